Context: an optimization exercise on an open-source flow, tuned for small area, a short achievable clock period and few clock cycles per item. The choices shown serve that exercise and are no tape-out recipe. RTL that was checked went through simulation tests only; none was proved equivalent to the original. Order is by start time. A run may have started before the one above it ended, and the first run may already hold edits. Not every run is shown, and edits may drop behaviour that the tests do not exercise. Function not checked in runs 2 to 17, 20 to 22, 26 to 30, 34, 35, 39 and 44 to 46: the RTL went through the layout flow alone. Power is estimated from default activity; no workload was simulated.

[flow/config.mk]
export PLATFORM = sky130hd
export DESIGN_NAME = fusion_blend_v2
export DESIGN_NICKNAME = fusion_blend_v2
export VERILOG_FILES = /design/flow/design.v
export SDC_FILE = /design/flow/constraint.sdc
export NUM_CORES = 4
export LEC_CHECK = 0
export CAP_MARGIN = 20
export CORE_MARGIN = 2
export CORE_UTILIZATION = 40
export SLEW_MARGIN = 20
[flow/constraint.sdc]
create_clock -name core_clock -period 5.5 [get_ports {clk}]
set_input_delay 1.1000 -clock core_clock [delete_from_list [all_inputs] [get_ports {clk}]]
set_output_delay 1.1000 -clock core_clock [all_outputs]
set_load 0.01 [all_outputs]
[flow/design.v]
package fusion_pkg;
  typedef enum logic [1:0] {
    MODE_TRUNC    = 2'd0,
    MODE_ROUND    = 2'd1,
    MODE_PASS_NEW = 2'd2,
    MODE_PASS_OLD = 2'd3
  } mode_e;
  function automatic int beats_per_frame(input int image_dim, input int pixels_per_beat);
    beats_per_frame = (image_dim * image_dim) / pixels_per_beat;
  endfunction
  function automatic int cnt_width(input int n);
    cnt_width = (n > 1) ? $clog2(n) : 1;
  endfunction
endpackage
module fusion_lane
#(
  parameter int PIX_W = 8,
  parameter int WGT_W = 8
) (
  input  logic             clk,
  input  logic             rst,
  input  logic             en,
  input  fusion_pkg::mode_e mode_s2,
  input  logic [PIX_W-1:0] x_in,
  input  logic [PIX_W-1:0] y_in,
  input  logic [WGT_W-1:0] d_in,
  output logic [PIX_W-1:0] fused
);
  localparam int PROD_W = PIX_W + WGT_W;
  localparam int SUM_W  = PROD_W + 1;
  localparam logic [SUM_W-1:0] PIX_MAX = SUM_W'((1 << PIX_W) - 1);
  logic [PIX_W-1:0]  x1_q, x1_d, y1_q, y1_d;
  logic [WGT_W-1:0]  d1_q, d1_d;
  logic [PROD_W-1:0] px2_q, px2_d, py2_q, py2_d;
  logic [PIX_W-1:0]  x2_q, x2_d, y2_q, y2_d;
  logic [PIX_W-1:0]  res3_q, res3_d;
  logic [WGT_W-1:0]  dbar;
  logic [SUM_W-1:0]  rnd, sum, shifted;
  logic [PIX_W-1:0]  blend, res;
  always_comb begin
    dbar    = ~d1_q;
    rnd     = (mode_s2 == fusion_pkg::MODE_ROUND) ? (SUM_W'(1) << (WGT_W - 1)) : '0;
    sum     = SUM_W'(px2_q) + SUM_W'(py2_q) + rnd;
    shifted = sum >> WGT_W;
    blend   = (shifted > PIX_MAX) ? PIX_MAX[PIX_W-1:0] : shifted[PIX_W-1:0];
    case (mode_s2)
      fusion_pkg::MODE_PASS_NEW: res = y2_q;
      fusion_pkg::MODE_PASS_OLD: res = x2_q;
      default:       res = blend;
    endcase
    x1_d   = x1_q;
    y1_d   = y1_q;
    d1_d   = d1_q;
    px2_d  = px2_q;
    py2_d  = py2_q;
    x2_d   = x2_q;
    y2_d   = y2_q;
    res3_d = res3_q;
    if (en) begin
      x1_d   = x_in;
      y1_d   = y_in;
      d1_d   = d_in;
      px2_d  = PROD_W'(x1_q) * PROD_W'(dbar);
      py2_d  = PROD_W'(y1_q) * PROD_W'(d1_q);
      x2_d   = x1_q;
      y2_d   = y1_q;
      res3_d = res;
    end
  end
  always_ff @(posedge clk) begin
    if (rst) begin
      x1_q   <= '0;
      y1_q   <= '0;
      d1_q   <= '0;
      px2_q  <= '0;
      py2_q  <= '0;
      x2_q   <= '0;
      y2_q   <= '0;
      res3_q <= '0;
    end else begin
      x1_q   <= x1_d;
      y1_q   <= y1_d;
      d1_q   <= d1_d;
      px2_q  <= px2_d;
      py2_q  <= py2_d;
      x2_q   <= x2_d;
      y2_q   <= y2_d;
      res3_q <= res3_d;
    end
  end
  assign fused = res3_q;
endmodule
module fusion_blend_v2
#(
  parameter int PIXELS_PER_BEAT = 16,
  parameter int PIX_W           = 8,
  parameter int WGT_W           = 8,
  parameter int IMAGE_DIM       = 512
) (
  input  logic                             clk,
  input  logic                             rst,
  input  logic [1:0]                       mode,
  input  logic                             in_valid,
  output logic                             in_ready,
  input  logic [PIX_W*PIXELS_PER_BEAT-1:0] old_frame,
  input  logic [PIX_W*PIXELS_PER_BEAT-1:0] new_frame,
  input  logic [WGT_W*PIXELS_PER_BEAT-1:0] weight,
  output logic                             out_valid,
  input  logic                             out_ready,
  output logic [PIX_W*PIXELS_PER_BEAT-1:0] fused_frame,
  output logic                             out_last,
  output logic                             frame_done
);
  localparam int BPF   = fusion_pkg::beats_per_frame(IMAGE_DIM, PIXELS_PER_BEAT);
  localparam int CNT_W = fusion_pkg::cnt_width(BPF);
  localparam logic [CNT_W-1:0] LAST_IDX = CNT_W'(BPF - 1);
  logic             en, acc, out_hs, first_beat;
  fusion_pkg::mode_e            mode_in, mode_eff;
  logic             v1_q, v1_d, v2_q, v2_d, v3_q, v3_d;
  fusion_pkg::mode_e            mode1_q, mode1_d, mode2_q, mode2_d, mode_lat_q, mode_lat_d;
  logic [CNT_W-1:0] in_cnt_q, in_cnt_d, out_cnt_q, out_cnt_d;
  logic             done_q, done_d;
  logic [PIX_W*PIXELS_PER_BEAT-1:0] fused_w;
  assign en     = !v3_q || out_ready;
  assign acc    = in_valid && en;
  assign out_hs = v3_q && out_ready;
  always_comb begin
    mode_in    = fusion_pkg::mode_e'(mode);
    first_beat = (in_cnt_q == '0);
    mode_eff   = first_beat ? mode_in : mode_lat_q;
    v1_d       = v1_q;
    v2_d       = v2_q;
    v3_d       = v3_q;
    mode1_d    = mode1_q;
    mode2_d    = mode2_q;
    mode_lat_d = mode_lat_q;
    in_cnt_d   = in_cnt_q;
    out_cnt_d  = out_cnt_q;
    done_d     = out_hs && (out_cnt_q == LAST_IDX);
    if (en) begin
      v1_d    = in_valid;
      v2_d    = v1_q;
      v3_d    = v2_q;
      mode1_d = mode_eff;
      mode2_d = mode1_q;
    end
    if (acc) begin
      in_cnt_d = (in_cnt_q == LAST_IDX) ? '0 : in_cnt_q + CNT_W'(1);
      if (first_beat) mode_lat_d = mode_in;
    end
    if (out_hs) begin
      out_cnt_d = (out_cnt_q == LAST_IDX) ? '0 : out_cnt_q + CNT_W'(1);
    end
  end
  always_ff @(posedge clk) begin
    if (rst) begin
      v1_q       <= 1'b0;
      v2_q       <= 1'b0;
      v3_q       <= 1'b0;
      mode1_q    <= fusion_pkg::MODE_TRUNC;
      mode2_q    <= fusion_pkg::MODE_TRUNC;
      mode_lat_q <= fusion_pkg::MODE_TRUNC;
      in_cnt_q   <= '0;
      out_cnt_q  <= '0;
      done_q     <= 1'b0;
    end else begin
      v1_q       <= v1_d;
      v2_q       <= v2_d;
      v3_q       <= v3_d;
      mode1_q    <= mode1_d;
      mode2_q    <= mode2_d;
      mode_lat_q <= mode_lat_d;
      in_cnt_q   <= in_cnt_d;
      out_cnt_q  <= out_cnt_d;
      done_q     <= done_d;
    end
  end
  for (genvar i = 0; i < PIXELS_PER_BEAT; i++) begin : g_lane
    fusion_lane #(
      .PIX_W (PIX_W),
      .WGT_W (WGT_W)
    ) u_lane (
      .clk     (clk),
      .rst     (rst),
      .en      (en),
      .mode_s2 (mode2_q),
      .x_in    (old_frame[i*PIX_W +: PIX_W]),
      .y_in    (new_frame[i*PIX_W +: PIX_W]),
      .d_in    (weight[i*WGT_W +: WGT_W]),
      .fused   (fused_w[i*PIX_W +: PIX_W])
    );
  end
  assign in_ready    = en;
  assign out_valid   = v3_q;
  assign out_last    = v3_q && (out_cnt_q == LAST_IDX);
  assign frame_done  = done_q;
  assign fused_frame = fused_w;
endmodule
[flow/run.sh]
#!/bin/bash
# synth_recipe.tcl (not shown) runs the flow's synth.tcl, then flattens the netlist and writes it again
# the make line also repeats each setting of config.mk as NAME=value (left out here)
make -C /OpenROAD-flow-scripts/flow DESIGN_CONFIG=/design/flow/config.mk WORK_HOME=/design/flow/orfs CLKGATE_MAP_FILE= SYNTH_SCRIPT=/design/flow/synth_recipe.tcl finish
==> results of run 1 <==
kinds of logic (layout without fill, tap and decap cells):
group                    Yosys count  in the layout
AND/OR/NAND/NOR                 5265           5265
adder cells (fa/ha/maj)         2771           2771
AO/OA/AOI/OAI                   2460           2460
buffers and inverters           2407           2644
flip-flops                      1318           1318
XOR/XNOR                         377            377
multiplexers                     139            139
other                              0              6
cells in the mapped netlist, types with 23 or more instances:
cell	count	share of area
xor2_1	165	0.012
o211ai_1	37	0.0022
a21boi_0	61	0.0037
nor3_1	226	0.0091
a22o_1	24	0.0017
or3_1	159	0.0080
o21ai_0	389	0.016
a221oi_1	49	0.0035
nor2_1	300	0.0091
a211oi_1	77	0.0047
xnor2_1	210	0.015
nand4_1	34	0.0017
nor2b_1	967	0.049
and2_1	878	0.044
o21bai_1	23	0.0014
a21oi_1	1353	0.055
a41oi_1	25	0.0018
clkbuf_1	709	0.021
mux2i_1	92	0.0074
mux2_2	46	0.0042
fa_1	1152	0.19
a21o_1	110	0.0067
and3_1	31	0.0016
ha_1	1619	0.16
nand2b_1	152	0.0077
nand2_1	2292	0.069
nand3b_1	23	0.0014
o22ai_1	43	0.0022
a31oi_1	30	0.0015
or2_2	27	0.0014
nand3_1	119	0.0048
o21a_1	118	0.0071
inv_1	1665	0.050
dfxtp_1	1318	0.21
worst min-delay path by stage:
stage | from | endpoint | slack (ns) | depth (start not counted)
global placement | g_lane[8].u_lane.res3_q[3] | g_lane[8].u_lane.res3_q[3] | 0.43 | 2
floorplan | g_lane[6].u_lane.x2_q[1] | g_lane[6].u_lane.x2_q[1] | 0.43 | 2
finish | g_lane[8].u_lane.res3_q[3] | g_lane[8].u_lane.res3_q[3] | 0.45 | 2
global route | g_lane[1].u_lane.x2_q[0] | g_lane[1].u_lane.x2_q[0] | 0.46 | 2
detailed placement | g_lane[8].u_lane.res3_q[3] | g_lane[8].u_lane.res3_q[3] | 0.44 | 2
CTS | g_lane[8].u_lane.res3_q[3] | g_lane[8].u_lane.res3_q[3] | 0.45 | 2
worst max-delay path, stage by stage (launching register included):
cell      delay, ns
dfxtp_1        0.75
nor2b_1        0.15
fa_1           0.55
inv_1          0.06
fa_1           0.54
inv_1          0.05
fa_1           0.48
inv_1          0.05
fa_1           0.48
inv_1          0.04
ha_1           0.32
a21boi_0       0.34
o211ai_1       0.16
a21boi_0       0.25
nor3_1         0.06
or3_1          0.31
a21oi_1        0.14
report_power, final:
part / switching, mW / total, mW / internal [mW]
clock network: 4.76 / 11.7 / 6.90
registers: 1.37 / 12.2 / 10.8
logic: 8.29 / 15.0 / 6.76
total: 14.4 / 38.9 / 24.5
area by class of cell:
| class | count | area, sq um | share of cell area |
|---|---|---|---|
| clock inverter | 69 | 822 | 0.00592 |
| multi-input combinational | 11000 | 88600 | 0.638 |
| inverter | 1665 | 6260 | 0.0451 |
| timing repair buffer | 674 | 6630 | 0.0478 |
| sequential | 1318 | 26400 | 0.190 |
| clock buffer | 236 | 4930 | 0.0355 |
| antenna | 6 | 15.0 | 0.000108 |
| tap | 4120 | 5150 | 0.0371 |
per-stage QoR:
stage | util | instance area [sq um] | cells | setup WS [ns] | hold WS (ns)
2_1_floorplan | - | 124000 | 14700 | 1.12 | 0.428
3_5_place_dp | 0.431 | 133000 | 18800 | 0.712 | 0.436
4_1_cts | 0.450 | 139000 | 19100 | 0.689 | 0.445
6_report | 0.450 | 139000 | 19100 | 0.693 | 0.445
3_3_place_gp | 0.431 | 133000 | 18800 | 0.744 | 0.435
5_1_grt | 0.450 | 139000 | 19100 | 0.320 | 0.458
routing by layer:
metal  wire, microns  part of all wire
met1          161000              0.47
met3           15800             0.047
met4            7290             0.022
met2          155000              0.46
met5              66           0.00020
flip-flops by register name, indices dropped and copies added (netlist names), 14 cells and up:
signal,flops
g_lane.u_lane.d1_q,128
g_lane.u_lane.px2_q,256
g_lane.u_lane.py2_q,256
g_lane.u_lane.res3_q,128
g_lane.u_lane.x1_q,128
g_lane.u_lane.x2_q,128
g_lane.u_lane.y1_q,128
g_lane.u_lane.y2_q,128
in_cnt_q,14
out_cnt_q,14
==> reports/qor.yml, run 1 <==
status: "timing/DRC/antenna clean"
grt_use_met2: 0.353
fillers: 30600
core_sq_um: 309000
synth_compound_area_frac: 0.116
cts_max_path_buffers: 4
reg2regPathDepth: 16
grt_pass1_vias: 97100
drc: 0
htreeDepth: 4
hold_class: "flip-flop to flip-flop"
cts.repair.resized: 0
crit_start: "g_lane[11].u_lane.d1_q[2]"
rr_endpoint: "g_lane[11].u_lane.px2_q[11]"
ioPinCount: 522
syn_inst: 14700
r2r_slack_ns: 0.69
layout_min_cycle_time_ns: 4.81
grt_setup_unrepaired: "false"
cp_max_fo: 17
postSynth.asyncResetShare: 0
final_cell_mix: "nand2_1, inv_1, ha_1, a21oi_1, dfxtp_1"
grtUsageMet3: 0.0245
area_growth_pct: 12.0
drv_slew: 0
power_mw: 38.9
ys_warn_count: 2
ant_nets: 0
ys_seq_area_frac: 0.213
drt-wirelength-per-cell_microns: 17.7
synthAdderAreaFrac: 0.349
drive_above_1_share: 0.0363
gp_congestion: 0.842
hold_violations: 0
die_h_microns: 561
ir_worst_vdd_v: 0.000215
die-area_sq_um: 314000
grt_use_total: 0.215
clock_sinks: 1318
startpoint_type: "flip-flop"
post_synth_num_cell_types: 81
synth-simple-area-share: 0.211
crit_type: "flip-flop to flip-flop"
insertion_delay_ns: 0.86
worstMarginPinSlew_ns: 1.15
drt_iter0_drc: 5262
synth-xor-area-share: 0.0267
vias: 97400
endpoint_kind: "flip-flop"
final_nets: 18000
synth.cell_area_sq_um: 124000
cts_tree: "built"
synth_edf_count: 0
reg2reg_from: "g_lane[11].u_lane.d1_q[2]"
path_clk_slew_ns: 0.06
io_buffers: 521
layout_commonest_cell: "nand2_1"
skew_ns: 0.0520
ctsRootBufferMaster: "clkbuf_16"
synth_comb_area_leader: "adder cells"
gr-total-overflow: 0
vias_per_cell: 5.10
grt_first_pass_wirelength_microns: 545000
syn_avg_cell_area_sq_um: 8.41
p_per_area_nw_per_um2: 280
yosys_most_used_dff: "dfxtp_1"
met1_usage: 0.301
hpwlAfterDp_microns: 250000
muxShareOfSynthArea: 0.0117
cts_hold_buf: 0
drt_first_pass_iters: 5
initial_utilization: 0.402
rows: 204
required_ns: 6.24
crit_end: "g_lane[11].u_lane.px2_q[11]"
max_freq_ghz: 0.208
leakage_nw: 67.3
finalWirelength_microns: 338000
ys_ff_latch: 1318
synth_nets: 17900
numCtsBuffers: 172
fin_crit_sh: 0.874
grt.busiest_layer: "met2"
fp.dieW_microns: 561
drv_cap: 0
post_cts_buffers: 0
grt_antenna_before_repair: 31
setup_viol: 0
grt_max_degree: 200
critPathArrivalTime_ns: 5.55
setup_tns_ns: 0
slew_headroom: 0.231
Testbench counts, summed over its fixed seeds: cycles 65,548, items 65,536.
==> run 2, diff against run 1 <==
==> flow/design.v (replaced) <==
package fusion_pkg;
  typedef enum logic [1:0] {
    MODE_TRUNC    = 2'd0,
    MODE_ROUND    = 2'd1,
    MODE_PASS_NEW = 2'd2,
    MODE_PASS_OLD = 2'd3
  } mode_e;
  function automatic int beats_per_frame(input int image_dim, input int pixels_per_beat);
    beats_per_frame = (image_dim * image_dim) / pixels_per_beat;
  endfunction
  function automatic int cnt_width(input int n);
    cnt_width = (n > 1) ? $clog2(n) : 1;
  endfunction
endpackage
module fusion_lane
#(
  parameter int PIX_W = 8,
  parameter int WGT_W = 8
) (
  input  fusion_pkg::mode_e mode,
  input  logic [PIX_W-1:0] x_in,
  input  logic [PIX_W-1:0] y_in,
  input  logic [WGT_W-1:0] d_in,
  output logic [PIX_W-1:0] fused
);
  localparam int SUM_W = PIX_W + WGT_W;
  logic [SUM_W-1:0] sum;
  always_comb begin
    sum = (mode == fusion_pkg::MODE_ROUND) ? (SUM_W'(1) << (WGT_W - 1)) : '0;
    for (int j = 0; j < WGT_W; j++)
      sum = sum + (SUM_W'(d_in[j] ? y_in : x_in) << j);
    case (mode)
      fusion_pkg::MODE_PASS_NEW: fused = y_in;
      fusion_pkg::MODE_PASS_OLD: fused = x_in;
      default:                   fused = sum[SUM_W-1:WGT_W];
    endcase
  end
endmodule
module fusion_blend_v2
#(
  parameter int PIXELS_PER_BEAT = 16,
  parameter int PIX_W           = 8,
  parameter int WGT_W           = 8,
  parameter int IMAGE_DIM       = 512
) (
  input  logic                             clk,
  input  logic                             rst,
  input  logic [1:0]                       mode,
  input  logic                             in_valid,
  output logic                             in_ready,
  input  logic [PIX_W*PIXELS_PER_BEAT-1:0] old_frame,
  input  logic [PIX_W*PIXELS_PER_BEAT-1:0] new_frame,
  input  logic [WGT_W*PIXELS_PER_BEAT-1:0] weight,
  output logic                             out_valid,
  input  logic                             out_ready,
  output logic [PIX_W*PIXELS_PER_BEAT-1:0] fused_frame,
  output logic                             out_last,
  output logic                             frame_done
);
  localparam int BPF   = fusion_pkg::beats_per_frame(IMAGE_DIM, PIXELS_PER_BEAT);
  localparam int CNT_W = fusion_pkg::cnt_width(BPF);
  localparam logic [CNT_W-1:0] LAST_IDX = CNT_W'(BPF - 1);
  logic             en, acc, out_hs, first_beat, is_last;
  fusion_pkg::mode_e mode_eff, mode_lat_q;
  logic             v_q, last_q, done_q;
  logic [CNT_W-1:0] cnt_q;
  logic [PIX_W*PIXELS_PER_BEAT-1:0] fused_w, res_q;
  assign en     = !v_q || out_ready;
  assign acc    = in_valid && en;
  assign out_hs = v_q && out_ready;
  assign first_beat = (cnt_q == '0);
  assign is_last    = (cnt_q == LAST_IDX);
  assign mode_eff   = first_beat ? fusion_pkg::mode_e'(mode) : mode_lat_q;
  always_ff @(posedge clk) begin
    if (rst) begin
      v_q        <= 1'b0;
      mode_lat_q <= fusion_pkg::MODE_TRUNC;
      cnt_q      <= '0;
      done_q     <= 1'b0;
    end else begin
      if (en) v_q <= in_valid;
      if (acc) begin
        cnt_q <= is_last ? '0 : cnt_q + CNT_W'(1);
        if (first_beat) mode_lat_q <= fusion_pkg::mode_e'(mode);
      end
      done_q <= out_hs && last_q;
    end
  end
  always_ff @(posedge clk) begin
    if (en) begin
      res_q  <= fused_w;
      last_q <= is_last;
    end
  end
  for (genvar i = 0; i < PIXELS_PER_BEAT; i++) begin : g_lane
    fusion_lane #(
      .PIX_W (PIX_W),
      .WGT_W (WGT_W)
    ) u_lane (
      .mode  (mode_eff),
      .x_in  (old_frame[i*PIX_W +: PIX_W]),
      .y_in  (new_frame[i*PIX_W +: PIX_W]),
      .d_in  (weight[i*WGT_W +: WGT_W]),
      .fused (fused_w[i*PIX_W +: PIX_W])
    );
  end
  assign in_ready    = en;
  assign out_valid   = v_q;
  assign out_last    = last_q;
  assign frame_done  = done_q;
  assign fused_frame = res_q;
endmodule
==> reports/qor.yml, run 2 <==
status: "failed layout checks"
check.faults: "negative setup slack"
drc: 0
syn_avg_cell_area_sq_um: 10.1
gr-total-overflow: 0
drv_slew: 0
postSynth.asyncResetShare: 0
synth_top_cell_by_area: "fa_1"
synth.cell_area_sq_um: 43900
synthTopCellsByArea: "fa_1, mux2i_1, ha_1"
initial_utilization: 0.403
gp_congestion: 0.894
grt_antenna_before_repair: 25
p_per_area_nw_per_um2: 526
max_stage_delay_ns: 0.54
die-area_sq_um: 112000
ys_seq_area_frac: 0.0965
htreeDepth: 4
die_h_microns: 335
grt_pass1_vias: 37800
drv_cap: 0
drt-wirelength-per-cell_microns: 19.6
ctsRootBufferMaster: "clkbuf_16"
required_ns: 5.75
vias: 35300
grt_setup_unrepaired: "true"
fillers: 9750
dpl_worst_slack_ns: -0.704
skew_ns: 0.00975
ys_ff_latch: 147
synth_most_common_cell: "inv_1"
top_regs: "res_q (128), cnt_q (14), mode_lat_q (2)"
layout_min_cycle_time_ns: 5.62
worstPathCellList: "inv_2 -> ha_4 -> nor3b_4 -> and4_4 -> mux2i_4 -> nand2b_4 -> inv_12 -> buf_6 -> ha_4 -> inv_2 -> fa_2 -> fa_2 -> fa_2 -> inv_2 -> fa_2 -> ha_4 -> nand3_2 -> or4_4 -> and3_4 -> o31ai_4 -> xnor2_1 -> a21oi_1"
area_growth_pct: 31.4
largest_reg_flops: 128
ant_nets: 0
critPathArrivalTime_ns: 5.87
path_clk_slew_ns: 0.08
drive_above_1_share: 0.291
yosys_most_used_dff: "edfxtp_1"
cp_slowest_cell: "fa_2"
io_buffers: 521
vias_per_cell: 5.19
hold_violations: 0
setup_viol: 10
final_util: 0.530
leakage_nw: 27.5
largest_register: "res_q"
grt_use_total: 0.237
cp_max_fo: 7
drt_first_pass_iters: 5
post_synth_num_cell_types: 81
numCtsBuffers: 17
final_cell_mix: "buf_4, inv_1, mux2i_1, fa_1, clkdlybuf4s50_1"
r2r_slack_ns: -0.12
slew_headroom: 0.295
rows: 121
crit_family: "adder cells"
power_mw: 30.4
clock_sinks: 147
finalWirelength_microns: 133000
layout_commonest_cell: "buf_4"
seq_area_sq_um: 4240
ioPinCount: 522
ys_top_cells_by_count: "inv_1, mux2i_1, fa_1, mux2_2, ha_1"
max_freq_ghz: 0.178
crit_type: "flip-flop to flip-flop"
core_sq_um: 109000
grt_max_degree: 95
fin_crit_sh: 1.02
crit_top_cell: "fa_2"
ys_warn_count: 2
fp.dieW_microns: 335
multi_input_area_sq_um: 36400
cts_max_path_buffers: 2
endpoint_kind: "flip-flop"
path_buf_inv: 5
synth_edf_count: 129
syn_inst: 4345
cts_tree: "built"
grt_first_pass_wirelength_microns: 210000
netlist.area_leader.share: 0.272
hpwlAfterDp_microns: 111000
worstMarginPinSlew_ns: 1.06
drt_iter0_drc: 1691
layout_setup_ws_ns: -0.117
cts_hold_buf: 0
synth_nets: 5760
final_nets: 6774
insertion_delay_ns: 0.51
startpoint_type: "flip-flop"
ir_worst_vdd_v: 0.000353
hold_class: "flip-flop to flip-flop"
==> run 2: cell count changes after synthesis, sizes merged, moves of 425 or more <==
cell	before	now
clkbuf	713	286
nor2b	967	35
fa	1152	596
dfxtp	1318	18
and2	879	7
ha	1619	429
mux2	46	471
nand2	2292	95
a21oi	1354	59
mux2i	93	630
inv	1665	697
==> run 2: per-layer routing <==
| metal | share of wire | track usage | vias to the layer above |
|---|---|---|---|
| met4 | 0.022 | 0.0595 | 32 |
| met3 | 0.055 | 0.0411 | 149 |
| met2 | 0.47 | 0.388 | 738 |
| li1 | - | - | 16800 |
| met5 | 0.0015 | 0 | - |
| met1 | 0.46 | 0.325 | 17500 |
==> run 2: what timing repair did <==
item	in CTS	in global routing
pin swaps	26	86
setup buffers	3	11
setup endpoints to repair	94	103
resized for setup	67	184
cloned	0	0
==> run 2: final timing paths <==
| path | from | endpoint | depth (start not counted) |
|---|---|---|---|
| worst min-delay path | last_q | done_q | 1 |
| worst max register to register | cnt_q[0] | res_q[117] | 22 |
| worst max-delay path | cnt_q[0] | res_q[117] | 22 |
| worst min register to register | last_q | done_q | 1 |
==> run 2: per-stage QoR <==
step	TNS [ns]	std cells	instance area [sq um]	hold WS (ns)
after floorplan	-0.0548	4345	44000	0.493
after global placement	-49.56	6745	55800	0.522
after detailed placement	-55.46	6745	55800	0.525
after CTS	-0.429	6780	56800	0.540
after global routing	-9.63	6787	57700	0.573
final	-0.510	6792	57700	0.539
==> run 2: cell type report <==
cell class                      instances  area share
Antenna cell                            6    0.000260
Clock buffer                           20     0.00848
Clock inverter                         12     0.00223
Inverter                              697      0.0456
Multi-Input combinational cell       3112       0.631
Sequential cell                       147      0.0735
Tap cell                             1414      0.0307
Timing Repair Buffer                 1384       0.208
==> run 2: cells by family after synthesis <==
group	Yosys count	synth area share
AO/OA/AOI/OAI	473	0.0770
XOR/XNOR	72	0.0144
adder cells (fa/ha/maj)	1025	0.394
buffers and inverters	1086	0.100
flip-flops	147	0.0965
multiplexers	1101	0.266
AND/OR/NAND/NOR	441	0.0514
==> run 2: where the power goes <==
part / internal (mW) / switching (mW)
sequential: 2.22 / 0.337
combinational: 13.2 / 13.2
clock: 0.706 / 0.644
==> run 2: worst reg2reg max path, delay by kind of cell, from the launching register on <==
kind	cells	cell delay (ns)
compound gates	2	0.30
xor+xnor	1	0.14
fa+ha+maj	7	2.60
buf+inv	5	0.34
flops	1	0.33
mux	1	0.25
simple gates	6	1.39
## Run 3: large edit since run 2, in outline
flow/design.v: 112 -> 306 lines; modules unchanged: 0
  fusion_lane: edited, 24 -> 201 lines, shown in part
  fusion_blend_v2: edited, 74 -> 91 lines, not shown
==> module fusion_lane, changes in run 3, first 35 of 222 lines <==
@@ -1,24 +1,201 @@
 module fusion_lane
-#(
-  parameter int PIX_W = 8,
-  parameter int WGT_W = 8
-) (
-  input  fusion_pkg::mode_e mode,
-  input  logic [PIX_W-1:0] x_in,
-  input  logic [PIX_W-1:0] y_in,
-  input  logic [WGT_W-1:0] d_in,
-  output logic [PIX_W-1:0] fused
+(
+  input  logic       clk,
+  input  logic       en,           
+  input  logic       frc_one,      
+  input  logic       frc_zero,     
+  input  logic       c_half,       
+  input  logic       c_pass,       
+  input  logic [7:0] x_in,
+  input  logic [7:0] y_in,
+  input  logic [7:0] d_in,
+  output logic [7:0] fused
 );
-  localparam int SUM_W = PIX_W + WGT_W;
-  logic [SUM_W-1:0] sum;
-  always_comb begin
-    sum = (mode == fusion_pkg::MODE_ROUND) ? (SUM_W'(1) << (WGT_W - 1)) : '0;
-    for (int j = 0; j < WGT_W; j++)
-      sum = sum + (SUM_W'(d_in[j] ? y_in : x_in) << j);
-    case (mode)
-      fusion_pkg::MODE_PASS_NEW: fused = y_in;
-      fusion_pkg::MODE_PASS_OLD: fused = x_in;
-      default:                   fused = sum[SUM_W-1:WGT_W];
-    endcase
+  logic [7:0] deff;
==> reports/qor.yml, run 3 <==
holdPathStages: 0
io_buffers: 521
cts_max_path_buffers: 3
multi_input_area_sq_um: 35700
synth.cell_area_sq_um: 67800
min_to: "last_q[1]"
worstMarginPinSlew_ns: 1.14
area_growth_pct: 17.3
seq_area_sq_um: 27400
drive_above_1_share: 0.208
layout_commonest_cell: "inv_1"
grt_use_total: 0.191
syn_avg_cell_area_sq_um: 13.4
p_per_area_nw_per_um2: 574
final_cell_mix: "inv_1, edfxtp_1, mux2_2, fa_1, clkdlybuf4s50_1"
drt-wirelength-per-cell_microns: 20.2
die-area_sq_um: 173000
drv_slew: 0
vias: 39700
grt_setup_unrepaired: "false"
ys_warn_count: 2
numCtsBuffers: 111
grt_pass1_vias: 44000
path_clk_slew_ns: 0.06
syn_inst: 5070
vias_per_cell: 4.95
required_ns: 5.98
fp.dieW_microns: 416
fin_area_sq_um: 79500
endpoint_kind: "flip-flop"
rr_endpoint: "g_lane[15].u_lane.r91"
slew_headroom: 0.242
core_sq_um: 169000
drv_cap: 0
ys_top_cells_by_count: "inv_1, edfxtp_1, mux2_2, fa_1, ha_1"
leakage_nw: 34.2
crit_type: "flip-flop to flip-flop"
ant_nets: 0
grt_antenna_before_repair: 34
layout_min_cycle_time_ns: 3.79
ys_seq_area_frac: 0.404
setup_viol: 0
clock_sinks: 919
netlist.area_leader.share: 0.398
htreeDepth: 3
post_synth_num_cell_types: 72
hold_violations: 0
rows: 151
dpl_worst_slack_ns: 1.46
cts_hold_buf: 0
r2r_slack_ns: 1.71
cts.repair.resized: 0
yosys_most_used_dff: "edfxtp_1"
critPathArrivalTime_ns: 4.26
die_h_microns: 416
drt_first_pass_iters: 5
gr-total-overflow: 0
ioPinCount: 522
ys_ff_latch: 919
ir_worst_vdd_v: 0.000356
hold_class: "flip-flop to flip-flop"
insertion_delay_ns: 0.74
synth_nets: 6550
fillers: 15200
synth_edf_count: 899
status: "timing/DRC/antenna clean"
layout_setup_ws_ns: 1.71
cp_max_fo: 64
hold-worst-slack_ns: 0.425
skew_ns: 0.0194
synth_top_cell_by_area: "edfxtp_1"
hpwlAfterDp_microns: 120000
fin_crit_sh: 0.688
reg2reg_from: "mode_q[1]"
drt_iter0_drc: 1928
startpoint_type: "flip-flop"
final_nets: 7170
hold_path_startpoint: "last_q[0]"
drc: 0
grt_first_pass_wirelength_microns: 256000
postPlaceCellArea_sq_um: 75800
cts_tree: "built"
max_freq_ghz: 0.264
postSynth.asyncResetShare: 0
initial_utilization: 0.401
synthTopCellsByArea: "edfxtp_1, fa_1, mux2_2"
largest_register: "g_lane.u_lane.fused"
reg2regPathDepth: 7
gp_congestion: 0.845
synth_most_common_cell: "inv_1"
ctsRootBufferMaster: "clkbuf_16"
grt_max_degree: 178
finalWirelength_microns: 162000
post_cts_buffers: 0
largest_reg_flops: 128
-- run 3: cells by family after synthesis --
logic type / after synthesis / share of synthesized area
DFF: 919 / 0.404
muxes: 1027 / 0.167
buffers and inverters: 1246 / 0.0698
AOI/OAI and AO/OA: 408 / 0.0472
xor gates and xnor gates: 92 / 0.0119
and+or+nand+nor: 288 / 0.0224
adders and majority gates: 1090 / 0.277
-- run 3: metal layers --
metal | track usage | vias to the layer above | share of wire
met2 | 0.333 | 723 | 0.51
li1 | - | 18500 | -
met4 | 0.0744 | 0 | 0.033
met5 | 0 | - | 0
met1 | 0.239 | 20300 | 0.42
met3 | 0.0279 | 247 | 0.038
-- run 3: worst max-delay path, cell delays in order, from the launching register on --
cell	delay [ns]
dfxtp_4	0.37
inv_8	0.48
nor2_4	0.08
buf_4	0.39
a21oi_2	0.68
mux2_2	0.43
fa_1	0.56
fa_1	0.41
-- run 3: worst max-delay path by stage --
stage,from,endpoint,slack [ns]
after floorplan,out_ready,g_lane[0].u_lane.fused[0],-9.68
after global placement,weight[77],g_lane[9].u_lane.r87,1.48
after detailed placement,weight[77],g_lane[9].u_lane.r87,1.46
after CTS,mode_q[1],g_lane[15].u_lane.r87,1.65
after global routing,mode_q[1],g_lane[11].u_lane.r91,1.54
final,mode_q[1],g_lane[15].u_lane.r91,1.71
-- run 3: metrics by stage --
stage               TNS [ns]  std cells  utilization  total power [mW]
finish                     0       8022        0.470              45.6
floorplan           -8709.38       5070            -              31.7
global placement           0       7795        0.449              38.2
global route               0       8020        0.470              50.3
CTS                        0       7999        0.470              46.4
detailed placement         0       7795        0.449              38.8
-- run 3: area by class of cell --
class | count | area share
multi-input combinational | 2905 | 0.449
clock inverter | 68 | 0.00794
antenna | 23 | 0.000724
tap | 2218 | 0.0349
timing repair buffer | 540 | 0.0684
sequential | 919 | 0.345
inverter | 1213 | 0.0574
clock buffer | 136 | 0.0371
-- run 3: report_power, final --
part	internal (mW)	switching [mW]	total, mW
Clock	4.22	3.07	7.29
Sequential	11.6	0.646	12.2
Combinational	11.7	14.4	26.1
--- run 4: outline of the changes from run 3 ---
flow/design.v: 306 -> 231 lines; modules unchanged: 0
  fusion_lane: edited, 201 -> 124 lines, shown in part
  fusion_blend_v2: edited, 91 -> 93 lines
==> module fusion_lane, changes in run 4, first 7 of 279 lines <==
@@ -8,2 +8,4 @@
   input  logic       c_pass,       
+  input  logic       sel_y,        
+  input  logic       sel_x,        
   input  logic [7:0] x_in,
@@ -17,5 +19,4 @@
   logic [7:0] blend;
==> module fusion_blend_v2, changes in run 4 <==
@@ -24,5 +24,5 @@
   localparam logic [CNT_W-1:0] LAST_IDX = CNT_W'(BPF - 1);
-  localparam int NST = 2;    
-  localparam bit CUT = 1;    
-  localparam bit PASSMUX = 0;
+  localparam int NST = 1;    
+  localparam bit CUT = 0;    
+  localparam bit PASSMUX = 1;
   logic             en, acc, out_hs, first_beat, is_last, hold0;
@@ -81,2 +81,4 @@
       .c_pass   (c_pass),
+      .sel_y    (sel_y),
+      .sel_x    (sel_x),
       .x_in     (old_frame[i*PIX_W +: PIX_W]),
==> reports/qor.yml, run 4 <==
syn_avg_cell_area_sq_um: 9.92
muxShareOfSynthArea: 0.285
synthAdderAreaFrac: 0.372
cp_slowest_cell: "fa_1"
finalNonFillerCells: 6512
max_stage_delay_ns: 0.56
drive_above_1_share: 0.292
largest_reg_flops: 128
drt-wirelength-per-cell_microns: 19.1
area_growth_pct: 29.2
gp_congestion: 0.888
largest_register: "g_lane.u_lane.fused"
postSynth.asyncResetShare: 0
core_sq_um: 103000
drt_iter0_drc: 1413
drc: 0
synth_comb_area_leader: "adder cells"
htreeDepth: 4
status: "timing/DRC/antenna clean"
ir_worst_vdd_v: 0.000290
grt_antenna_before_repair: 31
worstPathCellList: "clkdlybuf4s50_1 -> mux2_2 -> maj3_1 -> fa_1 -> inv_1 -> fa_1 -> fa_1 -> inv_1 -> ha_1 -> o2111ai_1 -> a31oi_2 -> o2111ai_1 -> nand4b_1 -> buf_4 -> nand2_1 -> a221oi_1"
crit_family: "adder cells"
vias: 33400
fp.dieW_microns: 326
worstMarginPinSlew_ns: 0.942
skew_ns: 0.0142
synth_compound_area_frac: 0.0704
final_nets: 6376
synth_nets: 5448
die-area_sq_um: 106000
numCtsBuffers: 17
path_buf_inv: 4
synth-simple-area-share: 0.0482
fin_crit_sh: 0.972
layout_min_cycle_time_ns: 5.35
dp.cells: 6459
p_per_area_nw_per_um2: 454
cts_hold_buf: 0
critPathArrivalTime_ns: 5.69
startpoint_type: "input pin"
synth.cell_area_sq_um: 41400
gr-total-overflow: 0
insertion_delay_ns: 0.52
fillers: 9446
top_regs: "g_lane.u_lane.fused (128), cnt_q (14), mode_q (2)"
grt_pass1_vias: 35600
synth_top_cell_by_area: "fa_1"
final_cell_mix: "inv_1, buf_4, mux2_2, fa_1, clkdlybuf4s50_1"
synth_most_common_cell: "inv_1"
setup_tns_ns: 0
die_h_microns: 326
yosys_most_used_dff: "edfxtp_1"
ioPinCount: 522
grt_max_degree: 165
ys_warn_count: 2
finalWirelength_microns: 125000
path_clk_slew_ns: 0.09
grt_use_total: 0.237
ctsRootBufferMaster: "clkbuf_16"
drv_slew: 0
drv_cap: 0
setup_viol: 0
hpwlAfterDp_microns: 102000
required_ns: 5.84
synth-xor-area-share: 0.0246
synthTopCellsByArea: "fa_1, mux2_2, ha_1"
crit_top_cell: "fa_1"
ys_ff_latch: 148
post_synth_num_cell_types: 69
drt_first_pass_iters: 5
netlist.area_leader.share: 0.271
grt_setup_unrepaired: "false"
vias_per_cell: 5.12
cp_max_fo: 4
max_freq_ghz: 0.187
leakage_nw: 25.1
hold_class: "flip-flop to flip-flop"
cts_max_path_buffers: 2
synth_edf_count: 129
endpoint_kind: "flip-flop"
slew_headroom: 0.372
ant_nets: 0
rows: 118
clock_sinks: 148
cts_tree: "built"
ys_top_cells_by_count: "inv_1, mux2_2, fa_1, mux2i_1, ha_1"
io_buffers: 521
syn_inst: 4176
hold_violations: 0
initial_utilization: 0.401
ys_seq_area_frac: 0.103
grt_first_pass_wirelength_microns: 199000
crit_type: "input pin to flip-flop"
layout_commonest_cell: "inv_1"
run 4: cell count changes after synthesis, sizes merged, moves of 80 or more:
cell / delta
fa: -128
ha: -80
inv: -475
a21oi: -99
edfxtp: -770
mux2: -136
clkbuf: +264
mux2i: +201
run 4: per-stage QoR:
| step | worst slack (ns) | power [mW] | hold WS (ns) | instance area, sq um | util |
|---|---|---|---|---|---|
| after global routing | 0.00112 | 27.0 | 0.529 | 53500 | 0.518 |
| after CTS | 0.0232 | 24.3 | 0.507 | 53200 | 0.515 |
| final | 0.154 | 24.3 | 0.505 | 53500 | 0.519 |
| after detailed placement | -0.507 | 22.7 | 0.493 | 52600 | 0.510 |
| after floorplan | 0.0140 | 14.8 | 0.460 | 41500 | - |
| after global placement | -0.546 | 22.5 | 0.476 | 52600 | 0.510 |
run 4: power by group:
group | internal, mW | switching [mW]
clock | 0.636 | 0.702
combinational | 10.1 | 10.1
sequential | 2.44 | 0.284
total | 13.2 | 11.1
run 4: cell families after synthesis:
family	Yosys count
mux	1092
buf+inv	1072
fa+ha+maj	898
compound gates	449
simple gates	404
flops	148
xor+xnor	113
run 4: final timing paths:
check             startpoint                    endpoint  slack [ns]  cells after the start
setup reg to reg   mode_q[0]  g_lane[15].u_lane.fused[7]        0.77                     16
hold reg to reg    mode_ok_q                   mode_ok_q        0.50                      2
setup / recovery   weight[1]   g_lane[0].u_lane.fused[7]        0.15                     16
hold / removal     mode_ok_q                   mode_ok_q        0.50                      2
run 4: per-layer routing:
layer,vias up,wire [microns],GRT usage,part of all wire
met4,36,2810,0.0666,0.023
met5,-,227,0,0.0018
met1,16600,55100,0.308,0.44
met2,702,60600,0.406,0.49
li1,15800,-,-,-
met3,177,5860,0.0379,0.047
run 4: layout make-up:
| cell class | instances | area, sq um | share of cell area |
|---|---|---|---|
| antenna | 15 | 37.5 | 0.000701 |
| tap | 1380 | 1730 | 0.0323 |
| sequential | 148 | 4260 | 0.0796 |
| clock buffer | 18 | 450 | 0.00842 |
| clock inverter | 14 | 150 | 0.00281 |
| multi-input combinational | 2956 | 33300 | 0.623 |
| inverter | 739 | 2770 | 0.0518 |
| timing repair buffer | 1242 | 10800 | 0.201 |
run 4: worst reg2reg max path: cells and delay by family (launching register included):
kind	cells	cell delay, ns
buffers and inverters	3	0.30
flip-flops	1	0.36
AND/OR/NAND/NOR	3	0.28
adder cells (fa/ha/maj)	5	2.21
AO/OA/AOI/OAI	5	1.34
run 4: timing repair:
item,CTS,global route
setup buffers,0,6
gates resized for setup,0,60
endpoints found under the setup margin,0,43
==> run 5, diff against run 4 <==
--- a/flow/config.mk
+++ b/flow/config.mk
@@ -10,2 +10,3 @@
 export CORE_UTILIZATION = 40
+export SETUP_SLACK_MARGIN = 1.5
 export SLEW_MARGIN = 20
==> reports/qor.yml, run 5 <==
grt_first_pass_wirelength_microns: 208000
grt_setup_unrepaired: "true"
htreeDepth: 4
grt.busiest_layer: "met2"
startpoint_type: "input pin"
ys_warn_count: 2
grt_use_met2: 0.421
final_util: 0.569
endpoint_kind: "flip-flop"
layout_min_cycle_time_ns: 4.74
slew_headroom: 0.307
fin_crit_sh: 0.862
yosys_most_used_dff: "edfxtp_1"
crit_type: "input pin to flip-flop"
drv_cap: 0
skew_ns: 0.0176
drv_slew: 0
cts_tree: "built"
crit_end: "g_lane[12].u_lane.fused[2]"
die-area_sq_um: 106000
gp_congestion: 0.891
rows: 118
finalWirelength_microns: 132000
ys_seq_area_frac: 0.103
leakage_nw: 27.0
hold_violations: 0
grt_antenna_before_repair: 24
r2r_slack_ns: 0.98
ys_ff_latch: 148
hold-worst-slack_ns: 0.501
fp.dieW_microns: 326
fin_area_sq_um: 58700
drt_iter0_drc: 1350
path_clk_slew_ns: 0.08
synth_edf_count: 129
grt_pass1_vias: 37200
path_buf_inv: 8
ant_nets: 0
top_regs: "g_lane.u_lane.fused (128), cnt_q (14), mode_q (2)"
final_cell_mix: "buf_4, inv_1, mux2_2, fa_1, mux2i_1"
final_nets: 6551
drive_above_1_share: 0.497
grtUsageMet3: 0.0348
synth_top_cell_by_area: "fa_1"
drc: 0
max_stage_delay_ns: 0.53
ctsRootBufferMaster: "clkbuf_16"
area_growth_pct: 41.8
cp_max_fo: 3
status: "timing/DRC/antenna clean"
p_per_area_nw_per_um2: 556
met1_usage: 0.327
die_h_microns: 326
worstPathCellList: "buf_6 -> buf_6 -> mux2_4 -> maj3_2 -> fa_2 -> inv_2 -> fa_1 -> fa_1 -> inv_2 -> ha_4 -> and2_4 -> a22oi_2 -> buf_4 -> buf_4 -> buf_6 -> nand2_4 -> o21ai_2 -> nand2b_1 -> xnor2_1 -> buf_4 -> o21ai_0"
syn_inst: 4176
drt-wirelength-per-cell_microns: 19.7
numCtsBuffers: 17
cts_max_path_buffers: 2
layout_commonest_cell: "buf_4"
rr_endpoint: "g_lane[9].u_lane.fused[4]"
ir_worst_vdd_v: 0.000371
largest_register: "g_lane.u_lane.fused"
reg2reg_from: "mode_q[1]"
hpwlAfterDp_microns: 103000
synth_nets: 5448
required_ns: 5.74
postPlaceCellArea_sq_um: 54200
initial_utilization: 0.401
postSynth.asyncResetShare: 0
gr-total-overflow: 0
critPathArrivalTime_ns: 4.98
post_synth_num_cell_types: 69
largest_reg_flops: 128
max_freq_ghz: 0.211
grt_use_total: 0.247
io_buffers: 521
path_depth: 21
netlist.area_leader.share: 0.271
worstMarginPinSlew_ns: 1.04
vias_per_cell: 5.14
clock_sinks: 148
core_sq_um: 103000
ys_top_cells_by_count: "inv_1, mux2_2, fa_1, mux2i_1, ha_1"
drt_first_pass_iters: 5
insertion_delay_ns: 0.53
synthTopCellsByArea: "fa_1, mux2_2, ha_1"
crit_start: "new_frame[102]"
synth.cell_area_sq_um: 41400
hold_class: "flip-flop to flip-flop"
vias: 34400
synth_most_common_cell: "inv_1"
reg2regPathDepth: 17
syn_avg_cell_area_sq_um: 9.92
ioPinCount: 522
grt_max_degree: 165
setup_viol: 0
crit_family: "adder cells"
cp_slowest_cell: "fa_2"
-- run 5: cell types whose count changed in the layout (fill, tap and decap cells not counted), sizes merged, moves of 8 or more --
| cell | before | now |
|---|---|---|
| dlygate4sd2 | 0 | 44 |
| clkdlybuf4s50 | 499 | 139 |
| inv | 750 | 742 |
| dlymetal6s2s | 22 | 8 |
| clkdlybuf4s15 | 0 | 48 |
| buf | 721 | 1134 |
| clkbuf | 18 | 64 |
-- run 5: how the worst min path moves through the flow --
stage / start / end / slack (ns) / depth (start not counted)
global placement: mode_ok_q / mode_ok_q / 0.47 / 2
detailed placement: mode_ok_q / mode_ok_q / 0.49 / 2
floorplan: mode_ok_q / mode_ok_q / 0.46 / 2
global route: mode_ok_q / mode_ok_q / 0.56 / 2
finish: cnt_q[4] / cnt_q[4] / 0.50 / 2
CTS: mode_ok_q / mode_ok_q / 0.51 / 2
-- run 5: worst register-to-register path, cell delays in order, from the launching register on --
cell and delay (ns):
dfxtp_4 0.37, nor2b_4 0.14, buf_4 0.42, maj3_2 0.30, fa_1 0.41, inv_1 0.08
fa_1 0.45, fa_1 0.52, inv_2 0.05, ha_4 0.25, nand3_2 0.07, nand2_2 0.05
a41o_1 0.24, o41ai_4 0.38, buf_4 0.22, o21bai_1 0.08, xnor2_1 0.13, o21ai_1 0.07
-- run 5: kinds of logic after synthesis --
kind of cell / count (synthesis) / share of synthesized area
compound gates: 449 / 0.0704
xor+xnor: 113 / 0.0246
flops: 148 / 0.103
mux: 1092 / 0.285
simple gates: 404 / 0.0482
fa+ha+maj: 898 / 0.372
buf+inv: 1072 / 0.0976
-- run 5: timing repair --
action                     in CTS  in global routing
setup endpoints to repair     128                128
resized for setup            1854                436
setup buffers                 123                 61
cloned                          1                  0
hold buffers                    0                  0
pin swaps                     445                359
-- run 5: metrics by stage --
step / instances / setup TNS (ns) / worst slack (ns) / power [mW]
after floorplan: 4176 / 0 / 0.332 / 16.8
after global placement: 6455 / -7.71 / -0.384 / 24.6
after detailed placement: 6455 / -9.37 / -0.396 / 24.8
after CTS: 6611 / 0 / 0.618 / 30.2
after global routing: 6684 / 0 / 0.653 / 35.4
final: 6686 / 0 / 0.759 / 32.6
-- run 5: layer usage --
layer  vias to the layer above  part of all wire
li1                      16200                 -
met1                     17400              0.45
met2                       678              0.49
met3                       146             0.040
met4                        16             0.024
met5                         -           0.00076
-- run 5: final cells by class --
cell class              instances  area [sq um]
well taps                    1380          1730
clock inverters                11          90.1
repair buffers               1417         11800
diodes                         14          35.0
clock buffers                  21           493
inverters                     739          2780
flip-flops and latches        148          4260
fillers                      8936         44500
multi-input cells            2956         37600
-- run 5: where the power goes --
| part | total, mW | internal (mW) | leakage [nW] | switching [mW] |
|---|---|---|---|---|
| sequential | 2.70 | 2.44 | 1.51 | 0.265 |
| combinational | 28.6 | 14.9 | 25.2 | 13.7 |
| clock | 1.32 | 0.649 | 0.269 | 0.668 |
| total | 32.6 | 18.0 | 27.0 | 14.7 |
==> run 6, diff against run 5 <==
--- a/flow/config.mk
+++ b/flow/config.mk
@@ -10,3 +10,3 @@
 export CORE_UTILIZATION = 40
-export SETUP_SLACK_MARGIN = 1.5
+export SETUP_SLACK_MARGIN = 1.0
 export SLEW_MARGIN = 20
==> reports/qor.yml, run 6 <==
startpoint_type: "input pin"
ys_seq_area_frac: 0.103
vias: 34000
ys_warn_count: 2
synth_nets: 5448
largest_register: "g_lane.u_lane.fused"
skew_ns: 0.0161
crit_type: "input pin to flip-flop"
ant_nets: 0
netlist.area_leader.share: 0.271
final_nets: 6483
leakage_nw: 26.6
grt_first_pass_wirelength_microns: 201000
area_growth_pct: 39.4
seq_power_share: 0.089
path_buf_inv: 6
drv_slew: 0
drive_above_1_share: 0.479
syn_inst: 4176
fin_area_sq_um: 57800
ys_top_cells_by_count: "inv_1, mux2_2, fa_1, mux2i_1, ha_1"
hpwlAfterDp_microns: 100000
fp.dieW_microns: 326
cp_max_fo: 5
worstMarginPinSlew_ns: 1.08
status: "timing/DRC/antenna clean"
ioPinCount: 522
layout_setup_ws_ns: 0.747
cp_slowest_cell: "fa_1"
hold_class: "flip-flop to flip-flop"
hold_violations: 0
finalWirelength_microns: 127000
grt_pass1_vias: 36300
insertion_delay_ns: 0.52
endpoint_kind: "flip-flop"
post_synth_num_cell_types: 69
crit_top_cell: "inv_2"
synth_top_cell_by_area: "fa_1"
grt_use_total: 0.238
ir_worst_vdd_v: 0.000393
drt-wirelength-per-cell_microns: 19.2
hold-worst-slack_ns: 0.504
numCtsBuffers: 17
required_ns: 5.74
crit_family: "adder cells"
ctsRootBufferMaster: "clkbuf_16"
vias_per_cell: 5.14
synth_most_common_cell: "inv_1"
grt_max_degree: 132
pwr-share-clk: 0.043
cts_max_path_buffers: 2
critPathArrivalTime_ns: 5.00
worstPathCellList: "buf_12 -> mux2_4 -> fa_1 -> inv_2 -> fa_2 -> inv_2 -> fa_1 -> inv_2 -> fa_1 -> inv_2 -> ha_4 -> or2_4 -> a21oi_4 -> buf_6 -> a311oi_4 -> o21a_1 -> or3_1 -> a21oi_2 -> a21oi_1"
dpl_worst_slack_ns: -0.300
p_per_area_nw_per_um2: 526
top_regs: "g_lane.u_lane.fused (128), cnt_q (14), mode_q (2)"
synth_edf_count: 129
io_buffers: 521
cts_tree: "built"
rows: 118
drt_iter0_drc: 1522
cts_hold_buf: 0
p_int_mw: 16.5
path_clk_slew_ns: 0.09
final_cell_mix: "buf_4, inv_1, mux2_2, fa_1, mux2i_1"
fin_crit_sh: 0.864
max_freq_ghz: 0.210
syn_avg_cell_area_sq_um: 9.92
gp_congestion: 0.868
p_switching_mw: 13.9
slew_headroom: 0.279
htreeDepth: 4
sw_frac_of_total: 0.458
die-area_sq_um: 106000
postSynth.asyncResetShare: 0
comb_power_share: 0.868
grt_antenna_before_repair: 21
synth.cell_area_sq_um: 41400
yosys_most_used_dff: "edfxtp_1"
layout_min_cycle_time_ns: 4.75
die_h_microns: 326
setup_tns_ns: 0
setup_viol: 0
postPlaceCellArea_sq_um: 54000
synthTopCellsByArea: "fa_1, mux2_2, ha_1"
layout_commonest_cell: "buf_4"
max_stage_delay_ns: 0.55
ys_ff_latch: 148
core_sq_um: 103000
drt_first_pass_iters: 6
drc: 0
grt_setup_unrepaired: "true"
gr-total-overflow: 0
clock_sinks: 148
initial_utilization: 0.401
largest_reg_flops: 128
final_util: 0.560
drv_cap: 0
## run 6: cell counts after synthesis
Identical to the previous run, type by type.
## run 6: through the flow
step	power [mW]	cells
floorplan	16.8	4176
global placement	24.1	6423
detailed placement	24.3	6423
CTS	28.3	6547
global route	33.2	6609
finish	30.4	6612
## run 6: worst paths after layout
path | cells after the start | from | slack (ns) | to
max | 19 | weight[100] | 0.75 | g_lane[12].u_lane.fused[5]
min | 2 | mode_ok_q | 0.50 | mode_ok_q
max reg2reg | 16 | mode_q[0] | 0.91 | g_lane[15].u_lane.fused[7]
min reg2reg | 2 | mode_ok_q | 0.50 | mode_ok_q
## run 6: logic make-up after synthesis
| family | Yosys count | synth area share |
|---|---|---|
| multiplexers | 1092 | 0.285 |
| buffers and inverters | 1072 | 0.0976 |
| adder cells (fa/ha/maj) | 898 | 0.372 |
| AO/OA/AOI/OAI | 449 | 0.0704 |
| AND/OR/NAND/NOR | 404 | 0.0482 |
| flip-flops | 148 | 0.103 |
| XOR/XNOR | 113 | 0.0246 |
## run 6: power groups by stage
stage	Sequential [mW]	Clock (mW)	Combinational [mW]
global route	2.73	1.39	29.0
finish	2.69	1.31	26.4
global placement	2.73	0	21.3
CTS	2.70	1.37	24.2
detailed placement	2.72	0	21.6
floorplan	2.86	0	14.0
## run 6: layout make-up
cell class	instances	area [sq um]
diodes	8	20.0
repair buffers	1349	11200
inverters	739	2780
well taps	1380	1730
multi-input cells	2956	37200
fillers	8985	45400
clock buffers	17	425
flip-flops and latches	148	4260
clock inverters	15	176
## run 6: timing repair
action / in CTS / in global routing
setup buffers: 92 / 57
gates resized for setup: 1564 / 594
setup endpoints to repair: 128 / 114
pin swaps: 357 / 386
## run 6: layer usage
layer,vias to the layer above,global-route usage,share of wire
met5,-,0,0.0015
met4,30,0.0739,0.029
met3,186,0.0420,0.048
met2,725,0.398,0.48
met1,17000,0.312,0.44
li1,16100,-,-
## run 6: worst register-to-register path, cell delays in order, from the launching register on
cell	delay [ns]
dfxtp_4	0.36
nor2b_4	0.15
buf_4	0.39
maj3_2	0.33
fa_1	0.41
inv_1	0.08
fa_1	0.42
fa_1	0.52
inv_2	0.05
ha_4	0.22
nand3_2	0.06
nand2_1	0.05
a41o_1	0.21
o41a_1	0.41
a41o_1	0.21
o21a_1	0.21
o31a_1	0.24
==> run 7: too many edits to list; what changed since run 6 <==
flow/design.v: 231 -> 284 lines; modules unchanged: 0
  fusion_lane: edited, 124 -> 179 lines, shown in part
  fusion_blend_v2: edited, 93 -> 91 lines
==> module fusion_lane as of run 7, first 17 of 179 lines <==
module fusion_lane
(
  input  logic       clk,
  input  logic       en,           
  input  logic       frc_one,      
  input  logic       frc_zero,     
  input  logic       c_half,       
  input  logic       c_pass,       
  input  logic [7:0] x_in,
  input  logic [7:0] y_in,
  input  logic [7:0] d_in,
  output logic [7:0] fused
);
  logic [7:0] deff;
  logic [7:0] pp0, pp1, pp2, pp3, pp4, pp5, pp6, pp7;
  logic [15:0] row_a, row_b, sum;
  logic [7:0] blend;
==> module fusion_blend_v2, changes in run 7 <==
@@ -25,4 +25,4 @@
   localparam int NST = 1;    
-  localparam bit CUT = 0;    
-  localparam bit PASSMUX = 1;
+  localparam bit CUT = 1;    
+  localparam bit PASSMUX = 0;
   logic             en, acc, out_hs, first_beat, is_last, hold0;
@@ -81,4 +81,2 @@
       .c_pass   (c_pass),
-      .sel_y    (sel_y),
-      .sel_x    (sel_x),
       .x_in     (old_frame[i*PIX_W +: PIX_W]),
==> reports/qor.yml, run 7 <==
power_mw: 30.7
ys_ff_latch: 468
startpoint_type: "flip-flop"
die-area_sq_um: 132000
grt_max_degree: 144
cts_max_path_buffers: 3
grt_setup_unrepaired: "true"
sw_frac_of_total: 0.405
yosys_most_used_dff: "edfxtp_1"
finalWirelength_microns: 136000
synth_top_cell_by_area: "fa_1"
fillers: 11500
final_util: 0.481
core_sq_um: 128000
crit_start: "g_lane[14].u_lane.r123"
synthTopCellsByArea: "fa_1, edfxtp_1, mux2_2"
ys_warn_count: 2
postSynth.asyncResetShare: 0
htreeDepth: 3
synth_most_common_cell: "fa_1"
required_ns: 4.40
reg2reg_from: "mode_q[1]"
hold_violations: 0
leakage_nw: 27.4
reg2regPathDepth: 12
hold_class: "flip-flop to flip-flop"
fin_crit_sh: 0.804
drt-wirelength-per-cell_microns: 21.4
vias: 33100
p_switching_mw: 12.4
gr-total-overflow: 0
initial_utilization: 0.404
syn_avg_cell_area_sq_um: 12.5
p_per_area_nw_per_um2: 500
numCtsBuffers: 69
insertion_delay_ns: 0.66
drt_iter0_drc: 1586
layout_min_cycle_time_ns: 4.42
setup_tns_ns: 0
io_buffers: 521
worstMarginPinSlew_ns: 1.01
grt_use_total: 0.208
ir_worst_vdd_v: 0.000638
path_clk_slew_ns: 0.06
comb_power_share: 0.629
synth_edf_count: 449
critPathArrivalTime_ns: 3.32
drc: 0
rows: 131
die_h_microns: 363
netlist.area_leader.share: 0.266
max_freq_ghz: 0.226
hpwlAfterDp_microns: 103000
ys_seq_area_frac: 0.268
ant_nets: 0
grt_pass1_vias: 36500
seq_power_share: 0.222
hold-worst-slack_ns: 0.501
grt_first_pass_wirelength_microns: 213000
cp_max_fo: 4
synth.cell_area_sq_um: 51700
slew_headroom: 0.326
gp_congestion: 0.860
dp.cells: 6203
p_int_mw: 18.3
drv_cap: 0
clock_sinks: 468
crit_end: "fused_frame[117]"
ctsRootBufferMaster: "clkbuf_16"
status: "timing/DRC/antenna clean"
layout_commonest_cell: "fa_1"
grt_antenna_before_repair: 33
crit_type: "flip-flop to output pin"
cts_hold_buf: 0
drt_first_pass_iters: 7
rr_endpoint: "g_lane[9].u_lane.r129"
skew_ns: 0.0249
pwr-share-clk: 0.149
r2r_slack_ns: 1.18
setup_viol: 0
synth_nets: 5612
final_nets: 6099
vias_per_cell: 5.23
area_growth_pct: 18.9
finalNonFillerCells: 6342
drv_slew: 0
cts_tree: "built"
syn_inst: 4132
ys_top_cells_by_count: "fa_1, inv_1, mux2_2, edfxtp_1"
ioPinCount: 522
post_synth_num_cell_types: 55
final_cell_mix: "fa_1, inv_1, mux2_2, clkdlybuf4s50_1, edfxtp_1"
drive_above_1_share: 0.181
endpoint_kind: "output pin"
fp.dieW_microns: 363
## run 7: how the worst min path moves through the flow
| stage | from | end | slack, ns | cells after the start |
|---|---|---|---|---|
| 2_1_floorplan | cnt_q[13] | cnt_q[13] | 0.46 | 2 |
| 3_3_place_gp | cnt_q[13] | cnt_q[13] | 0.48 | 2 |
| 3_5_place_dp | cnt_q[13] | cnt_q[13] | 0.48 | 2 |
| 4_1_cts | cnt_q[13] | cnt_q[13] | 0.50 | 2 |
| 5_1_grt | cnt_q[13] | cnt_q[13] | 0.53 | 2 |
| 6_report | cnt_q[13] | cnt_q[13] | 0.50 | 2 |
## run 7: metal layers
metal | track usage | share of wire
met1 | 0.278 | 0.44
met2 | 0.337 | 0.47
met3 | 0.0550 | 0.067
met4 | 0.0482 | 0.019
met5 | 0 | 0.0018
## run 7: final cells by class
| class | count | area [sq um] | area share |
|---|---|---|---|
| Inverter | 631 | 2380 | 0.0388 |
| Antenna cell | 11 | 27.5 | 0.000448 |
| Multi-Input combinational cell | 2877 | 35100 | 0.571 |
| Clock buffer | 86 | 1920 | 0.0312 |
| Sequential cell | 468 | 13900 | 0.226 |
| Timing Repair Buffer | 572 | 5730 | 0.0932 |
| Clock inverter | 35 | 388 | 0.00631 |
| Tap cell | 1662 | 2080 | 0.0338 |
## run 7: critical path, cell delays in order (launching register included)
cell and delay (ns):
edfxtp_1 0.37, ha_1 0.32, a21o_1 0.18, a21o_1 0.17
a211o_1 0.37, a311o_1 0.37, buf_4 0.17, a21oi_1 0.17
xnor2_1 0.21, dlygate4sd2_1 0.32
## run 7: power by group through the flow
stage	clock (mW)	combinational (mW)	sequential [mW]
finish	4.57	19.3	6.83
global route	4.84	21.9	6.99
CTS	4.73	19.5	6.85
detailed placement	0	19.2	6.91
global placement	0	19.0	6.87
floorplan	0	11.5	6.76
## run 7: per-stage QoR
step	area (sq um)	setup WS, ns
CTS	61200	0.995
floorplan	51800	-0.199
global route	61400	0.927
finish	61400	1.08
detailed placement	58800	0.659
global placement	58800	0.701
## run 7: logic make-up after synthesis
logic type	synth area share
AOI/OAI and AO/OA	0.0482
adders and majority gates	0.364
muxes	0.214
xor gates and xnor gates	0.0173
DFF	0.268
buffers and inverters	0.0605
and+or+nand+nor	0.0282
## run 7: repair_timing
| item | CTS | global route |
|---|---|---|
| setup buffers | 2 | 4 |
| resized for setup | 19 | 50 |
| endpoints found under the setup margin | 22 | 51 |
| hold endpoints to repair | 0 | 0 |
| cloned | 0 | 1 |
| pin swaps | 3 | 7 |
==> run 8, diff against run 7 <==
--- a/flow/config.mk
+++ b/flow/config.mk
@@ -10,3 +10,2 @@
 export CORE_UTILIZATION = 40
-export SETUP_SLACK_MARGIN = 1.0
 export SLEW_MARGIN = 20
==> reports/qor.yml, run 8 <==
vias_per_cell: 5.25
ys_seq_area_frac: 0.268
critPathArrivalTime_ns: 3.61
reg2regPathDepth: 10
post_cts_buffers: 0
vias: 33200
layout_commonest_cell: "fa_1"
crit_type: "flip-flop to output pin"
slew_headroom: 0.361
fp.dieW_microns: 363
drt_iter0_drc: 1750
cts_hold_buf: 0
postSynth.asyncResetShare: 0
max_freq_ghz: 0.212
final_cell_mix: "fa_1, inv_1, mux2_2, clkdlybuf4s50_1, edfxtp_1"
status: "timing/DRC/antenna clean"
numCtsBuffers: 66
worstMarginPinSlew_ns: 0.959
ctsRootBufferMaster: "clkbuf_16"
cts.repair.resized: 0
grt_use_total: 0.207
synth_top_cell_by_area: "fa_1"
hold-worst-slack_ns: 0.489
grt_pass1_vias: 36400
hpwlAfterDp_microns: 102000
leakage_nw: 27.1
synth_nets: 5612
syn_inst: 4132
cts_tree: "built"
synth_most_common_cell: "fa_1"
insertion_delay_ns: 0.64
post_synth_num_cell_types: 55
grt_antenna_before_repair: 15
gp_congestion: 0.887
netlist.area_leader.share: 0.266
synth.cell_area_sq_um: 51700
ioPinCount: 522
required_ns: 4.40
path_clk_slew_ns: 0.06
fillers: 11500
grt_max_degree: 139
initial_utilization: 0.404
htreeDepth: 3
fin_crit_sh: 0.856
setup_viol: 0
drive_above_1_share: 0.169
endpoint_kind: "output pin"
grt_setup_unrepaired: "false"
finalWirelength_microns: 134000
dp.cells: 6195
gr-total-overflow: 0
drv_slew: 0
clock_sinks: 468
syn_avg_cell_area_sq_um: 12.5
ant_nets: 0
area_growth_pct: 17.7
io_buffers: 521
grt_first_pass_wirelength_microns: 213000
synth_edf_count: 449
finalNonFillerCells: 6319
die-area_sq_um: 132000
layout_min_cycle_time_ns: 4.71
ys_top_cells_by_count: "fa_1, inv_1, mux2_2, edfxtp_1"
rows: 131
p_per_area_nw_per_um2: 499
die_h_microns: 363
core_sq_um: 128000
hold_violations: 0
cts_max_path_buffers: 3
ir_worst_vdd_v: 0.000583
startpoint_type: "flip-flop"
drt-wirelength-per-cell_microns: 21.2
ys_ff_latch: 468
skew_ns: 0.0250
cp_max_fo: 4
synthTopCellsByArea: "fa_1, edfxtp_1, mux2_2"
drt_first_pass_iters: 5
hold_class: "flip-flop to flip-flop"
holdPathStages: 2
drc: 0
final_nets: 6081
drv_cap: 0
ys_warn_count: 2
yosys_most_used_dff: "edfxtp_1"
==> run 8: area by class of cell <==
cell class,instances,area (sq um),area share
antenna,7,17.5,0.000288
clock buffer,79,1780,0.0293
clock inverter,38,474,0.00779
inverter,631,2380,0.0390
multi-input combinational,2877,34700,0.570
sequential,468,13900,0.228
tap,1662,2080,0.0342
timing repair buffer,557,5540,0.0910
==> run 8: power breakdown <==
group          switching, mW  internal (mW)
Clock                   1.76           2.72
Combinational           9.98           9.06
Sequential             0.473           6.35
Total                   12.2           18.1
==> run 8: final timing paths <==
kind | start | endpoint | slack [ns]
worst max register to register | mode_q[1] | g_lane[9].u_lane.r129 | 1.04
worst max-delay path | g_lane[5].u_lane.r127 | fused_frame[46] | 0.79
worst min register to register | cnt_q[1] | cnt_q[1] | 0.49
worst min-delay path | cnt_q[1] | cnt_q[1] | 0.49
==> run 8: critical path, cell delays in order, from the launching register on <==
cell and delay [ns]:
edfxtp_1 0.38, ha_1 0.35, nand3_1 0.08, or3_1 0.44
a21o_1 0.22, a31oi_1 0.25, a21o_1 0.19, xor2_1 0.39
clkdlybuf4s50_1 0.67
==> run 8: metrics by stage <==
stage | utilization | setup WS, ns | setup TNS, ns | power [mW] | area [sq um]
3_5_place_dp | 0.458 | 0.629 | 0 | 26.1 | 58600
2_1_floorplan | - | -0.199 | -0.329 | 18.2 | 51700
5_1_grt | 0.476 | 0.602 | 0 | 33.3 | 60800
6_report | 0.476 | 0.791 | 0 | 30.3 | 60800
3_3_place_gp | 0.458 | 0.646 | 0 | 25.9 | 58600
4_1_cts | 0.476 | 0.689 | 0 | 30.9 | 60800
==> run 8: cell families after synthesis <==
kind of cell	after synthesis	synth area share
buffers and inverters	787	0.0605
xor gates and xnor gates	102	0.0173
AOI/OAI and AO/OA	368	0.0482
DFF	468	0.268
and+or+nand+nor	291	0.0282
muxes	1026	0.214
adders and majority gates	1090	0.364
==> run 8: layer usage <==
layer / routed length [microns] / global-route usage / vias up
li1: - / - / 15300
met1: 59000 / 0.277 / 17000
met2: 65100 / 0.349 / 747
met3: 7410 / 0.0373 / 155
met4: 2670 / 0.0490 / 14
met5: 90 / 0 / -
==> run 9, diff against run 8 <==
--- a/flow/config.mk
+++ b/flow/config.mk
@@ -7,2 +7,3 @@
 export LEC_CHECK = 0
+export ABC_CLOCK_PERIOD_IN_PS = 2500
 export CAP_MARGIN = 20
@@ -10,2 +11,3 @@
 export CORE_UTILIZATION = 40
+export SETUP_SLACK_MARGIN = 1.0
 export SLEW_MARGIN = 20
==> reports/qor.yml, run 9 <==
layout_min_cycle_time_ns: 4.42
grt_setup_unrepaired: "true"
drive_above_1_share: 0.181
syn_inst: 4132
synth_edf_count: 449
setup_tns_ns: 0
die-area_sq_um: 132000
path_clk_slew_ns: 0.06
grt_antenna_before_repair: 33
holdPathStages: 2
crit_type: "flip-flop to output pin"
cts_hold_buf: 0
area_growth_pct: 18.9
ctsRootBufferMaster: "clkbuf_16"
slew_headroom: 0.326
netlist.area_leader.share: 0.266
power_mw: 30.7
cp_max_fo: 4
required_ns: 4.40
worstMarginPinSlew_ns: 1.01
synth_most_common_cell: "fa_1"
numCtsBuffers: 69
hold_violations: 0
core_sq_um: 128000
final_cell_mix: "fa_1, inv_1, mux2_2, clkdlybuf4s50_1, edfxtp_1"
vias_per_cell: 5.23
skew_ns: 0.0249
grt_use_total: 0.208
post_synth_num_cell_types: 55
insertion_delay_ns: 0.66
vias: 33100
r2r_slack_ns: 1.18
status: "timing/DRC/antenna clean"
drc: 0
grt_pass1_vias: 36500
syn_avg_cell_area_sq_um: 12.5
cts_tree: "built"
grt_max_degree: 144
ir_worst_vdd_v: 0.000638
leakage_nw: 27.4
endpoint_kind: "output pin"
hold_path_startpoint: "cnt_q[13]"
htreeDepth: 3
die_h_microns: 363
postSynth.asyncResetShare: 0
crit_start: "g_lane[14].u_lane.r123"
final_nets: 6099
initial_utilization: 0.404
gp_congestion: 0.860
gr-total-overflow: 0
hpwlAfterDp_microns: 103000
drt-wirelength-per-cell_microns: 21.4
hold_class: "flip-flop to flip-flop"
ys_ff_latch: 468
max_freq_ghz: 0.226
fin_crit_sh: 0.804
finalNonFillerCells: 6342
setup_viol: 0
drt_iter0_drc: 1586
p_per_area_nw_per_um2: 500
drv_cap: 0
layout_commonest_cell: "fa_1"
fp.dieW_microns: 363
yosys_most_used_dff: "edfxtp_1"
ys_warn_count: 2
finalWirelength_microns: 136000
synth_top_cell_by_area: "fa_1"
reg2regPathDepth: 12
ys_top_cells_by_count: "fa_1, inv_1, mux2_2, edfxtp_1"
clock_sinks: 468
synthTopCellsByArea: "fa_1, edfxtp_1, mux2_2"
ioPinCount: 522
dp.cells: 6203
grt_first_pass_wirelength_microns: 213000
reg2reg_from: "mode_q[1]"
final_util: 0.481
synth.cell_area_sq_um: 51700
synth_nets: 5612
cts_max_path_buffers: 3
ys_seq_area_frac: 0.268
postPlaceCellArea_sq_um: 58800
rows: 131
drv_slew: 0
ant_nets: 0
critPathArrivalTime_ns: 3.32
startpoint_type: "flip-flop"
fin_area_sq_um: 61400
drt_first_pass_iters: 7
io_buffers: 521
==> run 9: path summary, 6_finish.rpt <==
| kind | endpoint |
|---|---|
| worst max-delay path | fused_frame[117] |
| worst min-delay path | cnt_q[13] |
| worst max register to register | g_lane[9].u_lane.r129 |
| worst min register to register | cnt_q[13] |
==> run 9: repair_timing <==
item                       in CTS  in global routing
pin swaps                       3                  7
setup endpoints to repair      22                 51
gates cloned                    0                  1
setup buffers                   2                  4
gates resized for setup        19                 50
==> run 9: per-layer routing <==
metal | GRT usage | vias up | wire, microns
met1 | 0.278 | 16900 | 60300
met3 | 0.0550 | 184 | 9040
met4 | 0.0482 | 40 | 2640
li1 | - | 15300 | -
met2 | 0.337 | 761 | 63700
met5 | 0 | - | 247
==> run 9: report_power, final <==
group	switching [mW]	internal, mW
Combinational	10.1	9.16
Clock	1.80	2.76
Sequential	0.482	6.35
Total	12.4	18.3
==> run 9: cell type report <==
class / instances / area [sq um]
fillers: 11500 / 66400
multi-input cells: 2877 / 35100
flip-flops and latches: 468 / 13900
repair buffers: 572 / 5730
inverters: 631 / 2380
well taps: 1662 / 2080
clock buffers: 86 / 1920
clock inverters: 35 / 388
diodes: 11 / 27.5
==> run 9: kinds of logic after synthesis <==
group	count (synthesis)	synth area share
adder cells (fa/ha/maj)	1090	0.364
AND/OR/NAND/NOR	291	0.0282
buffers and inverters	787	0.0605
AO/OA/AOI/OAI	368	0.0482
multiplexers	1026	0.214
flip-flops	468	0.268
XOR/XNOR	102	0.0173
==> run 9: worst max-delay path, cell delays in order, from the launching register on <==
cell and delay [ns]:
edfxtp_1 0.37, ha_1 0.32, a21o_1 0.18, a21o_1 0.17
a211o_1 0.37, a311o_1 0.37, buf_4 0.17, a21oi_1 0.17
xnor2_1 0.21, dlygate4sd2_1 0.32
==> run 9: stage by stage <==
step                hold WS (ns)  setup WS, ns
finish                     0.501          1.08
global route               0.529         0.927
CTS                        0.499         0.995
detailed placement         0.483         0.659
global placement           0.476         0.701
floorplan                  0.457        -0.199
==> run 10, diff against run 9 <==
--- a/flow/config.mk
+++ b/flow/config.mk
@@ -7,3 +7,3 @@
 export LEC_CHECK = 0
-export ABC_CLOCK_PERIOD_IN_PS = 2500
+export ABC_CLOCK_PERIOD_IN_PS = 1500
 export CAP_MARGIN = 20
==> reports/qor.yml, run 10 <==
cts_hold_buf: 0
post_synth_num_cell_types: 55
yosys_most_used_dff: "edfxtp_1"
slew_headroom: 0.326
drt_first_pass_iters: 7
finalWirelength_microns: 136000
grt_first_pass_wirelength_microns: 213000
rows: 131
hold_class: "flip-flop to flip-flop"
worstPathCellList: "ha_1 -> a21o_1 -> a21o_1 -> a211o_1 -> a311o_1 -> buf_4 -> a21oi_1 -> xnor2_1 -> dlygate4sd2_1"
hold-worst-slack_ns: 0.501
finalNonFillerCells: 6342
endpoint_kind: "output pin"
drive_above_1_share: 0.181
ys_seq_area_frac: 0.268
synth_nets: 5612
dp.cells: 6203
leakage_nw: 27.4
ant_nets: 0
final_cell_mix: "fa_1, inv_1, mux2_2, clkdlybuf4s50_1, edfxtp_1"
path_buf_inv: 2
vias: 33100
grt_max_degree: 144
crit_type: "flip-flop to output pin"
synthTopCellsByArea: "fa_1, edfxtp_1, mux2_2"
startpoint_type: "flip-flop"
ir_worst_vdd_v: 0.000638
skew_ns: 0.0249
layout_commonest_cell: "fa_1"
dpl_worst_slack_ns: 0.659
setup_tns_ns: 0
ys_warn_count: 2
status: "timing/DRC/antenna clean"
numCtsBuffers: 69
cts_max_path_buffers: 3
gp_congestion: 0.860
worstMarginPinSlew_ns: 1.01
core_sq_um: 128000
hpwlAfterDp_microns: 103000
holdPathStages: 2
vias_per_cell: 5.23
setup_viol: 0
postPlaceCellArea_sq_um: 58800
reg2regPathDepth: 12
rr_endpoint: "g_lane[9].u_lane.r129"
crit_start: "g_lane[14].u_lane.r123"
path_clk_slew_ns: 0.06
required_ns: 4.40
min_to: "cnt_q[13]"
r2r_slack_ns: 1.18
ys_ff_latch: 468
die_h_microns: 363
grt_antenna_before_repair: 33
synth.cell_area_sq_um: 51700
grt_use_total: 0.208
hold_violations: 0
fin_area_sq_um: 61400
die-area_sq_um: 132000
grt_setup_unrepaired: "true"
ioPinCount: 522
max_stage_delay_ns: 0.37
ctsRootBufferMaster: "clkbuf_16"
gr-total-overflow: 0
fin_crit_sh: 0.804
final_nets: 6099
ys_top_cells_by_count: "fa_1, inv_1, mux2_2, edfxtp_1"
hold_path_startpoint: "cnt_q[13]"
synth_most_common_cell: "fa_1"
synth_top_cell_by_area: "fa_1"
p_per_area_nw_per_um2: 500
layout_min_cycle_time_ns: 4.42
grt_pass1_vias: 36500
max_freq_ghz: 0.226
drt-wirelength-per-cell_microns: 21.4
drc: 0
clock_sinks: 468
cp_max_fo: 4
layout_setup_ws_ns: 1.08
area_growth_pct: 18.9
drv_slew: 0
initial_utilization: 0.404
cp_slowest_cell: "edfxtp_1"
netlist.area_leader.share: 0.266
fp.dieW_microns: 363
critPathArrivalTime_ns: 3.32
crit_top_cell: "a21o_1"
htreeDepth: 3
io_buffers: 521
reg2reg_from: "mode_q[1]"
crit_family: "compound AO/OA/AOI/OAI gates"
synth_edf_count: 449
postSynth.asyncResetShare: 0
cts_tree: "built"
drv_cap: 0
syn_avg_cell_area_sq_um: 12.5
syn_inst: 4132
drt_iter0_drc: 1586
insertion_delay_ns: 0.66
-- run 10: cell counts after synthesis --
No cell type changed its count.
-- run 10: worst min-delay path: cells and delay by family (launching register included) --
family,cells,cell delay [ns]
flops,1,0.33
compound gates,2,0.13
-- run 10: worst max path at each step --
stage	slack, ns	cells after the start	to
floorplan	-0.20	2	in_ready
global placement	0.70	9	g_lane[14].u_lane.r129
detailed placement	0.66	9	g_lane[14].u_lane.r129
CTS	1.0	8	fused_frame[116]
global route	0.93	9	fused_frame[117]
finish	1.08	9	fused_frame[117]
-- run 10: repair_timing --
action / 4_1_cts / 5_1_grt
setup buffers: 2 / 4
gates resized for setup: 19 / 50
endpoints found under the setup margin: 22 / 51
endpoints found under the hold margin: 0 / 0
pin swaps: 3 / 7
cloned: 0 / 1
-- run 10: kinds of logic after synthesis --
logic type                 after synthesis  share of synthesized area
AOI/OAI and AO/OA                      368                     0.0482
xor gates and xnor gates               102                     0.0173
adders and majority gates             1090                      0.364
buffers and inverters                  787                     0.0605
DFF                                    468                      0.268
muxes                                 1026                      0.214
and+or+nand+nor                        291                     0.0282
-- run 10: area by class of cell --
type	instances	area, sq um
fillers	11500	66400
multi-input cells	2877	35100
flip-flops and latches	468	13900
repair buffers	572	5730
inverters	631	2380
well taps	1662	2080
clock buffers	86	1920
clock inverters	35	388
diodes	11	27.5
-- run 10: stage by stage --
| stage | power, mW | utilization |
|---|---|---|
| 2_1_floorplan | 18.3 | - |
| 3_3_place_gp | 25.9 | 0.460 |
| 3_5_place_dp | 26.1 | 0.460 |
| 4_1_cts | 31.1 | 0.478 |
| 5_1_grt | 33.7 | 0.481 |
| 6_report | 30.7 | 0.481 |
-- run 10: per-layer routing --
layer,vias up,global-route usage,wire length (microns),share of wire
met5,-,0,247,0.0018
met4,40,0.0482,2640,0.019
met3,184,0.0550,9040,0.067
met2,761,0.337,63700,0.47
met1,16900,0.278,60300,0.44
li1,15300,-,-,-
-- run 10: power breakdown --
group / internal (mW) / switching, mW / leakage (nW)
logic: 9.16 / 10.1 / 21.3
clock network: 2.76 / 1.80 / 1.11
registers: 6.35 / 0.482 / 4.98
total: 18.3 / 12.4 / 27.4
==> run 11, diff against run 10 <==
==> flow/flow/run.sh (new file) <==
#!/bin/bash
# Own layout flow: the standard layout (standard.sh, unchanged synthesis and steps), with
# the port buffers that global placement inserts made plain buffers instead of the default
# delay-buffer cell. Every input and output port still gets its own buffer.
set -euo pipefail
export BUFFER_PORTS_ARGS="-buffer_cell sky130_fd_sc_hd__buf_2"
bash standard.sh > standard.log 2>&1
==> flow/standard.sh (new file) <==
#!/bin/bash
# synth_recipe.tcl (not shown) runs the flow's synth.tcl, then flattens the netlist and writes it again
# the make line also repeats each setting of config.mk as NAME=value (left out here)
make -C /OpenROAD-flow-scripts/flow DESIGN_CONFIG=/design/flow/config.mk WORK_HOME=/design/flow/orfs CLKGATE_MAP_FILE= SYNTH_SCRIPT=/design/flow/synth_recipe.tcl "${@:-finish}"
--- a/flow/config.mk
+++ b/flow/config.mk
@@ -7,3 +7,2 @@
 export LEC_CHECK = 0
-export ABC_CLOCK_PERIOD_IN_PS = 1500
 export CAP_MARGIN = 20
@@ -11,3 +10,3 @@
 export CORE_UTILIZATION = 40
-export SETUP_SLACK_MARGIN = 1.0
+export SETUP_SLACK_MARGIN = 2.5
 export SLEW_MARGIN = 20
removed: flow/run.sh
==> reports/qor.yml, run 11 <==
status: "timing/DRC/antenna clean"
initial_utilization: 0.404
max_freq_ghz: 0.247
final_nets: 6689
syn_inst: 4132
dp.cells: 6173
required_ns: 4.40
multi_input_area_sq_um: 41000
clock_sinks: 468
max_stage_delay_ns: 0.43
grtUsageMet3: 0.0455
cts_tree: "built"
ant_nets: 0
path_buf_inv: 1
vias: 37000
fillers: 10300
postSynth.asyncResetShare: 0
crit_type: "flip-flop to output pin"
crit_top_cell: "a21o_1"
grt_max_degree: 162
vias_per_cell: 5.32
ys_warn_count: 2
setup_tns_ns: 0
p_per_area_nw_per_um2: 483
worstMarginPinSlew_ns: 1.05
hpwlAfterDp_microns: 102000
drt_first_pass_iters: 5
drv_slew: 0
grt_pass1_vias: 39600
synth.cell_area_sq_um: 51700
final_cell_mix: "buf_2, edfxtp_1, mux2_2, fa_2, inv_2"
die-area_sq_um: 132000
cp_max_fo: 2
drt-wirelength-per-cell_microns: 23.2
grt.busiest_layer: "met2"
post_synth_num_cell_types: 55
crit_family: "compound AO/OA/AOI/OAI gates"
endpoint_kind: "output pin"
final_util: 0.559
insertion_delay_ns: 0.66
leakage_nw: 31.1
ys_top_cells_by_count: "fa_1, inv_1, mux2_2, edfxtp_1"
hold_violations: 0
core_sq_um: 128000
cts_max_path_buffers: 3
area_growth_pct: 38.4
finalNonFillerCells: 6940
synth_edf_count: 449
layout_commonest_cell: "buf_2"
drt_iter0_drc: 2223
drv_cap: 0
seq_area_sq_um: 13900
netlist.area_leader.share: 0.266
dpl_worst_slack_ns: 1.07
rows: 131
grt_first_pass_wirelength_microns: 238000
ir_worst_vdd_v: 0.000464
grt_use_met2: 0.393
finalWirelength_microns: 161000
hold_class: "flip-flop to flip-flop"
cp_slowest_cell: "or3_4"
io_buffers: 521
layout_min_cycle_time_ns: 4.04
slew_headroom: 0.303
ys_ff_latch: 468
numCtsBuffers: 66
synth_top_cell_by_area: "fa_1"
syn_avg_cell_area_sq_um: 12.5
grt_use_total: 0.237
startpoint_type: "flip-flop"
htreeDepth: 3
ctsRootBufferMaster: "clkbuf_16"
skew_ns: 0.0378
critPathArrivalTime_ns: 2.94
ys_seq_area_frac: 0.268
gr-total-overflow: 0
grt_antenna_before_repair: 38
setup_viol: 0
layout_setup_ws_ns: 1.46
cts_hold_buf: 0
ioPinCount: 522
synth_most_common_cell: "fa_1"
grt_setup_unrepaired: "true"
fin_crit_sh: 0.735
drc: 0
fp.dieW_microns: 363
gp_congestion: 0.851
path_clk_slew_ns: 0.06
r2r_slack_ns: 1.50
yosys_most_used_dff: "edfxtp_1"
die_h_microns: 363
met1_usage: 0.309
drive_above_1_share: 0.607
synthTopCellsByArea: "fa_1, edfxtp_1, mux2_2"
synth_nets: 5612
worstPathCellList: "ha_1 -> a311oi_2 -> or3_4 -> a21o_1 -> a31oi_4 -> a21o_1 -> xor2_2 -> buf_2"
-- run 11: changes by cell type in the layout (fill, tap and decap cells not counted), moves of 343 or more --
cell             change
buf_2              +493
fa_2               +379
clkdlybuf4s50_1    -507
inv_2              +343
fa_1               -379
inv_1              -343
-- run 11: area by class of cell --
cell class,count,share of cell area
timing repair inverter,1,0.000122
inverter,631,0.0333
tap,1662,0.0291
clock buffer,77,0.0240
antenna,23,0.000805
sequential,468,0.194
multi-input combinational,2879,0.574
timing repair buffer,1162,0.141
clock inverter,37,0.00441
-- run 11: worst min-delay path, delay by kind of cell (launching register included) --
family | cells | cell delay, ns
AOI/OAI and AO/OA | 2 | 0.13
DFF | 1 | 0.32
-- run 11: final timing paths --
path | from | endpoint | cells past startpoint
worst max-delay path | g_lane[4].u_lane.r117 | fused_frame[38] | 8
worst min-delay path | cnt_q[13] | cnt_q[13] | 2
worst max register to register | mode_q[1] | g_lane[8].u_lane.r131 | 19
worst min register to register | cnt_q[13] | cnt_q[13] | 2
-- run 11: logic make-up after synthesis --
kind of cell | synth area share
xor gates and xnor gates | 0.0173
AOI/OAI and AO/OA | 0.0482
buffers and inverters | 0.0605
muxes | 0.214
adders and majority gates | 0.364
and+or+nand+nor | 0.0282
DFF | 0.268
-- run 11: metal layers --
| metal | vias up | share of wire | wire [microns] |
|---|---|---|---|
| met3 | 299 | 0.055 | 8800 |
| met5 | - | 0.00050 | 80 |
| met4 | 12 | 0.039 | 6230 |
| met1 | 19100 | 0.42 | 67800 |
| met2 | 1002 | 0.49 | 78300 |
| li1 | 16500 | - | - |
-- run 11: power breakdown --
group / internal [mW] / switching [mW]
combinational: 11.3 / 12.2
sequential: 6.36 / 0.595
clock: 2.41 / 1.74
total: 20.0 / 14.5
-- run 11: through the flow --
stage | hold WS, ns | power [mW] | area [sq um]
floorplan | 0.457 | 18.6 | 53200
global placement | 0.469 | 24.0 | 56500
detailed placement | 0.482 | 24.4 | 56500
CTS | 0.492 | 32.9 | 68200
global route | 0.539 | 37.5 | 71500
finish | 0.495 | 34.6 | 71500
-- run 11: repair_timing --
item                                    4_1_cts  5_1_grt
pin swaps                                   629      414
gates resized for setup                    1475      529
endpoints found under the setup margin      484      492
setup buffers                               454      156
cloned                                       17        3
==> run 12, diff against run 11 <==
--- a/flow/config.mk
+++ b/flow/config.mk
@@ -10,3 +10,3 @@
 export CORE_UTILIZATION = 40
-export SETUP_SLACK_MARGIN = 2.5
+export SETUP_SLACK_MARGIN = 1.5
 export SLEW_MARGIN = 20
==> reports/qor.yml, run 12 <==
hold_violations: 0
hpwlAfterDp_microns: 103000
slew_headroom: 0.262
grt_first_pass_wirelength_microns: 216000
worstMarginPinSlew_ns: 1.11
die-area_sq_um: 132000
layout_setup_ws_ns: 1.45
initial_utilization: 0.404
ys_warn_count: 2
io_buffers: 521
max_stage_delay_ns: 0.45
ioPinCount: 522
clock_sinks: 468
synth.cell_area_sq_um: 51700
drc: 0
crit_top_cell: "a21o_1"
layout_commonest_cell: "fa_1"
synth-xor-area-share: 0.0173
syn_avg_cell_area_sq_um: 12.5
area_growth_pct: 20.8
drive_above_1_share: 0.375
synth_top_cell_by_area: "fa_1"
final_cell_mix: "fa_1, inv_1, mux2_2, buf_2, edfxtp_1"
setup_tns_ns: 0
synthAdderAreaFrac: 0.364
post_synth_num_cell_types: 55
rows: 131
syn_inst: 4132
endpoint_kind: "output pin"
cts_tree: "built"
path_clk_slew_ns: 0.05
ys_ff_latch: 468
finalNonFillerCells: 6566
vias_per_cell: 5.25
die_h_microns: 363
cts_max_path_buffers: 3
gr-total-overflow: 0
gp_congestion: 0.862
htreeDepth: 3
synth_nets: 5612
startpoint_type: "flip-flop"
drv_cap: 0
setup_viol: 0
grt_setup_unrepaired: "true"
grt_max_degree: 157
synthTopCellsByArea: "fa_1, edfxtp_1, mux2_2"
insertion_delay_ns: 0.65
max_freq_ghz: 0.247
final_nets: 6325
layout_min_cycle_time_ns: 4.05
drt-wirelength-per-cell_microns: 21.8
fin_crit_sh: 0.737
synth_edf_count: 449
drt_iter0_drc: 1775
hold_class: "flip-flop to flip-flop"
synth-simple-area-share: 0.0282
power_mw: 29.4
dp.cells: 6172
worstPathCellList: "ha_1 -> a21o_1 -> a21o_1 -> a211o_4 -> a311o_2 -> a21oi_2 -> xnor2_1 -> buf_2"
ys_seq_area_frac: 0.268
synth_comb_area_leader: "adder cells"
postSynth.asyncResetShare: 0
hold-worst-slack_ns: 0.494
fp.dieW_microns: 363
yosys_most_used_dff: "edfxtp_1"
status: "timing/DRC/antenna clean"
numCtsBuffers: 66
cp_slowest_cell: "a311o_2"
drv_slew: 0
fillers: 11500
grt_antenna_before_repair: 35
ir_worst_vdd_v: 0.000452
synth_compound_area_frac: 0.0482
grt_use_total: 0.213
crit_type: "flip-flop to output pin"
cp_max_fo: 3
required_ns: 4.40
leakage_nw: 28.7
vias: 34500
ctsRootBufferMaster: "clkbuf_16"
muxShareOfSynthArea: 0.214
skew_ns: 0.0259
dpl_worst_slack_ns: 1.01
cts_hold_buf: 0
drt_first_pass_iters: 5
finalWirelength_microns: 143000
critPathArrivalTime_ns: 2.95
p_per_area_nw_per_um2: 471
netlist.area_leader.share: 0.266
core_sq_um: 128000
ant_nets: 0
synth_most_common_cell: "fa_1"
ys_top_cells_by_count: "fa_1, inv_1, mux2_2, edfxtp_1"
grt_pass1_vias: 36600
==> run 12: final cells by class <==
type	instances	area (sq um)	area share
Clock inverter	34	360	0.00577
Timing Repair inverter	2	22.5	0.000361
Multi-Input combinational cell	2877	36700	0.588
Sequential cell	468	13900	0.222
Timing Repair Buffer	799	5200	0.0833
Antenna cell	11	27.5	0.000441
Clock buffer	82	1780	0.0286
Tap cell	1662	2080	0.0333
Inverter	631	2390	0.0384
==> run 12: report_power, final <==
group | leakage (nW) | internal [mW] | switching, mW
registers | 4.99 | 6.35 | 0.517
clock network | 1.05 | 2.59 | 1.75
logic | 22.6 | 8.13 | 10.1
total | 28.7 | 17.1 | 12.3
==> run 12: repair_timing <==
item	in CTS	in global routing
resized for setup	241	113
endpoints found under the hold margin	0	0
cloned	9	6
setup buffers	27	225
endpoints found under the setup margin	180	113
pin swaps	16	36
==> run 12: worst paths after layout <==
kind,depth (start not counted),endpoint,startpoint,slack [ns]
max,8,fused_frame[117],g_lane[14].u_lane.r122,1.45
min,2,cnt_q[1],cnt_q[1],0.49
max reg2reg,13,g_lane[14].u_lane.r129,mode_q[1],1.56
min reg2reg,2,cnt_q[1],cnt_q[1],0.49
==> run 12: critical path, delay by kind of cell (launching register included) <==
kind                       cells  cell delay [ns]
xor gates and xnor gates       1             0.14
AOI/OAI and AO/OA              5             1.30
buffers and inverters          1             0.16
DFF                            1             0.38
adders and majority gates      1             0.32
==> run 12: through the flow <==
step / util / cell area [sq um]
CTS: 0.469 / 59900
finish: 0.488 / 62400
floorplan: - / 53100
global placement: 0.442 / 56400
detailed placement: 0.442 / 56400
global route: 0.488 / 62400
==> run 12: cell families after synthesis <==
| group | count (synthesis) |
|---|---|
| compound gates | 368 |
| buf+inv | 787 |
| simple gates | 291 |
| flops | 468 |
| xor+xnor | 102 |
| fa+ha+maj | 1090 |
| mux | 1026 |
==> run 12: per-layer routing <==
| metal | GRT usage | up-vias | part of all wire |
|---|---|---|---|
| met3 | 0.0469 | 236 | 0.060 |
| met1 | 0.278 | 17700 | 0.43 |
| met4 | 0.0673 | 40 | 0.027 |
| met5 | 0 | - | 0.0016 |
| met2 | 0.351 | 819 | 0.48 |
| li1 | - | 15800 | - |
==> run 13, diff against run 12 <==
--- a/flow/design.v
+++ b/flow/design.v
@@ -32,3 +32,3 @@
   logic s1, c2, s3, c4, s5, c6, s7, c8, s9, c10, s11, c12, s13, c14, s15, c16, s17, c18, s19, c20, s21, c22, s23, c24, s25, c26, s27, c28, s29, c30, s31, c32, s33, c34, s35, c36, s37, c38, s39, c40, s41, c42, s43, c44, s45, c46, s47, c48, s49, c50, s51, c52, s53, c54, s55, c56, s57, c58, s59, c60, s61, c62, s63, c64, s65, c66, s67, c68, s69, c70, s71, c72, s73, c74, s75, c76, s77, c78, s79, c80, s81, c82, s83, c84, s85, c86, s87, c88, s89, c90, s91, c92, s93, c94, s95, c96, s97, c98, s99, c100, s101, c102, s103, c104, s105, c106, s107, c108, s109, c110, s111, c112;
-  logic r113, r114, r115, r116, r117, r118, r119, r120, r121, r122, r123, r124, r125, r126, r127, r128, r129, r130, r131, r132, r133, r134, r135, r136, r137, r138, r139, r140, r141;
+  logic r113, r114, r115, r116, r117, r118, r119, r120, r121, r122, r123, r124, r125, r126, r127, r128, r129, r130, r131;
   assign deff = (d_in | {8{frc_one}}) & ~{8{frc_zero}};
@@ -154,5 +154,7 @@
   assign c112 = (pp6[7] & pp7[6]) | (pp6[7] & c84) | (pp7[6] & c84);
-  assign row_a = {1'b0, r140, r138, r136, r134, r132, r130, r128, r126, r124, r122, r120, r118, r116, r114, r113};
-  assign row_b = {1'b0, r141, r139, r137, r135, r133, r131, r129, r127, r125, r123, r121, r119, r117, r115, 1'b0};
-  assign sum = row_a + row_b;
+  logic [6:0] low_sum;
+  assign low_sum = {1'b0, c94, c92, c90, c88, c86, s85} + {1'b0, s95, s93, s91, s89, s87, 1'b0};
+  assign row_a = {1'b0, r130, r128, r126, r124, r122, r120, r118, r116, r114, 1'b0, 1'b0, 1'b0, 1'b0, 1'b0, 1'b0};
+  assign row_b = {1'b0, r131, r129, r127, r125, r123, r121, r119, r117, r115, 1'b0, 1'b0, 1'b0, 1'b0, 1'b0, 1'b0};
+  assign sum = row_a + row_b + (16'(r113) << 6);
   assign blend = sum[15:8];
@@ -160,31 +162,21 @@
     if (en) begin
-      r113 <= s85;
-      r114 <= c86;
-      r115 <= s87;
-      r116 <= c88;
-      r117 <= s89;
-      r118 <= c90;
-      r119 <= s91;
-      r120 <= c92;
-      r121 <= s93;
-      r122 <= c94;
-      r123 <= s95;
-      r124 <= c96;
-      r125 <= s97;
-      r126 <= c98;
-      r127 <= s99;
-      r128 <= c100;
-      r129 <= s101;
-      r130 <= c102;
-      r131 <= s103;
-      r132 <= c104;
-      r133 <= s105;
-      r134 <= c106;
-      r135 <= s107;
-      r136 <= c108;
-      r137 <= s109;
-      r138 <= c110;
-      r139 <= s111;
-      r140 <= c112;
-      r141 <= pp7[7];
+      r113 <= low_sum[6];
+      r114 <= c96;
+      r115 <= s97;
+      r116 <= c98;
+      r117 <= s99;
+      r118 <= c100;
+      r119 <= s101;
+      r120 <= c102;
+      r121 <= s103;
+      r122 <= c104;
+      r123 <= s105;
+      r124 <= c106;
+      r125 <= s107;
+      r126 <= c108;
+      r127 <= s109;
+      r128 <= c110;
+      r129 <= s111;
+      r130 <= c112;
+      r131 <= pp7[7];
     end
==> reports/qor.yml, run 13 <==
crit_start: "g_lane[14].u_lane.r114"
rows: 131
crit_type: "flip-flop to output pin"
yosys_most_used_dff: "edfxtp_1"
critPathArrivalTime_ns: 3.15
dpl_worst_slack_ns: 0.692
htreeDepth: 2
skew_ns: 0.0325
setup_tns_ns: 0
vias_per_cell: 5.31
r2r_slack_ns: 1.44
layout_commonest_cell: "inv_1"
cts_max_path_buffers: 3
path_clk_slew_ns: 0.06
grt_setup_unrepaired: "true"
drt_iter0_drc: 1932
gr-total-overflow: 0
leakage_nw: 30.3
rr_endpoint: "g_lane[15].u_lane.r121"
grt_pass1_vias: 38900
synth_nets: 6032
initial_utilization: 0.402
grt_use_total: 0.216
min_to: "done_q"
ys_ff_latch: 324
synthTopCellsByArea: "fa_1, edfxtp_1, mux2_2"
io_buffers: 521
reg2reg_from: "mode_q[1]"
hold_class: "flip-flop to flip-flop"
finalNonFillerCells: 7045
syn_inst: 4424
drv_cap: 0
netlist.area_leader.share: 0.275
layout_setup_ws_ns: 1.25
core_sq_um: 127000
drc: 0
clock_sinks: 324
insertion_delay_ns: 0.64
grt_antenna_before_repair: 51
dp.cells: 6526
ioPinCount: 522
ir_worst_vdd_v: 0.000576
synth_edf_count: 305
max_freq_ghz: 0.235
syn_avg_cell_area_sq_um: 11.6
synth_most_common_cell: "inv_1"
die-area_sq_um: 131000
postSynth.asyncResetShare: 0
cp_max_fo: 2
vias: 37400
final_util: 0.503
drv_slew: 0
power_mw: 34.5
worstMarginPinSlew_ns: 0.871
status: "timing/DRC/antenna clean"
finalWirelength_microns: 148000
drt_first_pass_iters: 5
endpoint_kind: "output pin"
area_growth_pct: 25.1
setup_viol: 0
ys_top_cells_by_count: "inv_1, mux2_2, fa_1, ha_1, edfxtp_1"
gp_congestion: 0.878
required_ns: 4.40
fin_crit_sh: 0.772
synth.cell_area_sq_um: 51200
die_h_microns: 362
grt_max_degree: 130
worstPathCellList: "ha_4 -> a21oi_4 -> nor2b_2 -> fa_2 -> a21o_1 -> a221oi_4 -> or4b_4 -> o311ai_2 -> buf_2"
ys_warn_count: 2
grt_first_pass_wirelength_microns: 223000
drt-wirelength-per-cell_microns: 21.0
synth_top_cell_by_area: "fa_1"
ctsRootBufferMaster: "clkbuf_16"
reg2regPathDepth: 15
cts_tree: "built"
hold_path_startpoint: "v_q"
layout_min_cycle_time_ns: 4.25
post_synth_num_cell_types: 56
final_nets: 6927
slew_headroom: 0.420
max_stage_delay_ns: 0.49
fp.dieW_microns: 362
final_cell_mix: "inv_1, fa_1, mux2_2, buf_2, ha_1"
p_per_area_nw_per_um2: 538
ys_seq_area_frac: 0.186
drive_above_1_share: 0.404
startpoint_type: "flip-flop"
hpwlAfterDp_microns: 106000
holdPathStages: 1
ant_nets: 0
numCtsBuffers: 47
hold_violations: 0
cp_slowest_cell: "or4b_4"
[run 13: cell count changes after synthesis, sizes merged, moves of 56 or more]
cell,before,now
a21o,158,102
a21oi,98,171
edfxtp,449,305
ha,402,514
inv,631,869
mux2,624,738
mux2i,402,293
[run 13: how the worst max path moves through the flow]
stage,end,slack [ns],cells after the start
2_1_floorplan,g_lane[0].u_lane.r113,-0.77,2
3_3_place_gp,g_lane[11].u_lane.r113,0.79,14
3_5_place_dp,g_lane[11].u_lane.r113,0.69,14
4_1_cts,fused_frame[119],1.15,9
5_1_grt,fused_frame[95],1.15,9
6_report,fused_frame[119],1.25,9
[run 13: cell families (layout without fill, tap and decap cells)]
group           after synthesis  in the layout  share of synthesized area
simple gates                368            368                     0.0393
buf+inv                     964           1897                     0.0730
flops                       324            324                      0.186
mux                        1031           1031                      0.220
compound gates              454            454                     0.0698
other cells                   0             26                          0
xor+xnor                     65             65                     0.0111
fa+ha+maj                  1218           1218                      0.401
[run 13: repair_timing]
item | 4_1_cts | 5_1_grt
pin swaps | 101 | 123
endpoints found under the setup margin | 257 | 101
hold buffers | 0 | 0
setup buffers | 167 | 214
gates resized for setup | 207 | 224
endpoints found under the hold margin | 0 | 0
cloned | 11 | 14
[run 13: metal layers]
metal | track usage | vias to the layer above | routed length (microns)
li1 | - | 17100 | -
met1 | 0.292 | 18900 | 63700
met2 | 0.348 | 1022 | 69100
met3 | 0.0420 | 286 | 9490
met4 | 0.0716 | 36 | 5450
met5 | 0 | - | 213
[run 13: layout make-up]
cell class / count / area, sq um
Tap cell: 1662 / 2080
Clock buffer: 56 / 1250
Timing Repair inverter: 3 / 61.3
Sequential cell: 324 / 9540
Fill cell: 11300 / 63300
Multi-Input combinational cell: 3136 / 40700
Clock inverter: 31 / 303
Antenna cell: 26 / 65.1
Inverter: 869 / 3280
Timing Repair Buffer: 938 / 6790
[run 13: where the power goes]
group | internal, mW | switching [mW] | total [mW] | leakage (nW)
Sequential | 4.69 | 0.420 | 5.11 | 3.40
Combinational | 11.9 | 14.3 | 26.2 | 26.2
Clock | 1.82 | 1.31 | 3.13 | 0.759
[run 13: per-stage QoR]
step	cell area [sq um]	hold WS [ns]
after floorplan	52700	0.461
after global placement	56700	0.481
after detailed placement	56700	0.490
after CTS	60800	0.498
after global routing	64000	0.523
final	64100	0.497
[run 13: critical path: cells and delay by family, from the launching register on]
family / cells / cell delay, ns
AOI/OAI and AO/OA: 4 / 0.75
adders and majority gates: 2 / 0.61
buffers and inverters: 1 / 0.19
DFF: 1 / 0.41
and+or+nand+nor: 2 / 0.56
==> run 14, diff against run 13 <==
--- a/flow/design.v
+++ b/flow/design.v
@@ -32,3 +32,3 @@
   logic s1, c2, s3, c4, s5, c6, s7, c8, s9, c10, s11, c12, s13, c14, s15, c16, s17, c18, s19, c20, s21, c22, s23, c24, s25, c26, s27, c28, s29, c30, s31, c32, s33, c34, s35, c36, s37, c38, s39, c40, s41, c42, s43, c44, s45, c46, s47, c48, s49, c50, s51, c52, s53, c54, s55, c56, s57, c58, s59, c60, s61, c62, s63, c64, s65, c66, s67, c68, s69, c70, s71, c72, s73, c74, s75, c76, s77, c78, s79, c80, s81, c82, s83, c84, s85, c86, s87, c88, s89, c90, s91, c92, s93, c94, s95, c96, s97, c98, s99, c100, s101, c102, s103, c104, s105, c106, s107, c108, s109, c110, s111, c112;
-  logic r113, r114, r115, r116, r117, r118, r119, r120, r121, r122, r123, r124, r125, r126, r127, r128, r129, r130, r131;
+  logic r113, r114, r115, r116, r117, r118, r119, r120, r121, r122, r123, r124, r125, r126, r127;
   assign deff = (d_in | {8{frc_one}}) & ~{8{frc_zero}};
@@ -154,7 +154,7 @@
   assign c112 = (pp6[7] & pp7[6]) | (pp6[7] & c84) | (pp7[6] & c84);
-  logic [6:0] low_sum;
-  assign low_sum = {1'b0, c94, c92, c90, c88, c86, s85} + {1'b0, s95, s93, s91, s89, s87, 1'b0};
-  assign row_a = {1'b0, r130, r128, r126, r124, r122, r120, r118, r116, r114, 1'b0, 1'b0, 1'b0, 1'b0, 1'b0, 1'b0};
-  assign row_b = {1'b0, r131, r129, r127, r125, r123, r121, r119, r117, r115, 1'b0, 1'b0, 1'b0, 1'b0, 1'b0, 1'b0};
-  assign sum = row_a + row_b + (16'(r113) << 6);
+  logic [8:0] low_sum;
+  assign low_sum = {1'b0, c98, c96, c94, c92, c90, c88, c86, s85} + {1'b0, s99, s97, s95, s93, s91, s89, s87, 1'b0};
+  assign row_a = {1'b0, r126, r124, r122, r120, r118, r116, r114, 1'b0, 1'b0, 1'b0, 1'b0, 1'b0, 1'b0, 1'b0, 1'b0};
+  assign row_b = {1'b0, r127, r125, r123, r121, r119, r117, r115, 1'b0, 1'b0, 1'b0, 1'b0, 1'b0, 1'b0, 1'b0, 1'b0};
+  assign sum = row_a + row_b + (16'(r113) << 8);
   assign blend = sum[15:8];
@@ -162,21 +162,17 @@
     if (en) begin
-      r113 <= low_sum[6];
-      r114 <= c96;
-      r115 <= s97;
-      r116 <= c98;
-      r117 <= s99;
-      r118 <= c100;
-      r119 <= s101;
-      r120 <= c102;
-      r121 <= s103;
-      r122 <= c104;
-      r123 <= s105;
-      r124 <= c106;
-      r125 <= s107;
-      r126 <= c108;
-      r127 <= s109;
-      r128 <= c110;
-      r129 <= s111;
-      r130 <= c112;
-      r131 <= pp7[7];
+      r113 <= low_sum[8];
+      r114 <= c100;
+      r115 <= s101;
+      r116 <= c102;
+      r117 <= s103;
+      r118 <= c104;
+      r119 <= s105;
+      r120 <= c106;
+      r121 <= s107;
+      r122 <= c108;
+      r123 <= s109;
+      r124 <= c110;
+      r125 <= s111;
+      r126 <= c112;
+      r127 <= pp7[7];
     end
==> reports/qor.yml, run 14 <==
post_synth_num_cell_types: 58
netlist.area_leader.share: 0.305
final_cell_mix: "inv_1, fa_1, buf_2, mux2i_1, ha_1"
worstPathCellList: "nor2b_4 -> buf_12 -> buf_16 -> buf_12 -> a21o_4 -> mux2i_4 -> fa_1 -> inv_2 -> ha_4 -> fa_1 -> fa_1 -> ha_4 -> o211ai_1 -> a21oi_1 -> a2111oi_2 -> nor2_1"
drc: 0
multi_input_area_sq_um: 37300
grt_pass1_vias: 36000
layout_commonest_cell: "inv_1"
die_h_microns: 347
synth.cell_area_sq_um: 47200
startpoint_type: "flip-flop"
top_layer: "met5"
hold_class: "flip-flop to flip-flop"
fp.dieW_microns: 347
core_sq_um: 118000
clock_sinks: 260
vias: 33400
ys_seq_area_frac: 0.161
path_clk_slew_ns: 0.06
synth_edf_count: 241
max_stage_delay_ns: 0.55
die-area_sq_um: 121000
io_buffers: 521
syn_avg_cell_area_sq_um: 11.4
hold_violations: 0
drt_iter0_drc: 1605
ant_nets: 0
area_growth_pct: 23.2
ys_ff_latch: 260
ioPinCount: 522
synth_top_cell_by_area: "fa_1"
hpwlAfterDp_microns: 96300
gp_congestion: 0.862
leakage_nw: 28.3
max_freq_ghz: 0.231
synth_most_common_cell: "inv_1"
grt_antenna_before_repair: 46
drive_above_1_share: 0.365
grt_use_total: 0.216
slew_headroom: 0.226
synthTopCellsByArea: "fa_1, edfxtp_1, ha_1"
p_per_area_nw_per_um2: 494
insertion_delay_ns: 0.62
fin_area_sq_um: 58100
yosys_most_used_dff: "edfxtp_1"
syn_inst: 4141
layout_setup_ws_ns: 1.17
drt-wirelength-per-cell_microns: 20.3
synth_nets: 5733
htreeDepth: 2
cts_hold_buf: 0
required_ns: 5.84
cp_max_fo: 7
postSynth.asyncResetShare: 0
setup_viol: 0
ys_warn_count: 2
rows: 126
drv_cap: 0
seq_area_sq_um: 7620
status: "timing/DRC/antenna clean"
drt_first_pass_iters: 5
critPathArrivalTime_ns: 4.67
initial_utilization: 0.401
fillers: 10700
setup_tns_ns: 0
wl_met3_microns: 8350
final_nets: 6532
worstMarginPinSlew_ns: 1.16
postPlaceCellArea_sq_um: 51700
cts_max_path_buffers: 3
finalWirelength_microns: 132000
grt_setup_unrepaired: "true"
crit_type: "flip-flop to flip-flop"
ir_worst_vdd_v: 0.000539
numCtsBuffers: 40
vias_per_cell: 5.12
gr-total-overflow: 0
crit_top_cell: "fa_1"
fin_crit_sh: 0.787
endpoint_kind: "flip-flop"
skew_ns: 0.0315
ctsRootBufferMaster: "clkbuf_16"
grt_first_pass_wirelength_microns: 205000
wl_met2_microns: 64700
drt-met1-wl_microns: 55600
ys_top_cells_by_count: "inv_1, fa_1, mux2i_1, ha_1, mux2_2"
layout_min_cycle_time_ns: 4.33
grt_max_degree: 140
cts_tree: "built"
dpl_worst_slack_ns: 0.652
drv_slew: 0
cp_slowest_cell: "fa_1"
-- run 14: routing by layer --
metal,GRT usage,vias to the layer above
li1,-,15400
met1,0.280,16900
met2,0.369,836
met3,0.0430,221
met4,0.0521,50
met5,0,-
-- run 14: path summary, 6_finish.rpt --
check	start	endpoint	slack (ns)	depth (start not counted)
setup / recovery	mode_q[1]	g_lane[12].u_lane.r113	1.17	16
hold / removal	cnt_q[13]	cnt_q[13]	0.52	2
setup reg to reg	mode_q[1]	g_lane[12].u_lane.r113	1.17	16
hold reg to reg	cnt_q[13]	cnt_q[13]	0.52	2
-- run 14: worst max-delay path: cells and delay by family, from the launching register on --
family	cells	cell delay, ns
and+or+nand+nor	2	0.22
AOI/OAI and AO/OA	4	0.73
buffers and inverters	4	0.50
muxes	1	0.19
adders and majority gates	5	2.01
DFF	1	0.36
-- run 14: cells by family (layout without fill, tap and decap cells) --
family,Yosys count,in the layout,synth area share
simple gates,127,127,0.0138
xor+xnor,84,84,0.0156
mux,976,976,0.219
flops,260,260,0.161
buf+inv,1077,1905,0.0895
fa+ha+maj,1202,1202,0.433
other cells,0,20,0
compound gates,415,415,0.0678
-- run 14: metrics by stage --
step           power [mW]   util  hold WS, ns  instances
2_1_floorplan        17.8      -        0.469       4141
3_3_place_gp         23.8  0.439        0.495       6108
3_5_place_dp         24.1  0.439        0.509       6108
4_1_cts              28.0  0.474        0.518       6374
5_1_grt              32.2  0.494        0.558       6517
6_report             28.7  0.494        0.516       6525
-- run 14: cell type report --
type,count,share of cell area
inverter,962,0.0626
antenna,20,0.000861
sequential,260,0.131
tap,1536,0.0331
multi-input combinational,2804,0.642
clock inverter,26,0.00489
timing repair inverter,3,0.00108
timing repair buffer,869,0.107
clock buffer,45,0.0181
-- run 14: power by group --
part | internal [mW] | switching (mW) | total (mW)
logic | 10.2 | 11.9 | 22.1
registers | 3.70 | 0.269 | 3.96
clock network | 1.57 | 1.10 | 2.67
total | 15.5 | 13.3 | 28.7
-- run 14: what timing repair did --
| action | 4_1_cts | 5_1_grt |
|---|---|---|
| gates cloned | 13 | 5 |
| resized for setup | 260 | 287 |
| setup endpoints to repair | 109 | 88 |
| setup buffers | 182 | 126 |
| pin swaps | 99 | 191 |
==> run 15, diff against run 14 <==
--- a/flow/design.v
+++ b/flow/design.v
@@ -31,4 +31,4 @@
   logic [7:0] blend;
-  logic s1, c2, s3, c4, s5, c6, s7, c8, s9, c10, s11, c12, s13, c14, s15, c16, s17, c18, s19, c20, s21, c22, s23, c24, s25, c26, s27, c28, s29, c30, s31, c32, s33, c34, s35, c36, s37, c38, s39, c40, s41, c42, s43, c44, s45, c46, s47, c48, s49, c50, s51, c52, s53, c54, s55, c56, s57, c58, s59, c60, s61, c62, s63, c64, s65, c66, s67, c68, s69, c70, s71, c72, s73, c74, s75, c76, s77, c78, s79, c80, s81, c82, s83, c84, s85, c86, s87, c88, s89, c90, s91, c92, s93, c94, s95, c96, s97, c98, s99, c100, s101, c102, s103, c104, s105, c106, s107, c108, s109, c110, s111, c112;
-  logic r113, r114, r115, r116, r117, r118, r119, r120, r121, r122, r123, r124, r125, r126, r127;
+  logic s1, c2, s3, c4, s5, c6, s7, c8, s9, c10, s11, c12, s13, c14, s15, c16, s17, c18, s19, c20, s21, c22, s23, c24, s25, c26, s27, c28, s29, c30, s31, c32, s33, c34, s35, c36, s37, c38, s39, c40, s41, c42, s43, c44, s45, c46, s47, c48, s49, c50, s51, c52, s53, c54, s55, c56, s57, c58, s59, c60, s61, c62, s63, c64, s65, c66, s67, c68, s69, c70, s71, c72, s73, c74, s75, c76, s77, c78, s79, c80, s81, c82, s83, c84, s124, c125, s126, c127, s128, c129, s130, c131, s132, c133, s134, c135, s136, c137, s138, c139, s140, c141, s142, c143, s144, c145, s146, c147, s148, c149, s150, c151;
+  logic r85, r86, r87, r88, r89, r90, r91, r92, r93, r94, r95, r96, r97, r98, r99, r100, r101, r102, r103, r104, r105, r106, r107, r108, r109, r110, r111, r112, r113, r114, r115, r116, r117, r118, r119, r120, r121, r122, r123;
   assign deff = (d_in | {8{frc_one}}) & ~{8{frc_zero}};
@@ -126,35 +126,33 @@
   assign c84 = (pp5[7] & pp6[6]) | (pp5[7] & pp7[5]) | (pp6[6] & pp7[5]);
-  assign s85 = c_pass ^ pp0[0];
-  assign c86 = c_pass & pp0[0];
-  assign s87 = pp1[0] ^ s61;
-  assign c88 = pp1[0] & s61;
-  assign s89 = c62 ^ s63;
-  assign c90 = c62 & s63;
-  assign s91 = c64 ^ s65;
-  assign c92 = c64 & s65;
-  assign s93 = s33 ^ c66 ^ s67;
-  assign c94 = (s33 & c66) | (s33 & s67) | (c66 & s67);
-  assign s95 = s37 ^ c68 ^ s69;
-  assign c96 = (s37 & c68) | (s37 & s69) | (c68 & s69);
-  assign s97 = s39 ^ c70 ^ s71;
-  assign c98 = (s39 & c70) | (s39 & s71) | (c70 & s71);
-  assign s99 = s45 ^ c72 ^ s73;
-  assign c100 = (s45 & c72) | (s45 & s73) | (c72 & s73);
-  assign s101 = s49 ^ c74 ^ s75;
-  assign c102 = (s49 & c74) | (s49 & s75) | (c74 & s75);
-  assign s103 = s53 ^ c76 ^ s77;
-  assign c104 = (s53 & c76) | (s53 & s77) | (c76 & s77);
-  assign s105 = s57 ^ c78 ^ s79;
-  assign c106 = (s57 & c78) | (s57 & s79) | (c78 & s79);
-  assign s107 = c58 ^ s81 ^ c80;
-  assign c108 = (c58 & s81) | (c58 & c80) | (s81 & c80);
-  assign s109 = c60 ^ s83 ^ c82;
-  assign c110 = (c60 & s83) | (c60 & c82) | (s83 & c82);
-  assign s111 = pp6[7] ^ pp7[6] ^ c84;
-  assign c112 = (pp6[7] & pp7[6]) | (pp6[7] & c84) | (pp7[6] & c84);
-  logic [8:0] low_sum;
-  assign low_sum = {1'b0, c98, c96, c94, c92, c90, c88, c86, s85} + {1'b0, s99, s97, s95, s93, s91, s89, s87, 1'b0};
-  assign row_a = {1'b0, r126, r124, r122, r120, r118, r116, r114, 1'b0, 1'b0, 1'b0, 1'b0, 1'b0, 1'b0, 1'b0, 1'b0};
-  assign row_b = {1'b0, r127, r125, r123, r121, r119, r117, r115, 1'b0, 1'b0, 1'b0, 1'b0, 1'b0, 1'b0, 1'b0, 1'b0};
-  assign sum = row_a + row_b + (16'(r113) << 8);
+  assign s124 = r85 ^ r86;
+  assign c125 = r85 & r86;
+  assign s126 = r87 ^ r88;
+  assign c127 = r87 & r88;
+  assign s128 = r89 ^ r90;
+  assign c129 = r89 & r90;
+  assign s130 = r91 ^ r92;
+  assign c131 = r91 & r92;
+  assign s132 = r93 ^ r94 ^ r95;
+  assign c133 = (r93 & r94) | (r93 & r95) | (r94 & r95);
+  assign s134 = r96 ^ r97 ^ r98;
+  assign c135 = (r96 & r97) | (r96 & r98) | (r97 & r98);
+  assign s136 = r99 ^ r100 ^ r101;
+  assign c137 = (r99 & r100) | (r99 & r101) | (r100 & r101);
+  assign s138 = r102 ^ r103 ^ r104;
+  assign c139 = (r102 & r103) | (r102 & r104) | (r103 & r104);
+  assign s140 = r105 ^ r106 ^ r107;
+  assign c141 = (r105 & r106) | (r105 & r107) | (r106 & r107);
+  assign s142 = r108 ^ r109 ^ r110;
+  assign c143 = (r108 & r109) | (r108 & r110) | (r109 & r110);
+  assign s144 = r111 ^ r112 ^ r113;
+  assign c145 = (r111 & r112) | (r111 & r113) | (r112 & r113);
+  assign s146 = r114 ^ r115 ^ r116;
+  assign c147 = (r114 & r115) | (r114 & r116) | (r115 & r116);
+  assign s148 = r117 ^ r118 ^ r119;
+  assign c149 = (r117 & r118) | (r117 & r119) | (r118 & r119);
+  assign s150 = r120 ^ r121 ^ r122;
+  assign c151 = (r120 & r121) | (r120 & r122) | (r121 & r122);
+  assign row_a = {1'b0, c151, c149, c147, c145, c143, c141, c139, c137, c135, c133, c131, c129, c127, c125, s124};
+  assign row_b = {1'b0, r123, s150, s148, s146, s144, s142, s140, s138, s136, s134, s132, s130, s128, s126, 1'b0};
+  assign sum = row_a + row_b;
   assign blend = sum[15:8];
@@ -162,20 +160,45 @@
     if (en) begin
-      r113 <= low_sum[8];
-      r114 <= c100;
-      r115 <= s101;
-      r116 <= c102;
-      r117 <= s103;
-      r118 <= c104;
-      r119 <= s105;
-      r120 <= c106;
-      r121 <= s107;
-      r122 <= c108;
-      r123 <= s109;
-      r124 <= c110;
-      r125 <= s111;
-      r126 <= c112;
-      r127 <= pp7[7];
+      r85 <= c_pass;
+      r86 <= pp0[0];
+      r87 <= s61;
+      r88 <= pp1[0];
+      r89 <= c62;
+      r90 <= s63;
+      r91 <= c64;
+      r92 <= s65;
+      r93 <= c66;
+      r94 <= s67;
+      r95 <= s33;
+      r96 <= c68;
+      r97 <= s69;
+      r98 <= s37;
+      r99 <= c70;
+      r100 <= s71;
+      r101 <= s39;
+      r102 <= c72;
+      r103 <= s73;
+      r104 <= s45;
+      r105 <= c74;
+      r106 <= s75;
+      r107 <= s49;
+      r108 <= c76;
+      r109 <= s77;
+      r110 <= s53;
+      r111 <= c78;
+      r112 <= s79;
+      r113 <= s57;
+      r114 <= c80;
+      r115 <= s81;
+      r116 <= c58;
+      r117 <= c82;
+      r118 <= s83;
+      r119 <= c60;
+      r120 <= c84;
+      r121 <= pp6[7];
+      r122 <= pp7[6];
+      r123 <= pp7[7];
     end
   end
-  assign fused = blend;
+  always_ff @(posedge clk)
+    if (en) fused <= blend;
 endmodule
@@ -205,3 +228,3 @@
   localparam logic [CNT_W-1:0] LAST_IDX = CNT_W'(BPF - 1);
-  localparam int NST = 1;    
+  localparam int NST = 2;    
   localparam bit CUT = 1;    
--- a/flow/config.mk
+++ b/flow/config.mk
@@ -10,3 +10,3 @@
 export CORE_UTILIZATION = 40
-export SETUP_SLACK_MARGIN = 1.5
+export SETUP_SLACK_MARGIN = 2.5
 export SLEW_MARGIN = 20
==> reports/qor.yml, run 15 <==
critPathArrivalTime_ns: 3.78
required_ns: 5.92
cp_max_fo: 8
cp_slowest_cell: "fa_1"
grt_first_pass_wirelength_microns: 282000
finalNonFillerCells: 8750
path_clk_slew_ns: 0.07
cts_hold_buf: 0
synth_compound_area_frac: 0.0569
fin_crit_sh: 0.610
ys_ff_latch: 759
seq_power_share: 0.280
finalWirelength_microns: 194000
yosys_most_used_dff: "edfxtp_1"
setup_viol: 0
synthAdderAreaFrac: 0.306
netlist.area_leader.share: 0.361
p_switching_mw: 16.3
layout_commonest_cell: "nand2_1"
ys_seq_area_frac: 0.367
power_mw: 40.6
grt_antenna_before_repair: 42
fin_area_sq_um: 77800
synth_nets: 7469
clock_sinks: 759
max_stage_delay_ns: 0.45
drt_first_pass_iters: 8
worstMarginPinSlew_ns: 1.08
grt_use_total: 0.236
sw_frac_of_total: 0.401
htreeDepth: 3
synth_edf_count: 739
syn_inst: 5989
grt_pass1_vias: 46200
dp.cells: 8175
crit_top_cell: "buf_16"
syn_avg_cell_area_sq_um: 10.3
postPlaceCellArea_sq_um: 66000
max_freq_ghz: 0.298
final_util: 0.511
hpwlAfterDp_microns: 125000
setup_tns_ns: 0
post_synth_num_cell_types: 67
hold_class: "flip-flop to flip-flop"
drt_iter0_drc: 3483
synth_comb_area_leader: "adder cells"
largest_register: "g_lane.u_lane.fused"
endpoint_kind: "flip-flop"
slew_headroom: 0.279
synth-xor-area-share: 0.0128
leakage_nw: 35.5
ys_top_cells_by_count: "nand2_1, edfxtp_1, fa_1, inv_1, ha_1"
synth.cell_area_sq_um: 61500
startpoint_type: "flip-flop"
drv_cap: 0
synth_most_common_cell: "nand2_1"
synth_top_cell_by_area: "edfxtp_1"
skew_ns: 0.0319
grt_max_degree: 173
p_int_mw: 24.3
rows: 143
postSynth.asyncResetShare: 0
layout_min_cycle_time_ns: 3.35
vias_per_cell: 5.27
hold_violations: 0
largest_reg_flops: 128
area_growth_pct: 26.6
final_nets: 8107
crit_type: "flip-flop to flip-flop"
initial_utilization: 0.404
grt_setup_unrepaired: "true"
final_cell_mix: "nand2_1, edfxtp_1, buf_2, fa_1, ha_1"
gp_congestion: 0.928
worstPathCellList: "clkinv_16 -> nor2_4 -> buf_6 -> buf_16 -> buf_12 -> buf_16 -> buf_16 -> buf_4 -> a21o_4 -> nand2_1 -> nand2_1 -> fa_1 -> fa_2 -> fa_1"
die_h_microns: 396
ir_worst_vdd_v: 0.000337
cts_max_path_buffers: 3
synth-simple-area-share: 0.149
pwr-share-clk: 0.163
p_per_area_nw_per_um2: 522
drive_above_1_share: 0.294
r2r_slack_ns: 2.15
cts_tree: "built"
ant_nets: 0
muxShareOfSynthArea: 0.0554
core_sq_um: 152000
synthTopCellsByArea: "edfxtp_1, fa_1, nand2_1"
drv_slew: 0
insertion_delay_ns: 0.72
fp.dieW_microns: 396
numCtsBuffers: 94
gr-total-overflow: 0
die-area_sq_um: 157000
ys_warn_count: 2
status: "timing/DRC/antenna clean"
ioPinCount: 522
comb_power_share: 0.557
io_buffers: 521
drc: 0
drt-wirelength-per-cell_microns: 22.2
ctsRootBufferMaster: "clkbuf_16"
vias: 46100
run 15: worst paths after layout:
kind / to / start / cells after the start
setup reg to reg: g_lane[15].u_lane.r106 / mode_q[1] / 14
hold reg to reg: last_q[1] / last_q[0] / 0
setup / recovery: g_lane[15].u_lane.r106 / mode_q[1] / 14
hold / removal: last_q[1] / last_q[0] / 0
run 15: per-layer routing:
layer	routed length, microns	vias to the layer above	track usage
li1	-	21000	-
met3	16200	461	0.0517
met2	90500	1860	0.385
met5	238	-	0
met1	80000	22800	0.310
met4	7130	38	0.0809
run 15: logic make-up (layout without fill, tap and decap cells):
kind of cell,after synthesis,in the layout
simple gates,2351,2351
xor+xnor,90,90
compound gates,527,527
other cells,0,18
mux,340,340
buf+inv,832,1545
flops,759,759
fa+ha+maj,1090,1090
run 15: what timing repair did:
action                     CTS  global route
pin swaps                   72           325
setup buffers              105           232
resized for setup          411           673
cloned                      36            13
setup endpoints to repair  563           318
run 15: power groups by stage:
stage,Sequential (mW),Combinational (mW),Clock (mW)
2_1_floorplan,11.6,14.3,0
3_3_place_gp,11.5,19.8,0
3_5_place_dp,11.5,20.2,0
4_1_cts,11.4,21.2,6.82
5_1_grt,11.6,25.5,7.02
6_report,11.4,22.6,6.63
run 15: layout make-up:
type	count	area [sq um]
timing repair buffer	912	7440
clock buffer	107	2470
tap	2030	2540
timing repair inverter	10	216
clock inverter	64	800
multi-input combinational	4398	40000
sequential	759	22600
fill	13400	74400
antenna	18	45.0
inverter	452	1730
run 15: worst max-delay path: cells and delay by family, from the launching register on:
kind                       cells  cell delay [ns]
and+or+nand+nor                3             0.27
DFF                            1             0.44
adders and majority gates      3             1.27
buffers and inverters          7             0.96
AOI/OAI and AO/OA              1             0.10
run 15: stage by stage:
step           hold slack [ns]  worst slack (ns)
3_5_place_dp             0.413              1.03
4_1_cts                  0.437              2.17
6_report                 0.430              2.15
3_3_place_gp             0.413              1.08
5_1_grt                  0.452              2.08
2_1_floorplan            0.400             -7.26
==> run 16, diff against run 15 <==
--- a/flow/config.mk
+++ b/flow/config.mk
@@ -10,3 +10,3 @@
 export CORE_UTILIZATION = 40
-export SETUP_SLACK_MARGIN = 2.5
+export SETUP_SLACK_MARGIN = 1.5
 export SLEW_MARGIN = 20
==> reports/qor.yml, run 16 <==
crit_type: "flip-flop to flip-flop"
drv_cap: 0
ctsRootBufferMaster: "clkbuf_16"
drc: 0
fillers: 14100
final_nets: 7730
status: "timing/DRC/antenna clean"
min_to: "last_q[1]"
io_buffers: 521
core_sq_um: 152000
hold_path_startpoint: "last_q[0]"
rr_endpoint: "g_lane[9].u_lane.r112"
die_h_microns: 396
cp_max_fo: 122
reg2reg_from: "mode_q[1]"
drive_above_1_share: 0.136
comb_power_share: 0.534
initial_utilization: 0.404
seq_area_sq_um: 22600
skew_ns: 0.0254
cts_max_path_buffers: 3
leakage_nw: 33.3
final_cell_mix: "nand2_1, edfxtp_1, fa_1, buf_2, inv_1"
endpoint_kind: "flip-flop"
ioPinCount: 522
clock_sinks: 759
drt_iter0_drc: 2943
setup_tns_ns: 0
seq_power_share: 0.301
post_synth_num_cell_types: 67
synth_top_cell_by_area: "edfxtp_1"
grt_setup_unrepaired: "true"
largest_reg_flops: 128
grt_pass1_vias: 44900
postPlaceCellArea_sq_um: 66100
path_clk_slew_ns: 0.06
startpoint_type: "flip-flop"
critPathArrivalTime_ns: 4.37
sw_frac_of_total: 0.405
max_freq_ghz: 0.254
synth.cell_area_sq_um: 61500
die-area_sq_um: 157000
p_int_mw: 22.5
slew_headroom: 0.258
drt_first_pass_iters: 8
grt_antenna_before_repair: 53
drt-wirelength-per-cell_microns: 19.9
gr-total-overflow: 0
grt_use_total: 0.214
vias: 43100
cts_hold_buf: 0
hpwlAfterDp_microns: 127000
ant_nets: 0
rows: 143
hold_class: "flip-flop to flip-flop"
finalWirelength_microns: 167000
multi_input_area_sq_um: 36400
area_growth_pct: 12.6
gp_congestion: 0.931
syn_inst: 5989
htreeDepth: 3
ir_worst_vdd_v: 0.000427
setup_viol: 0
ys_seq_area_frac: 0.367
layout_min_cycle_time_ns: 3.94
ys_top_cells_by_count: "nand2_1, edfxtp_1, fa_1, inv_1, ha_1"
cts_tree: "built"
fp.dieW_microns: 396
ys_ff_latch: 759
r2r_slack_ns: 1.56
holdPathStages: 0
p_per_area_nw_per_um2: 547
fin_crit_sh: 0.716
syn_avg_cell_area_sq_um: 10.3
vias_per_cell: 5.16
layout_commonest_cell: "nand2_1"
insertion_delay_ns: 0.69
pwr-share-clk: 0.164
numCtsBuffers: 96
worstMarginPinSlew_ns: 1.11
grt_max_degree: 133
yosys_most_used_dff: "edfxtp_1"
drv_slew: 0
grt_first_pass_wirelength_microns: 262000
synth_most_common_cell: "nand2_1"
largest_register: "g_lane.u_lane.fused"
required_ns: 5.93
hold-worst-slack_ns: 0.425
synth_nets: 7469
p_switching_mw: 15.4
hold_violations: 0
fin_area_sq_um: 69200
postSynth.asyncResetShare: 0
netlist.area_leader.share: 0.361
synth_edf_count: 739
synthTopCellsByArea: "edfxtp_1, fa_1, nand2_1"
reg2regPathDepth: 9
ys_warn_count: 2
-- run 16: cell counts after synthesis --
Identical to the previous run, type by type.
-- run 16: worst max-delay path by stage --
stage,end,startpoint
6_report,g_lane[9].u_lane.r112,mode_q[1]
5_1_grt,g_lane[13].u_lane.r106,mode_q[1]
4_1_cts,g_lane[9].u_lane.r112,mode_q[1]
3_5_place_dp,g_lane[15].u_lane.r103,mode_q[1]
3_3_place_gp,g_lane[14].u_lane.r103,mode_q[1]
2_1_floorplan,g_lane[0].u_lane.fused[0],out_ready
-- run 16: routing by layer --
layer  GRT usage  part of all wire
met5           0            0.0026
met3      0.0521             0.078
met4      0.0567             0.025
met1       0.284              0.43
met2       0.348              0.47
-- run 16: what timing repair did --
item | in CTS | in global routing
endpoints found under the setup margin | 40 | 133
endpoints found under the hold margin | 0 | 0
setup buffers | 0 | 1
resized for setup | 2 | 0
-- run 16: power by group through the flow --
stage / clock network (mW) / registers, mW / logic, mW
3_3_place_gp: 0 / 11.5 / 20.0
6_report: 6.23 / 11.4 / 20.2
5_1_grt: 6.63 / 11.7 / 23.2
3_5_place_dp: 0 / 11.6 / 20.4
2_1_floorplan: 0 / 11.6 / 14.3
4_1_cts: 6.43 / 11.5 / 20.6
-- run 16: area by class of cell --
class / instances / share of cell area
flip-flops and latches: 759 / 0.326
well taps: 2030 / 0.0367
diodes: 10 / 0.000361
clock buffers: 118 / 0.0366
multi-input cells: 4398 / 0.526
inverters: 452 / 0.0247
clock inverters: 49 / 0.00757
repair buffers: 543 / 0.0420
-- run 16: stage by stage --
stage | std cells | utilization | power [mW] | worst slack [ns]
finish | 8359 | 0.455 | 37.9 | 1.56
global route | 8357 | 0.455 | 41.6 | 1.43
CTS | 8348 | 0.454 | 38.5 | 1.45
detailed placement | 8181 | 0.434 | 31.9 | 1.39
global placement | 8181 | 0.434 | 31.5 | 1.45
floorplan | 5989 | - | 25.9 | -7.26
-- run 16: critical path, cell delays in order (launching register included) --
cell and delay [ns]:
dfxtp_4 0.62, clkinv_8 0.12, nor2_4 0.23, buf_16 0.48
a21o_1 0.32, mux2i_1 0.15, fa_1 0.55, inv_1 0.06
fa_2 0.39, fa_1 0.48
-- run 16: cells by family (layout without fill, tap and decap cells) --
kind of cell / Yosys count / after routing / share of synthesized area
other: 0 / 10 / 0
adders and majority gates: 1090 / 1090 / 0.306
muxes: 340 / 340 / 0.0554
buffers and inverters: 832 / 1162 / 0.0523
and+or+nand+nor: 2351 / 2351 / 0.149
AOI/OAI and AO/OA: 527 / 527 / 0.0569
DFF: 759 / 759 / 0.367
xor gates and xnor gates: 90 / 90 / 0.0128
==> run 17, diff against run 16 <==
--- a/flow/design.v
+++ b/flow/design.v
@@ -31,4 +31,4 @@
   logic [7:0] blend;
-  logic s1, c2, s3, c4, s5, c6, s7, c8, s9, c10, s11, c12, s13, c14, s15, c16, s17, c18, s19, c20, s21, c22, s23, c24, s25, c26, s27, c28, s29, c30, s31, c32, s33, c34, s35, c36, s37, c38, s39, c40, s41, c42, s43, c44, s45, c46, s47, c48, s49, c50, s51, c52, s53, c54, s55, c56, s57, c58, s59, c60, s61, c62, s63, c64, s65, c66, s67, c68, s69, c70, s71, c72, s73, c74, s75, c76, s77, c78, s79, c80, s81, c82, s83, c84, s124, c125, s126, c127, s128, c129, s130, c131, s132, c133, s134, c135, s136, c137, s138, c139, s140, c141, s142, c143, s144, c145, s146, c147, s148, c149, s150, c151;
-  logic r85, r86, r87, r88, r89, r90, r91, r92, r93, r94, r95, r96, r97, r98, r99, r100, r101, r102, r103, r104, r105, r106, r107, r108, r109, r110, r111, r112, r113, r114, r115, r116, r117, r118, r119, r120, r121, r122, r123;
+  logic s1, c2, s3, c4, s5, c6, s7, c8, s9, c10, s11, c12, s13, c14, s15, c16, s17, c18, s19, c20, s21, c22, s23, c24, s25, c26, s27, c28, s29, c30, s31, c32, s33, c34, s35, c36, s37, c38, s39, c40, s41, c42, s43, c44, s45, c46, s47, c48, s49, c50, s51, c52, s53, c54, s55, c56, s57, c58, s59, c60, s61, c62, s63, c64, s65, c66, s67, c68, s69, c70, s71, c72, s73, c74, s75, c76, s77, c78, s79, c80, s81, c82, s83, c84, s85, c86, s87, c88, s89, c90, s91, c92, s93, c94, s95, c96, s97, c98, s99, c100, s101, c102, s103, c104, s105, c106, s107, c108, s109, c110, s111, c112;
+  logic r113, r114, r115, r116, r117, r118, r119, r120, r121, r122, r123, r124, r125, r126, r127;
   assign deff = (d_in | {8{frc_one}}) & ~{8{frc_zero}};
@@ -126,33 +126,35 @@
   assign c84 = (pp5[7] & pp6[6]) | (pp5[7] & pp7[5]) | (pp6[6] & pp7[5]);
-  assign s124 = r85 ^ r86;
-  assign c125 = r85 & r86;
-  assign s126 = r87 ^ r88;
-  assign c127 = r87 & r88;
-  assign s128 = r89 ^ r90;
-  assign c129 = r89 & r90;
-  assign s130 = r91 ^ r92;
-  assign c131 = r91 & r92;
-  assign s132 = r93 ^ r94 ^ r95;
-  assign c133 = (r93 & r94) | (r93 & r95) | (r94 & r95);
-  assign s134 = r96 ^ r97 ^ r98;
-  assign c135 = (r96 & r97) | (r96 & r98) | (r97 & r98);
-  assign s136 = r99 ^ r100 ^ r101;
-  assign c137 = (r99 & r100) | (r99 & r101) | (r100 & r101);
-  assign s138 = r102 ^ r103 ^ r104;
-  assign c139 = (r102 & r103) | (r102 & r104) | (r103 & r104);
-  assign s140 = r105 ^ r106 ^ r107;
-  assign c141 = (r105 & r106) | (r105 & r107) | (r106 & r107);
-  assign s142 = r108 ^ r109 ^ r110;
-  assign c143 = (r108 & r109) | (r108 & r110) | (r109 & r110);
-  assign s144 = r111 ^ r112 ^ r113;
-  assign c145 = (r111 & r112) | (r111 & r113) | (r112 & r113);
-  assign s146 = r114 ^ r115 ^ r116;
-  assign c147 = (r114 & r115) | (r114 & r116) | (r115 & r116);
-  assign s148 = r117 ^ r118 ^ r119;
-  assign c149 = (r117 & r118) | (r117 & r119) | (r118 & r119);
-  assign s150 = r120 ^ r121 ^ r122;
-  assign c151 = (r120 & r121) | (r120 & r122) | (r121 & r122);
-  assign row_a = {1'b0, c151, c149, c147, c145, c143, c141, c139, c137, c135, c133, c131, c129, c127, c125, s124};
-  assign row_b = {1'b0, r123, s150, s148, s146, s144, s142, s140, s138, s136, s134, s132, s130, s128, s126, 1'b0};
-  assign sum = row_a + row_b;
+  assign s85 = c_pass ^ pp0[0];
+  assign c86 = c_pass & pp0[0];
+  assign s87 = pp1[0] ^ s61;
+  assign c88 = pp1[0] & s61;
+  assign s89 = c62 ^ s63;
+  assign c90 = c62 & s63;
+  assign s91 = c64 ^ s65;
+  assign c92 = c64 & s65;
+  assign s93 = s33 ^ c66 ^ s67;
+  assign c94 = (s33 & c66) | (s33 & s67) | (c66 & s67);
+  assign s95 = s37 ^ c68 ^ s69;
+  assign c96 = (s37 & c68) | (s37 & s69) | (c68 & s69);
+  assign s97 = s39 ^ c70 ^ s71;
+  assign c98 = (s39 & c70) | (s39 & s71) | (c70 & s71);
+  assign s99 = s45 ^ c72 ^ s73;
+  assign c100 = (s45 & c72) | (s45 & s73) | (c72 & s73);
+  assign s101 = s49 ^ c74 ^ s75;
+  assign c102 = (s49 & c74) | (s49 & s75) | (c74 & s75);
+  assign s103 = s53 ^ c76 ^ s77;
+  assign c104 = (s53 & c76) | (s53 & s77) | (c76 & s77);
+  assign s105 = s57 ^ c78 ^ s79;
+  assign c106 = (s57 & c78) | (s57 & s79) | (c78 & s79);
+  assign s107 = c58 ^ s81 ^ c80;
+  assign c108 = (c58 & s81) | (c58 & c80) | (s81 & c80);
+  assign s109 = c60 ^ s83 ^ c82;
+  assign c110 = (c60 & s83) | (c60 & c82) | (s83 & c82);
+  assign s111 = pp6[7] ^ pp7[6] ^ c84;
+  assign c112 = (pp6[7] & pp7[6]) | (pp6[7] & c84) | (pp7[6] & c84);
+  logic [8:0] low_sum;
+  assign low_sum = {1'b0, c98, c96, c94, c92, c90, c88, c86, s85} + {1'b0, s99, s97, s95, s93, s91, s89, s87, 1'b0};
+  assign row_a = {1'b0, r126, r124, r122, r120, r118, r116, r114, 1'b0, 1'b0, 1'b0, 1'b0, 1'b0, 1'b0, 1'b0, 1'b0};
+  assign row_b = {1'b0, r127, r125, r123, r121, r119, r117, r115, 1'b0, 1'b0, 1'b0, 1'b0, 1'b0, 1'b0, 1'b0, 1'b0};
+  assign sum = row_a + row_b + (16'(r113) << 8);
   assign blend = sum[15:8];
@@ -160,45 +162,20 @@
     if (en) begin
-      r85 <= c_pass;
-      r86 <= pp0[0];
-      r87 <= s61;
-      r88 <= pp1[0];
-      r89 <= c62;
-      r90 <= s63;
-      r91 <= c64;
-      r92 <= s65;
-      r93 <= c66;
-      r94 <= s67;
-      r95 <= s33;
-      r96 <= c68;
-      r97 <= s69;
-      r98 <= s37;
-      r99 <= c70;
-      r100 <= s71;
-      r101 <= s39;
-      r102 <= c72;
-      r103 <= s73;
-      r104 <= s45;
-      r105 <= c74;
-      r106 <= s75;
-      r107 <= s49;
-      r108 <= c76;
-      r109 <= s77;
-      r110 <= s53;
-      r111 <= c78;
-      r112 <= s79;
-      r113 <= s57;
-      r114 <= c80;
-      r115 <= s81;
-      r116 <= c58;
-      r117 <= c82;
-      r118 <= s83;
-      r119 <= c60;
-      r120 <= c84;
-      r121 <= pp6[7];
-      r122 <= pp7[6];
-      r123 <= pp7[7];
+      r113 <= low_sum[8];
+      r114 <= c100;
+      r115 <= s101;
+      r116 <= c102;
+      r117 <= s103;
+      r118 <= c104;
+      r119 <= s105;
+      r120 <= c106;
+      r121 <= s107;
+      r122 <= c108;
+      r123 <= s109;
+      r124 <= c110;
+      r125 <= s111;
+      r126 <= c112;
+      r127 <= pp7[7];
     end
   end
-  always_ff @(posedge clk)
-    if (en) fused <= blend;
+  assign fused = blend;
 endmodule
@@ -228,4 +205,3 @@
   localparam logic [CNT_W-1:0] LAST_IDX = CNT_W'(BPF - 1);
-  localparam int NST = 2;    
-  localparam bit CUT = 1;    
+  localparam int NST = 1;    
   localparam bit PASSMUX = 0;
@@ -233,3 +209,2 @@
   logic             mode_ok_q;
-  fusion_pkg::mode_e mode_q, mode_s2_q, mode_late;
   logic [NST-1:0]   v_q, last_q;
@@ -247,3 +222,2 @@
       mode_ok_q <= 1'b0;
-      mode_q    <= fusion_pkg::MODE_TRUNC;
       cnt_q     <= '0;
@@ -252,6 +226,3 @@
     end else begin
-      if (in_valid && hold0) begin
-        mode_q    <= fusion_pkg::mode_e'(mode);
-        mode_ok_q <= 1'b1;
-      end
+      if (in_valid && hold0) mode_ok_q <= 1'b1;
       if (acc) begin
@@ -265,14 +236,21 @@
   always_ff @(posedge clk)
-    if (en) begin
-      last_q    <= NST'({last_q, is_last});
-      mode_s2_q <= mode_q;
+    if (en) last_q <= NST'({last_q, is_last});
+  logic p_new, p_old, c_half, c_pass, frc_one, frc_zero, sel_x, sel_y;
+  always_ff @(posedge clk) begin
+    if (rst) begin
+      p_new    <= 1'b0;
+      p_old    <= 1'b0;
+      c_half   <= 1'b0;
+      c_pass   <= 1'b0;
+    end else if (in_valid && hold0) begin
+      p_new    <= (mode == 2'd2);
+      p_old    <= (mode == 2'd3);
+      c_half   <= PASSMUX ? (mode == 2'd1) : (mode != 2'd0);
+      c_pass   <= !PASSMUX && mode[1];
     end
-  assign mode_late = mode_q;
-  logic frc_one, frc_zero, c_half, c_pass, sel_x, sel_y;
-  assign frc_one  = !PASSMUX && (mode_q == fusion_pkg::MODE_PASS_NEW);
-  assign frc_zero = !PASSMUX && (mode_q == fusion_pkg::MODE_PASS_OLD);
-  assign c_half   = PASSMUX ? (mode_late == fusion_pkg::MODE_ROUND) : (mode_late != fusion_pkg::MODE_TRUNC);
-  assign c_pass   = !PASSMUX && mode_late[1];
-  assign sel_y    = (mode_q == fusion_pkg::MODE_PASS_NEW);
-  assign sel_x    = (mode_q == fusion_pkg::MODE_PASS_OLD);
+  end
+  assign frc_one  = !PASSMUX && p_new;
+  assign frc_zero = !PASSMUX && p_old;
+  assign sel_y    = PASSMUX && p_new;
+  assign sel_x    = PASSMUX && p_old;
   for (genvar i = 0; i < PIXELS_PER_BEAT; i++) begin : g_lane
==> reports/qor.yml, run 17 <==
setup_viol: 0
power_mw: 27.6
vias_per_cell: 5.20
p_per_area_nw_per_um2: 474
finalWirelength_microns: 139000
ant_nets: 0
clock_sinks: 262
dpl_worst_slack_ns: 0.663
grt_first_pass_wirelength_microns: 215000
vias: 33600
ys_seq_area_frac: 0.163
drt_first_pass_iters: 7
pwr-share-clk: 0.099
fp.dieW_microns: 347
final_cell_mix: "inv_1, fa_1, mux2i_1, buf_2, mux2_2"
drc: 0
synth_comb_area_leader: "adder cells"
insertion_delay_ns: 0.61
layout_setup_ws_ns: 1.39
max_freq_ghz: 0.243
hpwlAfterDp_microns: 99900
grt_pass1_vias: 37100
die_h_microns: 347
r2r_slack_ns: 1.39
sw_frac_of_total: 0.457
comb_power_share: 0.760
fin_crit_sh: 0.747
final_nets: 6495
seq_power_share: 0.141
worstMarginPinSlew_ns: 1.05
ctsRootBufferMaster: "clkbuf_16"
slew_headroom: 0.298
initial_utilization: 0.403
syn_inst: 4138
endpoint_kind: "flip-flop"
cts_tree: "built"
skew_ns: 0.0276
synth.cell_area_sq_um: 46900
grt_setup_unrepaired: "true"
fin_area_sq_um: 58200
drive_above_1_share: 0.361
drv_cap: 0
p_int_mw: 15.0
synth-simple-area-share: 0.0147
hold_violations: 0
finalNonFillerCells: 6471
cts_max_path_buffers: 3
required_ns: 5.94
ir_worst_vdd_v: 0.000686
synthAdderAreaFrac: 0.436
critPathArrivalTime_ns: 4.55
crit_type: "flip-flop to flip-flop"
synth_edf_count: 241
dp.cells: 6167
synthTopCellsByArea: "fa_1, edfxtp_1, ha_1"
io_buffers: 521
htreeDepth: 2
p_switching_mw: 12.6
area_growth_pct: 24.0
layout_commonest_cell: "inv_1"
rows: 125
synth_nets: 5730
grt_max_degree: 136
yosys_most_used_dff: "edfxtp_1"
netlist.area_leader.share: 0.307
path_clk_slew_ns: 0.07
syn_avg_cell_area_sq_um: 11.3
numCtsBuffers: 39
hold_class: "flip-flop to flip-flop"
muxShareOfSynthArea: 0.230
gr-total-overflow: 0
postPlaceCellArea_sq_um: 51900
status: "timing/DRC/antenna clean"
synth-xor-area-share: 0.0160
post_synth_num_cell_types: 42
startpoint_type: "flip-flop"
cts_hold_buf: 0
drt-wirelength-per-cell_microns: 21.4
ys_top_cells_by_count: "inv_1, fa_1, mux2i_1, ha_1, mux2_2"
die-area_sq_um: 120000
grt_use_total: 0.231
drt_iter0_drc: 1568
synth_most_common_cell: "inv_1"
synth_top_cell_by_area: "fa_1"
drv_slew: 0
gp_congestion: 0.870
postSynth.asyncResetShare: 0
setup_tns_ns: 0
ys_ff_latch: 262
leakage_nw: 28.3
cp_max_fo: 7
ys_warn_count: 2
grt_antenna_before_repair: 31
layout_min_cycle_time_ns: 4.11
ioPinCount: 522
core_sq_um: 116000
synth_compound_area_frac: 0.0501
==> run 17: area by class of cell <==
class | count | area (sq um)
fillers | 10600 | 58200
multi-input cells | 2793 | 37300
flip-flops and latches | 262 | 7670
repair buffers | 888 | 6470
inverters | 919 | 3450
well taps | 1524 | 1910
clock buffers | 44 | 1040
clock inverters | 27 | 303
diodes | 14 | 35.0
==> run 17: path summary, 6_finish.rpt <==
path	start	end	cells after the start
hold / removal	cnt_q[5]	cnt_q[5]	2
setup / recovery	p_new	g_lane[2].u_lane.r113	16
hold reg to reg	cnt_q[5]	cnt_q[5]	2
setup reg to reg	p_new	g_lane[2].u_lane.r113	16
==> run 17: critical path, cell delays in order (launching register included) <==
cell and delay, ns:
dfxtp_4 0.39, buf_12 0.15, buf_12 0.14, buf_6 0.13, o21bai_1 0.15, buf_6 0.15, mux2i_4 0.24, fa_2 0.23
inv_2 0.04, fa_1 0.51, inv_2 0.04, fa_1 0.47, fa_1 0.60, inv_2 0.06, ha_4 0.26, nand4_1 0.08
o31ai_2 0.26
==> run 17: logic make-up after synthesis <==
kind of cell / count (synthesis)
mux: 1026
simple gates: 135
buf+inv: 1083
flops: 262
compound gates: 344
fa+ha+maj: 1202
xor+xnor: 86
==> run 17: routing by layer <==
metal | share of wire | track usage | routed length [microns]
met1 | 0.43 | 0.305 | 59500
met2 | 0.48 | 0.388 | 67200
met3 | 0.055 | 0.0398 | 7600
met4 | 0.031 | 0.0655 | 4230
met5 | 0.00079 | 0 | 110
==> run 17: power by group through the flow <==
| stage | combinational [mW] | clock, mW | sequential (mW) |
|---|---|---|---|
| final | 21.0 | 2.73 | 3.90 |
| after global routing | 23.8 | 2.87 | 3.98 |
| after CTS | 20.3 | 2.82 | 3.90 |
| after detailed placement | 18.6 | 0 | 3.93 |
| after global placement | 18.3 | 0 | 3.92 |
| after floorplan | 12.7 | 0 | 3.83 |
==> run 17: per-stage QoR <==
step,util,hold WS (ns)
finish,0.500,0.499
global route,0.500,0.513
CTS,0.489,0.493
detailed placement,0.446,0.484
global placement,0.446,0.480
floorplan,-,0.453
==> run 17: what timing repair did <==
action | CTS | global route
gates resized for setup | 432 | 194
setup buffers | 149 | 49
pin swaps | 166 | 146
setup endpoints to repair | 64 | 60
cloned | 19 | 2
==> run 18, diff against run 17 <==
--- a/flow/design.v
+++ b/flow/design.v
@@ -31,4 +31,4 @@
   logic [7:0] blend;
-  logic s1, c2, s3, c4, s5, c6, s7, c8, s9, c10, s11, c12, s13, c14, s15, c16, s17, c18, s19, c20, s21, c22, s23, c24, s25, c26, s27, c28, s29, c30, s31, c32, s33, c34, s35, c36, s37, c38, s39, c40, s41, c42, s43, c44, s45, c46, s47, c48, s49, c50, s51, c52, s53, c54, s55, c56, s57, c58, s59, c60, s61, c62, s63, c64, s65, c66, s67, c68, s69, c70, s71, c72, s73, c74, s75, c76, s77, c78, s79, c80, s81, c82, s83, c84, s85, c86, s87, c88, s89, c90, s91, c92, s93, c94, s95, c96, s97, c98, s99, c100, s101, c102, s103, c104, s105, c106, s107, c108, s109, c110, s111, c112;
-  logic r113, r114, r115, r116, r117, r118, r119, r120, r121, r122, r123, r124, r125, r126, r127;
+  logic s1, c2, s3, c4, s5, c6, s7, c8, s9, c10, s11, c12, s13, c14, s15, c16, s17, c18, s19, c20, s21, c22, s23, c24, s25, c26, s27, c28, s29, c30, s31, c32, s33, c34, s35, c36, s37, c38, s39, c40, s41, c42, s43, c44, s45, c46, s47, c48, s49, c50, s51, c52, s53, c54, s55, c56, s57, c58, s59, c60, s61, c62, s63, c64, s65, c66, s67, c68, s69, c70, s71, c72, s73, c74, s75, c76, s77, c78, s79, c80, s81, c82, s83, c84, s124, c125, s126, c127, s128, c129, s130, c131, s132, c133, s134, c135, s136, c137, s138, c139, s140, c141, s142, c143, s144, c145, s146, c147, s148, c149, s150, c151;
+  logic r85, r86, r87, r88, r89, r90, r91, r92, r93, r94, r95, r96, r97, r98, r99, r100, r101, r102, r103, r104, r105, r106, r107, r108, r109, r110, r111, r112, r113, r114, r115, r116, r117, r118, r119, r120, r121, r122, r123;
   assign deff = (d_in | {8{frc_one}}) & ~{8{frc_zero}};
@@ -126,35 +126,33 @@
   assign c84 = (pp5[7] & pp6[6]) | (pp5[7] & pp7[5]) | (pp6[6] & pp7[5]);
-  assign s85 = c_pass ^ pp0[0];
-  assign c86 = c_pass & pp0[0];
-  assign s87 = pp1[0] ^ s61;
-  assign c88 = pp1[0] & s61;
-  assign s89 = c62 ^ s63;
-  assign c90 = c62 & s63;
-  assign s91 = c64 ^ s65;
-  assign c92 = c64 & s65;
-  assign s93 = s33 ^ c66 ^ s67;
-  assign c94 = (s33 & c66) | (s33 & s67) | (c66 & s67);
-  assign s95 = s37 ^ c68 ^ s69;
-  assign c96 = (s37 & c68) | (s37 & s69) | (c68 & s69);
-  assign s97 = s39 ^ c70 ^ s71;
-  assign c98 = (s39 & c70) | (s39 & s71) | (c70 & s71);
-  assign s99 = s45 ^ c72 ^ s73;
-  assign c100 = (s45 & c72) | (s45 & s73) | (c72 & s73);
-  assign s101 = s49 ^ c74 ^ s75;
-  assign c102 = (s49 & c74) | (s49 & s75) | (c74 & s75);
-  assign s103 = s53 ^ c76 ^ s77;
-  assign c104 = (s53 & c76) | (s53 & s77) | (c76 & s77);
-  assign s105 = s57 ^ c78 ^ s79;
-  assign c106 = (s57 & c78) | (s57 & s79) | (c78 & s79);
-  assign s107 = c58 ^ s81 ^ c80;
-  assign c108 = (c58 & s81) | (c58 & c80) | (s81 & c80);
-  assign s109 = c60 ^ s83 ^ c82;
-  assign c110 = (c60 & s83) | (c60 & c82) | (s83 & c82);
-  assign s111 = pp6[7] ^ pp7[6] ^ c84;
-  assign c112 = (pp6[7] & pp7[6]) | (pp6[7] & c84) | (pp7[6] & c84);
-  logic [8:0] low_sum;
-  assign low_sum = {1'b0, c98, c96, c94, c92, c90, c88, c86, s85} + {1'b0, s99, s97, s95, s93, s91, s89, s87, 1'b0};
-  assign row_a = {1'b0, r126, r124, r122, r120, r118, r116, r114, 1'b0, 1'b0, 1'b0, 1'b0, 1'b0, 1'b0, 1'b0, 1'b0};
-  assign row_b = {1'b0, r127, r125, r123, r121, r119, r117, r115, 1'b0, 1'b0, 1'b0, 1'b0, 1'b0, 1'b0, 1'b0, 1'b0};
-  assign sum = row_a + row_b + (16'(r113) << 8);
+  assign s124 = r85 ^ r86;
+  assign c125 = r85 & r86;
+  assign s126 = r87 ^ r88;
+  assign c127 = r87 & r88;
+  assign s128 = r89 ^ r90;
+  assign c129 = r89 & r90;
+  assign s130 = r91 ^ r92;
+  assign c131 = r91 & r92;
+  assign s132 = r93 ^ r94 ^ r95;
+  assign c133 = (r93 & r94) | (r93 & r95) | (r94 & r95);
+  assign s134 = r96 ^ r97 ^ r98;
+  assign c135 = (r96 & r97) | (r96 & r98) | (r97 & r98);
+  assign s136 = r99 ^ r100 ^ r101;
+  assign c137 = (r99 & r100) | (r99 & r101) | (r100 & r101);
+  assign s138 = r102 ^ r103 ^ r104;
+  assign c139 = (r102 & r103) | (r102 & r104) | (r103 & r104);
+  assign s140 = r105 ^ r106 ^ r107;
+  assign c141 = (r105 & r106) | (r105 & r107) | (r106 & r107);
+  assign s142 = r108 ^ r109 ^ r110;
+  assign c143 = (r108 & r109) | (r108 & r110) | (r109 & r110);
+  assign s144 = r111 ^ r112 ^ r113;
+  assign c145 = (r111 & r112) | (r111 & r113) | (r112 & r113);
+  assign s146 = r114 ^ r115 ^ r116;
+  assign c147 = (r114 & r115) | (r114 & r116) | (r115 & r116);
+  assign s148 = r117 ^ r118 ^ r119;
+  assign c149 = (r117 & r118) | (r117 & r119) | (r118 & r119);
+  assign s150 = r120 ^ r121 ^ r122;
+  assign c151 = (r120 & r121) | (r120 & r122) | (r121 & r122);
+  assign row_a = {1'b0, c151, c149, c147, c145, c143, c141, c139, c137, c135, c133, c131, c129, c127, c125, s124};
+  assign row_b = {1'b0, r123, s150, s148, s146, s144, s142, s140, s138, s136, s134, s132, s130, s128, s126, 1'b0};
+  assign sum = row_a + row_b;
   assign blend = sum[15:8];
@@ -162,20 +160,45 @@
     if (en) begin
-      r113 <= low_sum[8];
-      r114 <= c100;
-      r115 <= s101;
-      r116 <= c102;
-      r117 <= s103;
-      r118 <= c104;
-      r119 <= s105;
-      r120 <= c106;
-      r121 <= s107;
-      r122 <= c108;
-      r123 <= s109;
-      r124 <= c110;
-      r125 <= s111;
-      r126 <= c112;
-      r127 <= pp7[7];
+      r85 <= c_pass;
+      r86 <= pp0[0];
+      r87 <= s61;
+      r88 <= pp1[0];
+      r89 <= c62;
+      r90 <= s63;
+      r91 <= c64;
+      r92 <= s65;
+      r93 <= c66;
+      r94 <= s67;
+      r95 <= s33;
+      r96 <= c68;
+      r97 <= s69;
+      r98 <= s37;
+      r99 <= c70;
+      r100 <= s71;
+      r101 <= s39;
+      r102 <= c72;
+      r103 <= s73;
+      r104 <= s45;
+      r105 <= c74;
+      r106 <= s75;
+      r107 <= s49;
+      r108 <= c76;
+      r109 <= s77;
+      r110 <= s53;
+      r111 <= c78;
+      r112 <= s79;
+      r113 <= s57;
+      r114 <= c80;
+      r115 <= s81;
+      r116 <= c58;
+      r117 <= c82;
+      r118 <= s83;
+      r119 <= c60;
+      r120 <= c84;
+      r121 <= pp6[7];
+      r122 <= pp7[6];
+      r123 <= pp7[7];
     end
   end
-  assign fused = blend;
+  always_ff @(posedge clk)
+    if (en) fused <= blend;
 endmodule
@@ -205,3 +228,3 @@
   localparam logic [CNT_W-1:0] LAST_IDX = CNT_W'(BPF - 1);
-  localparam int NST = 1;    
+  localparam int NST = 2;    
   localparam bit PASSMUX = 0;
--- a/flow/config.mk
+++ b/flow/config.mk
@@ -10,3 +10,3 @@
 export CORE_UTILIZATION = 40
-export SETUP_SLACK_MARGIN = 1.5
+export SETUP_SLACK_MARGIN = 2.0
 export SLEW_MARGIN = 20
==> reports/qor.yml, run 18 <==
io_buffers: 521
p_int_mw: 21.4
drt_first_pass_iters: 5
fillers: 13300
drc: 0
synth.cell_area_sq_um: 60000
syn_inst: 4213
ys_top_cells_by_count: "edfxtp_1, fa_1, mux2_2, inv_1, ha_1"
initial_utilization: 0.402
hold_violations: 0
ys_ff_latch: 761
drv_slew: 0
setup_tns_ns: 0
path_clk_slew_ns: 0.06
gr-total-overflow: 0
final_cell_mix: "edfxtp_1, fa_1, mux2_2, buf_2, inv_1"
synth_edf_count: 739
crit_start: "p_new"
pwr-share-clk: 0.190
clock_sinks: 761
skew_ns: 0.0292
gp_congestion: 0.869
netlist.area_leader.share: 0.370
insertion_delay_ns: 0.70
hold-worst-slack_ns: 0.441
layout_commonest_cell: "edfxtp_1"
cp_max_fo: 12
critPathArrivalTime_ns: 3.91
slew_headroom: 0.307
syn_avg_cell_area_sq_um: 14.2
crit_type: "flip-flop to flip-flop"
finalWirelength_microns: 147000
fp.dieW_microns: 391
drive_above_1_share: 0.315
startpoint_type: "flip-flop"
grt_first_pass_wirelength_microns: 229000
synthTopCellsByArea: "edfxtp_1, fa_1, mux2_2"
sw_frac_of_total: 0.375
final_util: 0.461
postSynth.asyncResetShare: 0
dpl_worst_slack_ns: 1.30
power_mw: 34.3
numCtsBuffers: 94
post_synth_num_cell_types: 76
max_freq_ghz: 0.287
grt_pass1_vias: 38900
vias_per_cell: 5.15
drv_cap: 0
endpoint_kind: "flip-flop"
p_switching_mw: 12.9
layout_min_cycle_time_ns: 3.48
drt-wirelength-per-cell_microns: 21.3
core_sq_um: 149000
largest_register: "g_lane.u_lane.fused"
rows: 142
status: "timing/DRC/antenna clean"
hpwlAfterDp_microns: 109000
leakage_nw: 29.7
cts_max_path_buffers: 3
synth_nets: 5693
ys_warn_count: 2
grt_use_total: 0.195
htreeDepth: 3
drt_iter0_drc: 1703
synth_most_common_cell: "edfxtp_1"
ir_worst_vdd_v: 0.000431
grt_antenna_before_repair: 50
grt_max_degree: 150
ant_nets: 0
synth_top_cell_by_area: "edfxtp_1"
vias: 35700
die_h_microns: 391
reg2reg_from: "p_new"
final_nets: 6282
setup_viol: 0
fin_crit_sh: 0.633
cts_tree: "built"
die-area_sq_um: 153000
yosys_most_used_dff: "edfxtp_1"
ctsRootBufferMaster: "clkbuf_16"
ys_seq_area_frac: 0.377
grt_setup_unrepaired: "true"
hold_path_startpoint: "last_q[0]"
largest_reg_flops: 128
seq_power_share: 0.318
hold_class: "flip-flop to flip-flop"
layout_setup_ws_ns: 2.02
area_growth_pct: 14.9
comb_power_share: 0.492
p_per_area_nw_per_um2: 498
ioPinCount: 522
required_ns: 5.93
worstMarginPinSlew_ns: 1.04
run 18: per-layer routing:
| metal | vias to the layer above | track usage | routed length (microns) |
|---|---|---|---|
| li1 | 16300 | - | - |
| met1 | 18300 | 0.257 | 64600 |
| met4 | 34 | 0.0653 | 4110 |
| met3 | 252 | 0.0434 | 8610 |
| met2 | 766 | 0.317 | 69900 |
| met5 | - | 0 | 219 |
run 18: power groups by stage:
stage	Clock (mW)	Combinational (mW)	Sequential (mW)
floorplan	0	12.0	11.1
global placement	0	16.6	11.0
detailed placement	0	16.9	11.1
CTS	6.75	17.1	11.0
global route	6.96	19.4	11.2
finish	6.53	16.9	10.9
run 18: worst paths after layout:
path	end	cells past startpoint	slack, ns
worst max-delay path	g_lane[7].u_lane.r106	7	2.02
worst min-delay path	last_q[1]	0	0.44
worst max register to register	g_lane[7].u_lane.r106	7	2.02
worst min register to register	last_q[1]	0	0.44
run 18: cell families (layout without fill, tap and decap cells):
family,count (synthesis),in the layout,synth area share
AO/OA/AOI/OAI,367,367,0.0464
XOR/XNOR,90,90,0.0131
adder cells (fa/ha/maj),1090,1090,0.313
buffers and inverters,559,1223,0.0370
flip-flops,761,761,0.377
multiplexers,1026,1026,0.185
other,0,24,0
AND/OR/NAND/NOR,320,320,0.0279
run 18: timing repair:
action	4_1_cts	5_1_grt
setup buffers	9	0
resized for setup	41	11
endpoints found under the hold margin	0	0
setup endpoints to repair	181	44
hold buffers	0	0
run 18: critical path: stages (launching register included):
cell      delay [ns]
dfxtp_4         0.46
buf_4           0.22
buf_4           0.23
o21bai_2        0.51
mux2_2          0.41
fa_1            0.46
fa_1            0.43
fa_1            0.47
run 18: metrics by stage:
stage / instance area, sq um / std cells
2_1_floorplan: 60000 / 4213
3_3_place_gp: 65300 / 6713
3_5_place_dp: 65300 / 6713
4_1_cts: 68800 / 6893
5_1_grt: 68900 / 6907
6_report: 68900 / 6917
run 18: cell type report:
class / instances / area [sq um] / share of cell area
flip-flops and latches: 761 / 22600 / 0.328
inverters: 447 / 1680 / 0.0244
clock inverters: 70 / 790 / 0.0115
clock buffers: 101 / 2440 / 0.0354
repair buffers: 605 / 3410 / 0.0494
multi-input cells: 2893 / 35400 / 0.513
well taps: 2016 / 2520 / 0.0366
diodes: 24 / 60.1 / 0.000871
Testbench counts for the RTL of run 18, summed over its fixed seeds: cycles 65,548, items 65,536.
==> run 19, diff against run 18 <==
--- a/flow/config.mk
+++ b/flow/config.mk
@@ -9,3 +9,4 @@
 export CORE_MARGIN = 2
-export CORE_UTILIZATION = 40
+export CORE_UTILIZATION = 55
+export PLACE_DENSITY = 0.65
 export SETUP_SLACK_MARGIN = 2.0
==> reports/qor.yml, run 19 <==
layout_min_cycle_time_ns: 3.40
grt_use_total: 0.253
crit_type: "flip-flop to flip-flop"
drc: 0
synth-xor-area-share: 0.0131
ys_ff_latch: 761
pwr-share-clk: 0.177
rows: 121
startpoint_type: "flip-flop"
crit_start: "p_new"
grt_first_pass_wirelength_microns: 219000
synth-simple-area-share: 0.0279
numCtsBuffers: 88
ys_warn_count: 2
io_buffers: 521
leakage_nw: 29.5
layout_commonest_cell: "edfxtp_1"
power_mw: 33.5
clock_sinks: 761
gr-total-overflow: 0
ys_top_cells_by_count: "edfxtp_1, fa_1, mux2_2, inv_1, ha_1"
setup_viol: 0
worstMarginPinSlew_ns: 1.29
reg2regPathDepth: 7
htreeDepth: 3
postSynth.asyncResetShare: 0
yosys_most_used_dff: "edfxtp_1"
muxShareOfSynthArea: 0.185
layout_setup_ws_ns: 2.10
netlist.area_leader.share: 0.370
final_nets: 6277
final_util: 0.625
drt_iter0_drc: 1830
grt_max_degree: 194
hpwlAfterDp_microns: 103000
grt_pass1_vias: 38600
p_int_mw: 21.1
grt_setup_unrepaired: "false"
crit_end: "g_lane[4].u_lane.r106"
dpl_worst_slack_ns: 1.34
ant_nets: 0
die-area_sq_um: 112000
synth_compound_area_frac: 0.0464
gp_congestion: 0.919
grt_antenna_before_repair: 52
synth.cell_area_sq_um: 60000
synth_comb_area_leader: "adder cells"
endpoint_kind: "flip-flop"
drv_cap: 0
synth_top_cell_by_area: "edfxtp_1"
finalNonFillerCells: 6315
comb_power_share: 0.499
syn_avg_cell_area_sq_um: 14.2
r2r_slack_ns: 2.10
ioPinCount: 522
grtUsageMet3: 0.0549
core_sq_um: 109000
ys_seq_area_frac: 0.377
largest_reg_flops: 128
insertion_delay_ns: 0.66
max_freq_ghz: 0.294
initial_utilization: 0.553
drt-wirelength-per-cell_microns: 22.0
cp_max_fo: 28
area_growth_pct: 13.1
synthTopCellsByArea: "edfxtp_1, fa_1, mux2_2"
status: "timing/DRC/antenna clean"
ctsRootBufferMaster: "clkbuf_16"
synthAdderAreaFrac: 0.313
critPathArrivalTime_ns: 3.80
seq_power_share: 0.324
grt_use_met2: 0.405
synth_nets: 5693
post_synth_num_cell_types: 76
drive_above_1_share: 0.311
finalWirelength_microns: 139000
hold_class: "flip-flop to flip-flop"
synth_edf_count: 739
sw_frac_of_total: 0.372
ir_worst_vdd_v: 0.000425
reg2reg_from: "p_new"
required_ns: 5.89
dp.cells: 6108
die_h_microns: 334
p_switching_mw: 12.5
final_cell_mix: "edfxtp_1, fa_1, mux2_2, buf_2, inv_1"
drv_slew: 0
vias_per_cell: 5.63
largest_register: "g_lane.u_lane.fused"
vias: 35500
path_clk_slew_ns: 0.06
p_per_area_nw_per_um2: 495
cts_max_path_buffers: 3
grt.busiest_layer: "met2"
slew_headroom: 0.140
cts_tree: "built"
hold_violations: 0
rr_endpoint: "g_lane[4].u_lane.r106"
syn_inst: 4213
skew_ns: 0.0216
fin_crit_sh: 0.619
met1_usage: 0.342
fp.dieW_microns: 334
drt_first_pass_iters: 5
synth_most_common_cell: "edfxtp_1"
## run 19: power groups by stage
| stage | registers [mW] | logic [mW] | clock network, mW |
|---|---|---|---|
| after floorplan | 11.1 | 12.0 | 0 |
| after global placement | 11.0 | 16.4 | 0 |
| after detailed placement | 11.0 | 16.8 | 0 |
| after CTS | 10.9 | 17.0 | 6.07 |
| after global routing | 11.1 | 19.2 | 6.29 |
| final | 10.9 | 16.7 | 5.93 |
## run 19: final cells by class
type	instances	area [sq um]
Antenna cell	34	85.1
Clock inverter	52	536
Multi-Input combinational cell	2893	35400
Timing Repair Buffer	606	3410
Fill cell	8494	40700
Inverter	447	1680
Tap cell	1414	1770
Clock buffer	108	2340
Sequential cell	761	22600
## run 19: how the worst min path moves through the flow
stage	startpoint	end	slack (ns)	cells after the start
final	last_q[0]	last_q[1]	0.44	0
after global routing	last_q[0]	last_q[1]	0.45	0
after CTS	last_q[0]	last_q[1]	0.44	0
after detailed placement	last_q[0]	last_q[1]	0.41	0
after global placement	last_q[0]	last_q[1]	0.42	0
after floorplan	last_q[0]	last_q[1]	0.40	0
## run 19: critical path, stage by stage, from the launching register on
cell,delay (ns)
dfxtp_4,0.38
buf_4,0.19
buf_12,0.19
o21bai_2,0.50
mux2_2,0.42
fa_1,0.52
fa_1,0.46
fa_1,0.48
## run 19: cell families after synthesis
family | count (synthesis)
AOI/OAI and AO/OA | 367
xor gates and xnor gates | 90
adders and majority gates | 1090
buffers and inverters | 559
DFF | 761
muxes | 1026
and+or+nand+nor | 320
## run 19: timing repair
item	CTS	global route
setup buffers	8	5
hold buffers	0	0
hold endpoints to repair	0	0
resized for setup	30	14
setup endpoints to repair	164	79
## run 19: routing by layer
layer  vias to the layer above  routed length, microns
met5                         -                     241
met4                        38                    3660
met3                       240                    8420
met2                       848                   66100
met1                     18100                   60300
li1                      16300                       -
## run 19: per-stage QoR
| step | setup TNS, ns | instance area (sq um) | hold slack [ns] |
|---|---|---|---|
| after floorplan | -5497.35 | 60000 | 0.400 |
| after global placement | 0 | 64500 | 0.419 |
| after detailed placement | 0 | 64500 | 0.408 |
| after CTS | 0 | 67600 | 0.437 |
| after global routing | 0 | 67800 | 0.451 |
| final | 0 | 67800 | 0.437 |
==> run 20, diff against run 19 <==
--- a/flow/design.v
+++ b/flow/design.v
@@ -31,4 +31,4 @@
   logic [7:0] blend;
-  logic s1, c2, s3, c4, s5, c6, s7, c8, s9, c10, s11, c12, s13, c14, s15, c16, s17, c18, s19, c20, s21, c22, s23, c24, s25, c26, s27, c28, s29, c30, s31, c32, s33, c34, s35, c36, s37, c38, s39, c40, s41, c42, s43, c44, s45, c46, s47, c48, s49, c50, s51, c52, s53, c54, s55, c56, s57, c58, s59, c60, s61, c62, s63, c64, s65, c66, s67, c68, s69, c70, s71, c72, s73, c74, s75, c76, s77, c78, s79, c80, s81, c82, s83, c84, s124, c125, s126, c127, s128, c129, s130, c131, s132, c133, s134, c135, s136, c137, s138, c139, s140, c141, s142, c143, s144, c145, s146, c147, s148, c149, s150, c151;
-  logic r85, r86, r87, r88, r89, r90, r91, r92, r93, r94, r95, r96, r97, r98, r99, r100, r101, r102, r103, r104, r105, r106, r107, r108, r109, r110, r111, r112, r113, r114, r115, r116, r117, r118, r119, r120, r121, r122, r123;
+  logic s1, c2, s3, c4, s5, c6, s7, c8, s9, c10, s11, c12, s13, c14, s15, c16, s17, c18, s19, c20, s21, c22, s23, c24, s25, c26, s27, c28, s29, c30, s31, c32, s33, c34, s35, c36, s37, c38, s39, c40, s41, c42, s43, c44, s45, c46, s47, c48, s49, c50, s51, c52, s53, c54, s55, c56, s57, c58, s59, c60, s61, c62, s63, c64, s65, c66, s67, c68, s69, c70, s71, c72, s73, c74, s75, c76, s77, c78, s79, c80, s81, c82, s83, c84, s85, c86, s87, c88, s119, c120, s121, c122, s123, c124, s125, c126, s127, c128, s129, c130, s131, c132, s133, c134;
+  logic r89, r90, r91, r92, r93, r94, r95, r96, r97, r98, r99, r100, r101, r102, r103, r104, r105, r106, r107, r108, r109, r110, r111, r112, r113, r114, r115, r116, r117, r118;
   assign deff = (d_in | {8{frc_one}}) & ~{8{frc_zero}};
@@ -126,32 +126,26 @@
   assign c84 = (pp5[7] & pp6[6]) | (pp5[7] & pp7[5]) | (pp6[6] & pp7[5]);
-  assign s124 = r85 ^ r86;
-  assign c125 = r85 & r86;
-  assign s126 = r87 ^ r88;
-  assign c127 = r87 & r88;
-  assign s128 = r89 ^ r90;
-  assign c129 = r89 & r90;
-  assign s130 = r91 ^ r92;
-  assign c131 = r91 & r92;
-  assign s132 = r93 ^ r94 ^ r95;
-  assign c133 = (r93 & r94) | (r93 & r95) | (r94 & r95);
-  assign s134 = r96 ^ r97 ^ r98;
-  assign c135 = (r96 & r97) | (r96 & r98) | (r97 & r98);
-  assign s136 = r99 ^ r100 ^ r101;
-  assign c137 = (r99 & r100) | (r99 & r101) | (r100 & r101);
-  assign s138 = r102 ^ r103 ^ r104;
-  assign c139 = (r102 & r103) | (r102 & r104) | (r103 & r104);
-  assign s140 = r105 ^ r106 ^ r107;
-  assign c141 = (r105 & r106) | (r105 & r107) | (r106 & r107);
-  assign s142 = r108 ^ r109 ^ r110;
-  assign c143 = (r108 & r109) | (r108 & r110) | (r109 & r110);
-  assign s144 = r111 ^ r112 ^ r113;
-  assign c145 = (r111 & r112) | (r111 & r113) | (r112 & r113);
-  assign s146 = r114 ^ r115 ^ r116;
-  assign c147 = (r114 & r115) | (r114 & r116) | (r115 & r116);
-  assign s148 = r117 ^ r118 ^ r119;
-  assign c149 = (r117 & r118) | (r117 & r119) | (r118 & r119);
-  assign s150 = r120 ^ r121 ^ r122;
-  assign c151 = (r120 & r121) | (r120 & r122) | (r121 & r122);
-  assign row_a = {1'b0, c151, c149, c147, c145, c143, c141, c139, c137, c135, c133, c131, c129, c127, c125, s124};
-  assign row_b = {1'b0, r123, s150, s148, s146, s144, s142, s140, s138, s136, s134, s132, s130, s128, s126, 1'b0};
+  assign s85 = c60 ^ s83 ^ c82;
+  assign c86 = (c60 & s83) | (c60 & c82) | (s83 & c82);
+  assign s87 = pp6[7] ^ pp7[6] ^ c84;
+  assign c88 = (pp6[7] & pp7[6]) | (pp6[7] & c84) | (pp7[6] & c84);
+  logic [4:0] low_sum;
+  assign low_sum = {1'b0, c64, c62, s61, c_pass} + {1'b0, s65, s63, pp1[0], pp0[0]};
+  assign s119 = r89 ^ r90 ^ r91;
+  assign c120 = (r89 & r90) | (r89 & r91) | (r90 & r91);
+  assign s121 = r92 ^ r93 ^ r94;
+  assign c122 = (r92 & r93) | (r92 & r94) | (r93 & r94);
+  assign s123 = r95 ^ r96 ^ r97;
+  assign c124 = (r95 & r96) | (r95 & r97) | (r96 & r97);
+  assign s125 = r98 ^ r99 ^ r100;
+  assign c126 = (r98 & r99) | (r98 & r100) | (r99 & r100);
+  assign s127 = r101 ^ r102 ^ r103;
+  assign c128 = (r101 & r102) | (r101 & r103) | (r102 & r103);
+  assign s129 = r104 ^ r105 ^ r106;
+  assign c130 = (r104 & r105) | (r104 & r106) | (r105 & r106);
+  assign s131 = r107 ^ r108 ^ r109;
+  assign c132 = (r107 & r108) | (r107 & r109) | (r108 & r109);
+  assign s133 = r110 ^ r111 ^ r112;
+  assign c134 = (r110 & r111) | (r110 & r112) | (r111 & r112);
+  assign row_a = {1'b0, r116, r114, c134, c132, c130, c128, c126, c124, c122, c120, s119, 1'b0, 1'b0, 1'b0, 1'b0};
+  assign row_b = {1'b0, r117, r115, r113, s133, s131, s129, s127, s125, s123, s121, r118, 1'b0, 1'b0, 1'b0, 1'b0};
   assign sum = row_a + row_b;
@@ -160,41 +154,32 @@
     if (en) begin
-      r85 <= c_pass;
-      r86 <= pp0[0];
-      r87 <= s61;
-      r88 <= pp1[0];
-      r89 <= c62;
-      r90 <= s63;
-      r91 <= c64;
-      r92 <= s65;
-      r93 <= c66;
-      r94 <= s67;
-      r95 <= s33;
-      r96 <= c68;
-      r97 <= s69;
-      r98 <= s37;
-      r99 <= c70;
-      r100 <= s71;
-      r101 <= s39;
-      r102 <= c72;
-      r103 <= s73;
-      r104 <= s45;
-      r105 <= c74;
-      r106 <= s75;
-      r107 <= s49;
-      r108 <= c76;
-      r109 <= s77;
-      r110 <= s53;
-      r111 <= c78;
-      r112 <= s79;
-      r113 <= s57;
-      r114 <= c80;
-      r115 <= s81;
-      r116 <= c58;
-      r117 <= c82;
-      r118 <= s83;
-      r119 <= c60;
-      r120 <= c84;
-      r121 <= pp6[7];
-      r122 <= pp7[6];
-      r123 <= pp7[7];
+      r89 <= c66;
+      r90 <= s67;
+      r91 <= s33;
+      r92 <= c68;
+      r93 <= s69;
+      r94 <= s37;
+      r95 <= c70;
+      r96 <= s71;
+      r97 <= s39;
+      r98 <= c72;
+      r99 <= s73;
+      r100 <= s45;
+      r101 <= c74;
+      r102 <= s75;
+      r103 <= s49;
+      r104 <= c76;
+      r105 <= s77;
+      r106 <= s53;
+      r107 <= c78;
+      r108 <= s79;
+      r109 <= s57;
+      r110 <= c80;
+      r111 <= s81;
+      r112 <= c58;
+      r113 <= s85;
+      r114 <= c86;
+      r115 <= s87;
+      r116 <= pp7[7];
+      r117 <= c88;
+      r118 <= low_sum[4];
     end
==> reports/qor.yml, run 20 <==
synth_nets: 5552
ys_ff_latch: 632
ioPinCount: 522
ant_nets: 0
layout_min_cycle_time_ns: 3.53
synth_edf_count: 610
grt.busiest_layer: "met2"
max_freq_ghz: 0.283
setup_tns_ns: 0
final_util: 0.629
grt_first_pass_wirelength_microns: 206000
drive_above_1_share: 0.310
hpwlAfterDp_microns: 98800
cts_tree: "built"
cts_max_path_buffers: 3
synth_compound_area_frac: 0.0572
finalNonFillerCells: 6133
synth.cell_area_sq_um: 55900
worstMarginPinSlew_ns: 0.952
path_clk_slew_ns: 0.06
syn_avg_cell_area_sq_um: 13.6
syn_inst: 4120
crit_type: "flip-flop to flip-flop"
yosys_most_used_dff: "edfxtp_1"
gr-total-overflow: 0
netlist.area_leader.share: 0.328
grt_pass1_vias: 36700
drv_cap: 0
grt_max_degree: 122
initial_utilization: 0.556
rows: 116
synth_top_cell_by_area: "edfxtp_1"
fin_crit_sh: 0.642
drt_iter0_drc: 2026
area_growth_pct: 13.2
grt_use_met2: 0.422
muxShareOfSynthArea: 0.198
ys_seq_area_frac: 0.336
synth-xor-area-share: 0.0141
finalWirelength_microns: 131000
layout_setup_ws_ns: 1.97
synth_most_common_cell: "fa_1"
hold_class: "flip-flop to flip-flop"
dpl_worst_slack_ns: 1.23
met1_usage: 0.336
status: "timing/DRC/antenna clean"
slew_headroom: 0.364
drt-wirelength-per-cell_microns: 21.4
io_buffers: 521
grt_setup_unrepaired: "true"
grtUsageMet3: 0.0618
largest_register: "g_lane.u_lane.fused"
critPathArrivalTime_ns: 3.92
post_synth_num_cell_types: 69
fin_area_sq_um: 63200
ys_top_cells_by_count: "fa_1, mux2_2, edfxtp_1, inv_1, mux2i_1"
cp_max_fo: 14
postPlaceCellArea_sq_um: 60200
leakage_nw: 28.3
final_cell_mix: "fa_1, mux2_2, edfxtp_1, inv_1, buf_2"
power_mw: 31.7
drt_first_pass_iters: 5
p_per_area_nw_per_um2: 502
ctsRootBufferMaster: "clkbuf_16"
vias_per_cell: 5.57
endpoint_kind: "flip-flop"
hold_violations: 0
synth_comb_area_leader: "adder cells"
synthAdderAreaFrac: 0.326
fp.dieW_microns: 323
grt_antenna_before_repair: 48
vias: 34200
gp_congestion: 0.873
synth-simple-area-share: 0.0205
postSynth.asyncResetShare: 0
die-area_sq_um: 104000
dp.cells: 5951
insertion_delay_ns: 0.65
core_sq_um: 100000
numCtsBuffers: 77
hold-worst-slack_ns: 0.455
ys_warn_count: 2
layout_commonest_cell: "fa_1"
drc: 0
final_nets: 6125
ir_worst_vdd_v: 0.000386
synthTopCellsByArea: "edfxtp_1, fa_1, mux2_2"
grt_use_total: 0.256
startpoint_type: "flip-flop"
die_h_microns: 323
setup_viol: 0
required_ns: 5.88
largest_reg_flops: 128
clock_sinks: 632
htreeDepth: 3
drv_slew: 0
skew_ns: 0.0191
run 20: cell count changes in the layout (fill, tap and decap cells not counted), moves of 14 or more:
cell / delta
mux2i_1: +33
and2_1: -14
mux2_2: -32
inv_1: +130
nor3_1: -17
nand3_1: -32
ha_1: -48
a21o_1: +15
nand2_1: +19
nor2_1: -22
edfxtp_1: -129
run 20: cell type report:
cell class	instances	area, sq um
Timing Repair Buffer	607	3480
Inverter	576	2170
Fill cell	7982	37200
Multi-Input combinational cell	2799	34700
Antenna cell	24	60.1
Sequential cell	632	18800
Clock inverter	38	310
Clock buffer	100	2060
Tap cell	1357	1700
run 20: repair_timing:
action / 4_1_cts / 5_1_grt
gates resized for setup: 38 / 21
pin swaps: 0 / 4
hold buffers: 0 / 0
setup buffers: 7 / 12
setup endpoints to repair: 207 / 88
gates cloned: 0 / 1
run 20: path summary, 6_finish.rpt:
path / start / to / slack (ns) / depth (start not counted)
setup / recovery: p_new / g_lane[3].u_lane.r105 / 1.97 / 7
hold reg to reg: last_q[0] / last_q[1] / 0.46 / 0
setup reg to reg: p_new / g_lane[3].u_lane.r105 / 1.97 / 7
hold / removal: last_q[0] / last_q[1] / 0.46 / 0
run 20: kinds of logic after synthesis:
logic type	after synthesis
DFF	632
AOI/OAI and AO/OA	412
buffers and inverters	689
muxes	1027
and+or+nand+nor	228
adders and majority gates	1042
xor gates and xnor gates	90
run 20: critical path, cell delays in order, from the launching register on:
cell	delay (ns)
dfxtp_4	0.44
buf_12	0.19
buf_4	0.22
o21bai_2	0.51
mux2_2	0.43
fa_1	0.51
fa_1	0.47
fa_1	0.48
run 20: power by group:
part	total [mW]	switching [mW]	internal (mW)
sequential	9.65	0.900	8.75
clock	4.88	2.06	2.82
combinational	17.2	9.41	7.81
run 20: routing by layer:
layer	wire length, microns	vias to the layer above	share of wire
met5	280	-	0.0021
met4	3720	46	0.028
met3	8390	232	0.064
met2	63400	798	0.48
met1	55500	17400	0.42
li1	-	15700	-
==> run 21: too many edits to list; what changed since run 20 <==
flow/design.v: 281 -> 275 lines; modules unchanged: 0
  fusion_lane: edited, 175 -> 163 lines, shown in part
  fusion_blend_v2: edited, 92 -> 98 lines
==> module fusion_lane, changes in run 21, first 8 of 289 lines <==
@@ -8,2 +8,5 @@
   input  logic       c_pass,       
+  input  logic       sel_y,        
+  input  logic       sel_x,        
+  input  logic       pass2,        
   input  logic [7:0] x_in,
@@ -17,5 +20,5 @@
   logic [7:0] blend;
==> module fusion_blend_v2, changes in run 21 <==
@@ -25,3 +25,3 @@
   localparam int NST = 2;    
-  localparam bit PASSMUX = 0;
+  localparam bit PASSMUX = 1;
   logic             en, acc, out_hs, first_beat, is_last, hold0;
@@ -74,2 +74,5 @@
   assign sel_x    = PASSMUX && p_old;
+  logic pass2_q;
+  always_ff @(posedge clk)
+    if (en) pass2_q <= p_new || p_old;
   for (genvar i = 0; i < PIXELS_PER_BEAT; i++) begin : g_lane
@@ -82,2 +85,5 @@
       .c_pass   (c_pass),
+      .sel_y    (sel_y),
+      .sel_x    (sel_x),
+      .pass2    (pass2_q),
       .x_in     (old_frame[i*PIX_W +: PIX_W]),
==> reports/qor.yml, run 21 <==
hold_class: "flip-flop to flip-flop"
largest_reg_flops: 128
synth_most_common_cell: "mux2i_1"
drive_above_1_share: 0.226
postSynth.asyncResetShare: 0
ctsRootBufferMaster: "clkbuf_16"
grt_use_total: 0.258
setup_tns_ns: 0
fp.dieW_microns: 317
synthTopCellsByArea: "edfxtp_1, fa_1, mux2i_1"
area_growth_pct: 10.0
finalWirelength_microns: 129000
grt_setup_unrepaired: "false"
dp.cells: 6096
rows: 114
startpoint_type: "flip-flop"
layout_min_cycle_time_ns: 3.29
drv_slew: 0
htreeDepth: 3
endpoint_kind: "output pin"
synth_compound_area_frac: 0.0602
slew_headroom: 0.321
ioPinCount: 522
final_nets: 6164
synth_comb_area_leader: "adder cells"
die_h_microns: 317
ys_top_cells_by_count: "mux2i_1, inv_1, fa_1, edfxtp_1, mux2_2"
drt-wirelength-per-cell_microns: 20.6
cts_hold_buf: 0
synth_top_cell_by_area: "edfxtp_1"
path_clk_slew_ns: 0.06
ys_ff_latch: 552
finalNonFillerCells: 6255
critPathArrivalTime_ns: 2.19
hpwlAfterDp_microns: 98000
worstPathCellList: "inv_1 -> ha_1 -> nor4b_1 -> nand4_1 -> nor2_1 -> nor2_1 -> buf_2"
gr-total-overflow: 0
synth-simple-area-share: 0.0411
ant_nets: 0
synth_nets: 5988
gp_congestion: 0.894
hold_violations: 0
layout_commonest_cell: "mux2i_1"
status: "timing/DRC/antenna clean"
grt_antenna_before_repair: 48
clock_sinks: 552
netlist.area_leader.share: 0.296
drt_first_pass_iters: 6
post_synth_num_cell_types: 55
leakage_nw: 26.2
cp_slowest_cell: "dfxtp_1"
hold-worst-slack_ns: 0.432
synthAdderAreaFrac: 0.288
max_freq_ghz: 0.304
cts.repair.resized: 0
worstMarginPinSlew_ns: 1.02
cts_tree: "built"
die-area_sq_um: 100000
fin_crit_sh: 0.599
grt_first_pass_wirelength_microns: 204000
synth_edf_count: 531
syn_avg_cell_area_sq_um: 11.4
io_buffers: 521
muxShareOfSynthArea: 0.221
crit_type: "flip-flop to output pin"
synth-xor-area-share: 0.0125
ys_seq_area_frac: 0.304
drv_cap: 0
grt_max_degree: 184
vias: 35000
ys_warn_count: 2
drc: 0
setup_viol: 0
drt_iter0_drc: 1719
numCtsBuffers: 70
p_per_area_nw_per_um2: 449
cts_max_path_buffers: 3
largest_register: "g_lane.u_lane.fused"
required_ns: 4.40
final_cell_mix: "mux2i_1, inv_1, fa_1, edfxtp_1, buf_2"
max_stage_delay_ns: 0.35
insertion_delay_ns: 0.62
crit_top_cell: "nor2_1"
core_sq_um: 96900
synth.cell_area_sq_um: 53800
syn_inst: 4716
grt_pass1_vias: 36400
initial_utilization: 0.555
yosys_most_used_dff: "edfxtp_1"
cp_max_fo: 6
skew_ns: 0.0334
ir_worst_vdd_v: 0.000231
vias_per_cell: 5.60
post_cts_buffers: 0
## run 21: cell count changes after synthesis, sizes merged, moves of 25 or more
cell / delta
ha: -64
nand2: +232
o21ai: +253
mux2: -174
fa: -96
clkbuf: +387
mux2i: +280
a211oi: +39
o21bai: -127
inv: +26
o31ai: +27
edfxtp: -79
nand2b: +25
buf: -69
## run 21: logic make-up (layout without fill, tap and decap cells)
kind of cell	after synthesis	after routing
AO/OA/AOI/OAI	547	547
buffers and inverters	1033	1263
XOR/XNOR	77	77
flip-flops	552	552
other	0	33
AND/OR/NAND/NOR	492	492
multiplexers	1133	1133
adder cells (fa/ha/maj)	882	882
## run 21: final timing paths
check	start	to	slack [ns]	cells past startpoint
worst max register to register	c_half	g_lane[4].u_lane.r83	2.40	6
worst min-delay path	last_q[0]	last_q[1]	0.43	0
worst min register to register	last_q[0]	last_q[1]	0.43	0
worst max-delay path	cnt_q[0]	in_ready	2.21	7
## run 21: critical path, delay by kind of cell (launching register included)
family / cells / cell delay (ns)
simple gates: 4 / 0.83
fa+ha+maj: 1 / 0.16
flops: 1 / 0.35
buf+inv: 2 / 0.23
## run 21: layout make-up
| type | instances | area (sq um) |
|---|---|---|
| Fill cell | 8070 | 37700 |
| Clock inverter | 40 | 402 |
| Clock buffer | 86 | 1870 |
| Tap cell | 1276 | 1600 |
| Antenna cell | 33 | 82.6 |
| Timing Repair Buffer | 535 | 2760 |
| Sequential cell | 552 | 16400 |
| Inverter | 602 | 2260 |
| Multi-Input combinational cell | 3131 | 33800 |
## run 21: stage by stage
step | util | cell area (sq um) | power [mW] | setup slack, ns
final | 0.611 | 59200 | 26.6 | 2.21
after global routing | 0.611 | 59200 | 29.1 | 2.02
after CTS | 0.610 | 59100 | 26.9 | 2.14
after detailed placement | 0.587 | 56800 | 22.2 | 1.75
after global placement | 0.587 | 56800 | 21.9 | 1.82
after floorplan | - | 55200 | 18.2 | -4.13
## run 21: power breakdown
group	leakage [nW]	switching [mW]	internal [mW]	total (mW)
combinational	19.3	7.76	6.07	13.8
clock	1.11	1.87	2.72	4.59
sequential	5.84	0.911	7.25	8.16
total	26.2	10.5	16.0	26.6
## run 21: per-layer routing
layer,GRT usage,wire length [microns]
met2,0.429,62600
met5,0,189
met3,0.0434,6510
met1,0.346,56300
met4,0.0828,3230
==> run 22, diff against run 21 <==
--- a/flow/design.v
+++ b/flow/design.v
@@ -34,4 +34,4 @@
   logic [7:0] blend;
-  logic s1, c2, s3, c4, s5, c6, s7, c8, s9, c10, s11, c12, s13, c14, s15, c16, s17, c18, s19, c20, s21, c22, s23, c24, s25, c26, s27, c28, s29, c30, s31, c32, s33, c34, s35, c36, s37, c38, s39, c40, s41, c42, s43, c44, s45, c46, s47, c48, s49, c50, s51, c52, s53, c54, s55, c56, s57, c58, s59, c60, s61, c62, s63, c64, s65, c66, s67, c68, s69, c70, s71, c72, s73, c74, s100, c101, s102, c103, s104, c105, s106, c107, s108, c109, s110, c111;
-  logic r75, r76, r77, r78, r79, r80, r81, r82, r83, r84, r85, r86, r87, r88, r89, r90, r91, r92, r93, r94, r95, r96, r97, r98, r99;
+  logic s1, c2, s3, c4, s5, c6, s7, c8, s9, c10, s11, c12, s13, c14, s15, c16, s17, c18, s19, c20, s21, c22, s23, c24, s25, c26, s27, c28, s29, c30, s31, c32, s33, c34, s35, c36, s37, c38, s39, c40, s41, c42, s43, c44, s45, c46, s47, c48, s49, c50, s51, c52, s53, c54, s55, c56, s57, c58, s59, c60, s61, c62, s63, c64, s65, c66, s67, c68, s69, c70, s71, c72, s73, c74, s102, c103, s104, c105, s106, c107, s108, c109, s110, c111, s112, c113;
+  logic r75, r76, r77, r78, r79, r80, r81, r82, r83, r84, r85, r86, r87, r88, r89, r90, r91, r92, r93, r94, r95, r96, r97, r98, r99, r100, r101;
   assign deff = d_in;
@@ -123,21 +123,21 @@
   assign c74 = (pp6[7] & pp7[6]) | (pp6[7] & c62) | (pp7[6] & c62);
-  logic [6:0] low_sum;
-  assign low_sum = {1'b0, c68, c66, c64, s63, pp0[1], pp0[0]} + {1'b0, s69, s67, s65, 1'b0, pp1[0], 1'b0};
-  assign s100 = r75 ^ r76 ^ r77;
-  assign c101 = (r75 & r76) | (r75 & r77) | (r76 & r77);
-  assign s102 = r79 ^ r80 ^ r81;
-  assign c103 = (r79 & r80) | (r79 & r81) | (r80 & r81);
-  assign s104 = r82 ^ r83 ^ r84;
-  assign c105 = (r82 & r83) | (r82 & r84) | (r83 & r84);
-  assign s106 = r85 ^ r86 ^ r87;
-  assign c107 = (r85 & r86) | (r85 & r87) | (r86 & r87);
-  assign s108 = r88 ^ r89 ^ r90;
-  assign c109 = (r88 & r89) | (r88 & r90) | (r89 & r90);
-  assign s110 = r91 ^ r92 ^ r93;
-  assign c111 = (r91 & r92) | (r91 & r93) | (r92 & r93);
-  assign row_a = {1'b0, r97, r95, c111, c109, c107, c105, c103, c101, s100, 1'b0, 1'b0, 1'b0, 1'b0, 1'b0, 1'b0};
-  assign row_b = {1'b0, r98, r96, r94, s110, s108, s106, s104, s102, r78, 1'b0, 1'b0, 1'b0, 1'b0, 1'b0, 1'b0};
-  logic [10:0] sum_hi;
-  assign sum_hi = {row_a[15:6], 1'b1} + {row_b[15:6], r99};
-  assign sum = {sum_hi[10:1], 6'b0};
+  logic [5:0] low_sum;
+  assign low_sum = {1'b0, c66, c64, s63, pp0[1], pp0[0]} + {1'b0, s67, s65, 1'b0, pp1[0], 1'b0};
+  assign s102 = r77 ^ r78 ^ r79;
+  assign c103 = (r77 & r78) | (r77 & r79) | (r78 & r79);
+  assign s104 = r81 ^ r82 ^ r83;
+  assign c105 = (r81 & r82) | (r81 & r83) | (r82 & r83);
+  assign s106 = r84 ^ r85 ^ r86;
+  assign c107 = (r84 & r85) | (r84 & r86) | (r85 & r86);
+  assign s108 = r87 ^ r88 ^ r89;
+  assign c109 = (r87 & r88) | (r87 & r89) | (r88 & r89);
+  assign s110 = r90 ^ r91 ^ r92;
+  assign c111 = (r90 & r91) | (r90 & r92) | (r91 & r92);
+  assign s112 = r93 ^ r94 ^ r95;
+  assign c113 = (r93 & r94) | (r93 & r95) | (r94 & r95);
+  assign row_a = {1'b0, r99, r97, c113, c111, c109, c107, c105, c103, s102, r75, 1'b0, 1'b0, 1'b0, 1'b0, 1'b0};
+  assign row_b = {1'b0, r100, r98, r96, s112, s110, s108, s106, s104, r80, r76, 1'b0, 1'b0, 1'b0, 1'b0, 1'b0};
+  logic [11:0] sum_hi;
+  assign sum_hi = {row_a[15:5], 1'b1} + {row_b[15:5], r101};
+  assign sum = {sum_hi[11:1], 5'b0};
   assign blend = sum[15:8];
@@ -145,27 +145,29 @@
     if (en) begin
-      r75 <= pass1 ? v[0] : c48;
-      r76 <= s49;
-      r77 <= pass1 ? v[1] : s23;
-      r78 <= c70;
-      r79 <= pass1 ? v[2] : c50;
-      r80 <= s51;
-      r81 <= pass1 ? v[3] : s27;
-      r82 <= c52;
-      r83 <= s53;
-      r84 <= s31;
-      r85 <= c54;
-      r86 <= s55;
-      r87 <= s35;
-      r88 <= c56;
-      r89 <= s57;
-      r90 <= pass1 ? v[4] : s39;
-      r91 <= c58;
-      r92 <= s59;
-      r93 <= pass1 ? v[5] : c40;
-      r94 <= s71;
-      r95 <= c72;
-      r96 <= s73;
-      r97 <= pass1 ? v[6] : pp7[7];
-      r98 <= pass1 ? v[7] : c74;
-      r99 <= low_sum[6];
+      r75 <= pass1 ? v[0] : c68;
+      r76 <= s69;
+      r77 <= pass1 ? v[1] : c48;
+      r78 <= s49;
+      r79 <= pass1 ? v[2] : s23;
+      r80 <= c70;
+      r81 <= pass1 ? v[3] : c50;
+      r82 <= s51;
+      r83 <= pass1 ? v[4] : s27;
+      r84 <= c52;
+      r85 <= s53;
+      r86 <= s31;
+      r87 <= c54;
+      r88 <= s55;
+      r89 <= s35;
+      r90 <= c56;
+      r91 <= s57;
+      r92 <= s39;
+      r93 <= c58;
+      r94 <= s59;
+      r95 <= pass1 ? v[5] : c40;
+      r96 <= s71;
+      r97 <= c72;
+      r98 <= s73;
+      r99 <= pass1 ? v[6] : pp7[7];
+      r100 <= pass1 ? v[7] : c74;
+      r101 <= low_sum[5];
     end
@@ -173,3 +175,3 @@
   logic [7:0] res;
-  assign res = pass2 ? {r98, r97, r93, r90, r81, r79, r77, r75} : blend;
+  assign res = pass2 ? {r100, r99, r95, r83, r81, r79, r77, r75} : blend;
   always_ff @(posedge clk)
==> reports/qor.yml, run 22 <==
grt_pass1_vias: 37100
postSynth.asyncResetShare: 0
rows: 115
numCtsBuffers: 73
reg2reg_from: "c_half"
synthAdderAreaFrac: 0.283
ys_top_cells_by_count: "mux2i_1, fa_1, inv_1, edfxtp_1, mux2_2"
gp_congestion: 0.881
syn_inst: 4753
drt_iter0_drc: 2035
drv_cap: 0
pwr-share-clk: 0.179
ys_warn_count: 2
synth_comb_area_leader: "adder cells"
grt_setup_unrepaired: "false"
status: "timing/DRC/antenna clean"
grt_antenna_before_repair: 46
htreeDepth: 3
drv_slew: 0
largest_reg_flops: 128
setup_tns_ns: 0
hold_violations: 0
crit_family: "simple AND/OR/NAND/NOR gates"
synth_top_cell_by_area: "edfxtp_1"
finalWirelength_microns: 130000
netlist.area_leader.share: 0.309
hold_class: "flip-flop to flip-flop"
synth-xor-area-share: 0.0170
clock_sinks: 584
worstMarginPinSlew_ns: 1.05
r2r_slack_ns: 2.43
insertion_delay_ns: 0.64
p_per_area_nw_per_um2: 469
fin_crit_sh: 0.587
synth_edf_count: 563
holdPathStages: 0
muxShareOfSynthArea: 0.218
core_sq_um: 98600
setup_viol: 0
max_freq_ghz: 0.310
grt_use_total: 0.257
syn_avg_cell_area_sq_um: 11.5
endpoint_kind: "output pin"
cts_tree: "built"
layout_commonest_cell: "mux2i_1"
gr-total-overflow: 0
layout_min_cycle_time_ns: 3.23
cp_max_fo: 5
synth_compound_area_frac: 0.0541
min_to: "last_q[1]"
synth.cell_area_sq_um: 54700
grt_max_degree: 200
cp_slowest_cell: "dfxtp_1"
sw_frac_of_total: 0.389
io_buffers: 521
worstPathCellList: "inv_1 -> ha_1 -> nor4b_2 -> nand4_1 -> nor2_2 -> nor2_1 -> buf_2"
crit_type: "flip-flop to output pin"
drt-wirelength-per-cell_microns: 20.6
seq_power_share: 0.304
vias: 35400
ioPinCount: 522
comb_power_share: 0.517
final_util: 0.609
fp.dieW_microns: 319
synth_nets: 6025
yosys_most_used_dff: "edfxtp_1"
cts_hold_buf: 0
final_nets: 6204
ant_nets: 0
drc: 0
ir_worst_vdd_v: 0.000264
die-area_sq_um: 102000
synthTopCellsByArea: "edfxtp_1, fa_1, mux2i_1"
max_stage_delay_ns: 0.34
ctsRootBufferMaster: "clkbuf_16"
cts_max_path_buffers: 3
rr_endpoint: "g_lane[4].u_lane.r85"
path_buf_inv: 2
p_int_mw: 17.2
largest_register: "g_lane.u_lane.fused"
slew_headroom: 0.297
p_switching_mw: 11.0
vias_per_cell: 5.63
die_h_microns: 319
ys_seq_area_frac: 0.317
critPathArrivalTime_ns: 2.13
ys_ff_latch: 584
synth_most_common_cell: "mux2i_1"
hold_path_startpoint: "last_q[0]"
skew_ns: 0.0211
area_growth_pct: 9.72
path_clk_slew_ns: 0.06
post_synth_num_cell_types: 60
startpoint_type: "flip-flop"
synth-simple-area-share: 0.0410
required_ns: 4.40
final_cell_mix: "mux2i_1, fa_1, inv_1, edfxtp_1, mux2_2"
grt_first_pass_wirelength_microns: 208000
drt_first_pass_iters: 5
hpwlAfterDp_microns: 96700
initial_utilization: 0.555
reg2regPathDepth: 6
drive_above_1_share: 0.240
leakage_nw: 26.3
-- run 22: changes by cell type in the layout (fill, tap and decap cells not counted), moves of 34 or more --
cell	previous run	this run
mux2i_1	683	605
nor2_1	55	89
o21ai_0	242	285
o21ai_1	50	10
mux2_2	418	522
-- run 22: what timing repair did --
action                     CTS  global route
gates resized for setup      0             2
setup endpoints to repair    0             1
setup buffers                0             1
-- run 22: per-layer routing --
layer  part of all wire  global-route usage  vias to the layer above
met1               0.44               0.348                    17700
met2               0.47               0.417                      890
met4              0.030              0.0842                       38
li1                   -                   -                    16500
met5             0.0019                   0                        -
met3              0.058              0.0505                      232
-- run 22: stage by stage --
stage | std cells | setup slack, ns | area (sq um) | hold slack [ns] | total power, mW
after floorplan | 4753 | -4.64 | 54800 | 0.400 | 19.1
after global placement | 6143 | 1.74 | 57500 | 0.435 | 23.0
after detailed placement | 6143 | 1.68 | 57500 | 0.450 | 23.4
after CTS | 6273 | 2.04 | 60000 | 0.467 | 28.6
after global routing | 6295 | 2.07 | 60100 | 0.472 | 30.8
final | 6297 | 2.27 | 60100 | 0.464 | 28.2
-- run 22: worst register-to-register path: stages (launching register included) --
cell     delay [ns]
dfxtp_2        0.91
buf_4          0.48
fa_1           0.27
inv_1          0.08
fa_1           0.53
inv_1          0.05
fa_1           0.49
-- run 22: cell families (layout without fill, tap and decap cells) --
| logic type | count (synthesis) | count (layout) |
|---|---|---|
| other | 0 | 23 |
| flip-flops | 584 | 584 |
| buffers and inverters | 1020 | 1254 |
| AND/OR/NAND/NOR | 516 | 516 |
| XOR/XNOR | 106 | 106 |
| AO/OA/AOI/OAI | 518 | 518 |
| adder cells (fa/ha/maj) | 882 | 882 |
| multiplexers | 1127 | 1127 |
-- run 22: power groups by stage --
stage                     combinational (mW)  sequential (mW)  clock (mW)
after floorplan                         10.4             8.64           0
after global placement                  14.3             8.64           0
after detailed placement                14.7             8.68           0
after CTS                               14.7             8.61        5.20
after global routing                    16.7             8.77        5.37
final                                   14.6             8.57        5.06
-- run 22: how the worst max path moves through the flow --
stage / startpoint / to / slack (ns) / depth (start not counted)
finish: cnt_q[0] / in_ready / 2.27 / 7
global route: cnt_q[0] / in_ready / 2.07 / 7
CTS: cnt_q[0] / in_ready / 2.04 / 7
detailed placement: out_ready / g_lane[0].u_lane.r75 / 1.68 / 6
global placement: out_ready / g_lane[0].u_lane.r101 / 1.74 / 6
floorplan: out_ready / g_lane[0].u_lane.fused[0] / -4.64 / 2
-- run 22: cell type report --
cell class                 instances  area, sq um
fill                            8124        38500
sequential                       584        17300
antenna                           23         57.6
clock buffer                      83         1910
tap                             1287         1610
multi-input combinational       3149        33600
clock inverter                    47          589
timing repair buffer             533         2760
inverter                         591         2220
==> run 23, diff against run 22 <==
--- a/flow/design.v
+++ b/flow/design.v
@@ -34,4 +34,4 @@
   logic [7:0] blend;
-  logic s1, c2, s3, c4, s5, c6, s7, c8, s9, c10, s11, c12, s13, c14, s15, c16, s17, c18, s19, c20, s21, c22, s23, c24, s25, c26, s27, c28, s29, c30, s31, c32, s33, c34, s35, c36, s37, c38, s39, c40, s41, c42, s43, c44, s45, c46, s47, c48, s49, c50, s51, c52, s53, c54, s55, c56, s57, c58, s59, c60, s61, c62, s63, c64, s65, c66, s67, c68, s69, c70, s71, c72, s73, c74, s102, c103, s104, c105, s106, c107, s108, c109, s110, c111, s112, c113;
-  logic r75, r76, r77, r78, r79, r80, r81, r82, r83, r84, r85, r86, r87, r88, r89, r90, r91, r92, r93, r94, r95, r96, r97, r98, r99, r100, r101;
+  logic s1, c2, s3, c4, s5, c6, s7, c8, s9, c10, s11, c12, s13, c14, s15, c16, s17, c18, s19, c20, s21, c22, s23, c24, s25, c26, s27, c28, s29, c30, s31, c32, s33, c34, s35, c36, s37, c38, s39, c40, s41, c42, s43, c44, s45, c46, s47, c48, s49, c50, s51, c52, s53, c54, s55, c56, s57, c58, s59, c60, s61, c62, s63, c64, s65, c66, s67, c68, s69, c70, s71, c72, s73, c74, s100, c101, s102, c103, s104, c105, s106, c107, s108, c109, s110, c111;
+  logic r75, r76, r77, r78, r79, r80, r81, r82, r83, r84, r85, r86, r87, r88, r89, r90, r91, r92, r93, r94, r95, r96, r97, r98, r99;
   assign deff = d_in;
@@ -123,21 +123,21 @@
   assign c74 = (pp6[7] & pp7[6]) | (pp6[7] & c62) | (pp7[6] & c62);
-  logic [5:0] low_sum;
-  assign low_sum = {1'b0, c66, c64, s63, pp0[1], pp0[0]} + {1'b0, s67, s65, 1'b0, pp1[0], 1'b0};
-  assign s102 = r77 ^ r78 ^ r79;
-  assign c103 = (r77 & r78) | (r77 & r79) | (r78 & r79);
-  assign s104 = r81 ^ r82 ^ r83;
-  assign c105 = (r81 & r82) | (r81 & r83) | (r82 & r83);
-  assign s106 = r84 ^ r85 ^ r86;
-  assign c107 = (r84 & r85) | (r84 & r86) | (r85 & r86);
-  assign s108 = r87 ^ r88 ^ r89;
-  assign c109 = (r87 & r88) | (r87 & r89) | (r88 & r89);
-  assign s110 = r90 ^ r91 ^ r92;
-  assign c111 = (r90 & r91) | (r90 & r92) | (r91 & r92);
-  assign s112 = r93 ^ r94 ^ r95;
-  assign c113 = (r93 & r94) | (r93 & r95) | (r94 & r95);
-  assign row_a = {1'b0, r99, r97, c113, c111, c109, c107, c105, c103, s102, r75, 1'b0, 1'b0, 1'b0, 1'b0, 1'b0};
-  assign row_b = {1'b0, r100, r98, r96, s112, s110, s108, s106, s104, r80, r76, 1'b0, 1'b0, 1'b0, 1'b0, 1'b0};
-  logic [11:0] sum_hi;
-  assign sum_hi = {row_a[15:5], 1'b1} + {row_b[15:5], r101};
-  assign sum = {sum_hi[11:1], 5'b0};
+  logic [6:0] low_sum;
+  assign low_sum = {1'b0, c68, c66, c64, s63, pp0[1], pp0[0]} + {1'b0, s69, s67, s65, 1'b0, pp1[0], 1'b0};
+  assign s100 = r75 ^ r76 ^ r77;
+  assign c101 = (r75 & r76) | (r75 & r77) | (r76 & r77);
+  assign s102 = r79 ^ r80 ^ r81;
+  assign c103 = (r79 & r80) | (r79 & r81) | (r80 & r81);
+  assign s104 = r82 ^ r83 ^ r84;
+  assign c105 = (r82 & r83) | (r82 & r84) | (r83 & r84);
+  assign s106 = r85 ^ r86 ^ r87;
+  assign c107 = (r85 & r86) | (r85 & r87) | (r86 & r87);
+  assign s108 = r88 ^ r89 ^ r90;
+  assign c109 = (r88 & r89) | (r88 & r90) | (r89 & r90);
+  assign s110 = r91 ^ r92 ^ r93;
+  assign c111 = (r91 & r92) | (r91 & r93) | (r92 & r93);
+  assign row_a = {1'b0, r97, r95, c111, c109, c107, c105, c103, c101, s100, 1'b0, 1'b0, 1'b0, 1'b0, 1'b0, 1'b0};
+  assign row_b = {1'b0, r98, r96, r94, s110, s108, s106, s104, s102, r78, 1'b0, 1'b0, 1'b0, 1'b0, 1'b0, 1'b0};
+  logic [10:0] sum_hi;
+  assign sum_hi = {row_a[15:6], 1'b1} + {row_b[15:6], r99};
+  assign sum = {sum_hi[10:1], 6'b0};
   assign blend = sum[15:8];
@@ -145,29 +145,27 @@
     if (en) begin
-      r75 <= pass1 ? v[0] : c68;
-      r76 <= s69;
-      r77 <= pass1 ? v[1] : c48;
-      r78 <= s49;
-      r79 <= pass1 ? v[2] : s23;
-      r80 <= c70;
-      r81 <= pass1 ? v[3] : c50;
-      r82 <= s51;
-      r83 <= pass1 ? v[4] : s27;
-      r84 <= c52;
-      r85 <= s53;
-      r86 <= s31;
-      r87 <= c54;
-      r88 <= s55;
-      r89 <= s35;
-      r90 <= c56;
-      r91 <= s57;
-      r92 <= s39;
-      r93 <= c58;
-      r94 <= s59;
-      r95 <= pass1 ? v[5] : c40;
-      r96 <= s71;
-      r97 <= c72;
-      r98 <= s73;
-      r99 <= pass1 ? v[6] : pp7[7];
-      r100 <= pass1 ? v[7] : c74;
-      r101 <= low_sum[5];
+      r75 <= pass1 ? v[0] : c48;
+      r76 <= s49;
+      r77 <= pass1 ? v[1] : s23;
+      r78 <= c70;
+      r79 <= pass1 ? v[2] : c50;
+      r80 <= s51;
+      r81 <= pass1 ? v[3] : s27;
+      r82 <= c52;
+      r83 <= s53;
+      r84 <= s31;
+      r85 <= c54;
+      r86 <= s55;
+      r87 <= s35;
+      r88 <= c56;
+      r89 <= s57;
+      r90 <= pass1 ? v[4] : s39;
+      r91 <= c58;
+      r92 <= s59;
+      r93 <= pass1 ? v[5] : c40;
+      r94 <= s71;
+      r95 <= c72;
+      r96 <= s73;
+      r97 <= pass1 ? v[6] : pp7[7];
+      r98 <= pass1 ? v[7] : c74;
+      r99 <= low_sum[6];
     end
@@ -175,3 +173,3 @@
   logic [7:0] res;
-  assign res = pass2 ? {r100, r99, r95, r83, r81, r79, r77, r75} : blend;
+  assign res = pass2 ? {r98, r97, r93, r90, r81, r79, r77, r75} : blend;
   always_ff @(posedge clk)
@@ -206,3 +204,3 @@
   logic             en, acc, out_hs, first_beat, is_last, hold0;
-  logic             mode_ok_q;
+  logic             mode_ok_q, mode_ok_d, first_q, first_d, hold0_q;
   logic [NST-1:0]   v_q, last_q;
@@ -212,7 +210,16 @@
   assign out_hs = v_q[NST-1] && out_ready;
-  assign first_beat = (cnt_q == '0);
-  assign is_last    = (cnt_q == LAST_IDX);
-  assign hold0    = first_beat && !mode_ok_q;
-  assign in_ready = en && !hold0;
-  assign acc      = in_valid && in_ready;
+  assign is_last = (cnt_q == LAST_IDX);
+  assign first_beat = first_q;
+  assign hold0      = hold0_q;
+  assign in_ready   = en && !hold0;
+  assign acc        = in_valid && in_ready;
+  always_comb begin
+    first_d   = first_q;
+    mode_ok_d = mode_ok_q;
+    if (in_valid && hold0) mode_ok_d = 1'b1;
+    if (acc) begin
+      first_d = is_last;
+      if (first_beat) mode_ok_d = 1'b0;
+    end
+  end
   always_ff @(posedge clk) begin
@@ -220,2 +227,4 @@
       mode_ok_q <= 1'b0;
+      first_q   <= 1'b1;
+      hold0_q   <= 1'b1;
       cnt_q     <= '0;
@@ -224,7 +233,6 @@
     end else begin
-      if (in_valid && hold0) mode_ok_q <= 1'b1;
-      if (acc) begin
-        cnt_q <= is_last ? '0 : cnt_q + CNT_W'(1);
-        if (first_beat) mode_ok_q <= 1'b0;
-      end
+      mode_ok_q <= mode_ok_d;
+      first_q   <= first_d;
+      hold0_q   <= first_d && !mode_ok_d;
+      if (acc) cnt_q <= is_last ? '0 : cnt_q + CNT_W'(1);
       if (en) v_q <= NST'({v_q, in_valid && !hold0});
==> reports/qor.yml, run 23 <==
postSynth.asyncResetShare: 0
crit_start: "weight[73]"
max_stage_delay_ns: 0.52
ys_ff_latch: 554
drc: 0
finalWirelength_microns: 128000
final_cell_mix: "mux2i_1, inv_1, fa_1, edfxtp_1, buf_2"
synth_most_common_cell: "mux2i_1"
fin_crit_sh: 0.566
status: "timing/DRC/antenna clean"
hpwlAfterDp_microns: 97900
grt_first_pass_wirelength_microns: 201000
ys_warn_count: 2
io_buffers: 521
largest_reg_flops: 128
numCtsBuffers: 70
required_ns: 5.88
drv_slew: 0
syn_inst: 4713
final_nets: 6160
vias: 35000
syn_avg_cell_area_sq_um: 11.4
hold_class: "flip-flop to flip-flop"
cp_max_fo: 8
ys_top_cells_by_count: "mux2i_1, inv_1, fa_1, edfxtp_1, mux2_2"
slew_headroom: 0.323
cts_max_path_buffers: 3
path_clk_slew_ns: 0.05
crit_family: "adder cells"
synth_edf_count: 531
drive_above_1_share: 0.230
max_freq_ghz: 0.321
synth_top_cell_by_area: "edfxtp_1"
gp_congestion: 0.908
grt_max_degree: 165
ir_worst_vdd_v: 0.000283
netlist.area_leader.share: 0.296
synth_nets: 5984
cp_slowest_cell: "fa_1"
core_sq_um: 96900
grt_use_total: 0.256
p_per_area_nw_per_um2: 447
leakage_nw: 26.3
ys_seq_area_frac: 0.305
initial_utilization: 0.556
insertion_delay_ns: 0.64
largest_register: "g_lane.u_lane.fused"
rows: 114
layout_commonest_cell: "mux2i_1"
reg2reg_from: "g_lane[0].u_lane.r77"
drt-wirelength-per-cell_microns: 20.5
grt_antenna_before_repair: 57
path_buf_inv: 3
reg2regPathDepth: 7
cts_tree: "built"
worstMarginPinSlew_ns: 1.02
setup_viol: 0
hold-worst-slack_ns: 0.422
drt_first_pass_iters: 5
die-area_sq_um: 100000
synthTopCellsByArea: "edfxtp_1, fa_1, mux2i_1"
drv_cap: 0
crit_end: "g_lane[9].u_lane.r99"
die_h_microns: 317
drt_iter0_drc: 2113
crit_type: "input pin to flip-flop"
skew_ns: 0.0251
endpoint_kind: "flip-flop"
htreeDepth: 3
worstPathCellList: "buf_2 -> mux2_2 -> ha_1 -> fa_1 -> inv_1 -> fa_1 -> inv_1 -> ha_1 -> o21ai_1 -> nand2b_1"
yosys_most_used_dff: "edfxtp_1"
clock_sinks: 554
r2r_slack_ns: 2.45
ant_nets: 0
post_cts_buffers: 0
rr_endpoint: "g_lane[0].u_lane.fused[6]"
cts.repair.resized: 0
ctsRootBufferMaster: "clkbuf_16"
startpoint_type: "input pin"
hold_violations: 0
synth.cell_area_sq_um: 53800
fp.dieW_microns: 317
path_depth: 10
post_synth_num_cell_types: 55
critPathArrivalTime_ns: 3.49
area_growth_pct: 10.1
ioPinCount: 522
gr-total-overflow: 0
cts_hold_buf: 0
grt_pass1_vias: 35800
vias_per_cell: 5.60
layout_min_cycle_time_ns: 3.11
final_util: 0.612
grt_setup_unrepaired: "false"
-- run 23: report_power, final --
group          switching, mW  internal, mW  leakage, nW
logic                   7.69          6.08         19.3
registers              0.887          7.24         5.86
clock network           1.83          2.78         1.11
-- run 23: logic make-up after synthesis --
| family | after synthesis | synth area share |
|---|---|---|
| buffers and inverters | 1034 | 0.0729 |
| xor gates and xnor gates | 87 | 0.0142 |
| and+or+nand+nor | 509 | 0.0417 |
| muxes | 1132 | 0.221 |
| adders and majority gates | 881 | 0.287 |
| AOI/OAI and AO/OA | 516 | 0.0583 |
| DFF | 554 | 0.305 |
-- run 23: how the worst min path moves through the flow --
| stage | cells past startpoint | slack, ns | startpoint | endpoint |
|---|---|---|---|---|
| 5_1_grt | 0 | 0.43 | last_q[0] | last_q[1] |
| 3_3_place_gp | 0 | 0.40 | last_q[0] | last_q[1] |
| 6_report | 0 | 0.42 | last_q[0] | last_q[1] |
| 3_5_place_dp | 0 | 0.42 | last_q[0] | last_q[1] |
| 4_1_cts | 0 | 0.42 | last_q[0] | last_q[1] |
| 2_1_floorplan | 0 | 0.40 | last_q[0] | last_q[1] |
-- run 23: routing by layer --
layer / GRT usage / part of all wire / vias up
li1: - / - / 16400
met1: 0.351 / 0.44 / 17500
met2: 0.411 / 0.47 / 793
met3: 0.0535 / 0.065 / 202
met4: 0.0727 / 0.023 / 46
met5: 0 / 0.0023 / -
-- run 23: worst register-to-register path: cells and delay by family (launching register included) --
family,cells,cell delay (ns)
adders and majority gates,2,0.80
DFF,1,0.42
xor gates and xnor gates,1,0.10
AOI/OAI and AO/OA,4,1.47
-- run 23: layout make-up --
type                    count  area (sq um)
flip-flops and latches    554         16400
fillers                  7901         37600
diodes                     31          77.6
well taps                1276          1600
multi-input cells        3125         33800
repair buffers            532          2790
inverters                 606          2280
clock buffers              85          1820
clock inverters            37           437
-- run 23: stage by stage --
| step | worst slack [ns] | cell area, sq um | setup TNS, ns | power [mW] | std cells |
|---|---|---|---|---|---|
| floorplan | -4.73 | 55200 | -2280.79 | 18.2 | 4713 |
| global placement | 1.83 | 56900 | 0 | 21.8 | 6093 |
| detailed placement | 1.75 | 56900 | 0 | 22.1 | 6093 |
| CTS | 2.33 | 59200 | 0 | 26.8 | 6215 |
| global route | 2.08 | 59200 | 0 | 29.0 | 6238 |
| finish | 2.39 | 59300 | 0 | 26.5 | 6246 |
Testbench counts for the RTL of run 23, summed over its fixed seeds: cycles 65,548, items 65,536.
==> run 24, diff against run 23 <==
--- a/flow/config.mk
+++ b/flow/config.mk
@@ -11,3 +11,3 @@
 export PLACE_DENSITY = 0.65
-export SETUP_SLACK_MARGIN = 2.0
+export SETUP_SLACK_MARGIN = 2.4
 export SLEW_MARGIN = 20
==> reports/qor.yml, run 24 <==
largest_register: "g_lane.u_lane.fused"
hold_path_startpoint: "last_q[0]"
final_cell_mix: "mux2i_1, inv_1, fa_1, edfxtp_1, buf_2"
crit_type: "input pin to flip-flop"
synth_edf_count: 531
vias: 35000
hold_violations: 0
drv_slew: 0
grt_max_degree: 172
gp_congestion: 0.884
yosys_most_used_dff: "edfxtp_1"
core_sq_um: 96900
p_switching_mw: 10.6
multi_input_area_sq_um: 34100
max_freq_ghz: 0.328
leakage_nw: 26.4
synth_top_cell_by_area: "edfxtp_1"
numCtsBuffers: 70
clock_sinks: 554
vias_per_cell: 5.61
syn_avg_cell_area_sq_um: 11.4
cts_tree: "built"
grt_first_pass_wirelength_microns: 202000
crit_start: "weight[99]"
setup_viol: 0
comb_power_share: 0.523
skew_ns: 0.0312
path_clk_slew_ns: 0.06
required_ns: 5.86
fin_crit_sh: 0.555
seq_area_sq_um: 16400
seq_power_share: 0.306
syn_inst: 4713
p_int_mw: 16.1
endpoint_kind: "flip-flop"
p_per_area_nw_per_um2: 448
drt_first_pass_iters: 5
die-area_sq_um: 100000
layout_min_cycle_time_ns: 3.05
ioPinCount: 522
io_buffers: 521
netlist.area_leader.share: 0.296
dp.cells: 6096
final_nets: 6163
insertion_delay_ns: 0.63
final_util: 0.614
hold_class: "flip-flop to flip-flop"
synthTopCellsByArea: "edfxtp_1, fa_1, mux2i_1"
grt_use_total: 0.256
startpoint_type: "input pin"
post_synth_num_cell_types: 55
synth.cell_area_sq_um: 53800
ant_nets: 0
layout_commonest_cell: "mux2i_1"
ir_worst_vdd_v: 0.000282
synth_most_common_cell: "mux2i_1"
holdPathStages: 0
cts_max_path_buffers: 3
status: "timing/DRC/antenna clean"
cts_hold_buf: 0
largest_reg_flops: 128
ys_warn_count: 2
area_growth_pct: 10.4
fp.dieW_microns: 317
grt_pass1_vias: 36200
reg2regPathDepth: 6
drt-wirelength-per-cell_microns: 20.5
finalWirelength_microns: 128000
ys_top_cells_by_count: "mux2i_1, inv_1, fa_1, edfxtp_1, mux2_2"
pwr-share-clk: 0.171
synth_nets: 5984
fillers: 7854
finalNonFillerCells: 6236
grt_antenna_before_repair: 23
slew_headroom: 0.336
reg2reg_from: "c_half"
htreeDepth: 3
ys_ff_latch: 554
initial_utilization: 0.556
postSynth.asyncResetShare: 0
sw_frac_of_total: 0.396
cp_max_fo: 8
grt_setup_unrepaired: "false"
drt_iter0_drc: 2063
drc: 0
critPathArrivalTime_ns: 3.42
rows: 114
ctsRootBufferMaster: "clkbuf_16"
drive_above_1_share: 0.238
gr-total-overflow: 0
ys_seq_area_frac: 0.305
die_h_microns: 317
drv_cap: 0
worstMarginPinSlew_ns: 0.995
hpwlAfterDp_microns: 97400
setup_tns_ns: 0
==> run 24: cell counts after synthesis <==
Identical to the previous run, type by type.
==> run 24: repair_timing <==
item                                    4_1_cts  5_1_grt
resized for setup                             0       12
endpoints found under the setup margin        0       11
setup buffers                                 0        0
==> run 24: logic make-up (layout without fill, tap and decap cells) <==
group	count (synthesis)	after routing	share of synthesized area
muxes	1132	1132	0.221
and+or+nand+nor	509	509	0.0417
adders and majority gates	881	881	0.287
DFF	554	554	0.305
buffers and inverters	1034	1261	0.0729
other	0	20	0
xor gates and xnor gates	87	87	0.0142
AOI/OAI and AO/OA	516	516	0.0583
==> run 24: metrics by stage <==
| step | hold slack (ns) | setup slack [ns] | total power [mW] | instance area [sq um] |
|---|---|---|---|---|
| after floorplan | 0.400 | -4.73 | 18.3 | 55900 |
| after global placement | 0.423 | 1.86 | 21.8 | 57100 |
| after detailed placement | 0.426 | 1.81 | 22.1 | 57100 |
| after CTS | 0.440 | 2.44 | 26.9 | 59400 |
| after global routing | 0.442 | 2.40 | 29.2 | 59400 |
| final | 0.439 | 2.45 | 26.6 | 59500 |
==> run 24: final timing paths <==
kind,slack (ns),endpoint
worst min register to register,0.44,last_q[1]
worst max register to register,2.52,g_lane[0].u_lane.r83
worst min-delay path,0.44,last_q[1]
worst max-delay path,2.45,g_lane[12].u_lane.r99
==> run 24: metal layers <==
layer | vias up | track usage | wire length [microns]
met2 | 804 | 0.411 | 60400
met5 | - | 0 | 103
met1 | 17600 | 0.354 | 56400
li1 | 16400 | - | -
met3 | 174 | 0.0475 | 7390
met4 | 16 | 0.0792 | 3310
==> run 24: layout make-up <==
cell class	instances	share of cell area
multi-input combinational	3125	0.574
inverter	606	0.0383
clock inverter	39	0.00667
sequential	554	0.276
clock buffer	81	0.0309
antenna	20	0.000842
tap	1276	0.0269
timing repair buffer	535	0.0468
==> run 24: power by group through the flow <==
| stage | registers, mW | logic (mW) | clock network, mW |
|---|---|---|---|
| CTS | 8.19 | 14.0 | 4.69 |
| finish | 8.15 | 13.9 | 4.56 |
| global placement | 8.22 | 13.6 | 0 |
| global route | 8.36 | 16.0 | 4.85 |
| floorplan | 8.24 | 10.0 | 0 |
| detailed placement | 8.26 | 13.9 | 0 |
==> run 24: worst max-delay path, stage by stage <==
cell      delay, ns
buf_2          0.25
mux2_4         0.35
ha_4           0.24
fa_1           0.47
inv_1          0.05
fa_1           0.50
inv_1          0.04
ha_1           0.27
o21ai_1        0.09
nand2b_1       0.06
==> run 25, diff against run 24 <==
--- a/flow/config.mk
+++ b/flow/config.mk
@@ -9,5 +9,5 @@
 export CORE_MARGIN = 2
-export CORE_UTILIZATION = 55
-export PLACE_DENSITY = 0.65
-export SETUP_SLACK_MARGIN = 2.4
+export CORE_UTILIZATION = 65
+export PLACE_DENSITY = 0.72
+export SETUP_SLACK_MARGIN = 2.0
 export SLEW_MARGIN = 20
==> reports/qor.yml, run 25 <==
grt_antenna_before_repair: 67
drive_above_1_share: 0.229
synth_nets: 5984
ys_ff_latch: 554
cts.repair.resized: 0
ant_nets: 0
setup_viol: 0
min_to: "last_q[1]"
clock_sinks: 554
dpl_worst_slack_ns: 1.75
gp_congestion: 0.909
insertion_delay_ns: 0.65
final_cell_mix: "mux2i_1, inv_1, fa_1, edfxtp_1, buf_2"
required_ns: 5.89
drt_iter0_drc: 1989
p_per_area_nw_per_um2: 445
drt_first_pass_iters: 6
fillers: 6024
hold_class: "flip-flop to flip-flop"
drc: 0
holdPathStages: 0
endpoint_kind: "flip-flop"
max_freq_ghz: 0.320
numCtsBuffers: 61
post_synth_num_cell_types: 55
fin_crit_sh: 0.568
worstMarginPinSlew_ns: 1.12
crit_family: "adder cells"
hold_violations: 0
reg2reg_from: "c_half"
drv_cap: 0
hold-worst-slack_ns: 0.435
synth_edf_count: 531
io_buffers: 521
status: "timing/DRC/antenna clean"
dp.cells: 5889
synthTopCellsByArea: "edfxtp_1, fa_1, mux2i_1"
ioPinCount: 522
finalNonFillerCells: 6052
setup_tns_ns: 0
skew_ns: 0.0299
layout_min_cycle_time_ns: 3.12
largest_reg_flops: 128
synth_top_cell_by_area: "edfxtp_1"
ys_seq_area_frac: 0.305
r2r_slack_ns: 2.39
final_nets: 6153
post_cts_buffers: 0
initial_utilization: 0.656
grt_first_pass_wirelength_microns: 200000
grt_use_total: 0.295
hpwlAfterDp_microns: 94600
vias: 35200
hold_path_startpoint: "last_q[0]"
power_mw: 26.2
grt_max_degree: 231
synth_most_common_cell: "mux2i_1"
syn_inst: 4713
reg2regPathDepth: 6
drt-wirelength-per-cell_microns: 20.6
fp.dieW_microns: 292
finalWirelength_microns: 125000
largest_register: "g_lane.u_lane.fused"
ir_worst_vdd_v: 0.000344
startpoint_type: "input pin"
htreeDepth: 2
netlist.area_leader.share: 0.296
rows: 105
seq_area_sq_um: 16400
cts_hold_buf: 0
crit_start: "weight[99]"
die-area_sq_um: 85200
cp_slowest_cell: "fa_1"
cts_tree: "built"
ys_top_cells_by_count: "mux2i_1, inv_1, fa_1, edfxtp_1, mux2_2"
max_stage_delay_ns: 0.53
layout_commonest_cell: "mux2i_1"
vias_per_cell: 5.81
syn_avg_cell_area_sq_um: 11.4
drv_slew: 0
gr-total-overflow: 0
area_growth_pct: 9.22
worstPathCellList: "buf_2 -> mux2_4 -> ha_4 -> fa_1 -> inv_1 -> fa_1 -> inv_1 -> ha_1 -> o21ai_1 -> nand2b_1"
cts_max_path_buffers: 3
die_h_microns: 292
cp_max_fo: 8
path_buf_inv: 3
rr_endpoint: "g_lane[10].u_lane.r83"
synth.cell_area_sq_um: 53800
critPathArrivalTime_ns: 3.51
postSynth.asyncResetShare: 0
path_clk_slew_ns: 0.07
grt_pass1_vias: 36600
core_sq_um: 82100
ys_warn_count: 2
multi_input_area_sq_um: 33800
ctsRootBufferMaster: "clkbuf_16"
leakage_nw: 26.2
crit_type: "input pin to flip-flop"
layout_setup_ws_ns: 2.38
grt_setup_unrepaired: "false"
slew_headroom: 0.256
yosys_most_used_dff: "edfxtp_1"
## run 25: layout make-up
type,instances,share of cell area
clock inverters,42,0.00770
multi-input cells,3125,0.575
well taps,1070,0.0228
clock buffers,71,0.0266
inverters,606,0.0387
repair buffers,534,0.0475
diodes,50,0.00213
flip-flops and latches,554,0.279
## run 25: cell families (layout without fill, tap and decap cells)
group | after synthesis | after routing | synth area share
XOR/XNOR | 87 | 87 | 0.0142
multiplexers | 1132 | 1132 | 0.221
adder cells (fa/ha/maj) | 881 | 881 | 0.287
buffers and inverters | 1034 | 1253 | 0.0729
AND/OR/NAND/NOR | 509 | 509 | 0.0417
flip-flops | 554 | 554 | 0.305
AO/OA/AOI/OAI | 516 | 516 | 0.0583
other | 0 | 50 | 0
## run 25: power breakdown
group | switching, mW | internal, mW | total (mW) | leakage (nW)
logic | 7.81 | 6.11 | 13.9 | 19.3
clock network | 1.76 | 2.38 | 4.14 | 0.969
registers | 0.887 | 7.24 | 8.13 | 5.86
## run 25: metal layers
layer | global-route usage | routed length [microns] | vias up
met5 | 0 | 253 | -
met4 | 0.110 | 4480 | 44
met3 | 0.0596 | 7940 | 261
met2 | 0.481 | 59800 | 867
met1 | 0.393 | 52300 | 17600
li1 | - | - | 16400
## run 25: worst reg2reg max path: stages, from the launching register on
cell,delay (ns)
dfxtp_2,1.03
buf_4,0.43
fa_1,0.24
inv_1,0.06
fa_1,0.54
inv_1,0.06
fa_1,0.47
## run 25: how the worst max path moves through the flow
stage,depth (start not counted),slack (ns),to
after CTS,6,2.34,g_lane[10].u_lane.r83
final,10,2.38,g_lane[12].u_lane.r99
after global routing,6,2.30,g_lane[10].u_lane.r83
after detailed placement,10,1.75,g_lane[11].u_lane.r99
after floorplan,7,-4.73,cnt_q[2]
after global placement,10,1.83,g_lane[4].u_lane.r99
## run 25: through the flow
stage	util	instance area (sq um)
final	0.716	58800
after global placement	0.690	56700
after CTS	0.715	58700
after floorplan	-	55200
after global routing	0.716	58800
after detailed placement	0.690	56700
## Run 26: large edit since run 25, in outline
flow/design.v: 285 -> 285 lines; modules unchanged: 1
  fusion_lane: edited, 163 -> 163 lines, not shown
--- a/flow/config.mk
+++ b/flow/config.mk
@@ -11,3 +11,3 @@
 export PLACE_DENSITY = 0.72
-export SETUP_SLACK_MARGIN = 2.0
+export SETUP_SLACK_MARGIN = 2.4
 export SLEW_MARGIN = 20
==> reports/qor.yml, run 26 <==
status: "timing/DRC/antenna clean"
synth_nets: 5846
seq_area_sq_um: 16400
largest_reg_flops: 128
hold_class: "flip-flop to flip-flop"
grt_use_total: 0.299
cts_max_path_buffers: 3
drt_iter0_drc: 1899
synth-xor-area-share: 0.0134
cp_slowest_cell: "fa_1"
setup_viol: 0
post_synth_num_cell_types: 52
final_util: 0.721
max_freq_ghz: 0.332
ys_top_cells_by_count: "fa_1, mux2i_1, mux2_2, edfxtp_1, inv_1"
ant_nets: 0
postSynth.asyncResetShare: 0
cp_max_fo: 8
netlist.area_leader.share: 0.298
synth_top_cell_by_area: "edfxtp_1"
endpoint_kind: "flip-flop"
skew_ns: 0.0277
syn_inst: 4575
vias: 34900
worstPathCellList: "buf_2 -> mux2_4 -> ha_4 -> fa_1 -> inv_1 -> fa_1 -> inv_1 -> ha_1 -> o21ai_1 -> nand2b_1"
htreeDepth: 3
final_nets: 6051
slew_headroom: 0.279
io_buffers: 521
die_h_microns: 291
grt_max_degree: 208
drive_above_1_share: 0.267
die-area_sq_um: 84500
rows: 105
cts_hold_buf: 0
grt_first_pass_wirelength_microns: 200000
r2r_slack_ns: 2.57
synthAdderAreaFrac: 0.289
fp.dieW_microns: 291
drt-wirelength-per-cell_microns: 21.1
critPathArrivalTime_ns: 3.37
gp_congestion: 0.926
synth.cell_area_sq_um: 53400
drv_cap: 0
vias_per_cell: 5.86
hpwlAfterDp_microns: 95200
ys_warn_count: 2
path_buf_inv: 3
leakage_nw: 25.5
drt_first_pass_iters: 7
ys_seq_area_frac: 0.307
synth_comb_area_leader: "adder cells"
synth_compound_area_frac: 0.0585
crit_family: "adder cells"
area_growth_pct: 10.3
synth_most_common_cell: "fa_1"
finalWirelength_microns: 126000
drc: 0
syn_avg_cell_area_sq_um: 11.7
largest_register: "g_lane.u_lane.fused"
grt_setup_unrepaired: "false"
synthTopCellsByArea: "edfxtp_1, fa_1, mux2_2"
max_stage_delay_ns: 0.47
grt_antenna_before_repair: 80
synth-simple-area-share: 0.0427
hold_violations: 0
fin_crit_sh: 0.548
yosys_most_used_dff: "edfxtp_1"
initial_utilization: 0.654
cts_tree: "built"
numCtsBuffers: 68
ys_ff_latch: 554
required_ns: 5.86
muxShareOfSynthArea: 0.224
dp.cells: 5780
fillers: 5855
p_per_area_nw_per_um2: 447
grt_pass1_vias: 36600
startpoint_type: "input pin"
ir_worst_vdd_v: 0.000297
multi_input_area_sq_um: 34300
ioPinCount: 522
finalNonFillerCells: 5958
final_cell_mix: "mux2i_1, fa_1, edfxtp_1, buf_2, inv_1"
worstMarginPinSlew_ns: 1.08
clock_sinks: 554
insertion_delay_ns: 0.60
synth_edf_count: 531
drv_slew: 0
gr-total-overflow: 0
core_sq_um: 81700
layout_commonest_cell: "mux2i_1"
ctsRootBufferMaster: "clkbuf_16"
path_clk_slew_ns: 0.06
crit_type: "input pin to flip-flop"
layout_min_cycle_time_ns: 3.01
-- run 26: final timing paths --
check                                          start                   endpoint  cells after the start
worst max register to register  g_lane[6].u_lane.r81  g_lane[6].u_lane.fused[5]                      7
worst max-delay path                      weight[20]       g_lane[2].u_lane.r99                     10
worst min register to register             last_q[0]                  last_q[1]                      0
worst min-delay path                       last_q[0]                  last_q[1]                      0
-- run 26: through the flow --
step / TNS (ns) / cell area, sq um / total power [mW] / worst slack, ns / hold slack, ns
final: 0 / 58900 / 26.4 / 2.49 / 0.421
after global routing: 0 / 58900 / 28.7 / 2.40 / 0.436
after CTS: 0 / 58800 / 26.5 / 2.49 / 0.422
after detailed placement: 0 / 56700 / 22.1 / 1.85 / 0.412
after global placement: 0 / 56700 / 21.6 / 1.92 / 0.402
after floorplan: -2207.95 / 55600 / 18.2 / -4.16 / 0.400
-- run 26: logic make-up after synthesis --
kind of cell,after synthesis
AOI/OAI and AO/OA,516
xor gates and xnor gates,82
adders and majority gates,881
buffers and inverters,909
DFF,554
muxes,1127
and+or+nand+nor,506
-- run 26: power breakdown --
group	total, mW	switching [mW]	internal [mW]	leakage (nW)
combinational	14.0	7.80	6.20	18.7
clock	4.22	1.77	2.45	1.01
sequential	8.15	0.899	7.25	5.86
total	26.4	10.5	15.9	25.5
-- run 26: final cells by class --
cell class,count,share of cell area
flip-flops and latches,554,0.278
diodes,57,0.00242
clock inverters,39,0.00514
repair buffers,533,0.0472
clock buffers,82,0.0301
multi-input cells,3112,0.581
well taps,1070,0.0227
inverters,511,0.0326
-- run 26: routing by layer --
layer / wire [microns] / GRT usage / vias up
met1: 51400 / 0.389 / 17500
met3: 8160 / 0.0636 / 246
met5: 282 / 0 / -
li1: - / - / 16200
met4: 4540 / 0.124 / 44
met2: 61300 / 0.491 / 921
-- run 26: worst reg2reg max path, cell delays in order, from the launching register on --
cell	delay (ns)
edfxtp_1	0.44
fa_1	0.50
ha_1	0.32
o21ai_0	0.37
o21ai_1	0.20
a31o_2	0.29
a2111oi_0	0.44
nor3_1	0.11
-- run 26: repair_timing --
item,CTS,global route
setup endpoints to repair,0,9
gates resized for setup,0,11
setup buffers,0,0
==> run 27, diff against run 26 <==
--- a/flow/flow/run.sh
+++ b/flow/flow/run.sh
@@ -5,3 +5,3 @@
 set -euo pipefail
-export BUFFER_PORTS_ARGS="-buffer_cell sky130_fd_sc_hd__buf_2"
+export BUFFER_PORTS_ARGS="-buffer_cell sky130_fd_sc_hd__buf_1"
 bash standard.sh > standard.log 2>&1
==> reports/qor.yml, run 27 <==
setup_viol: 0
ys_ff_latch: 554
worstMarginPinSlew_ns: 1.06
ys_top_cells_by_count: "fa_1, mux2i_1, mux2_2, edfxtp_1, inv_1"
multi_input_area_sq_um: 34300
hold_class: "flip-flop to flip-flop"
drv_slew: 0
path_clk_slew_ns: 0.06
critPathArrivalTime_ns: 3.45
ir_worst_vdd_v: 0.000265
die_h_microns: 291
grt_use_total: 0.297
synthTopCellsByArea: "edfxtp_1, fa_1, mux2_2"
drt_first_pass_iters: 5
leakage_nw: 24.4
dpl_worst_slack_ns: 1.62
skew_ns: 0.0204
netlist.area_leader.share: 0.298
synth_edf_count: 531
crit_type: "input pin to flip-flop"
area_growth_pct: 9.28
final_nets: 6056
final_cell_mix: "mux2i_1, fa_1, edfxtp_1, inv_1, mux2_2"
cts_hold_buf: 0
synth.cell_area_sq_um: 53400
gr-total-overflow: 0
hpwlAfterDp_microns: 95300
grt_first_pass_wirelength_microns: 199000
ioPinCount: 522
insertion_delay_ns: 0.62
numCtsBuffers: 66
seq_area_sq_um: 16400
final_util: 0.715
p_per_area_nw_per_um2: 448
syn_inst: 4575
vias: 34900
io_buffers: 521
cp_max_fo: 8
grt_antenna_before_repair: 66
syn_avg_cell_area_sq_um: 11.7
ys_warn_count: 2
status: "timing/DRC/antenna clean"
grt_max_degree: 170
fp.dieW_microns: 291
ant_nets: 0
drv_cap: 0
reg2reg_from: "g_lane[10].u_lane.r81"
clock_sinks: 554
ctsRootBufferMaster: "clkbuf_16"
drive_above_1_share: 0.181
initial_utilization: 0.654
slew_headroom: 0.296
grt_pass1_vias: 36400
finalWirelength_microns: 125000
drt-wirelength-per-cell_microns: 20.9
drt_iter0_drc: 1834
synth_nets: 5846
yosys_most_used_dff: "edfxtp_1"
hold_violations: 0
largest_reg_flops: 128
grt_setup_unrepaired: "true"
endpoint_kind: "flip-flop"
required_ns: 5.85
hold_path_startpoint: "last_q[0]"
crit_start: "weight[69]"
layout_setup_ws_ns: 2.40
cts_tree: "built"
fin_crit_sh: 0.564
fillers: 5903
die-area_sq_um: 84500
max_freq_ghz: 0.322
layout_min_cycle_time_ns: 3.10
synth_top_cell_by_area: "edfxtp_1"
vias_per_cell: 5.88
rows: 105
layout_commonest_cell: "mux2i_1"
core_sq_um: 81700
cts_max_path_buffers: 3
post_synth_num_cell_types: 52
startpoint_type: "input pin"
htreeDepth: 3
postSynth.asyncResetShare: 0
drc: 0
ys_seq_area_frac: 0.307
synth_most_common_cell: "fa_1"
largest_register: "g_lane.u_lane.fused"
gp_congestion: 0.920
## run 27: repair_timing
| item | 4_1_cts | 5_1_grt |
|---|---|---|
| cloned | 0 | 0 |
| resized for setup | 51 | 53 |
| setup endpoints to repair | 16 | 20 |
| setup buffers | 0 | 0 |
## run 27: cell type report
| class | instances | area share |
|---|---|---|
| multi-input cells | 3112 | 0.587 |
| clock buffers | 79 | 0.0291 |
| diodes | 45 | 0.00193 |
| well taps | 1070 | 0.0229 |
| repair buffers | 540 | 0.0387 |
| inverters | 511 | 0.0329 |
| flip-flops and latches | 554 | 0.281 |
| clock inverters | 36 | 0.00656 |
## run 27: path summary, 6_finish.rpt
check,endpoint,cells past startpoint,slack [ns]
hold reg to reg,last_q[1],0,0.43
setup reg to reg,g_lane[10].u_lane.fused[5],7,2.53
setup / recovery,g_lane[8].u_lane.r99,9,2.40
hold / removal,last_q[1],0,0.43
## run 27: stage by stage
| stage | setup TNS, ns | hold WS [ns] | power, mW | cell area (sq um) | instances |
|---|---|---|---|---|---|
| 5_1_grt | 0 | 0.436 | 28.5 | 58400 | 5941 |
| 3_3_place_gp | 0 | 0.413 | 21.4 | 56100 | 5787 |
| 3_5_place_dp | 0 | 0.429 | 21.9 | 56100 | 5787 |
| 2_1_floorplan | -2207.95 | 0.400 | 18.2 | 55600 | 4575 |
| 6_report | 0 | 0.428 | 26.2 | 58400 | 5947 |
| 4_1_cts | 0 | 0.431 | 26.3 | 58200 | 5902 |
## run 27: kinds of logic after synthesis
| group | after synthesis | synth area share |
|---|---|---|
| flip-flops | 554 | 0.307 |
| AND/OR/NAND/NOR | 506 | 0.0427 |
| multiplexers | 1127 | 0.224 |
| AO/OA/AOI/OAI | 516 | 0.0585 |
| XOR/XNOR | 82 | 0.0134 |
| adder cells (fa/ha/maj) | 881 | 0.289 |
| buffers and inverters | 909 | 0.0649 |
## run 27: worst max-delay path, cell delays in order
cell      delay, ns
buf_1          0.44
mux2_2         0.42
fa_1           0.53
inv_1          0.05
fa_1           0.47
inv_1          0.04
ha_1           0.26
o21ai_1        0.07
nand2b_1       0.06
## run 27: power by group
part | internal (mW) | leakage [nW] | switching (mW)
Clock | 2.43 | 1.01 | 1.79
Combinational | 6.00 | 17.5 | 7.75
Sequential | 7.25 | 5.86 | 0.931
## run 27: routing by layer
metal	vias up	part of all wire	wire length, microns	global-route usage
met1	17500	0.41	51600	0.389
li1	16200	-	-	-
met5	-	0.0025	312	0
met4	48	0.034	4280	0.110
met3	249	0.061	7550	0.0582
met2	890	0.49	60900	0.494
==> run 28, diff against run 27 <==
--- a/flow/flow/run.sh
+++ b/flow/flow/run.sh
@@ -5,3 +5,3 @@
 set -euo pipefail
-export BUFFER_PORTS_ARGS="-buffer_cell sky130_fd_sc_hd__buf_1"
+export BUFFER_PORTS_ARGS="-buffer_cell sky130_fd_sc_hd__buf_2"
 bash standard.sh > standard.log 2>&1
--- a/flow/config.mk
+++ b/flow/config.mk
@@ -11,3 +11,3 @@
 export PLACE_DENSITY = 0.72
-export SETUP_SLACK_MARGIN = 2.4
+export SETUP_SLACK_MARGIN = 2.8
 export SLEW_MARGIN = 20
==> reports/qor.yml, run 28 <==
drv_cap: 0
drt_iter0_drc: 1652
largest_register: "g_lane.u_lane.fused"
area_growth_pct: 14.3
clock_sinks: 554
hold-worst-slack_ns: 0.428
startpoint_type: "input pin"
syn_inst: 4575
ioPinCount: 522
synth_edf_count: 531
p_per_area_nw_per_um2: 463
multi_input_area_sq_um: 35000
largest_reg_flops: 128
endpoint_kind: "flip-flop"
postPlaceCellArea_sq_um: 56600
htreeDepth: 3
dpl_worst_slack_ns: 1.87
cts_max_path_buffers: 3
die-area_sq_um: 84500
io_buffers: 521
power_mw: 28.3
required_ns: 5.85
worstMarginPinSlew_ns: 1.10
sw_frac_of_total: 0.397
hpwlAfterDp_microns: 93500
syn_avg_cell_area_sq_um: 11.7
yosys_most_used_dff: "edfxtp_1"
gp_congestion: 0.912
netlist.area_leader.share: 0.298
setup_viol: 0
ant_nets: 0
finalWirelength_microns: 127000
seq_power_share: 0.289
ys_seq_area_frac: 0.307
grt_antenna_before_repair: 55
seq_area_sq_um: 16400
final_nets: 6091
ys_warn_count: 2
core_sq_um: 81700
crit_family: "adder cells"
p_switching_mw: 11.2
synthTopCellsByArea: "edfxtp_1, fa_1, mux2_2"
layout_setup_ws_ns: 2.62
dp.cells: 5777
cts_tree: "built"
ctsRootBufferMaster: "clkbuf_16"
cts_hold_buf: 0
cp_slowest_cell: "fa_1"
pwr-share-clk: 0.154
fin_crit_sh: 0.524
critPathArrivalTime_ns: 3.23
skew_ns: 0.0184
cp_max_fo: 8
fin_area_sq_um: 61100
hold_violations: 0
ys_top_cells_by_count: "fa_1, mux2i_1, mux2_2, edfxtp_1, inv_1"
drv_slew: 0
fillers: 5596
drc: 0
max_freq_ghz: 0.347
layout_commonest_cell: "fa_1"
synth_nets: 5846
status: "timing/DRC/antenna clean"
synth_top_cell_by_area: "edfxtp_1"
leakage_nw: 26.3
post_synth_num_cell_types: 52
finalNonFillerCells: 5980
slew_headroom: 0.264
fp.dieW_microns: 291
final_util: 0.747
setup_tns_ns: 0
path_buf_inv: 3
vias_per_cell: 5.88
crit_type: "input pin to flip-flop"
grt_max_degree: 232
grt_pass1_vias: 36800
final_cell_mix: "fa_1, mux2i_1, edfxtp_1, inv_1, mux2_2"
initial_utilization: 0.654
grt_setup_unrepaired: "true"
vias: 35100
drt_first_pass_iters: 5
synth_most_common_cell: "fa_1"
p_int_mw: 17.0
die_h_microns: 291
path_clk_slew_ns: 0.06
max_stage_delay_ns: 0.49
synth.cell_area_sq_um: 53400
insertion_delay_ns: 0.60
ys_ff_latch: 554
numCtsBuffers: 67
drt-wirelength-per-cell_microns: 21.3
grt_use_total: 0.301
grt_first_pass_wirelength_microns: 202000
gr-total-overflow: 0
ir_worst_vdd_v: 0.000344
hold_class: "flip-flop to flip-flop"
rows: 105
drive_above_1_share: 0.289
comb_power_share: 0.556
layout_min_cycle_time_ns: 2.88
postSynth.asyncResetShare: 0
worstPathCellList: "buf_12 -> mux2_4 -> ha_4 -> fa_1 -> inv_1 -> fa_1 -> inv_1 -> ha_1 -> o21ai_1 -> nand2b_1"
==> run 28: final timing paths <==
path	start	endpoint	slack (ns)	cells past startpoint
hold / removal	last_q[0]	last_q[1]	0.43	0
setup reg to reg	g_lane[7].u_lane.r77	g_lane[7].u_lane.fused[5]	2.76	7
setup / recovery	weight[4]	g_lane[0].u_lane.r99	2.62	10
hold reg to reg	last_q[0]	last_q[1]	0.43	0
==> run 28: power groups by stage <==
stage / Combinational, mW / Sequential (mW) / Clock, mW
2_1_floorplan: 9.99 / 8.23 / 0
4_1_cts: 14.6 / 8.19 / 4.44
3_3_place_gp: 13.4 / 8.20 / 0
5_1_grt: 17.7 / 8.37 / 4.60
3_5_place_dp: 13.8 / 8.23 / 0
6_report: 15.7 / 8.18 / 4.36
==> run 28: repair_timing <==
action	in CTS	in global routing
setup buffers	19	24
setup endpoints to repair	222	234
pin swaps	32	57
cloned	0	1
gates resized for setup	344	162
endpoints found under the hold margin	0	0
==> run 28: final cells by class <==
| cell class | count | share of cell area |
|---|---|---|
| timing repair buffer | 574 | 0.0681 |
| sequential | 554 | 0.269 |
| clock buffer | 84 | 0.0296 |
| tap | 1070 | 0.0219 |
| multi-input combinational | 3112 | 0.573 |
| inverter | 511 | 0.0315 |
| antenna | 39 | 0.00160 |
| clock inverter | 36 | 0.00567 |
==> run 28: cells by family (layout without fill, tap and decap cells) <==
family,count (synthesis),count (layout),share of synthesized area
compound gates,516,516,0.0585
xor+xnor,82,82,0.0134
fa+ha+maj,881,881,0.289
buf+inv,909,1205,0.0649
flops,554,554,0.307
mux,1127,1127,0.224
other cells,0,39,0
simple gates,506,506,0.0427
==> run 28: worst reg2reg max path, delay by kind of cell, from the launching register on <==
| kind | cells | cell delay, ns |
|---|---|---|
| and+or+nand+nor | 1 | 0.11 |
| DFF | 1 | 0.42 |
| adders and majority gates | 2 | 0.82 |
| AOI/OAI and AO/OA | 4 | 1.12 |
==> run 28: layer usage <==
metal	up-vias	global-route usage	part of all wire	wire, microns
met5	-	0	0.0018	229
met4	38	0.128	0.040	5080
met3	275	0.0714	0.070	8840
met2	888	0.487	0.48	61600
met1	17700	0.391	0.40	51400
li1	16300	-	-	-
==> run 29, diff against run 28 <==
--- a/flow/config.mk
+++ b/flow/config.mk
@@ -11,3 +11,3 @@
 export PLACE_DENSITY = 0.72
-export SETUP_SLACK_MARGIN = 2.8
+export SETUP_SLACK_MARGIN = 2.6
 export SLEW_MARGIN = 20
==> reports/qor.yml, run 29 <==
drive_above_1_share: 0.271
p_int_mw: 16.2
clock_sinks: 554
layout_min_cycle_time_ns: 2.89
path_depth: 8
synth_most_common_cell: "fa_1"
gp_congestion: 0.912
holdPathStages: 0
finalNonFillerCells: 5940
grt_pass1_vias: 36500
setup_viol: 0
finalWirelength_microns: 125000
crit_type: "input pin to flip-flop"
critPathArrivalTime_ns: 3.25
max_freq_ghz: 0.345
ioPinCount: 522
ctsRootBufferMaster: "clkbuf_16"
ir_worst_vdd_v: 0.000319
grt_first_pass_wirelength_microns: 199000
endpoint_kind: "flip-flop"
largest_reg_flops: 128
drt-wirelength-per-cell_microns: 21.1
post_cts_buffers: 0
max_stage_delay_ns: 0.53
r2r_slack_ns: 2.68
crit_end: "g_lane[9].u_lane.r99"
final_cell_mix: "mux2i_1, fa_1, edfxtp_1, inv_1, mux2_2"
path_clk_slew_ns: 0.06
ant_nets: 0
seq_power_share: 0.304
cp_slowest_cell: "fa_1"
crit_start: "weight[74]"
yosys_most_used_dff: "edfxtp_1"
cts_tree: "built"
p_per_area_nw_per_um2: 448
netlist.area_leader.share: 0.298
die_h_microns: 291
slew_headroom: 0.286
htreeDepth: 3
layout_setup_ws_ns: 2.61
post_synth_num_cell_types: 52
reg2regPathDepth: 7
pwr-share-clk: 0.162
synth_edf_count: 531
leakage_nw: 25.9
path_buf_inv: 1
hold_class: "flip-flop to flip-flop"
p_switching_mw: 10.7
grt_max_degree: 232
hold_path_startpoint: "last_q[0]"
dpl_worst_slack_ns: 1.87
syn_avg_cell_area_sq_um: 11.7
fp.dieW_microns: 291
gr-total-overflow: 0
required_ns: 5.85
synthTopCellsByArea: "edfxtp_1, fa_1, mux2_2"
drt_first_pass_iters: 5
die-area_sq_um: 84500
fin_area_sq_um: 59900
comb_power_share: 0.534
synth_nets: 5846
fin_crit_sh: 0.526
startpoint_type: "input pin"
sw_frac_of_total: 0.397
vias_per_cell: 5.87
crit_family: "adder cells"
grt_antenna_before_repair: 58
worstMarginPinSlew_ns: 1.07
grt_setup_unrepaired: "true"
skew_ns: 0.0178
status: "timing/DRC/antenna clean"
drt_iter0_drc: 1732
layout_commonest_cell: "mux2i_1"
syn_inst: 4575
largest_register: "g_lane.u_lane.fused"
cp_max_fo: 8
hpwlAfterDp_microns: 93500
synth_top_cell_by_area: "edfxtp_1"
rows: 105
reg2reg_from: "g_lane[15].u_lane.r77"
area_growth_pct: 12.2
initial_utilization: 0.654
hold_violations: 0
core_sq_um: 81700
synth.cell_area_sq_um: 53400
final_nets: 6047
io_buffers: 521
hold-worst-slack_ns: 0.431
cts_max_path_buffers: 3
grt_use_total: 0.298
dp.cells: 5777
ys_top_cells_by_count: "fa_1, mux2i_1, mux2_2, edfxtp_1, inv_1"
cts_hold_buf: 0
worstPathCellList: "buf_6 -> mux2_2 -> fa_1 -> fa_1 -> ha_1 -> o21a_1 -> o21ai_1 -> nand2b_1"
vias: 34900
ys_warn_count: 2
ys_ff_latch: 554
postPlaceCellArea_sq_um: 56600
drv_slew: 0
postSynth.asyncResetShare: 0
drc: 0
ys_seq_area_frac: 0.307
crit_top_cell: "fa_1"
numCtsBuffers: 67
drv_cap: 0
rr_endpoint: "g_lane[15].u_lane.fused[5]"
insertion_delay_ns: 0.60
==> run 29: cell counts after synthesis <==
No cell type changed its count.
==> run 29: cells by family (layout without fill, tap and decap cells) <==
family | count (synthesis) | in the layout | share of synthesized area
adder cells (fa/ha/maj) | 881 | 881 | 0.289
AO/OA/AOI/OAI | 516 | 516 | 0.0585
AND/OR/NAND/NOR | 506 | 506 | 0.0427
XOR/XNOR | 82 | 82 | 0.0134
multiplexers | 1127 | 1127 | 0.224
flip-flops | 554 | 554 | 0.307
buffers and inverters | 909 | 1161 | 0.0649
other | 0 | 43 | 0
==> run 29: power groups by stage <==
stage | Sequential (mW) | Combinational [mW] | Clock (mW)
2_1_floorplan | 8.23 | 9.99 | 0
3_3_place_gp | 8.20 | 13.4 | 0
3_5_place_dp | 8.23 | 13.8 | 0
4_1_cts | 8.17 | 14.0 | 4.44
5_1_grt | 8.35 | 16.3 | 4.60
6_report | 8.16 | 14.4 | 4.36
==> run 29: how the worst min path moves through the flow <==
stage	endpoint	slack (ns)
after floorplan	last_q[1]	0.40
after global placement	last_q[1]	0.41
after detailed placement	last_q[1]	0.43
after CTS	last_q[1]	0.43
after global routing	last_q[1]	0.44
final	last_q[1]	0.43
==> run 29: through the flow <==
step	power [mW]	TNS [ns]	utilization
after floorplan	18.2	-2207.95	-
after global placement	21.6	0	0.693
after detailed placement	22.1	0	0.693
after CTS	26.7	0	0.722
after global routing	29.2	0	0.733
final	26.9	0	0.734
==> run 29: worst reg2reg max path, cell delays in order (launching register included) <==
cell and delay [ns]:
edfxtp_1 0.44, fa_1 0.50, ha_1 0.34, a211oi_4 0.33, o21ai_2 0.14, a31o_2 0.27, a2111oi_1 0.44, nor2_1 0.10
==> run 29: area by class of cell <==
type	instances	area, sq um
antenna	43	108
clock buffer	84	1810
clock inverter	36	347
fill	5764	21800
inverter	511	1920
multi-input combinational	3112	34400
sequential	554	16400
tap	1070	1340
timing repair buffer	530	3580
==> run 29: repair_timing <==
item	CTS	global route
gates resized for setup	67	319
pin swaps	1	11
endpoints found under the setup margin	24	203
==> run 29: metal layers <==
metal	vias up	part of all wire	track usage
met1	17600	0.41	0.389
met4	36	0.038	0.127
met2	802	0.49	0.479
li1	16200	-	-
met5	-	0.0017	0
met3	255	0.064	0.0697
--- run 30: outline of the changes from run 29 ---
flow/design.v: 285 -> 261 lines; modules unchanged: 1
  fusion_lane: edited, 163 -> 120 lines, shown in part
  fusion_fa: new, 10 lines
  fusion_ha: new, 9 lines
==> module fusion_lane as of run 30, first 18 of 120 lines <==
module fusion_lane
(
  input  logic       clk,
  input  logic       en,           
  input  logic       frc_one,      
  input  logic       frc_zero,     
  input  logic       c_half,       
  input  logic       c_pass,       
  input  logic       sel_y,        
  input  logic       sel_x,        
  input  logic       pass2,        
  input  logic [7:0] x_in,
  input  logic [7:0] y_in,
  input  logic [7:0] d_in,
  output logic [7:0] fused
);
  logic [7:0] deff;
  logic [7:0] pp0, pp1, pp2, pp3, pp4, pp5, pp6, pp7;
==> module fusion_fa as of run 30 <==
module fusion_fa (
  input  logic a,
  input  logic b,
  input  logic c,
  output logic s,
  output logic co
);
  assign s  = a ^ b ^ c;
  assign co = (a & b) | (c & (a ^ b));
endmodule
==> module fusion_ha as of run 30 <==
module fusion_ha (
  input  logic a,
  input  logic b,
  output logic s,
  output logic co
);
  assign s  = a ^ b;
  assign co = a & b;
endmodule
--- a/flow/config.mk
+++ b/flow/config.mk
@@ -11,3 +11,4 @@
 export PLACE_DENSITY = 0.72
-export SETUP_SLACK_MARGIN = 2.6
+export SETUP_SLACK_MARGIN = 2.4
 export SLEW_MARGIN = 20
+export SYNTH_HIERARCHICAL = 1
==> reports/qor.yml, run 30 <==
status: "timing/DRC/antenna clean"
drv_slew: 0
grt_setup_unrepaired: "true"
startpoint_type: "input pin"
drt_first_pass_iters: 5
numCtsBuffers: 60
synth.cell_area_sq_um: 53900
final_util: 0.731
gp_congestion: 0.943
hold_class: "flip-flop to flip-flop"
path_clk_slew_ns: 0.06
die_h_microns: 292
ctsRootBufferMaster: "clkbuf_16"
syn_avg_cell_area_sq_um: 12.6
crit_top_cell: "fa_1"
rows: 105
crit_type: "input pin to flip-flop"
fillers: 5726
slew_headroom: 0.369
vias_per_cell: 6.30
finalWirelength_microns: 131000
cts_max_path_buffers: 3
drt-wirelength-per-cell_microns: 22.5
cp_slowest_cell: "fa_1"
hpwlAfterDp_microns: 99600
vias: 36800
area_growth_pct: 11.3
drv_cap: 0
largest_register: "g_lane.u_lane.fused"
synth_nets: 5552
endpoint_kind: "flip-flop"
post_cts_buffers: 0
max_stage_delay_ns: 0.53
cp_max_fo: 8
final_cell_mix: "mux2_2, fa_1, edfxtp_1, buf_2, nand2_1"
setup_viol: 0
core_sq_um: 82100
critPathArrivalTime_ns: 3.42
ioPinCount: 522
grt_first_pass_wirelength_microns: 208000
drc: 0
crit_family: "adder cells"
layout_setup_ws_ns: 2.45
fin_crit_sh: 0.555
p_per_area_nw_per_um2: 495
grt_max_degree: 218
worstMarginPinSlew_ns: 0.946
drt-met1-wl_microns: 55400
top_layer: "met5"
worstPathCellList: "buf_2 -> mux2_2 -> ha_2 -> fa_1 -> fa_1 -> ha_1 -> a21oi_1 -> o21ai_0"
cts_hold_buf: 0
io_buffers: 521
final_nets: 5944
path_buf_inv: 1
ant_nets: 0
htreeDepth: 2
drt_iter0_drc: 2502
setup_tns_ns: 0
cts_tree: "built"
ir_worst_vdd_v: 0.000343
syn_inst: 4281
dpl_worst_slack_ns: 1.81
clock_sinks: 554
grt_use_total: 0.308
grt_pass1_vias: 37700
ys_warn_count: 8
leakage_nw: 23.1
hold-worst-slack_ns: 0.433
cts.repair.resized: 0
die-area_sq_um: 85200
required_ns: 5.87
skew_ns: 0.0221
grt_antenna_before_repair: 49
gr-total-overflow: 0
drive_above_1_share: 0.366
largest_reg_flops: 128
wl_met2_microns: 62400
wl_met3_microns: 9750
insertion_delay_ns: 0.64
layout_min_cycle_time_ns: 3.05
fp.dieW_microns: 292
hold_violations: 0
max_freq_ghz: 0.328
initial_utilization: 0.656
layout_commonest_cell: "mux2_2"
==> run 30: cell types whose count changed in the layout (fill, tap and decap cells not counted), sizes merged, moves of 31 or more <==
cell,before,now
o21a,17,48
nor2,57,142
inv,514,22
mux2i,581,177
nor3b,2,34
nand2,290,332
buf,500,540
mux2,546,960
clkbuf,114,75
a21oi,62,139
==> run 30: worst paths after layout <==
kind,slack [ns],from,end,cells after the start
hold / removal,0.43,last_q[0],last_q[1],0
setup reg to reg,2.77,c_half,g_lane[14].u_lane.r83,4
hold reg to reg,0.43,last_q[0],last_q[1],0
setup / recovery,2.45,weight[97],g_lane[12].u_lane.r99,8
==> run 30: through the flow <==
step	power, mW	std cells	area (sq um)
6_report	29.7	5831	60000
5_1_grt	32.3	5813	59900
4_1_cts	29.8	5793	59900
3_5_place_dp	25.4	5681	57800
3_3_place_gp	24.9	5681	57800
2_1_floorplan	20.8	4281	55300
==> run 30: layer usage <==
metal | up-vias | global-route usage
li1 | 16900 | -
met1 | 18400 | 0.418
met3 | 239 | 0.0638
met2 | 1204 | 0.501
met5 | - | 0
met4 | 20 | 0.0923
==> run 30: where the power goes <==
group	switching [mW]	internal, mW
logic	9.77	7.61
registers	0.847	7.24
clock network	1.74	2.51
total	12.4	17.4
==> run 30: final cells by class <==
cell class / instances / area, sq um / area share
timing repair buffer: 543 / 2830 / 0.0472
multi-input combinational: 3496 / 37200 / 0.620
clock buffer: 72 / 1570 / 0.0261
tap: 1070 / 1340 / 0.0223
sequential: 554 / 16400 / 0.274
clock inverter: 40 / 505 / 0.00843
antenna: 38 / 95.1 / 0.00159
inverter: 18 / 71.3 / 0.00119
--- run 31: outline of the changes from run 30 ---
flow/design.v: 261 -> 287 lines; modules unchanged: 1
  fusion_lane: edited, 120 -> 165 lines, shown in part
  removed: fusion_fa, fusion_ha
==> module fusion_lane as of run 31, first 20 of 165 lines <==
module fusion_lane
(
  input  logic       clk,
  input  logic       en,           
  input  logic       frc_one,      
  input  logic       frc_zero,     
  input  logic       c_half,       
  input  logic       c_pass,       
  input  logic       sel_y,        
  input  logic       sel_x,        
  input  logic       pass2,        
  input  logic [7:0] x_in,
  input  logic [7:0] y_in,
  input  logic [7:0] d_in,
  output logic [7:0] fused
);
  logic [7:0] deff;
  logic [7:0] pp0, pp1, pp2, pp3, pp4, pp5, pp6, pp7;
  logic [15:0] row_a, row_b, sum;
  logic [7:0] blend;
--- a/flow/config.mk
+++ b/flow/config.mk
@@ -11,4 +11,3 @@
 export PLACE_DENSITY = 0.72
-export SETUP_SLACK_MARGIN = 2.4
+export SETUP_SLACK_MARGIN = 2.6
 export SLEW_MARGIN = 20
-export SYNTH_HIERARCHICAL = 1
==> reports/qor.yml, run 31 <==
post_synth_num_cell_types: 61
initial_utilization: 0.657
endpoint_kind: "flip-flop"
grt_antenna_before_repair: 71
rows: 106
max_freq_ghz: 0.350
setup_viol: 0
vias: 35900
die_h_microns: 295
hold_class: "flip-flop to flip-flop"
grt_use_total: 0.298
ys_top_cells_by_count: "inv_1, mux2i_1, fa_1, edfxtp_1, mux2_2"
grt_use_met2: 0.478
layout_min_cycle_time_ns: 2.86
fp.dieW_microns: 295
largest_register: "g_lane.u_lane.fused"
reg2reg_from: "g_lane[8].u_lane.r94"
grt_max_degree: 180
final_util: 0.725
ctsRootBufferMaster: "clkbuf_16"
ioPinCount: 522
grtUsageMet3: 0.0480
synth.cell_area_sq_um: 55000
p_per_area_nw_per_um2: 466
ir_worst_vdd_v: 0.000364
final_cell_mix: "inv_1, mux2i_1, fa_1, edfxtp_1, buf_2"
core_sq_um: 83700
met1_usage: 0.400
drive_above_1_share: 0.243
drt_first_pass_iters: 5
syn_avg_cell_area_sq_um: 11.5
hold-worst-slack_ns: 0.426
worstMarginPinSlew_ns: 1.07
dpl_worst_slack_ns: 2.03
postSynth.asyncResetShare: 0
hpwlAfterDp_microns: 95900
drv_cap: 0
netlist.area_leader.share: 0.307
htreeDepth: 3
fin_crit_sh: 0.520
hold_violations: 0
reg2regPathDepth: 7
clock_sinks: 586
ys_warn_count: 2
slew_headroom: 0.285
layout_commonest_cell: "inv_1"
drt_iter0_drc: 1988
leakage_nw: 27.1
cts_tree: "built"
dp.cells: 6054
grt_pass1_vias: 36900
critPathArrivalTime_ns: 3.19
crit_type: "flip-flop to flip-flop"
grt_setup_unrepaired: "false"
io_buffers: 521
gp_congestion: 0.911
layout_setup_ws_ns: 2.64
final_nets: 6276
cts_max_path_buffers: 3
yosys_most_used_dff: "edfxtp_1"
drc: 0
hold_path_startpoint: "last_q[0]"
ys_ff_latch: 586
cp_max_fo: 4
grt_first_pass_wirelength_microns: 202000
startpoint_type: "flip-flop"
synth_most_common_cell: "inv_1"
finalWirelength_microns: 129000
cts_hold_buf: 0
synth_edf_count: 563
synth_nets: 6073
grt.busiest_layer: "met2"
syn_inst: 4802
holdPathStages: 0
numCtsBuffers: 71
die-area_sq_um: 86900
finalNonFillerCells: 6256
status: "timing/DRC/antenna clean"
area_growth_pct: 10.4
skew_ns: 0.0311
ant_nets: 0
drt-wirelength-per-cell_microns: 20.6
required_ns: 5.83
crit_start: "g_lane[8].u_lane.r94"
drv_slew: 0
power_mw: 28.3
synthTopCellsByArea: "edfxtp_1, fa_1, mux2i_1"
vias_per_cell: 5.73
largest_reg_flops: 128
postPlaceCellArea_sq_um: 58000
insertion_delay_ns: 0.62
synth_top_cell_by_area: "edfxtp_1"
gr-total-overflow: 0
setup_tns_ns: 0
ys_seq_area_frac: 0.316
fin_area_sq_um: 60700
path_clk_slew_ns: 0.06
-- run 31: power by group --
part           leakage [nW]  internal (mW)  total (mW)  switching (mW)
Sequential             6.21           7.65        8.49           0.838
Clock                  1.09           2.69        4.59            1.90
Combinational          19.8           6.79        15.2            8.39
Total                  27.1           17.1        28.3            11.1
-- run 31: logic make-up (layout without fill, tap and decap cells) --
| logic type | Yosys count | in the layout | synth area share |
|---|---|---|---|
| compound gates | 501 | 501 | 0.0544 |
| flops | 586 | 586 | 0.316 |
| mux | 1129 | 1129 | 0.217 |
| xor+xnor | 90 | 90 | 0.0143 |
| fa+ha+maj | 881 | 881 | 0.281 |
| simple gates | 537 | 537 | 0.0429 |
| buf+inv | 1078 | 1333 | 0.0740 |
| other cells | 0 | 65 | 0 |
-- run 31: final timing paths --
check / end / slack, ns
worst min register to register: last_q[1] / 0.43
worst min-delay path: last_q[1] / 0.43
worst max register to register: g_lane[8].u_lane.fused[6] / 2.64
worst max-delay path: g_lane[8].u_lane.fused[6] / 2.64
-- run 31: layout make-up --
class                      instances  area [sq um]
clock inverter                    38           338
tap                             1134          1420
clock buffer                      87          1900
inverter                         663          2490
multi-input combinational       3138         34100
fill                            6022         23000
sequential                       586         17400
antenna                           65           163
timing repair buffer             545          2870
-- run 31: metal layers --
layer / wire, microns / part of all wire / vias up
met3: 7490 / 0.058 / 264
met5: 179 / 0.0014 / -
met1: 54000 / 0.42 / 17900
li1: - / - / 16800
met2: 62100 / 0.48 / 914
met4: 4980 / 0.039 / 28
-- run 31: critical path, cell delays in order, from the launching register on --
cell and delay, ns:
edfxtp_1 0.40, fa_1 0.60, ha_4 0.23, a21o_1 0.19, or4_4 0.43, a2bb2oi_4 0.18, and3_1 0.18, a2111o_1 0.39
-- run 31: repair_timing --
item                                    4_1_cts  5_1_grt
endpoints found under the setup margin       12       27
pin swaps                                     7       15
setup buffers                                 3        9
resized for setup                            10       41
Testbench counts for the RTL of run 31, summed over its fixed seeds: cycles 65,548, items 65,536.
==> run 32, diff against run 31 <==
--- a/flow/config.mk
+++ b/flow/config.mk
@@ -10,2 +10,4 @@
 export CORE_UTILIZATION = 65
+export CTS_BUF_LIST = sky130_fd_sc_hd__clkbuf_8
+export CTS_CLUSTER_SIZE = 30
 export PLACE_DENSITY = 0.72
==> reports/qor.yml, run 32 <==
cts_max_path_buffers: 3
vias: 36000
hold_violations: 0
core_sq_um: 83700
htreeDepth: 3
gp_congestion: 0.911
largest_reg_flops: 128
startpoint_type: "flip-flop"
yosys_most_used_dff: "edfxtp_1"
drc: 0
worstMarginPinSlew_ns: 1.07
die_h_microns: 295
setup_viol: 0
synth_nets: 6073
reg2regPathDepth: 7
final_cell_mix: "inv_1, mux2i_1, fa_1, edfxtp_1, buf_2"
synth_top_cell_by_area: "edfxtp_1"
finalNonFillerCells: 6320
leakage_nw: 27.1
drt-wirelength-per-cell_microns: 20.3
final_util: 0.722
fin_crit_sh: 0.518
grt_setup_unrepaired: "true"
die-area_sq_um: 86900
hold_class: "flip-flop to flip-flop"
min_to: "last_q[1]"
grt_antenna_before_repair: 68
area_growth_pct: 9.92
vias_per_cell: 5.69
ys_ff_latch: 586
cp_max_fo: 4
fp.dieW_microns: 295
io_buffers: 521
fillers: 6115
drv_slew: 0
layout_commonest_cell: "inv_1"
initial_utilization: 0.657
path_clk_slew_ns: 0.06
r2r_slack_ns: 2.65
drv_cap: 0
ctsRootBufferMaster: "clkbuf_8"
post_synth_num_cell_types: 61
gr-total-overflow: 0
final_nets: 6309
netlist.area_leader.share: 0.307
grt_max_degree: 180
status: "timing/DRC/antenna clean"
ir_worst_vdd_v: 0.000375
synth_edf_count: 563
hpwlAfterDp_microns: 95900
syn_avg_cell_area_sq_um: 11.5
ys_warn_count: 2
layout_min_cycle_time_ns: 2.85
p_per_area_nw_per_um2: 457
synthTopCellsByArea: "edfxtp_1, fa_1, mux2i_1"
dp.cells: 6054
slew_headroom: 0.285
power_mw: 27.6
seq_area_sq_um: 17400
grt_first_pass_wirelength_microns: 202000
rr_endpoint: "g_lane[6].u_lane.fused[6]"
cts_tree: "built"
drive_above_1_share: 0.247
ioPinCount: 522
insertion_delay_ns: 0.72
clock_sinks: 586
finalWirelength_microns: 128000
postSynth.asyncResetShare: 0
syn_inst: 4802
largest_register: "g_lane.u_lane.fused"
rows: 106
numCtsBuffers: 103
ys_top_cells_by_count: "inv_1, mux2i_1, fa_1, edfxtp_1, mux2_2"
synth.cell_area_sq_um: 55000
required_ns: 5.97
ant_nets: 0
reg2reg_from: "g_lane[6].u_lane.r93"
synth_most_common_cell: "inv_1"
ys_seq_area_frac: 0.316
max_freq_ghz: 0.351
holdPathStages: 0
grt_use_total: 0.298
critPathArrivalTime_ns: 3.32
crit_type: "flip-flop to flip-flop"
multi_input_area_sq_um: 34100
drt_iter0_drc: 1904
grt_pass1_vias: 37000
hold_path_startpoint: "last_q[0]"
endpoint_kind: "flip-flop"
drt_first_pass_iters: 5
hold-worst-slack_ns: 0.424
skew_ns: 0.0351
==> run 32: worst max-delay path, stage by stage, from the launching register on <==
cell       delay (ns)
edfxtp_1         0.39
fa_1             0.60
ha_4             0.22
a21o_1           0.22
or4_4            0.44
a2bb2oi_4        0.18
and3_1           0.17
a2111o_1         0.38
==> run 32: cell type report <==
cell class,count,share of cell area
diodes,61,0.00253
clock buffers,103,0.0235
clock inverters,89,0.0105
inverters,663,0.0412
multi-input cells,3138,0.564
flip-flops and latches,586,0.287
well taps,1134,0.0235
repair buffers,546,0.0475
==> run 32: worst max-delay path by stage <==
stage,from,end,slack [ns],cells past startpoint
global placement,weight[74],g_lane[9].u_lane.r101,2.09,9
global route,g_lane[7].u_lane.r79,g_lane[7].u_lane.fused[6],2.53,10
floorplan,out_ready,hold0_q,-5.18,7
detailed placement,weight[50],g_lane[6].u_lane.r101,2.03,9
CTS,g_lane[14].u_lane.r79,g_lane[14].u_lane.fused[6],2.54,10
finish,g_lane[6].u_lane.r93,g_lane[6].u_lane.fused[6],2.65,7
==> run 32: per-stage QoR <==
| step | setup slack [ns] | setup TNS (ns) | area [sq um] |
|---|---|---|---|
| 2_1_floorplan | -5.18 | -2681.47 | 56600 |
| 3_3_place_gp | 2.09 | 0 | 58000 |
| 3_5_place_dp | 2.03 | 0 | 58000 |
| 4_1_cts | 2.54 | 0 | 60100 |
| 5_1_grt | 2.53 | 0 | 60400 |
| 6_report | 2.65 | 0 | 60400 |
==> run 32: what timing repair did <==
| action | CTS | global route |
|---|---|---|
| setup endpoints to repair | 11 | 27 |
| cloned | 0 | 0 |
| hold buffers | 0 | 0 |
| hold endpoints to repair | 0 | 0 |
| pin swaps | 6 | 13 |
| setup buffers | 3 | 10 |
| resized for setup | 9 | 32 |
==> run 32: logic make-up after synthesis <==
| kind of cell | share of synthesized area |
|---|---|
| compound gates | 0.0544 |
| xor+xnor | 0.0143 |
| fa+ha+maj | 0.281 |
| buf+inv | 0.0740 |
| flops | 0.316 |
| mux | 0.217 |
| simple gates | 0.0429 |
==> run 32: power breakdown <==
| part | leakage, nW | switching [mW] | internal [mW] |
|---|---|---|---|
| clock network | 1.11 | 1.91 | 2.18 |
| logic | 19.8 | 8.34 | 6.73 |
| registers | 6.21 | 0.837 | 7.65 |
==> run 32: per-layer routing <==
layer,share of wire,track usage,up-vias,routed length (microns)
met5,0.0015,0,-,188
met4,0.039,0.128,28,5050
met3,0.058,0.0504,269,7510
met2,0.48,0.480,940,61800
met1,0.42,0.400,17900,53900
li1,-,-,16800,-
==> run 33, diff against run 32 <==
--- a/flow/config.mk
+++ b/flow/config.mk
@@ -10,4 +10,4 @@
 export CORE_UTILIZATION = 65
-export CTS_BUF_LIST = sky130_fd_sc_hd__clkbuf_8
-export CTS_CLUSTER_SIZE = 30
+export CTS_BUF_LIST = sky130_fd_sc_hd__clkbuf_4
+export CTS_CLUSTER_SIZE = 40
 export PLACE_DENSITY = 0.72
==> reports/qor.yml, run 33 <==
cts_max_path_buffers: 3
crit_start: "g_lane[8].u_lane.r94"
postPlaceCellArea_sq_um: 58000
area_growth_pct: 9.90
largest_register: "g_lane.u_lane.fused"
crit_type: "flip-flop to flip-flop"
synthTopCellsByArea: "edfxtp_1, fa_1, mux2i_1"
rr_endpoint: "g_lane[8].u_lane.fused[6]"
gr-total-overflow: 0
leakage_nw: 27.2
final_cell_mix: "inv_1, mux2i_1, fa_1, edfxtp_1, buf_2"
synth_top_cell_by_area: "edfxtp_1"
crit_end: "g_lane[8].u_lane.fused[6]"
htreeDepth: 4
pwr-share-clk: 0.143
ys_warn_count: 2
setup_viol: 0
grt_pass1_vias: 37600
hpwlAfterDp_microns: 95900
dpl_worst_slack_ns: 2.03
required_ns: 6.27
clock_sinks: 586
drc: 0
synth_edf_count: 563
core_sq_um: 83700
grt_max_degree: 180
cts_hold_buf: 0
r2r_slack_ns: 2.65
endpoint_kind: "flip-flop"
ys_ff_latch: 586
slew_headroom: 0.286
path_clk_slew_ns: 0.06
post_synth_num_cell_types: 61
critPathArrivalTime_ns: 3.62
vias_per_cell: 5.67
io_buffers: 521
skew_ns: 0.0793
cts_tree: "built"
gp_congestion: 0.911
finalWirelength_microns: 129000
rows: 106
synth.cell_area_sq_um: 55000
synth_most_common_cell: "inv_1"
ioPinCount: 522
grt_setup_unrepaired: "true"
netlist.area_leader.share: 0.307
synth_nets: 6073
p_int_mw: 16.5
p_switching_mw: 11.0
layout_commonest_cell: "inv_1"
fin_crit_sh: 0.519
syn_inst: 4802
cp_max_fo: 4
setup_tns_ns: 0
max_freq_ghz: 0.350
grt_antenna_before_repair: 70
sw_frac_of_total: 0.401
worstMarginPinSlew_ns: 1.07
drive_above_1_share: 0.264
comb_power_share: 0.548
ctsRootBufferMaster: "clkbuf_4"
postSynth.asyncResetShare: 0
ys_seq_area_frac: 0.316
yosys_most_used_dff: "edfxtp_1"
die_h_microns: 295
initial_utilization: 0.657
drv_cap: 0
syn_avg_cell_area_sq_um: 11.5
largest_reg_flops: 128
fin_area_sq_um: 60400
hold_violations: 0
final_nets: 6366
layout_setup_ws_ns: 2.65
drv_slew: 0
numCtsBuffers: 159
hold_class: "input pin to flip-flop"
vias: 36300
startpoint_type: "flip-flop"
grt_use_total: 0.299
ant_nets: 0
layout_min_cycle_time_ns: 2.85
reg2regPathDepth: 7
p_per_area_nw_per_um2: 455
die-area_sq_um: 86900
power_mw: 27.5
drt_first_pass_iters: 5
ys_top_cells_by_count: "inv_1, mux2i_1, fa_1, edfxtp_1, mux2_2"
reg2reg_from: "g_lane[8].u_lane.r94"
insertion_delay_ns: 1.04
fp.dieW_microns: 295
ir_worst_vdd_v: 0.000350
drt-wirelength-per-cell_microns: 20.1
seq_power_share: 0.309
status: "timing/DRC/antenna clean"
drt_iter0_drc: 1961
grt_first_pass_wirelength_microns: 203000
==> run 33: worst max-delay path, cell delays in order (launching register included) <==
cell	delay, ns
edfxtp_1	0.40
fa_1	0.60
ha_4	0.23
a21o_1	0.19
or4_4	0.43
a2bb2oi_4	0.18
and3_1	0.17
a2111o_1	0.39
==> run 33: worst min path at each step <==
stage,start,endpoint,slack [ns],cells after the start
floorplan,last_q[0],last_q[1],0.40,0
global placement,last_q[0],last_q[1],0.41,0
detailed placement,last_q[0],last_q[1],0.41,0
CTS,mode[1],p_old,0.27,3
global route,mode[1],p_old,0.32,3
finish,mode[1],p_old,0.40,3
==> run 33: logic make-up (layout without fill, tap and decap cells) <==
group	after synthesis	count (layout)	share of synthesized area
flip-flops	586	586	0.316
buffers and inverters	1078	1477	0.0740
multiplexers	1129	1129	0.217
other	0	66	0
AO/OA/AOI/OAI	501	501	0.0544
adder cells (fa/ha/maj)	881	881	0.281
AND/OR/NAND/NOR	537	537	0.0429
XOR/XNOR	90	90	0.0143
==> run 33: what timing repair did <==
action / in CTS / in global routing
gates resized for setup: 14 / 32
pin swaps: 7 / 15
endpoints found under the setup margin: 12 / 30
setup buffers: 5 / 9
==> run 33: routing by layer <==
layer / vias to the layer above / part of all wire / global-route usage
met2: 934 / 0.48 / 0.477
met1: 18000 / 0.42 / 0.396
li1: 17000 / - / -
met5: - / 0.0014 / 0
met4: 26 / 0.037 / 0.139
met3: 277 / 0.062 / 0.0628
==> run 33: final cells by class <==
cell class                 instances  area (sq um)
multi-input combinational       3138         34100
timing repair buffer             547          2890
clock buffer                     218          1640
clock inverter                    49           354
tap                             1134          1420
inverter                         663          2490
fill                            6122         23300
antenna                           66           165
sequential                       586         17400
==> run 33: per-stage QoR <==
step                cells  hold WS [ns]  utilization
detailed placement   6054         0.407        0.693
floorplan            4802         0.400            -
global route         6386         0.320        0.722
finish               6401         0.398        0.722
global placement     6054         0.410        0.693
CTS                  6326         0.269        0.717
==> run 33: power by group through the flow <==
stage / combinational, mW / clock [mW] / sequential (mW)
floorplan: 10.3 / 0 / 8.62
finish: 15.1 / 3.94 / 8.48
CTS: 14.6 / 4.06 / 8.50
detailed placement: 14.4 / 0 / 8.58
global route: 17.1 / 4.28 / 8.68
global placement: 13.9 / 0 / 8.54
==> run 34, diff against run 33 <==
--- a/flow/design.v
+++ b/flow/design.v
@@ -36,3 +36,3 @@
   logic r75, r76, r77, r78, r79, r80, r81, r82, r83, r84, r85, r86, r87, r88, r89, r90, r91, r92, r93, r94, r95, r96, r97, r98, r99, r100, r101;
-  assign deff = d_in;
+  assign deff = {d_in[7:1], sel_y | (d_in[0] & ~sel_x)};
   assign pp0 = deff[0] ? y_in : x_in;
@@ -48,11 +48,11 @@
   assign pass1 = sel_x | sel_y;
-  assign v = sel_x ? x_in : y_in;
-  assign s1 = pp0[6] ^ pp1[5];
-  assign c2 = pp0[6] & pp1[5];
-  assign s3 = (c_half ^ pp0[7]) ^ pp1[6];
-  assign c4 = (c_half & pp0[7]) | (pp1[6] & (c_half ^ pp0[7]));
-  assign s5 = (pp2[5] ^ pp3[4]) ^ pp4[3];
-  assign c6 = (pp2[5] & pp3[4]) | (pp4[3] & (pp2[5] ^ pp3[4]));
-  assign s7 = pp5[2] ^ pp6[1];
-  assign c8 = pp5[2] & pp6[1];
+  assign v = pp0;
+  assign s1 = pp1[5] ^ pp2[4];
+  assign c2 = pp1[5] & pp2[4];
+  assign s3 = (c_half ^ pp1[6]) ^ pp2[5];
+  assign c4 = (c_half & pp1[6]) | (pp2[5] & (c_half ^ pp1[6]));
+  assign s5 = (pp3[4] ^ pp4[3]) ^ pp5[2];
+  assign c6 = (pp3[4] & pp4[3]) | (pp5[2] & (pp3[4] ^ pp4[3]));
+  assign s7 = pp6[1] ^ pp7[0];
+  assign c8 = pp6[1] & pp7[0];
   assign s9 = (pp1[7] ^ pp2[6]) ^ pp3[5];
@@ -63,14 +63,14 @@
   assign c14 = (pp2[7] & pp3[6]) | (pp4[5] & (pp2[7] ^ pp3[6]));
-  assign s15 = pp0[4] ^ pp1[3];
-  assign c16 = pp0[4] & pp1[3];
-  assign s17 = (pp0[5] ^ pp1[4]) ^ pp2[3];
-  assign c18 = (pp0[5] & pp1[4]) | (pp2[3] & (pp0[5] ^ pp1[4]));
-  assign s19 = pp3[2] ^ pp4[1];
-  assign c20 = pp3[2] & pp4[1];
-  assign s21 = (pp2[4] ^ pp3[3]) ^ pp4[2];
-  assign c22 = (pp2[4] & pp3[3]) | (pp4[2] & (pp2[4] ^ pp3[3]));
-  assign s23 = (pp5[1] ^ pp6[0]) ^ s1;
-  assign c24 = (pp5[1] & pp6[0]) | (s1 & (pp5[1] ^ pp6[0]));
-  assign s25 = (pp7[0] ^ c2) ^ s7;
-  assign c26 = (pp7[0] & c2) | (s7 & (pp7[0] ^ c2));
+  assign s15 = pp1[3] ^ pp2[2];
+  assign c16 = pp1[3] & pp2[2];
+  assign s17 = (pp1[4] ^ pp2[3]) ^ pp3[2];
+  assign c18 = (pp1[4] & pp2[3]) | (pp3[2] & (pp1[4] ^ pp2[3]));
+  assign s19 = pp4[1] ^ pp5[0];
+  assign c20 = pp4[1] & pp5[0];
+  assign s21 = (pp3[3] ^ pp4[2]) ^ pp5[1];
+  assign c22 = (pp3[3] & pp4[2]) | (pp5[1] & (pp3[3] ^ pp4[2]));
+  assign s23 = (pp6[0] ^ pp0[6]) ^ s1;
+  assign c24 = (pp6[0] & pp0[6]) | (s1 & (pp6[0] ^ pp0[6]));
+  assign s25 = (pp0[7] ^ c2) ^ s7;
+  assign c26 = (pp0[7] & c2) | (s7 & (pp0[7] ^ c2));
   assign s27 = s3 ^ s5;
@@ -91,8 +91,8 @@
   assign c42 = (pp4[7] & pp5[6]) | (pp6[5] & (pp4[7] ^ pp5[6]));
-  assign s43 = pp0[3] ^ pp1[2];
-  assign c44 = pp0[3] & pp1[2];
-  assign s45 = (pp2[2] ^ pp3[1]) ^ pp4[0];
-  assign c46 = (pp2[2] & pp3[1]) | (pp4[0] & (pp2[2] ^ pp3[1]));
-  assign s47 = (pp5[0] ^ c16) ^ s19;
-  assign c48 = (pp5[0] & c16) | (s19 & (pp5[0] ^ c16));
+  assign s43 = pp1[2] ^ pp2[1];
+  assign c44 = pp1[2] & pp2[1];
+  assign s45 = (pp3[1] ^ pp4[0]) ^ pp0[4];
+  assign c46 = (pp3[1] & pp4[0]) | (pp0[4] & (pp3[1] ^ pp4[0]));
+  assign s47 = (pp0[5] ^ c16) ^ s19;
+  assign c48 = (pp0[5] & c16) | (s19 & (pp0[5] ^ c16));
   assign s49 = (c20 ^ c18) ^ s21;
@@ -111,10 +111,10 @@
   assign c62 = (pp5[7] & pp6[6]) | (pp7[5] & (pp5[7] ^ pp6[6]));
-  assign s63 = (pp0[2] ^ pp1[1]) ^ pp2[0];
-  assign c64 = (pp0[2] & pp1[1]) | (pp2[0] & (pp0[2] ^ pp1[1]));
-  assign s65 = (pp2[1] ^ pp3[0]) ^ s43;
-  assign c66 = (pp2[1] & pp3[0]) | (s43 & (pp2[1] ^ pp3[0]));
+  assign s63 = (pp1[1] ^ pp2[0]) ^ pp0[2];
+  assign c64 = (pp1[1] & pp2[0]) | (pp0[2] & (pp1[1] ^ pp2[0]));
+  assign s65 = (pp3[0] ^ pp0[3]) ^ s43;
+  assign c66 = (pp3[0] & pp0[3]) | (s43 & (pp3[0] ^ pp0[3]));
   assign s67 = (c44 ^ s15) ^ s45;
   assign c68 = (c44 & s15) | (s45 & (c44 ^ s15));
-  assign s69 = (c46 ^ s17) ^ s47;
-  assign c70 = (c46 & s17) | (s47 & (c46 ^ s17));
+  assign s69 = (s17 ^ c46) ^ s47;
+  assign c70 = (s17 & c46) | (s47 & (s17 ^ c46));
   assign s71 = (c42 ^ s61) ^ c60;
@@ -124,3 +124,3 @@
   logic [5:0] low_sum;
-  assign low_sum = {1'b0, c66, c64, s63, pp0[1], pp0[0]} + {1'b0, s67, s65, 1'b0, pp1[0], 1'b0};
+  assign low_sum = {1'b0, c66, c64, s63, pp1[0], pp0[0]} + {1'b0, s67, s65, 1'b0, pp0[1], 1'b0};
   assign s102 = (r77 ^ r78) ^ r79;
@@ -145,11 +145,11 @@
     if (en) begin
-      r75 <= pass1 ? v[0] : c68;
+      r75 <= c68;
       r76 <= s69;
-      r77 <= pass1 ? v[1] : c48;
+      r77 <= pass1 ? v[0] : c48;
       r78 <= s49;
-      r79 <= pass1 ? v[2] : s23;
+      r79 <= pass1 ? v[1] : s23;
       r80 <= c70;
-      r81 <= pass1 ? v[3] : c50;
+      r81 <= pass1 ? v[2] : c50;
       r82 <= s51;
-      r83 <= pass1 ? v[4] : s27;
+      r83 <= pass1 ? v[3] : s27;
       r84 <= c52;
@@ -162,3 +162,3 @@
       r91 <= s57;
-      r92 <= s39;
+      r92 <= pass1 ? v[4] : s39;
       r93 <= c58;
@@ -175,3 +175,3 @@
   logic [7:0] res;
-  assign res = pass2 ? {r100, r99, r95, r83, r81, r79, r77, r75} : blend;
+  assign res = pass2 ? {r100, r99, r95, r92, r83, r81, r79, r77} : blend;
   always_ff @(posedge clk)
--- a/flow/config.mk
+++ b/flow/config.mk
@@ -10,4 +10,4 @@
 export CORE_UTILIZATION = 65
-export CTS_BUF_LIST = sky130_fd_sc_hd__clkbuf_4
-export CTS_CLUSTER_SIZE = 40
+export CTS_BUF_LIST = sky130_fd_sc_hd__clkbuf_8
+export CTS_CLUSTER_SIZE = 30
 export PLACE_DENSITY = 0.72
==> reports/qor.yml, run 34 <==
grt_antenna_before_repair: 41
startpoint_type: "flip-flop"
grt_first_pass_wirelength_microns: 205000
drt-wirelength-per-cell_microns: 21.7
synth.cell_area_sq_um: 53600
rows: 105
numCtsBuffers: 102
hold_class: "flip-flop to flip-flop"
io_buffers: 521
hpwlAfterDp_microns: 98500
postSynth.asyncResetShare: 0
path_clk_slew_ns: 0.06
grt_pass1_vias: 36900
final_cell_mix: "inv_1, fa_1, edfxtp_1, mux2_2, buf_2"
insertion_delay_ns: 0.73
seq_area_sq_um: 17400
fin_crit_sh: 0.529
synth_most_common_cell: "inv_1"
fin_area_sq_um: 60400
ctsRootBufferMaster: "clkbuf_8"
vias_per_cell: 5.90
syn_avg_cell_area_sq_um: 12.4
htreeDepth: 3
skew_ns: 0.0291
drive_above_1_share: 0.295
largest_reg_flops: 128
setup_viol: 0
drv_slew: 0
final_util: 0.738
multi_input_area_sq_um: 33900
hold-worst-slack_ns: 0.431
ys_warn_count: 2
netlist.area_leader.share: 0.316
cts_tree: "built"
final_nets: 6128
cp_max_fo: 30
layout_min_cycle_time_ns: 2.91
grt_max_degree: 158
ys_top_cells_by_count: "inv_1, fa_1, mux2_2, edfxtp_1, mux2i_1"
area_growth_pct: 12.8
power_mw: 27.9
ys_seq_area_frac: 0.324
ir_worst_vdd_v: 0.000266
die-area_sq_um: 84700
max_freq_ghz: 0.344
syn_inst: 4330
layout_commonest_cell: "inv_1"
endpoint_kind: "flip-flop"
crit_type: "flip-flop to flip-flop"
p_per_area_nw_per_um2: 462
synth_top_cell_by_area: "edfxtp_1"
fp.dieW_microns: 291
ant_nets: 0
slew_headroom: 0.402
cts_max_path_buffers: 3
drv_cap: 0
grt_use_total: 0.309
finalWirelength_microns: 131000
critPathArrivalTime_ns: 3.38
grt_setup_unrepaired: "true"
drc: 0
worstMarginPinSlew_ns: 0.896
ioPinCount: 522
synth_nets: 5601
drt_iter0_drc: 1860
gp_congestion: 0.907
synthTopCellsByArea: "edfxtp_1, fa_1, mux2_2"
hold_violations: 0
fillers: 5781
postPlaceCellArea_sq_um: 57700
synth_edf_count: 563
initial_utilization: 0.655
ys_ff_latch: 586
cts_hold_buf: 0
leakage_nw: 27.3
post_synth_num_cell_types: 77
gr-total-overflow: 0
core_sq_um: 81800
yosys_most_used_dff: "edfxtp_1"
vias: 35600
die_h_microns: 291
status: "timing/DRC/antenna clean"
clock_sinks: 586
required_ns: 5.97
largest_register: "g_lane.u_lane.fused"
drt_first_pass_iters: 7
-- run 34: changes by cell type after synthesis, moves of 35 or more --
cell / previous run / this run
clkbuf_1: 373 / 147
mux2i_1: 615 / 514
nor3_1: 54 / 19
mux2_2: 514 / 592
o21ai_0: 273 / 140
nand2_1: 281 / 163
-- run 34: layer usage --
layer | global-route usage | vias to the layer above | wire length, microns
li1 | - | 16300 | -
met1 | 0.423 | 17800 | 54800
met2 | 0.492 | 1088 | 62100
met3 | 0.0580 | 295 | 8530
met4 | 0.124 | 34 | 5250
met5 | 0 | - | 217
-- run 34: area by class of cell --
class,count,area share
clock inverter,74,0.00874
timing repair buffer,594,0.0546
antenna,32,0.00133
multi-input combinational,2932,0.562
sequential,586,0.288
clock buffer,104,0.0237
inverter,641,0.0402
tap,1070,0.0222
-- run 34: kinds of logic (layout without fill, tap and decap cells) --
group | Yosys count | in the layout | synth area share
other cells | 0 | 32 | 0
simple gates | 370 | 370 | 0.0335
xor+xnor | 83 | 83 | 0.0136
mux | 1106 | 1106 | 0.220
fa+ha+maj | 881 | 881 | 0.289
flops | 586 | 586 | 0.324
compound gates | 492 | 492 | 0.0624
buf+inv | 812 | 1413 | 0.0573
-- run 34: path summary, 6_finish.rpt --
kind	from	end	slack, ns	cells past startpoint
max	p_old	g_lane[8].u_lane.r101	2.59	9
min	last_q[0]	last_q[1]	0.43	0
max reg2reg	p_old	g_lane[8].u_lane.r101	2.59	9
min reg2reg	last_q[0]	last_q[1]	0.43	0
-- run 34: stage by stage --
stage,TNS [ns],std cells,setup slack (ns)
after floorplan,-2651.98,4330,-5.68
after global placement,0,5769,1.83
after detailed placement,0,5769,1.82
final,0,6033,2.59
after CTS,0,5967,2.59
after global routing,0,6020,2.52
-- run 34: critical path, stage by stage (launching register included) --
cell	delay [ns]
dfxtp_4	0.41
inv_16	0.10
buf_16	0.19
a21oi_4	0.19
mux2i_2	0.27
fa_1	0.47
fa_1	0.54
inv_1	0.04
ha_1	0.27
a21o_1	0.15
-- run 34: where the power goes --
group / switching (mW) / internal (mW)
sequential: 0.981 / 7.62
clock: 1.82 / 2.12
combinational: 8.48 / 6.91
total: 11.3 / 16.7
-- run 34: repair_timing --
item / in CTS / in global routing
pin swaps: 10 / 22
setup endpoints to repair: 43 / 43
cloned: 0 / 1
setup buffers: 20 / 33
gates resized for setup: 16 / 38
==> run 35: too many edits to list; what changed since run 34 <==
flow/design.v: 287 -> 289 lines; modules unchanged: 1
  fusion_lane: edited, 165 -> 167 lines, shown in part
==> module fusion_lane, changes in run 35, first 6 of 194 lines <==
@@ -20,5 +20,5 @@
   logic [7:0] blend;
-  logic s1, c2, s3, c4, s5, c6, s7, c8, s9, c10, s11, c12, s13, c14, s15, c16, s17, c18, s19, c20, s21, c22, s23, c24, s25, c26, s27, c28, s29, c30, s31, c32, s33, c34, s35, c36, s37, c38, s39, c40, s41, c42, s43, c44, s45, c46, s47, c48, s49, c50, s51, c52, s53, c54, s55, c56, s57, c58, s59, c60, s61, c62, s63, c64, s65, c66, s67, c68, s69, c70, s71, c72, s73, c74, s102, c103, s104, c105, s106, c107, s108, c109, s110, c111, s112, c113;
-  logic r75, r76, r77, r78, r79, r80, r81, r82, r83, r84, r85, r86, r87, r88, r89, r90, r91, r92, r93, r94, r95, r96, r97, r98, r99, r100, r101;
-  assign deff = {d_in[7:1], sel_y | (d_in[0] & ~sel_x)};
+  logic s1, c2, s3, c4, s5, c6, s7, c8, s9, c10, s11, c12, s13, c14, s15, c16, s17, c18, s19, c20, s21, c22, s23, c24, s25, c26, s27, c28, s29, c30, s31, c32, s33, c34, s35, c36, s37, c38, s39, c40, s41, c42, s43, c44, s45, c46, s47, c48, s49, c50, s51, c52, s53, c54, s55, c56, s57, c58, s59, c60, s61, c62, s63, c64, s65, c66, s67, c68, s69, c70, s71, c72, s73, c74, s104, c105, s106, c107, s108, c109, s110, c111, s112, c113, s114, c115;
==> reports/qor.yml, run 35 <==
status: "timing/DRC/antenna clean"
p_int_mw: 17.2
sw_frac_of_total: 0.394
largest_register: "g_lane.u_lane.fused"
seq_power_share: 0.312
synth_most_common_cell: "edfxtp_1"
clock_sinks: 618
numCtsBuffers: 110
ctsRootBufferMaster: "clkbuf_8"
worstMarginPinSlew_ns: 1.20
reg2regPathDepth: 10
crit_type: "flip-flop to flip-flop"
r2r_slack_ns: 2.60
drt_first_pass_iters: 5
area_growth_pct: 10.5
die_h_microns: 296
synth-simple-area-share: 0.0379
gr-total-overflow: 0
synth_comb_area_leader: "adder cells"
postSynth.asyncResetShare: 0
gp_congestion: 0.895
core_sq_um: 85000
insertion_delay_ns: 0.75
cts_hold_buf: 0
ir_worst_vdd_v: 0.000368
hold_violations: 0
rows: 107
synth_top_cell_by_area: "edfxtp_1"
drv_cap: 0
io_buffers: 521
power_mw: 28.4
fin_crit_sh: 0.527
yosys_most_used_dff: "edfxtp_1"
synth.cell_area_sq_um: 55600
synth_compound_area_frac: 0.0608
worstPathCellList: "inv_2 -> fa_1 -> inv_2 -> ha_4 -> o21a_1 -> a2111oi_4 -> o21ai_2 -> a2111o_1 -> a311oi_1 -> a21oi_1"
initial_utilization: 0.654
pwr-share-clk: 0.157
drt-wirelength-per-cell_microns: 21.3
layout_min_cycle_time_ns: 2.90
post_synth_num_cell_types: 56
drv_slew: 0
grt_antenna_before_repair: 55
vias: 36100
comb_power_share: 0.530
grt_pass1_vias: 37100
ant_nets: 0
ys_ff_latch: 618
hold_class: "flip-flop to flip-flop"
ys_warn_count: 2
reg2reg_from: "g_lane[7].u_lane.r81"
cp_slowest_cell: "fa_1"
required_ns: 5.95
drive_above_1_share: 0.280
synthTopCellsByArea: "edfxtp_1, fa_1, mux2_2"
drc: 0
endpoint_kind: "flip-flop"
dp.cells: 5936
grt_use_total: 0.301
netlist.area_leader.share: 0.321
final_nets: 6188
largest_reg_flops: 128
grt_first_pass_wirelength_microns: 205000
die-area_sq_um: 87900
synth_nets: 5925
synthAdderAreaFrac: 0.278
cp_max_fo: 3
setup_viol: 0
p_per_area_nw_per_um2: 463
finalNonFillerCells: 6195
fp.dieW_microns: 296
synth_edf_count: 595
fillers: 6145
hpwlAfterDp_microns: 96400
critPathArrivalTime_ns: 3.35
crit_end: "g_lane[7].u_lane.fused[7]"
rr_endpoint: "g_lane[7].u_lane.fused[7]"
crit_top_cell: "inv_2"
p_switching_mw: 11.2
leakage_nw: 26.7
startpoint_type: "flip-flop"
muxShareOfSynthArea: 0.217
synth-xor-area-share: 0.0131
final_cell_mix: "edfxtp_1, fa_1, mux2i_1, inv_1, mux2_2"
ioPinCount: 522
ys_top_cells_by_count: "edfxtp_1, fa_1, mux2_2, inv_1, mux2i_1"
cts_tree: "built"
skew_ns: 0.0374
crit_start: "g_lane[7].u_lane.r81"
grt_max_degree: 179
syn_avg_cell_area_sq_um: 11.9
drt_iter0_drc: 2266
max_freq_ghz: 0.345
grt_setup_unrepaired: "true"
syn_inst: 4654
slew_headroom: 0.202
cts_max_path_buffers: 3
final_util: 0.723
htreeDepth: 3
vias_per_cell: 5.83
ys_seq_area_frac: 0.330
finalWirelength_microns: 132000
max_stage_delay_ns: 0.55
layout_commonest_cell: "edfxtp_1"
path_clk_slew_ns: 0.06
-- run 35: cell types whose count changed after synthesis, sizes merged, moves of 14 or more --
cell    delta
nand4     -14
inv       -94
nand2     +71
clkbuf   +219
edfxtp    +32
o21a      +18
o21bai    +14
o21ai     +99
mux2i     +26
nor2      +22
nor3      +15
a21o      -44
-- run 35: routing by layer --
metal	global-route usage	routed length, microns
met5	0	277
met4	0.107	3920
met3	0.0644	8590
met2	0.473	62300
met1	0.417	56700
-- run 35: per-stage QoR --
| step | instance area [sq um] | TNS [ns] | setup slack [ns] | hold WS, ns |
|---|---|---|---|---|
| 6_report | 61400 | 0 | 2.60 | 0.433 |
| 5_1_grt | 61400 | 0 | 2.48 | 0.455 |
| 3_5_place_dp | 58800 | 0 | 2.04 | 0.406 |
| 4_1_cts | 61100 | 0 | 2.55 | 0.438 |
| 2_1_floorplan | 57100 | -3131.64 | -6.19 | 0.400 |
| 3_3_place_gp | 58800 | 0 | 2.09 | 0.426 |
-- run 35: critical path: cells and delay by family, from the launching register on --
family                     cells  cell delay, ns
AOI/OAI and AO/OA              6            1.41
adders and majority gates      2            0.75
buffers and inverters          2            0.10
DFF                            1            0.36
-- run 35: how the worst min path moves through the flow --
stage	start	to	slack (ns)	cells past startpoint
final	last_q[0]	last_q[1]	0.43	0
after global routing	last_q[0]	last_q[1]	0.45	0
after global placement	last_q[0]	last_q[1]	0.43	0
after CTS	last_q[0]	last_q[1]	0.44	0
after detailed placement	last_q[0]	last_q[1]	0.41	0
after floorplan	last_q[0]	last_q[1]	0.40	0
-- run 35: power groups by stage --
stage | combinational (mW) | sequential [mW] | clock [mW]
floorplan | 10.5 | 8.96 | 0
global placement | 14.2 | 8.93 | 0
detailed placement | 14.6 | 8.99 | 0
CTS | 14.9 | 8.90 | 4.58
global route | 17.1 | 9.09 | 4.76
finish | 15.1 | 8.88 | 4.47
-- run 35: repair_timing --
| action | CTS | global route |
|---|---|---|
| endpoints found under the setup margin | 15 | 37 |
| resized for setup | 16 | 44 |
| setup buffers | 5 | 7 |
| cloned | 0 | 1 |
| pin swaps | 19 | 12 |
-- run 35: cell families (layout without fill, tap and decap cells) --
group	after synthesis	in the layout
xor gates and xnor gates	83	83
buffers and inverters	943	1294
adders and majority gates	881	881
DFF	618	618
other	0	46
muxes	1129	1129
AOI/OAI and AO/OA	536	536
and+or+nand+nor	464	464
-- run 35: final cells by class --
cell class / instances / area [sq um] / share of cell area
multi-input cells: 3093 / 34400 / 0.559
clock buffers: 113 / 1560 / 0.0253
diodes: 46 / 115 / 0.00187
repair inverters: 1 / 5.00 / 0.0000815
clock inverters: 87 / 696 / 0.0113
flip-flops and latches: 618 / 18300 / 0.298
inverters: 546 / 2050 / 0.0334
well taps: 1144 / 1430 / 0.0233
repair buffers: 547 / 2880 / 0.0468
==> run 36: too many edits to list; what changed since run 35 <==
flow/design.v: 289 -> 275 lines; modules unchanged: 0
  fusion_lane: edited, 167 -> 165 lines, shown in part
  fusion_blend_v2: edited, 108 -> 96 lines, not shown
==> module fusion_lane, changes in run 36, first 5 of 149 lines <==
@@ -20,4 +20,4 @@
   logic [7:0] blend;
-  logic s1, c2, s3, c4, s5, c6, s7, c8, s9, c10, s11, c12, s13, c14, s15, c16, s17, c18, s19, c20, s21, c22, s23, c24, s25, c26, s27, c28, s29, c30, s31, c32, s33, c34, s35, c36, s37, c38, s39, c40, s41, c42, s43, c44, s45, c46, s47, c48, s49, c50, s51, c52, s53, c54, s55, c56, s57, c58, s59, c60, s61, c62, s63, c64, s65, c66, s67, c68, s69, c70, s71, c72, s73, c74, s104, c105, s106, c107, s108, c109, s110, c111, s112, c113, s114, c115;
-  logic r75, r76, r77, r78, r79, r80, r81, r82, r83, r84, r85, r86, r87, r88, r89, r90, r91, r92, r93, r94, r95, r96, r97, r98, r99, r100, r101, r102, r103;
+  logic s1, c2, s3, c4, s5, c6, s7, c8, s9, c10, s11, c12, s13, c14, s15, c16, s17, c18, s19, c20, s21, c22, s23, c24, s25, c26, s27, c28, s29, c30, s31, c32, s33, c34, s35, c36, s37, c38, s39, c40, s41, c42, s43, c44, s45, c46, s47, c48, s49, c50, s51, c52, s53, c54, s55, c56, s57, c58, s59, c60, s61, c62, s63, c64, s65, c66, s67, c68, s69, c70, s71, c72, s73, c74, s102, c103, s104, c105, s106, c107, s108, c109, s110, c111, s112, c113;
==> reports/qor.yml, run 36 <==
ys_ff_latch: 584
rows: 106
grt_antenna_before_repair: 77
worstPathCellList: "fa_1 -> ha_4 -> a21o_1 -> a2111oi_4 -> a211oi_2 -> or3_4 -> a21oi_2 -> o21ai_1"
cp_max_fo: 3
layout_commonest_cell: "inv_1"
yosys_most_used_dff: "edfxtp_1"
path_buf_inv: 0
die_h_microns: 295
endpoint_kind: "flip-flop"
htreeDepth: 3
synth_edf_count: 563
vias_per_cell: 5.71
area_growth_pct: 10.0
critPathArrivalTime_ns: 3.33
dp.cells: 5984
grt_first_pass_wirelength_microns: 202000
grt_use_total: 0.297
ys_seq_area_frac: 0.316
finalWirelength_microns: 128000
cp_slowest_cell: "fa_1"
initial_utilization: 0.656
fp.dieW_microns: 295
grt_setup_unrepaired: "true"
drv_slew: 0
drv_cap: 0
setup_viol: 0
max_stage_delay_ns: 0.61
postSynth.asyncResetShare: 0
layout_setup_ws_ns: 2.59
syn_inst: 4734
dpl_worst_slack_ns: 2.02
gp_congestion: 0.882
clock_sinks: 584
synth.cell_area_sq_um: 54900
max_freq_ghz: 0.344
grtUsageMet3: 0.0708
leakage_nw: 27.4
gr-total-overflow: 0
status: "timing/DRC/antenna clean"
die-area_sq_um: 86800
largest_reg_flops: 128
vias: 35600
ctsRootBufferMaster: "clkbuf_8"
cts_max_path_buffers: 3
cts_tree: "built"
final_nets: 6239
syn_avg_cell_area_sq_um: 11.6
synth_most_common_cell: "inv_1"
path_clk_slew_ns: 0.06
ir_worst_vdd_v: 0.000385
grt_use_met2: 0.481
worstMarginPinSlew_ns: 0.816
insertion_delay_ns: 0.73
finalNonFillerCells: 6244
grt_pass1_vias: 36900
synthTopCellsByArea: "edfxtp_1, fa_1, mux2_2"
largest_register: "g_lane.u_lane.fused"
startpoint_type: "flip-flop"
drt_iter0_drc: 2020
grt_max_degree: 141
ys_top_cells_by_count: "inv_1, fa_1, edfxtp_1, mux2i_1, mux2_2"
ys_warn_count: 2
numCtsBuffers: 107
hpwlAfterDp_microns: 94800
slew_headroom: 0.456
met1_usage: 0.393
post_synth_num_cell_types: 61
hold_violations: 0
p_per_area_nw_per_um2: 445
drc: 0
crit_type: "flip-flop to flip-flop"
synth_top_cell_by_area: "edfxtp_1"
drt-wirelength-per-cell_microns: 20.5
fin_crit_sh: 0.528
skew_ns: 0.0291
required_ns: 5.93
crit_family: "compound AO/OA/AOI/OAI gates"
ant_nets: 0
io_buffers: 521
grt.busiest_layer: "met2"
layout_min_cycle_time_ns: 2.91
netlist.area_leader.share: 0.308
hold_class: "flip-flop to flip-flop"
ioPinCount: 522
core_sq_um: 83700
synth_nets: 6005
drive_above_1_share: 0.249
drt_first_pass_iters: 5
final_cell_mix: "inv_1, fa_1, edfxtp_1, mux2i_1, buf_2"
-- run 36: changes by cell type after synthesis, moves of 49 or more --
cell      previous run  this run
a211oi_1            19       111
a21oi_1             88       158
clkbuf_1           361       312
clkbuf_2             5        58
inv_1              546       622
mux2_2             589       497
nor2b_1             14       102
o21ai_0            245       167
-- run 36: cells by family (layout without fill, tap and decap cells) --
group                    after synthesis  after routing  share of synthesized area
buffers and inverters               1042           1357                     0.0735
flip-flops                           584            584                      0.316
adder cells (fa/ha/maj)              881            881                      0.282
multiplexers                        1053           1053                      0.203
XOR/XNOR                             114            114                     0.0182
AO/OA/AOI/OAI                        551            551                     0.0623
other                                  0             59                          0
AND/OR/NAND/NOR                      509            511                     0.0453
-- run 36: metrics by stage --
| stage | hold WS, ns | total power, mW | util | setup TNS [ns] | area (sq um) |
|---|---|---|---|---|---|
| finish | 0.418 | 26.9 | 0.722 | 0 | 60400 |
| global placement | 0.412 | 21.6 | 0.690 | 0 | 57800 |
| detailed placement | 0.419 | 22.1 | 0.690 | 0 | 57800 |
| global route | 0.434 | 29.2 | 0.721 | 0 | 60400 |
| floorplan | 0.400 | 18.4 | - | -32.18 | 56500 |
| CTS | 0.419 | 26.6 | 0.718 | 0 | 60000 |
-- run 36: worst register-to-register path, delay by kind of cell, from the launching register on --
family          cells  cell delay [ns]
compound gates      5             0.96
fa+ha+maj           2             0.83
flops               1             0.42
simple gates        1             0.43
-- run 36: power breakdown --
group | leakage [nW] | internal [mW] | total, mW | switching (mW)
Clock | 1.20 | 2.42 | 4.33 | 1.91
Sequential | 6.13 | 7.35 | 8.16 | 0.810
Combinational | 20.0 | 6.50 | 14.4 | 7.88
Total | 27.4 | 16.3 | 26.9 | 10.6
-- run 36: layout make-up --
class                           count  area (sq um)
Clock inverter                     79           658
Antenna cell                       59           148
Timing Repair Buffer              543          2870
Sequential cell                   584         17300
Clock buffer                      113          1560
Fill cell                        6032         23300
Tap cell                         1134          1420
Inverter                          622          2330
Multi-Input combinational cell   3110         34100
-- run 36: layer usage --
metal | share of wire | up-vias
met3 | 0.070 | 245
met1 | 0.42 | 17800
li1 | - | 16700
met2 | 0.48 | 930
met4 | 0.031 | 46
met5 | 0.0025 | -
-- run 36: path summary, 6_finish.rpt --
path,start,end,slack [ns],depth (start not counted)
min reg2reg,last_q[0],last_q[1],0.42,0
max,g_lane[3].u_lane.r81,g_lane[3].u_lane.fused[7],2.59,8
min,last_q[0],last_q[1],0.42,0
max reg2reg,g_lane[3].u_lane.r81,g_lane[3].u_lane.fused[7],2.59,8
-- run 36: what timing repair did --
action                                  4_1_cts  5_1_grt
resized for setup                             8       25
endpoints found under the setup margin       11       17
hold buffers                                  0        0
setup buffers                                 1        6
cloned                                        2        0
pin swaps                                     2       16
Testbench counts for the RTL of run 36, summed over its fixed seeds: cycles 65,544, items 65,536.
==> run 37, diff against run 36 <==
--- a/flow/config.mk
+++ b/flow/config.mk
@@ -9,7 +9,7 @@
 export CORE_MARGIN = 2
-export CORE_UTILIZATION = 65
+export CORE_UTILIZATION = 70
 export CTS_BUF_LIST = sky130_fd_sc_hd__clkbuf_8
 export CTS_CLUSTER_SIZE = 30
-export PLACE_DENSITY = 0.72
-export SETUP_SLACK_MARGIN = 2.6
+export PLACE_DENSITY = 0.76
+export SETUP_SLACK_MARGIN = 2.7
 export SLEW_MARGIN = 20
==> reports/qor.yml, run 37 <==
max_stage_delay_ns: 0.61
insertion_delay_ns: 0.73
cts_max_path_buffers: 3
vias_per_cell: 5.88
fin_crit_sh: 0.523
layout_commonest_cell: "inv_1"
hold_class: "flip-flop to flip-flop"
drv_cap: 0
numCtsBuffers: 102
htreeDepth: 3
path_clk_slew_ns: 0.06
grt_pass1_vias: 37400
synth.cell_area_sq_um: 54900
postSynth.asyncResetShare: 0
ctsRootBufferMaster: "clkbuf_8"
crit_type: "flip-flop to flip-flop"
synth_edf_count: 563
grt_use_total: 0.316
dp.cells: 5889
fp.dieW_microns: 284
muxShareOfSynthArea: 0.203
clock_sinks: 584
synthTopCellsByArea: "edfxtp_1, fa_1, mux2_2"
leakage_nw: 27.4
ys_warn_count: 2
final_nets: 6245
io_buffers: 521
grt_antenna_before_repair: 69
post_synth_num_cell_types: 61
grt_max_degree: 189
syn_avg_cell_area_sq_um: 11.6
gr-total-overflow: 0
hpwlAfterDp_microns: 93800
core_sq_um: 77600
slew_headroom: 0.282
grt_setup_unrepaired: "true"
yosys_most_used_dff: "edfxtp_1"
finalWirelength_microns: 127000
cp_slowest_cell: "fa_1"
layout_min_cycle_time_ns: 2.88
required_ns: 5.93
rows: 102
cts_tree: "built"
synth_most_common_cell: "inv_1"
initial_utilization: 0.708
syn_inst: 4734
skew_ns: 0.0409
worstPathCellList: "fa_1 -> ha_4 -> a21o_1 -> a2111oi_4 -> a211oi_2 -> or3_4 -> xnor2_2 -> o21ai_1"
area_growth_pct: 10.3
synth-xor-area-share: 0.0182
largest_register: "g_lane.u_lane.fused"
vias: 36100
ir_worst_vdd_v: 0.000272
p_per_area_nw_per_um2: 455
ioPinCount: 522
netlist.area_leader.share: 0.308
ys_ff_latch: 584
endpoint_kind: "flip-flop"
ant_nets: 0
synth_comb_area_leader: "adder cells"
grt_first_pass_wirelength_microns: 202000
drt_iter0_drc: 2361
max_freq_ghz: 0.347
worstMarginPinSlew_ns: 1.08
gp_congestion: 0.942
synth_top_cell_by_area: "edfxtp_1"
hold-worst-slack_ns: 0.432
r2r_slack_ns: 2.62
setup_viol: 0
cp_max_fo: 3
die_h_microns: 284
synth_nets: 6005
synthAdderAreaFrac: 0.282
final_cell_mix: "inv_1, fa_1, edfxtp_1, mux2i_1, buf_2"
status: "timing/DRC/antenna clean"
hold_violations: 0
drt_first_pass_iters: 8
drive_above_1_share: 0.254
drt-wirelength-per-cell_microns: 20.7
drv_slew: 0
drc: 0
critPathArrivalTime_ns: 3.31
synth_compound_area_frac: 0.0623
largest_reg_flops: 128
startpoint_type: "flip-flop"
die-area_sq_um: 80700
finalNonFillerCells: 6141
synth-simple-area-share: 0.0453
ys_seq_area_frac: 0.316
ys_top_cells_by_count: "inv_1, fa_1, edfxtp_1, mux2i_1, mux2_2"
-- run 37: cell counts after synthesis --
No cell type changed its count.
-- run 37: cell families (layout without fill, tap and decap cells) --
| logic type | Yosys count | count (layout) |
|---|---|---|
| flip-flops | 584 | 584 |
| buffers and inverters | 1042 | 1363 |
| other | 0 | 44 |
| AND/OR/NAND/NOR | 509 | 511 |
| AO/OA/AOI/OAI | 551 | 551 |
| multiplexers | 1053 | 1053 |
| XOR/XNOR | 114 | 114 |
| adder cells (fa/ha/maj) | 881 | 881 |
-- run 37: power breakdown --
part	leakage, nW	total, mW	switching, mW	internal [mW]
registers	6.13	8.16	0.815	7.35
logic	20.1	15.0	8.16	6.83
clock network	1.19	4.36	1.92	2.44
total	27.4	27.5	10.9	16.6
-- run 37: layout make-up --
class	count	area (sq um)
Antenna cell	44	110
Sequential cell	584	17300
Fill cell	5134	17100
Timing Repair Buffer	554	2980
Clock buffer	104	1430
Multi-Input combinational cell	3110	34300
Clock inverter	83	774
Inverter	622	2330
Tap cell	1040	1300
-- run 37: repair_timing --
item,CTS,global route
gates resized for setup,21,41
hold buffers,0,0
pin swaps,11,21
endpoints found under the setup margin,16,60
setup buffers,4,15
gates cloned,2,0
-- run 37: through the flow --
stage / setup TNS [ns] / area, sq um / utilization / setup slack [ns] / power, mW
6_report: 0 / 60500 / 0.780 / 2.62 / 27.5
5_1_grt: 0 / 60500 / 0.780 / 2.57 / 29.8
4_1_cts: 0 / 60000 / 0.774 / 2.59 / 26.9
3_5_place_dp: 0 / 57600 / 0.743 / 1.98 / 22.1
3_3_place_gp: 0 / 57600 / 0.743 / 2.09 / 21.4
2_1_floorplan: -32.18 / 56500 / - / -1.22 / 18.4
-- run 37: final timing paths --
path	start	endpoint	cells after the start
max	g_lane[3].u_lane.r82	g_lane[3].u_lane.fused[6]	8
min	last_q[0]	last_q[1]	0
min reg2reg	last_q[0]	last_q[1]	0
max reg2reg	g_lane[3].u_lane.r82	g_lane[3].u_lane.fused[6]	8
-- run 37: metal layers --
| layer | part of all wire | vias up | track usage | wire length (microns) |
|---|---|---|---|---|
| li1 | - | 16700 | - | - |
| met4 | 0.038 | 60 | 0.125 | 4870 |
| met2 | 0.48 | 1072 | 0.505 | 60900 |
| met1 | 0.41 | 18000 | 0.422 | 51700 |
| met5 | 0.0031 | - | 0 | 392 |
| met3 | 0.075 | 308 | 0.0730 | 9510 |
-- run 37: worst max-delay path: cells and delay by family, from the launching register on --
| family | cells | cell delay [ns] |
|---|---|---|
| AOI/OAI and AO/OA | 4 | 0.81 |
| xor gates and xnor gates | 1 | 0.13 |
| adders and majority gates | 2 | 0.83 |
| DFF | 1 | 0.40 |
| and+or+nand+nor | 1 | 0.43 |
==> run 38, diff against run 37 <==
==> flow/design.v: back to that of run 31 <==
==> reports/qor.yml, run 38 <==
status: "timing/DRC/antenna clean"
layout_min_cycle_time_ns: 2.83
grt_pass1_vias: 37800
die_h_microns: 284
core_sq_um: 77600
synth_most_common_cell: "inv_1"
postSynth.asyncResetShare: 0
required_ns: 5.92
clock_sinks: 586
path_clk_slew_ns: 0.07
largest_register: "g_lane.u_lane.fused"
worstPathCellList: "fa_1 -> ha_4 -> or2_1 -> and3_1 -> o21ai_2 -> a2bb2oi_4 -> a2111oi_2 -> nor3_1"
hold_class: "flip-flop to flip-flop"
initial_utilization: 0.709
synth.cell_area_sq_um: 55000
ys_ff_latch: 586
vias: 36300
critPathArrivalTime_ns: 3.25
synth_top_cell_by_area: "edfxtp_1"
insertion_delay_ns: 0.71
fin_area_sq_um: 60500
finalWirelength_microns: 128000
syn_avg_cell_area_sq_um: 11.5
drive_above_1_share: 0.255
final_cell_mix: "inv_1, mux2i_1, fa_1, edfxtp_1, buf_2"
synth_nets: 6073
crit_type: "flip-flop to flip-flop"
layout_commonest_cell: "inv_1"
cts_tree: "built"
crit_family: "adder cells"
largest_reg_flops: 128
die-area_sq_um: 80800
gp_congestion: 0.897
grt_antenna_before_repair: 71
ant_nets: 0
cp_slowest_cell: "fa_1"
synth_edf_count: 563
drt-wirelength-per-cell_microns: 20.5
post_synth_num_cell_types: 61
ys_top_cells_by_count: "inv_1, mux2i_1, fa_1, edfxtp_1, mux2_2"
ys_seq_area_frac: 0.316
htreeDepth: 3
ir_worst_vdd_v: 0.000265
max_freq_ghz: 0.354
drt_first_pass_iters: 6
yosys_most_used_dff: "edfxtp_1"
drc: 0
cts_max_path_buffers: 3
synthTopCellsByArea: "edfxtp_1, fa_1, mux2i_1"
leakage_nw: 27.1
p_per_area_nw_per_um2: 463
slew_headroom: 0.334
hold_violations: 0
max_stage_delay_ns: 0.63
gr-total-overflow: 0
io_buffers: 521
cp_max_fo: 4
ys_warn_count: 2
vias_per_cell: 5.82
drv_cap: 0
syn_inst: 4802
setup_viol: 0
numCtsBuffers: 101
drv_slew: 0
endpoint_kind: "flip-flop"
ioPinCount: 522
grt_use_total: 0.319
netlist.area_leader.share: 0.307
drt_iter0_drc: 2331
hpwlAfterDp_microns: 95100
rows: 102
fin_crit_sh: 0.514
startpoint_type: "flip-flop"
final_nets: 6320
ctsRootBufferMaster: "clkbuf_8"
fp.dieW_microns: 284
power_mw: 28.0
path_buf_inv: 0
postPlaceCellArea_sq_um: 57800
area_growth_pct: 9.95
grt_max_degree: 192
grt_first_pass_wirelength_microns: 204000
skew_ns: 0.0275
hold-worst-slack_ns: 0.412
grt_setup_unrepaired: "true"
worstMarginPinSlew_ns: 1.00
==> run 38: where the power goes <==
part           total (mW)  switching [mW]  internal (mW)
clock network        3.85            1.87           1.98
logic                15.6            8.58           7.06
registers            8.52           0.871           7.65
==> run 38: routing by layer <==
metal,part of all wire,vias to the layer above,GRT usage
li1,-,16900,-
met1,0.41,18000,0.419
met2,0.49,1067,0.521
met3,0.066,282,0.0630
met4,0.038,34,0.134
met5,0.0018,-,0
==> run 38: final timing paths <==
check	startpoint	end	slack, ns	depth (start not counted)
worst max register to register	g_lane[8].u_lane.r89	g_lane[8].u_lane.fused[7]	2.67	8
worst min-delay path	last_q[0]	last_q[1]	0.41	0
worst max-delay path	g_lane[8].u_lane.r89	g_lane[8].u_lane.fused[7]	2.67	8
worst min register to register	last_q[0]	last_q[1]	0.41	0
==> run 38: repair_timing <==
item / 4_1_cts / 5_1_grt
endpoints found under the setup margin: 27 / 48
setup buffers: 12 / 15
resized for setup: 34 / 55
pin swaps: 15 / 22
hold buffers: 0 / 0
==> run 38: layout make-up <==
class / count / area, sq um
fill: 5200 / 17100
multi-input combinational: 3138 / 34200
inverter: 663 / 2490
timing repair buffer: 559 / 2990
tap: 1040 / 1300
clock buffer: 102 / 1400
sequential: 586 / 17400
antenna: 59 / 148
clock inverter: 78 / 514
==> run 38: logic make-up (layout without fill, tap and decap cells) <==
group / Yosys count / after routing / share of synthesized area
adders and majority gates: 881 / 881 / 0.281
other: 0 / 59 / 0
and+or+nand+nor: 537 / 537 / 0.0429
muxes: 1129 / 1129 / 0.217
xor gates and xnor gates: 90 / 90 / 0.0143
DFF: 586 / 586 / 0.316
buffers and inverters: 1078 / 1402 / 0.0740
AOI/OAI and AO/OA: 501 / 501 / 0.0544
==> run 38: through the flow <==
step | setup TNS (ns) | utilization | cells | setup slack [ns]
floorplan | -2681.47 | - | 4802 | -5.18
global placement | 0 | 0.745 | 5959 | 2.10
detailed placement | 0 | 0.745 | 5959 | 2.04
CTS | 0 | 0.773 | 6151 | 2.55
global route | 0 | 0.779 | 6212 | 2.57
finish | 0 | 0.779 | 6225 | 2.67
Testbench counts for the RTL of run 38, summed over its fixed seeds: cycles 65,548, items 65,536.
==> run 39, diff against run 38 <==
==> flow/design.v: back to that of run 26 <==
==> reports/qor.yml, run 39 <==
worstPathCellList: "buf_2 -> mux2_2 -> fa_1 -> fa_1 -> ha_1 -> o21a_1 -> o21ai_1 -> nand2b_1"
post_synth_num_cell_types: 52
leakage_nw: 26.0
grt_use_total: 0.322
synth_comb_area_leader: "adder cells"
synth.cell_area_sq_um: 53400
multi_input_area_sq_um: 34500
max_stage_delay_ns: 0.49
cts_tree: "built"
cts_hold_buf: 0
crit_family: "adder cells"
drive_above_1_share: 0.282
htreeDepth: 3
synth_nets: 5846
fillers: 4837
crit_type: "input pin to flip-flop"
ys_warn_count: 2
synth_compound_area_frac: 0.0585
ys_ff_latch: 554
grt_setup_unrepaired: "true"
netlist.area_leader.share: 0.298
status: "timing/DRC/antenna clean"
grt_pass1_vias: 36700
hold_class: "flip-flop to flip-flop"
gr-total-overflow: 0
cp_slowest_cell: "fa_1"
ys_seq_area_frac: 0.307
seq_area_sq_um: 16400
largest_reg_flops: 128
drt-wirelength-per-cell_microns: 21.3
crit_top_cell: "fa_1"
synth-xor-area-share: 0.0134
hold-worst-slack_ns: 0.431
ant_nets: 0
drt_first_pass_iters: 5
final_cell_mix: "mux2i_1, fa_1, edfxtp_1, inv_1, mux2_2"
synthTopCellsByArea: "edfxtp_1, fa_1, mux2_2"
required_ns: 5.96
postPlaceCellArea_sq_um: 56700
vias_per_cell: 5.99
layout_commonest_cell: "mux2i_1"
critPathArrivalTime_ns: 3.28
drv_cap: 0
drt_iter0_drc: 2256
startpoint_type: "input pin"
gp_congestion: 0.929
fin_crit_sh: 0.513
ys_top_cells_by_count: "fa_1, mux2i_1, mux2_2, edfxtp_1, inv_1"
muxShareOfSynthArea: 0.224
yosys_most_used_dff: "edfxtp_1"
power_mw: 26.8
clock_sinks: 554
postSynth.asyncResetShare: 0
endpoint_kind: "flip-flop"
ctsRootBufferMaster: "clkbuf_8"
die-area_sq_um: 78600
insertion_delay_ns: 0.71
synth_edf_count: 531
final_util: 0.790
p_per_area_nw_per_um2: 447
layout_min_cycle_time_ns: 2.82
final_nets: 6095
syn_inst: 4575
hold_violations: 0
rows: 101
grt_antenna_before_repair: 75
setup_viol: 0
synth_top_cell_by_area: "edfxtp_1"
drv_slew: 0
core_sq_um: 75700
grt_first_pass_wirelength_microns: 198000
vias: 35600
fin_area_sq_um: 59800
synth_most_common_cell: "fa_1"
skew_ns: 0.0278
die_h_microns: 280
synth-simple-area-share: 0.0427
initial_utilization: 0.706
worstMarginPinSlew_ns: 1.13
path_clk_slew_ns: 0.06
ioPinCount: 522
path_buf_inv: 1
largest_register: "g_lane.u_lane.fused"
slew_headroom: 0.244
fp.dieW_microns: 280
finalWirelength_microns: 127000
grt_max_degree: 141
synthAdderAreaFrac: 0.289
drc: 0
hpwlAfterDp_microns: 95300
setup_tns_ns: 0
cts_max_path_buffers: 3
ir_worst_vdd_v: 0.000269
area_growth_pct: 12.0
numCtsBuffers: 96
io_buffers: 521
max_freq_ghz: 0.355
syn_avg_cell_area_sq_um: 11.7
cp_max_fo: 8
## run 39: final timing paths
kind	to	depth (start not counted)	from	slack (ns)
worst max register to register	g_lane[12].u_lane.fused[5]	7	g_lane[12].u_lane.r77	2.75
worst min-delay path	last_q[1]	0	last_q[0]	0.43
worst min register to register	last_q[1]	0	last_q[0]	0.43
worst max-delay path	g_lane[14].u_lane.r99	8	weight[114]	2.68
## run 39: logic make-up (layout without fill, tap and decap cells)
group	Yosys count	count (layout)
AO/OA/AOI/OAI	516	516
XOR/XNOR	82	82
adder cells (fa/ha/maj)	881	881
buffers and inverters	909	1236
flip-flops	554	554
multiplexers	1127	1127
other	0	57
AND/OR/NAND/NOR	506	506
## run 39: per-layer routing
metal / global-route usage / vias to the layer above / share of wire
met2: 0.517 / 1127 / 0.48
met5: 0 / - / 0.0020
met4: 0.155 / 36 / 0.046
met1: 0.422 / 17800 / 0.40
li1: - / 16300 / -
met3: 0.0679 / 329 / 0.069
## run 39: layout make-up
type / count / area share
Multi-Input combinational cell: 3112 / 0.577
Sequential cell: 554 / 0.274
Timing Repair Buffer: 549 / 0.0613
Inverter: 511 / 0.0321
Clock buffer: 99 / 0.0228
Tap cell: 978 / 0.0205
Clock inverter: 77 / 0.00941
Antenna cell: 57 / 0.00238
## run 39: repair_timing
action                                 CTS  global route
setup endpoints to repair               30            42
endpoints found under the hold margin    0             0
setup buffers                            0             8
resized for setup                       78           301
pin swaps                                3            13
## run 39: report_power, final
group | total (mW) | internal, mW | switching [mW]
sequential | 8.14 | 7.24 | 0.893
clock | 3.83 | 2.06 | 1.77
combinational | 14.8 | 6.57 | 8.22
## run 39: per-stage QoR
stage	setup WS, ns	std cells
2_1_floorplan	-4.16	4575
3_3_place_gp	1.91	5696
3_5_place_dp	1.86	5696
4_1_cts	2.63	5872
5_1_grt	2.56	5928
6_report	2.68	5937
==> run 40, diff against run 39 <==
==> flow/design.v: back to that of run 31 <==
--- a/flow/config.mk
+++ b/flow/config.mk
@@ -7,3 +7,3 @@
 export LEC_CHECK = 0
-export CAP_MARGIN = 20
+export CAP_MARGIN = 5
 export CORE_MARGIN = 2
@@ -13,3 +13,3 @@
 export PLACE_DENSITY = 0.76
-export SETUP_SLACK_MARGIN = 2.7
-export SLEW_MARGIN = 20
+export SETUP_SLACK_MARGIN = 2.8
+export SLEW_MARGIN = 5
==> reports/qor.yml, run 40 <==
grt_use_total: 0.319
power_mw: 28.6
drt-wirelength-per-cell_microns: 20.6
cts_max_path_buffers: 3
layout_commonest_cell: "inv_1"
required_ns: 5.95
syn_avg_cell_area_sq_um: 11.5
clock_sinks: 586
slew_headroom: 0.224
vias_per_cell: 5.85
cp_slowest_cell: "fa_1"
largest_register: "g_lane.u_lane.fused"
synth.cell_area_sq_um: 55000
hold_violations: 0
finalNonFillerCells: 6222
worstPathCellList: "inv_2 -> fa_1 -> inv_2 -> ha_4 -> a211oi_2 -> nor2_2 -> o41a_1 -> a41o_1 -> a2111oi_2 -> nor2_1"
drt_iter0_drc: 2319
ys_warn_count: 2
critPathArrivalTime_ns: 3.21
crit_top_cell: "inv_2"
drv_cap: 0
ys_seq_area_frac: 0.316
grt_pass1_vias: 37900
insertion_delay_ns: 0.71
synth_most_common_cell: "inv_1"
rows: 102
drc: 0
io_buffers: 521
path_clk_slew_ns: 0.06
ioPinCount: 522
ctsRootBufferMaster: "clkbuf_8"
endpoint_kind: "flip-flop"
die_h_microns: 284
gp_congestion: 0.897
setup_viol: 0
p_per_area_nw_per_um2: 470
final_nets: 6324
largest_reg_flops: 128
startpoint_type: "flip-flop"
grt_first_pass_wirelength_microns: 205000
dp.cells: 5959
hold_class: "flip-flop to flip-flop"
fin_crit_sh: 0.502
ys_top_cells_by_count: "inv_1, mux2i_1, fa_1, edfxtp_1, mux2_2"
post_synth_num_cell_types: 61
max_stage_delay_ns: 0.55
htreeDepth: 3
syn_inst: 4802
ys_ff_latch: 586
drt_first_pass_iters: 8
synth_nets: 6073
grt_setup_unrepaired: "true"
ir_worst_vdd_v: 0.000275
skew_ns: 0.0232
drv_slew: 0
r2r_slack_ns: 2.74
numCtsBuffers: 101
hpwlAfterDp_microns: 95100
cp_max_fo: 3
layout_setup_ws_ns: 2.74
ant_nets: 0
vias: 36400
synthTopCellsByArea: "edfxtp_1, fa_1, mux2i_1"
max_freq_ghz: 0.362
final_cell_mix: "inv_1, mux2i_1, fa_1, edfxtp_1, buf_2"
layout_min_cycle_time_ns: 2.76
postSynth.asyncResetShare: 0
worstMarginPinSlew_ns: 1.16
netlist.area_leader.share: 0.307
yosys_most_used_dff: "edfxtp_1"
area_growth_pct: 10.8
fp.dieW_microns: 284
grt_antenna_before_repair: 66
synth_top_cell_by_area: "edfxtp_1"
hold-worst-slack_ns: 0.416
finalWirelength_microns: 128000
final_util: 0.785
initial_utilization: 0.709
path_buf_inv: 2
gr-total-overflow: 0
cts_tree: "built"
cts_hold_buf: 0
synth_edf_count: 563
leakage_nw: 27.2
crit_type: "flip-flop to flip-flop"
drive_above_1_share: 0.262
grt_max_degree: 192
die-area_sq_um: 80800
dpl_worst_slack_ns: 2.04
status: "timing/DRC/antenna clean"
crit_family: "compound AO/OA/AOI/OAI gates"
core_sq_um: 77600
## run 40: worst paths after layout
| kind | cells past startpoint | startpoint | end |
|---|---|---|---|
| worst max-delay path | 10 | g_lane[13].u_lane.r77 | g_lane[13].u_lane.fused[7] |
| worst min-delay path | 0 | last_q[0] | last_q[1] |
| worst max register to register | 10 | g_lane[13].u_lane.r77 | g_lane[13].u_lane.fused[7] |
| worst min register to register | 0 | last_q[0] | last_q[1] |
## run 40: logic make-up after synthesis
logic type,after synthesis,synth area share
buf+inv,1078,0.0740
xor+xnor,90,0.0143
simple gates,537,0.0429
flops,586,0.316
compound gates,501,0.0544
mux,1129,0.217
fa+ha+maj,881,0.281
## run 40: routing by layer
metal  share of wire  vias to the layer above  routed length [microns]  track usage
met5          0.0019                        -                      246            0
met4           0.039                       36                     4950        0.135
met3           0.064                      283                     8160       0.0637
met2            0.49                     1054                    63000        0.523
met1            0.41                    18200                    52100        0.418
li1                -                    16900                        -            -
## run 40: report_power, final
group	switching, mW	internal, mW
combinational	8.86	7.37
sequential	0.876	7.65
clock	1.87	1.98
total	11.6	17.0
## run 40: per-stage QoR
step | TNS (ns) | cell area (sq um)
2_1_floorplan | -2681.47 | 56600
3_3_place_gp | 0 | 57800
3_5_place_dp | 0 | 57800
4_1_cts | 0 | 60100
5_1_grt | 0 | 60900
6_report | 0 | 60900
## run 40: layout make-up
cell class                      instances  area, sq um
Multi-Input combinational cell       3138        34500
Timing Repair Buffer                  563         3250
Clock inverter                         78          514
Antenna cell                           52          130
Inverter                              663         2490
Sequential cell                       586        17400
Clock buffer                          102         1400
Tap cell                             1040         1300
Fill cell                            5092        16700
## run 40: repair_timing
item / in CTS / in global routing
setup buffers: 16 / 15
resized for setup: 61 / 211
pin swaps: 24 / 55
setup endpoints to repair: 63 / 125
Testbench counts for the RTL of run 40, summed over its fixed seeds: cycles 65,548, items 65,536.
==> run 41, diff against run 40 <==
--- a/flow/config.mk
+++ b/flow/config.mk
@@ -9,7 +9,7 @@
 export CORE_MARGIN = 2
-export CORE_UTILIZATION = 70
+export CORE_UTILIZATION = 75
 export CTS_BUF_LIST = sky130_fd_sc_hd__clkbuf_8
 export CTS_CLUSTER_SIZE = 30
-export PLACE_DENSITY = 0.76
-export SETUP_SLACK_MARGIN = 2.8
+export PLACE_DENSITY = 0.8
+export SETUP_SLACK_MARGIN = 2.7
 export SLEW_MARGIN = 5
==> reports/qor.yml, run 41 <==
initial_utilization: 0.755
crit_type: "flip-flop to flip-flop"
top_layer: "met5"
ctsRootBufferMaster: "clkbuf_8"
drt-wirelength-per-cell_microns: 21.2
area_growth_pct: 10.0
finalNonFillerCells: 6149
ys_top_cells_by_count: "inv_1, mux2i_1, fa_1, edfxtp_1, mux2_2"
htreeDepth: 3
grt_max_degree: 176
grt_use_total: 0.341
hold_violations: 0
reg2reg_from: "g_lane[6].u_lane.r93"
cp_max_fo: 4
insertion_delay_ns: 0.71
core_sq_um: 72800
clock_sinks: 586
synth_edf_count: 563
io_buffers: 521
crit_start: "g_lane[6].u_lane.r93"
cts_tree: "built"
drt_iter0_drc: 2748
drive_above_1_share: 0.254
drt_first_pass_iters: 6
wl_met3_microns: 10400
drt-met1-wl_microns: 51400
synth_top_cell_by_area: "edfxtp_1"
vias: 37200
hpwlAfterDp_microns: 94700
numCtsBuffers: 100
final_util: 0.831
setup_viol: 0
syn_avg_cell_area_sq_um: 11.5
largest_register: "g_lane.u_lane.fused"
netlist.area_leader.share: 0.307
layout_min_cycle_time_ns: 2.81
cts_max_path_buffers: 3
critPathArrivalTime_ns: 3.25
grt_setup_unrepaired: "true"
hold_class: "flip-flop to flip-flop"
postSynth.asyncResetShare: 0
ant_nets: 0
cp_slowest_cell: "fa_1"
synth_nets: 6073
drv_cap: 0
skew_ns: 0.0206
leakage_nw: 27.2
slew_headroom: 0.249
ioPinCount: 522
fillers: 4279
die-area_sq_um: 75500
p_per_area_nw_per_um2: 467
final_cell_mix: "inv_1, mux2i_1, fa_1, edfxtp_1, buf_2"
gp_congestion: 0.933
max_freq_ghz: 0.356
path_clk_slew_ns: 0.06
ys_seq_area_frac: 0.316
grt_antenna_before_repair: 78
final_nets: 6311
layout_commonest_cell: "inv_1"
drc: 0
ys_ff_latch: 586
grt_first_pass_wirelength_microns: 202000
largest_reg_flops: 128
ir_worst_vdd_v: 0.000466
grt_pass1_vias: 38100
worstPathCellList: "fa_1 -> ha_4 -> a21o_1 -> or4_4 -> a2bb2oi_4 -> and3_1 -> a2111o_1"
gr-total-overflow: 0
endpoint_kind: "flip-flop"
yosys_most_used_dff: "edfxtp_1"
worstMarginPinSlew_ns: 1.13
cts_hold_buf: 0
dp.cells: 5882
hold_path_startpoint: "last_q[0]"
synth.cell_area_sq_um: 55000
synthTopCellsByArea: "edfxtp_1, fa_1, mux2i_1"
drv_slew: 0
syn_inst: 4802
post_synth_num_cell_types: 61
vias_per_cell: 6.05
fp.dieW_microns: 275
wl_met2_microns: 63000
rows: 99
max_stage_delay_ns: 0.59
synth_most_common_cell: "inv_1"
ys_warn_count: 2
required_ns: 5.94
finalWirelength_microns: 131000
fin_crit_sh: 0.511
die_h_microns: 275
status: "timing/DRC/antenna clean"
startpoint_type: "flip-flop"
==> run 41: cell counts after synthesis <==
Identical to the previous run, type by type.
==> run 41: where the power goes <==
| group | total (mW) | internal (mW) | switching, mW |
|---|---|---|---|
| clock | 4.09 | 2.20 | 1.90 |
| sequential | 8.64 | 7.66 | 0.980 |
| combinational | 15.5 | 6.98 | 8.55 |
==> run 41: worst paths after layout <==
kind                                     to  slack [ns]  cells after the start
setup / recovery  g_lane[6].u_lane.fused[6]        2.69                      7
hold / removal                    last_q[1]        0.44                      0
setup reg to reg  g_lane[6].u_lane.fused[6]        2.69                      7
hold reg to reg                   last_q[1]        0.44                      0
==> run 41: layer usage <==
metal / up-vias / GRT usage
met3: 353 / 0.0717
met5: - / 0
met2: 1488 / 0.540
met4: 34 / 0.166
met1: 18500 / 0.452
li1: 16900 / -
==> run 41: worst max-delay path, delay by kind of cell, from the launching register on <==
kind / cells / cell delay, ns
and+or+nand+nor: 2 / 0.61
DFF: 1 / 0.39
adders and majority gates: 2 / 0.81
AOI/OAI and AO/OA: 3 / 0.74
==> run 41: metrics by stage <==
stage	setup TNS, ns	power (mW)	instance area (sq um)	hold WS (ns)	worst slack, ns
floorplan	-2681.47	19.0	56600	0.400	-5.18
global placement	0	22.2	57800	0.406	2.11
detailed placement	0	22.9	57800	0.418	2.00
CTS	0	27.5	60000	0.439	2.58
global route	0	30.4	60500	0.449	2.61
finish	0	28.3	60500	0.440	2.69
==> run 41: final cells by class <==
type	instances	area, sq um	share of cell area
repair buffers	550	2960	0.0489
repair inverters	1	5.00	0.0000827
well taps	959	1200	0.0198
flip-flops and latches	586	17400	0.287
inverters	663	2490	0.0412
clock inverters	77	583	0.00964
multi-input cells	3138	34300	0.566
diodes	70	175	0.00290
clock buffers	105	1450	0.0239
==> run 41: logic make-up after synthesis <==
group | Yosys count | share of synthesized area
mux | 1129 | 0.217
buf+inv | 1078 | 0.0740
fa+ha+maj | 881 | 0.281
flops | 586 | 0.316
simple gates | 537 | 0.0429
compound gates | 501 | 0.0544
xor+xnor | 90 | 0.0143
==> run 41: timing repair <==
item,CTS,global route
pin swaps,15,18
endpoints found under the setup margin,32,60
resized for setup,29,57
setup buffers,7,7
endpoints found under the hold margin,0,0
gates cloned,0,1
==> run 42, diff against run 41 <==
--- a/flow/config.mk
+++ b/flow/config.mk
@@ -9,6 +9,6 @@
 export CORE_MARGIN = 2
-export CORE_UTILIZATION = 75
+export CORE_UTILIZATION = 70
 export CTS_BUF_LIST = sky130_fd_sc_hd__clkbuf_8
 export CTS_CLUSTER_SIZE = 30
-export PLACE_DENSITY = 0.8
+export PLACE_DENSITY = 0.76
 export SETUP_SLACK_MARGIN = 2.7
==> reports/qor.yml, run 42 <==
vias_per_cell: 5.83
p_per_area_nw_per_um2: 466
drc: 0
yosys_most_used_dff: "edfxtp_1"
area_growth_pct: 10.1
power_mw: 28.2
drt_first_pass_iters: 6
rows: 102
synth_top_cell_by_area: "edfxtp_1"
setup_viol: 0
grt_antenna_before_repair: 71
drv_slew: 0
layout_commonest_cell: "inv_1"
drt-wirelength-per-cell_microns: 20.6
startpoint_type: "flip-flop"
synthTopCellsByArea: "edfxtp_1, fa_1, mux2i_1"
path_buf_inv: 0
crit_type: "flip-flop to flip-flop"
synth_nets: 6073
cts_max_path_buffers: 3
final_nets: 6319
gr-total-overflow: 0
postSynth.asyncResetShare: 0
clock_sinks: 586
ys_seq_area_frac: 0.316
insertion_delay_ns: 0.71
max_freq_ghz: 0.361
netlist.area_leader.share: 0.307
hold_class: "flip-flop to flip-flop"
postPlaceCellArea_sq_um: 57800
skew_ns: 0.0299
syn_inst: 4802
ir_worst_vdd_v: 0.000325
largest_reg_flops: 128
die_h_microns: 284
worstMarginPinSlew_ns: 1.12
slew_headroom: 0.251
largest_register: "g_lane.u_lane.fused"
cp_max_fo: 4
post_synth_num_cell_types: 61
endpoint_kind: "flip-flop"
worstPathCellList: "fa_1 -> ha_4 -> a21o_1 -> or4_4 -> a2bb2oi_4 -> a2111oi_2 -> nor3_1"
required_ns: 5.92
critPathArrivalTime_ns: 3.19
fp.dieW_microns: 284
r2r_slack_ns: 2.73
syn_avg_cell_area_sq_um: 11.5
ys_warn_count: 2
status: "timing/DRC/antenna clean"
ctsRootBufferMaster: "clkbuf_8"
grt_use_total: 0.319
ys_ff_latch: 586
grt_max_degree: 192
gp_congestion: 0.897
drv_cap: 0
layout_min_cycle_time_ns: 2.77
drt_iter0_drc: 2304
grt_setup_unrepaired: "true"
io_buffers: 521
synth_most_common_cell: "inv_1"
cts_tree: "built"
hold_violations: 0
htreeDepth: 3
initial_utilization: 0.709
ant_nets: 0
path_clk_slew_ns: 0.07
synth_edf_count: 563
grt_pass1_vias: 37800
synth.cell_area_sq_um: 55000
fin_area_sq_um: 60500
final_cell_mix: "inv_1, mux2i_1, fa_1, edfxtp_1, buf_2"
fin_crit_sh: 0.504
numCtsBuffers: 101
core_sq_um: 77600
die-area_sq_um: 80800
leakage_nw: 27.1
cp_slowest_cell: "fa_1"
drive_above_1_share: 0.256
finalWirelength_microns: 128000
grt_first_pass_wirelength_microns: 204000
ys_top_cells_by_count: "inv_1, mux2i_1, fa_1, edfxtp_1, mux2_2"
max_stage_delay_ns: 0.60
crit_family: "adder cells"
vias: 36300
hpwlAfterDp_microns: 95100
ioPinCount: 522
[run 42: cell count changes in the layout (fill, tap and decap cells not counted), sizes merged]
cell / previous run / this run
buf: 542 / 554
diode: 70 / 60
clkbuf: 113 / 106
bufinv: 9 / 5
clkinvlp: 9 / 11
clkinv: 39 / 40
inv: 684 / 685
[run 42: cell families (layout without fill, tap and decap cells)]
| family | after synthesis | count (layout) | synth area share |
|---|---|---|---|
| muxes | 1129 | 1129 | 0.217 |
| buffers and inverters | 1078 | 1401 | 0.0740 |
| adders and majority gates | 881 | 881 | 0.281 |
| DFF | 586 | 586 | 0.316 |
| and+or+nand+nor | 537 | 537 | 0.0429 |
| AOI/OAI and AO/OA | 501 | 501 | 0.0544 |
| xor gates and xnor gates | 90 | 90 | 0.0143 |
| other | 0 | 60 | 0 |
[run 42: area by class of cell]
cell class,count,area [sq um]
multi-input cells,3138,34300
flip-flops and latches,586,17400
fillers,5179,17100
repair buffers,558,2980
inverters,663,2490
clock buffers,102,1400
well taps,1040,1300
clock inverters,78,514
diodes,60,150
[run 42: where the power goes]
group          switching (mW)  leakage (nW)  internal (mW)
registers               0.869          6.21           7.65
logic                    8.67          19.9           7.14
clock network            1.87          1.03           1.98
total                    11.4          27.1           16.8
[run 42: per-stage QoR]
step / hold WS [ns] / setup slack (ns) / util / cells / setup TNS [ns]
final: 0.413 / 2.73 / 0.780 / 6225 / 0
after global routing: 0.424 / 2.59 / 0.780 / 6211 / 0
after CTS: 0.413 / 2.55 / 0.773 / 6151 / 0
after detailed placement: 0.412 / 2.04 / 0.745 / 5959 / 0
after global placement: 0.408 / 2.10 / 0.745 / 5959 / 0
after floorplan: 0.400 / -5.18 / - / 4802 / -2681.47
[run 42: path summary, 6_finish.rpt]
kind | cells after the start | startpoint | to
worst min-delay path | 0 | last_q[0] | last_q[1]
worst min register to register | 0 | last_q[0] | last_q[1]
worst max-delay path | 7 | g_lane[8].u_lane.r94 | g_lane[8].u_lane.fused[7]
worst max register to register | 7 | g_lane[8].u_lane.r94 | g_lane[8].u_lane.fused[7]
[run 42: routing by layer]
metal	GRT usage	share of wire	routed length (microns)
met1	0.419	0.41	51900
met2	0.521	0.49	62600
met3	0.0630	0.065	8320
met4	0.134	0.038	4890
met5	0	0.0018	230
[run 42: repair_timing]
| item | CTS | global route |
|---|---|---|
| resized for setup | 34 | 71 |
| hold buffers | 0 | 0 |
| setup buffers | 12 | 14 |
| pin swaps | 15 | 26 |
| setup endpoints to repair | 27 | 49 |
==> run 43, diff against run 42 <==
==> flow/design.v: back to that of run 36 <==
==> reports/qor.yml, run 43 <==
status: "timing/DRC/antenna clean"
leakage_nw: 27.4
drc: 0
reg2regPathDepth: 8
die-area_sq_um: 80700
ys_warn_count: 2
fin_crit_sh: 0.523
synthTopCellsByArea: "edfxtp_1, fa_1, mux2_2"
synth_nets: 6005
vias_per_cell: 5.88
max_freq_ghz: 0.347
p_per_area_nw_per_um2: 455
ys_seq_area_frac: 0.316
largest_register: "g_lane.u_lane.fused"
muxShareOfSynthArea: 0.203
reg2reg_from: "g_lane[3].u_lane.r82"
fillers: 5134
drt-wirelength-per-cell_microns: 20.7
startpoint_type: "flip-flop"
grt_setup_unrepaired: "true"
core_sq_um: 77600
synthAdderAreaFrac: 0.282
ctsRootBufferMaster: "clkbuf_8"
post_synth_num_cell_types: 61
r2r_slack_ns: 2.62
ys_top_cells_by_count: "inv_1, fa_1, edfxtp_1, mux2i_1, mux2_2"
largest_reg_flops: 128
layout_min_cycle_time_ns: 2.88
synth-xor-area-share: 0.0182
rows: 102
crit_family: "adder cells"
crit_type: "flip-flop to flip-flop"
insertion_delay_ns: 0.73
area_growth_pct: 10.3
drive_above_1_share: 0.254
die_h_microns: 284
synth-simple-area-share: 0.0453
io_buffers: 521
ir_worst_vdd_v: 0.000272
crit_end: "g_lane[3].u_lane.fused[6]"
netlist.area_leader.share: 0.308
cts_max_path_buffers: 3
syn_inst: 4734
endpoint_kind: "flip-flop"
path_clk_slew_ns: 0.06
final_cell_mix: "inv_1, fa_1, edfxtp_1, mux2i_1, buf_2"
gp_congestion: 0.942
drt_first_pass_iters: 8
ant_nets: 0
grt_antenna_before_repair: 69
synth_top_cell_by_area: "edfxtp_1"
ys_ff_latch: 584
cp_slowest_cell: "fa_1"
yosys_most_used_dff: "edfxtp_1"
vias: 36100
layout_setup_ws_ns: 2.62
skew_ns: 0.0409
grt_pass1_vias: 37400
max_stage_delay_ns: 0.61
critPathArrivalTime_ns: 3.31
clock_sinks: 584
hpwlAfterDp_microns: 93800
setup_viol: 0
synth_edf_count: 563
hold_class: "flip-flop to flip-flop"
finalWirelength_microns: 127000
cts_tree: "built"
hold_violations: 0
grt_max_degree: 189
synth_compound_area_frac: 0.0623
crit_start: "g_lane[3].u_lane.r82"
synth_most_common_cell: "inv_1"
required_ns: 5.93
grt_use_total: 0.316
drv_cap: 0
synth.cell_area_sq_um: 54900
worstMarginPinSlew_ns: 1.08
ioPinCount: 522
layout_commonest_cell: "inv_1"
drt_iter0_drc: 2361
final_nets: 6245
path_depth: 8
rr_endpoint: "g_lane[3].u_lane.fused[6]"
hold-worst-slack_ns: 0.432
grt_first_pass_wirelength_microns: 202000
slew_headroom: 0.282
path_buf_inv: 0
initial_utilization: 0.708
gr-total-overflow: 0
synth_comb_area_leader: "adder cells"
postSynth.asyncResetShare: 0
numCtsBuffers: 102
cp_max_fo: 3
drv_slew: 0
fp.dieW_microns: 284
worstPathCellList: "fa_1 -> ha_4 -> a21o_1 -> a2111oi_4 -> a211oi_2 -> or3_4 -> xnor2_2 -> o21ai_1"
syn_avg_cell_area_sq_um: 11.6
dpl_worst_slack_ns: 1.98
setup_tns_ns: 0
power_mw: 27.5
htreeDepth: 3
run 43: cell types whose count changed in the layout (fill, tap and decap cells not counted), sizes merged, moves of 59 or more:
cell / before / now
o21ai: 278 / 170
a21oi: 57 / 158
nor2b: 9 / 102
a211oi: 24 / 112
mux2i: 615 / 556
nor2: 95 / 36
run 43: cells by family after synthesis:
group | Yosys count
flops | 584
xor+xnor | 114
buf+inv | 1042
fa+ha+maj | 881
simple gates | 509
mux | 1053
compound gates | 551
run 43: how the worst min path moves through the flow:
stage	from	endpoint	slack [ns]	cells after the start
after floorplan	last_q[0]	last_q[1]	0.40	0
after global placement	last_q[0]	last_q[1]	0.43	0
after detailed placement	last_q[0]	last_q[1]	0.43	0
after CTS	last_q[0]	last_q[1]	0.44	0
after global routing	last_q[0]	last_q[1]	0.45	0
final	last_q[0]	last_q[1]	0.43	0
run 43: per-stage QoR:
stage          instance area (sq um)  instances   util
6_report                       60500       6141  0.780
5_1_grt                        60500       6132  0.780
4_1_cts                        60000       6082  0.774
3_5_place_dp                   57600       5889  0.743
3_3_place_gp                   57600       5889  0.743
2_1_floorplan                  56500       4734      -
run 43: power breakdown:
group          switching [mW]  internal (mW)
clock                    1.92           2.44
sequential              0.815           7.35
combinational            8.16           6.83
total                    10.9           16.6
run 43: area by class of cell:
cell class	count	area (sq um)	share of cell area
Multi-Input combinational cell	3110	34300	0.566
Timing Repair Buffer	554	2980	0.0493
Clock buffer	104	1430	0.0236
Inverter	622	2330	0.0386
Tap cell	1040	1300	0.0215
Antenna cell	44	110	0.00182
Clock inverter	83	774	0.0128
Sequential cell	584	17300	0.286
run 43: what timing repair did:
item	CTS	global route
resized for setup	21	41
pin swaps	11	21
setup buffers	4	15
endpoints found under the setup margin	16	60
gates cloned	2	0
hold buffers	0	0
run 43: routing by layer:
layer,vias to the layer above,wire [microns],GRT usage
met5,-,392,0
met4,60,4870,0.125
met3,308,9510,0.0730
met2,1072,60900,0.505
met1,18000,51700,0.422
li1,16700,-,-
run 43: worst register-to-register path: stages, from the launching register on:
cell and delay (ns):
edfxtp_1 0.40, fa_1 0.61, ha_4 0.22, a21o_1 0.19, a2111oi_4 0.38, a211oi_2 0.15
or3_4 0.43, xnor2_2 0.13, o21ai_1 0.09
Testbench counts for the RTL of run 43, summed over its fixed seeds: cycles 65,544, items 65,536.
==> run 44, diff against run 43 <==
==> flow/design.v: back to that of run 26 <==
==> reports/qor.yml, run 44 <==
status: "timing/DRC/antenna clean"
synth_nets: 5846
required_ns: 5.96
largest_register: "g_lane.u_lane.fused"
p_per_area_nw_per_um2: 447
ir_worst_vdd_v: 0.000269
grt_first_pass_wirelength_microns: 198000
hpwlAfterDp_microns: 95300
io_buffers: 521
netlist.area_leader.share: 0.298
synth_edf_count: 531
layout_min_cycle_time_ns: 2.82
final_nets: 6095
cts_max_path_buffers: 3
yosys_most_used_dff: "edfxtp_1"
gr-total-overflow: 0
finalWirelength_microns: 127000
htreeDepth: 3
grt_use_total: 0.322
area_growth_pct: 12.0
clock_sinks: 554
final_cell_mix: "mux2i_1, fa_1, edfxtp_1, inv_1, mux2_2"
layout_commonest_cell: "mux2i_1"
fp.dieW_microns: 280
post_synth_num_cell_types: 52
rows: 101
initial_utilization: 0.706
ant_nets: 0
leakage_nw: 26.0
setup_viol: 0
fin_area_sq_um: 59800
grt_antenna_before_repair: 75
grt_pass1_vias: 36700
drive_above_1_share: 0.282
postPlaceCellArea_sq_um: 56700
ys_ff_latch: 554
hold_class: "flip-flop to flip-flop"
vias: 35600
power_mw: 26.8
drv_slew: 0
synth_most_common_cell: "fa_1"
synth.cell_area_sq_um: 53400
synth_top_cell_by_area: "edfxtp_1"
drt_first_pass_iters: 5
ctsRootBufferMaster: "clkbuf_8"
max_freq_ghz: 0.355
ys_seq_area_frac: 0.307
worstMarginPinSlew_ns: 1.13
startpoint_type: "input pin"
fin_crit_sh: 0.513
path_clk_slew_ns: 0.06
cp_max_fo: 8
drv_cap: 0
insertion_delay_ns: 0.71
critPathArrivalTime_ns: 3.28
ioPinCount: 522
postSynth.asyncResetShare: 0
synthTopCellsByArea: "edfxtp_1, fa_1, mux2_2"
vias_per_cell: 5.99
largest_reg_flops: 128
skew_ns: 0.0278
slew_headroom: 0.244
die-area_sq_um: 78600
ys_top_cells_by_count: "fa_1, mux2i_1, mux2_2, edfxtp_1, inv_1"
drt-wirelength-per-cell_microns: 21.3
cts_hold_buf: 0
ys_warn_count: 2
die_h_microns: 280
drt_iter0_drc: 2256
grt_max_degree: 141
endpoint_kind: "flip-flop"
cts_tree: "built"
numCtsBuffers: 96
hold_violations: 0
syn_avg_cell_area_sq_um: 11.7
drc: 0
grt_setup_unrepaired: "true"
core_sq_um: 75700
crit_type: "input pin to flip-flop"
syn_inst: 4575
gp_congestion: 0.929
-- run 44: per-layer routing --
metal  up-vias  global-route usage  wire length (microns)
met5         -                   0                    248
li1      16300                   -                      -
met1     17800               0.422                  50800
met2      1127               0.517                  61100
met3       329              0.0679                   8710
met4        36               0.155                   5780
-- run 44: cells by family (layout without fill, tap and decap cells) --
kind of cell	Yosys count	count (layout)	synth area share
adder cells (fa/ha/maj)	881	881	0.289
multiplexers	1127	1127	0.224
other	0	57	0
AND/OR/NAND/NOR	506	506	0.0427
flip-flops	554	554	0.307
XOR/XNOR	82	82	0.0134
buffers and inverters	909	1236	0.0649
AO/OA/AOI/OAI	516	516	0.0585
-- run 44: timing repair --
item / 4_1_cts / 5_1_grt
gates resized for setup: 78 / 301
setup endpoints to repair: 30 / 42
pin swaps: 3 / 13
gates cloned: 0 / 0
setup buffers: 0 / 8
-- run 44: power breakdown --
part / switching, mW / internal, mW / leakage (nW) / total, mW
Clock: 1.77 / 2.06 / 1.07 / 3.83
Sequential: 0.893 / 7.24 / 5.86 / 8.14
Combinational: 8.22 / 6.57 / 19.1 / 14.8
Total: 10.9 / 15.9 / 26.0 / 26.8
-- run 44: layout make-up --
class	count	area (sq um)
multi-input cells	3112	34500
flip-flops and latches	554	16400
fillers	4837	15900
repair buffers	549	3660
inverters	511	1920
clock buffers	99	1360
well taps	978	1220
clock inverters	77	563
diodes	57	143
-- run 44: final timing paths --
kind / startpoint / endpoint / slack (ns) / depth (start not counted)
worst max-delay path: weight[114] / g_lane[14].u_lane.r99 / 2.68 / 8
worst min-delay path: last_q[0] / last_q[1] / 0.43 / 0
worst max register to register: g_lane[12].u_lane.r77 / g_lane[12].u_lane.fused[5] / 2.75 / 7
worst min register to register: last_q[0] / last_q[1] / 0.43 / 0
-- run 44: worst max-delay path, stage by stage --
cell,delay [ns]
buf_2,0.23
mux2_2,0.39
fa_1,0.47
fa_1,0.49
ha_1,0.29
o21a_1,0.12
o21ai_1,0.12
nand2b_1,0.07
-- run 44: per-stage QoR --
step	hold WS [ns]	worst slack, ns	setup TNS (ns)	util	cells
2_1_floorplan	0.400	-4.16	-2207.95	-	4575
3_3_place_gp	0.407	1.91	0	0.749	5696
3_5_place_dp	0.415	1.86	0	0.749	5696
4_1_cts	0.431	2.63	0	0.777	5872
5_1_grt	0.433	2.56	0	0.790	5928
6_report	0.431	2.68	0	0.790	5937
==> run 45, diff against run 44 <==
--- a/flow/design.v
+++ b/flow/design.v
@@ -34,4 +34,4 @@
   logic [7:0] blend;
-  logic s1, c2, s3, c4, s5, c6, s7, c8, s9, c10, s11, c12, s13, c14, s15, c16, s17, c18, s19, c20, s21, c22, s23, c24, s25, c26, s27, c28, s29, c30, s31, c32, s33, c34, s35, c36, s37, c38, s39, c40, s41, c42, s43, c44, s45, c46, s47, c48, s49, c50, s51, c52, s53, c54, s55, c56, s57, c58, s59, c60, s61, c62, s63, c64, s65, c66, s67, c68, s69, c70, s71, c72, s73, c74, s100, c101, s102, c103, s104, c105, s106, c107, s108, c109, s110, c111;
-  logic r75, r76, r77, r78, r79, r80, r81, r82, r83, r84, r85, r86, r87, r88, r89, r90, r91, r92, r93, r94, r95, r96, r97, r98, r99;
+  logic s1, c2, s3, c4, s5, c6, s7, c8, s9, c10, s11, c12, s13, c14, s15, c16, s17, c18, s19, c20, s21, c22, s23, c24, s25, c26, s27, c28, s29, c30, s31, c32, s33, c34, s35, c36, s37, c38, s39, c40, s41, c42, s43, c44, s45, c46, s47, c48, s49, c50, s51, c52, s53, c54, s55, c56, s57, c58, s59, c60, s61, c62, s63, c64, s65, c66, s67, c68, s69, c70, s71, c72, s73, c74, s75, c76, s101, c102, s103, c104, s105, c106, s107, c108, s109, c110;
+  logic r77, r78, r79, r80, r81, r82, r83, r84, r85, r86, r87, r88, r89, r90, r91, r92, r93, r94, r95, r96, r97, r98, r99, r100;
   assign deff = d_in;
@@ -119,24 +119,24 @@
   assign c70 = (c46 & s17) | (s47 & (c46 ^ s17));
-  assign s71 = (c42 ^ s61) ^ c60;
-  assign c72 = (c42 & s61) | (c60 & (c42 ^ s61));
-  assign s73 = (pp6[7] ^ pp7[6]) ^ c62;
-  assign c74 = (pp6[7] & pp7[6]) | (c62 & (pp6[7] ^ pp7[6]));
+  assign s71 = (c48 ^ s23) ^ s49;
+  assign c72 = (c48 & s23) | (s49 & (c48 ^ s23));
+  assign s73 = (c42 ^ s61) ^ c60;
+  assign c74 = (c42 & s61) | (c60 & (c42 ^ s61));
+  assign s75 = (pp6[7] ^ pp7[6]) ^ c62;
+  assign c76 = (pp6[7] & pp7[6]) | (c62 & (pp6[7] ^ pp7[6]));
   logic [6:0] low_sum;
   assign low_sum = {1'b0, c68, c66, c64, s63, pp0[1], pp0[0]} + {1'b0, s69, s67, s65, 1'b0, pp1[0], 1'b0};
-  assign s100 = (r75 ^ r76) ^ r77;
-  assign c101 = (r75 & r76) | (r77 & (r75 ^ r76));
-  assign s102 = (r79 ^ r80) ^ r81;
-  assign c103 = (r79 & r80) | (r81 & (r79 ^ r80));
-  assign s104 = (r82 ^ r83) ^ r84;
-  assign c105 = (r82 & r83) | (r84 & (r82 ^ r83));
-  assign s106 = (r85 ^ r86) ^ r87;
-  assign c107 = (r85 & r86) | (r87 & (r85 ^ r86));
-  assign s108 = (r88 ^ r89) ^ r90;
-  assign c109 = (r88 & r89) | (r90 & (r88 ^ r89));
-  assign s110 = (r91 ^ r92) ^ r93;
-  assign c111 = (r91 & r92) | (r93 & (r91 ^ r92));
-  assign row_a = {1'b0, r97, r95, c111, c109, c107, c105, c103, c101, s100, 1'b0, 1'b0, 1'b0, 1'b0, 1'b0, 1'b0};
-  assign row_b = {1'b0, r98, r96, r94, s110, s108, s106, s104, s102, r78, 1'b0, 1'b0, 1'b0, 1'b0, 1'b0, 1'b0};
+  assign s101 = (r79 ^ r80) ^ r81;
+  assign c102 = (r79 & r80) | (r81 & (r79 ^ r80));
+  assign s103 = (r83 ^ r84) ^ r85;
+  assign c104 = (r83 & r84) | (r85 & (r83 ^ r84));
+  assign s105 = (r86 ^ r87) ^ r88;
+  assign c106 = (r86 & r87) | (r88 & (r86 ^ r87));
+  assign s107 = (r89 ^ r90) ^ r91;
+  assign c108 = (r89 & r90) | (r91 & (r89 ^ r90));
+  assign s109 = (r92 ^ r93) ^ r94;
+  assign c110 = (r92 & r93) | (r94 & (r92 ^ r93));
+  assign row_a = {1'b0, r98, r96, c110, c108, c106, c104, c102, s101, r77, 1'b0, 1'b0, 1'b0, 1'b0, 1'b0, 1'b0};
+  assign row_b = {1'b0, r99, r97, r95, s109, s107, s105, s103, r82, r78, 1'b0, 1'b0, 1'b0, 1'b0, 1'b0, 1'b0};
   logic [10:0] sum_hi;
-  assign sum_hi = {row_a[15:6], 1'b1} + {row_b[15:6], r99};
+  assign sum_hi = {row_a[15:6], 1'b1} + {row_b[15:6], r100};
   assign sum = {sum_hi[10:1], 6'b0};
@@ -145,27 +145,26 @@
     if (en) begin
-      r75 <= pass1 ? v[0] : c48;
-      r76 <= s49;
-      r77 <= pass1 ? v[1] : s23;
-      r78 <= c70;
-      r79 <= pass1 ? v[2] : c50;
+      r77 <= c70;
+      r78 <= s71;
+      r79 <= pass1 ? v[0] : c50;
       r80 <= s51;
-      r81 <= pass1 ? v[3] : s27;
-      r82 <= c52;
-      r83 <= s53;
-      r84 <= s31;
-      r85 <= c54;
-      r86 <= s55;
-      r87 <= s35;
-      r88 <= c56;
-      r89 <= s57;
-      r90 <= pass1 ? v[4] : s39;
-      r91 <= c58;
-      r92 <= s59;
-      r93 <= pass1 ? v[5] : c40;
-      r94 <= s71;
-      r95 <= c72;
-      r96 <= s73;
-      r97 <= pass1 ? v[6] : pp7[7];
-      r98 <= pass1 ? v[7] : c74;
-      r99 <= low_sum[6];
+      r81 <= pass1 ? v[1] : s27;
+      r82 <= c72;
+      r83 <= c52;
+      r84 <= s53;
+      r85 <= pass1 ? v[2] : s31;
+      r86 <= c54;
+      r87 <= s55;
+      r88 <= s35;
+      r89 <= c56;
+      r90 <= s57;
+      r91 <= pass1 ? v[3] : s39;
+      r92 <= c58;
+      r93 <= s59;
+      r94 <= pass1 ? v[4] : c40;
+      r95 <= s73;
+      r96 <= c74;
+      r97 <= pass1 ? v[5] : s75;
+      r98 <= pass1 ? v[6] : pp7[7];
+      r99 <= pass1 ? v[7] : c76;
+      r100 <= low_sum[6];
     end
@@ -173,3 +172,3 @@
   logic [7:0] res;
-  assign res = pass2 ? {r98, r97, r93, r90, r81, r79, r77, r75} : blend;
+  assign res = pass2 ? {r99, r98, r97, r94, r91, r85, r81, r79} : blend;
   always_ff @(posedge clk)
==> reports/qor.yml, run 45 <==
area_growth_pct: 10.5
slew_headroom: 0.231
drt_first_pass_iters: 5
hold_class: "flip-flop to flip-flop"
fillers: 5185
die-area_sq_um: 80800
final_cell_mix: "inv_1, mux2i_1, fa_1, edfxtp_1, buf_2"
dpl_worst_slack_ns: 1.82
worstMarginPinSlew_ns: 1.15
synth_compound_area_frac: 0.0708
grt_antenna_before_repair: 21
rows: 102
die_h_microns: 284
grt_first_pass_wirelength_microns: 209000
path_clk_slew_ns: 0.06
hold_violations: 0
crit_type: "input pin to flip-flop"
grt_pass1_vias: 40000
synth-simple-area-share: 0.0568
fp.dieW_microns: 284
hpwlAfterDp_microns: 97800
cts_hold_buf: 0
vias_per_cell: 6.04
rr_endpoint: "g_lane[1].u_lane.r84"
synth_top_cell_by_area: "edfxtp_1"
p_per_area_nw_per_um2: 453
synth_most_common_cell: "mux2i_1"
grt_setup_unrepaired: "true"
required_ns: 5.94
ir_worst_vdd_v: 0.000296
postPlaceCellArea_sq_um: 58100
layout_setup_ws_ns: 2.67
synth-xor-area-share: 0.00764
critPathArrivalTime_ns: 3.26
setup_viol: 0
largest_register: "g_lane.u_lane.fused"
core_sq_um: 77600
min_to: "last_q[1]"
reg2regPathDepth: 6
layout_min_cycle_time_ns: 2.83
dp.cells: 6115
comb_power_share: 0.580
drive_above_1_share: 0.234
synth_nets: 6244
finalWirelength_microns: 128000
syn_avg_cell_area_sq_um: 11.1
gr-total-overflow: 0
cts_tree: "built"
vias: 38000
synth_comb_area_leader: "adder cells"
r2r_slack_ns: 2.77
ys_top_cells_by_count: "mux2i_1, inv_1, fa_1, edfxtp_1, mux2_2"
yosys_most_used_dff: "edfxtp_1"
numCtsBuffers: 94
ys_seq_area_frac: 0.290
startpoint_type: "input pin"
fin_area_sq_um: 60800
synthAdderAreaFrac: 0.281
post_synth_num_cell_types: 61
ioPinCount: 522
muxShareOfSynthArea: 0.217
postSynth.asyncResetShare: 0
p_int_mw: 15.9
htreeDepth: 3
final_util: 0.784
max_freq_ghz: 0.354
leakage_nw: 27.9
holdPathStages: 0
initial_utilization: 0.709
pwr-share-clk: 0.130
drv_slew: 0
synthTopCellsByArea: "edfxtp_1, fa_1, mux2i_1"
final_nets: 6443
netlist.area_leader.share: 0.281
synth.cell_area_sq_um: 55000
drt_iter0_drc: 2415
largest_reg_flops: 128
sw_frac_of_total: 0.424
grt_use_total: 0.322
reg2reg_from: "c_half"
insertion_delay_ns: 0.70
synth_edf_count: 515
endpoint_kind: "flip-flop"
ys_ff_latch: 538
drv_cap: 0
layout_commonest_cell: "inv_1"
clock_sinks: 538
cts_max_path_buffers: 3
seq_power_share: 0.289
status: "timing/DRC/antenna clean"
syn_inst: 4973
ys_warn_count: 2
ant_nets: 0
gp_congestion: 0.930
fin_crit_sh: 0.514
hold_path_startpoint: "last_q[0]"
p_switching_mw: 11.7
drc: 0
ctsRootBufferMaster: "clkbuf_8"
cp_max_fo: 8
skew_ns: 0.0347
finalNonFillerCells: 6298
grt_max_degree: 161
io_buffers: 521
drt-wirelength-per-cell_microns: 20.3
==> run 45: changes by cell type after synthesis, sizes merged, moves of 16 or more <==
cell | before | now
inv | 511 | 681
mux2i | 581 | 683
mux2 | 546 | 451
a21o | 20 | 109
clkbuf | 371 | 404
nand3 | 21 | 51
nand2 | 290 | 261
nor4 | 2 | 29
xor2 | 40 | 15
a21oi | 62 | 84
nor2 | 57 | 76
nor3b | 2 | 20
edfxtp | 531 | 515
==> run 45: layout make-up <==
class | count | area [sq um] | area share
Sequential cell | 538 | 15900 | 0.262
Multi-Input combinational cell | 3318 | 35600 | 0.586
Timing Repair Buffer | 539 | 3550 | 0.0584
Clock inverter | 79 | 508 | 0.00836
Tap cell | 1040 | 1300 | 0.0214
Clock buffer | 95 | 1310 | 0.0215
Antenna cell | 8 | 20.0 | 0.000329
Inverter | 681 | 2560 | 0.0421
==> run 45: power groups by stage <==
stage	clock (mW)	combinational (mW)	sequential, mW
2_1_floorplan	0	11.5	8.05
3_3_place_gp	0	15.2	8.00
3_5_place_dp	0	15.7	8.06
4_1_cts	3.68	15.9	7.98
5_1_grt	3.85	18.1	8.14
6_report	3.59	16.0	7.96
==> run 45: worst max-delay path by stage <==
stage	start	end	slack, ns	cells past startpoint
3_3_place_gp	out_ready	g_lane[3].u_lane.r100	1.89	4
2_1_floorplan	out_ready	g_lane[0].u_lane.fused[0]	-3.98	3
4_1_cts	weight[65]	g_lane[8].u_lane.r100	2.70	10
5_1_grt	old_frame[122]	g_lane[15].u_lane.r100	2.64	10
6_report	weight[2]	g_lane[0].u_lane.r100	2.67	8
3_5_place_dp	out_ready	g_lane[3].u_lane.r100	1.82	4
==> run 45: critical path: stages <==
cell and delay, ns:
buf_2 0.22, mux2_2 0.38, fa_1 0.47, fa_1 0.55, ha_1 0.22, o21a_1 0.12, o21ai_1 0.12, nand2b_1 0.08
==> run 45: cell families after synthesis <==
logic type / count (synthesis)
compound gates: 618
xor+xnor: 48
fa+ha+maj: 881
buf+inv: 1117
flops: 538
mux: 1134
simple gates: 637
==> run 45: through the flow <==
step / power [mW] / setup TNS, ns / hold slack [ns]
after floorplan: 19.6 / -2050.07 / 0.400
after global placement: 23.2 / 0 / 0.407
after detailed placement: 23.8 / 0 / 0.414
after CTS: 27.5 / 0 / 0.424
after global routing: 30.1 / 0 / 0.453
final: 27.5 / 0 / 0.422
==> run 45: layer usage <==
metal | vias up | share of wire | GRT usage
met5 | - | 0.0012 | 0
met2 | 1212 | 0.48 | 0.530
met4 | 26 | 0.032 | 0.109
met3 | 251 | 0.073 | 0.0683
li1 | 17500 | - | -
met1 | 19100 | 0.41 | 0.426
==> run 45: what timing repair did <==
action,4_1_cts,5_1_grt
cloned,0,0
setup buffers,1,0
hold endpoints to repair,0,0
endpoints found under the setup margin,353,30
pin swaps,0,8
gates resized for setup,59,253
==> run 46, diff against run 45 <==
--- a/flow/design.v
+++ b/flow/design.v
@@ -34,4 +34,4 @@
   logic [7:0] blend;
-  logic s1, c2, s3, c4, s5, c6, s7, c8, s9, c10, s11, c12, s13, c14, s15, c16, s17, c18, s19, c20, s21, c22, s23, c24, s25, c26, s27, c28, s29, c30, s31, c32, s33, c34, s35, c36, s37, c38, s39, c40, s41, c42, s43, c44, s45, c46, s47, c48, s49, c50, s51, c52, s53, c54, s55, c56, s57, c58, s59, c60, s61, c62, s63, c64, s65, c66, s67, c68, s69, c70, s71, c72, s73, c74, s75, c76, s101, c102, s103, c104, s105, c106, s107, c108, s109, c110;
-  logic r77, r78, r79, r80, r81, r82, r83, r84, r85, r86, r87, r88, r89, r90, r91, r92, r93, r94, r95, r96, r97, r98, r99, r100;
+  logic s1, c2, s3, c4, s5, c6, s7, c8, s9, c10, s11, c12, s13, c14, s15, c16, s17, c18, s19, c20, s21, c22, s23, c24, s25, c26, s27, c28, s29, c30, s31, c32, s33, c34, s35, c36, s37, c38, s39, c40, s41, c42, s43, c44, s45, c46, s47, c48, s49, c50, s51, c52, s53, c54, s55, c56, s57, c58, s59, c60, s61, c62, s63, c64, s65, c66, s67, c68, s69, c70, s71, c72, s73, c74, s75, c76, s103, c104, s105, c106, s107, c108, s109, c110, s111, c112;
+  logic r77, r78, r79, r80, r81, r82, r83, r84, r85, r86, r87, r88, r89, r90, r91, r92, r93, r94, r95, r96, r97, r98, r99, r100, r101, r102;
   assign deff = d_in;
@@ -125,19 +125,19 @@
   assign c76 = (pp6[7] & pp7[6]) | (c62 & (pp6[7] ^ pp7[6]));
-  logic [6:0] low_sum;
-  assign low_sum = {1'b0, c68, c66, c64, s63, pp0[1], pp0[0]} + {1'b0, s69, s67, s65, 1'b0, pp1[0], 1'b0};
-  assign s101 = (r79 ^ r80) ^ r81;
-  assign c102 = (r79 & r80) | (r81 & (r79 ^ r80));
-  assign s103 = (r83 ^ r84) ^ r85;
-  assign c104 = (r83 & r84) | (r85 & (r83 ^ r84));
-  assign s105 = (r86 ^ r87) ^ r88;
-  assign c106 = (r86 & r87) | (r88 & (r86 ^ r87));
-  assign s107 = (r89 ^ r90) ^ r91;
-  assign c108 = (r89 & r90) | (r91 & (r89 ^ r90));
-  assign s109 = (r92 ^ r93) ^ r94;
-  assign c110 = (r92 & r93) | (r94 & (r92 ^ r93));
-  assign row_a = {1'b0, r98, r96, c110, c108, c106, c104, c102, s101, r77, 1'b0, 1'b0, 1'b0, 1'b0, 1'b0, 1'b0};
-  assign row_b = {1'b0, r99, r97, r95, s109, s107, s105, s103, r82, r78, 1'b0, 1'b0, 1'b0, 1'b0, 1'b0, 1'b0};
-  logic [10:0] sum_hi;
-  assign sum_hi = {row_a[15:6], 1'b1} + {row_b[15:6], r100};
-  assign sum = {sum_hi[10:1], 6'b0};
+  logic [5:0] low_sum;
+  assign low_sum = {1'b0, c66, c64, s63, pp0[1], pp0[0]} + {1'b0, s67, s65, 1'b0, pp1[0], 1'b0};
+  assign s103 = (r81 ^ r82) ^ r83;
+  assign c104 = (r81 & r82) | (r83 & (r81 ^ r82));
+  assign s105 = (r85 ^ r86) ^ r87;
+  assign c106 = (r85 & r86) | (r87 & (r85 ^ r86));
+  assign s107 = (r88 ^ r89) ^ r90;
+  assign c108 = (r88 & r89) | (r90 & (r88 ^ r89));
+  assign s109 = (r91 ^ r92) ^ r93;
+  assign c110 = (r91 & r92) | (r93 & (r91 ^ r92));
+  assign s111 = (r94 ^ r95) ^ r96;
+  assign c112 = (r94 & r95) | (r96 & (r94 ^ r95));
+  assign row_a = {1'b0, r100, r98, c112, c110, c108, c106, c104, s103, r79, r77, 1'b0, 1'b0, 1'b0, 1'b0, 1'b0};
+  assign row_b = {1'b0, r101, r99, r97, s111, s109, s107, s105, r84, r80, r78, 1'b0, 1'b0, 1'b0, 1'b0, 1'b0};
+  logic [11:0] sum_hi;
+  assign sum_hi = {row_a[15:5], 1'b1} + {row_b[15:5], r102};
+  assign sum = {sum_hi[11:1], 5'b0};
   assign blend = sum[15:8];
@@ -145,26 +145,28 @@
     if (en) begin
-      r77 <= c70;
-      r78 <= s71;
-      r79 <= pass1 ? v[0] : c50;
-      r80 <= s51;
-      r81 <= pass1 ? v[1] : s27;
-      r82 <= c72;
-      r83 <= c52;
-      r84 <= s53;
-      r85 <= pass1 ? v[2] : s31;
-      r86 <= c54;
-      r87 <= s55;
-      r88 <= s35;
-      r89 <= c56;
-      r90 <= s57;
-      r91 <= pass1 ? v[3] : s39;
-      r92 <= c58;
-      r93 <= s59;
-      r94 <= pass1 ? v[4] : c40;
-      r95 <= s73;
-      r96 <= c74;
-      r97 <= pass1 ? v[5] : s75;
-      r98 <= pass1 ? v[6] : pp7[7];
-      r99 <= pass1 ? v[7] : c76;
-      r100 <= low_sum[6];
+      r77 <= pass1 ? v[0] : c68;
+      r78 <= s69;
+      r79 <= c70;
+      r80 <= s71;
+      r81 <= pass1 ? v[1] : c50;
+      r82 <= s51;
+      r83 <= pass1 ? v[2] : s27;
+      r84 <= c72;
+      r85 <= c52;
+      r86 <= s53;
+      r87 <= s31;
+      r88 <= c54;
+      r89 <= s55;
+      r90 <= s35;
+      r91 <= c56;
+      r92 <= s57;
+      r93 <= pass1 ? v[3] : s39;
+      r94 <= c58;
+      r95 <= s59;
+      r96 <= pass1 ? v[4] : c40;
+      r97 <= s73;
+      r98 <= c74;
+      r99 <= pass1 ? v[5] : s75;
+      r100 <= pass1 ? v[6] : pp7[7];
+      r101 <= pass1 ? v[7] : c76;
+      r102 <= low_sum[5];
     end
@@ -172,3 +174,3 @@
   logic [7:0] res;
-  assign res = pass2 ? {r99, r98, r97, r94, r91, r85, r81, r79} : blend;
+  assign res = pass2 ? {r101, r100, r99, r96, r93, r83, r81, r77} : blend;
   always_ff @(posedge clk)
==> reports/qor.yml, run 46 <==
cts_hold_buf: 0
rows: 103
clock_sinks: 570
layout_commonest_cell: "mux2i_1"
largest_register: "g_lane.u_lane.fused"
ys_ff_latch: 570
max_stage_delay_ns: 0.49
numCtsBuffers: 96
required_ns: 5.94
synth_edf_count: 547
cts_max_path_buffers: 3
final_cell_mix: "mux2i_1, inv_1, fa_1, edfxtp_1, buf_2"
reg2reg_from: "g_lane[14].u_lane.r93"
status: "timing/DRC/antenna clean"
grt_antenna_before_repair: 83
final_nets: 6380
finalNonFillerCells: 6304
drc: 0
r2r_slack_ns: 2.71
core_sq_um: 78700
power_mw: 28.3
postSynth.asyncResetShare: 0
met1_usage: 0.415
hold_violations: 0
gr-total-overflow: 0
area_growth_pct: 9.22
grt_pass1_vias: 38700
ctsRootBufferMaster: "clkbuf_8"
drv_cap: 0
critPathArrivalTime_ns: 3.23
syn_avg_cell_area_sq_um: 11.3
hold_path_startpoint: "last_q[0]"
gp_congestion: 0.922
grt_use_met2: 0.522
synth_most_common_cell: "mux2i_1"
hold-worst-slack_ns: 0.425
min_to: "last_q[1]"
slew_headroom: 0.301
setup_tns_ns: 0
holdPathStages: 0
syn_inst: 4896
synth_top_cell_by_area: "edfxtp_1"
drv_slew: 0
grt_use_total: 0.320
path_clk_slew_ns: 0.06
grtUsageMet3: 0.0701
ys_top_cells_by_count: "mux2i_1, fa_1, inv_1, edfxtp_1, mux2_2"
ioPinCount: 522
largest_reg_flops: 128
initial_utilization: 0.704
ys_warn_count: 2
synthTopCellsByArea: "edfxtp_1, fa_1, mux2i_1"
yosys_most_used_dff: "edfxtp_1"
synth_nets: 6167
setup_viol: 0
worstMarginPinSlew_ns: 1.05
die_h_microns: 285
reg2regPathDepth: 7
p_per_area_nw_per_um2: 468
grt_setup_unrepaired: "true"
netlist.area_leader.share: 0.296
startpoint_type: "flip-flop"
max_freq_ghz: 0.358
path_buf_inv: 0
ir_worst_vdd_v: 0.000267
io_buffers: 521
synth.cell_area_sq_um: 55500
layout_min_cycle_time_ns: 2.79
vias_per_cell: 6.02
endpoint_kind: "flip-flop"
fp.dieW_microns: 285
skew_ns: 0.0442
cp_slowest_cell: "fa_1"
hold_class: "flip-flop to flip-flop"
worstPathCellList: "fa_1 -> ha_1 -> a21o_1 -> or3_1 -> nor3_1 -> nor3b_1 -> o41a_1"
cts_tree: "built"
ys_seq_area_frac: 0.304
crit_family: "adder cells"
drt-wirelength-per-cell_microns: 20.8
crit_type: "flip-flop to flip-flop"
htreeDepth: 3
grt_max_degree: 192
post_synth_num_cell_types: 73
cp_max_fo: 6
dp.cells: 6057
finalWirelength_microns: 131000
drt_first_pass_iters: 15
grt.busiest_layer: "met2"
rr_endpoint: "g_lane[14].u_lane.fused[7]"
hpwlAfterDp_microns: 96900
ant_nets: 0
drive_above_1_share: 0.244
fin_crit_sh: 0.507
drt_iter0_drc: 2405
leakage_nw: 26.9
insertion_delay_ns: 0.71
vias: 38000
die-area_sq_um: 81500
grt_first_pass_wirelength_microns: 207000
run 46: cell count changes after synthesis, sizes merged, moves of 22 or more:
cell    previous run  this run
a211oi            39        14
a21o             109        62
a21oi             84       114
a31oi              4        32
clkbuf           404       379
edfxtp           515       547
inv              681       588
mux2             451       481
mux2i            683       648
nand2b            55        16
nor2              76       117
nor4              29         7
o21ai            273       228
run 46: cells by family (layout without fill, tap and decap cells):
kind of cell	Yosys count	after routing	share of synthesized area
AND/OR/NAND/NOR	649	649	0.0566
adder cells (fa/ha/maj)	881	881	0.279
other	0	63	0
buffers and inverters	1008	1303	0.0690
flip-flops	570	570	0.304
AO/OA/AOI/OAI	612	612	0.0690
multiplexers	1129	1129	0.215
XOR/XNOR	47	47	0.00742
run 46: area by class of cell:
| cell class | instances | area (sq um) |
|---|---|---|
| diodes | 63 | 158 |
| clock buffers | 96 | 1320 |
| clock inverters | 84 | 569 |
| fillers | 5313 | 18200 |
| inverters | 588 | 2230 |
| multi-input cells | 3318 | 35300 |
| flip-flops and latches | 570 | 16900 |
| well taps | 1050 | 1310 |
| repair buffers | 535 | 2820 |
run 46: worst max-delay path by stage:
stage	from	to	slack (ns)	depth (start not counted)
CTS	g_lane[14].u_lane.r93	g_lane[14].u_lane.fused[7]	2.71	7
finish	g_lane[14].u_lane.r93	g_lane[14].u_lane.fused[7]	2.71	7
global route	g_lane[14].u_lane.r93	g_lane[14].u_lane.fused[7]	2.60	7
floorplan	out_ready	cnt_q[13]	2.08	6
global placement	out_ready	g_lane[5].u_lane.r93	1.85	5
detailed placement	out_ready	g_lane[5].u_lane.r89	1.80	5
run 46: per-layer routing:
| metal | vias to the layer above | part of all wire |
|---|---|---|
| li1 | 17500 | - |
| met5 | - | 0.0021 |
| met2 | 1190 | 0.48 |
| met3 | 296 | 0.072 |
| met4 | 42 | 0.039 |
| met1 | 18900 | 0.40 |
run 46: worst reg2reg max path, delay by kind of cell (launching register included):
| kind | cells | cell delay, ns |
|---|---|---|
| AOI/OAI and AO/OA | 2 | 0.54 |
| adders and majority gates | 2 | 0.89 |
| DFF | 1 | 0.41 |
| and+or+nand+nor | 3 | 0.68 |
run 46: power by group:
part	internal [mW]	leakage (nW)	switching [mW]	total (mW)
Sequential	7.50	6.03	0.926	8.42
Clock	1.95	1.04	1.85	3.79
Combinational	6.96	19.9	9.14	16.1
Total	16.4	26.9	11.9	28.3
run 46: stage by stage:
| step | utilization | setup WS, ns | area [sq um] |
|---|---|---|---|
| floorplan | - | 2.08 | 57300 |
| global placement | 0.741 | 1.85 | 58400 |
| detailed placement | 0.741 | 1.80 | 58400 |
| CTS | 0.766 | 2.71 | 60300 |
| global route | 0.769 | 2.60 | 60500 |
| finish | 0.769 | 2.71 | 60600 |
run 46: timing repair:
item | CTS | global route
setup endpoints to repair | 62 | 76
gates cloned | 1 | 1
setup buffers | 2 | 0
gates resized for setup | 4 | 16
pin swaps | 0 | 0

-- afterwards: timing with drivers on the ports --
In the flow no input, the clock included, has a driving cell. The finished layouts below were timed again as built, in two steps.
Step 1: set_driving_cell puts a clkbuf_16 on clk and a buf_2 on each other input, an assumption about the parent block.
Step 2, shift: input delay + t, output delay - t, t = (earliest + latest rising clock arrival at the registers) / 2. This alone moves slack from input paths to output paths.
Slacks: no drivers / after step 1 / after step 2; pairs: no drivers / after step 1.
| run | t, ns | setup WS [ns] | worst setup path at the end | clock arrival spread, ns | cell pins on the clock port's net |
|---|---|---|---|---|---|
| run 1 | 0.934 | 0.693 / 0.693 / 0.693 | register to register | 0.054 / 0.054 | 1 |
| run 2 | 0.577 | -0.117 / -0.117 / -0.602 | input to register | 0.010 / 0.010 | 1 |
| run 3 | 0.809 | 1.715 / 1.715 / 1.524 | input to register | 0.028 / 0.029 | 1 |
| run 4 | 0.577 | 0.154 / 0.185 / -0.391 | input to register | 0.019 / 0.019 | 1 |
| run 5 | 0.583 | 0.759 / 0.788 / 0.206 | input to register | 0.023 / 0.023 | 1 |
| run 6 | 0.577 | 0.747 / 0.761 / 0.185 | input to register | 0.023 / 0.023 | 1 |
| run 7 | 0.720 | 1.077 / 1.002 / 0.700 | input to register | 0.037 / 0.037 | 1 |
| run 8 | 0.689 | 0.791 / 0.722 / 0.628 | input to register | 0.035 / 0.035 | 1 |
| run 9 | 0.720 | 1.077 / 1.002 / 0.700 | input to register | 0.037 / 0.037 | 1 |
| run 10 | 0.720 | 1.077 / 1.002 / 0.700 | input to register | 0.037 / 0.037 | 1 |
| run 11 | 0.714 | 1.459 / 1.381 / 1.350 | input to register | 0.043 / 0.043 | 1 |
| run 12 | 0.720 | 1.447 / 1.368 / 1.312 | input to register | 0.035 / 0.035 | 1 |
| run 13 | 0.696 | 1.252 / 1.185 / 1.253 | input to register | 0.034 / 0.034 | 1 |
| run 14 | 0.671 | 1.173 / 1.173 / 0.816 | input to register | 0.033 / 0.032 | 1 |
| run 15 | 0.780 | 2.148 / 2.148 / 2.002 | input to register | 0.043 / 0.043 | 1 |
| run 16 | 0.758 | 1.562 / 1.562 / 1.562 | register to register | 0.034 / 0.034 | 1 |
| run 17 | 0.666 | 1.390 / 1.390 / 0.937 | input to register | 0.030 / 0.030 | 1 |
| run 18 | 0.766 | 2.020 / 2.020 / 1.426 | input to register | 0.035 / 0.035 | 1 |
| run 19 | 0.726 | 2.097 / 2.097 / 1.464 | input to register | 0.025 / 0.024 | 1 |
| run 20 | 0.716 | 1.968 / 1.968 / 1.435 | input to register | 0.024 / 0.025 | 1 |
| run 21 | 0.668 | 2.205 / 2.140 / 1.721 | input to register | 0.034 / 0.034 | 1 |
| run 22 | 0.698 | 2.272 / 2.198 / 1.667 | input to register | 0.028 / 0.028 | 1 |
| run 23 | 0.692 | 2.386 / 2.328 / 1.636 | input to register | 0.031 / 0.031 | 1 |
| run 24 | 0.689 | 2.448 / 2.477 / 1.788 | input to register | 0.034 / 0.035 | 1 |
| run 25 | 0.707 | 2.377 / 2.362 / 1.655 | input to register | 0.030 / 0.030 | 1 |
| run 26 | 0.659 | 2.488 / 2.456 / 1.797 | input to register | 0.034 / 0.034 | 1 |
| run 27 | 0.675 | 2.398 / 2.440 / 1.765 | input to register | 0.025 / 0.025 | 1 |
| run 28 | 0.659 | 2.618 / 2.567 / 1.909 | input to register | 0.021 / 0.021 | 1 |
| run 29 | 0.659 | 2.605 / 2.583 / 1.925 | input to register | 0.023 / 0.023 | 1 |
| run 30 | 0.698 | 2.447 / 2.476 / 1.778 | input to register | 0.027 / 0.028 | 1 |
| run 31 | 0.672 | 2.643 / 2.643 / 2.006 | input to register | 0.036 / 0.036 | 1 |
| run 32 | 0.772 | 2.651 / 2.651 / 1.996 | input to register | 0.037 / 0.037 | 1 |
| run 33 | 1.055 | 2.646 / 2.646 / 1.981 | input to register | 0.092 / 0.091 | 1 |
| run 34 | 0.781 | 2.591 / 2.591 / 1.963 | input to register | 0.043 / 0.042 | 1 |
| run 35 | 0.800 | 2.603 / 2.603 / 2.105 | input to register | 0.039 / 0.040 | 1 |
| run 36 | 0.786 | 2.594 / 2.594 / 1.986 | input to register | 0.033 / 0.034 | 1 |
| run 37 | 0.778 | 2.621 / 2.621 / 1.975 | input to register | 0.042 / 0.042 | 1 |
| run 38 | 0.762 | 2.673 / 2.673 / 1.962 | input to register | 0.032 / 0.032 | 1 |
| run 39 | 0.772 | 2.681 / 2.667 / 1.895 | input to register | 0.044 / 0.043 | 1 |
| run 40 | 0.764 | 2.736 / 2.736 / 2.039 | input to register | 0.030 / 0.029 | 1 |
| run 41 | 0.770 | 2.688 / 2.688 / 1.945 | input to register | 0.027 / 0.027 | 1 |
| run 42 | 0.762 | 2.728 / 2.728 / 1.969 | input to register | 0.031 / 0.031 | 1 |
| run 43 | 0.778 | 2.621 / 2.621 / 1.975 | input to register | 0.042 / 0.042 | 1 |
| run 44 | 0.772 | 2.681 / 2.667 / 1.895 | input to register | 0.044 / 0.043 | 1 |
| run 45 | 0.754 | 2.674 / 2.622 / 1.867 | input to register | 0.043 / 0.043 | 1 |
| run 46 | 0.752 | 2.709 / 2.693 / 1.942 | input to register | 0.049 / 0.049 | 1 |
With both steps, setup timing fails in run 4, where it was met with ideal ports. The setup slack of run 45, which loses most, moves by -0.052 ns with the drivers and by -0.807 ns with both steps.
